Background: an optimization exercise with open tools, aiming at small area, a short achievable clock period and few clock cycles per item. Do not read the settings as production practice.
RTL that was checked went through simulation tests only; none was proved equivalent to the original.
Runs are listed by start time; runs that overlapped did not see each other's results, and the first one shown may already differ from the original design.
The series may have gaps, and a smaller design here may also do less where the tests do not look.
No functional check of the RTL was part of runs 4, 5, 13, 18, 22, 27, 31, 32, 39 and 40.
Power and IR drop assume default switching activity.

==> constraint.sdc <==
create_clock -name core_clock -period 12.0 [get_ports {clk}]
set_input_delay 2.4000 -clock core_clock [delete_from_list [all_inputs] [get_ports {clk}]]
set_output_delay 2.4000 -clock core_clock [all_outputs]
set_load 0.01 [all_outputs]
==> config.mk <==
export PLATFORM = sky130hd
export DESIGN_NAME = best_disp_select
export DESIGN_NICKNAME = best_disp_select
export VERILOG_FILES = /design/flow/design.v
export SDC_FILE = /design/flow/constraint.sdc
export NUM_CORES = 4
export LEC_CHECK = 0
export CAP_MARGIN = 20
export CORE_MARGIN = 2
export CORE_UTILIZATION = 40
export SLEW_MARGIN = 20
==> run.sh <==
#!/bin/bash
# synth_recipe.tcl (not shown) runs the flow's synth.tcl, then flattens the netlist and writes it again
# the make line also repeats each setting of config.mk as NAME=value (left out here)
make -C /OpenROAD-flow-scripts/flow DESIGN_CONFIG=/design/flow/config.mk WORK_HOME=/design/flow/orfs CLKGATE_MAP_FILE= SYNTH_SCRIPT=/design/flow/synth_recipe.tcl finish
==> design.v <==
module best_disp_select #(
    parameter int unsigned NPIX_LOG2 = 8
) (
    input  logic               clk,
    input  logic               rst,
    input  logic               frame_start,
    input  logic [10:0]        fsum,
    input  logic               valid,
    input  logic               last,
    input  logic [13:0]        g2sum,
    input  logic [10:0]        gsum,
    input  logic [13:0]        fg,
    input  logic [5:0]         place,
    output logic               busy,
    output logic [5:0]         best_place,
    output logic               best_valid,
    output logic               done,
    output logic               overrun
);
    typedef enum logic [2:0] {
        S_IDLE,
        S_M1,
        S_M2,
        S_M3,
        S_M4,
        S_M5,
        S_UPD
    } state_t;
    state_t      r_state;
    logic [10:0] r_fsum;
    logic [10:0] r_gsum;
    logic [13:0] r_fg;
    logic [13:0] r_g2sum;
    logic [5:0]  r_place;
    logic        r_last;
    logic [22:0] r_num;
    logic [22:0] r_den;
    logic [43:0] r_sq_c;
    logic [65:0] r_p4;
    logic [65:0] r_p5;
    logic [43:0] r_sq_b;
    logic [22:0] r_den_b;
    logic        r_busy;
    logic [5:0]  r_best_place;
    logic        r_best_valid;
    logic        r_done;
    logic        r_overrun;
    logic [43:0] w_mul_a;
    logic [22:0] w_mul_b;
    logic [65:0] w_prod;
    logic [22:0] w_fg_sh;
    logic [22:0] w_g2_sh;
    logic        w_accept;
    logic        w_eligible;
    assign w_fg_sh    = 23'(r_fg) << NPIX_LOG2;
    assign w_g2_sh    = 23'(r_g2sum) << NPIX_LOG2;
    assign w_accept   = valid && (frame_start || r_state == S_IDLE);
    assign w_eligible = !r_num[22] && (|r_num) && !r_den[22] && (|r_den);
    always_comb begin
        w_mul_a = '0;
        w_mul_b = '0;
        case (r_state)
            S_M1: begin
                w_mul_a = 44'(r_fsum);
                w_mul_b = 23'(r_gsum);
            end
            S_M2: begin
                w_mul_a = 44'(r_gsum);
                w_mul_b = 23'(r_gsum);
            end
            S_M3: begin
                w_mul_a = 44'(r_num[21:0]);
                w_mul_b = {1'b0, r_num[21:0]};
            end
            S_M4: begin
                w_mul_a = r_sq_c;
                w_mul_b = r_den_b;
            end
            S_M5: begin
                w_mul_a = r_sq_b;
                w_mul_b = r_den;
            end
            default: begin
                w_mul_a = '0;
                w_mul_b = '0;
            end
        endcase
    end
    assign w_prod = {22'b0, w_mul_a} * {43'b0, w_mul_b};
    always_ff @(posedge clk) begin
        if (rst) begin
            r_state      <= S_IDLE;
            r_fsum       <= '0;
            r_gsum       <= '0;
            r_fg         <= '0;
            r_g2sum      <= '0;
            r_place      <= '0;
            r_last       <= 1'b0;
            r_num        <= '0;
            r_den        <= '0;
            r_sq_c       <= '0;
            r_p4         <= '0;
            r_p5         <= '0;
            r_sq_b       <= '0;
            r_den_b      <= '0;
            r_busy       <= 1'b0;
            r_best_place <= '0;
            r_best_valid <= 1'b0;
            r_done       <= 1'b0;
            r_overrun    <= 1'b0;
        end else begin
            r_done <= 1'b0;
            if (w_accept) begin
                r_fsum  <= fsum;
                r_gsum  <= gsum;
                r_fg    <= fg;
                r_g2sum <= g2sum;
                r_place <= place;
                r_last  <= last;
            end
            if (frame_start) begin
                r_best_place <= '0;
                r_best_valid <= 1'b0;
                r_sq_b       <= '0;
                r_den_b      <= '0;
                r_overrun    <= 1'b0;
                r_busy       <= valid;
                r_state      <= valid ? S_M1 : S_IDLE;
            end else begin
                if (valid && r_state != S_IDLE)
                    r_overrun <= 1'b1;
                case (r_state)
                    S_IDLE: begin
                        if (valid) begin
                            r_busy  <= 1'b1;
                            r_state <= S_M1;
                        end
                    end
                    S_M1: begin
                        r_num   <= w_fg_sh - 23'(w_prod[21:0]);
                        r_state <= S_M2;
                    end
                    S_M2: begin
                        r_den   <= w_g2_sh - 23'(w_prod[21:0]);
                        r_state <= S_M3;
                    end
                    S_M3: begin
                        r_sq_c  <= w_prod[43:0];
                        r_state <= S_M4;
                    end
                    S_M4: begin
                        r_p4    <= w_prod;
                        r_state <= S_M5;
                    end
                    S_M5: begin
                        r_p5    <= w_prod;
                        r_state <= S_UPD;
                    end
                    S_UPD: begin
                        if (w_eligible && (!r_best_valid || r_p4 > r_p5)) begin
                            r_best_place <= r_place;
                            r_sq_b       <= r_sq_c;
                            r_den_b      <= r_den;
                            r_best_valid <= 1'b1;
                        end
                        r_done  <= r_last;
                        r_busy  <= 1'b0;
                        r_state <= S_IDLE;
                    end
                    default: begin
                        r_busy  <= 1'b0;
                        r_state <= S_IDLE;
                    end
                endcase
            end
        end
    end
    assign busy       = r_busy;
    assign best_place = r_best_place;
    assign best_valid = r_best_valid;
    assign done       = r_done;
    assign overrun    = r_overrun;
endmodule
==> summary.md, run 1 <==
| Metric | Value |
|---|---|
| EDFF count, synth | 0 |
| Post-CTS Repair Setup Buffers | 0 |
| Synth Flop Type | dfxtp_1 |
| Met3 usage | 0.0386 |
| Crit path capture type | flip-flop |
| Wire length per cell | 21.8 um |
| Placed cells | about 7400 |
| Root buffer cell | clkbuf_16 |
| Clk Latency, worst-skew pair | slightly below 0.6 ns |
| GR Util met1 | 0.377 |
| CTS tree | done |
| Core area | about 120000 um^2 |
| Initial antenna violation count | 4 |
| CP arrival | ~12 ns |
| Residual DRC | 0 |
| Yosys top cell area share | 0.357 |
| Synth top area cells | fa_1 (36%), dfxtp_1 (15%), nand2_1 (11%) |
| RSZ-0062 raised after global routing | no |
| Hpwl dp | about 130 mm |
| Gate Count Post-Synth | approximately 6000 |
| Clock transition at path regs | approximately 0.07 ns |
| #FFs+latches synth | roughly 360 |
| Hold-fix buffers at CTS | 0 |
| Non-Filler Instances | approximately 7500 |
| Hold crit path type | flip-flop to flip-flop |
| Drt pass-1 iters | 6 |
| Crit-path leading delay family | adder cells |
| Final period util | 0.926 |
| Final net count | a little over 7000 |
| Worst-margin pin slew | around 1.1 ns |
| Synthesized Nets | ~7000 |
| Seq/Total Area, Yosys | 0.146 |
| Worst Path Buf+Inv | 7 |
| Slowest-stage cell, CP | a2111oi_1 |
| Total of max-cap violations | 0 |
| Area Growth Syn to Fin | 7.99% |
| Initial Util | 0.404 |
| Die footprint | 126000 um^2 |
| ANT nets after route | 0 |
| Share of cells above drive strength 1 | 0.0481 |
| First-pass GRT wire length | between 200 and 300 mm |
| Die Span X | ~350 um |
| Peak VDD IR | 112 uV |
| Power Dens Cells | 50.6 nW/um^2 |
| FMAX | between 80 and 90 MHz |
| DIE HEIGHT | between 300 and 400 um |
| Crit-path max FO | 22 |
| Final core occ | 0.436 |
| Number of diodes | 0 |
| DR vias/cell | between 5 and 6 |
| IO buf count | 70 |
| Ys async rst share | 0 |
| Max-slew violation count | 0 |
| CTS H-tree lvls | 2 |
| Vias in the first global route | 41500 |
| Gr ovfl total | 0 |
| Total power | 2.69 mW |
| Endpoints failing hold | 0 |
| Gr usage total | 0.265 |
| Initial drt markers | 3341 |
| Num CTS Buffers | 37 |
| FF+latch area | 7190 um^2 |
| WP data required | 12.45 ns |
| Largest net degree at the start of global routing | roughly 160 |
| Resize count post-CTS | 0 |
| Distinct cell type count after synthesis | 85 |
| Netlist Area Pre-Place | just under 50000 um^2 |
| Num Clock Sinks | approximately 360 |
| Cell with the most instances on the worst path | fa_1 |
| Leakage power | between 20 and 25 nW |
| Most used routing layer | met2 |
| Startpoint types | flip-flop |
| Area of the multi-input gates | about 37000 um^2 |
| Final setup viols | 0 |
| Minimum clock period | about 11 ns |
| Crit path largest cell delay | between 0.9 and 1 ns |
| DRT Wirelength | around 160 mm |
| Setup TNS | 0 ns |
| Syn_area_per_cell | 8.24 um^2 |
| Outcome | finished clean |
| Filler cell count | around 12000 |
| Slew headroom | 0.220 |
| Met2 usage | 0.412 |
| Final setup skew | roughly 0.032 ns |
| Setup ws final | ~0.88 ns |
| Gpl congestion | 0.993 |
| Critical setup path kind | flip-flop to flip-flop |
| Vias | roughly 41000 |
| Clk buf depth | 3 |
| Num ports | approximately 70 |
| Synth warnings | 1 |
| Std cell rows | around 130 |
| Area leader, netlist | fa_1 |
| Pre-CTS setup slack | between 1 and 1.5 ns |
synth_stat cells, types with 8 or more instances:
cell type / number
or2_2: 8
nor2_1: 341
ha_1: 279
a21o_1: 101
o311ai_0: 11
or3_1: 23
inv_1: 962
mux2_2: 21
nor3_1: 108
nor2b_1: 16
a21oi_1: 333
clkbuf_1: 330
nand2_1: 1393
o21a_1: 25
xnor2_1: 54
xor2_1: 25
and4_1: 8
o211ai_1: 13
a31oi_1: 14
o31ai_1: 16
nand2b_1: 12
and2_1: 47
a222oi_1: 9
o21ai_1: 9
a211oi_1: 19
fa_1: 878
dfxtp_1: 359
nand4_1: 35
o21ai_0: 95
buf_1: 27
and3_1: 20
nor4_1: 14
nand3_1: 84
mux2i_1: 133
o21bai_1: 16
flip-flops by register name, summed over array words and instances (netlist names), 14 cells and up:
signal   cells
r_p4        66
r_p5        66
r_sq_b      44
r_sq_c      44
r_den       23
r_den_b     23
r_num       23
r_fg        14
r_g2sum     14
cell families after synthesis:
kind of cell | count (synthesis) | synth area share
xor gates and xnor gates | 80 | 0.0144
DFF | 359 | 0.146
adders and majority gates | 1160 | 0.429
AOI/OAI and AO/OA | 755 | 0.0969
buffers and inverters | 1328 | 0.102
and+or+nand+nor | 2137 | 0.180
muxes | 154 | 0.0319
path summary, 6_finish.rpt:
path                                  from                       end  slack (ns)  depth (start not counted)
setup / recovery   r_state[1]$_SDFFE_PP0P_     r_p4[63]$_SDFFE_PP0P_        0.88                         28
hold / removal    r_den_b[22]$_SDFFE_PP0P_  r_den_b[22]$_SDFFE_PP0P_        0.43                          2
setup reg to reg   r_state[1]$_SDFFE_PP0P_     r_p4[63]$_SDFFE_PP0P_        0.88                         28
hold reg to reg   r_den_b[22]$_SDFFE_PP0P_  r_den_b[22]$_SDFFE_PP0P_        0.43                          2
cell type report:
class | count | share of cell area
multi-input combinational | 4286 | 0.700
sequential | 359 | 0.135
inverter | 962 | 0.0680
tap | 1625 | 0.0383
timing repair buffer | 210 | 0.0346
clock buffer | 50 | 0.0197
clock inverter | 16 | 0.00370
per-layer routing:
metal  up-vias  wire length (um)
met5         -                38
met4         6              6530
met3       275             12200
met2      1575             72600
met1     20500             72200
li1      18300                 -
per-stage QoR:
stage / area, um^2 / hold WS (ns)
finish: 53100 / 0.434
global route: 53100 / 0.448
CTS: 53100 / 0.432
detailed placement: 51800 / 0.422
global placement: 51800 / 0.415
floorplan: 49200 / 0.409
cell usage in the layout (no fill, tap or decap), drive strengths merged, types with 55 or more instances in the layout:
cell | synthesis | routed
xnor2 | 55 | 55
a21o | 101 | 101
o21ai | 105 | 105
mux2i | 133 | 133
nor2 | 341 | 341
fa | 878 | 878
a21oi | 334 | 334
ha | 279 | 279
dfxtp | 359 | 359
nand2 | 1393 | 1393
buf | 35 | 140
nand3 | 84 | 84
nor3 | 108 | 108
clkdlybuf4s50 | 0 | 69
inv | 962 | 963
worst min-delay path: stages, from the launching register on:
cell	delay [ns]
dfxtp_1	0.31
nand2_1	0.05
nor2_1	0.03
report_power, final:
part           leakage, nW  total (mW)  internal, mW  switching [mW]
combinational         18.0       0.250        0.0928           0.157
clock                0.592        1.21         0.684           0.527
sequential            2.90        1.22          1.21          0.0178
total                 21.4        2.69          1.98           0.702
Testbench counts, summed over its fixed seeds: cycles 65,072, items 9,296.
==> run 2: changes to the inputs <==
==> design.v (replaced) <==
module best_disp_select #(
    parameter int unsigned NPIX_LOG2 = 8
) (
    input  logic               clk,
    input  logic               rst,
    input  logic               frame_start,
    input  logic [10:0]        fsum,
    input  logic               valid,
    input  logic               last,
    input  logic [13:0]        g2sum,
    input  logic [10:0]        gsum,
    input  logic [13:0]        fg,
    input  logic [5:0]         place,
    output logic               busy,
    output logic [5:0]         best_place,
    output logic               best_valid,
    output logic               done,
    output logic               overrun
);
    logic        w_accept;
    logic [21:0] w_fsgs;
    logic [21:0] w_gsgs;
    logic [22:0] w_num;
    logic [22:0] w_den;
    assign w_accept = valid && (frame_start || !r_busy);
    assign w_fsgs   = fsum * gsum;
    assign w_gsgs   = gsum * gsum;
    assign w_num    = {1'b0, fg, 8'd0} - {1'b0, w_fsgs};
    assign w_den    = {1'b0, g2sum, 8'd0} - {1'b0, w_gsgs};
    logic        r1_v;
    logic [22:0] r1_num;
    logic [22:0] r1_den;
    logic [5:0]  r1_place;
    logic        r1_last;
    logic        r_busy;
    logic        r_done;
    logic        r_overrun;
    logic        r_bvalid;
    logic [5:0]  r_bplace;
    logic [21:0] r_bnum;
    logic [21:0] r_bden;
    logic signed [20:0] r_bk;
    logic [21:0] s_num;
    logic [21:0] s_den;
    logic [5:0]  s_place;
    logic        s_last;
    logic signed [20:0] s_k;
    logic [5:0]  s_cnt;
    logic [21:0] s_p;
    logic [21:0] s_q;
    logic signed [22:0] s_z;
    logic        s_sticky;
    logic signed [19:0] w_la;
    logic signed [19:0] w_ld;
    bds_log2 u_la (.v(r1_num[21:0]), .y(w_la));
    bds_log2 u_ld (.v(r1_den[21:0]), .y(w_ld));
    logic signed [20:0] w_k;
    logic signed [21:0]   w_delta;
    logic        w_elig;
    logic        w_go;
    logic        w_win;
    logic        w_amb;
    assign w_k     = 21'(w_la) + 21'(w_la) - 21'(w_ld);
    assign w_delta = 22'(w_k) - 22'(r_bk);
    assign w_elig  = !r1_num[22] && (|r1_num[21:0]) && !r1_den[22] && (|r1_den[21:0]);
    assign w_go    = r1_v && !r_busy;
    assign w_win   = w_elig && (!r_bvalid || (w_delta >= 22'sd24));
    assign w_amb   = w_elig && r_bvalid && (w_delta > -22'sd24) && (w_delta < 22'sd24);
    logic        w_dbit;
    logic [22:0] w_p1;
    logic [22:0] w_q1;
    logic        w_pb;
    logic        w_qb;
    logic signed [23:0] w_z1;
    logic        w_fin;
    logic        w_swin;
    logic        w_ebit;
    assign w_dbit = (s_cnt < 6'd22) ? r_bden[s_cnt[4:0]] : 1'b0;
    assign w_ebit = (s_cnt < 6'd22) ? s_den[s_cnt[4:0]] : 1'b0;
    assign w_p1   = {1'b0, s_p} + (w_dbit ? {1'b0, s_num} : 23'd0);
    assign w_q1   = {1'b0, s_q} + (w_ebit ? {1'b0, r_bnum} : 23'd0);
    assign w_pb   = w_p1[0];
    assign w_qb   = w_q1[0];
    logic signed [23:0] w_za;
    logic signed [23:0] w_zb;
    assign w_za   = w_pb ? {2'b0, s_num} : 24'd0;
    assign w_zb   = w_qb ? {2'b0, r_bnum} : 24'd0;
    assign w_z1   = s_z + w_za - w_zb;
    assign w_fin  = (s_cnt == 6'd44);
    assign w_swin = (s_z > 23'sd0) || ((s_z == 23'sd0) && s_sticky);
    always_ff @(posedge clk) begin
        if (rst) begin
            r1_v      <= 1'b0;
            r1_num    <= '0;
            r1_den    <= '0;
            r1_place  <= '0;
            r1_last   <= 1'b0;
            r_busy    <= 1'b0;
            r_done    <= 1'b0;
            r_overrun <= 1'b0;
            r_bvalid  <= 1'b0;
            r_bplace  <= '0;
            r_bnum    <= '0;
            r_bden    <= '0;
            r_bk      <= '0;
            s_num     <= '0;
            s_den     <= '0;
            s_place   <= '0;
            s_last    <= 1'b0;
            s_k       <= '0;
            s_cnt     <= '0;
            s_p       <= '0;
            s_q       <= '0;
            s_z       <= '0;
            s_sticky  <= 1'b0;
        end else if (frame_start) begin
            r1_v      <= valid;
            r1_num    <= w_num;
            r1_den    <= w_den;
            r1_place  <= place;
            r1_last   <= last;
            r_busy    <= 1'b0;
            r_done    <= 1'b0;
            r_overrun <= 1'b0;
            r_bvalid  <= 1'b0;
            r_bplace  <= '0;
        end else begin
            r_done <= 1'b0;
            if (valid && r_busy)
                r_overrun <= 1'b1;
            if (!r_busy) begin
                r1_v <= valid;
                if (valid) begin
                    r1_num   <= w_num;
                    r1_den   <= w_den;
                    r1_place <= place;
                    r1_last  <= last;
                end
            end
            if (w_go) begin
                if (w_amb) begin
                    r_busy   <= 1'b1;
                    s_num    <= r1_num[21:0];
                    s_den    <= r1_den[21:0];
                    s_place  <= r1_place;
                    s_last   <= r1_last;
                    s_k      <= w_k;
                    s_cnt    <= '0;
                    s_p      <= '0;
                    s_q      <= '0;
                    s_z      <= '0;
                    s_sticky <= 1'b0;
                end else begin
                    r_done <= r1_last;
                    if (w_win) begin
                        r_bvalid <= 1'b1;
                        r_bplace <= r1_place;
                        r_bnum   <= r1_num[21:0];
                        r_bden   <= r1_den[21:0];
                        r_bk     <= w_k;
                    end
                end
            end
            if (r_busy) begin
                if (w_fin) begin
                    r_busy <= 1'b0;
                    r_done <= s_last;
                    if (w_swin) begin
                        r_bplace <= s_place;
                        r_bnum   <= s_num;
                        r_bden   <= s_den;
                        r_bk     <= s_k;
                    end
                end else begin
                    s_cnt    <= s_cnt + 6'd1;
                    s_p      <= w_p1[22:1];
                    s_q      <= w_q1[22:1];
                    s_z      <= w_z1[23:1];
                    s_sticky <= s_sticky | w_z1[0];
                end
            end
        end
    end
    assign busy       = r_busy;
    assign best_place = r_bplace;
    assign best_valid = r_bvalid;
    assign done       = r_done;
    assign overrun    = r_overrun;
endmodule
module bds_log2 (
    input  logic [21:0]        v,
    output logic signed [19:0] y
);
    logic [4:0]  p;
    logic [21:0] n;
    always_comb begin
        n = v;
        p = 5'd21;
        if (n[21:6] == '0) begin n = n << 16; p = p - 5'd16; end
        if (n[21:14] == '0) begin n = n << 8; p = p - 5'd8; end
        if (n[21:18] == '0) begin n = n << 4; p = p - 5'd4; end
        if (n[21:20] == '0) begin n = n << 2; p = p - 5'd2; end
        if (n[21] == 1'b0) begin n = n << 1; p = p - 5'd1; end
    end
    logic [11:0] ft;
    logic [4:0] h;
    logic [6:0] fl;
    assign ft = n[20:9];
    assign h  = ft[11:7];
    assign fl = ft[6:0];
    logic signed [10:0] c0;
    logic signed [5:0]  c1;
    always_comb begin
        case (h)
            5'd0: c0 = 11'sd4;
            5'd1: c0 = 11'sd110;
            5'd2: c0 = 11'sd206;
            5'd3: c0 = 11'sd292;
            5'd4: c0 = 11'sd371;
            5'd5: c0 = 11'sd439;
            5'd6: c0 = 11'sd498;
            5'd7: c0 = 11'sd549;
            5'd8: c0 = 11'sd593;
            5'd9: c0 = 11'sd625;
            5'd10: c0 = 11'sd655;
            5'd11: c0 = 11'sd678;
            5'd12: c0 = 11'sd694;
            5'd13: c0 = 11'sd704;
            5'd14: c0 = 11'sd705;
            5'd15: c0 = 11'sd705;
            5'd16: c0 = 11'sd699;
            5'd17: c0 = 11'sd685;
            5'd18: c0 = 11'sd669;
            5'd19: c0 = 11'sd645;
            5'd20: c0 = 11'sd620;
            5'd21: c0 = 11'sd587;
            5'd22: c0 = 11'sd554;
            5'd23: c0 = 11'sd513;
            5'd24: c0 = 11'sd472;
            5'd25: c0 = 11'sd423;
            5'd26: c0 = 11'sd375;
            5'd27: c0 = 11'sd319;
            5'd28: c0 = 11'sd264;
            5'd29: c0 = 11'sd202;
            5'd30: c0 = 11'sd136;
            5'd31: c0 = 11'sd72;
            default: c0 = '0;
        endcase
    end
    always_comb begin
        case (h)
            5'd0: c1 = 6'sd13;
            5'd1: c1 = 6'sd12;
            5'd2: c1 = 6'sd11;
            5'd3: c1 = 6'sd10;
            5'd4: c1 = 6'sd8;
            5'd5: c1 = 6'sd7;
            5'd6: c1 = 6'sd6;
            5'd7: c1 = 6'sd5;
            5'd8: c1 = 6'sd4;
            5'd9: c1 = 6'sd4;
            5'd10: c1 = 6'sd3;
            5'd11: c1 = 6'sd2;
            5'd12: c1 = 6'sd1;
            5'd13: c1 = 6'sd0;
            5'd14: c1 = 6'sd0;
            5'd15: c1 = -6'sd1;
            5'd16: c1 = -6'sd2;
            5'd17: c1 = -6'sd2;
            5'd18: c1 = -6'sd3;
            5'd19: c1 = -6'sd3;
            5'd20: c1 = -6'sd4;
            5'd21: c1 = -6'sd4;
            5'd22: c1 = -6'sd5;
            5'd23: c1 = -6'sd5;
            5'd24: c1 = -6'sd6;
            5'd25: c1 = -6'sd6;
            5'd26: c1 = -6'sd7;
            5'd27: c1 = -6'sd7;
            5'd28: c1 = -6'sd8;
            5'd29: c1 = -6'sd8;
            5'd30: c1 = -6'sd8;
            5'd31: c1 = -6'sd9;
            default: c1 = '0;
        endcase
    end
    logic signed [7:0]    fls;
    logic signed [13:0] prod;
    logic signed [19:0]  ip;
    logic signed [19:0]  fp;
    assign fls  = {1'b0, fl};
    assign prod = fls * c1;
    assign ip   = {2'b0, p, 13'd0};
    assign fp   = {6'b0, ft, 1'd0};
    assign y    = ip + fp + c0 + (prod >>> 4);
endmodule
==> summary.md, run 2 <==
| Metric | Value |
|---|---|
| Final net count | 5258 (-26%) |
| Top cells by count, synth | nand2_1 (473), inv_1 (460), nor2_1 (386) |
| Share of cells above drive strength 1 | 0.219 (+0.171) |
| Final setup skew | 0.0362 ns (+0.00421 ns) |
| Yosys top cell area share | 0.169 (-0.188) |
| Layout check faults | setup timing |
| Clk Latency, worst-skew pair | 0.57 ns (about the same) |
| Commonest non-fill, non-tap cell in the layout | buf_4 |
| Slowest-stage cell, CP | or4_4 |
| Worst-margin pin slew | 1.13 ns (-0.00775 ns) |
| Endpoints failing hold | 0 (unchanged) |
| Largest net degree at the start of global routing | 84 (-47%) |
| Slew headroom | 0.245 (+0.0258) |
| Std cell rows | 104 (-19%) |
| CTS H-tree lvls | 2 (unchanged) |
| Worst R2R Path Depth | 62 (+120%) |
| Final setup viols | 218 (+218) |
| WP data required | 12.43 ns (-0.02 ns) |
| Gr usage total | 0.219 (-0.0456) |
| Netlist Area Pre-Place | 32300 um^2 (-34%) |
| Area leader, netlist | dfxtp_1 |
| Distinct cell type count after synthesis | 100 (+18%) |
| Minimum clock period | 12.84 ns (+1.73 ns) |
| Ys async rst share | 0 (unchanged) |
| Syn_area_per_cell | 8.00 um^2 (-2.9%) |
| Final period util | 1.07 (+0.144) |
| Cell with the most instances on the worst path | a21oi_2 |
| Hold-fix buffers at CTS | 0 (unchanged) |
| Non-Filler Instances | 5657 (-25%) |
| CP arrival | 13.27 ns (+1.71 ns) |
| Most frequent cell after synthesis | nand2_1 |
| Num ports | 71 (unchanged) |
| Setup ws final | -0.840 ns (-1.73 ns) |
| EDFF count, synth | 0 (unchanged) |
| Crit path capture type | flip-flop |
| DRT Wirelength | 94.0 mm (-43%) |
| Number of diodes | 0 (unchanged) |
| Initial antenna violation count | 1 (-3) |
| Residual DRC | 0 (unchanged) |
| Num Clock Sinks | 273 (-24%) |
| FMAX | 77.9 MHz (-13%) |
| First-pass GRT wire length | 149 mm (-42%) |
| Hpwl dp | 69.7 mm (-47%) |
| Die footprint | 83000 um^2 (-34%) |
| DR vias/cell | 5.24 (-3.3%) |
| Seq/Total Area, Yosys | 0.169 (+0.0232) |
| Crit path largest cell delay | 0.57 ns (-0.39 ns) |
| Hold Path Stages | 2 (unchanged) |
| Most frequent cells in the layout | buf_4 (554), inv_1 (453), nand2_1 (446) |
| Worst Hold End | s_place[0]$_SDFFE_PP0P_ |
| Critical setup path kind | flip-flop to flip-flop |
| Wire length per cell | 16.6 um (-24%) |
| Drt pass-1 iters | 6 (unchanged) |
| Synth Flop Type | dfxtp_1 |
| FF+latch area | 5480 um^2 (-24%) |
| Clk buf depth | 3 (unchanged) |
| Crit-path max FO | 10 (-55%) |
| Area of the multi-input gates | 25800 um^2 (-31%) |
| CTS tree | done |
| Initial Util | 0.403 (-0.000962) |
| Die Span X | 288 um (-19%) |
| Total of max-cap violations | 0 (unchanged) |
| R2r startpoint | r1_num[20]$_SDFFE_PP0P_ |
| R2R setup slack | -0.84 ns (-1.73 ns) |
| #FFs+latches synth | 273 (-24%) |
| Worst R2R End | s_k[1]$_SDFFE_PP0P_ |
| Filler cell count | 7607 (-38%) |
| DIE HEIGHT | 288 um (-19%) |
| Synth warnings | 2 (+1) |
| ANT nets after route | 0 (unchanged) |
| Gr ovfl total | 0 (unchanged) |
| Num CTS Buffers | 36 (-2.7%) |
| Root buffer cell | clkbuf_16 |
| Outcome | complete, but fails checks |
| Core area | 80200 um^2 (-34%) |
| Synthesized Nets | 4719 (-34%) |
| Vias | 29600 (-27%) |
| Initial drt markers | 2040 (-39%) |
| Clock transition at path regs | 0.06 ns (about the same) |
| Gpl congestion | 0.871 (-12%) |
| Hold crit path type | flip-flop to flip-flop |
| Gate Count Post-Synth | 4036 (-32%) |
| Startpoint types | flip-flop |
| Placed cells | 5516 (-26%) |
| IO buf count | 70 (unchanged) |
| RSZ-0062 raised after global routing | yes |
| Area Growth Syn to Fin | 28.6% |
| Min-delay src | s_place[0]$_SDFFE_PP0P_ |
| Max-slew violation count | 0 (unchanged) |
| Largest regs | r1_num: 23 flops, s_z: 23 flops |
| Vias in the first global route | 29300 (-29%) |
| Synth top area cells | dfxtp_1 (17%), fa_1 (16%), ha_1 (14%) |
[run 2: cell count changes after synthesis, sizes merged, moves of 67 or more]
cell    previous run  this run
and2              48       201
fa               878       258
nand2           1393       474
nor4              14        81
ha               279       364
mux2i            133        51
clkbuf           331       136
xnor2             55       123
dfxtp            359       273
inv              962       470
[run 2: metrics by stage]
stage	hold WS, ns	util	setup slack, ns	setup TNS (ns)	area [um^2]
6_report	0.447	0.518	-0.840	-158.52	41500
5_1_grt	0.467	0.518	-1.49	-299.98	41500
4_1_cts	0.448	0.505	-0.743	-141.01	40500
3_5_place_dp	0.441	0.476	-1.23	-239.76	38200
3_3_place_gp	0.435	0.476	-1.02	-196.01	38200
2_1_floorplan	0.429	-	-0.787	-119.47	32800
[run 2: how the worst max path moves through the flow]
stage                                  startpoint                    end  slack (ns)  depth (start not counted)
after CTS                  r1_den[8]$_SDFFE_PP0P_  s_den[5]$_SDFFE_PP0P_       -0.74                         63
after global routing       r1_num[6]$_SDFFE_PP0P_    s_k[1]$_SDFFE_PP0P_       -1.49                         59
final                     r1_num[20]$_SDFFE_PP0P_    s_k[1]$_SDFFE_PP0P_       -0.84                         62
after global placement    r1_den[14]$_SDFFE_PP0P_   s_q[11]$_SDFFE_PP0N_       -1.02                         61
after detailed placement  r1_den[14]$_SDFFE_PP0P_   s_z[19]$_SDFFE_PP0N_       -1.23                         61
after floorplan           r1_den[13]$_SDFFE_PP0P_    s_q[1]$_SDFFE_PP0N_       -0.79                         62
[run 2: repair_timing]
item	CTS	global route
setup buffers	46	21
pin swaps	90	100
resized for setup	130	148
endpoints found under the setup margin	218	218
gates cloned	8	10
[run 2: worst max-delay path: cells and delay by family (launching register included)]
family / cells / cell delay (ns)
mux: 2 / 0.36
flops: 1 / 0.34
buf+inv: 9 / 1.10
simple gates: 17 / 3.31
xor+xnor: 5 / 0.73
compound gates: 19 / 3.20
fa+ha+maj: 10 / 3.68
[run 2: final cells by class]
| type | count | share of cell area |
|---|---|---|
| clock inverter | 15 | 0.00338 |
| sequential | 273 | 0.132 |
| clock buffer | 45 | 0.0240 |
| tap | 1060 | 0.0320 |
| inverter | 472 | 0.0430 |
| multi-input combinational | 3106 | 0.621 |
| timing repair buffer | 686 | 0.145 |
[run 2: routing by layer]
layer / up-vias / GRT usage / part of all wire
met5: - / 0 / 0
met4: 0 / 0.0521 / 0.023
met3: 137 / 0.0290 / 0.052
met2: 687 / 0.372 / 0.47
met1: 14200 / 0.295 / 0.46
li1: 14600 / - / -
[run 2: logic make-up after synthesis]
logic type | share of synthesized area
xor gates and xnor gates | 0.0531
buffers and inverters | 0.0776
other | 0.000116
muxes | 0.0271
adders and majority gates | 0.301
DFF | 0.169
AOI/OAI and AO/OA | 0.159
and+or+nand+nor | 0.213
Testbench counts for the RTL of run 2, summed over its fixed seeds: cycles 9,597, items 9,296.
Power of run 2 is not shown: default switching activity piles up to over one toggle a cycle in this logic, so the estimate is an artifact.
==> run 3: changes to the inputs <==
==> design.v (replaced) <==
module best_disp_select #(
    parameter int unsigned NPIX_LOG2 = 8
) (
    input  logic               clk,
    input  logic               rst,
    input  logic               frame_start,
    input  logic [10:0]        fsum,
    input  logic               valid,
    input  logic               last,
    input  logic [13:0]        g2sum,
    input  logic [10:0]        gsum,
    input  logic [13:0]        fg,
    input  logic [5:0]         place,
    output logic               busy,
    output logic [5:0]         best_place,
    output logic               best_valid,
    output logic               done,
    output logic               overrun
);
    logic        r_busy;
    logic        r_done;
    logic        r_overrun;
    logic        r_bvalid;
    logic [5:0]  r_bplace;
    logic [21:0] r_bnum;
    logic [21:0] r_bden;
    logic signed [20:0] r_bk;
    logic        r0_v;
    logic [10:0] r0_fsum;
    logic [10:0] r0_gsum;
    logic [13:0] r0_fg;
    logic [13:0] r0_g2sum;
    logic [5:0]  r0_place;
    logic        r0_last;
    logic [21:0] w_fsgs;
    logic [21:0] w_gsgs;
    logic [22:0] w_num;
    logic [22:0] w_den;
    assign w_fsgs = r0_fsum * r0_gsum;
    assign w_gsgs = r0_gsum * r0_gsum;
    assign w_num  = {1'b0, r0_fg, 8'd0} - {1'b0, w_fsgs};
    assign w_den  = {1'b0, r0_g2sum, 8'd0} - {1'b0, w_gsgs};
    logic        r1_v;
    logic [22:0] r1_num;
    logic [22:0] r1_den;
    logic [5:0]  r1_place;
    logic        r1_last;
    logic signed [19:0] w_la;
    logic signed [19:0] w_ld;
    logic        w_elig1;
    bds_log2 u_la (.v(r1_num[21:0]), .y(w_la));
    bds_log2 u_ld (.v(r1_den[21:0]), .y(w_ld));
    assign w_elig1 = !r1_num[22] && (|r1_num[21:0]) && !r1_den[22] && (|r1_den[21:0]);
    logic        r2_v;
    logic        r2_elig;
    logic [21:0] r2_num;
    logic [21:0] r2_den;
    logic signed [19:0] r2_la;
    logic signed [19:0] r2_ld;
    logic [5:0]  r2_place;
    logic        r2_last;
    logic signed [20:0] w_k;
    logic signed [21:0]   w_delta;
    logic        w_go;
    logic        w_win;
    logic        w_amb;
    assign w_k     = 21'(r2_la) + 21'(r2_la) - 21'(r2_ld);
    assign w_delta = 22'(w_k) - 22'(r_bk);
    assign w_go    = r2_v && !r_busy;
    assign w_win   = r2_elig && (!r_bvalid || (w_delta >= 22'sd24));
    assign w_amb   = r2_elig && r_bvalid && (w_delta > -22'sd24) && (w_delta < 22'sd24);
    logic [21:0] s_num;
    logic [21:0] s_den;
    logic [5:0]  s_place;
    logic        s_last;
    logic signed [20:0] s_k;
    logic [5:0]  s_cnt;
    logic [21:0] s_p;
    logic [21:0] s_q;
    logic signed [22:0] s_z;
    logic        s_sticky;
    logic        w_pbit;
    logic        w_qbit;
    logic [22:0] w_p1;
    logic [22:0] w_q1;
    logic signed [23:0] w_za;
    logic signed [23:0] w_zb;
    logic signed [23:0] w_z1;
    logic        w_fin;
    logic        w_swin;
    assign w_pbit = (s_cnt < 6'd22) ? r_bden[s_cnt[4:0]] : 1'b0;
    assign w_qbit = (s_cnt < 6'd22) ? s_den[s_cnt[4:0]] : 1'b0;
    assign w_p1   = {1'b0, s_p} + (w_pbit ? {1'b0, s_num} : 23'd0);
    assign w_q1   = {1'b0, s_q} + (w_qbit ? {1'b0, r_bnum} : 23'd0);
    assign w_za   = w_p1[0] ? {2'b0, s_num} : 24'd0;
    assign w_zb   = w_q1[0] ? {2'b0, r_bnum} : 24'd0;
    assign w_z1   = s_z + w_za - w_zb;
    assign w_fin  = (s_cnt == 6'd44);
    assign w_swin = (s_z > 23'sd0) || ((s_z == 23'sd0) && s_sticky);
    always_ff @(posedge clk) begin
        if (rst) begin
            r_busy    <= 1'b0;
            r_done    <= 1'b0;
            r_overrun <= 1'b0;
            r_bvalid  <= 1'b0;
            r_bplace  <= '0;
            r0_v      <= 1'b0;
            r1_v      <= 1'b0;
            r2_v      <= 1'b0;
        end else if (frame_start) begin
            r_busy    <= 1'b0;
            r_done    <= 1'b0;
            r_overrun <= 1'b0;
            r_bvalid  <= 1'b0;
            r_bplace  <= '0;
            r0_v      <= valid;
            r1_v      <= 1'b0;
            r2_v      <= 1'b0;
        end else begin
            r_done <= 1'b0;
            if (valid && r_busy)
                r_overrun <= 1'b1;
            if (!r_busy) begin
                r0_v <= valid;
                r1_v <= r0_v;
                r2_v <= r1_v;
            end
            if (w_go) begin
                if (w_amb) begin
                    r_busy <= 1'b1;
                end else begin
                    r_done <= r2_last;
                    if (w_win) begin
                        r_bvalid <= 1'b1;
                        r_bplace <= r2_place;
                    end
                end
            end
            if (r_busy && w_fin) begin
                r_busy <= 1'b0;
                r_done <= s_last;
                if (w_swin)
                    r_bplace <= s_place;
            end
        end
    end
    always_ff @(posedge clk) begin
        if (valid && (frame_start || !r_busy)) begin
            r0_fsum  <= fsum;
            r0_gsum  <= gsum;
            r0_fg    <= fg;
            r0_g2sum <= g2sum;
            r0_place <= place;
            r0_last  <= last;
        end
        if (!r_busy) begin
            r1_num   <= w_num;
            r1_den   <= w_den;
            r1_place <= r0_place;
            r1_last  <= r0_last;
        end
        if (!r_busy) begin
            r2_elig  <= w_elig1;
            r2_num   <= r1_num[21:0];
            r2_den   <= r1_den[21:0];
            r2_la    <= w_la;
            r2_ld    <= w_ld;
            r2_place <= r1_place;
            r2_last  <= r1_last;
        end
        if (w_go && w_win && !w_amb) begin
            r_bnum <= r2_num;
            r_bden <= r2_den;
            r_bk   <= w_k;
        end
        if (w_go && w_amb) begin
            s_num    <= r2_num;
            s_den    <= r2_den;
            s_place  <= r2_place;
            s_last   <= r2_last;
            s_k      <= w_k;
            s_cnt    <= '0;
            s_p      <= '0;
            s_q      <= '0;
            s_z      <= '0;
            s_sticky <= 1'b0;
        end
        if (r_busy) begin
            if (w_fin) begin
                if (w_swin) begin
                    r_bnum <= s_num;
                    r_bden <= s_den;
                    r_bk   <= s_k;
                end
            end else begin
                s_cnt    <= s_cnt + 6'd1;
                s_p      <= w_p1[22:1];
                s_q      <= w_q1[22:1];
                s_z      <= w_z1[23:1];
                s_sticky <= s_sticky | w_z1[0];
            end
        end
    end
    assign busy       = r_busy;
    assign best_place = r_bplace;
    assign best_valid = r_bvalid;
    assign done       = r_done;
    assign overrun    = r_overrun;
endmodule
module bds_log2 (
    input  logic [21:0]          v,
    output logic signed [19:0] y
);
    logic [4:0]  p;
    logic [21:0] n;
    always_comb begin
        n = v;
        p = 5'd21;
        if (n[21:6] == '0) begin n = n << 16; p = p - 5'd16; end
        if (n[21:14] == '0) begin n = n << 8; p = p - 5'd8; end
        if (n[21:18] == '0) begin n = n << 4; p = p - 5'd4; end
        if (n[21:20] == '0) begin n = n << 2; p = p - 5'd2; end
        if (n[21] == 1'b0) begin n = n << 1; p = p - 5'd1; end
    end
    logic [11:0] ft;
    logic [4:0] h;
    logic [6:0] fl;
    logic signed [19:0] ip;
    logic signed [19:0] fp;
    assign ft = n[20:9];
    assign h  = ft[11:7];
    assign fl = ft[6:0];
    assign ip = {2'b0, p, 13'd0};
    assign fp = {7'b0, ft, 1'd0};
    logic signed [10:0] c0;
    logic signed [5:0]  c1;
    always_comb begin
        case (h)
            5'd0: c0 = 11'sd4;
            5'd1: c0 = 11'sd110;
            5'd2: c0 = 11'sd206;
            5'd3: c0 = 11'sd292;
            5'd4: c0 = 11'sd371;
            5'd5: c0 = 11'sd439;
            5'd6: c0 = 11'sd498;
            5'd7: c0 = 11'sd549;
            5'd8: c0 = 11'sd593;
            5'd9: c0 = 11'sd625;
            5'd10: c0 = 11'sd655;
            5'd11: c0 = 11'sd678;
            5'd12: c0 = 11'sd694;
            5'd13: c0 = 11'sd704;
            5'd14: c0 = 11'sd705;
            5'd15: c0 = 11'sd705;
            5'd16: c0 = 11'sd699;
            5'd17: c0 = 11'sd685;
            5'd18: c0 = 11'sd669;
            5'd19: c0 = 11'sd645;
            5'd20: c0 = 11'sd620;
            5'd21: c0 = 11'sd587;
            5'd22: c0 = 11'sd554;
            5'd23: c0 = 11'sd513;
            5'd24: c0 = 11'sd472;
            5'd25: c0 = 11'sd423;
            5'd26: c0 = 11'sd375;
            5'd27: c0 = 11'sd319;
            5'd28: c0 = 11'sd264;
            5'd29: c0 = 11'sd202;
            5'd30: c0 = 11'sd136;
            5'd31: c0 = 11'sd72;
            default: c0 = '0;
        endcase
    end
    always_comb begin
        case (h)
            5'd0: c1 = 6'sd13;
            5'd1: c1 = 6'sd12;
            5'd2: c1 = 6'sd11;
            5'd3: c1 = 6'sd10;
            5'd4: c1 = 6'sd8;
            5'd5: c1 = 6'sd7;
            5'd6: c1 = 6'sd6;
            5'd7: c1 = 6'sd5;
            5'd8: c1 = 6'sd4;
            5'd9: c1 = 6'sd4;
            5'd10: c1 = 6'sd3;
            5'd11: c1 = 6'sd2;
            5'd12: c1 = 6'sd1;
            5'd13: c1 = 6'sd0;
            5'd14: c1 = 6'sd0;
            5'd15: c1 = -6'sd1;
            5'd16: c1 = -6'sd2;
            5'd17: c1 = -6'sd2;
            5'd18: c1 = -6'sd3;
            5'd19: c1 = -6'sd3;
            5'd20: c1 = -6'sd4;
            5'd21: c1 = -6'sd4;
            5'd22: c1 = -6'sd5;
            5'd23: c1 = -6'sd5;
            5'd24: c1 = -6'sd6;
            5'd25: c1 = -6'sd6;
            5'd26: c1 = -6'sd7;
            5'd27: c1 = -6'sd7;
            5'd28: c1 = -6'sd8;
            5'd29: c1 = -6'sd8;
            5'd30: c1 = -6'sd8;
            5'd31: c1 = -6'sd9;
            default: c1 = '0;
        endcase
    end
    logic signed [7:0]    fls;
    logic signed [13:0] prod;
    assign fls  = {1'b0, fl};
    assign prod = fls * c1;
    assign y    = ip + fp + c0 + (prod >>> 4);
endmodule
==> summary.md, run 3 <==
| Metric | Value |
|---|---|
| Outcome | finished clean |
| DR vias/cell | 5.18 (-1.2%) |
| WP data required | 12.37 ns (-0.06 ns) |
| Die Span X | 308 um (+6.8%) |
| Final setup viols | 0 (-100%) |
| Total of max-cap violations | 0 (unchanged) |
| Synth Flop Type | edfxtp_1 |
| Most frequent cell after synthesis | inv_1 |
| Gr usage total | 0.180 (-0.0397) |
| Met2 usage | 0.299 (-0.0727) |
| CP arrival | 11.61 ns (-1.66 ns) |
| Clk buf depth | 3 (unchanged) |
| Hold crit path type | flip-flop to flip-flop |
| Crit path largest cell delay | 0.53 ns (-0.04 ns) |
| Share of cells above drive strength 1 | 0.0572 (-0.162) |
| Largest net degree at the start of global routing | 112 (+33%) |
| Met3 usage | 0.0239 (-0.00505) |
| Crit-path max FO | 11 (+1) |
| Hold Slack | 0.420 ns (-0.0272 ns) |
| Ys async rst share | 0 (unchanged) |
| Initial Util | 0.403 (about the same) |
| Clk Latency, worst-skew pair | 0.64 ns (+0.07 ns) |
| FMAX | 89.0 MHz (+14%) |
| Distinct cell type count after synthesis | 106 (+6.0%) |
| Startpoint types | flip-flop |
| Initial antenna violation count | 0 (-1) |
| Placed cells | 5055 (-8.4%) |
| Area leader, netlist | edfxtp_1 |
| Netlist Area Pre-Place | 36900 um^2 (+14%) |
| Final period util | 0.937 (-0.133) |
| Final setup skew | 0.0387 ns (+0.00247 ns) |
| Filler cell count | 8858 (+16%) |
| Area Growth Syn to Fin | 10.0% |
| Most frequent cells in the layout | inv_1 (536), nand2_1 (400), ha_1 (361) |
| Num Clock Sinks | 423 (+55%) |
| Slowest-stage cell, CP | fa_1 |
| Clock transition at path regs | 0.06 ns (about the same) |
| CTS H-tree lvls | 2 (unchanged) |
| Largest regs | r1_num: 23 flops, s_z: 23 flops |
| CTS tree | done |
| Yosys top cell area share | 0.221 (+0.0514) |
| Core area | 91500 um^2 (+14%) |
| Std cell rows | 111 (+6.7%) |
| Max-slew violation count | 0 (unchanged) |
| Num CTS Buffers | 52 (+44%) |
| EDFF count, synth | 271 (+271) |
| Synth warnings | 2 (unchanged) |
| DIE HEIGHT | 308 um (+6.8%) |
| Vias | 26700 (-10%) |
| Top cells by count, synth | inv_1 (539), nand2_1 (400), ha_1 (361) |
| Critical setup path kind | flip-flop to flip-flop |
| DRT Wirelength | 83.4 mm (-11%) |
| Die footprint | 94600 um^2 (+14%) |
| Gr ovfl total | 0 (unchanged) |
| Minimum clock period | 11.24 ns (-1.60 ns) |
| Syn_area_per_cell | 9.47 um^2 (+18%) |
| Seq/Total Area, Yosys | 0.303 (+0.134) |
| Hpwl dp | 63.2 mm (-9.3%) |
| Hold Path Stages | 0 (-2) |
| Crit path capture type | flip-flop |
| Commonest non-fill, non-tap cell in the layout | inv_1 |
| Gate Count Post-Synth | 3894 (-3.5%) |
| FF+latch area | 11200 um^2 (+100%) |
| Most used routing layer | met2 |
| Final core occ | 0.443 (-0.0744) |
| First-pass GRT wire length | 139 mm (-6.8%) |
| ANT nets after route | 0 (unchanged) |
| Worst R2R Path Depth | 43 (-31%) |
| Synth top area cells | edfxtp_1 (22%), fa_1 (14%), ha_1 (12%) |
| Final net count | 4606 (-12%) |
| #FFs+latches synth | 423 (+55%) |
| Worst-margin pin slew | 1.18 ns (+0.0478 ns) |
| Num ports | 71 (unchanged) |
| Initial drt markers | 1481 (-27%) |
| Area of the multi-input gates | 23100 um^2 (-10%) |
| Gpl congestion | 0.872 (about the same) |
| Endpoints failing hold | 0 (unchanged) |
| Non-Filler Instances | 5153 (-8.9%) |
| Synthesized Nets | 4576 (-3.0%) |
| Root buffer cell | clkbuf_16 |
| Wire length per cell | 16.2 um (-2.5%) |
| GR Util met1 | 0.245 (-0.0507) |
| Slew headroom | 0.207 (-0.0381) |
| Residual DRC | 0 (unchanged) |
| IO buf count | 70 (unchanged) |
| Drt pass-1 iters | 5 (-1) |
| Vias in the first global route | 26700 (-9.0%) |
| Setup TNS | 0 ns (+158.52 ns) |
==> run 3: timing repair <==
action | 4_1_cts | 5_1_grt
gates resized for setup | 0 | 5
setup buffers | 0 | 0
hold buffers | 0 | 0
setup endpoints to repair | 0 | 8
==> run 3: worst paths after layout <==
| check | to | from | slack, ns |
|---|---|---|---|
| hold reg to reg | r1_place[0]$_DFFE_PN_ | r0_place[0]$_DFFE_PP_ | 0.42 |
| setup reg to reg | r2_ld[18]$_DFFE_PN_ | r1_den[19]$_DFFE_PN_ | 0.76 |
| setup / recovery | r2_ld[18]$_DFFE_PN_ | r1_den[19]$_DFFE_PN_ | 0.76 |
| hold / removal | r1_place[0]$_DFFE_PN_ | r0_place[0]$_DFFE_PP_ | 0.42 |
==> run 3: through the flow <==
| step | instance area, um^2 | worst slack [ns] |
|---|---|---|
| 4_1_cts | 40500 | 0.435 |
| 2_1_floorplan | 36900 | 1.59 |
| 3_5_place_dp | 38800 | 0.457 |
| 6_report | 40600 | 0.761 |
| 3_3_place_gp | 38800 | 0.659 |
| 5_1_grt | 40600 | -0.0157 |
==> run 3: metal layers <==
metal,routed length [um],vias to the layer above
li1,-,13400
met1,39700,12800
met2,38500,431
met3,3130,94
met4,2070,0
met5,0,-
==> run 3: worst max-delay path: cells and delay by family, from the launching register on <==
family / cells / cell delay [ns]
mux: 1 / 0.41
xor+xnor: 4 / 0.61
compound gates: 18 / 4.11
buf+inv: 4 / 0.65
simple gates: 8 / 1.51
fa+ha+maj: 8 / 3.21
flops: 1 / 0.48
==> run 3: logic make-up (layout without fill, tap and decap cells) <==
logic type / after synthesis / count (layout) / share of synthesized area
XOR/XNOR: 184 / 184 / 0.0444
AND/OR/NAND/NOR: 1168 / 1168 / 0.151
AO/OA/AOI/OAI: 729 / 729 / 0.138
other: 1 / 2 / 0.000102
multiplexers: 80 / 80 / 0.0267
buffers and inverters: 688 / 760 / 0.0727
flip-flops: 423 / 423 / 0.303
adder cells (fa/ha/maj): 621 / 621 / 0.264
==> run 3: layout make-up <==
| type | instances | share of cell area |
|---|---|---|
| Multi-Input combinational cell | 2783 | 0.569 |
| Inverter | 548 | 0.0510 |
| Sequential cell | 423 | 0.276 |
| Clock buffer | 64 | 0.0340 |
| Tap cell | 1186 | 0.0366 |
| Antenna cell | 1 | 0.0000617 |
| Clock inverter | 32 | 0.00737 |
| Timing Repair Buffer | 116 | 0.0264 |
Testbench counts for the RTL of run 3, summed over its fixed seeds: cycles 10,109, items 9,296.
Power of run 3 is left out for the same reason.
--- run 4: outline of the changes from run 3 ---
design.v: 316 -> 1848 lines; modules unchanged: 0
  best_disp_select: edited, 209 -> 1671 lines, shown in part
  bds_norm: new, 17 lines
  bds_tab_n: new, 80 lines, not shown
  bds_tab_d: new, 80 lines, not shown
  removed: bds_log2
==> module best_disp_select, changes in run 4, first 89 of 1657 lines <==
@@ -24,7 +24,7 @@
     logic [5:0]  r_bplace;
     logic [21:0] r_bnum;
     logic [21:0] r_bden;
-    logic signed [20:0] r_bk;
+    logic signed [24:0] r_bk;
     logic        r0_v;
     logic [10:0] r0_fsum;
     logic [10:0] r0_gsum;
@@ -32,48 +32,1321 @@
     logic [13:0] r0_g2sum;
     logic [5:0]  r0_place;
     logic        r0_last;
-    logic [21:0] w_fsgs;
-    logic [21:0] w_gsgs;
+    logic cn_t1;
+    logic cn_t2;
+    logic cn_t3;
+    logic cn_t4;
+    logic cn_t5;
+    logic cn_t6;
+    logic cn_t7;
+    logic cn_t8;
+    logic cn_t9;
+    logic cn_t10;
+    logic cn_t11;
+    logic cn_t12;
+    logic cn_t13;
+    logic cn_t14;
+    logic cn_t15;
+    logic cn_t16;
+    logic cn_t17;
+    logic cn_t18;
+    logic cn_t19;
+    logic cn_t20;
+    logic cn_t21;
+    logic cn_t22;
+    logic cn_t23;
+    logic cn_t24;
+    logic cn_t25;
+    logic cn_t26;
+    logic cn_t27;
+    logic cn_t28;
+    logic cn_t29;
+    logic cn_t30;
+    logic cn_t31;
+    logic cn_t32;
+    logic cn_t33;
+    logic cn_t34;
+    logic cn_t35;
+    logic cn_t36;
+    logic cn_t37;
+    logic cn_t38;
+    logic cn_t39;
+    logic cn_t40;
+    logic cn_t41;
+    logic cn_t42;
+    logic cn_t43;
+    logic cn_t44;
+    logic cn_t45;
+    logic cn_t46;
+    logic cn_t47;
+    logic cn_t48;
+    logic cn_t49;
+    logic cn_t50;
+    logic cn_t51;
+    logic cn_t52;
+    logic cn_t53;
+    logic cn_t54;
+    logic cn_t55;
+    logic cn_t56;
+    logic cn_t57;
+    logic cn_t58;
+    logic cn_t59;
+    logic cn_t60;
+    logic cn_t61;
+    logic cn_t62;
+    logic cn_t63;
+    logic cn_t64;
+    logic cn_t65;
+    logic cn_t66;
+    logic cn_t67;
+    logic cn_t68;
+    logic cn_t69;
+    logic cn_t70;
+    logic cn_t71;
+    logic cn_t72;
+    logic cn_t73;
+    logic cn_t74;
==> module bds_norm as of run 4 <==
module bds_norm (
    input  logic [21:0]   v,
    output logic [4:0]    p,
    output logic [11:0]   ft
);
    logic [21:0] n;
    always_comb begin
        n = v;
        p = 5'd21;
        if (n[21:6] == '0) begin n = n << 16; p = p - 5'd16; end
        if (n[21:14] == '0) begin n = n << 8; p = p - 5'd8; end
        if (n[21:18] == '0) begin n = n << 4; p = p - 5'd4; end
        if (n[21:20] == '0) begin n = n << 2; p = p - 5'd2; end
        if (n[21] == 1'b0) begin n = n << 1; p = p - 5'd1; end
    end
    assign ft = n[20:9];
endmodule
--- a/config.mk
+++ b/config.mk
@@ -8,4 +8,5 @@
 export CAP_MARGIN = 20
 export CORE_MARGIN = 2
 export CORE_UTILIZATION = 40
+export SETUP_SLACK_MARGIN = 5
 export SLEW_MARGIN = 20
==> summary.md, run 4 <==
| Metric | Value |
|---|---|
| Num ports | 71 (unchanged) |
| Area after DPL | 40200 um^2 (+3.6%) |
| Vias in the first global route | 26800 (+0.40%) |
| Startpoint types | flip-flop |
| Largest regs | r_bk: 25 flops, rf_k: 25 flops, s_k: 25 flops |
| Max-slew violation count | 0 (unchanged) |
| Distinct cell type count after synthesis | 112 (+5.7%) |
| Clk Latency, worst-skew pair | 0.63 ns (about the same) |
| Ys async rst share | 0 (unchanged) |
| Synth warnings | 4 (+2) |
| Final period util | 0.544 (-0.393) |
| Synth top area cells | edfxtp_1 (27%), fa_1 (13%), dfxtp_1 (10%) |
| #FFs+latches synth | 540 (+28%) |
| Hpwl dp | 64.5 mm (+2.0%) |
| Post-CTS Repair Setup Buffers | 0 (unchanged) |
| Slew headroom | 0.306 (+0.0982) |
| Synthesized Nets | 4336 (-5.2%) |
| Residual DRC | 0 (unchanged) |
| EDFF count, synth | 345 (+27%) |
| RSZ-0062 raised after global routing | no |
| Most frequent cells in the layout | inv_1 (488), edfxtp_1 (345), nand2_1 (342) |
| Commonest non-fill, non-tap cell in the layout | inv_1 |
| Critical setup path kind | flip-flop to flip-flop |
| Seq/Total Area, Yosys | 0.371 (+0.0680) |
| Final setup viols | 0 (unchanged) |
| DRT Wirelength | 86.1 mm (+3.1%) |
| DIE HEIGHT | 314 um (+2.1%) |
| CP arrival | 7.06 ns (-4.55 ns) |
| ANT nets after route | 0 (unchanged) |
| Synth Flop Type | edfxtp_1 |
| Number of diodes | 0 (-1) |
| Initial drt markers | 1654 (+12%) |
| Filler cell count | 8996 (+1.6%) |
| Clock transition at path regs | 0.06 ns (about the same) |
| CTS H-tree lvls | 3 (+1) |
| Gpl congestion | 0.876 (+0.53%) |
| Largest net degree at the start of global routing | 91 (-19%) |
| First-pass GRT wire length | 144 mm (+3.6%) |
| Area Growth Syn to Fin | 10.6% |
| Crit path capture type | flip-flop |
| Clk buf depth | 3 (unchanged) |
| Minimum clock period | 6.52 ns (-4.72 ns) |
| Gate Count Post-Synth | 3738 (-4.0%) |
| Final setup skew | 0.0252 ns (-0.0135 ns) |
| Top cells by count, synth | inv_1 (489), edfxtp_1 (345), nand2_1 (342) |
| Drt pass-1 iters | 5 (unchanged) |
| Total of max-cap violations | 0 (unchanged) |
| CTS tree | done |
| Worst-margin pin slew | 1.04 ns (-0.136 ns) |
| Final net count | 4349 (-5.6%) |
| Vias | 26400 (-0.89%) |
| Setup TNS | 0 ns (unchanged) |
| Root buffer cell | clkbuf_16 |
| DR vias/cell | 5.22 (+0.77%) |
| Share of cells above drive strength 1 | 0.0886 (+0.0314) |
| Num Clock Sinks | 540 (+28%) |
| Die footprint | 98600 um^2 (+4.2%) |
| Finished Cell Area | 42500 um^2 (+4.8%) |
| Initial Util | 0.404 (+0.000943) |
| Wire length per cell | 17.0 um (+4.9%) |
| Die Span X | 314 um (+2.1%) |
| Crit-path max FO | 22 (+11) |
| Area leader, netlist | edfxtp_1 |
| Endpoints failing hold | 0 (unchanged) |
| Gr usage total | 0.180 (about the same) |
| Gr ovfl total | 0 (unchanged) |
| Num CTS Buffers | 67 (+29%) |
| Initial antenna violation count | 0 (unchanged) |
| Outcome | finished clean |
| IO buf count | 70 (unchanged) |
| WP data required | 12.54 ns (+0.17 ns) |
| Yosys top cell area share | 0.270 (+0.0489) |
| Most frequent cell after synthesis | inv_1 |
| Syn_area_per_cell | 10.3 um^2 (+8.6%) |
| Hold crit path type | flip-flop to flip-flop |
| Core area | 95200 um^2 (+4.0%) |
| FMAX | 153 MHz (+72%) |
| Std cell rows | 113 (+1.8%) |
| Netlist Area Pre-Place | 38400 um^2 (+4.2%) |
[run 4: changes by cell type in the layout (fill, tap and decap cells not counted), sizes merged, moves of 43 or more]
| cell | before | now |
|---|---|---|
| nor2 | 278 | 180 |
| or2 | 14 | 63 |
| inv | 553 | 508 |
| dfxtp | 152 | 195 |
| nand2 | 401 | 343 |
| o221a | 0 | 56 |
| o21ai | 145 | 89 |
| ha | 361 | 284 |
| xnor2 | 123 | 65 |
| edfxtp | 271 | 345 |
[run 4: worst paths after layout]
path,from,end,slack (ns),depth (start not counted)
min,r1_place[3]$_DFFE_PN_,rn_place[3]$_DFFE_PN_,0.40,0
max reg2reg,s_cnt[0]$_DFF_P_,s_z[22]$_DFF_P_,5.48,25
max,s_cnt[0]$_DFF_P_,s_z[22]$_DFF_P_,5.48,25
min reg2reg,r1_place[3]$_DFFE_PN_,rn_place[3]$_DFFE_PN_,0.40,0
[run 4: timing repair]
item,4_1_cts,5_1_grt
endpoints found under the setup margin,2,4
hold buffers,0,0
gates cloned,0,0
gates resized for setup,1,4
[run 4: cell type report]
class	instances	area (um^2)	share of cell area
clock buffers	85	1840	0.0432
clock inverters	36	414	0.00974
inverters	499	1890	0.0445
multi-input cells	2548	21600	0.509
flip-flops and latches	540	14300	0.336
well taps	1265	1580	0.0372
repair buffers	95	888	0.0209
[run 4: routing by layer]
| metal | up-vias | routed length (um) | track usage |
|---|---|---|---|
| met5 | - | 0 | 0 |
| met3 | 153 | 3520 | 0.0292 |
| met2 | 555 | 39100 | 0.289 |
| met1 | 12700 | 40300 | 0.246 |
| li1 | 13000 | - | - |
| met4 | 0 | 3090 | 0.0655 |
[run 4: worst max-delay path: stages, from the launching register on]
cell and delay (ns):
dfxtp_4 0.50, mux4_2 0.55, mux4_2 0.48, nand2_1 0.08
o31a_1 0.13, nor2_1 0.05, buf_4 0.19, and2_1 0.20
ha_4 0.29, and2_1 0.17, ha_1 0.28, inv_1 0.05
fa_1 0.55, inv_1 0.06, ha_1 0.30, a211oi_1 0.35
o21ai_0 0.21, a211o_1 0.35, o31a_1 0.31, a211oi_1 0.25
nor3_1 0.14, a211o_1 0.29, a41oi_1 0.23, xor2_1 0.18
nor2_1 0.06, a211oi_1 0.17
[run 4: per-stage QoR]
stage | hold slack, ns | utilization | setup WS, ns | cells
4_1_cts | 0.402 | 0.447 | 5.03 | 5068
5_1_grt | 0.409 | 0.447 | 5.02 | 5068
3_3_place_gp | 0.401 | 0.423 | 4.83 | 4947
3_5_place_dp | 0.405 | 0.423 | 4.76 | 4947
6_report | 0.399 | 0.447 | 5.48 | 5068
2_1_floorplan | 0.400 | - | 5.81 | 3738
[run 4: cell families after synthesis]
kind of cell    count (synthesis)  share of synthesized area
flops                         540                      0.371
buf+inv                       650                     0.0677
xor+xnor                      124                     0.0283
fa+ha+maj                     537                      0.224
compound gates                707                      0.137
mux                            78                     0.0257
simple gates                 1102                      0.146
Power of run 4 is left out for the same reason.
==> run 5: changes to the inputs <==
--- a/config.mk
+++ b/config.mk
@@ -8,5 +8,4 @@
 export CAP_MARGIN = 20
 export CORE_MARGIN = 2
 export CORE_UTILIZATION = 40
-export SETUP_SLACK_MARGIN = 5
 export SLEW_MARGIN = 20
==> summary.md, run 5 <==
| Metric | Value |
|---|---|
| Outcome | finished clean |
| Post-CTS Repair Setup Buffers | 0 (unchanged) |
| Top cells by count, synth | inv_1 (489), edfxtp_1 (345), nand2_1 (342) |
| Largest regs | r_bk: 25 flops, rf_k: 25 flops, s_k: 25 flops |
| Area leader, netlist | edfxtp_1 |
| Synthesized Nets | 4336 (unchanged) |
| CP arrival | 7.56 ns (+0.50 ns) |
| Synth Flop Type | edfxtp_1 |
| Number of diodes | 0 (unchanged) |
| Num ports | 71 (unchanged) |
| WP data required | 12.52 ns (-0.02 ns) |
| R2r startpoint | s_cnt[0]$_DFF_P_ |
| Synth warnings | 4 (unchanged) |
| Worst R2R End | s_z[22]$_DFF_P_ |
| Worst-margin pin slew | 1.03 ns (-0.00965 ns) |
| Die footprint | 98600 um^2 (unchanged) |
| Worst Setup EP | s_z[22]$_DFF_P_ |
| Vias | 26400 (-0.20%) |
| Hpwl dp | 64.4 mm (-0.14%) |
| Die Span X | 314 um (unchanged) |
| Initial Util | 0.404 (unchanged) |
| DRT Wirelength | 86.0 mm (about the same) |
| Std cell rows | 113 (unchanged) |
| Met3 wire length | 3.28 mm (-6.9%) |
| Synth top area cells | edfxtp_1 (27%), fa_1 (13%), dfxtp_1 (10%) |
| Setup ws final | 4.97 ns (-0.513 ns) |
| Largest net degree at the start of global routing | 104 (+14%) |
| DR vias/cell | 5.21 (-0.20%) |
| Distinct cell type count after synthesis | 112 (unchanged) |
| Setup crit start | s_cnt[0]$_DFF_P_ |
| Final net count | 4347 (-0.046%) |
| Met1 wire length | 41.0 mm (+1.8%) |
| Drt pass-1 iters | 6 (+1) |
| Setup TNS | 0 ns (unchanged) |
| Resize count post-CTS | 0 (-1) |
| CTS tree | done |
| DIE HEIGHT | 314 um (unchanged) |
| EDFF count, synth | 345 (unchanged) |
| Max-slew violation count | 0 (unchanged) |
| ANT nets after route | 0 (unchanged) |
| Yosys top cell area share | 0.270 (unchanged) |
| Hold-fix buffers at CTS | 0 (unchanged) |
| Netlist Area Pre-Place | 38400 um^2 (unchanged) |
| Num CTS Buffers | 66 (-1.5%) |
| Num Clock Sinks | 540 (unchanged) |
| Gr ovfl total | 0 (unchanged) |
| Root buffer cell | clkbuf_16 |
| Clock transition at path regs | 0.06 ns (about the same) |
| Top routing layer in use | met4 |
| FMAX | 142 MHz (-7.3%) |
| Initial drt markers | 1693 (+2.4%) |
| Commonest non-fill, non-tap cell in the layout | inv_1 |
| Seq/Total Area, Yosys | 0.371 (unchanged) |
| Endpoints failing hold | 0 (unchanged) |
| Final setup viols | 0 (unchanged) |
| Gate Count Post-Synth | 3738 (unchanged) |
| Area Growth Syn to Fin | 10.5% |
| Slew headroom | 0.312 (+0.00643) |
| Gr usage total | 0.177 (-0.00268) |
| Crit-path max FO | 22 (unchanged) |
| Clk buf depth | 3 (unchanged) |
| Syn_area_per_cell | 10.3 um^2 (unchanged) |
| Most frequent cell after synthesis | inv_1 |
| Vias in the first global route | 26000 (-3.1%) |
| Gpl congestion | 0.875 (-0.10%) |
| R2R setup slack | 4.97 ns (-0.51 ns) |
| Core area | 95200 um^2 (unchanged) |
| First-pass GRT wire length | 141 mm (-1.9%) |
| Total of max-cap violations | 0 (unchanged) |
| Share of cells above drive strength 1 | 0.0873 (-0.00131) |
| Startpoint types | flip-flop |
| Ys async rst share | 0 (unchanged) |
| CTS H-tree lvls | 3 (unchanged) |
| Hold Slack | 0.415 ns (+0.0161 ns) |
| #FFs+latches synth | 540 (unchanged) |
| Clk Latency, worst-skew pair | 0.62 ns (about the same) |
| Crit path capture type | flip-flop |
| Final core occ | 0.446 (-0.000526) |
| Critical setup path kind | flip-flop to flip-flop |
| Minimum clock period | 7.03 ns (+0.513 ns) |
| Most frequent cells in the layout | inv_1 (488), edfxtp_1 (345), nand2_1 (342) |
| IO buf count | 70 (unchanged) |
| DR WL met2 | 39.2 mm (+0.33%) |
| Final setup skew | 0.0288 ns (+0.00362 ns) |
| Wire length per cell | 17.0 um (about the same) |
| Residual DRC | 0 (unchanged) |
| Final period util | 0.586 (+0.0427) |
| Crit path largest cell delay | 0.88 ns (+0.33 ns) |
| RSZ-0062 raised after global routing | no |
| Slowest-stage cell, CP | dfxtp_1 |
| Worst R2R Path Depth | 25 (unchanged) |
| Hold crit path type | flip-flop to flip-flop |
| Pre-CTS setup slack | 4.90 ns (+0.142 ns) |
| Initial antenna violation count | 0 (unchanged) |
## run 5: changes by cell type in the layout (fill, tap and decap cells not counted), sizes merged
cell,delta
clkbuf,-3
clkinvlp,-3
buf,-1
clkinv,+5
bufinv,+2
## run 5: metal layers
| metal | up-vias | track usage |
|---|---|---|
| met5 | - | 0 |
| met4 | 0 | 0.0538 |
| met3 | 126 | 0.0243 |
| met2 | 522 | 0.287 |
| met1 | 12700 | 0.247 |
| li1 | 13000 | - |
## run 5: logic make-up (layout without fill, tap and decap cells)
kind of cell / count (synthesis) / after routing / share of synthesized area
AO/OA/AOI/OAI: 707 / 707 / 0.137
XOR/XNOR: 124 / 124 / 0.0283
adder cells (fa/ha/maj): 537 / 537 / 0.224
buffers and inverters: 650 / 715 / 0.0677
flip-flops: 540 / 540 / 0.371
multiplexers: 78 / 78 / 0.0257
AND/OR/NAND/NOR: 1102 / 1102 / 0.146
## run 5: worst min-delay path by stage
stage	start	to	slack (ns)	depth (start not counted)
5_1_grt	rn_den[12]$_DFFE_PN_	rf_den[12]$_DFFE_PN_	0.42	0
4_1_cts	rn_num[17]$_DFFE_PN_	rf_num[17]$_DFFE_PN_	0.42	0
3_5_place_dp	rn_den[12]$_DFFE_PN_	rf_den[12]$_DFFE_PN_	0.40	0
3_3_place_gp	rn_den[10]$_DFFE_PN_	rf_den[10]$_DFFE_PN_	0.40	0
2_1_floorplan	r0_last$_DFFE_PP_	r1_last$_DFFE_PN_	0.40	0
6_report	rn_num[8]$_DFFE_PN_	rf_num[8]$_DFFE_PN_	0.42	0
## run 5: critical path, delay by kind of cell, from the launching register on
kind / cells / cell delay (ns)
AO/OA/AOI/OAI: 9 / 2.22
adder cells (fa/ha/maj): 4 / 1.61
multiplexers: 2 / 1.07
flip-flops: 1 / 0.88
AND/OR/NAND/NOR: 6 / 0.71
buffers and inverters: 3 / 0.29
XOR/XNOR: 1 / 0.16
## run 5: cell type report
| cell class | count | area (um^2) |
|---|---|---|
| clock buffers | 82 | 1780 |
| clock inverters | 40 | 439 |
| fillers | 8978 | 52700 |
| inverters | 499 | 1890 |
| multi-input cells | 2548 | 21600 |
| flip-flops and latches | 540 | 14300 |
| well taps | 1265 | 1580 |
| repair buffers | 94 | 881 |
## run 5: through the flow
step | instance area (um^2) | cells
2_1_floorplan | 38400 | 3738
3_3_place_gp | 40200 | 4946
3_5_place_dp | 40200 | 4946
4_1_cts | 42500 | 5068
5_1_grt | 42500 | 5068
6_report | 42500 | 5068
Power of run 5 is left out for the same reason.
--- run 6: outline of the changes from run 5 ---
design.v: 1848 -> 2048 lines; modules unchanged: 3
  best_disp_select: edited, 1671 -> 1871 lines, shown in part
==> module best_disp_select, changes in run 6, first 69 of 448 lines <==
@@ -1334,14 +1334,200 @@
     logic signed [24:0] rf_k;
     logic [5:0]  rf_place;
     logic        rf_last;
-    logic signed [25:0] w_delta;
+    logic cg1_t1;
+    logic cg1_t2;
+    logic cg1_t3;
+    logic cg1_t4;
+    logic cg1_t5;
+    logic cg1_t6;
+    logic cg1_t7;
+    logic cg1_t8;
+    logic cg1_t9;
+    logic cg1_t10;
+    logic cg1_t11;
+    logic cg1_t12;
+    logic cg1_t13;
+    logic cg1_t14;
+    logic cg1_t15;
+    logic cg1_t16;
+    logic cg1_t17;
+    logic cg1_t18;
+    logic cg1_t19;
+    logic cg1_t20;
+    logic cg1_t21;
+    logic cg1_t22;
+    logic cg1_t23;
+    logic cg1_t24;
+    logic cg1_t25;
+    logic cg1_t26;
+    logic cg1_t27;
+    logic cg1_t28;
+    logic cg1_t29;
+    logic cg1_t30;
+    logic cg1_t31;
+    logic cg1_t32;
+    logic cg1_t33;
+    logic cg1_t34;
+    logic cg1_t35;
+    logic cg1_t36;
+    logic cg1_t37;
+    logic cg1_t38;
+    logic cg1_t39;
+    logic cg1_t40;
+    logic cg1_t41;
+    logic cg1_t42;
+    logic cg1_t43;
+    logic cg1_t44;
+    logic cg1_t45;
+    logic cg1_t46;
+    logic cg1_t47;
+    logic cg1_t48;
+    logic cg1_t49;
+    logic cg1_t50;
+    assign cg1_t1 = rf_k[0] ^ ~r_bk[0];
+    assign cg1_t2 = rf_k[0] & ~r_bk[0];
+    assign cg1_t3 = rf_k[1] ^ ~r_bk[1];
+    assign cg1_t4 = rf_k[1] & ~r_bk[1];
+    assign cg1_t5 = rf_k[2] ^ ~r_bk[2];
+    assign cg1_t6 = rf_k[2] & ~r_bk[2];
+    assign cg1_t7 = rf_k[3] ^ ~r_bk[3];
+    assign cg1_t8 = rf_k[3] & ~r_bk[3];
+    assign cg1_t9 = rf_k[4] ^ ~r_bk[4];
+    assign cg1_t10 = rf_k[4] & ~r_bk[4];
+    assign cg1_t11 = rf_k[5] ^ ~r_bk[5];
+    assign cg1_t12 = rf_k[5] & ~r_bk[5];
+    assign cg1_t13 = rf_k[6] ^ ~r_bk[6] ^ 1'b1;
+    assign cg1_t14 = (rf_k[6] & ~r_bk[6]) | (rf_k[6] & 1'b1) | (~r_bk[6] & 1'b1);
--- a/config.mk
+++ b/config.mk
@@ -8,4 +8,5 @@
 export CAP_MARGIN = 20
 export CORE_MARGIN = 2
 export CORE_UTILIZATION = 40
+export SETUP_SLACK_MARGIN = 5
 export SLEW_MARGIN = 20
==> summary.md, run 6 <==
| Metric | Value |
|---|---|
| Synth Flop Type | edfxtp_1 |
| Synth warnings | 4 (unchanged) |
| Filler cell count | 9253 (+3.1%) |
| Outcome | finished clean |
| Netlist Area Pre-Place | 38800 um^2 (+0.93%) |
| Final period util | 0.546 (-0.0403) |
| Synth top area cells | edfxtp_1 (27%), fa_1 (13%), ha_1 (11%) |
| Hpwl dp | 63.8 mm (-0.94%) |
| ANT nets after route | 0 (unchanged) |
| Largest regs | r_bk: 25 flops, rf_k: 25 flops, s_k: 25 flops |
| EDFF count, synth | 345 (unchanged) |
| Crit-path max FO | 6 (-73%) |
| Most frequent cell after synthesis | inv_1 |
| DIE HEIGHT | 315 um (+0.46%) |
| Residual DRC | 0 (unchanged) |
| Number of diodes | 0 (unchanged) |
| Setup TNS | 0 ns (unchanged) |
| Most frequent cells in the layout | inv_1 (547), ha_1 (346), edfxtp_1 (345) |
| Gpl congestion | 0.899 (+2.7%) |
| Critical-path cell list | and2_1 -> fa_1 -> inv_1 -> fa_1 -> inv_1 -> fa_1 -> inv_1 -> fa_1 -> fa_1 -> inv_1 -> fa_1 -> ha_1 -> o21a_1 -> a21oi_1 -> o211ai_1 -> o31ai_1 -> o21ai_0 -> o41ai_1 -> o2111ai_1 -> a21o_1 -> xnor2_1 |
| Pre-CTS setup slack | 5.31 ns (+0.412 ns) |
| Slew headroom | 0.243 (-0.0692) |
| Initial drt markers | 1702 (+0.53%) |
| Vias in the first global route | 26300 (+1.3%) |
| Distinct cell type count after synthesis | 110 (-1.8%) |
| Syn_area_per_cell | 10.2 um^2 (-0.51%) |
| Die footprint | 99500 um^2 (+0.92%) |
| Wire length per cell | 16.9 um (-0.59%) |
| Critical setup path kind | flip-flop to flip-flop |
| Clk buf depth | 3 (unchanged) |
| IO buf count | 70 (unchanged) |
| Core area | 96400 um^2 (+1.3%) |
| Cell with the most instances on the worst path | fa_1 |
| Initial antenna violation count | 0 (unchanged) |
| Crit path capture type | flip-flop |
| FMAX | 153 MHz (+7.4%) |
| Area Growth Syn to Fin | 10.7% |
| Worst-margin pin slew | 1.13 ns (+0.0951 ns) |
| Hold-fix buffers at CTS | 0 (unchanged) |
| Gr ovfl total | 0 (unchanged) |
| First-pass GRT wire length | 141 mm (about the same) |
| Area leader, netlist | edfxtp_1 |
| Std cell rows | 114 (+0.88%) |
| Clk Latency, worst-skew pair | 0.66 ns (+0.04 ns) |
| Root buffer cell | clkbuf_16 |
| WP data required | 12.39 ns (-0.13 ns) |
| Synthesized Nets | 4453 (+2.7%) |
| CTS tree | done |
| Clock transition at path regs | 0.06 ns (about the same) |
| #FFs+latches synth | 544 (+0.74%) |
| Gr usage total | 0.176 (-0.00158) |
| Die Span X | 315 um (+0.46%) |
| Max-slew violation count | 0 (unchanged) |
| Total of max-cap violations | 0 (unchanged) |
| Share of cells above drive strength 1 | 0.0590 (-0.0283) |
| CP arrival | 6.94 ns (-0.62 ns) |
| Num CTS Buffers | 61 (-7.6%) |
| Drt pass-1 iters | 5 (-1) |
| Yosys top cell area share | 0.267 (-0.00248) |
| Commonest non-fill, non-tap cell in the layout | inv_1 |
| Ys async rst share | 0 (unchanged) |
| DRT Wirelength | 86.7 mm (+0.80%) |
| Gate Count Post-Synth | 3792 (+1.4%) |
| Endpoints failing hold | 0 (unchanged) |
| Slowest-stage cell, CP | o41ai_1 |
| RSZ-0062 raised after global routing | no |
| CTS H-tree lvls | 2 (-1) |
| Hold crit path type | flip-flop to flip-flop |
| Initial Util | 0.402 (-0.00162) |
| Crit path largest cell delay | 0.56 ns (-0.32 ns) |
| Final core occ | 0.445 (-0.000803) |
| Largest net degree at the start of global routing | 99 (-4.8%) |
| Final net count | 4471 (+2.9%) |
| Startpoint types | flip-flop |
| Setup ws final | 5.45 ns (+0.483 ns) |
| Final setup skew | 0.0251 ns (-0.00371 ns) |
| Vias | 26400 (+0.015%) |
| Minimum clock period | 6.55 ns (-0.483 ns) |
| Seq/Total Area, Yosys | 0.370 (-0.00135) |
| Num ports | 71 (unchanged) |
| DR vias/cell | 5.13 (-1.4%) |
| Num Clock Sinks | 544 (+0.74%) |
| Final setup viols | 0 (unchanged) |
| Top cells by count, synth | inv_1 (548), ha_1 (346), edfxtp_1 (345) |
## run 6: changes by cell type after synthesis, sizes merged, moves of 49 or more
| cell | change |
|---|---|
| a21oi | +87 |
| ha | +62 |
| inv | +56 |
| mux2i | +68 |
| nand2 | -49 |
| o221a | -55 |
| or2 | -53 |
## run 6: worst paths after layout
check / endpoint / depth (start not counted) / slack (ns) / startpoint
setup / recovery: rf_k[22]$_DFFE_PN_ / 21 / 5.45 / rn_fa[1]$_DFFE_PN_
hold / removal: rf_den[16]$_DFFE_PN_ / 0 / 0.41 / rn_den[16]$_DFFE_PN_
setup reg to reg: rf_k[22]$_DFFE_PN_ / 21 / 5.45 / rn_fa[1]$_DFFE_PN_
hold reg to reg: rf_den[16]$_DFFE_PN_ / 0 / 0.41 / rn_den[16]$_DFFE_PN_
## run 6: per-stage QoR
step           hold slack [ns]  cell area [um^2]  cells
6_report                 0.412             42900   5139
5_1_grt                  0.419             42900   5139
4_1_cts                  0.411             42900   5138
3_5_place_dp             0.405             40700   5022
3_3_place_gp             0.400             40700   5022
2_1_floorplan            0.400             38800   3792
## run 6: final cells by class
cell class,count,area (um^2),share of cell area
Clock buffer,72,1650,0.0384
Clock inverter,44,538,0.0125
Inverter,557,2100,0.0489
Multi-Input combinational cell,2546,21800,0.507
Sequential cell,544,14300,0.334
Tap cell,1276,1600,0.0372
Timing Repair Buffer,100,938,0.0219
## run 6: logic make-up after synthesis
logic type,share of synthesized area
AOI/OAI and AO/OA,0.130
xor gates and xnor gates,0.0230
muxes,0.0381
buffers and inverters,0.0704
DFF,0.370
and+or+nand+nor,0.126
adders and majority gates,0.243
## run 6: timing repair
action                     in CTS  in global routing
setup endpoints to repair       0                  1
setup buffers                   0                  0
resized for setup               0                  2
## run 6: per-layer routing
| layer | part of all wire | wire length, um | track usage |
|---|---|---|---|
| met1 | 0.48 | 41200 | 0.246 |
| met3 | 0.041 | 3540 | 0.0192 |
| met2 | 0.46 | 39500 | 0.285 |
| met4 | 0.029 | 2510 | 0.0567 |
| met5 | 0 | 0 | 0 |
## run 6: critical path: cells and delay by family (launching register included)
kind,cells,cell delay (ns)
AO/OA/AOI/OAI,8,2.07
buffers and inverters,4,0.22
XOR/XNOR,1,0.12
flip-flops,1,0.46
adder cells (fa/ha/maj),7,3.22
AND/OR/NAND/NOR,1,0.21
Testbench counts for the RTL of run 6, summed over its fixed seeds: cycles 10,366, items 9,296.
Power of run 6 is left out for the same reason.
==> run 7: changes to the inputs <==
--- a/config.mk
+++ b/config.mk
@@ -8,5 +8,4 @@
 export CAP_MARGIN = 20
 export CORE_MARGIN = 2
 export CORE_UTILIZATION = 40
-export SETUP_SLACK_MARGIN = 5
 export SLEW_MARGIN = 20
==> summary.md, run 7 <==
| Metric | Value |
|---|---|
| Gpl congestion | 0.899 (unchanged) |
| Top cells by count, synth | inv_1 (548), ha_1 (346), edfxtp_1 (345) |
| Die Span X | 315 um (unchanged) |
| Number of diodes | 0 (unchanged) |
| Num Clock Sinks | 544 (unchanged) |
| CTS H-tree lvls | 2 (unchanged) |
| Clock transition at path regs | 0.06 ns (about the same) |
| Final setup skew | 0.0251 ns (+0.0000511 ns) |
| Residual DRC | 0 (unchanged) |
| Most frequent cell after synthesis | inv_1 |
| Outcome | finished clean |
| Initial antenna violation count | 0 (unchanged) |
| Most frequent cells in the layout | inv_1 (547), ha_1 (346), edfxtp_1 (345) |
| Minimum clock period | 6.73 ns (+0.176 ns) |
| CTS tree | done |
| Initial Util | 0.402 (unchanged) |
| Initial drt markers | 1701 (-0.059%) |
| Crit-path leading delay family | adder cells |
| Hpwl dp | 63.8 mm (unchanged) |
| Final setup viols | 0 (unchanged) |
| Synth Flop Type | edfxtp_1 |
| Die footprint | 99500 um^2 (unchanged) |
| CP arrival | 7.12 ns (+0.18 ns) |
| Setup ws final | 5.27 ns (-0.176 ns) |
| Clk Latency, worst-skew pair | 0.66 ns (about the same) |
| Gr usage total | 0.176 (unchanged) |
| Ys async rst share | 0 (unchanged) |
| Hold crit path type | flip-flop to flip-flop |
| Final net count | 4471 (unchanged) |
| Distinct cell type count after synthesis | 110 (unchanged) |
| Max-slew violation count | 0 (unchanged) |
| Critical setup path kind | flip-flop to flip-flop |
| Worst-margin pin slew | 1.13 ns (+0.000867 ns) |
| RSZ-0062 raised after global routing | no |
| Worst Path Buf+Inv | 4 (unchanged) |
| IO buf count | 70 (unchanged) |
| Commonest non-fill, non-tap cell in the layout | inv_1 |
| Pre-CTS setup slack | 5.31 ns (unchanged) |
| Filler cell count | 9254 (+0.011%) |
| Gate Count Post-Synth | 3792 (unchanged) |
| Slowest-stage cell, CP | a2111oi_0 |
| Yosys top cell area share | 0.267 (unchanged) |
| Post-CTS Repair Setup Buffers | 0 (unchanged) |
| Synth warnings | 4 (unchanged) |
| Final period util | 0.561 (+0.0147) |
| FMAX | 149 MHz (-2.6%) |
| Drt pass-1 iters | 5 (unchanged) |
| Crit path largest cell delay | 0.57 ns (about the same) |
| Crit-path max FO | 6 (unchanged) |
| Critical-path cell list | and2_1 -> fa_1 -> inv_1 -> fa_1 -> inv_1 -> fa_1 -> inv_1 -> fa_1 -> fa_1 -> inv_1 -> fa_1 -> ha_1 -> o21a_1 -> o211ai_1 -> o21ai_0 -> a41oi_1 -> a2111oi_0 -> nand3b_1 -> a31oi_1 -> o21ai_0 -> a21o_1 -> a21oi_1 -> xor2_1 |
| #FFs+latches synth | 544 (unchanged) |
| Slew headroom | 0.242 (-0.000583) |
| Cell with the most instances on the worst path | fa_1 |
| Gr ovfl total | 0 (unchanged) |
| Core area | 96400 um^2 (unchanged) |
| EDFF count, synth | 345 (unchanged) |
| Std cell rows | 114 (unchanged) |
| Share of cells above drive strength 1 | 0.0590 (unchanged) |
| Largest regs | r_bk: 25 flops, rf_k: 25 flops, s_k: 25 flops |
| ANT nets after route | 0 (unchanged) |
| DR vias/cell | 5.14 (about the same) |
| Hold-fix buffers at CTS | 0 (unchanged) |
| Vias | 26400 (+0.027%) |
| Synthesized Nets | 4453 (unchanged) |
| Area after DPL | 40700 um^2 (unchanged) |
| Syn_area_per_cell | 10.2 um^2 (unchanged) |
| DIE HEIGHT | 315 um (unchanged) |
| Synth top area cells | edfxtp_1 (27%), fa_1 (13%), ha_1 (11%) |
| WP data required | 12.39 ns (about the same) |
| Endpoints failing hold | 0 (unchanged) |
| Resize count post-CTS | 0 (unchanged) |
| Vias in the first global route | 26300 (unchanged) |
| Wire length per cell | 16.9 um (about the same) |
| Clk buf depth | 3 (unchanged) |
| Num CTS Buffers | 61 (unchanged) |
| Area Growth Syn to Fin | 10.7% (about the same) |
| Largest net degree at the start of global routing | 99 (unchanged) |
| Startpoint types | flip-flop |
| Setup TNS | 0 ns (unchanged) |
| Crit path capture type | flip-flop |
| First-pass GRT wire length | 141 mm (unchanged) |
| Netlist Area Pre-Place | 38800 um^2 (unchanged) |
| Finished Cell Area | 42900 um^2 (about the same) |
| R2R setup slack | 5.27 ns (-0.18 ns) |
| Num ports | 71 (unchanged) |
| Seq/Total Area, Yosys | 0.370 (unchanged) |
| Root buffer cell | clkbuf_16 |
| Area leader, netlist | edfxtp_1 |
| DRT Wirelength | 86.6 mm (about the same) |
| Total of max-cap violations | 0 (unchanged) |
-- run 7: final timing paths --
| kind | startpoint | end | depth (start not counted) |
|---|---|---|---|
| worst max-delay path | rn_fa[1]$_DFFE_PN_ | rf_k[23]$_DFFE_PN_ | 23 |
| worst min-delay path | rn_den[16]$_DFFE_PN_ | rf_den[16]$_DFFE_PN_ | 0 |
| worst max register to register | rn_fa[1]$_DFFE_PN_ | rf_k[23]$_DFFE_PN_ | 23 |
| worst min register to register | rn_den[16]$_DFFE_PN_ | rf_den[16]$_DFFE_PN_ | 0 |
-- run 7: cell type report --
class / count / area, um^2 / share of cell area
multi-input combinational: 2546 / 21800 / 0.507
sequential: 544 / 14300 / 0.334
inverter: 557 / 2100 / 0.0489
clock buffer: 72 / 1650 / 0.0384
tap: 1276 / 1600 / 0.0372
timing repair buffer: 100 / 938 / 0.0219
clock inverter: 44 / 538 / 0.0125
-- run 7: cells by family after synthesis --
kind of cell	Yosys count	share of synthesized area
AND/OR/NAND/NOR	975	0.126
multiplexers	133	0.0381
AO/OA/AOI/OAI	736	0.130
adder cells (fa/ha/maj)	600	0.243
XOR/XNOR	102	0.0230
buffers and inverters	702	0.0704
flip-flops	544	0.370
-- run 7: layer usage --
layer | up-vias | global-route usage | part of all wire
met1 | 12700 | 0.246 | 0.47
met5 | - | 0 | 0
met2 | 527 | 0.285 | 0.45
met4 | 0 | 0.0567 | 0.029
li1 | 13000 | - | -
met3 | 148 | 0.0192 | 0.041
-- run 7: stage by stage --
step	util	instances	hold slack, ns
after floorplan	-	3792	0.400
after global routing	0.445	5139	0.419
after global placement	0.422	5022	0.400
after CTS	0.445	5138	0.411
final	0.445	5139	0.412
after detailed placement	0.422	5022	0.405
Power of run 7 is left out for the same reason.
--- run 8: outline of the changes from run 7 ---
design.v: 2048 -> 2152 lines; modules unchanged: 1
  best_disp_select: edited, 1871 -> 2073 lines, shown in part
  bds_tab_n: edited, 80 -> 31 lines
  bds_tab_d: edited, 80 -> 31 lines, not shown
==> module best_disp_select, changes in run 8, first 36 of 466 lines <==
@@ -1325,15 +1325,16 @@
     logic [24:0] ck_b;
     assign ck_a = {1'b1, ck_t266, ck_t264, ck_t262, ck_t260, ck_t258, ck_t256, ck_t254, ck_t252, ck_t250, ck_t248, ck_t246, ck_t244, ck_t242, ck_t240, ck_t238, ck_t236, ck_t234, ck_t232, ck_t230, ck_t228, ck_t226, ck_t224, ck_t222, ck_t221};
     assign ck_b = {1'b0, 1'b1, ck_t265, ck_t263, ck_t261, ck_t259, ck_t257, ck_t255, ck_t253, ck_t251, ck_t249, ck_t247, ck_t245, ck_t243, ck_t241, ck_t239, ck_t237, ck_t235, ck_t233, ck_t231, ck_t229, ck_t227, ck_t225, ck_t223, ~(rn_fd[0] & w_cd1[0])};
-    logic signed [24:0] w_k;
-    assign w_k = ck_a + ck_b;
     logic        rf_v;
     logic        rf_elig;
     logic [21:0] rf_num;
     logic [21:0] rf_den;
-    logic signed [24:0] rf_k;
+    logic [24:0] rf_ka;
+    logic [24:0] rf_kb;
     logic [5:0]  rf_place;
     logic        rf_last;
+    logic signed [24:0] w_k;
+    assign w_k = rf_ka + rf_kb;
     logic cg1_t1;
     logic cg1_t2;
     logic cg1_t3;
@@ -1384,60 +1385,160 @@
     logic cg1_t48;
     logic cg1_t49;
     logic cg1_t50;
-    assign cg1_t1 = rf_k[0] ^ ~r_bk[0];
-    assign cg1_t2 = rf_k[0] & ~r_bk[0];
-    assign cg1_t3 = rf_k[1] ^ ~r_bk[1];
-    assign cg1_t4 = rf_k[1] & ~r_bk[1];
-    assign cg1_t5 = rf_k[2] ^ ~r_bk[2];
-    assign cg1_t6 = rf_k[2] & ~r_bk[2];
-    assign cg1_t7 = rf_k[3] ^ ~r_bk[3];
-    assign cg1_t8 = rf_k[3] & ~r_bk[3];
-    assign cg1_t9 = rf_k[4] ^ ~r_bk[4];
-    assign cg1_t10 = rf_k[4] & ~r_bk[4];
-    assign cg1_t11 = rf_k[5] ^ ~r_bk[5];
-    assign cg1_t12 = rf_k[5] & ~r_bk[5];
==> module bds_tab_n as of run 8 <==
module bds_tab_n (
    input  logic [4:0]           h,
    output logic signed [16:0]  c0,
    output logic signed [5:0]  c1
);
    logic [31:0] sel;
    assign sel = 32'd1 << h;
    assign c0[0] = |(sel & 32'h0);
    assign c0[1] = |(sel & 32'hf10958b3);
    assign c0[2] = |(sel & 32'h964e6e32);
    assign c0[3] = |(sel & 32'hdc581c3);
    assign c0[4] = |(sel & 32'hba3192e6);
    assign c0[5] = |(sel & 32'hb150585f);
    assign c0[6] = |(sel & 32'h9f310439);
    assign c0[7] = |(sel & 32'h9f0e1ca6);
    assign c0[8] = |(sel & 32'h68770406);
    assign c0[9] = |(sel & 32'hd051370);
    assign c0[10] = |(sel & 32'he531afa);
    assign c0[11] = |(sel & 32'ha530e356);
    assign c0[12] = |(sel & 32'h630ffc64);
    assign c0[13] = |(sel & 32'h1f000078);
    assign c0[14] = |(sel & 32'hffff80);
    assign c0[15] = |(sel & 32'h0);
    assign c0[16] = |(sel & 32'h0);
    assign c1[0] = |(sel & 32'h0);
    assign c1[1] = |(sel & 32'h8ccc94a5);
    assign c1[2] = |(sel & 32'h83c38c6c);
    assign c1[3] = |(sel & 32'h803f83e3);
    assign c1[4] = |(sel & 32'h7fff801f);
    assign c1[5] = |(sel & 32'hffff8000);
endmodule
==> summary.md, run 8 <==
| Metric | Value |
|---|---|
| Outcome | finished clean |
| Endpoints failing hold | 0 (unchanged) |
| Share of cells above drive strength 1 | 0.0493 (-0.00971) |
| Slew headroom | 0.309 (+0.0667) |
| Area leader, netlist | edfxtp_1 |
| First-pass GRT wire length | 138 mm (-2.0%) |
| DIE HEIGHT | 314 um (-0.59%) |
| Largest regs | r_bk: 25 flops, s_k: 25 flops |
| Max-slew violation count | 0 (unchanged) |
| Clk buf depth | 3 (unchanged) |
| Critical setup path kind | flip-flop to flip-flop |
| Hpwl dp | 62.0 mm (-2.9%) |
| Wire length per cell | 16.6 um (-1.7%) |
| Resize count post-CTS | 0 (unchanged) |
| Final period util | 0.494 (-0.0666) |
| Hold crit path type | flip-flop to flip-flop |
| Compound-Gate Fraction of Synth Area | 0.116 (-0.0141) |
| Final net count | 4393 (-1.7%) |
| Final core occ | 0.445 (-0.000667) |
| CP arrival | 6.31 ns (-0.81 ns) |
| Multiplexer share of the synthesized area | 0.0383 (+0.000164) |
| Commonest non-fill, non-tap cell in the layout | inv_1 |
| Total of max-cap violations | 0 (unchanged) |
| Initial Util | 0.403 (+0.00113) |
| Core area | 95000 um^2 (-1.5%) |
| Syn_area_per_cell | 10.3 um^2 (+1.1%) |
| Clock transition at path regs | 0.06 ns (about the same) |
| Seq/Total Area, Yosys | 0.371 (+0.00105) |
| Vias | 25600 (-2.8%) |
| CTS tree | done |
| Gpl congestion | 0.869 (-3.3%) |
| Most frequent cell after synthesis | inv_1 |
| WP data required | 12.38 ns (about the same) |
| Crit path capture type | flip-flop |
| CTS H-tree lvls | 2 (unchanged) |
| Residual DRC | 0 (unchanged) |
| Post-synthesis simple-gate area fraction | 0.116 (-0.00943) |
| Largest net degree at the start of global routing | 117 (+18%) |
| Area Growth Syn to Fin | 10.3% |
| Die footprint | 98300 um^2 (-1.2%) |
| Most frequent cells in the layout | inv_1 (550), edfxtp_1 (366), nand2_1 (312) |
| EDFF count, synth | 366 (+6.1%) |
| Yosys top cell area share | 0.287 (+0.0197) |
| Number of diodes | 0 (unchanged) |
| Synth top area cells | edfxtp_1 (29%), fa_1 (16%), ha_1 (9.9%) |
| Hold-fix buffers at CTS | 0 (unchanged) |
| Startpoint types | flip-flop |
| Filler cell count | 9007 (-2.7%) |
| FMAX | 169 MHz (+13%) |
| #FFs+latches synth | 527 (-3.1%) |
| Root buffer cell | clkbuf_16 |
| Distinct cell type count after synthesis | 94 (-15%) |
| Num Clock Sinks | 527 (-3.1%) |
| Minimum clock period | 5.93 ns (-0.799 ns) |
| Clk Latency, worst-skew pair | 0.64 ns (-0.02 ns) |
| Synthesized Nets | 4381 (-1.6%) |
| Initial antenna violation count | 0 (unchanged) |
| Worst-margin pin slew | 1.04 ns (-0.0914 ns) |
| Drt pass-1 iters | 6 (+1) |
| Ys async rst share | 0 (unchanged) |
| IO buf count | 70 (unchanged) |
| Top cells by count, synth | inv_1 (552), edfxtp_1 (366), nand2_1 (312) |
| Area share of fa/ha/maj cells after synthesis | 0.261 (+0.0181) |
| DR vias/cell | 5.09 (-0.87%) |
| Gate Count Post-Synth | 3708 (-2.2%) |
| Gr usage total | 0.173 (-0.00245) |
| DRT Wirelength | 83.5 mm (-3.6%) |
| Synth Flop Type | edfxtp_1 |
| XOR/XNOR share of the synthesized area | 0.0274 (+0.00439) |
| Main combinational cell family by area after synthesis | adder cells |
| Initial drt markers | 1634 (-3.9%) |
| Die Span X | 314 um (-0.59%) |
| ANT nets after route | 0 (unchanged) |
| Num CTS Buffers | 60 (-1.6%) |
| Synth warnings | 2 (-2) |
| Crit-path max FO | 22 (+16) |
| Setup TNS | 0 ns (unchanged) |
| Gr ovfl total | 0 (unchanged) |
| Post-CTS Repair Setup Buffers | 0 (unchanged) |
| Num ports | 71 (unchanged) |
| Final setup skew | 0.0194 ns (-0.00575 ns) |
| RSZ-0062 raised after global routing | no |
| Vias in the first global route | 25800 (-1.9%) |
| Netlist Area Pre-Place | 38300 um^2 (-1.2%) |
| Std cell rows | 113 (-0.88%) |
| Final setup viols | 0 (unchanged) |
## run 8: cell types whose count changed in the layout (fill, tap and decap cells not counted), sizes merged, moves of 12 or more
cell and change:
fa +56, ha -44, dfxtp -38, and2 -31, edfxtp +21, o22ai +21, nand2 +18, nand3 -12
## run 8: metrics by stage
step | cell area (um^2) | instances | worst slack, ns | hold WS [ns]
after floorplan | 38300 | 3708 | 4.55 | 0.400
after global placement | 40200 | 4923 | 6.09 | 0.401
after detailed placement | 40200 | 4923 | 6.07 | 0.405
after CTS | 42200 | 5037 | 6.04 | 0.418
after global routing | 42200 | 5037 | 5.54 | 0.422
final | 42200 | 5037 | 6.07 | 0.417
## run 8: cell families (layout without fill, tap and decap cells)
family	count (synthesis)	count (layout)
mux	132	132
flops	527	527
simple gates	935	935
fa+ha+maj	613	613
xor+xnor	120	120
compound gates	678	678
buf+inv	703	767
## run 8: final cells by class
cell class / count / area [um^2] / area share
clock buffers: 75 / 1580 / 0.0373
flip-flops and latches: 527 / 14200 / 0.336
well taps: 1265 / 1580 / 0.0375
multi-input cells: 2478 / 21500 / 0.508
clock inverters: 39 / 437 / 0.0103
repair buffers: 94 / 881 / 0.0208
inverters: 559 / 2110 / 0.0498
## run 8: worst max-delay path, cell delays in order, from the launching register on
cell and delay, ns:
edfxtp_1 0.83, nand2_1 0.16, fa_1 0.54, inv_1 0.05, fa_1 0.37, fa_1 0.47
fa_1 0.52, fa_1 0.51, inv_1 0.04, ha_1 0.30, a211oi_1 0.24, nor2_1 0.08
o31ai_1 0.36, o211ai_1 0.18, a31oi_1 0.26, nor2b_1 0.08, o21a_1 0.19, o41a_1 0.34
xor2_1 0.15
## run 8: path summary, 6_finish.rpt
path	start	end	slack, ns	depth (start not counted)
hold / removal	rn_den[5]$_DFFE_PN_	rf_den[5]$_DFFE_PN_	0.42	0
setup reg to reg	r0_gsum[7]$_DFFE_PP_	r1_num[20]$_DFFE_PN_	6.07	18
hold reg to reg	rn_den[5]$_DFFE_PN_	rf_den[5]$_DFFE_PN_	0.42	0
setup / recovery	r0_gsum[7]$_DFFE_PP_	r1_num[20]$_DFFE_PN_	6.07	18
## run 8: metal layers
| layer | global-route usage | share of wire |
|---|---|---|
| met3 | 0.0209 | 0.039 |
| met4 | 0.0498 | 0.026 |
| met1 | 0.249 | 0.48 |
| met2 | 0.276 | 0.45 |
| met5 | 0 | 0 |
Testbench counts for the RTL of run 8, summed over its fixed seeds: cycles 10,366, items 9,296.
Power of run 8 is not shown: the default activity estimate is doubtful for this run.
==> run 9: changes to the inputs <==
--- a/config.mk
+++ b/config.mk
@@ -5,6 +5,7 @@
 export SDC_FILE = /design/flow/constraint.sdc
 export NUM_CORES = 4
 export LEC_CHECK = 0
+export ABC_AREA = 1
 export CAP_MARGIN = 20
 export CORE_MARGIN = 2
 export CORE_UTILIZATION = 40
==> summary.md, run 9 <==
| Metric | Value |
|---|---|
| Residual DRC | 0 (unchanged) |
| DR vias/cell | 5.02 (-1.4%) |
| Gate Count Post-Synth | 4726 (+27%) |
| Gr usage total | 0.198 (+0.0250) |
| Largest regs | r_bk: 25 flops, s_k: 25 flops |
| Area Growth Syn to Fin | 10.2% (about the same) |
| FMAX | 165 MHz (-1.9%) |
| Crit-path leading delay family | adder cells |
| Minimum clock period | 6.05 ns (+0.117 ns) |
| ANT nets after route | 0 (unchanged) |
| First-pass GRT wire length | 163 mm (+18%) |
| Synth warnings | 2 (unchanged) |
| Resize count post-CTS | 0 (unchanged) |
| Final setup viols | 0 (unchanged) |
| Crit-path max FO | 12 (-45%) |
| Hold crit path type | flip-flop to flip-flop |
| Clk buf depth | 3 (unchanged) |
| Number of diodes | 0 (unchanged) |
| Initial drt markers | 2071 (+27%) |
| Std cell rows | 116 (+2.7%) |
| Gpl congestion | 0.935 (+7.6%) |
| Initial antenna violation count | 0 (unchanged) |
| Endpoints failing hold | 0 (unchanged) |
| Max-slew violation count | 0 (unchanged) |
| Hpwl dp | 75.6 mm (+22%) |
| Most frequent cell after synthesis | inv_1 |
| Die footprint | 103000 um^2 (+5.0%) |
| Synth top area cells | edfxtp_1 (27%), fa_1 (15%), inv_1 (9.5%) |
| CP arrival | 6.39 ns (+0.08 ns) |
| Final setup skew | 0.0382 ns (+0.0188 ns) |
| Crit path largest cell delay | 0.61 ns (-0.22 ns) |
| CTS H-tree lvls | 3 (+1) |
| Seq/Total Area, Yosys | 0.353 (-0.0179) |
| Clock transition at path regs | 0.06 ns (about the same) |
| Core area | 100000 um^2 (+5.3%) |
| DRT Wirelength | 100 mm (+20%) |
| Die Span X | 321 um (+2.5%) |
| IO buf count | 70 (unchanged) |
| Post-CTS Repair Setup Buffers | 0 (unchanged) |
| Netlist Area Pre-Place | 40300 um^2 (+5.1%) |
| Clk Latency, worst-skew pair | 0.63 ns (about the same) |
| Synthesized Nets | 5399 (+23%) |
| Num CTS Buffers | 67 (+12%) |
| Total of max-cap violations | 0 (unchanged) |
| Most frequent cells in the layout | inv_1 (1012), nand2_1 (984), edfxtp_1 (366) |
| Commonest non-fill, non-tap cell in the layout | inv_1 |
| Setup TNS | 0 ns (unchanged) |
| EDFF count, synth | 366 (unchanged) |
| Filler cell count | 9785 (+8.6%) |
| Worst-margin pin slew | 1.11 ns (+0.0694 ns) |
| Root buffer cell | clkbuf_16 |
| Wire length per cell | 16.5 um (-0.72%) |
| Drt pass-1 iters | 7 (+1) |
| Final period util | 0.504 (+0.00972) |
| WP data required | 12.35 ns (-0.03 ns) |
| CTS tree | done |
| #FFs+latches synth | 527 (unchanged) |
| Critical setup path kind | flip-flop to flip-flop |
| Ys async rst share | 0 (unchanged) |
| Critical-path cell list | clkinv_1 -> nor2_1 -> inv_1 -> nor2_1 -> a2111oi_0 -> nand3_1 -> nor3_1 -> inv_1 -> nand2_1 -> fa_1 -> fa_1 -> fa_1 -> fa_1 -> fa_1 -> inv_1 -> fa_1 |
| Share of cells above drive strength 1 | 0.0409 (-0.00843) |
| Finished Cell Area | 44400 um^2 (+5.0%) |
| Distinct cell type count after synthesis | 58 (-38%) |
| Vias | 30600 (+19%) |
| Final net count | 5415 (+23%) |
| Startpoint types | flip-flop |
| DIE HEIGHT | 321 um (+2.5%) |
| Crit path capture type | flip-flop |
| Syn_area_per_cell | 8.52 um^2 (-18%) |
| Largest net degree at the start of global routing | 109 (-6.8%) |
| Slew headroom | 0.263 (-0.0463) |
| Area leader, netlist | edfxtp_1 |
| Cell with the most instances on the worst path | fa_1 |
| Num Clock Sinks | 527 (unchanged) |
| Vias in the first global route | 30600 (+18%) |
| Area after DPL | 42200 um^2 (+4.8%) |
| Yosys top cell area share | 0.273 (-0.0138) |
| Worst Path Buf+Inv | 4 (+2) |
| Outcome | finished clean |
| Top cells by count, synth | inv_1 (1018), nand2_1 (985), edfxtp_1 (366) |
| Synth Flop Type | edfxtp_1 |
| Slowest-stage cell, CP | a2111oi_0 |
| Num ports | 71 (unchanged) |
| Initial Util | 0.403 (-0.000743) |
| RSZ-0062 raised after global routing | no |
| Gr ovfl total | 0 (unchanged) |
| Hold-fix buffers at CTS | 0 (unchanged) |
## run 9: per-layer routing
metal	track usage	part of all wire	up-vias
met5	0	0	-
met4	0.0627	0.028	0
met3	0.0230	0.043	171
met2	0.331	0.47	692
met1	0.269	0.46	14600
li1	-	-	15200
## run 9: cells by family after synthesis
logic type / Yosys count / share of synthesized area
mux: 2 / 0.000497
xor+xnor: 81 / 0.0176
simple gates: 1701 / 0.183
fa+ha+maj: 612 / 0.248
compound gates: 627 / 0.0869
flops: 527 / 0.353
buf+inv: 1176 / 0.111
## run 9: final cells by class
cell class / count / area (um^2) / area share
inverter: 1036 / 3900 / 0.0879
timing repair buffer: 87 / 841 / 0.0190
tap: 1298 / 1620 / 0.0366
multi-input combinational: 3023 / 21600 / 0.487
sequential: 527 / 14200 / 0.320
clock inverter: 42 / 410 / 0.00925
clock buffer: 79 / 1770 / 0.0400
## run 9: stage by stage
stage               hold slack (ns)  cells  utilization  worst slack (ns)
finish                        0.411   6092        0.444              5.95
floorplan                     0.400   4726            -              2.18
global placement              0.400   5970        0.421              6.03
detailed placement            0.405   5971        0.422              6.07
CTS                           0.412   6092        0.444              6.05
global route                  0.418   6092        0.444              5.65
## run 9: final timing paths
path / start / endpoint / slack [ns] / depth (start not counted)
max: rn_fa[10]$_DFFE_PN_ / rf_kb[6]$_DFFE_PN_ / 5.95 / 16
min: rn_place[4]$_DFFE_PN_ / rf_place[4]$_DFFE_PN_ / 0.41 / 0
max reg2reg: rn_fa[10]$_DFFE_PN_ / rf_kb[6]$_DFFE_PN_ / 5.95 / 16
min reg2reg: rn_place[4]$_DFFE_PN_ / rf_place[4]$_DFFE_PN_ / 0.41 / 0
## run 9: worst reg2reg max path, cell delays in order, from the launching register on
cell	delay (ns)
edfxtp_1	0.57
clkinv_1	0.29
nor2_1	0.09
inv_1	0.19
nor2_1	0.15
a2111oi_0	0.62
nand3_1	0.22
nor3_1	0.42
inv_1	0.18
nand2_1	0.11
fa_1	0.46
fa_1	0.58
fa_1	0.44
fa_1	0.46
fa_1	0.52
inv_1	0.05
fa_1	0.43
Power of run 9 is not shown: the default activity estimate is doubtful for this run.
==> run 10: changes to the inputs <==
==> flow/run.sh (new file) <==
#!/bin/bash
set -euo pipefail
bash standard.sh SETUP_SLACK_MARGIN=6.5 finish > make.log 2>&1
==> standard.sh (new file) <==
#!/bin/bash
# synth_recipe.tcl (not shown) runs the flow's synth.tcl, then flattens the netlist and writes it again
# the make line also repeats each setting of config.mk as NAME=value (left out here)
make -C /OpenROAD-flow-scripts/flow DESIGN_CONFIG=/design/flow/config.mk WORK_HOME=/design/flow/orfs CLKGATE_MAP_FILE= SYNTH_SCRIPT=/design/flow/synth_recipe.tcl "${@:-finish}"
--- a/config.mk
+++ b/config.mk
@@ -5,7 +5,6 @@
 export SDC_FILE = /design/flow/constraint.sdc
 export NUM_CORES = 4
 export LEC_CHECK = 0
-export ABC_AREA = 1
 export CAP_MARGIN = 20
 export CORE_MARGIN = 2
 export CORE_UTILIZATION = 40
removed: run.sh
==> summary.md, run 10 <==
| Metric | Value |
|---|---|
| Commonest non-fill, non-tap cell in the layout | inv_1 |
| First-pass GRT wire length | 140 mm (-15%) |
| Most frequent cell after synthesis | inv_1 |
| Final period util | 0.440 (-0.0638) |
| Final setup skew | 0.0184 ns (-0.0198 ns) |
| Max-slew violation count | 0 (unchanged) |
| Synthesized Nets | 4381 (-19%) |
| Initial drt markers | 1585 (-23%) |
| #FFs+latches synth | 527 (unchanged) |
| Netlist Area Pre-Place | 38300 um^2 (-4.8%) |
| Synth Flop Type | edfxtp_1 |
| Gpl congestion | 0.864 (-7.6%) |
| Synth top area cells | edfxtp_1 (29%), fa_1 (16%), ha_1 (9.9%) |
| CTS H-tree lvls | 2 (-1) |
| Hold crit path type | flip-flop to flip-flop |
| Num CTS Buffers | 59 (-12%) |
| Num ports | 71 (unchanged) |
| Final net count | 4452 (-18%) |
| Clk Latency, worst-skew pair | 0.64 ns (about the same) |
| Gr usage total | 0.176 (-0.0220) |
| DIE HEIGHT | 314 um (-2.4%) |
| FMAX | 189 MHz (+14%) |
| Wire length per cell | 16.8 um (+1.8%) |
| Filler cell count | 8993 (-8.1%) |
| Seq/Total Area, Yosys | 0.371 (+0.0179) |
| Crit path largest cell delay | 0.56 ns (-0.05 ns) |
| Num Clock Sinks | 527 (unchanged) |
| WP data required | 12.39 ns (+0.04 ns) |
| Distinct cell type count after synthesis | 94 (+62%) |
| Area Growth Syn to Fin | 12.0% |
| Endpoints failing hold | 0 (unchanged) |
| Critical setup path kind | flip-flop to flip-flop |
| Die Span X | 314 um (-2.4%) |
| Initial antenna violation count | 0 (unchanged) |
| Critical-path cell list | buf_4 -> nand2_1 -> fa_1 -> inv_1 -> fa_1 -> inv_1 -> fa_1 -> fa_1 -> ha_1 -> or3_1 -> o41ai_4 -> o2111ai_1 -> a31oi_1 -> nor2b_1 -> o21a_1 -> o41a_1 -> xor2_1 |
| Std cell rows | 113 (-2.6%) |
| Most frequent cells in the layout | inv_1 (550), edfxtp_1 (366), nand2_1 (312) |
| Root buffer cell | clkbuf_16 |
| Share of cells above drive strength 1 | 0.0679 (+0.0270) |
| DR vias/cell | 5.08 (+1.2%) |
| Setup TNS | 0 ns (unchanged) |
| Ys async rst share | 0 (unchanged) |
| ANT nets after route | 0 (unchanged) |
| EDFF count, synth | 366 (unchanged) |
| Worst-margin pin slew | 0.949 ns (-0.157 ns) |
| Outcome | finished clean |
| IO buf count | 70 (unchanged) |
| Cell with the most instances on the worst path | fa_1 |
| RSZ-0062 raised after global routing | yes |
| Minimum clock period | 5.28 ns (-0.765 ns) |
| Startpoint types | flip-flop |
| CP arrival | 5.67 ns (-0.72 ns) |
| Yosys top cell area share | 0.287 (+0.0138) |
| Core area | 95000 um^2 (-5.0%) |
| Gate Count Post-Synth | 3708 (-22%) |
| Hpwl dp | 61.8 mm (-18%) |
| Worst Path Buf+Inv | 3 (-1) |
| Slew headroom | 0.367 (+0.104) |
| Residual DRC | 0 (unchanged) |
| Crit path capture type | flip-flop |
| CTS tree | done |
| Crit-path leading delay family | adder cells |
| Syn_area_per_cell | 10.3 um^2 (+21%) |
| Slowest-stage cell, CP | fa_1 |
| Clock transition at path regs | 0.06 ns (about the same) |
| Total of max-cap violations | 0 (unchanged) |
| Top cells by count, synth | inv_1 (552), edfxtp_1 (366), nand2_1 (312) |
| Drt pass-1 iters | 6 (-1) |
| Hold-fix buffers at CTS | 0 (unchanged) |
| Initial Util | 0.403 (+0.000743) |
| Largest regs | r_bk: 25 flops, s_k: 25 flops |
| Die footprint | 98300 um^2 (-4.8%) |
| Largest net degree at the start of global routing | 106 (-2.8%) |
| Crit path depth | 17 (+1) |
| Hold Path Stages | 0 (unchanged) |
| Final setup viols | 0 (unchanged) |
| Vias | 25900 (-15%) |
| Vias in the first global route | 26000 (-15%) |
| DRT Wirelength | 85.4 mm (-15%) |
| Synth warnings | 2 (unchanged) |
| Worst R2R Path Depth | 17 (+1) |
| Clk buf depth | 3 (unchanged) |
| Crit-path max FO | 5 (-7) |
| Gr ovfl total | 0 (unchanged) |
| Area leader, netlist | edfxtp_1 |
[run 10: timing repair]
| item | 4_1_cts | 5_1_grt |
|---|---|---|
| setup buffers | 30 | 27 |
| pin swaps | 0 | 7 |
| setup endpoints to repair | 13 | 20 |
| hold endpoints to repair | 0 | 0 |
| cloned | 0 | 0 |
| gates resized for setup | 3 | 23 |
[run 10: through the flow]
| step | area, um^2 | hold WS (ns) | instances | worst slack (ns) | util |
|---|---|---|---|---|---|
| 4_1_cts | 42600 | 0.418 | 5067 | 6.50 | 0.448 |
| 2_1_floorplan | 38300 | 0.400 | 3708 | 6.51 | - |
| 5_1_grt | 42900 | 0.421 | 5095 | 6.46 | 0.452 |
| 3_5_place_dp | 40200 | 0.405 | 4925 | 6.07 | 0.424 |
| 3_3_place_gp | 40200 | 0.401 | 4925 | 6.09 | 0.424 |
| 6_report | 42900 | 0.415 | 5096 | 6.72 | 0.452 |
[run 10: cell families (layout without fill, tap and decap cells)]
| logic type | Yosys count | in the layout | synth area share |
|---|---|---|---|
| and+or+nand+nor | 935 | 935 | 0.116 |
| buffers and inverters | 703 | 825 | 0.0702 |
| AOI/OAI and AO/OA | 678 | 678 | 0.116 |
| adders and majority gates | 613 | 613 | 0.261 |
| DFF | 527 | 527 | 0.371 |
| muxes | 132 | 132 | 0.0383 |
| xor gates and xnor gates | 120 | 120 | 0.0274 |
| other | 0 | 1 | 0 |
[run 10: routing by layer]
| metal | wire length (um) | GRT usage |
|---|---|---|
| met1 | 41100 | 0.250 |
| met2 | 38300 | 0.283 |
| met3 | 3290 | 0.0197 |
| met4 | 2710 | 0.0559 |
| met5 | 0 | 0 |
[run 10: layout make-up]
| type | instances | area, um^2 | area share |
|---|---|---|---|
| Inverter | 559 | 2100 | 0.0490 |
| Tap cell | 1265 | 1580 | 0.0369 |
| Antenna cell | 1 | 2.50 | 0.0000583 |
| Multi-Input combinational cell | 2478 | 21500 | 0.502 |
| Clock inverter | 46 | 563 | 0.0131 |
| Clock buffer | 66 | 1530 | 0.0357 |
| Timing Repair Buffer | 154 | 1400 | 0.0326 |
| Sequential cell | 527 | 14200 | 0.331 |
[run 10: worst register-to-register path, stage by stage, from the launching register on]
cell	delay (ns)
edfxtp_1	0.49
buf_4	0.18
nand2_1	0.07
fa_1	0.48
inv_1	0.05
fa_1	0.49
inv_1	0.05
fa_1	0.56
fa_1	0.43
ha_1	0.24
or3_1	0.45
o41ai_4	0.40
o2111ai_1	0.16
a31oi_1	0.26
nor2b_1	0.08
o21a_1	0.19
o41a_1	0.33
xor2_1	0.15
[run 10: worst paths after layout]
| kind | from | to | slack, ns |
|---|---|---|---|
| setup / recovery | r0_gsum[6]$_DFFE_PP_ | r1_num[21]$_DFFE_PN_ | 6.72 |
| hold / removal | rn_den[20]$_DFFE_PN_ | rf_den[20]$_DFFE_PN_ | 0.42 |
| setup reg to reg | r0_gsum[6]$_DFFE_PP_ | r1_num[21]$_DFFE_PN_ | 6.72 |
| hold reg to reg | rn_den[20]$_DFFE_PN_ | rf_den[20]$_DFFE_PN_ | 0.42 |
Power of run 10 is not shown: the default activity estimate is doubtful for this run.
==> run 11: changes to the inputs <==
==> run.sh (new file) <==
#!/bin/bash
# synth_recipe.tcl (not shown) runs the flow's synth.tcl, then flattens the netlist and writes it again
# the make line also repeats each setting of config.mk as NAME=value (left out here)
make -C /OpenROAD-flow-scripts/flow DESIGN_CONFIG=/design/flow/config.mk WORK_HOME=/design/flow/orfs CLKGATE_MAP_FILE= SYNTH_SCRIPT=/design/flow/synth_recipe.tcl finish
--- a/config.mk
+++ b/config.mk
@@ -7,5 +7,6 @@
 export LEC_CHECK = 0
 export CAP_MARGIN = 20
 export CORE_MARGIN = 2
-export CORE_UTILIZATION = 40
+export CORE_UTILIZATION = 65
+export PLACE_DENSITY = 0.75
 export SLEW_MARGIN = 20
removed: flow/run.sh
removed: standard.sh
==> summary.md, run 11 <==
| Metric | Value |
|---|---|
| Crit path largest cell delay | 0.87 ns (+0.31 ns) |
| Largest net degree at the start of global routing | 99 (-6.6%) |
| Most frequent cells in the layout | inv_1 (550), edfxtp_1 (366), nand2_1 (312) |
| Core area | 58700 um^2 (-38%) |
| ANT nets after route | 0 (unchanged) |
| CP arrival | 6.46 ns (+0.79 ns) |
| Post-CTS Repair Setup Buffers | 0 (-100%) |
| Residual DRC | 0 (unchanged) |
| Max-slew violation count | 0 (unchanged) |
| Synth Flop Type | edfxtp_1 |
| Hold crit path type | flip-flop to flip-flop |
| Hpwl dp | 65.2 mm (+5.5%) |
| Initial drt markers | 1840 (+16%) |
| Final net count | 4383 (-1.5%) |
| Gate Count Post-Synth | 3708 (unchanged) |
| Multiplexer share of the synthesized area | 0.0383 (unchanged) |
| FMAX | 164 MHz (-13%) |
| Syn_area_per_cell | 10.3 um^2 (unchanged) |
| Share of cells above drive strength 1 | 0.0468 (-0.0211) |
| DR vias/cell | 5.88 (+16%) |
| IO buf count | 70 (unchanged) |
| Largest regs | r_bk: 25 flops, s_k: 25 flops |
| Drt pass-1 iters | 6 (unchanged) |
| Slew headroom | 0.277 (-0.0905) |
| Critical setup path kind | flip-flop to flip-flop |
| R2r startpoint | r0_gsum[7]$_DFFE_PP_ |
| Commonest non-fill, non-tap cell in the layout | inv_1 |
| Std cell rows | 89 (-21%) |
| EDFF count, synth | 366 (unchanged) |
| Endpoints failing hold | 0 (unchanged) |
| Critical-path cell list | nand2_1 -> fa_1 -> inv_1 -> fa_1 -> fa_1 -> fa_1 -> fa_1 -> inv_1 -> ha_1 -> o21ai_0 -> a211oi_1 -> o31ai_1 -> o211ai_1 -> a31oi_1 -> nor2b_1 -> o21a_1 -> o41a_1 -> xor2_1 |
| Number of diodes | 0 (-1) |
| Area share of fa/ha/maj cells after synthesis | 0.261 (unchanged) |
| #FFs+latches synth | 527 (unchanged) |
| Final setup viols | 0 (unchanged) |
| DIE HEIGHT | 247 um (-21%) |
| Wire length per cell | 19.2 um (+15%) |
| Gpl congestion | 0.880 (+1.8%) |
| Main combinational cell family by area after synthesis | adder cells |
| Startpoint types | flip-flop |
| CTS tree | done |
| Worst R2R Path Depth | 18 (+1) |
| Initial Util | 0.653 (+0.250) |
| Vias | 26700 (+3.1%) |
| Minimum clock period | 6.09 ns (+0.811 ns) |
| DRT Wirelength | 87.0 mm (+1.9%) |
| Synthesized Nets | 4381 (unchanged) |
| Crit path capture type | flip-flop |
| Compound-Gate Fraction of Synth Area | 0.116 (unchanged) |
| Worst-margin pin slew | 1.08 ns (+0.134 ns) |
| Yosys top cell area share | 0.287 (unchanged) |
| Non-Filler Instances | 4531 (-11%) |
| Gr usage total | 0.294 (+0.118) |
| Initial antenna violation count | 0 (unchanged) |
| RSZ-0062 raised after global routing | no |
| Placed cells | 4423 (-10%) |
| Most frequent cell after synthesis | inv_1 |
| Crit-path max FO | 22 (+17) |
| Resize count post-CTS | 0 (-3) |
| Ys async rst share | 0 (unchanged) |
| Gr ovfl total | 0 (unchanged) |
| Num Clock Sinks | 527 (unchanged) |
| Synth top area cells | edfxtp_1 (29%), fa_1 (16%), ha_1 (9.9%) |
| Worst Hold End | rf_den[18]$_DFFE_PN_ |
| Post-synthesis simple-gate area fraction | 0.116 (unchanged) |
| Hold-fix buffers at CTS | 0 (unchanged) |
| Clk buf depth | 3 (unchanged) |
| Clk Latency, worst-skew pair | 0.65 ns (about the same) |
| Outcome | finished clean |
| Cell with the most instances on the worst path | fa_1 |
| Num CTS Buffers | 57 (-3.4%) |
| XOR/XNOR share of the synthesized area | 0.0274 (unchanged) |
| Setup TNS | 0 ns (unchanged) |
| CTS H-tree lvls | 2 (unchanged) |
| Synth warnings | 2 (unchanged) |
| Area leader, netlist | edfxtp_1 |
| Total of max-cap violations | 0 (unchanged) |
| First-pass GRT wire length | 142 mm (+1.9%) |
| Netlist Area Pre-Place | 38300 um^2 (unchanged) |
| Final setup skew | 0.0357 ns (+0.0173 ns) |
| Root buffer cell | clkbuf_16 |
| Vias in the first global route | 27400 (+5.7%) |
| Die Span X | 247 um (-21%) |
| R2R setup slack | 5.91 ns (-0.81 ns) |
| Die footprint | 60900 um^2 (-38%) |
| Top cells by count, synth | inv_1 (552), edfxtp_1 (366), nand2_1 (312) |
| Worst R2R End | r1_num[20]$_DFFE_PN_ |
| Area Growth Syn to Fin | 8.56% |
| Final period util | 0.508 (+0.0676) |
| Distinct cell type count after synthesis | 94 (unchanged) |
| Slowest-stage cell, CP | edfxtp_1 |
| Num ports | 71 (unchanged) |
| WP data required | 12.37 ns (-0.02 ns) |
| Clock transition at path regs | 0.06 ns (about the same) |
| Seq/Total Area, Yosys | 0.371 (unchanged) |
| Min-delay src | rn_den[18]$_DFFE_PN_ |
| Hold Path Stages | 0 (unchanged) |
==> run 11: cell counts after synthesis <==
No cell type changed its count.
==> run 11: per-stage QoR <==
stage          cell area [um^2]  utilization  hold slack (ns)  setup slack [ns]
6_report                  41600        0.709            0.394              5.91
3_3_place_gp              39600        0.674            0.401              6.09
2_1_floorplan             38300            -            0.400              4.55
5_1_grt                   41600        0.709            0.391              5.55
3_5_place_dp              39600        0.674            0.405              5.95
4_1_cts                   41600        0.709            0.390              5.91
==> run 11: final cells by class <==
| cell class | instances | area [um^2] |
|---|---|---|
| clock inverter | 37 | 482 |
| clock buffer | 70 | 1550 |
| fill | 4203 | 17100 |
| multi-input combinational | 2478 | 21500 |
| timing repair buffer | 87 | 836 |
| sequential | 527 | 14200 |
| inverter | 559 | 2110 |
| tap | 773 | 967 |
==> run 11: worst max-delay path by stage <==
stage | slack [ns] | from | cells after the start | endpoint
CTS | 5.91 | r0_gsum[7]$_DFFE_PP_ | 18 | r1_num[20]$_DFFE_PN_
detailed placement | 5.95 | r0_gsum[7]$_DFFE_PP_ | 18 | r1_num[20]$_DFFE_PN_
global route | 5.55 | r0_gsum[7]$_DFFE_PP_ | 18 | r1_num[22]$_DFFE_PN_
floorplan | 4.55 | r_busy$_SDFFE_PP0P_ | 3 | r0_fg[0]$_DFFE_PP_
finish | 5.91 | r0_gsum[7]$_DFFE_PP_ | 18 | r1_num[20]$_DFFE_PN_
global placement | 6.09 | r0_gsum[7]$_DFFE_PP_ | 18 | r1_num[20]$_DFFE_PN_
==> run 11: metal layers <==
metal,share of wire,track usage,vias to the layer above
li1,-,-,12600
met1,0.44,0.401,13100
met2,0.48,0.491,790
met3,0.056,0.0396,175
met4,0.028,0.0909,0
met5,0,0,-
==> run 11: kinds of logic (layout without fill, tap and decap cells) <==
kind of cell / count (synthesis) / count (layout)
compound gates: 678 / 678
xor+xnor: 120 / 120
fa+ha+maj: 613 / 613
buf+inv: 703 / 753
flops: 527 / 527
mux: 132 / 132
simple gates: 935 / 935
==> run 11: critical path: cells and delay by family, from the launching register on <==
kind / cells / cell delay [ns]
flops: 1 / 0.87
compound gates: 7 / 1.76
xor+xnor: 1 / 0.16
simple gates: 2 / 0.24
fa+ha+maj: 6 / 2.72
buf+inv: 2 / 0.09
Power of run 11 is not shown: the default activity estimate is doubtful for this run.
==> run 12: changes to the inputs <==
==> flow/run.sh (new file) <==
#!/bin/bash
set -euo pipefail
bash standard.sh SETUP_SLACK_MARGIN=7.5 finish > make.log 2>&1
==> standard.sh (new file) <==
#!/bin/bash
# synth_recipe.tcl (not shown) runs the flow's synth.tcl, then flattens the netlist and writes it again
# the make line also repeats each setting of config.mk as NAME=value (left out here)
make -C /OpenROAD-flow-scripts/flow DESIGN_CONFIG=/design/flow/config.mk WORK_HOME=/design/flow/orfs CLKGATE_MAP_FILE= SYNTH_SCRIPT=/design/flow/synth_recipe.tcl "${@:-finish}"
--- a/config.mk
+++ b/config.mk
@@ -7,6 +7,5 @@
 export LEC_CHECK = 0
 export CAP_MARGIN = 20
 export CORE_MARGIN = 2
-export CORE_UTILIZATION = 65
-export PLACE_DENSITY = 0.75
+export CORE_UTILIZATION = 40
 export SLEW_MARGIN = 20
removed: run.sh
==> summary.md, run 12 <==
| Metric | Value |
|---|---|
| Residual DRC | 0 (unchanged) |
| Setup TNS | 0 ns (unchanged) |
| Filler cell count | 8814 (+110%) |
| Crit-path max FO | 6 (-73%) |
| Crit path capture type | flip-flop |
| Max-slew violation count | 0 (unchanged) |
| Clk buf depth | 3 (unchanged) |
| EDFF count, synth | 366 (unchanged) |
| Top routing layer in use | met4 |
| Commonest non-fill, non-tap cell in the layout | inv_1 |
| FMAX | 195 MHz (+19%) |
| Non-Filler Instances | 5183 (+14%) |
| ANT nets after route | 0 (unchanged) |
| Final setup viols | 0 (unchanged) |
| Vias in the first global route | 26900 (-1.8%) |
| Yosys top cell area share | 0.287 (unchanged) |
| Outcome | finished clean |
| IO buf count | 70 (unchanged) |
| Clock transition at path regs | 0.06 ns (about the same) |
| Netlist Area Pre-Place | 38300 um^2 (unchanged) |
| Area leader, netlist | edfxtp_1 |
| First-pass GRT wire length | 145 mm (+2.2%) |
| DR vias/cell | 5.15 (-13%) |
| DR WL met2 | 41.0 mm (-1.5%) |
| Final setup skew | 0.0176 ns (-0.0181 ns) |
| Die footprint | 98300 um^2 (+61%) |
| CTS H-tree lvls | 2 (unchanged) |
| Num ports | 71 (unchanged) |
| Distinct cell type count after synthesis | 94 (unchanged) |
| Wire length per cell | 17.6 um (-8.4%) |
| Num CTS Buffers | 60 (+5.3%) |
| Most frequent cell after synthesis | inv_1 |
| Gr ovfl total | 0 (unchanged) |
| Startpoint types | flip-flop |
| CP arrival | 5.53 ns (-0.93 ns) |
| Largest regs | r_bk: 25 flops, s_k: 25 flops |
| Initial antenna violation count | 0 (unchanged) |
| Met3 wire length | 4.52 mm (-7.6%) |
| Drt pass-1 iters | 6 (unchanged) |
| Hold-fix buffers at CTS | 0 (unchanged) |
| Synthesized Nets | 4381 (unchanged) |
| Top cells by count, synth | inv_1 (552), edfxtp_1 (366), nand2_1 (312) |
| Std cell rows | 113 (+27%) |
| Final period util | 0.428 (-0.0794) |
| Synth warnings | 2 (unchanged) |
| Die Span X | 314 um (+27%) |
| Synth Flop Type | edfxtp_1 |
| #FFs+latches synth | 527 (unchanged) |
| Critical setup path kind | flip-flop to flip-flop |
| DRT Wirelength | 91.1 mm (+4.8%) |
| Root buffer cell | clkbuf_16 |
| Clk Latency, worst-skew pair | 0.64 ns (about the same) |
| Final net count | 4539 (+3.6%) |
| Share of cells above drive strength 1 | 0.128 (+0.0810) |
| Minimum clock period | 5.14 ns (-0.953 ns) |
| Gpl congestion | 0.869 (-1.2%) |
| Syn_area_per_cell | 10.3 um^2 (unchanged) |
| Slew headroom | 0.355 (+0.0779) |
| Hold crit path type | flip-flop to flip-flop |
| WP data required | 12.39 ns (+0.02 ns) |
| Number of diodes | 0 (unchanged) |
| Largest net degree at the start of global routing | 181 (+83%) |
| Core area | 95000 um^2 (+62%) |
| Vias | 26700 (+0.026%) |
| Placed cells | 4919 (+11%) |
| Gate Count Post-Synth | 3708 (unchanged) |
| Num Clock Sinks | 527 (unchanged) |
| Most frequent cells in the layout | inv_1 (525), edfxtp_1 (366), nand2_1 (297) |
| Met1 wire length | 42.4 mm (+11%) |
| Area Growth Syn to Fin | 16.3% |
| Initial drt markers | 1851 (+0.60%) |
| Pre-CTS setup slack | 6.35 ns (+0.404 ns) |
| Gr usage total | 0.184 (-0.110) |
| Initial Util | 0.403 (-0.250) |
| Hpwl dp | 62.2 mm (-4.5%) |
| Ys async rst share | 0 (unchanged) |
| RSZ-0062 raised after global routing | yes |
| Setup ws final | 6.86 ns (+0.953 ns) |
| DIE HEIGHT | 314 um (+27%) |
| Seq/Total Area, Yosys | 0.371 (unchanged) |
| CTS tree | done |
| Endpoints failing hold | 0 (unchanged) |
| Hold Slack | 0.416 ns (+0.0215 ns) |
| Total of max-cap violations | 0 (unchanged) |
| Synth top area cells | edfxtp_1 (29%), fa_1 (16%), ha_1 (9.9%) |
| Worst-margin pin slew | 0.968 ns (-0.115 ns) |
==> run 12: cell families (layout without fill, tap and decap cells) <==
group | count (synthesis) | in the layout | share of synthesized area
flip-flops | 527 | 527 | 0.371
multiplexers | 132 | 132 | 0.0383
AO/OA/AOI/OAI | 678 | 678 | 0.116
adder cells (fa/ha/maj) | 613 | 613 | 0.261
XOR/XNOR | 120 | 120 | 0.0274
AND/OR/NAND/NOR | 935 | 936 | 0.116
buffers and inverters | 703 | 912 | 0.0702
==> run 12: timing repair <==
action | in CTS | in global routing
setup buffers | 109 | 32
pin swaps | 47 | 67
endpoints found under the setup margin | 118 | 172
gates cloned | 5 | 3
resized for setup | 100 | 117
==> run 12: per-layer routing <==
layer,GRT usage,vias to the layer above
li1,-,12900
met1,0.257,12900
met2,0.294,703
met3,0.0241,193
met4,0.0630,0
met5,0,-
==> run 12: worst paths after layout <==
kind / from / end / depth (start not counted) / slack [ns]
worst max-delay path: r0_fsum[2]$_DFFE_PP_ / r1_num[20]$_DFFE_PN_ / 19 / 6.86
worst min-delay path: rn_num[7]$_DFFE_PN_ / rf_num[7]$_DFFE_PN_ / 0 / 0.42
worst max register to register: r0_fsum[2]$_DFFE_PP_ / r1_num[20]$_DFFE_PN_ / 19 / 6.86
worst min register to register: rn_num[7]$_DFFE_PN_ / rf_num[7]$_DFFE_PN_ / 0 / 0.42
==> run 12: stage by stage <==
step / instance area (um^2) / util
CTS: 43800 / 0.461
global route: 44600 / 0.469
detailed placement: 40500 / 0.426
global placement: 40500 / 0.426
floorplan: 38800 / -
finish: 44600 / 0.469
==> run 12: worst max-delay path, stage by stage, from the launching register on <==
cell	delay [ns]
edfxtp_1	0.53
buf_6	0.19
and2_4	0.13
fa_1	0.49
inv_2	0.05
fa_1	0.55
inv_1	0.06
fa_2	0.42
fa_1	0.56
inv_2	0.05
ha_4	0.22
a211oi_2	0.21
nor2_2	0.10
o31ai_4	0.27
o211ai_1	0.13
a31oi_1	0.20
nor2b_1	0.07
o21a_1	0.18
o41a_1	0.34
xor2_1	0.15
==> run 12: layout make-up <==
type / count / area [um^2] / share of cell area
Sequential cell: 527 / 14200 / 0.319
Clock buffer: 82 / 1670 / 0.0374
Clock inverter: 32 / 256 / 0.00576
Tap cell: 1265 / 1580 / 0.0355
Inverter: 559 / 2130 / 0.0479
Multi-Input combinational cell: 2479 / 22300 / 0.500
Timing Repair Buffer: 239 / 2400 / 0.0539
Power of run 12 is not shown: the default activity estimate is doubtful for this run.
==> run 13: too many edits to list; what changed since run 12 <==
design.v: 2152 -> 4198 lines; modules unchanged: 3
  best_disp_select: edited, 2073 -> 4119 lines, shown in part
==> module best_disp_select, changes in run 13, first 32 of 2312 lines <==
@@ -758,8 +758,500 @@
     assign cd_b = {1'b1, cd_t137, cd_t135, cd_t133, cd_t131, cd_t129, cd_t127, cd_t125, cd_t123, cd_t121, cd_t119, cd_t117, cd_t115, cd_t113, cd_t111, cd_t109, cd_t107, cd_t105, cd_t103, cd_t101, 1'b1, 1'b0, 1'b1};
     logic [22:0] w_num;
     logic [22:0] w_den;
-    assign w_num = cn_a + cn_b;
-    assign w_den = cd_a + cd_b;
+    logic [22:0] w_nums_g0;
+    logic [22:0] w_nums_p0;
+    assign w_nums_g0 = cn_a & cn_b;
+    assign w_nums_p0 = cn_a ^ cn_b;
+    logic [22:0] w_nums_g1;
+    logic [22:0] w_nums_p1;
+    assign w_nums_g1[0] = w_nums_g0[0];
+    assign w_nums_p1[0] = w_nums_p0[0];
+    assign w_nums_g1[1] = w_nums_g0[1] | (w_nums_p0[1] & w_nums_g0[0]);
+    assign w_nums_p1[1] = w_nums_p0[1] & w_nums_p0[0];
+    assign w_nums_g1[2] = w_nums_g0[2] | (w_nums_p0[2] & w_nums_g0[1]);
+    assign w_nums_p1[2] = w_nums_p0[2] & w_nums_p0[1];
+    assign w_nums_g1[3] = w_nums_g0[3] | (w_nums_p0[3] & w_nums_g0[2]);
+    assign w_nums_p1[3] = w_nums_p0[3] & w_nums_p0[2];
+    assign w_nums_g1[4] = w_nums_g0[4] | (w_nums_p0[4] & w_nums_g0[3]);
+    assign w_nums_p1[4] = w_nums_p0[4] & w_nums_p0[3];
+    assign w_nums_g1[5] = w_nums_g0[5] | (w_nums_p0[5] & w_nums_g0[4]);
+    assign w_nums_p1[5] = w_nums_p0[5] & w_nums_p0[4];
+    assign w_nums_g1[6] = w_nums_g0[6] | (w_nums_p0[6] & w_nums_g0[5]);
+    assign w_nums_p1[6] = w_nums_p0[6] & w_nums_p0[5];
+    assign w_nums_g1[7] = w_nums_g0[7] | (w_nums_p0[7] & w_nums_g0[6]);
+    assign w_nums_p1[7] = w_nums_p0[7] & w_nums_p0[6];
+    assign w_nums_g1[8] = w_nums_g0[8] | (w_nums_p0[8] & w_nums_g0[7]);
+    assign w_nums_p1[8] = w_nums_p0[8] & w_nums_p0[7];
+    assign w_nums_g1[9] = w_nums_g0[9] | (w_nums_p0[9] & w_nums_g0[8]);
+    assign w_nums_p1[9] = w_nums_p0[9] & w_nums_p0[8];
==> summary.md, run 13 <==
| Metric | Value |
|---|---|
| Outcome | finished clean |
| R2R setup slack | 6.82 ns (-0.04 ns) |
| CTS H-tree lvls | 2 (unchanged) |
| Drt pass-1 iters | 7 (+1) |
| Core area | 93600 um^2 (-1.5%) |
| Largest regs | r_bk: 25 flops, s_k: 25 flops |
| Ys async rst share | 0 (unchanged) |
| Commonest non-fill, non-tap cell in the layout | inv_1 |
| Final period util | 0.432 (+0.00368) |
| Total of max-cap violations | 0 (unchanged) |
| Setup TNS | 0 ns (unchanged) |
| FMAX | 193 MHz (-0.85%) |
| Hold crit path type | flip-flop to flip-flop |
| Main combinational cell family by area after synthesis | adder cells |
| Gpl congestion | 0.880 (+1.3%) |
| Setup crit start | r0_fsum[5]$_DFFE_PP_ |
| Area share of fa/ha/maj cells after synthesis | 0.263 (+0.00240) |
| Root buffer cell | clkbuf_16 |
| Top cells by count, synth | inv_1 (480), edfxtp_1 (366), nand2_1 (329) |
| Die footprint | 97300 um^2 (-1.0%) |
| Hold Slack | 0.412 ns (-0.00378 ns) |
| Vias | 26600 (-0.21%) |
| Synth Flop Type | edfxtp_1 |
| Most frequent cells in the layout | inv_1 (451), edfxtp_1 (366), nand2_1 (316) |
| Yosys top cell area share | 0.290 (+0.00293) |
| Residual DRC | 0 (unchanged) |
| Gr usage total | 0.185 (+0.00184) |
| Cell with the most instances on the worst path | fa_1 |
| Crit-path leading delay family | adder cells |
| Post-synthesis simple-gate area fraction | 0.121 (+0.00482) |
| #FFs+latches synth | 527 (unchanged) |
| Synthesized Nets | 4335 (-1.0%) |
| First-pass GRT wire length | 145 mm (about the same) |
| Most frequent cell after synthesis | inv_1 |
| Num CTS Buffers | 58 (-3.3%) |
| Initial antenna violation count | 0 (unchanged) |
| Compound-Gate Fraction of Synth Area | 0.113 (-0.00307) |
| Crit path largest cell delay | 0.54 ns (-0.02 ns) |
| Slew headroom | 0.339 (-0.0156) |
| Initial drt markers | 1642 (-11%) |
| RSZ-0062 raised after global routing | yes |
| Synth top area cells | edfxtp_1 (29%), fa_1 (16%), ha_1 (10%) |
| Minimum clock period | 5.18 ns (+0.0441 ns) |
| Synth warnings | 2 (unchanged) |
| Share of cells above drive strength 1 | 0.126 (-0.00146) |
| Critical-path cell list | buf_6 -> and2_4 -> fa_1 -> inv_2 -> fa_2 -> inv_2 -> fa_2 -> fa_1 -> inv_1 -> fa_1 -> ha_4 -> and3_4 -> a221o_1 -> a31oi_2 -> a21o_1 -> o21ai_2 -> a21oi_2 -> o21bai_1 -> a21oi_2 -> xnor2_1 |
| IO buf count | 70 (unchanged) |
| Std cell rows | 112 (-0.88%) |
| Gate Count Post-Synth | 3662 (-1.2%) |
| Endpoints failing hold | 0 (unchanged) |
| Netlist Area Pre-Place | 37900 um^2 (-1.0%) |
| Seq/Total Area, Yosys | 0.375 (+0.00379) |
| Non-Filler Instances | 5146 (-0.71%) |
| WP data required | 12.40 ns (about the same) |
| Final net count | 4516 (-0.51%) |
| Hold Path Stages | 0 (unchanged) |
| Number of diodes | 0 (unchanged) |
| Clk Latency, worst-skew pair | 0.66 ns (+0.02 ns) |
| Distinct cell type count after synthesis | 81 (-14%) |
| CTS tree | done |
| R2r startpoint | r0_fsum[5]$_DFFE_PP_ |
| Area Growth Syn to Fin | 16.9% |
| Crit path capture type | flip-flop |
| Worst R2R End | r1_num[21]$_DFFE_PN_ |
| Filler cell count | 8758 (-0.64%) |
| Worst-margin pin slew | 0.992 ns (+0.0234 ns) |
| Wire length per cell | 17.7 um (+0.37%) |
| Worst Hold End | rn_place[2]$_DFFE_PN_ |
| Min-delay src | r1_place[2]$_DFFE_PN_ |
| Die Span X | 312 um (-0.50%) |
| ANT nets after route | 0 (unchanged) |
| Slowest-stage cell, CP | fa_1 |
| Hold-fix buffers at CTS | 0 (unchanged) |
| Gr ovfl total | 0 (unchanged) |
| Final setup skew | 0.0213 ns (+0.00368 ns) |
| Worst Path Buf+Inv | 4 (unchanged) |
| DIE HEIGHT | 312 um (-0.50%) |
| DRT Wirelength | 90.8 mm (-0.35%) |
| DR vias/cell | 5.17 (+0.50%) |
| Worst R2R Path Depth | 20 (+1) |
| Area leader, netlist | edfxtp_1 |
| Startpoint types | flip-flop |
| Num ports | 71 (unchanged) |
| Clk buf depth | 3 (unchanged) |
| XOR/XNOR share of the synthesized area | 0.0277 (+0.000280) |
| Hpwl dp | 63.9 mm (+2.6%) |
| Clock transition at path regs | 0.06 ns (about the same) |
| Crit-path max FO | 4 (-2) |
| Final setup viols | 0 (unchanged) |
| Placed cells | 4870 (-1.0%) |
| Critical setup path kind | flip-flop to flip-flop |
| CP arrival | 5.58 ns (+0.05 ns) |
| Vias in the first global route | 26800 (-0.54%) |
| Max-slew violation count | 0 (unchanged) |
| Crit path depth | 20 (+1) |
| Multiplexer share of the synthesized area | 0.0379 (-0.000367) |
| Initial Util | 0.405 (+0.00189) |
| Num Clock Sinks | 527 (unchanged) |
| EDFF count, synth | 366 (unchanged) |
| Syn_area_per_cell | 10.4 um^2 (+0.23%) |
| Largest net degree at the start of global routing | 101 (-44%) |
## run 13: cell count changes in the layout (fill, tap and decap cells not counted), moves of 10 or more
cell      change
a211oi_1     -10
a21oi_1      +20
a22o_1       -16
buf_4        +15
inv_1        -74
nand2_1      +19
o21ai_0      +36
xnor2_1      -12
xor2_1       +16
## run 13: stage by stage
step                      setup slack (ns)   util  cell area, um^2
after CTS                             6.86  0.465            43600
final                                 6.82  0.474            44300
after detailed placement              6.37  0.428            40100
after global placement                6.45  0.428            40100
after floorplan                       6.50      -            38300
after global routing                  6.64  0.474            44300
## run 13: timing repair
action,in CTS,in global routing
pin swaps,51,60
endpoints found under the setup margin,187,159
gates resized for setup,112,128
cloned,5,4
setup buffers,118,40
## run 13: worst max path at each step
stage	end
finish	r1_num[21]$_DFFE_PN_
floorplan	r0_fg[0]$_DFFE_PP_
global placement	r1_num[21]$_DFFE_PN_
global route	r1_num[21]$_DFFE_PN_
CTS	r1_num[21]$_DFFE_PN_
detailed placement	r1_num[21]$_DFFE_PN_
## run 13: cell type report
cell class	instances	area, um^2	share of cell area
Clock buffer	72	1540	0.0346
Multi-Input combinational cell	2510	22100	0.498
Sequential cell	527	14200	0.321
Tap cell	1254	1570	0.0354
Inverter	484	1850	0.0416
Clock inverter	37	439	0.00990
Timing Repair Buffer	262	2630	0.0593
## run 13: logic make-up (layout without fill, tap and decap cells)
kind of cell | Yosys count | count (layout)
xor+xnor | 120 | 120
mux | 129 | 129
compound gates | 689 | 689
fa+ha+maj | 612 | 612
flops | 527 | 527
buf+inv | 625 | 855
simple gates | 960 | 960
## run 13: routing by layer
metal	GRT usage	vias up	part of all wire
met5	0	-	0
met4	0.0578	0	0.033
met3	0.0242	172	0.048
met2	0.305	690	0.47
met1	0.255	12900	0.45
li1	-	12800	-
Power of run 13 is not shown: the default activity estimate is doubtful for this run.
==> run 14: too many edits to list; what changed since run 13 <==
design.v: 4198 -> 3740 lines; modules unchanged: 3
  best_disp_select: edited, 4119 -> 3661 lines, shown in part
==> module best_disp_select, changes in run 14, first 32 of 2295 lines <==
@@ -32,6 +32,126 @@
     logic [13:0] r0_g2sum;
     logic [5:0]  r0_place;
     logic        r0_last;
+    logic bn_one0;
+    logic bn_two0;
+    logic bn_neg0;
+    logic [12:0] bn_r0;
+    assign bn_one0 = r0_gsum[0] ^ 1'b0;
+    assign bn_two0 = (r0_gsum[1] & ~r0_gsum[0] & ~1'b0) | (~r0_gsum[1] & r0_gsum[0] & 1'b0);
+    assign bn_neg0 = ~r0_gsum[1];
+    assign bn_r0[0] = ((bn_one0 & r0_fsum[0]) | (bn_two0 & 1'b0)) ^ bn_neg0;
+    assign bn_r0[1] = ((bn_one0 & r0_fsum[1]) | (bn_two0 & r0_fsum[0])) ^ bn_neg0;
+    assign bn_r0[2] = ((bn_one0 & r0_fsum[2]) | (bn_two0 & r0_fsum[1])) ^ bn_neg0;
+    assign bn_r0[3] = ((bn_one0 & r0_fsum[3]) | (bn_two0 & r0_fsum[2])) ^ bn_neg0;
+    assign bn_r0[4] = ((bn_one0 & r0_fsum[4]) | (bn_two0 & r0_fsum[3])) ^ bn_neg0;
+    assign bn_r0[5] = ((bn_one0 & r0_fsum[5]) | (bn_two0 & r0_fsum[4])) ^ bn_neg0;
+    assign bn_r0[6] = ((bn_one0 & r0_fsum[6]) | (bn_two0 & r0_fsum[5])) ^ bn_neg0;
+    assign bn_r0[7] = ((bn_one0 & r0_fsum[7]) | (bn_two0 & r0_fsum[6])) ^ bn_neg0;
+    assign bn_r0[8] = ((bn_one0 & r0_fsum[8]) | (bn_two0 & r0_fsum[7])) ^ bn_neg0;
+    assign bn_r0[9] = ((bn_one0 & r0_fsum[9]) | (bn_two0 & r0_fsum[8])) ^ bn_neg0;
+    assign bn_r0[10] = ((bn_one0 & r0_fsum[10]) | (bn_two0 & r0_fsum[9])) ^ bn_neg0;
+    assign bn_r0[11] = ((bn_one0 & 1'b0) | (bn_two0 & r0_fsum[10])) ^ bn_neg0;
+    assign bn_r0[12] = bn_neg0;
+    logic bn_one1;
+    logic bn_two1;
+    logic bn_neg1;
+    logic [12:0] bn_r1;
+    assign bn_one1 = r0_gsum[2] ^ r0_gsum[1];
+    assign bn_two1 = (r0_gsum[3] & ~r0_gsum[2] & ~r0_gsum[1]) | (~r0_gsum[3] & r0_gsum[2] & r0_gsum[1]);
+    assign bn_neg1 = ~r0_gsum[3];
+    assign bn_r1[0] = ((bn_one1 & r0_fsum[0]) | (bn_two1 & 1'b0)) ^ bn_neg1;
==> summary.md, run 14 <==
| Metric | Value |
|---|---|
| Outcome | finished clean |
| Final net count | 4526 (+0.22%) |
| Number of diodes | 0 (unchanged) |
| Share of cells above drive strength 1 | 0.159 (+0.0330) |
| Initial antenna violation count | 0 (unchanged) |
| Multiplexer share of the synthesized area | 0.0247 (-0.0132) |
| IO buf count | 70 (unchanged) |
| Residual DRC | 0 (unchanged) |
| Main combinational cell family by area after synthesis | adder cells |
| Wire length per cell | 18.9 um (+6.9%) |
| Seq/Total Area, Yosys | 0.379 (+0.00451) |
| Top routing layer in use | met4 |
| Commonest non-fill, non-tap cell in the layout | inv_1 |
| Synth Flop Type | edfxtp_1 |
| Synthesized Nets | 4310 (-0.58%) |
| Distinct cell type count after synthesis | 92 (+14%) |
| Endpoints failing hold | 0 (unchanged) |
| Largest regs | r_bk: 25 flops, s_k: 25 flops |
| CP arrival | 5.49 ns (-0.09 ns) |
| Hold Slack | 0.408 ns (-0.00427 ns) |
| Core area | 94900 um^2 (+1.3%) |
| Netlist Area Pre-Place | 38300 um^2 (+0.90%) |
| Most frequent cells in the layout | inv_1 (462), edfxtp_1 (376), nand2_1 (292) |
| Initial Util | 0.403 (-0.00179) |
| Hold crit path type | flip-flop to flip-flop |
| Vias | 28100 (+5.7%) |
| Num CTS Buffers | 68 (+17%) |
| Final setup skew | 0.0345 ns (+0.0132 ns) |
| Area Growth Syn to Fin | 22.4% |
| DR vias/cell | 5.35 (+3.5%) |
| CTS tree | done |
| Startpoint types | flip-flop |
| Setup TNS | 0 ns (unchanged) |
| Synth top area cells | edfxtp_1 (30%), fa_1 (13%), ha_1 (9.0%) |
| Top cells by count, synth | inv_1 (480), edfxtp_1 (376), nand2_1 (306) |
| Met1 wire length | 44.1 mm (+7.2%) |
| Clk Latency, worst-skew pair | 0.64 ns (-0.02 ns) |
| Clk buf depth | 3 (unchanged) |
| Ys async rst share | 0 (unchanged) |
| DRT Wirelength | 99.2 mm (+9.2%) |
| #FFs+latches synth | 537 (+1.9%) |
| XOR/XNOR share of the synthesized area | 0.0419 (+0.0142) |
| Gr ovfl total | 0 (unchanged) |
| Pre-CTS setup slack | 5.88 ns (-0.488 ns) |
| FMAX | 196 MHz (+1.4%) |
| Area leader, netlist | edfxtp_1 |
| Post-synthesis simple-gate area fraction | 0.119 (-0.00176) |
| RSZ-0062 raised after global routing | yes |
| Largest net degree at the start of global routing | 178 (+76%) |
| Final setup viols | 0 (unchanged) |
| Initial drt markers | 1997 (+22%) |
| Die Span X | 313 um (+0.44%) |
| Final core occ | 0.494 (+0.0203) |
| Compound-Gate Fraction of Synth Area | 0.150 (+0.0372) |
| Setup ws final | 6.89 ns (+0.0714 ns) |
| Max-slew violation count | 0 (unchanged) |
| WP data required | 12.38 ns (-0.02 ns) |
| Num ports | 71 (unchanged) |
| Clock transition at path regs | 0.06 ns (about the same) |
| Critical setup path kind | flip-flop to flip-flop |
| Syn_area_per_cell | 10.3 um^2 (-0.81%) |
| Total of max-cap violations | 0 (unchanged) |
| EDFF count, synth | 376 (+2.7%) |
| Num Clock Sinks | 537 (+1.9%) |
| Worst-margin pin slew | 1.06 ns (+0.0685 ns) |
| Crit-path max FO | 6 (+2) |
| Std cell rows | 113 (+0.89%) |
| DR WL met2 | 47.9 mm (+13%) |
| Gr usage total | 0.201 (+0.0155) |
| Slew headroom | 0.284 (-0.0547) |
| Crit path capture type | flip-flop |
| Area share of fa/ha/maj cells after synthesis | 0.220 (-0.0431) |
| Final period util | 0.426 (-0.00595) |
| Minimum clock period | 5.11 ns (-0.0714 ns) |
| Gate Count Post-Synth | 3725 (+1.7%) |
| CTS H-tree lvls | 3 (+1) |
| DIE HEIGHT | 313 um (+0.44%) |
| Vias in the first global route | 28200 (+5.2%) |
| ANT nets after route | 0 (unchanged) |
| Drt pass-1 iters | 6 (-1) |
| Most frequent cell after synthesis | inv_1 |
| First-pass GRT wire length | 158 mm (+8.3%) |
| Yosys top cell area share | 0.295 (+0.00527) |
| Die footprint | 98200 um^2 (+0.89%) |
| Synth warnings | 2 (unchanged) |
| Root buffer cell | clkbuf_16 |
| Hpwl dp | 64.1 mm (+0.42%) |
| Gpl congestion | 0.875 (-0.55%) |
| Met3 wire length | 4.53 mm (+4.8%) |
-- run 14: changes by cell type after synthesis, sizes merged, moves of 27 or more --
cell   before  now
xnor2      67  142
mux2i     111   47
a221o       4   68
o22ai      51    4
nand3      39   66
and2      199  134
a21oi     242  171
fa        310  249
ha        302  275
a22oi       5   38
a22o        6   64
-- run 14: worst max-delay path: stages (launching register included) --
cell	delay, ns
edfxtp_1	0.51
or3_4	0.44
o21ai_4	0.12
a22oi_2	0.11
xnor2_2	0.18
fa_1	0.53
inv_1	0.05
fa_1	0.49
inv_2	0.04
fa_2	0.52
inv_2	0.04
fa_1	0.48
ha_4	0.21
nor3_2	0.11
nand3_1	0.13
a311o_1	0.36
a21oi_2	0.20
o21bai_1	0.10
a21oi_1	0.16
xnor2_1	0.09
-- run 14: logic make-up (layout without fill, tap and decap cells) --
family          count (synthesis)  after routing
flops                         537            537
fa+ha+maj                     524            524
mux                            75             75
simple gates                  959            966
buf+inv                       646            909
compound gates                801            801
xor+xnor                      183            183
-- run 14: layer usage --
layer,vias to the layer above,global-route usage
met1,13700,0.270
met4,0,0.0589
met5,-,0
li1,13500,-
met3,185,0.0247
met2,768,0.341
-- run 14: repair_timing --
item	CTS	global route
hold buffers	0	0
gates cloned	36	3
gates resized for setup	266	131
setup endpoints to repair	274	266
setup buffers	124	49
pin swaps	123	66
-- run 14: cell type report --
class	instances	area [um^2]
clock inverter	36	479
multi-input combinational	2549	23000
tap	1265	1580
clock buffer	88	1840
timing repair buffer	296	3520
sequential	537	14500
inverter	489	1880
fill	8476	48000
-- run 14: through the flow --
step / cell area [um^2] / std cells
5_1_grt: 46900 / 5260
6_report: 46900 / 5260
3_5_place_dp: 40300 / 4924
4_1_cts: 45800 / 5208
3_3_place_gp: 40300 / 4924
2_1_floorplan: 38700 / 3725
-- run 14: worst paths after layout --
path                         from              endpoint  slack, ns  depth (start not counted)
max          r0_gsum[2]$_DFFE_PP_  r1_num[19]$_DFFE_PN_       6.89                         19
min          rn_den[12]$_DFFE_PN_  rf_den[12]$_DFFE_PN_       0.41                          0
max reg2reg  r0_gsum[2]$_DFFE_PP_  r1_num[19]$_DFFE_PN_       6.89                         19
min reg2reg  rn_den[12]$_DFFE_PN_  rf_den[12]$_DFFE_PN_       0.41                          0
Testbench counts for the RTL of run 14, summed over its fixed seeds: cycles 10,366, items 9,296.
Power of run 14 is not shown: default switching activity piles up to over one toggle a cycle in this logic, so the estimate is an artifact.
==> run 15: changes to the inputs <==
==> flow/run.sh (replaced) <==
#!/bin/bash
set -euo pipefail
bash standard.sh SETUP_SLACK_MARGIN=6.5 finish > make.log 2>&1
==> summary.md, run 15 <==
| Metric | Value |
|---|---|
| Crit path capture type | flip-flop |
| CTS H-tree lvls | 3 (unchanged) |
| Top cells by count, synth | inv_1 (480), edfxtp_1 (376), nand2_1 (306) |
| Synthesized Nets | 4310 (unchanged) |
| Clk buf depth | 3 (unchanged) |
| Core area | 94900 um^2 (unchanged) |
| Root buffer cell | clkbuf_16 |
| Endpoints failing hold | 0 (unchanged) |
| Worst R2R Path Depth | 19 (unchanged) |
| Hold Slack | 0.412 ns (+0.00450 ns) |
| Gpl congestion | 0.860 (-1.7%) |
| Num ports | 71 (unchanged) |
| Vias | 26700 (-5.0%) |
| CTS tree | done |
| Area Growth Syn to Fin | 12.2% |
| Final setup skew | 0.0320 ns (-0.00248 ns) |
| Ys async rst share | 0 (unchanged) |
| Drt pass-1 iters | 5 (-1) |
| DIE HEIGHT | 313 um (unchanged) |
| Commonest non-fill, non-tap cell in the layout | inv_1 |
| Std cell rows | 113 (unchanged) |
| Gr ovfl total | 0 (unchanged) |
| #FFs+latches synth | 537 (unchanged) |
| Minimum clock period | 5.28 ns (+0.168 ns) |
| Most frequent cell after synthesis | inv_1 |
| Final setup viols | 0 (unchanged) |
| Critical setup path kind | flip-flop to flip-flop |
| Netlist Area Pre-Place | 38300 um^2 (unchanged) |
| Min-delay src | rn_num[10]$_DFFE_PN_ |
| Final net count | 4342 (-4.1%) |
| Startpoint types | flip-flop |
| Final core occ | 0.453 (-0.0413) |
| Vias in the first global route | 26600 (-5.7%) |
| Hold crit path type | flip-flop to flip-flop |
| Initial antenna violation count | 0 (unchanged) |
| Slew headroom | 0.274 (-0.0100) |
| WP data required | 12.35 ns (-0.03 ns) |
| Number of diodes | 0 (unchanged) |
| Clock transition at path regs | 0.06 ns (about the same) |
| Worst Hold End | rf_num[10]$_DFFE_PN_ |
| Clk Latency, worst-skew pair | 0.63 ns (about the same) |
| ANT nets after route | 0 (unchanged) |
| Gate Count Post-Synth | 3725 (unchanged) |
| DR vias/cell | 5.27 (-1.5%) |
| RSZ-0062 raised after global routing | yes |
| Gr usage total | 0.178 (-0.0224) |
| Initial drt markers | 1724 (-14%) |
| EDFF count, synth | 376 (unchanged) |
| Yosys top cell area share | 0.295 (unchanged) |
| Total of max-cap violations | 0 (unchanged) |
| First-pass GRT wire length | 142 mm (-9.9%) |
| DRT Wirelength | 87.8 mm (-11%) |
| Hpwl dp | 63.4 mm (-1.1%) |
| Synth top area cells | edfxtp_1 (30%), fa_1 (13%), ha_1 (9.0%) |
| Worst R2R End | r1_num[21]$_DFFE_PN_ |
| Hold Path Stages | 0 (unchanged) |
| Crit-path max FO | 17 (+11) |
| Die Span X | 313 um (unchanged) |
| CP arrival | 5.63 ns (+0.14 ns) |
| Synth warnings | 2 (unchanged) |
| Setup TNS | 0 ns (unchanged) |
| FMAX | 189 MHz (-3.2%) |
| Wire length per cell | 17.3 um (-8.2%) |
| Residual DRC | 0 (unchanged) |
| Largest regs | r_bk: 25 flops, s_k: 25 flops |
| Share of cells above drive strength 1 | 0.0672 (-0.0922) |
| Syn_area_per_cell | 10.3 um^2 (unchanged) |
| Worst-margin pin slew | 1.06 ns (+0.00108 ns) |
| Num CTS Buffers | 66 (-2.9%) |
| IO buf count | 70 (unchanged) |
| Outcome | finished clean |
| Max-slew violation count | 0 (unchanged) |
| R2R setup slack | 6.72 ns (-0.17 ns) |
| R2r startpoint | r0_gsum[3]$_DFFE_PP_ |
| Initial Util | 0.403 (unchanged) |
| Seq/Total Area, Yosys | 0.379 (unchanged) |
| Most frequent cells in the layout | inv_1 (476), edfxtp_1 (376), nand2_1 (306) |
| Final period util | 0.440 (+0.0140) |
| Synth Flop Type | edfxtp_1 |
| Num Clock Sinks | 537 (unchanged) |
| Largest net degree at the start of global routing | 196 (+10%) |
| Die footprint | 98200 um^2 (unchanged) |
| Distinct cell type count after synthesis | 92 (unchanged) |
| Area leader, netlist | edfxtp_1 |
## run 15: worst max path at each step
stage / from / end / slack, ns / cells past startpoint
after floorplan: r_busy$_SDFFE_PP0P_ / s_p[20]$_DFF_P_ / 6.36 / 9
after global placement: r0_gsum[3]$_DFFE_PP_ / r1_num[21]$_DFFE_PN_ / 5.34 / 20
after detailed placement: r0_gsum[3]$_DFFE_PP_ / r1_num[21]$_DFFE_PN_ / 5.22 / 19
after CTS: r0_gsum[5]$_DFFE_PP_ / r1_num[21]$_DFFE_PN_ / 6.46 / 16
after global routing: r0_gsum[3]$_DFFE_PP_ / r1_num[22]$_DFFE_PN_ / 6.44 / 18
final: r0_gsum[3]$_DFFE_PP_ / r1_num[21]$_DFFE_PN_ / 6.72 / 19
## run 15: worst max-delay path, stage by stage (launching register included)
cell and delay (ns):
edfxtp_1 0.40, buf_4 0.14, buf_8 0.18, nand2_1 0.11, o2bb2ai_4 0.24, a21oi_1 0.13, xnor2_1 0.17, fa_1 0.48
inv_1 0.06, fa_1 0.50, fa_1 0.54, inv_1 0.05, fa_1 0.46, ha_1 0.38, and3_1 0.24, a311o_1 0.37
a21oi_2 0.18, o21ai_0 0.11, a21oi_1 0.16, xnor2_1 0.09
## run 15: kinds of logic after synthesis
family | Yosys count | synth area share
AND/OR/NAND/NOR | 959 | 0.119
AO/OA/AOI/OAI | 801 | 0.150
buffers and inverters | 646 | 0.0645
flip-flops | 537 | 0.379
adder cells (fa/ha/maj) | 524 | 0.220
XOR/XNOR | 183 | 0.0419
multiplexers | 75 | 0.0247
## run 15: timing repair
item                                    CTS  global route
cloned                                    1             2
endpoints found under the setup margin  187           181
hold buffers                              0             0
resized for setup                        24            31
setup buffers                            14            13
pin swaps                                 4            15
## run 15: cell type report
type	count	area [um^2]
fill	8869	51900
inverter	489	1850
clock inverter	30	434
multi-input combinational	2543	21500
clock buffer	88	1830
timing repair buffer	120	1190
sequential	537	14500
tap	1265	1580
## run 15: per-stage QoR
| stage | cell area (um^2) | worst slack, ns | instances |
|---|---|---|---|
| after floorplan | 38400 | 6.36 | 3725 |
| after global placement | 40200 | 5.34 | 4924 |
| after CTS | 42600 | 6.46 | 5057 |
| after global routing | 42900 | 6.44 | 5072 |
| final | 42900 | 6.72 | 5072 |
| after detailed placement | 40200 | 5.22 | 4924 |
## run 15: layer usage
metal	part of all wire	routed length, um	GRT usage	up-vias
met5	0	0	0	-
met4	0.033	2930	0.0663	0
met3	0.044	3860	0.0263	163
li1	-	-	-	13100
met2	0.46	40200	0.290	604
met1	0.46	40800	0.242	12900
Power of run 15 is not shown: the default activity estimate is doubtful for this run.
==> run 16: changes to the inputs <==
==> flow/run.sh (replaced) <==
#!/bin/bash
set -euo pipefail
bash standard.sh SETUP_SLACK_MARGIN=6.5 "CTS_ARGS=-sink_clustering_enable -repair_clock_nets -dont_use_dummy_load" finish > make.log 2>&1
==> summary.md, run 16 <==
| Metric | Value |
|---|---|
| Most frequent cells in the layout | inv_1 (476), edfxtp_1 (376), nand2_1 (306) |
| Finished Cell Area | 42300 um^2 (-1.4%) |
| Wire length per cell | 17.4 um (+0.72%) |
| CP arrival | 5.63 ns (about the same) |
| First-pass GRT wire length | 141 mm (-0.44%) |
| Area after DPL | 40200 um^2 (unchanged) |
| WP data required | 12.33 ns (-0.02 ns) |
| Ys async rst share | 0 (unchanged) |
| Initial Util | 0.403 (unchanged) |
| Die footprint | 98200 um^2 (unchanged) |
| Top cells by count, synth | inv_1 (480), edfxtp_1 (376), nand2_1 (306) |
| IO buf count | 70 (unchanged) |
| Std cell rows | 113 (unchanged) |
| Final setup viols | 0 (unchanged) |
| Gate Count Post-Synth | 3725 (unchanged) |
| Slew headroom | 0.246 (-0.0278) |
| Endpoints failing hold | 0 (unchanged) |
| CTS H-tree lvls | 3 (unchanged) |
| Multiplexer share of the synthesized area | 0.0247 (unchanged) |
| Hold crit path type | flip-flop to flip-flop |
| Minimum clock period | 5.30 ns (+0.0203 ns) |
| Outcome | finished clean |
| DIE HEIGHT | 313 um (unchanged) |
| DR vias/cell | 5.30 (+0.64%) |
| XOR/XNOR share of the synthesized area | 0.0419 (unchanged) |
| EDFF count, synth | 376 (unchanged) |
| Synth top area cells | edfxtp_1 (30%), fa_1 (13%), ha_1 (9.0%) |
| Area leader, netlist | edfxtp_1 |
| Yosys top cell area share | 0.295 (unchanged) |
| Post-synthesis simple-gate area fraction | 0.119 (unchanged) |
| Drt pass-1 iters | 6 (+1) |
| Final core occ | 0.446 (-0.00648) |
| #FFs+latches synth | 537 (unchanged) |
| Distinct cell type count after synthesis | 92 (unchanged) |
| Gr usage total | 0.178 (-0.000588) |
| Hpwl dp | 63.4 mm (unchanged) |
| Die Span X | 313 um (unchanged) |
| Num ports | 71 (unchanged) |
| Seq/Total Area, Yosys | 0.379 (unchanged) |
| Syn_area_per_cell | 10.3 um^2 (unchanged) |
| Compound-Gate Fraction of Synth Area | 0.150 (unchanged) |
| Clk buf depth | 3 (unchanged) |
| Most frequent cell after synthesis | inv_1 |
| Initial antenna violation count | 0 (unchanged) |
| Largest net degree at the start of global routing | 196 (unchanged) |
| Synth warnings | 2 (unchanged) |
| Hold-fix buffers at CTS | 0 (unchanged) |
| Crit path capture type | flip-flop |
| GR Util met1 | 0.242 (-0.000513) |
| Met2 usage | 0.290 (+0.000302) |
| CTS tree | done |
| Share of cells above drive strength 1 | 0.0581 (-0.00916) |
| Area Growth Syn to Fin | 10.6% |
| Worst-margin pin slew | 1.13 ns (+0.0691 ns) |
| Most used routing layer | met2 |
| Met3 usage | 0.0257 (-0.000528) |
| Total of max-cap violations | 0 (unchanged) |
| Final period util | 0.442 (+0.00170) |
| Crit-path max FO | 17 (unchanged) |
| Vias | 26600 (-0.43%) |
| ANT nets after route | 0 (unchanged) |
| RSZ-0062 raised after global routing | yes |
| Residual DRC | 0 (unchanged) |
| Final net count | 4340 (-0.046%) |
| Synth Flop Type | edfxtp_1 |
| Final setup skew | 0.0648 ns (+0.0327 ns) |
| Number of diodes | 0 (unchanged) |
| Gpl congestion | 0.860 (unchanged) |
| Num CTS Buffers | 66 (unchanged) |
| FMAX | 189 MHz (-0.38%) |
| Initial drt markers | 1700 (-1.4%) |
| Root buffer cell | clkbuf_16 |
| Core area | 94900 um^2 (unchanged) |
| Clk Latency, worst-skew pair | 0.62 ns (about the same) |
| Synthesized Nets | 4310 (unchanged) |
| Num Clock Sinks | 537 (unchanged) |
| Setup TNS | 0 ns (unchanged) |
| Commonest non-fill, non-tap cell in the layout | inv_1 |
| Main combinational cell family by area after synthesis | adder cells |
| Area share of fa/ha/maj cells after synthesis | 0.220 (unchanged) |
| DRT Wirelength | 87.5 mm (-0.35%) |
| Critical setup path kind | flip-flop to flip-flop |
| Max-slew violation count | 0 (unchanged) |
| Non-Filler Instances | 5018 (-1.1%) |
| Clock transition at path regs | 0.06 ns (about the same) |
| Gr ovfl total | 0 (unchanged) |
| Vias in the first global route | 26400 (-0.67%) |
| Netlist Area Pre-Place | 38300 um^2 (unchanged) |
| Placed cells | 4924 (unchanged) |
| Largest regs | r_bk: 25 flops, s_k: 25 flops |
| Startpoint types | flip-flop |
==> run 16: repair_timing <==
item / CTS / global route
setup buffers: 14 / 11
gates resized for setup: 25 / 30
endpoints found under the setup margin: 187 / 181
cloned: 1 / 2
pin swaps: 4 / 13
==> run 16: critical path: stages, from the launching register on <==
cell	delay (ns)
edfxtp_1	0.40
buf_4	0.14
buf_8	0.18
nand2_1	0.11
o2bb2ai_4	0.25
a21oi_1	0.13
xnor2_1	0.17
fa_1	0.48
inv_1	0.06
fa_1	0.50
fa_1	0.54
inv_1	0.05
fa_1	0.46
ha_1	0.38
and3_1	0.25
a311o_1	0.37
a21oi_2	0.18
o21ai_0	0.11
a21oi_1	0.16
xnor2_1	0.09
==> run 16: logic make-up after synthesis <==
kind of cell	Yosys count
mux	75
flops	537
buf+inv	646
xor+xnor	183
compound gates	801
simple gates	959
fa+ha+maj	524
==> run 16: area by class of cell <==
cell class	instances	area (um^2)
clock buffers	66	1650
multi-input cells	2543	21600
flip-flops and latches	537	14500
repair buffers	118	1180
well taps	1265	1580
fillers	8934	52500
inverters	489	1850
==> run 16: per-layer routing <==
layer  share of wire  wire, um
met1            0.47     40800
met2            0.46     40300
met3           0.043      3790
met4           0.030      2630
met5               0         0
==> run 16: stage by stage <==
stage / hold WS, ns / setup WS (ns)
6_report: 0.390 / 6.70
5_1_grt: 0.399 / 6.44
4_1_cts: 0.387 / 6.46
3_5_place_dp: 0.405 / 5.22
3_3_place_gp: 0.401 / 5.34
2_1_floorplan: 0.400 / 6.36
==> run 16: final timing paths <==
| kind | from | to | slack (ns) | cells past startpoint |
|---|---|---|---|---|
| hold reg to reg | rn_num[10]$_DFFE_PN_ | rf_num[10]$_DFFE_PN_ | 0.39 | 0 |
| hold / removal | rn_num[10]$_DFFE_PN_ | rf_num[10]$_DFFE_PN_ | 0.39 | 0 |
| setup reg to reg | r0_gsum[3]$_DFFE_PP_ | r1_num[21]$_DFFE_PN_ | 6.70 | 19 |
| setup / recovery | r0_gsum[3]$_DFFE_PP_ | r1_num[21]$_DFFE_PN_ | 6.70 | 19 |
Power of run 16 is not shown: the default activity estimate is doubtful for this run.
==> run 17: changes to the inputs <==
==> flow/run.sh (replaced) <==
#!/bin/bash
set -euo pipefail
bash standard.sh SETUP_SLACK_MARGIN=7.0 "CTS_ARGS=-sink_clustering_enable -repair_clock_nets -dont_use_dummy_load" finish > make.log 2>&1
==> summary.md, run 17 <==
| Metric | Value |
|---|---|
| Outcome | finished clean |
| Num ports | 71 (unchanged) |
| Vias | 26800 (+0.60%) |
| Seq/Total Area, Yosys | 0.379 (unchanged) |
| Commonest non-fill, non-tap cell in the layout | inv_1 |
| Main combinational cell family by area after synthesis | adder cells |
| Endpoints failing hold | 0 (unchanged) |
| Compound-Gate Fraction of Synth Area | 0.150 (unchanged) |
| Synth warnings | 2 (unchanged) |
| Syn_area_per_cell | 10.3 um^2 (unchanged) |
| Num Clock Sinks | 537 (unchanged) |
| Clock transition at path regs | 0.06 ns (about the same) |
| Root buffer cell | clkbuf_16 |
| Startpoint types | flip-flop |
| Final setup skew | 0.0911 ns (+0.0264 ns) |
| WP data required | 12.27 ns (-0.06 ns) |
| Synth top area cells | edfxtp_1 (30%), fa_1 (13%), ha_1 (9.0%) |
| CP arrival | 5.43 ns (-0.20 ns) |
| EDFF count, synth | 376 (unchanged) |
| FMAX | 194 MHz (+2.7%) |
| Slew headroom | 0.313 (+0.0664) |
| Met1 wire length | 41.1 mm (+0.67%) |
| Netlist Area Pre-Place | 38300 um^2 (unchanged) |
| Worst-margin pin slew | 1.02 ns (-0.113 ns) |
| Largest net degree at the start of global routing | 172 (-12%) |
| Total of max-cap violations | 0 (unchanged) |
| Vias in the first global route | 26700 (+1.2%) |
| Final setup viols | 0 (unchanged) |
| Multiplexer share of the synthesized area | 0.0247 (unchanged) |
| ANT nets after route | 0 (unchanged) |
| Largest regs | r_bk: 25 flops, s_k: 25 flops |
| Non-Filler Instances | 5046 (+0.56%) |
| DR vias/cell | 5.31 (about the same) |
| Post-synthesis simple-gate area fraction | 0.119 (unchanged) |
| Synthesized Nets | 4310 (unchanged) |
| Die footprint | 98200 um^2 (unchanged) |
| CTS tree | done |
| Setup TNS | 0 ns (unchanged) |
| RSZ-0062 raised after global routing | yes |
| Gpl congestion | 0.876 (+1.9%) |
| Most frequent cells in the layout | inv_1 (472), edfxtp_1 (376), nand2_1 (305) |
| CTS H-tree lvls | 3 (unchanged) |
| Final period util | 0.430 (-0.0114) |
| Area of the multi-input gates | 22000 um^2 (+2.0%) |
| Crit path capture type | flip-flop |
| Drt pass-1 iters | 5 (-1) |
| Distinct cell type count after synthesis | 92 (unchanged) |
| IO buf count | 70 (unchanged) |
| Initial Util | 0.403 (unchanged) |
| Most frequent cell after synthesis | inv_1 |
| Final core occ | 0.454 (+0.00794) |
| DRT Wirelength | 90.6 mm (+3.6%) |
| Critical setup path kind | flip-flop to flip-flop |
| Clk Latency, worst-skew pair | 0.62 ns (about the same) |
| First-pass GRT wire length | 145 mm (+2.5%) |
| Met3 wire length | 4.39 mm (+16%) |
| DIE HEIGHT | 313 um (unchanged) |
| Gr ovfl total | 0 (unchanged) |
| Wire length per cell | 18.0 um (+3.0%) |
| Yosys top cell area share | 0.295 (unchanged) |
| Gr usage total | 0.183 (+0.00538) |
| Clk buf depth | 3 (unchanged) |
| Hpwl dp | 64.2 mm (+1.3%) |
| Ys async rst share | 0 (unchanged) |
| Share of cells above drive strength 1 | 0.0825 (+0.0244) |
| Placed cells | 4924 (unchanged) |
| DR WL met2 | 41.9 mm (+4.1%) |
| Top routing layer in use | met5 |
| Area leader, netlist | edfxtp_1 |
| FF+latch area | 14500 um^2 (unchanged) |
| Gate Count Post-Synth | 3725 (unchanged) |
| XOR/XNOR share of the synthesized area | 0.0419 (unchanged) |
| Std cell rows | 113 (unchanged) |
| Area share of fa/ha/maj cells after synthesis | 0.220 (unchanged) |
| Num CTS Buffers | 66 (unchanged) |
| Core area | 94900 um^2 (unchanged) |
| Number of diodes | 0 (unchanged) |
| Top cells by count, synth | inv_1 (480), edfxtp_1 (376), nand2_1 (306) |
| Area Growth Syn to Fin | 12.6% |
| Crit-path max FO | 13 (-4) |
| Synth Flop Type | edfxtp_1 |
| Hold crit path type | flip-flop to flip-flop |
| Minimum clock period | 5.16 ns (-0.137 ns) |
| #FFs+latches synth | 537 (unchanged) |
| Final net count | 4368 (+0.65%) |
| Initial drt markers | 1738 (+2.2%) |
| Initial antenna violation count | 1 (+1) |
| Filler cell count | 8852 (-0.92%) |
| Die Span X | 313 um (unchanged) |
| Max-slew violation count | 0 (unchanged) |
| Residual DRC | 0 (unchanged) |
| Hold-fix buffers at CTS | 0 (unchanged) |
[run 17: cell counts after synthesis]
No cell type changed its count.
[run 17: cells by family after synthesis]
kind of cell	count (synthesis)
AOI/OAI and AO/OA	801
DFF	537
muxes	75
buffers and inverters	646
and+or+nand+nor	959
xor gates and xnor gates	183
adders and majority gates	524
[run 17: cell type report]
| type | instances | share of cell area |
|---|---|---|
| Timing Repair Buffer | 144 | 0.0347 |
| Inverter | 489 | 0.0432 |
| Tap cell | 1265 | 0.0367 |
| Sequential cell | 537 | 0.337 |
| Multi-Input combinational cell | 2545 | 0.510 |
| Clock buffer | 66 | 0.0383 |
[run 17: worst paths after layout]
| check | startpoint | end | slack, ns | cells after the start |
|---|---|---|---|---|
| worst min register to register | rn_num[13]$_DFFE_PN_ | rf_num[13]$_DFFE_PN_ | 0.40 | 0 |
| worst max-delay path | r0_gsum[3]$_DFFE_PP_ | r1_num[21]$_DFFE_PN_ | 6.84 | 21 |
| worst max register to register | r0_gsum[3]$_DFFE_PP_ | r1_num[21]$_DFFE_PN_ | 6.84 | 21 |
| worst min-delay path | rn_num[13]$_DFFE_PN_ | rf_num[13]$_DFFE_PN_ | 0.40 | 0 |
[run 17: layer usage]
layer | up-vias | track usage
met1 | 12900 | 0.247
met4 | 2 | 0.0652
met2 | 630 | 0.298
li1 | 13100 | -
met5 | - | 0
met3 | 167 | 0.0314
[run 17: worst max-delay path, stage by stage (launching register included)]
cell	delay, ns
edfxtp_1	0.33
buf_6	0.14
inv_8	0.07
or3_4	0.40
o21ai_4	0.13
a22oi_2	0.11
xnor2_2	0.18
fa_1	0.53
inv_1	0.05
fa_1	0.50
inv_2	0.04
fa_2	0.52
inv_2	0.04
fa_1	0.48
ha_4	0.22
nor3_4	0.12
nand3_2	0.11
a311o_1	0.35
a21oi_2	0.17
o21ai_1	0.09
a21oi_1	0.17
xnor2_1	0.10
[run 17: timing repair]
action	in CTS	in global routing
setup buffers	23	25
gates cloned	6	2
setup endpoints to repair	213	213
gates resized for setup	54	63
endpoints found under the hold margin	0	0
pin swaps	14	17
[run 17: metrics by stage]
stage | worst slack, ns | hold slack [ns] | cell area [um^2]
3_5_place_dp | 5.81 | 0.405 | 40300
4_1_cts | 6.81 | 0.396 | 42500
2_1_floorplan | 6.38 | 0.400 | 38600
5_1_grt | 6.60 | 0.408 | 43100
3_3_place_gp | 5.96 | 0.401 | 40300
6_report | 6.84 | 0.399 | 43100
Power of run 17 is left out: the tool's default activity adds up to more than one toggle a clock period on the data nets, which glitch-free logic cannot reach.
==> run 18: changes to the inputs <==
--- a/design.v
+++ b/design.v
@@ -3623,6 +3623,13 @@
             s_place  <= rf_place;
             s_last   <= rf_last;
             s_k      <= w_k;
+        end
+        if (r_busy && w_fin && w_swin) begin
+            r_bnum <= s_num;
+            r_bden <= s_den;
+            r_bk   <= s_k;
+        end
+        if (!r_busy) begin
             s_cnt    <= '0;
             s_pb     <= r_bden[0];
             s_qb     <= rf_den[0];
@@ -3632,25 +3639,16 @@
             s_q      <= '0;
             s_z      <= '0;
             s_sticky <= 1'b0;
-        end
-        if (r_busy) begin
-            if (w_fin) begin
-                if (w_swin) begin
-                    r_bnum <= s_num;
-                    r_bden <= s_den;
-                    r_bk   <= s_k;
-                end
-            end else begin
-                s_cnt    <= w_cnt1;
-                s_pb     <= w_pbit;
-                s_qb     <= w_qbit;
-                s_pl     <= w_p1[0];
-                s_ql     <= w_q1[0];
-                s_p      <= w_p1[22:1];
-                s_q      <= w_q1[22:1];
-                s_z      <= w_z1[23:1];
-                s_sticky <= s_sticky | w_z1[0];
-            end
+        end else begin
+            s_cnt    <= w_cnt1;
+            s_pb     <= w_pbit;
+            s_qb     <= w_qbit;
+            s_pl     <= w_p1[0];
+            s_ql     <= w_q1[0];
+            s_p      <= w_p1[22:1];
+            s_q      <= w_q1[22:1];
+            s_z      <= w_z1[23:1];
+            s_sticky <= s_sticky | w_z1[0];
         end
     end
     assign busy       = r_busy;
==> flow/run.sh (replaced) <==
#!/bin/bash
set -euo pipefail
bash standard.sh SETUP_SLACK_MARGIN=6.5 "CTS_ARGS=-sink_clustering_enable -repair_clock_nets -dont_use_dummy_load" finish > make.log 2>&1
==> summary.md, run 18 <==
| Metric | Value |
|---|---|
| Minimum clock period | 5.47 ns (+0.304 ns) |
| Initial Util | 0.402 (-0.00159) |
| Worst Setup EP | r1_num[16]$_DFFE_PN_ |
| Slew headroom | 0.349 (+0.0358) |
| Setup crit start | r0_gsum[3]$_DFFE_PP_ |
| Synth warnings | 2 (unchanged) |
| Clock transition at path regs | 0.06 ns (about the same) |
| Non-Filler Instances | 4985 (-1.2%) |
| Max-slew violation count | 0 (unchanged) |
| Gr usage total | 0.173 (-0.0105) |
| Gate Count Post-Synth | 3657 (-1.8%) |
| Crit-path max FO | 4 (-9) |
| Core area | 94600 um^2 (-0.30%) |
| Final period util | 0.455 (+0.0253) |
| Startpoint types | flip-flop |
| Synth top area cells | edfxtp_1 (35%), fa_1 (13%), ha_1 (9.1%) |
| Num ports | 71 (unchanged) |
| Residual DRC | 0 (unchanged) |
| DR vias/cell | 5.11 (-3.7%) |
| WP data required | 12.36 ns (+0.09 ns) |
| Endpoints failing hold | 0 (unchanged) |
| Num CTS Buffers | 60 (-9.1%) |
| XOR/XNOR share of the synthesized area | 0.0408 (-0.00109) |
| Largest regs | r_bk: 25 flops, s_k: 25 flops |
| Critical setup path kind | flip-flop to flip-flop |
| Std cell rows | 113 (unchanged) |
| ANT nets after route | 0 (unchanged) |
| Final setup skew | 0.0944 ns (+0.00321 ns) |
| Outcome | finished clean |
| Initial antenna violation count | 0 (-1) |
| Most frequent cell after synthesis | inv_1 |
| Crit path capture type | flip-flop |
| Share of cells above drive strength 1 | 0.0683 (-0.0142) |
| Commonest non-fill, non-tap cell in the layout | inv_1 |
| Hold crit path type | flip-flop to flip-flop |
| Gr ovfl total | 0 (unchanged) |
| Die Span X | 312 um (-0.34%) |
| Worst R2R Path Depth | 21 (unchanged) |
| Post-synthesis simple-gate area fraction | 0.135 (+0.0157) |
| Worst-margin pin slew | 0.952 ns (-0.0654 ns) |
| Setup TNS | 0 ns (unchanged) |
| Seq/Total Area, Yosys | 0.399 (+0.0200) |
| Num Clock Sinks | 536 (-0.19%) |
| Wire length per cell | 16.8 um (-6.3%) |
| DRT Wirelength | 83.9 mm (-7.4%) |
| Multiplexer share of the synthesized area | 0.0268 (+0.00215) |
| Worst R2R End | r1_num[16]$_DFFE_PN_ |
| FMAX | 183 MHz (-5.6%) |
| R2r startpoint | r0_gsum[3]$_DFFE_PP_ |
| Total of max-cap violations | 0 (unchanged) |
| Yosys top cell area share | 0.351 (+0.0558) |
| Syn_area_per_cell | 10.4 um^2 (+1.2%) |
| Area leader, netlist | edfxtp_1 |
| Ys async rst share | 0 (unchanged) |
| Root buffer cell | clkbuf_16 |
| Drt pass-1 iters | 5 (unchanged) |
| #FFs+latches synth | 536 (-0.19%) |
| Synthesized Nets | 4242 (-1.6%) |
| CTS H-tree lvls | 2 (-1) |
| Vias in the first global route | 25500 (-4.6%) |
| CTS tree | done |
| Final net count | 4307 (-1.4%) |
| Area share of fa/ha/maj cells after synthesis | 0.222 (+0.00179) |
| Distinct cell type count after synthesis | 107 (+16%) |
| First-pass GRT wire length | 136 mm (-5.9%) |
| Most frequent cells in the layout | inv_1 (480), edfxtp_1 (444), nand2_1 (421) |
| Number of diodes | 0 (unchanged) |
| Clk buf depth | 3 (unchanged) |
| Vias | 25500 (-4.9%) |
| EDFF count, synth | 444 (+18%) |
| Main combinational cell family by area after synthesis | adder cells |
| Area Growth Syn to Fin | 10.9% |
| Initial drt markers | 1806 (+3.9%) |
| Netlist Area Pre-Place | 38000 um^2 (-0.69%) |
| IO buf count | 70 (unchanged) |
| Die footprint | 97500 um^2 (-0.68%) |
| R2R setup slack | 6.53 ns (-0.30 ns) |
| DIE HEIGHT | 312 um (-0.34%) |
| Final setup viols | 0 (unchanged) |
| Clk Latency, worst-skew pair | 0.67 ns (+0.05 ns) |
| Compound-Gate Fraction of Synth Area | 0.113 (-0.0370) |
| Largest net degree at the start of global routing | 165 (-4.1%) |
| Gpl congestion | 0.888 (+1.4%) |
| CP arrival | 5.83 ns (+0.40 ns) |
| Hpwl dp | 61.5 mm (-4.2%) |
| Synth Flop Type | edfxtp_1 |
| Top cells by count, synth | inv_1 (486), edfxtp_1 (444), nand2_1 (422) |
| RSZ-0062 raised after global routing | yes |
| Placed cells | 4887 (-0.75%) |
run 18: changes by cell type after synthesis, sizes merged, moves of 36 or more:
cell,previous run,this run
a221o,68,3
a22o,64,13
dfxtp,161,92
edfxtp,376,444
nand2,306,424
nor2,243,207
run 18: metrics by stage:
step                      hold slack [ns]   util  area (um^2)  worst slack, ns
after global routing                0.417  0.446        42100             6.33
final                               0.416  0.446        42100             6.53
after global placement              0.400  0.422        40000             5.47
after detailed placement            0.405  0.422        40000             5.42
after CTS                           0.412  0.442        41800             6.48
after floorplan                     0.400      -        38000             6.51
run 18: worst min-delay path by stage:
stage / startpoint / to / slack, ns / depth (start not counted)
6_report: r1_place[0]$_DFFE_PN_ / rn_place[0]$_DFFE_PN_ / 0.42 / 0
5_1_grt: rf_num[18]$_DFFE_PN_ / s_num[18]$_DFFE_PP_ / 0.42 / 0
4_1_cts: rf_num[18]$_DFFE_PN_ / s_num[18]$_DFFE_PP_ / 0.41 / 0
3_5_place_dp: rn_num[17]$_DFFE_PN_ / rf_num[17]$_DFFE_PN_ / 0.40 / 0
3_3_place_gp: r0_place[0]$_DFFE_PP_ / r1_place[0]$_DFFE_PN_ / 0.40 / 0
2_1_floorplan: r0_last$_DFFE_PP_ / r1_last$_DFFE_PN_ / 0.40 / 0
run 18: worst max-delay path, cell delays in order (launching register included):
cell	delay (ns)
edfxtp_1	0.44
clkinvlp_4	0.12
or3_1	0.36
o21ai_1	0.08
buf_4	0.16
a22oi_2	0.06
xnor2_1	0.17
fa_1	0.50
inv_1	0.05
fa_1	0.49
inv_2	0.04
fa_1	0.52
inv_1	0.05
fa_1	0.43
ha_2	0.20
or3_1	0.32
or4_4	0.53
a31o_4	0.25
a31oi_2	0.12
nor2b_1	0.06
nor2_1	0.13
xnor2_1	0.08
run 18: kinds of logic (layout without fill, tap and decap cells):
group,after synthesis,after routing
AND/OR/NAND/NOR,1067,1068
XOR/XNOR,177,177
flip-flops,536,536
AO/OA/AOI/OAI,647,647
multiplexers,82,82
adder cells (fa/ha/maj),525,525
buffers and inverters,623,685
run 18: what timing repair did:
item / in CTS / in global routing
setup buffers: 18 / 17
hold buffers: 0 / 0
resized for setup: 29 / 37
pin swaps: 9 / 31
cloned: 2 / 1
setup endpoints to repair: 129 / 148
run 18: layout make-up:
cell class / count / area, um^2
Sequential cell: 536 / 15200
Tap cell: 1265 / 1580
Clock buffer: 60 / 1500
Timing Repair Buffer: 128 / 1280
Fill cell: 8907 / 52400
Inverter: 497 / 1890
Multi-Input combinational cell: 2499 / 20700
run 18: metal layers:
layer  GRT usage  wire length [um]  vias up
met2       0.281             39000      475
met5           0                 0        -
met4      0.0533              2130        0
met1       0.242             39800    12300
met3      0.0199              2990      126
li1            -                 -    12600
Power of run 18 is left out for the same reason.
==> run 19: changes to the inputs <==
--- a/design.v
+++ b/design.v
@@ -2081,214 +2081,18 @@
     logic [24:0] w_ks;
     assign w_ks = w_ks_p0 ^ {w_ks_g5[23:0], 1'b0};
     assign w_k = w_ks;
-    logic cdl_t1;
-    logic cdl_t2;
-    logic cdl_t3;
-    logic cdl_t4;
-    logic cdl_t5;
-    logic cdl_t6;
-    logic cdl_t7;
-    logic cdl_t8;
-    logic cdl_t9;
-    logic cdl_t10;
-    logic cdl_t11;
-    logic cdl_t12;
-    logic cdl_t13;
-    logic cdl_t14;
-    logic cdl_t15;
-    logic cdl_t16;
-    logic cdl_t17;
-    logic cdl_t18;
-    logic cdl_t19;
-    logic cdl_t20;
-    logic cdl_t21;
-    logic cdl_t22;
-    logic cdl_t23;
-    logic cdl_t24;
-    logic cdl_t25;
-    logic cdl_t26;
-    logic cdl_t27;
-    logic cdl_t28;
-    logic cdl_t29;
-    logic cdl_t30;
-    logic cdl_t31;
-    logic cdl_t32;
-    logic cdl_t33;
-    logic cdl_t34;
-    logic cdl_t35;
-    logic cdl_t36;
-    logic cdl_t37;
-    logic cdl_t38;
-    logic cdl_t39;
-    logic cdl_t40;
-    logic cdl_t41;
-    logic cdl_t42;
-    logic cdl_t43;
-    logic cdl_t44;
-    logic cdl_t45;
-    logic cdl_t46;
-    logic cdl_t47;
-    logic cdl_t48;
-    logic cdl_t49;
-    logic cdl_t50;
-    logic cdl_t51;
-    logic cdl_t52;
-    logic cdl_t53;
-    logic cdl_t54;
-    logic cdl_t55;
-    logic cdl_t56;
-    logic cdl_t57;
-    logic cdl_t58;
-    logic cdl_t59;
-    logic cdl_t60;
-    logic cdl_t61;
-    logic cdl_t62;
-    logic cdl_t63;
-    logic cdl_t64;
-    logic cdl_t65;
-    logic cdl_t66;
-    logic cdl_t67;
-    logic cdl_t68;
-    logic cdl_t69;
-    logic cdl_t70;
-    logic cdl_t71;
-    logic cdl_t72;
-    logic cdl_t73;
-    logic cdl_t74;
-    logic cdl_t75;
-    logic cdl_t76;
-    logic cdl_t77;
-    logic cdl_t78;
-    logic cdl_t79;
-    logic cdl_t80;
-    logic cdl_t81;
-    logic cdl_t82;
-    logic cdl_t83;
-    logic cdl_t84;
-    logic cdl_t85;
-    logic cdl_t86;
-    logic cdl_t87;
-    logic cdl_t88;
-    logic cdl_t89;
-    logic cdl_t90;
-    logic cdl_t91;
-    logic cdl_t92;
-    logic cdl_t93;
-    logic cdl_t94;
-    logic cdl_t95;
-    logic cdl_t96;
-    logic cdl_t97;
-    logic cdl_t98;
-    logic cdl_t99;
-    logic cdl_t100;
-    assign cdl_t1 = rf_ka[0] ^ rf_kb[0];
-    assign cdl_t2 = rf_ka[0] & rf_kb[0];
-    assign cdl_t3 = rf_ka[1] ^ rf_kb[1];
-    assign cdl_t4 = rf_ka[1] & rf_kb[1];
-    assign cdl_t5 = rf_ka[2] ^ rf_kb[2];
-    assign cdl_t6 = rf_ka[2] & rf_kb[2];
-    assign cdl_t7 = rf_ka[3] ^ rf_kb[3];
-    assign cdl_t8 = rf_ka[3] & rf_kb[3];
-    assign cdl_t9 = rf_ka[4] ^ rf_kb[4];
-    assign cdl_t10 = rf_ka[4] & rf_kb[4];
-    assign cdl_t11 = rf_ka[5] ^ rf_kb[5];
-    assign cdl_t12 = rf_ka[5] & rf_kb[5];
-    assign cdl_t13 = rf_ka[6] ^ rf_kb[6];
-    assign cdl_t14 = rf_ka[6] & rf_kb[6];
-    assign cdl_t15 = rf_ka[7] ^ rf_kb[7];
-    assign cdl_t16 = rf_ka[7] & rf_kb[7];
-    assign cdl_t17 = rf_ka[8] ^ rf_kb[8];
-    assign cdl_t18 = rf_ka[8] & rf_kb[8];
-    assign cdl_t19 = rf_ka[9] ^ rf_kb[9];
-    assign cdl_t20 = rf_ka[9] & rf_kb[9];
-    assign cdl_t21 = rf_ka[10] ^ rf_kb[10];
-    assign cdl_t22 = rf_ka[10] & rf_kb[10];
-    assign cdl_t23 = rf_ka[11] ^ rf_kb[11];
-    assign cdl_t24 = rf_ka[11] & rf_kb[11];
-    assign cdl_t25 = rf_ka[12] ^ rf_kb[12];
-    assign cdl_t26 = rf_ka[12] & rf_kb[12];
-    assign cdl_t27 = rf_ka[13] ^ rf_kb[13];
-    assign cdl_t28 = rf_ka[13] & rf_kb[13];
-    assign cdl_t29 = rf_ka[14] ^ rf_kb[14];
-    assign cdl_t30 = rf_ka[14] & rf_kb[14];
-    assign cdl_t31 = rf_ka[15] ^ rf_kb[15];
-    assign cdl_t32 = rf_ka[15] & rf_kb[15];
-    assign cdl_t33 = rf_ka[16] ^ rf_kb[16];
-    assign cdl_t34 = rf_ka[16] & rf_kb[16];
-    assign cdl_t35 = rf_ka[17] ^ rf_kb[17];
-    assign cdl_t36 = rf_ka[17] & rf_kb[17];
-    assign cdl_t37 = rf_ka[18] ^ rf_kb[18];
-    assign cdl_t38 = rf_ka[18] & rf_kb[18];
-    assign cdl_t39 = rf_ka[19] ^ rf_kb[19];
-    assign cdl_t40 = rf_ka[19] & rf_kb[19];
-    assign cdl_t41 = rf_ka[20] ^ rf_kb[20];
-    assign cdl_t42 = rf_ka[20] & rf_kb[20];
-    assign cdl_t43 = rf_ka[21] ^ rf_kb[21];
-    assign cdl_t44 = rf_ka[21] & rf_kb[21];
-    assign cdl_t45 = rf_ka[22] ^ rf_kb[22];
-    assign cdl_t46 = rf_ka[22] & rf_kb[22];
-    assign cdl_t47 = rf_ka[23] ^ rf_kb[23];
-    assign cdl_t48 = rf_ka[23] & rf_kb[23];
-    assign cdl_t49 = rf_ka[24] ^ rf_kb[24];
-    assign cdl_t50 = rf_ka[24] & rf_kb[24];
-    assign cdl_t51 = cdl_t1 ^ ~r_bk[0];
-    assign cdl_t52 = cdl_t1 & ~r_bk[0];
-    assign cdl_t53 = cdl_t2 ^ cdl_t3 ^ ~r_bk[1];
-    assign cdl_t54 = (cdl_t2 & cdl_t3) | (cdl_t2 & ~r_bk[1]) | (cdl_t3 & ~r_bk[1]);
-    assign cdl_t55 = cdl_t4 ^ cdl_t5 ^ ~r_bk[2];
-    assign cdl_t56 = (cdl_t4 & cdl_t5) | (cdl_t4 & ~r_bk[2]) | (cdl_t5 & ~r_bk[2]);
-    assign cdl_t57 = cdl_t6 ^ cdl_t7 ^ ~r_bk[3];
-    assign cdl_t58 = (cdl_t6 & cdl_t7) | (cdl_t6 & ~r_bk[3]) | (cdl_t7 & ~r_bk[3]);
-    assign cdl_t59 = cdl_t8 ^ cdl_t9 ^ ~r_bk[4];
-    assign cdl_t60 = (cdl_t8 & cdl_t9) | (cdl_t8 & ~r_bk[4]) | (cdl_t9 & ~r_bk[4]);
-    assign cdl_t61 = cdl_t10 ^ cdl_t11 ^ ~r_bk[5];
-    assign cdl_t62 = (cdl_t10 & cdl_t11) | (cdl_t10 & ~r_bk[5]) | (cdl_t11 & ~r_bk[5]);
-    assign cdl_t63 = cdl_t12 ^ cdl_t13 ^ ~r_bk[6];
-    assign cdl_t64 = (cdl_t12 & cdl_t13) | (cdl_t12 & ~r_bk[6]) | (cdl_t13 & ~r_bk[6]);
-    assign cdl_t65 = cdl_t14 ^ cdl_t15 ^ ~r_bk[7];
-    assign cdl_t66 = (cdl_t14 & cdl_t15) | (cdl_t14 & ~r_bk[7]) | (cdl_t15 & ~r_bk[7]);
-    assign cdl_t67 = cdl_t16 ^ cdl_t17 ^ ~r_bk[8];
-    assign cdl_t68 = (cdl_t16 & cdl_t17) | (cdl_t16 & ~r_bk[8]) | (cdl_t17 & ~r_bk[8]);
-    assign cdl_t69 = cdl_t18 ^ cdl_t19 ^ ~r_bk[9];
-    assign cdl_t70 = (cdl_t18 & cdl_t19) | (cdl_t18 & ~r_bk[9]) | (cdl_t19 & ~r_bk[9]);
-    assign cdl_t71 = cdl_t20 ^ cdl_t21 ^ ~r_bk[10];
-    assign cdl_t72 = (cdl_t20 & cdl_t21) | (cdl_t20 & ~r_bk[10]) | (cdl_t21 & ~r_bk[10]);
-    assign cdl_t73 = cdl_t22 ^ cdl_t23 ^ ~r_bk[11];
-    assign cdl_t74 = (cdl_t22 & cdl_t23) | (cdl_t22 & ~r_bk[11]) | (cdl_t23 & ~r_bk[11]);
-    assign cdl_t75 = cdl_t24 ^ cdl_t25 ^ ~r_bk[12];
-    assign cdl_t76 = (cdl_t24 & cdl_t25) | (cdl_t24 & ~r_bk[12]) | (cdl_t25 & ~r_bk[12]);
-    assign cdl_t77 = cdl_t26 ^ cdl_t27 ^ ~r_bk[13];
-    assign cdl_t78 = (cdl_t26 & cdl_t27) | (cdl_t26 & ~r_bk[13]) | (cdl_t27 & ~r_bk[13]);
-    assign cdl_t79 = cdl_t28 ^ cdl_t29 ^ ~r_bk[14];
-    assign cdl_t80 = (cdl_t28 & cdl_t29) | (cdl_t28 & ~r_bk[14]) | (cdl_t29 & ~r_bk[14]);
-    assign cdl_t81 = cdl_t30 ^ cdl_t31 ^ ~r_bk[15];
-    assign cdl_t82 = (cdl_t30 & cdl_t31) | (cdl_t30 & ~r_bk[15]) | (cdl_t31 & ~r_bk[15]);
-    assign cdl_t83 = cdl_t32 ^ cdl_t33 ^ ~r_bk[16];
-    assign cdl_t84 = (cdl_t32 & cdl_t33) | (cdl_t32 & ~r_bk[16]) | (cdl_t33 & ~r_bk[16]);
-    assign cdl_t85 = cdl_t34 ^ cdl_t35 ^ ~r_bk[17];
-    assign cdl_t86 = (cdl_t34 & cdl_t35) | (cdl_t34 & ~r_bk[17]) | (cdl_t35 & ~r_bk[17]);
-    assign cdl_t87 = cdl_t36 ^ cdl_t37 ^ ~r_bk[18];
-    assign cdl_t88 = (cdl_t36 & cdl_t37) | (cdl_t36 & ~r_bk[18]) | (cdl_t37 & ~r_bk[18]);
-    assign cdl_t89 = cdl_t38 ^ cdl_t39 ^ ~r_bk[19];
-    assign cdl_t90 = (cdl_t38 & cdl_t39) | (cdl_t38 & ~r_bk[19]) | (cdl_t39 & ~r_bk[19]);
-    assign cdl_t91 = cdl_t40 ^ cdl_t41 ^ ~r_bk[20];
-    assign cdl_t92 = (cdl_t40 & cdl_t41) | (cdl_t40 & ~r_bk[20]) | (cdl_t41 & ~r_bk[20]);
-    assign cdl_t93 = cdl_t42 ^ cdl_t43 ^ ~r_bk[21];
-    assign cdl_t94 = (cdl_t42 & cdl_t43) | (cdl_t42 & ~r_bk[21]) | (cdl_t43 & ~r_bk[21]);
-    assign cdl_t95 = cdl_t44 ^ cdl_t45 ^ ~r_bk[22];
-    assign cdl_t96 = (cdl_t44 & cdl_t45) | (cdl_t44 & ~r_bk[22]) | (cdl_t45 & ~r_bk[22]);
-    assign cdl_t97 = cdl_t46 ^ cdl_t47 ^ ~r_bk[23];
-    assign cdl_t98 = (cdl_t46 & cdl_t47) | (cdl_t46 & ~r_bk[23]) | (cdl_t47 & ~r_bk[23]);
-    assign cdl_t99 = cdl_t48 ^ cdl_t49 ^ ~r_bk[24];
-    assign cdl_t100 = (cdl_t48 & cdl_t49) | (cdl_t48 & ~r_bk[24]) | (cdl_t49 & ~r_bk[24]);
-    logic [24:0] cdl_a;
-    logic [24:0] cdl_b;
-    assign cdl_a = {cdl_t98, cdl_t96, cdl_t94, cdl_t92, cdl_t90, cdl_t88, cdl_t86, cdl_t84, cdl_t82, cdl_t80, cdl_t78, cdl_t76, cdl_t74, cdl_t72, cdl_t70, cdl_t68, cdl_t66, cdl_t64, cdl_t62, cdl_t60, cdl_t58, cdl_t56, cdl_t54, cdl_t52, cdl_t51};
-    assign cdl_b = {cdl_t99, cdl_t97, cdl_t95, cdl_t93, cdl_t91, cdl_t89, cdl_t87, cdl_t85, cdl_t83, cdl_t81, cdl_t79, cdl_t77, cdl_t75, cdl_t73, cdl_t71, cdl_t69, cdl_t67, cdl_t65, cdl_t63, cdl_t61, cdl_t59, cdl_t57, cdl_t55, cdl_t53, 1'b1};
+    logic [24:0] w_nbk;
+    assign w_nbk = ~r_bk;
+    logic [24:0] cdl_s;
+    logic [24:0] cdl_c;
+    assign cdl_s = rf_ka ^ rf_kb ^ w_nbk;
+    assign cdl_c = {((rf_ka[23:0] & rf_kb[23:0]) | (rf_ka[23:0] & w_nbk[23:0]) | (rf_kb[23:0] & w_nbk[23:0])), 1'b0};
     logic [24:0] w_dls_g0;
     logic [24:0] w_dls_p0;
-    assign w_dls_g0 = cdl_a & cdl_b;
-    assign w_dls_p0 = cdl_a ^ cdl_b;
+    logic [24:0] w_dls_x;
+    assign w_dls_x = cdl_s ^ cdl_c;
+    assign w_dls_p0 = w_dls_x;
+    assign w_dls_g0 = (cdl_s & cdl_c) | {24'b0, w_dls_x[0]};
     logic [24:0] w_dls_g1;
     logic [24:0] w_dls_p1;
     assign w_dls_g1[0] = w_dls_g0[0];
@@ -2550,7 +2354,7 @@
     assign w_dls_g5[24] = w_dls_g4[24] | (w_dls_p4[24] & w_dls_g4[8]);
     assign w_dls_p5[24] = w_dls_p4[24] & w_dls_p4[8];
     logic [24:0] w_dls;
-    assign w_dls = w_dls_p0 ^ {w_dls_g5[23:0], 1'b0};
+    assign w_dls = w_dls_x ^ {w_dls_g5[23:0], 1'b1};
     logic signed [24:0] w_d;
     assign w_d = w_dls;
     logic        w_go;
==> flow/run.sh (replaced) <==
#!/bin/bash
set -euo pipefail
bash standard.sh SETUP_SLACK_MARGIN=7.0 "CTS_ARGS=-sink_clustering_enable -repair_clock_nets -dont_use_dummy_load" finish > make.log 2>&1
--- a/config.mk
+++ b/config.mk
@@ -7,5 +7,5 @@
 export LEC_CHECK = 0
 export CAP_MARGIN = 20
 export CORE_MARGIN = 2
-export CORE_UTILIZATION = 40
+export CORE_UTILIZATION = 55
 export SLEW_MARGIN = 20
==> summary.md, run 19 <==
| Metric | Value |
|---|---|
| Core area | 68300 um^2 (-28%) |
| Gr usage total | 0.261 (+0.0878) |
| Gate Count Post-Synth | 3710 (+1.4%) |
| Hold Path Stages | 0 (unchanged) |
| FMAX | 192 MHz (+4.8%) |
| Num ports | 71 (unchanged) |
| Commonest non-fill, non-tap cell in the layout | inv_1 |
| Final period util | 0.434 (-0.0211) |
| Outcome | finished clean |
| Slew headroom | 0.256 (-0.0924) |
| WP data required | 12.32 ns (-0.04 ns) |
| Vias in the first global route | 27500 (+7.7%) |
| Area of the multi-input gates | 20800 um^2 (+0.27%) |
| Endpoints failing hold | 0 (unchanged) |
| Number of diodes | 0 (unchanged) |
| Filler cell count | 5599 (-37%) |
| Crit path largest cell delay | 0.58 ns (+0.05 ns) |
| Gpl congestion | 0.912 (+2.7%) |
| Worst R2R Path Depth | 20 (-4.8%) |
| Final setup skew | 0.0859 ns (-0.00845 ns) |
| Area Growth Syn to Fin | 10.4% |
| Synthesized Nets | 4272 (+0.71%) |
| Crit path capture type | flip-flop |
| Initial drt markers | 2088 (+16%) |
| ANT nets after route | 0 (unchanged) |
| #FFs+latches synth | 536 (unchanged) |
| Non-Filler Instances | 4662 (-6.5%) |
| Root buffer cell | clkbuf_16 |
| Hold Slack | 0.354 ns (-0.0622 ns) |
| CP arrival | 5.53 ns (-0.30 ns) |
| Total of max-cap violations | 0 (unchanged) |
| Ys async rst share | 0 (unchanged) |
| Worst-margin pin slew | 1.12 ns (+0.163 ns) |
| Placed cells | 4541 (-7.1%) |
| Vias | 27200 (+6.9%) |
| Drt pass-1 iters | 6 (+1) |
| Most frequent cells in the layout | inv_1 (451), edfxtp_1 (444), nand2_1 (415) |
| Startpoint types | flip-flop |
| Die footprint | 71000 um^2 (-27%) |
| Largest net degree at the start of global routing | 155 (-6.1%) |
| Post-synthesis simple-gate area fraction | 0.143 (+0.00802) |
| Worst Path Buf+Inv | 6 (+1) |
| Initial Util | 0.554 (+0.152) |
| First-pass GRT wire length | 147 mm (+7.9%) |
| Hpwl dp | 67.2 mm (+9.3%) |
| Most frequent cell after synthesis | inv_1 |
| Num CTS Buffers | 57 (-5.0%) |
| Area share of fa/ha/maj cells after synthesis | 0.212 (-0.0103) |
| Num Clock Sinks | 536 (unchanged) |
| Synth Flop Type | edfxtp_1 |
| DRT Wirelength | 91.7 mm (+9.3%) |
| Initial antenna violation count | 1 (+1) |
| Crit-path max FO | 6 (+2) |
| XOR/XNOR share of the synthesized area | 0.0368 (-0.00402) |
| Clk buf depth | 3 (unchanged) |
| Seq/Total Area, Yosys | 0.401 (+0.00136) |
| Distinct cell type count after synthesis | 90 (-16%) |
| Pre-CTS setup slack | 5.75 ns (+0.336 ns) |
| Main combinational cell family by area after synthesis | adder cells |
| Final setup viols | 0 (unchanged) |
| Max-slew violation count | 0 (unchanged) |
| Residual DRC | 0 (unchanged) |
| Critical setup path kind | flip-flop to flip-flop |
| Critical-path cell list | buf_12 -> or3_4 -> o21ai_4 -> buf_6 -> buf_4 -> a22oi_1 -> xnor2_1 -> fa_1 -> fa_1 -> inv_1 -> fa_1 -> ha_4 -> and3_1 -> a21oi_1 -> o21ai_1 -> o41a_1 -> a211o_1 -> buf_4 -> buf_6 -> xor2_1 |
| RSZ-0062 raised after global routing | yes |
| CTS tree | done |
| Std cell rows | 96 (-15%) |
| Synth top area cells | edfxtp_1 (35%), fa_1 (12%), ha_1 (8.9%) |
| CTS H-tree lvls | 2 (unchanged) |
| Clk Latency, worst-skew pair | 0.64 ns (-0.03 ns) |
| FF+latch area | 15200 um^2 (about the same) |
| EDFF count, synth | 444 (unchanged) |
| Top cells by count, synth | inv_1 (459), edfxtp_1 (444), nand2_1 (417) |
| Minimum clock period | 5.21 ns (-0.253 ns) |
| Multiplexer share of the synthesized area | 0.0248 (-0.00206) |
| Crit-path leading delay family | adder cells |
| Wire length per cell | 19.7 um (+17%) |
| DIE HEIGHT | 266 um (-15%) |
| Hold crit path type | flip-flop to flip-flop |
| Share of cells above drive strength 1 | 0.0762 (+0.00791) |
| Synth warnings | 2 (unchanged) |
| Largest regs | r_bk: 25 flops, s_k: 25 flops |
| Clock transition at path regs | 0.06 ns (about the same) |
| DR vias/cell | 5.84 (+14%) |
| Cell with the most instances on the worst path | fa_1 |
| Setup ws final | 6.79 ns (+0.253 ns) |
| Compound-Gate Fraction of Synth Area | 0.122 (+0.00868) |
| Gr ovfl total | 0 (unchanged) |
| Netlist Area Pre-Place | 37900 um^2 (-0.34%) |
| Slowest-stage cell, CP | fa_1 |
| Syn_area_per_cell | 10.2 um^2 (-1.8%) |
| Yosys top cell area share | 0.352 (+0.00119) |
| Crit path depth | 20 (-4.8%) |
| Area leader, netlist | edfxtp_1 |
| IO buf count | 70 (unchanged) |
| Final net count | 4344 (+0.86%) |
| Setup TNS | 0 ns (unchanged) |
| Die Span X | 266 um (-15%) |
==> run 19: cell count changes in the layout (fill, tap and decap cells not counted), moves of 10 or more <==
cell      delta
nand3_1     +42
inv_1       -29
a31oi_1     +19
fa_1        -18
and3_1      +17
nor2b_1     -14
o211ai_1    +14
or2_2       +13
xnor2_1     -10
==> run 19: kinds of logic (layout without fill, tap and decap cells) <==
group,count (synthesis),after routing
simple gates,1134,1134
flops,536,536
fa+ha+maj,501,501
buf+inv,608,678
xor+xnor,159,159
mux,76,76
compound gates,696,696
==> run 19: repair_timing <==
action,CTS,global route
setup endpoints to repair,154,162
setup buffers,41,17
hold buffers,0,0
cloned,2,3
hold endpoints to repair,0,0
pin swaps,31,32
gates resized for setup,52,43
==> run 19: path summary, 6_finish.rpt <==
| kind | to | slack, ns | start |
|---|---|---|---|
| worst max-delay path | r1_num[16]$_DFFE_PN_ | 6.79 | r0_gsum[1]$_DFFE_PP_ |
| worst min-delay path | rf_den[2]$_DFFE_PN_ | 0.35 | rn_den[2]$_DFFE_PN_ |
| worst min register to register | rf_den[2]$_DFFE_PN_ | 0.35 | rn_den[2]$_DFFE_PN_ |
| worst max register to register | r1_num[16]$_DFFE_PN_ | 6.79 | r0_gsum[1]$_DFFE_PP_ |
==> run 19: layout make-up <==
cell class	count	share of cell area
Clock buffer	57	0.0341
Inverter	471	0.0428
Multi-Input combinational cell	2566	0.497
Sequential cell	536	0.363
Tap cell	882	0.0264
Timing Repair Buffer	150	0.0373
==> run 19: metrics by stage <==
stage / instance area (um^2) / utilization
after detailed placement: 39400 / 0.576
after floorplan: 38000 / -
after global routing: 41800 / 0.612
final: 41800 / 0.612
after global placement: 39400 / 0.576
after CTS: 41400 / 0.606
==> run 19: per-layer routing <==
metal  vias to the layer above  wire length [um]  share of wire  track usage
li1                      13000                 -              -            -
met5                         -                 0              0            0
met3                       158              4890          0.053       0.0348
met4                         0              2650          0.029       0.0826
met1                     13300             41200           0.45        0.363
met2                       802             43000           0.47        0.425
Testbench counts for the RTL of run 19, summed over its fixed seeds: cycles 10,366, items 9,296.
Power of run 19 is not shown: the default activity estimate is doubtful for this run.
==> run 20: changes to the inputs <==
--- a/config.mk
+++ b/config.mk
@@ -7,5 +7,5 @@
 export LEC_CHECK = 0
 export CAP_MARGIN = 20
 export CORE_MARGIN = 2
-export CORE_UTILIZATION = 55
+export CORE_UTILIZATION = 40
 export SLEW_MARGIN = 20
==> summary.md, run 20 <==
| Metric | Value |
|---|---|
| Outcome | finished clean |
| RSZ-0062 raised after global routing | yes |
| Crit-path max FO | 5 (-1) |
| Final net count | 4355 (+0.25%) |
| CP arrival | 5.45 ns (-0.08 ns) |
| Yosys top cell area share | 0.352 (unchanged) |
| ANT nets after route | 0 (unchanged) |
| Die Span X | 312 um (+17%) |
| DRT Wirelength | 88.1 mm (-3.9%) |
| Setup TNS | 0 ns (unchanged) |
| Die footprint | 97200 um^2 (+37%) |
| Gr ovfl total | 0 (unchanged) |
| IO buf count | 70 (unchanged) |
| DIE HEIGHT | 312 um (+17%) |
| Max-slew violation count | 0 (unchanged) |
| Minimum clock period | 5.12 ns (-0.0909 ns) |
| Hold Path Stages | 0 (unchanged) |
| Num Clock Sinks | 536 (unchanged) |
| R2R setup slack | 6.88 ns (+0.09 ns) |
| Total of max-cap violations | 0 (unchanged) |
| Syn_area_per_cell | 10.2 um^2 (unchanged) |
| Top cells by count, synth | inv_1 (459), edfxtp_1 (444), nand2_1 (417) |
| Hpwl dp | 64.0 mm (-4.9%) |
| Synthesized Nets | 4272 (unchanged) |
| Worst Hold End | rf_place[1]$_DFFE_PN_ |
| Std cell rows | 112 (+17%) |
| Min-delay src | rn_place[1]$_DFFE_PN_ |
| Initial Util | 0.405 (-0.150) |
| WP data required | 12.32 ns (about the same) |
| Most frequent cells in the layout | inv_1 (451), edfxtp_1 (444), nand2_1 (414) |
| Vias | 26300 (-3.3%) |
| Worst R2R Path Depth | 20 (unchanged) |
| CTS tree | done |
| Drt pass-1 iters | 7 (+1) |
| Largest net degree at the start of global routing | 78 (-50%) |
| Core area | 93600 um^2 (+37%) |
| Netlist Area Pre-Place | 37900 um^2 (unchanged) |
| Clock transition at path regs | 0.06 ns (about the same) |
| Clk buf depth | 3 (unchanged) |
| EDFF count, synth | 444 (unchanged) |
| Synth Flop Type | edfxtp_1 |
| R2r startpoint | r0_gsum[1]$_DFFE_PP_ |
| Area leader, netlist | edfxtp_1 |
| Seq/Total Area, Yosys | 0.401 (unchanged) |
| Initial drt markers | 1668 (-20%) |
| Hold crit path type | flip-flop to flip-flop |
| Ys async rst share | 0 (unchanged) |
| Worst-margin pin slew | 0.988 ns (-0.127 ns) |
| Root buffer cell | clkbuf_16 |
| DR vias/cell | 5.22 (-11%) |
| Area Growth Syn to Fin | 12.3% |
| Slew headroom | 0.341 (+0.0848) |
| Final setup viols | 0 (unchanged) |
| Endpoints failing hold | 0 (unchanged) |
| Number of diodes | 0 (unchanged) |
| Num CTS Buffers | 66 (+16%) |
| #FFs+latches synth | 536 (unchanged) |
| Residual DRC | 0 (unchanged) |
| Gate Count Post-Synth | 3710 (unchanged) |
| Num ports | 71 (unchanged) |
| Final period util | 0.427 (-0.00757) |
| Crit path capture type | flip-flop |
| Clk Latency, worst-skew pair | 0.62 ns (-0.02 ns) |
| FMAX | 195 MHz (+1.8%) |
| Gpl congestion | 0.891 (-2.2%) |
| Critical setup path kind | flip-flop to flip-flop |
| First-pass GRT wire length | 142 mm (-3.7%) |
| Share of cells above drive strength 1 | 0.0789 (+0.00268) |
| Wire length per cell | 17.5 um (-11%) |
| Gr usage total | 0.181 (-0.0801) |
| CTS H-tree lvls | 3 (+1) |
| Synth warnings | 2 (unchanged) |
| Startpoint types | flip-flop |
| Initial antenna violation count | 0 (-1) |
| Vias in the first global route | 26200 (-4.7%) |
| Largest regs | r_bk: 25 flops, s_k: 25 flops |
| Most frequent cell after synthesis | inv_1 |
| Distinct cell type count after synthesis | 90 (unchanged) |
| Commonest non-fill, non-tap cell in the layout | inv_1 |
| Synth top area cells | edfxtp_1 (35%), fa_1 (12%), ha_1 (8.9%) |
| Final setup skew | 0.0451 ns (-0.0408 ns) |
| Worst R2R End | r1_num[18]$_DFFE_PN_ |
[run 20: final cells by class]
type	instances	area [um^2]
fill	8901	51100
multi-input combinational	2569	20900
sequential	536	15200
inverter	471	1790
clock buffer	66	1650
tap	1254	1570
timing repair buffer	149	1460
[run 20: logic make-up after synthesis]
logic type | share of synthesized area
flops | 0.401
xor+xnor | 0.0368
buf+inv | 0.0611
compound gates | 0.122
fa+ha+maj | 0.212
simple gates | 0.143
mux | 0.0248
[run 20: per-stage QoR]
stage               setup slack, ns   util  cells  hold WS (ns)  area (um^2)
CTS                            6.86  0.450   5025         0.401        42100
global route                   6.67  0.454   5045         0.406        42500
global placement               5.86  0.426   4920         0.401        39900
floorplan                      6.83      -   3710         0.400        38000
detailed placement             5.78  0.426   4920         0.405        39900
finish                         6.88  0.454   5045         0.402        42500
[run 20: how the worst max path moves through the flow]
stage | from | to | slack, ns
floorplan | r0_gsum[3]$_DFFE_PP_ | r1_num[21]$_DFFE_PN_ | 6.83
global placement | r0_gsum[3]$_DFFE_PP_ | r1_num[21]$_DFFE_PN_ | 5.86
detailed placement | r0_gsum[3]$_DFFE_PP_ | r1_num[21]$_DFFE_PN_ | 5.78
CTS | r0_gsum[1]$_DFFE_PP_ | r1_num[21]$_DFFE_PN_ | 6.86
global route | r0_gsum[3]$_DFFE_PP_ | r1_num[21]$_DFFE_PN_ | 6.67
finish | r0_gsum[1]$_DFFE_PP_ | r1_num[18]$_DFFE_PN_ | 6.88
[run 20: layer usage]
layer | track usage | vias to the layer above | wire (um)
met5 | 0 | - | 0
met4 | 0.0549 | 0 | 2430
met3 | 0.0228 | 133 | 3720
met2 | 0.294 | 606 | 40900
met1 | 0.251 | 12600 | 41000
li1 | - | 13000 | -
[run 20: repair_timing]
item	in CTS	in global routing
pin swaps	15	35
endpoints found under the setup margin	148	153
cloned	3	2
endpoints found under the hold margin	0	0
hold buffers	0	0
setup buffers	36	18
gates resized for setup	45	50
[run 20: critical path, stage by stage, from the launching register on]
cell,delay (ns)
edfxtp_1,0.42
buf_12,0.16
or3_4,0.34
o21ai_4,0.10
buf_6,0.13
a22oi_2,0.06
xnor2_2,0.17
fa_1,0.50
inv_1,0.05
fa_1,0.45
fa_1,0.49
inv_1,0.05
fa_1,0.52
ha_4,0.21
or2_4,0.23
o31a_1,0.10
o41a_1,0.15
a211o_1,0.35
a21o_1,0.18
a21oi_2,0.12
xnor2_1,0.07
Power of run 20 is not shown: the default activity estimate is doubtful for this run.
==> run 21: changes to the inputs <==
==> flow/run.sh (replaced) <==
#!/bin/bash
set -euo pipefail
bash standard.sh SETUP_SLACK_MARGIN=7.25 "CTS_ARGS=-sink_clustering_enable -repair_clock_nets -dont_use_dummy_load" finish > make.log 2>&1
==> summary.md, run 21 <==
| Metric | Value |
|---|---|
| Initial drt markers | 1876 (+12%) |
| Outcome | finished clean |
| Share of cells above drive strength 1 | 0.0836 (+0.00475) |
| Die footprint | 97200 um^2 (unchanged) |
| Top cells by count, synth | inv_1 (459), edfxtp_1 (444), nand2_1 (417) |
| Crit path capture type | flip-flop |
| Gate Count Post-Synth | 3710 (unchanged) |
| Clk buf depth | 3 (unchanged) |
| Ys async rst share | 0 (unchanged) |
| Initial antenna violation count | 0 (unchanged) |
| Vias | 26500 (+0.70%) |
| Area leader, netlist | edfxtp_1 |
| Commonest non-fill, non-tap cell in the layout | inv_1 |
| Most frequent cell after synthesis | inv_1 |
| CP arrival | 5.53 ns (+0.08 ns) |
| DRT Wirelength | 88.5 mm (+0.47%) |
| Largest net degree at the start of global routing | 170 (+120%) |
| Root buffer cell | clkbuf_16 |
| Residual DRC | 0 (unchanged) |
| Clock transition at path regs | 0.06 ns (about the same) |
| Vias in the first global route | 26000 (-0.66%) |
| Crit-path max FO | 4 (-1) |
| Num Clock Sinks | 536 (unchanged) |
| EDFF count, synth | 444 (unchanged) |
| Netlist Area Pre-Place | 37900 um^2 (unchanged) |
| Core area | 93600 um^2 (unchanged) |
| Initial Util | 0.405 (unchanged) |
| Minimum clock period | 5.16 ns (+0.0349 ns) |
| DIE HEIGHT | 312 um (unchanged) |
| Startpoint types | flip-flop |
| Slew headroom | 0.277 (-0.0645) |
| #FFs+latches synth | 536 (unchanged) |
| Wire length per cell | 17.5 um (+0.23%) |
| Area Growth Syn to Fin | 12.7% |
| First-pass GRT wire length | 143 mm (+0.65%) |
| Total of max-cap violations | 0 (unchanged) |
| WP data required | 12.38 ns (+0.06 ns) |
| CTS H-tree lvls | 2 (-1) |
| Clk Latency, worst-skew pair | 0.66 ns (+0.04 ns) |
| Final net count | 4367 (+0.28%) |
| Yosys top cell area share | 0.352 (unchanged) |
| Synthesized Nets | 4272 (unchanged) |
| Final setup viols | 0 (unchanged) |
| Hpwl dp | 63.8 mm (-0.27%) |
| RSZ-0062 raised after global routing | yes |
| Num CTS Buffers | 61 (-7.6%) |
| Gr usage total | 0.181 (+0.000908) |
| Std cell rows | 112 (unchanged) |
| Synth warnings | 2 (unchanged) |
| Final period util | 0.430 (+0.00291) |
| Max-slew violation count | 0 (unchanged) |
| CTS tree | done |
| Number of diodes | 0 (unchanged) |
| Final setup skew | 0.0531 ns (+0.00799 ns) |
| Die Span X | 312 um (unchanged) |
| Gpl congestion | 0.912 (+2.3%) |
| Num ports | 71 (unchanged) |
| IO buf count | 70 (unchanged) |
| Hold crit path type | flip-flop to flip-flop |
| Hold-fix buffers at CTS | 0 (unchanged) |
| Syn_area_per_cell | 10.2 um^2 (unchanged) |
| FMAX | 194 MHz (-0.68%) |
| Most frequent cells in the layout | inv_1 (452), edfxtp_1 (444), nand2_1 (413) |
| ANT nets after route | 0 (unchanged) |
| Critical setup path kind | flip-flop to flip-flop |
| Endpoints failing hold | 0 (unchanged) |
| Drt pass-1 iters | 5 (-2) |
| Setup TNS | 0 ns (unchanged) |
| Largest regs | r_bk: 25 flops, s_k: 25 flops |
| Synth Flop Type | edfxtp_1 |
| DR vias/cell | 5.24 (+0.46%) |
| Seq/Total Area, Yosys | 0.401 (unchanged) |
| Worst-margin pin slew | 1.09 ns (+0.0967 ns) |
| Synth top area cells | edfxtp_1 (35%), fa_1 (12%), ha_1 (8.9%) |
| Gr ovfl total | 0 (unchanged) |
| Distinct cell type count after synthesis | 90 (unchanged) |
[run 21: path summary, 6_finish.rpt]
path | startpoint | cells after the start | slack [ns] | to
min reg2reg | rn_num[15]$_DFFE_PN_ | 0 | 0.38 | rf_num[15]$_DFFE_PN_
max | r0_gsum[1]$_DFFE_PP_ | 20 | 6.84 | r1_num[18]$_DFFE_PN_
max reg2reg | r0_gsum[1]$_DFFE_PP_ | 20 | 6.84 | r1_num[18]$_DFFE_PN_
min | rn_num[15]$_DFFE_PN_ | 0 | 0.38 | rf_num[15]$_DFFE_PN_
[run 21: kinds of logic after synthesis]
group           Yosys count  synth area share
xor+xnor                159            0.0368
flops                   536             0.401
compound gates          696             0.122
buf+inv                 608            0.0611
simple gates           1134             0.143
fa+ha+maj               501             0.212
mux                      76            0.0248
[run 21: metal layers]
metal,global-route usage,wire length [um],up-vias
li1,-,-,13000
met3,0.0218,3680,124
met5,0,0,-
met2,0.298,41200,611
met4,0.0446,2150,0
met1,0.255,41500,12800
[run 21: area by class of cell]
| class | count | area (um^2) |
|---|---|---|
| multi-input combinational | 2567 | 20900 |
| timing repair buffer | 168 | 1740 |
| inverter | 471 | 1800 |
| sequential | 536 | 15200 |
| tap | 1254 | 1570 |
| fill | 8853 | 50900 |
| clock buffer | 61 | 1530 |
[run 21: through the flow]
step / hold WS (ns) / std cells / cell area, um^2 / util / setup slack (ns)
after global routing: 0.411 / 5057 / 42700 / 0.456 / 6.65
after global placement: 0.402 / 4917 / 39900 / 0.426 / 5.80
final: 0.382 / 5057 / 42700 / 0.456 / 6.84
after CTS: 0.377 / 5033 / 42300 / 0.451 / 6.92
after detailed placement: 0.405 / 4917 / 39900 / 0.426 / 5.70
after floorplan: 0.400 / 3710 / 38100 / - / 6.83
[run 21: worst max-delay path, cell delays in order, from the launching register on]
cell      delay [ns]
edfxtp_1        0.43
buf_12          0.17
or3_4           0.34
o21ai_4         0.10
buf_6           0.13
a22oi_2         0.06
xnor2_2         0.17
fa_1            0.50
inv_1           0.05
fa_1            0.45
fa_1            0.49
inv_1           0.05
fa_1            0.54
ha_4            0.22
or2_4           0.23
o31a_1          0.10
o41a_1          0.15
a211o_1         0.32
a21o_1          0.18
a21oi_2         0.14
xnor2_1         0.08
[run 21: what timing repair did]
action                                 CTS  global route
endpoints found under the hold margin    0             0
setup endpoints to repair              168           177
pin swaps                               16            20
setup buffers                           51            19
gates resized for setup                 60            39
gates cloned                             4             5
Power of run 21 is not shown: the default activity estimate is doubtful for this run.
==> run 22: changes to the inputs <==
--- a/design.v
+++ b/design.v
@@ -32,126 +32,114 @@
     logic [13:0] r0_g2sum;
     logic [5:0]  r0_place;
     logic        r0_last;
-    logic bn_one0;
-    logic bn_two0;
-    logic bn_neg0;
+    logic [5:0] w_bg_one;
+    logic [5:0] w_bg_two;
+    logic [5:0] w_bg_neg;
+    assign w_bg_one[0] = gsum[0] ^ 1'b0;
+    assign w_bg_two[0] = (gsum[1] & ~gsum[0] & ~1'b0) | (~gsum[1] & gsum[0] & 1'b0);
+    assign w_bg_neg[0] = ~gsum[1];
+    assign w_bg_one[1] = gsum[2] ^ gsum[1];
+    assign w_bg_two[1] = (gsum[3] & ~gsum[2] & ~gsum[1]) | (~gsum[3] & gsum[2] & gsum[1]);
+    assign w_bg_neg[1] = ~gsum[3];
+    assign w_bg_one[2] = gsum[4] ^ gsum[3];
+    assign w_bg_two[2] = (gsum[5] & ~gsum[4] & ~gsum[3]) | (~gsum[5] & gsum[4] & gsum[3]);
+    assign w_bg_neg[2] = ~gsum[5];
+    assign w_bg_one[3] = gsum[6] ^ gsum[5];
+    assign w_bg_two[3] = (gsum[7] & ~gsum[6] & ~gsum[5]) | (~gsum[7] & gsum[6] & gsum[5]);
+    assign w_bg_neg[3] = ~gsum[7];
+    assign w_bg_one[4] = gsum[8] ^ gsum[7];
+    assign w_bg_two[4] = (gsum[9] & ~gsum[8] & ~gsum[7]) | (~gsum[9] & gsum[8] & gsum[7]);
+    assign w_bg_neg[4] = ~gsum[9];
+    assign w_bg_one[5] = gsum[10] ^ gsum[9];
+    assign w_bg_two[5] = (1'b0 & ~gsum[10] & ~gsum[9]) | (~1'b0 & gsum[10] & gsum[9]);
+    assign w_bg_neg[5] = ~1'b0;
+    logic [5:0] r0_bg_one;
+    logic [5:0] r0_bg_two;
+    logic [5:0] r0_bg_neg;
     logic [12:0] bn_r0;
-    assign bn_one0 = r0_gsum[0] ^ 1'b0;
-    assign bn_two0 = (r0_gsum[1] & ~r0_gsum[0] & ~1'b0) | (~r0_gsum[1] & r0_gsum[0] & 1'b0);
-    assign bn_neg0 = ~r0_gsum[1];
-    assign bn_r0[0] = ((bn_one0 & r0_fsum[0]) | (bn_two0 & 1'b0)) ^ bn_neg0;
-    assign bn_r0[1] = ((bn_one0 & r0_fsum[1]) | (bn_two0 & r0_fsum[0])) ^ bn_neg0;
-    assign bn_r0[2] = ((bn_one0 & r0_fsum[2]) | (bn_two0 & r0_fsum[1])) ^ bn_neg0;
-    assign bn_r0[3] = ((bn_one0 & r0_fsum[3]) | (bn_two0 & r0_fsum[2])) ^ bn_neg0;
-    assign bn_r0[4] = ((bn_one0 & r0_fsum[4]) | (bn_two0 & r0_fsum[3])) ^ bn_neg0;
-    assign bn_r0[5] = ((bn_one0 & r0_fsum[5]) | (bn_two0 & r0_fsum[4])) ^ bn_neg0;
-    assign bn_r0[6] = ((bn_one0 & r0_fsum[6]) | (bn_two0 & r0_fsum[5])) ^ bn_neg0;
-    assign bn_r0[7] = ((bn_one0 & r0_fsum[7]) | (bn_two0 & r0_fsum[6])) ^ bn_neg0;
-    assign bn_r0[8] = ((bn_one0 & r0_fsum[8]) | (bn_two0 & r0_fsum[7])) ^ bn_neg0;
-    assign bn_r0[9] = ((bn_one0 & r0_fsum[9]) | (bn_two0 & r0_fsum[8])) ^ bn_neg0;
-    assign bn_r0[10] = ((bn_one0 & r0_fsum[10]) | (bn_two0 & r0_fsum[9])) ^ bn_neg0;
-    assign bn_r0[11] = ((bn_one0 & 1'b0) | (bn_two0 & r0_fsum[10])) ^ bn_neg0;
-    assign bn_r0[12] = bn_neg0;
-    logic bn_one1;
-    logic bn_two1;
-    logic bn_neg1;
+    assign bn_r0[0] = ((r0_bg_one[0] & r0_fsum[0]) | (r0_bg_two[0] & 1'b0)) ^ r0_bg_neg[0];
+    assign bn_r0[1] = ((r0_bg_one[0] & r0_fsum[1]) | (r0_bg_two[0] & r0_fsum[0])) ^ r0_bg_neg[0];
+    assign bn_r0[2] = ((r0_bg_one[0] & r0_fsum[2]) | (r0_bg_two[0] & r0_fsum[1])) ^ r0_bg_neg[0];
+    assign bn_r0[3] = ((r0_bg_one[0] & r0_fsum[3]) | (r0_bg_two[0] & r0_fsum[2])) ^ r0_bg_neg[0];
+    assign bn_r0[4] = ((r0_bg_one[0] & r0_fsum[4]) | (r0_bg_two[0] & r0_fsum[3])) ^ r0_bg_neg[0];
+    assign bn_r0[5] = ((r0_bg_one[0] & r0_fsum[5]) | (r0_bg_two[0] & r0_fsum[4])) ^ r0_bg_neg[0];
+    assign bn_r0[6] = ((r0_bg_one[0] & r0_fsum[6]) | (r0_bg_two[0] & r0_fsum[5])) ^ r0_bg_neg[0];
+    assign bn_r0[7] = ((r0_bg_one[0] & r0_fsum[7]) | (r0_bg_two[0] & r0_fsum[6])) ^ r0_bg_neg[0];
+    assign bn_r0[8] = ((r0_bg_one[0] & r0_fsum[8]) | (r0_bg_two[0] & r0_fsum[7])) ^ r0_bg_neg[0];
+    assign bn_r0[9] = ((r0_bg_one[0] & r0_fsum[9]) | (r0_bg_two[0] & r0_fsum[8])) ^ r0_bg_neg[0];
+    assign bn_r0[10] = ((r0_bg_one[0] & r0_fsum[10]) | (r0_bg_two[0] & r0_fsum[9])) ^ r0_bg_neg[0];
+    assign bn_r0[11] = ((r0_bg_one[0] & 1'b0) | (r0_bg_two[0] & r0_fsum[10])) ^ r0_bg_neg[0];
+    assign bn_r0[12] = r0_bg_neg[0];
     logic [12:0] bn_r1;
-    assign bn_one1 = r0_gsum[2] ^ r0_gsum[1];
-    assign bn_two1 = (r0_gsum[3] & ~r0_gsum[2] & ~r0_gsum[1]) | (~r0_gsum[3] & r0_gsum[2] & r0_gsum[1]);
-    assign bn_neg1 = ~r0_gsum[3];
-    assign bn_r1[0] = ((bn_one1 & r0_fsum[0]) | (bn_two1 & 1'b0)) ^ bn_neg1;
-    assign bn_r1[1] = ((bn_one1 & r0_fsum[1]) | (bn_two1 & r0_fsum[0])) ^ bn_neg1;
-    assign bn_r1[2] = ((bn_one1 & r0_fsum[2]) | (bn_two1 & r0_fsum[1])) ^ bn_neg1;
-    assign bn_r1[3] = ((bn_one1 & r0_fsum[3]) | (bn_two1 & r0_fsum[2])) ^ bn_neg1;
-    assign bn_r1[4] = ((bn_one1 & r0_fsum[4]) | (bn_two1 & r0_fsum[3])) ^ bn_neg1;
-    assign bn_r1[5] = ((bn_one1 & r0_fsum[5]) | (bn_two1 & r0_fsum[4])) ^ bn_neg1;
-    assign bn_r1[6] = ((bn_one1 & r0_fsum[6]) | (bn_two1 & r0_fsum[5])) ^ bn_neg1;
-    assign bn_r1[7] = ((bn_one1 & r0_fsum[7]) | (bn_two1 & r0_fsum[6])) ^ bn_neg1;
-    assign bn_r1[8] = ((bn_one1 & r0_fsum[8]) | (bn_two1 & r0_fsum[7])) ^ bn_neg1;
-    assign bn_r1[9] = ((bn_one1 & r0_fsum[9]) | (bn_two1 & r0_fsum[8])) ^ bn_neg1;
-    assign bn_r1[10] = ((bn_one1 & r0_fsum[10]) | (bn_two1 & r0_fsum[9])) ^ bn_neg1;
-    assign bn_r1[11] = ((bn_one1 & 1'b0) | (bn_two1 & r0_fsum[10])) ^ bn_neg1;
-    assign bn_r1[12] = bn_neg1;
-    logic bn_one2;
-    logic bn_two2;
-    logic bn_neg2;
+    assign bn_r1[0] = ((r0_bg_one[1] & r0_fsum[0]) | (r0_bg_two[1] & 1'b0)) ^ r0_bg_neg[1];
+    assign bn_r1[1] = ((r0_bg_one[1] & r0_fsum[1]) | (r0_bg_two[1] & r0_fsum[0])) ^ r0_bg_neg[1];
+    assign bn_r1[2] = ((r0_bg_one[1] & r0_fsum[2]) | (r0_bg_two[1] & r0_fsum[1])) ^ r0_bg_neg[1];
+    assign bn_r1[3] = ((r0_bg_one[1] & r0_fsum[3]) | (r0_bg_two[1] & r0_fsum[2])) ^ r0_bg_neg[1];
+    assign bn_r1[4] = ((r0_bg_one[1] & r0_fsum[4]) | (r0_bg_two[1] & r0_fsum[3])) ^ r0_bg_neg[1];
+    assign bn_r1[5] = ((r0_bg_one[1] & r0_fsum[5]) | (r0_bg_two[1] & r0_fsum[4])) ^ r0_bg_neg[1];
+    assign bn_r1[6] = ((r0_bg_one[1] & r0_fsum[6]) | (r0_bg_two[1] & r0_fsum[5])) ^ r0_bg_neg[1];
+    assign bn_r1[7] = ((r0_bg_one[1] & r0_fsum[7]) | (r0_bg_two[1] & r0_fsum[6])) ^ r0_bg_neg[1];
+    assign bn_r1[8] = ((r0_bg_one[1] & r0_fsum[8]) | (r0_bg_two[1] & r0_fsum[7])) ^ r0_bg_neg[1];
+    assign bn_r1[9] = ((r0_bg_one[1] & r0_fsum[9]) | (r0_bg_two[1] & r0_fsum[8])) ^ r0_bg_neg[1];
+    assign bn_r1[10] = ((r0_bg_one[1] & r0_fsum[10]) | (r0_bg_two[1] & r0_fsum[9])) ^ r0_bg_neg[1];
+    assign bn_r1[11] = ((r0_bg_one[1] & 1'b0) | (r0_bg_two[1] & r0_fsum[10])) ^ r0_bg_neg[1];
+    assign bn_r1[12] = r0_bg_neg[1];
     logic [12:0] bn_r2;
-    assign bn_one2 = r0_gsum[4] ^ r0_gsum[3];
-    assign bn_two2 = (r0_gsum[5] & ~r0_gsum[4] & ~r0_gsum[3]) | (~r0_gsum[5] & r0_gsum[4] & r0_gsum[3]);
-    assign bn_neg2 = ~r0_gsum[5];
-    assign bn_r2[0] = ((bn_one2 & r0_fsum[0]) | (bn_two2 & 1'b0)) ^ bn_neg2;
-    assign bn_r2[1] = ((bn_one2 & r0_fsum[1]) | (bn_two2 & r0_fsum[0])) ^ bn_neg2;
-    assign bn_r2[2] = ((bn_one2 & r0_fsum[2]) | (bn_two2 & r0_fsum[1])) ^ bn_neg2;
-    assign bn_r2[3] = ((bn_one2 & r0_fsum[3]) | (bn_two2 & r0_fsum[2])) ^ bn_neg2;
-    assign bn_r2[4] = ((bn_one2 & r0_fsum[4]) | (bn_two2 & r0_fsum[3])) ^ bn_neg2;
-    assign bn_r2[5] = ((bn_one2 & r0_fsum[5]) | (bn_two2 & r0_fsum[4])) ^ bn_neg2;
-    assign bn_r2[6] = ((bn_one2 & r0_fsum[6]) | (bn_two2 & r0_fsum[5])) ^ bn_neg2;
-    assign bn_r2[7] = ((bn_one2 & r0_fsum[7]) | (bn_two2 & r0_fsum[6])) ^ bn_neg2;
-    assign bn_r2[8] = ((bn_one2 & r0_fsum[8]) | (bn_two2 & r0_fsum[7])) ^ bn_neg2;
-    assign bn_r2[9] = ((bn_one2 & r0_fsum[9]) | (bn_two2 & r0_fsum[8])) ^ bn_neg2;
-    assign bn_r2[10] = ((bn_one2 & r0_fsum[10]) | (bn_two2 & r0_fsum[9])) ^ bn_neg2;
-    assign bn_r2[11] = ((bn_one2 & 1'b0) | (bn_two2 & r0_fsum[10])) ^ bn_neg2;
-    assign bn_r2[12] = bn_neg2;
-    logic bn_one3;
-    logic bn_two3;
-    logic bn_neg3;
+    assign bn_r2[0] = ((r0_bg_one[2] & r0_fsum[0]) | (r0_bg_two[2] & 1'b0)) ^ r0_bg_neg[2];
+    assign bn_r2[1] = ((r0_bg_one[2] & r0_fsum[1]) | (r0_bg_two[2] & r0_fsum[0])) ^ r0_bg_neg[2];
+    assign bn_r2[2] = ((r0_bg_one[2] & r0_fsum[2]) | (r0_bg_two[2] & r0_fsum[1])) ^ r0_bg_neg[2];
+    assign bn_r2[3] = ((r0_bg_one[2] & r0_fsum[3]) | (r0_bg_two[2] & r0_fsum[2])) ^ r0_bg_neg[2];
+    assign bn_r2[4] = ((r0_bg_one[2] & r0_fsum[4]) | (r0_bg_two[2] & r0_fsum[3])) ^ r0_bg_neg[2];
+    assign bn_r2[5] = ((r0_bg_one[2] & r0_fsum[5]) | (r0_bg_two[2] & r0_fsum[4])) ^ r0_bg_neg[2];
+    assign bn_r2[6] = ((r0_bg_one[2] & r0_fsum[6]) | (r0_bg_two[2] & r0_fsum[5])) ^ r0_bg_neg[2];
+    assign bn_r2[7] = ((r0_bg_one[2] & r0_fsum[7]) | (r0_bg_two[2] & r0_fsum[6])) ^ r0_bg_neg[2];
+    assign bn_r2[8] = ((r0_bg_one[2] & r0_fsum[8]) | (r0_bg_two[2] & r0_fsum[7])) ^ r0_bg_neg[2];
+    assign bn_r2[9] = ((r0_bg_one[2] & r0_fsum[9]) | (r0_bg_two[2] & r0_fsum[8])) ^ r0_bg_neg[2];
+    assign bn_r2[10] = ((r0_bg_one[2] & r0_fsum[10]) | (r0_bg_two[2] & r0_fsum[9])) ^ r0_bg_neg[2];
+    assign bn_r2[11] = ((r0_bg_one[2] & 1'b0) | (r0_bg_two[2] & r0_fsum[10])) ^ r0_bg_neg[2];
+    assign bn_r2[12] = r0_bg_neg[2];
     logic [12:0] bn_r3;
-    assign bn_one3 = r0_gsum[6] ^ r0_gsum[5];
-    assign bn_two3 = (r0_gsum[7] & ~r0_gsum[6] & ~r0_gsum[5]) | (~r0_gsum[7] & r0_gsum[6] & r0_gsum[5]);
-    assign bn_neg3 = ~r0_gsum[7];
-    assign bn_r3[0] = ((bn_one3 & r0_fsum[0]) | (bn_two3 & 1'b0)) ^ bn_neg3;
-    assign bn_r3[1] = ((bn_one3 & r0_fsum[1]) | (bn_two3 & r0_fsum[0])) ^ bn_neg3;
-    assign bn_r3[2] = ((bn_one3 & r0_fsum[2]) | (bn_two3 & r0_fsum[1])) ^ bn_neg3;
-    assign bn_r3[3] = ((bn_one3 & r0_fsum[3]) | (bn_two3 & r0_fsum[2])) ^ bn_neg3;
-    assign bn_r3[4] = ((bn_one3 & r0_fsum[4]) | (bn_two3 & r0_fsum[3])) ^ bn_neg3;
-    assign bn_r3[5] = ((bn_one3 & r0_fsum[5]) | (bn_two3 & r0_fsum[4])) ^ bn_neg3;
-    assign bn_r3[6] = ((bn_one3 & r0_fsum[6]) | (bn_two3 & r0_fsum[5])) ^ bn_neg3;
-    assign bn_r3[7] = ((bn_one3 & r0_fsum[7]) | (bn_two3 & r0_fsum[6])) ^ bn_neg3;
-    assign bn_r3[8] = ((bn_one3 & r0_fsum[8]) | (bn_two3 & r0_fsum[7])) ^ bn_neg3;
-    assign bn_r3[9] = ((bn_one3 & r0_fsum[9]) | (bn_two3 & r0_fsum[8])) ^ bn_neg3;
-    assign bn_r3[10] = ((bn_one3 & r0_fsum[10]) | (bn_two3 & r0_fsum[9])) ^ bn_neg3;
-    assign bn_r3[11] = ((bn_one3 & 1'b0) | (bn_two3 & r0_fsum[10])) ^ bn_neg3;
-    assign bn_r3[12] = bn_neg3;
-    logic bn_one4;
-    logic bn_two4;
-    logic bn_neg4;
+    assign bn_r3[0] = ((r0_bg_one[3] & r0_fsum[0]) | (r0_bg_two[3] & 1'b0)) ^ r0_bg_neg[3];
+    assign bn_r3[1] = ((r0_bg_one[3] & r0_fsum[1]) | (r0_bg_two[3] & r0_fsum[0])) ^ r0_bg_neg[3];
+    assign bn_r3[2] = ((r0_bg_one[3] & r0_fsum[2]) | (r0_bg_two[3] & r0_fsum[1])) ^ r0_bg_neg[3];
+    assign bn_r3[3] = ((r0_bg_one[3] & r0_fsum[3]) | (r0_bg_two[3] & r0_fsum[2])) ^ r0_bg_neg[3];
+    assign bn_r3[4] = ((r0_bg_one[3] & r0_fsum[4]) | (r0_bg_two[3] & r0_fsum[3])) ^ r0_bg_neg[3];
+    assign bn_r3[5] = ((r0_bg_one[3] & r0_fsum[5]) | (r0_bg_two[3] & r0_fsum[4])) ^ r0_bg_neg[3];
+    assign bn_r3[6] = ((r0_bg_one[3] & r0_fsum[6]) | (r0_bg_two[3] & r0_fsum[5])) ^ r0_bg_neg[3];
+    assign bn_r3[7] = ((r0_bg_one[3] & r0_fsum[7]) | (r0_bg_two[3] & r0_fsum[6])) ^ r0_bg_neg[3];
+    assign bn_r3[8] = ((r0_bg_one[3] & r0_fsum[8]) | (r0_bg_two[3] & r0_fsum[7])) ^ r0_bg_neg[3];
+    assign bn_r3[9] = ((r0_bg_one[3] & r0_fsum[9]) | (r0_bg_two[3] & r0_fsum[8])) ^ r0_bg_neg[3];
+    assign bn_r3[10] = ((r0_bg_one[3] & r0_fsum[10]) | (r0_bg_two[3] & r0_fsum[9])) ^ r0_bg_neg[3];
+    assign bn_r3[11] = ((r0_bg_one[3] & 1'b0) | (r0_bg_two[3] & r0_fsum[10])) ^ r0_bg_neg[3];
+    assign bn_r3[12] = r0_bg_neg[3];
     logic [12:0] bn_r4;
-    assign bn_one4 = r0_gsum[8] ^ r0_gsum[7];
-    assign bn_two4 = (r0_gsum[9] & ~r0_gsum[8] & ~r0_gsum[7]) | (~r0_gsum[9] & r0_gsum[8] & r0_gsum[7]);
-    assign bn_neg4 = ~r0_gsum[9];
-    assign bn_r4[0] = ((bn_one4 & r0_fsum[0]) | (bn_two4 & 1'b0)) ^ bn_neg4;
-    assign bn_r4[1] = ((bn_one4 & r0_fsum[1]) | (bn_two4 & r0_fsum[0])) ^ bn_neg4;
-    assign bn_r4[2] = ((bn_one4 & r0_fsum[2]) | (bn_two4 & r0_fsum[1])) ^ bn_neg4;
-    assign bn_r4[3] = ((bn_one4 & r0_fsum[3]) | (bn_two4 & r0_fsum[2])) ^ bn_neg4;
-    assign bn_r4[4] = ((bn_one4 & r0_fsum[4]) | (bn_two4 & r0_fsum[3])) ^ bn_neg4;
-    assign bn_r4[5] = ((bn_one4 & r0_fsum[5]) | (bn_two4 & r0_fsum[4])) ^ bn_neg4;
-    assign bn_r4[6] = ((bn_one4 & r0_fsum[6]) | (bn_two4 & r0_fsum[5])) ^ bn_neg4;
-    assign bn_r4[7] = ((bn_one4 & r0_fsum[7]) | (bn_two4 & r0_fsum[6])) ^ bn_neg4;
-    assign bn_r4[8] = ((bn_one4 & r0_fsum[8]) | (bn_two4 & r0_fsum[7])) ^ bn_neg4;
-    assign bn_r4[9] = ((bn_one4 & r0_fsum[9]) | (bn_two4 & r0_fsum[8])) ^ bn_neg4;
-    assign bn_r4[10] = ((bn_one4 & r0_fsum[10]) | (bn_two4 & r0_fsum[9])) ^ bn_neg4;
-    assign bn_r4[11] = ((bn_one4 & 1'b0) | (bn_two4 & r0_fsum[10])) ^ bn_neg4;
-    assign bn_r4[12] = bn_neg4;
-    logic bn_one5;
-    logic bn_two5;
-    logic bn_neg5;
+    assign bn_r4[0] = ((r0_bg_one[4] & r0_fsum[0]) | (r0_bg_two[4] & 1'b0)) ^ r0_bg_neg[4];
+    assign bn_r4[1] = ((r0_bg_one[4] & r0_fsum[1]) | (r0_bg_two[4] & r0_fsum[0])) ^ r0_bg_neg[4];
+    assign bn_r4[2] = ((r0_bg_one[4] & r0_fsum[2]) | (r0_bg_two[4] & r0_fsum[1])) ^ r0_bg_neg[4];
+    assign bn_r4[3] = ((r0_bg_one[4] & r0_fsum[3]) | (r0_bg_two[4] & r0_fsum[2])) ^ r0_bg_neg[4];
+    assign bn_r4[4] = ((r0_bg_one[4] & r0_fsum[4]) | (r0_bg_two[4] & r0_fsum[3])) ^ r0_bg_neg[4];
+    assign bn_r4[5] = ((r0_bg_one[4] & r0_fsum[5]) | (r0_bg_two[4] & r0_fsum[4])) ^ r0_bg_neg[4];
+    assign bn_r4[6] = ((r0_bg_one[4] & r0_fsum[6]) | (r0_bg_two[4] & r0_fsum[5])) ^ r0_bg_neg[4];
+    assign bn_r4[7] = ((r0_bg_one[4] & r0_fsum[7]) | (r0_bg_two[4] & r0_fsum[6])) ^ r0_bg_neg[4];
+    assign bn_r4[8] = ((r0_bg_one[4] & r0_fsum[8]) | (r0_bg_two[4] & r0_fsum[7])) ^ r0_bg_neg[4];
+    assign bn_r4[9] = ((r0_bg_one[4] & r0_fsum[9]) | (r0_bg_two[4] & r0_fsum[8])) ^ r0_bg_neg[4];
+    assign bn_r4[10] = ((r0_bg_one[4] & r0_fsum[10]) | (r0_bg_two[4] & r0_fsum[9])) ^ r0_bg_neg[4];
+    assign bn_r4[11] = ((r0_bg_one[4] & 1'b0) | (r0_bg_two[4] & r0_fsum[10])) ^ r0_bg_neg[4];
+    assign bn_r4[12] = r0_bg_neg[4];
     logic [12:0] bn_r5;
-    assign bn_one5 = r0_gsum[10] ^ r0_gsum[9];
-    assign bn_two5 = (1'b0 & ~r0_gsum[10] & ~r0_gsum[9]) | (~1'b0 & r0_gsum[10] & r0_gsum[9]);
-    assign bn_neg5 = ~1'b0;
-    assign bn_r5[0] = ((bn_one5 & r0_fsum[0]) | (bn_two5 & 1'b0)) ^ bn_neg5;
-    assign bn_r5[1] = ((bn_one5 & r0_fsum[1]) | (bn_two5 & r0_fsum[0])) ^ bn_neg5;
-    assign bn_r5[2] = ((bn_one5 & r0_fsum[2]) | (bn_two5 & r0_fsum[1])) ^ bn_neg5;
-    assign bn_r5[3] = ((bn_one5 & r0_fsum[3]) | (bn_two5 & r0_fsum[2])) ^ bn_neg5;
-    assign bn_r5[4] = ((bn_one5 & r0_fsum[4]) | (bn_two5 & r0_fsum[3])) ^ bn_neg5;
-    assign bn_r5[5] = ((bn_one5 & r0_fsum[5]) | (bn_two5 & r0_fsum[4])) ^ bn_neg5;
-    assign bn_r5[6] = ((bn_one5 & r0_fsum[6]) | (bn_two5 & r0_fsum[5])) ^ bn_neg5;
-    assign bn_r5[7] = ((bn_one5 & r0_fsum[7]) | (bn_two5 & r0_fsum[6])) ^ bn_neg5;
-    assign bn_r5[8] = ((bn_one5 & r0_fsum[8]) | (bn_two5 & r0_fsum[7])) ^ bn_neg5;
-    assign bn_r5[9] = ((bn_one5 & r0_fsum[9]) | (bn_two5 & r0_fsum[8])) ^ bn_neg5;
-    assign bn_r5[10] = ((bn_one5 & r0_fsum[10]) | (bn_two5 & r0_fsum[9])) ^ bn_neg5;
-    assign bn_r5[11] = ((bn_one5 & 1'b0) | (bn_two5 & r0_fsum[10])) ^ bn_neg5;
-    assign bn_r5[12] = bn_neg5;
+    assign bn_r5[0] = ((r0_bg_one[5] & r0_fsum[0]) | (r0_bg_two[5] & 1'b0)) ^ r0_bg_neg[5];
+    assign bn_r5[1] = ((r0_bg_one[5] & r0_fsum[1]) | (r0_bg_two[5] & r0_fsum[0])) ^ r0_bg_neg[5];
+    assign bn_r5[2] = ((r0_bg_one[5] & r0_fsum[2]) | (r0_bg_two[5] & r0_fsum[1])) ^ r0_bg_neg[5];
+    assign bn_r5[3] = ((r0_bg_one[5] & r0_fsum[3]) | (r0_bg_two[5] & r0_fsum[2])) ^ r0_bg_neg[5];
+    assign bn_r5[4] = ((r0_bg_one[5] & r0_fsum[4]) | (r0_bg_two[5] & r0_fsum[3])) ^ r0_bg_neg[5];
+    assign bn_r5[5] = ((r0_bg_one[5] & r0_fsum[5]) | (r0_bg_two[5] & r0_fsum[4])) ^ r0_bg_neg[5];
+    assign bn_r5[6] = ((r0_bg_one[5] & r0_fsum[6]) | (r0_bg_two[5] & r0_fsum[5])) ^ r0_bg_neg[5];
+    assign bn_r5[7] = ((r0_bg_one[5] & r0_fsum[7]) | (r0_bg_two[5] & r0_fsum[6])) ^ r0_bg_neg[5];
+    assign bn_r5[8] = ((r0_bg_one[5] & r0_fsum[8]) | (r0_bg_two[5] & r0_fsum[7])) ^ r0_bg_neg[5];
+    assign bn_r5[9] = ((r0_bg_one[5] & r0_fsum[9]) | (r0_bg_two[5] & r0_fsum[8])) ^ r0_bg_neg[5];
+    assign bn_r5[10] = ((r0_bg_one[5] & r0_fsum[10]) | (r0_bg_two[5] & r0_fsum[9])) ^ r0_bg_neg[5];
+    assign bn_r5[11] = ((r0_bg_one[5] & 1'b0) | (r0_bg_two[5] & r0_fsum[10])) ^ r0_bg_neg[5];
+    assign bn_r5[12] = r0_bg_neg[5];
     logic cn_t1;
     logic cn_t2;
     logic cn_t3;
@@ -340,8 +328,8 @@
     assign cn_t36 = (bn_r2[5] & bn_r3[3]) | (bn_r2[5] & bn_r4[1]) | (bn_r3[3] & bn_r4[1]);
     assign cn_t37 = cn_t4 ^ cn_t5 ^ cn_t7;
     assign cn_t38 = (cn_t4 & cn_t5) | (cn_t4 & cn_t7) | (cn_t5 & cn_t7);
-    assign cn_t39 = bn_r4[2] ^ bn_r5[0] ^ bn_neg5;
-    assign cn_t40 = (bn_r4[2] & bn_r5[0]) | (bn_r4[2] & bn_neg5) | (bn_r5[0] & bn_neg5);
+    assign cn_t39 = bn_r4[2] ^ bn_r5[0] ^ r0_bg_neg[5];
+    assign cn_t40 = (bn_r4[2] & bn_r5[0]) | (bn_r4[2] & r0_bg_neg[5]) | (bn_r5[0] & r0_bg_neg[5]);
     assign cn_t41 = cn_t6 ^ cn_t8 ^ cn_t9;
     assign cn_t42 = (cn_t6 & cn_t8) | (cn_t6 & cn_t9) | (cn_t8 & cn_t9);
     assign cn_t43 = cn_t11 ^ bn_r4[3] ^ bn_r5[1];
@@ -414,16 +402,16 @@
     assign cn_t110 = bn_r0[2] & bn_r1[0];
     assign cn_t111 = bn_r0[3] ^ bn_r1[1];
     assign cn_t112 = bn_r0[3] & bn_r1[1];
-    assign cn_t113 = cn_t73 ^ bn_r2[0] ^ bn_neg2;
-    assign cn_t114 = (cn_t73 & bn_r2[0]) | (cn_t73 & bn_neg2) | (bn_r2[0] & bn_neg2);
+    assign cn_t113 = cn_t73 ^ bn_r2[0] ^ r0_bg_neg[2];
+    assign cn_t114 = (cn_t73 & bn_r2[0]) | (cn_t73 & r0_bg_neg[2]) | (bn_r2[0] & r0_bg_neg[2]);
     assign cn_t115 = cn_t74 ^ cn_t75 ^ bn_r2[1];
     assign cn_t116 = (cn_t74 & cn_t75) | (cn_t74 & bn_r2[1]) | (cn_t75 & bn_r2[1]);
-    assign cn_t117 = cn_t76 ^ cn_t77 ^ bn_neg3;
-    assign cn_t118 = (cn_t76 & cn_t77) | (cn_t76 & bn_neg3) | (cn_t77 & bn_neg3);
+    assign cn_t117 = cn_t76 ^ cn_t77 ^ r0_bg_neg[3];
+    assign cn_t118 = (cn_t76 & cn_t77) | (cn_t76 & r0_bg_neg[3]) | (cn_t77 & r0_bg_neg[3]);
     assign cn_t119 = cn_t78 ^ cn_t79 ^ bn_r3[1];
     assign cn_t120 = (cn_t78 & cn_t79) | (cn_t78 & bn_r3[1]) | (cn_t79 & bn_r3[1]);
-    assign cn_t121 = cn_t80 ^ cn_t81 ^ bn_neg4;
-    assign cn_t122 = (cn_t80 & cn_t81) | (cn_t80 & bn_neg4) | (cn_t81 & bn_neg4);
+    assign cn_t121 = cn_t80 ^ cn_t81 ^ r0_bg_neg[4];
+    assign cn_t122 = (cn_t80 & cn_t81) | (cn_t80 & r0_bg_neg[4]) | (cn_t81 & r0_bg_neg[4]);
     assign cn_t123 = cn_t82 ^ cn_t83 ^ cn_t35;
     assign cn_t124 = (cn_t82 & cn_t83) | (cn_t82 & cn_t35) | (cn_t83 & cn_t35);
     assign cn_t125 = cn_t84 ^ cn_t85 ^ cn_t39;
@@ -455,7 +443,7 @@
     logic [22:0] cn_a;
     logic [22:0] cn_b;
     assign cn_a = {cn_t148, cn_t146, cn_t144, cn_t142, cn_t140, cn_t138, cn_t136, cn_t134, cn_t132, cn_t130, cn_t128, cn_t126, cn_t124, cn_t122, cn_t120, cn_t118, cn_t116, cn_t114, cn_t112, cn_t110, cn_t109, bn_r0[1], bn_r0[0]};
-    assign cn_b = {cn_t149, cn_t147, cn_t145, cn_t143, cn_t141, cn_t139, cn_t137, cn_t135, cn_t133, cn_t131, cn_t129, cn_t127, cn_t125, cn_t123, cn_t121, cn_t119, cn_t117, cn_t115, cn_t113, cn_t111, bn_neg1, 1'b0, bn_neg0};
+    assign cn_b = {cn_t149, cn_t147, cn_t145, cn_t143, cn_t141, cn_t139, cn_t137, cn_t135, cn_t133, cn_t131, cn_t129, cn_t127, cn_t125, cn_t123, cn_t121, cn_t119, cn_t117, cn_t115, cn_t113, cn_t111, r0_bg_neg[1], 1'b0, r0_bg_neg[0]};
     logic cd_t1;
     logic cd_t2;
     logic cd_t3;
@@ -3391,6 +3379,9 @@
             r0_g2sum <= g2sum;
             r0_place <= place;
             r0_last  <= last;
+            r0_bg_one <= w_bg_one;
+            r0_bg_two <= w_bg_two;
+            r0_bg_neg <= w_bg_neg;
         end
         if (!r_busy) begin
             r1_num   <= w_num;
==> flow/run.sh (replaced) <==
#!/bin/bash
set -euo pipefail
bash standard.sh SETUP_SLACK_MARGIN=7.0 "CTS_ARGS=-sink_clustering_enable -repair_clock_nets -dont_use_dummy_load" finish > make.log 2>&1
==> summary.md, run 22 <==
| Metric | Value |
|---|---|
| Minimum clock period | 5.13 ns (-0.0299 ns) |
| R2R setup slack | 6.87 ns (+0.03 ns) |
| Area Growth Syn to Fin | 12.9% |
| Root buffer cell | clkbuf_16 |
| Hold crit path type | flip-flop to flip-flop |
| Drt pass-1 iters | 6 (+1) |
| Slew headroom | 0.339 (+0.0624) |
| Setup TNS | 0 ns (unchanged) |
| Ys async rst share | 0 (unchanged) |
| Num Clock Sinks | 552 (+3.0%) |
| Gate Count Post-Synth | 3540 (-4.6%) |
| Synthesized Nets | 4096 (-4.1%) |
| Commonest non-fill, non-tap cell in the layout | edfxtp_1 |
| FMAX | 195 MHz (+0.58%) |
| Final setup viols | 0 (unchanged) |
| Residual DRC | 0 (unchanged) |
| CTS H-tree lvls | 3 (+1) |
| Max-slew violation count | 0 (unchanged) |
| Vias in the first global route | 25200 (-2.8%) |
| First-pass GRT wire length | 136 mm (-4.6%) |
| Vias | 25700 (-3.0%) |
| Largest net degree at the start of global routing | 75 (-56%) |
| Distinct cell type count after synthesis | 97 (+7.8%) |
| Clk buf depth | 3 (unchanged) |
| Worst-margin pin slew | 0.991 ns (-0.0936 ns) |
| Gr usage total | 0.171 (-0.0108) |
| Final period util | 0.427 (-0.00249) |
| Final net count | 4218 (-3.4%) |
| IO buf count | 70 (unchanged) |
| Initial drt markers | 1535 (-18%) |
| CTS tree | done |
| Synth warnings | 2 (unchanged) |
| Synth Flop Type | edfxtp_1 |
| Critical setup path kind | flip-flop to flip-flop |
| Num CTS Buffers | 66 (+8.2%) |
| Initial Util | 0.403 (-0.00176) |
| #FFs+latches synth | 552 (+3.0%) |
| ANT nets after route | 0 (unchanged) |
| Std cell rows | 113 (+0.89%) |
| Clk Latency, worst-skew pair | 0.62 ns (-0.04 ns) |
| Syn_area_per_cell | 10.8 um^2 (+5.8%) |
| Yosys top cell area share | 0.361 (+0.00941) |
| Hpwl dp | 61.0 mm (-4.3%) |
| Synth top area cells | edfxtp_1 (36%), fa_1 (12%), ha_1 (8.6%) |
| Crit-path max FO | 6 (+2) |
| Seq/Total Area, Yosys | 0.410 (+0.00898) |
| DIE HEIGHT | 313 um (+0.45%) |
| Top cells by count, synth | edfxtp_1 (460), inv_1 (453), ha_1 (262) |
| Final setup skew | 0.0699 ns (+0.0168 ns) |
| Wire length per cell | 17.2 um (-1.6%) |
| Most frequent cell after synthesis | edfxtp_1 |
| Core area | 94900 um^2 (+1.3%) |
| Die footprint | 98000 um^2 (+0.89%) |
| Outcome | finished clean |
| Gpl congestion | 0.867 (-4.9%) |
| Die Span X | 313 um (+0.45%) |
| Largest regs | r_bk: 25 flops, s_k: 25 flops |
| Total of max-cap violations | 0 (unchanged) |
| WP data required | 12.36 ns (-0.02 ns) |
| Initial antenna violation count | 0 (unchanged) |
| Netlist Area Pre-Place | 38200 um^2 (+0.91%) |
| Share of cells above drive strength 1 | 0.108 (+0.0243) |
| Num ports | 71 (unchanged) |
| CP arrival | 5.48 ns (-0.05 ns) |
| Endpoints failing hold | 0 (unchanged) |
| Most frequent cells in the layout | edfxtp_1 (460), inv_1 (447), ha_1 (250) |
| Startpoint types | flip-flop |
| Final core occ | 0.455 (-0.00103) |
| DR vias/cell | 5.22 (-0.38%) |
| Crit path capture type | flip-flop |
| Gr ovfl total | 0 (unchanged) |
| DRT Wirelength | 84.8 mm (-4.2%) |
| EDFF count, synth | 460 (+3.6%) |
| Clock transition at path regs | 0.05 ns (about the same) |
| Area leader, netlist | edfxtp_1 |
| RSZ-0062 raised after global routing | yes |
run 22: cell count changes after synthesis, sizes merged, moves of 12 or more:
cell    change
xor2       +15
a21oi      -18
mux2       +67
mux2i      -13
nand3      -25
edfxtp     +16
nand2     -189
a22oi      +24
nor2       -12
run 22: path summary, 6_finish.rpt:
kind	from	to	depth (start not counted)
setup / recovery	r0_bg_two[0]$_DFFE_PP_	r1_num[9]$_DFFE_PN_	27
hold / removal	r1_place[0]$_DFFE_PN_	rn_place[0]$_DFFE_PN_	0
setup reg to reg	r0_bg_two[0]$_DFFE_PP_	r1_num[9]$_DFFE_PN_	27
hold reg to reg	r1_place[0]$_DFFE_PN_	rn_place[0]$_DFFE_PN_	0
run 22: repair_timing:
| action | in CTS | in global routing |
|---|---|---|
| hold buffers | 0 | 0 |
| setup endpoints to repair | 150 | 149 |
| gates cloned | 2 | 8 |
| setup buffers | 64 | 21 |
| resized for setup | 32 | 43 |
| pin swaps | 22 | 24 |
run 22: stage by stage:
stage,std cells,hold WS (ns),instance area (um^2),worst slack (ns)
after CTS,4896,0.392,42600,6.88
after detailed placement,4764,0.405,40300,6.22
after floorplan,3540,0.400,38400,6.54
after global routing,4925,0.396,43200,6.67
after global placement,4764,0.401,40300,6.32
final,4926,0.390,43200,6.87
run 22: cell families (layout without fill, tap and decap cells):
group | after synthesis | in the layout | synth area share
flip-flops | 552 | 552 | 0.410
multiplexers | 128 | 128 | 0.0406
other | 0 | 1 | 0
AO/OA/AOI/OAI | 698 | 698 | 0.124
adder cells (fa/ha/maj) | 495 | 495 | 0.208
buffers and inverters | 590 | 709 | 0.0588
XOR/XNOR | 168 | 168 | 0.0385
AND/OR/NAND/NOR | 909 | 910 | 0.120
run 22: final cells by class:
type	instances	area, um^2
Tap cell	1265	1580
Inverter	466	1760
Timing Repair Buffer	177	1720
Antenna cell	1	2.50
Sequential cell	552	15700
Multi-Input combinational cell	2399	20800
Fill cell	8798	51700
Clock buffer	66	1650
run 22: worst max-delay path, cell delays in order (launching register included):
cell	delay, ns
edfxtp_1	0.50
buf_6	0.17
a22oi_2	0.18
xnor2_1	0.14
ha_1	0.24
inv_1	0.07
fa_1	0.45
fa_1	0.52
inv_1	0.04
ha_2	0.20
or2_2	0.31
nor3_2	0.18
o211ai_1	0.14
buf_4	0.17
buf_4	0.12
buf_4	0.12
buf_4	0.12
buf_4	0.12
buf_4	0.12
buf_4	0.12
buf_4	0.12
buf_4	0.12
buf_4	0.12
buf_4	0.12
buf_4	0.12
buf_4	0.12
a21oi_2	0.11
nor2_1	0.05
run 22: per-layer routing:
layer | track usage | routed length, um | vias to the layer above
li1 | - | - | 12700
met4 | 0.0461 | 1990 | 0
met2 | 0.279 | 39400 | 493
met3 | 0.0210 | 2880 | 121
met1 | 0.240 | 40600 | 12500
met5 | 0 | 0 | -
Power of run 22 is not shown: the default activity estimate is doubtful for this run.
==> run 23: changes to the inputs <==
==> design.v: back to that of run 19 <==
--- a/config.mk
+++ b/config.mk
@@ -8,4 +8,5 @@
 export CAP_MARGIN = 20
 export CORE_MARGIN = 2
 export CORE_UTILIZATION = 40
+export CTS_BUF_LIST = sky130_fd_sc_hd__clkbuf_4
 export SLEW_MARGIN = 20
==> summary.md, run 23 <==
| Metric | Value |
|---|---|
| DR vias/cell | 5.22 (about the same) |
| Final period util | 0.427 (about the same) |
| DR WL met2 | 40.9 mm (+4.0%) |
| Slew headroom | 0.341 (+0.00205) |
| Most frequent cells in the layout | inv_1 (451), edfxtp_1 (444), nand2_1 (414) |
| Gr usage total | 0.181 (+0.00988) |
| Num CTS Buffers | 66 (unchanged) |
| Max-slew violation count | 0 (unchanged) |
| First-pass GRT wire length | 142 mm (+4.2%) |
| Startpoint types | flip-flop |
| Synth Flop Type | edfxtp_1 |
| Final setup viols | 0 (unchanged) |
| Total of max-cap violations | 0 (unchanged) |
| Share of cells above drive strength 1 | 0.0789 (-0.0291) |
| Number of diodes | 0 (-1) |
| Worst-margin pin slew | 0.988 ns (-0.00308 ns) |
| Met3 wire length | 3.72 mm (+29%) |
| IO buf count | 70 (unchanged) |
| Largest net degree at the start of global routing | 78 (+4.0%) |
| Vias | 26300 (+2.3%) |
| DRT Wirelength | 88.1 mm (+3.9%) |
| Area leader, netlist | edfxtp_1 |
| Initial antenna violation count | 0 (unchanged) |
| Syn_area_per_cell | 10.2 um^2 (-5.4%) |
| FMAX | 195 MHz (about the same) |
| Crit-path leading delay family | adder cells |
| Critical-path cell list | buf_12 -> or3_4 -> o21ai_4 -> buf_6 -> a22oi_2 -> xnor2_2 -> fa_1 -> inv_1 -> fa_1 -> fa_1 -> inv_1 -> fa_1 -> ha_4 -> or2_4 -> o31a_1 -> o41a_1 -> a211o_1 -> a21o_1 -> a21oi_2 -> xnor2_1 |
| Die footprint | 97200 um^2 (-0.89%) |
| Slowest-stage cell, CP | fa_1 |
| Clk buf depth | 3 (unchanged) |
| Top routing layer in use | met4 |
| Final net count | 4355 (+3.2%) |
| Std cell rows | 112 (-0.88%) |
| Minimum clock period | 5.12 ns (-0.00508 ns) |
| Distinct cell type count after synthesis | 90 (-7.2%) |
| Clock transition at path regs | 0.06 ns (about the same) |
| Synth warnings | 2 (unchanged) |
| Synth top area cells | edfxtp_1 (35%), fa_1 (12%), ha_1 (8.9%) |
| Top cells by count, synth | inv_1 (459), edfxtp_1 (444), nand2_1 (417) |
| EDFF count, synth | 444 (-3.5%) |
| Outcome | finished clean |
| Crit-path max FO | 5 (-1) |
| Wire length per cell | 17.5 um (+1.4%) |
| CTS H-tree lvls | 3 (unchanged) |
| Initial drt markers | 1668 (+8.7%) |
| Hold crit path type | flip-flop to flip-flop |
| Gate Count Post-Synth | 3710 (+4.8%) |
| Synthesized Nets | 4272 (+4.3%) |
| Clk Latency, worst-skew pair | 0.62 ns (about the same) |
| Commonest non-fill, non-tap cell in the layout | inv_1 |
| Ys async rst share | 0 (unchanged) |
| Hold Slack | 0.402 ns (+0.0115 ns) |
| Die Span X | 312 um (-0.44%) |
| ANT nets after route | 0 (unchanged) |
| CP arrival | 5.45 ns (-0.03 ns) |
| Final setup skew | 0.0451 ns (-0.0248 ns) |
| DIE HEIGHT | 312 um (-0.44%) |
| Worst Path Buf+Inv | 4 (-12) |
| Hpwl dp | 64.0 mm (+4.8%) |
| Num ports | 71 (unchanged) |
| Most frequent cell after synthesis | inv_1 |
| Hold-fix buffers at CTS | 0 (unchanged) |
| Gpl congestion | 0.891 (+2.8%) |
| Endpoints failing hold | 0 (unchanged) |
| Area Growth Syn to Fin | 12.3% |
| Cell with the most instances on the worst path | fa_1 |
| Met1 wire length | 41.0 mm (+1.1%) |
| Vias in the first global route | 26200 (+3.6%) |
| Initial Util | 0.405 (+0.00176) |
| Gr ovfl total | 0 (unchanged) |
| Netlist Area Pre-Place | 37900 um^2 (-0.90%) |
| Crit path capture type | flip-flop |
| Setup TNS | 0 ns (unchanged) |
| Seq/Total Area, Yosys | 0.401 (-0.00898) |
| Crit path largest cell delay | 0.52 ns (about the same) |
| Drt pass-1 iters | 7 (+1) |
| WP data required | 12.32 ns (-0.04 ns) |
| #FFs+latches synth | 536 (-2.9%) |
| Residual DRC | 0 (unchanged) |
| RSZ-0062 raised after global routing | yes |
| Critical setup path kind | flip-flop to flip-flop |
| Num Clock Sinks | 536 (-2.9%) |
| CTS tree | done |
| Yosys top cell area share | 0.352 (-0.00941) |
| Root buffer cell | clkbuf_16 |
| Largest regs | r_bk: 25 flops, s_k: 25 flops |
| Core area | 93600 um^2 (-1.3%) |
-- run 23: cell count changes after synthesis, sizes merged, moves of 15 or more --
cell | previous run | this run
edfxtp | 460 | 444
a22oi | 59 | 35
nand2 | 229 | 418
mux2 | 79 | 12
nand3 | 65 | 90
xor2 | 58 | 43
a21oi | 164 | 182
-- run 23: logic make-up (layout without fill, tap and decap cells) --
logic type	Yosys count	after routing	synth area share
AOI/OAI and AO/OA	696	696	0.122
xor gates and xnor gates	159	159	0.0368
adders and majority gates	501	501	0.212
buffers and inverters	608	686	0.0611
DFF	536	536	0.401
muxes	76	76	0.0248
and+or+nand+nor	1134	1137	0.143
-- run 23: worst paths after layout --
path         slack (ns)                     to  depth (start not counted)                   from
max                6.88   r1_num[18]$_DFFE_PN_                         20   r0_gsum[1]$_DFFE_PP_
min                0.40  rf_place[1]$_DFFE_PN_                          0  rn_place[1]$_DFFE_PN_
min reg2reg        0.40  rf_place[1]$_DFFE_PN_                          0  rn_place[1]$_DFFE_PN_
max reg2reg        6.88   r1_num[18]$_DFFE_PN_                         20   r0_gsum[1]$_DFFE_PP_
-- run 23: metrics by stage --
stage	setup WS [ns]	std cells	area (um^2)	util
4_1_cts	6.86	5025	42100	0.450
2_1_floorplan	6.83	3710	38000	-
3_5_place_dp	5.78	4920	39900	0.426
5_1_grt	6.67	5045	42500	0.454
3_3_place_gp	5.86	4920	39900	0.426
6_report	6.88	5045	42500	0.454
-- run 23: what timing repair did --
item,CTS,global route
setup endpoints to repair,148,153
setup buffers,36,18
resized for setup,45,50
pin swaps,15,35
gates cloned,3,2
-- run 23: cell type report --
cell class,instances,area [um^2]
Fill cell,8901,51100
Multi-Input combinational cell,2569,20900
Sequential cell,536,15200
Inverter,471,1790
Clock buffer,66,1650
Tap cell,1254,1570
Timing Repair Buffer,149,1460
-- run 23: worst register-to-register path, delay by kind of cell (launching register included) --
kind                     cells  cell delay [ns]
AO/OA/AOI/OAI                7             1.07
XOR/XNOR                     2             0.24
adder cells (fa/ha/maj)      5             2.17
buffers and inverters        4             0.40
flip-flops                   1             0.42
AND/OR/NAND/NOR              2             0.57
-- run 23: layer usage --
metal,vias to the layer above,global-route usage
met1,12600,0.251
met4,0,0.0549
li1,13000,-
met2,606,0.294
met5,-,0
met3,133,0.0228
Testbench counts for the RTL of run 23, summed over its fixed seeds: cycles 10,366, items 9,296.
Power of run 23 is not shown: the default activity estimate is doubtful for this run.
==> run 24: changes to the inputs <==
--- a/config.mk
+++ b/config.mk
@@ -8,5 +8,5 @@
 export CAP_MARGIN = 20
 export CORE_MARGIN = 2
 export CORE_UTILIZATION = 40
-export CTS_BUF_LIST = sky130_fd_sc_hd__clkbuf_4
+export CTS_BUF_LIST = sky130_fd_sc_hd__clkbuf_8
 export SLEW_MARGIN = 20
==> summary.md, run 24 <==
| Metric | Value |
|---|---|
| Outcome | finished clean |
| Slowest-stage cell, CP | fa_1 |
| Met2 usage | 0.294 (unchanged) |
| Core area | 93600 um^2 (unchanged) |
| Initial antenna violation count | 0 (unchanged) |
| Vias | 26300 (unchanged) |
| IO buf count | 70 (unchanged) |
| Residual DRC | 0 (unchanged) |
| Ys async rst share | 0 (unchanged) |
| Main combinational cell family by area after synthesis | adder cells |
| Max-slew violation count | 0 (unchanged) |
| Root buffer cell | clkbuf_16 |
| Vias in the first global route | 26200 (unchanged) |
| Final net count | 4355 (unchanged) |
| ANT nets after route | 0 (unchanged) |
| Synth top area cells | edfxtp_1 (35%), fa_1 (12%), ha_1 (8.9%) |
| R2r startpoint | r0_gsum[1]$_DFFE_PP_ |
| Minimum clock period | 5.12 ns (unchanged) |
| Num ports | 71 (unchanged) |
| First-pass GRT wire length | 142 mm (unchanged) |
| Num CTS Buffers | 66 (unchanged) |
| CTS H-tree lvls | 3 (unchanged) |
| DR vias/cell | 5.22 (unchanged) |
| Top cells by count, synth | inv_1 (459), edfxtp_1 (444), nand2_1 (417) |
| Netlist Area Pre-Place | 37900 um^2 (unchanged) |
| Largest regs | r_bk: 25 flops, s_k: 25 flops |
| Seq/Total Area, Yosys | 0.401 (unchanged) |
| Die Span X | 312 um (unchanged) |
| Synthesized Nets | 4272 (unchanged) |
| Number of diodes | 0 (unchanged) |
| Startpoint types | flip-flop |
| Die footprint | 97200 um^2 (unchanged) |
| Crit path largest cell delay | 0.52 ns (about the same) |
| Worst R2R End | r1_num[18]$_DFFE_PN_ |
| DRT Wirelength | 88.1 mm (unchanged) |
| Hold-fix buffers at CTS | 0 (unchanged) |
| #FFs+latches synth | 536 (unchanged) |
| DIE HEIGHT | 312 um (unchanged) |
| Largest net degree at the start of global routing | 78 (unchanged) |
| Synth Flop Type | edfxtp_1 |
| GR Util met1 | 0.251 (unchanged) |
| Clk buf depth | 3 (unchanged) |
| FMAX | 195 MHz (unchanged) |
| Area leader, netlist | edfxtp_1 |
| Most frequent cells in the layout | inv_1 (451), edfxtp_1 (444), nand2_1 (414) |
| Initial Util | 0.405 (unchanged) |
| CTS tree | done |
| Area of the multi-input gates | 20900 um^2 (unchanged) |
| Critical setup path kind | flip-flop to flip-flop |
| Clock transition at path regs | 0.06 ns (about the same) |
| Crit path capture type | flip-flop |
| RSZ-0062 raised after global routing | yes |
| Commonest non-fill, non-tap cell in the layout | inv_1 |
| Area Growth Syn to Fin | 12.3% (unchanged) |
| Crit-path max FO | 5 (unchanged) |
| Worst-margin pin slew | 0.988 ns (unchanged) |
| Endpoints failing hold | 0 (unchanged) |
| Setup TNS | 0 ns (unchanged) |
| Num Clock Sinks | 536 (unchanged) |
| Filler cell count | 8901 (unchanged) |
| Final setup skew | 0.0451 ns (unchanged) |
| XOR/XNOR share of the synthesized area | 0.0368 (unchanged) |
| Slew headroom | 0.341 (unchanged) |
| Total of max-cap violations | 0 (unchanged) |
| Synth warnings | 2 (unchanged) |
| Std cell rows | 112 (unchanged) |
| Post-synthesis simple-gate area fraction | 0.143 (unchanged) |
| Most used routing layer | met2 |
| Final setup viols | 0 (unchanged) |
| Gate Count Post-Synth | 3710 (unchanged) |
| FF+latch area | 15200 um^2 (unchanged) |
| Initial drt markers | 1668 (unchanged) |
| Worst Setup EP | r1_num[18]$_DFFE_PN_ |
| Final period util | 0.427 (unchanged) |
| Share of cells above drive strength 1 | 0.0789 (unchanged) |
| R2R setup slack | 6.88 ns (about the same) |
| Critical-path cell list | buf_12 -> or3_4 -> o21ai_4 -> buf_6 -> a22oi_2 -> xnor2_2 -> fa_1 -> inv_1 -> fa_1 -> fa_1 -> inv_1 -> fa_1 -> ha_4 -> or2_4 -> o31a_1 -> o41a_1 -> a211o_1 -> a21o_1 -> a21oi_2 -> xnor2_1 |
| Yosys top cell area share | 0.352 (unchanged) |
| Wire length per cell | 17.5 um (unchanged) |
| Worst R2R Path Depth | 20 (unchanged) |
| Clk Latency, worst-skew pair | 0.62 ns (about the same) |
| Final core occ | 0.454 (unchanged) |
| Hold crit path type | flip-flop to flip-flop |
| Compound-Gate Fraction of Synth Area | 0.122 (unchanged) |
| Most frequent cell after synthesis | inv_1 |
| Drt pass-1 iters | 7 (unchanged) |
| Gr ovfl total | 0 (unchanged) |
| Hold Slack | 0.402 ns (unchanged) |
| Multiplexer share of the synthesized area | 0.0248 (unchanged) |
| Hpwl dp | 64.0 mm (unchanged) |
| Distinct cell type count after synthesis | 90 (unchanged) |
| Area share of fa/ha/maj cells after synthesis | 0.212 (unchanged) |
| Met3 usage | 0.0228 (unchanged) |
| Gr usage total | 0.181 (unchanged) |
| Cell with the most instances on the worst path | fa_1 |
| EDFF count, synth | 444 (unchanged) |
| Syn_area_per_cell | 10.2 um^2 (unchanged) |
| CP arrival | 5.45 ns (about the same) |
| WP data required | 12.32 ns (about the same) |
| Gpl congestion | 0.891 (unchanged) |
| Setup crit start | r0_gsum[1]$_DFFE_PP_ |
-- run 24: worst max-delay path: cells and delay by family, from the launching register on --
family                     cells  cell delay (ns)
DFF                            1             0.42
xor gates and xnor gates       2             0.24
AOI/OAI and AO/OA              7             1.06
buffers and inverters          4             0.39
adders and majority gates      5             2.17
and+or+nand+nor                2             0.57
-- run 24: cells by family after synthesis --
kind of cell	after synthesis
compound gates	696
xor+xnor	159
fa+ha+maj	501
buf+inv	608
flops	536
mux	76
simple gates	1134
-- run 24: final cells by class --
type                    count  share of cell area
clock buffers              66              0.0388
inverters                 471              0.0420
multi-input cells        2569               0.491
flip-flops and latches    536               0.357
well taps                1254              0.0369
repair buffers            149              0.0343
-- run 24: metal layers --
layer	routed length, um	vias up
met1	41000	12600
met4	2430	0
met5	0	-
met2	40900	606
li1	-	13000
met3	3720	133
-- run 24: repair_timing --
| item | 4_1_cts | 5_1_grt |
|---|---|---|
| pin swaps | 15 | 35 |
| endpoints found under the setup margin | 148 | 153 |
| setup buffers | 36 | 18 |
| cloned | 3 | 2 |
| resized for setup | 45 | 50 |
-- run 24: worst min-delay path by stage --
stage,startpoint,endpoint,slack (ns),depth (start not counted)
floorplan,r0_last$_DFFE_PP_,r1_last$_DFFE_PN_,0.40,0
global placement,rn_den[14]$_DFFE_PN_,rf_den[14]$_DFFE_PN_,0.40,0
detailed placement,rn_den[1]$_DFFE_PN_,rf_den[1]$_DFFE_PN_,0.40,0
CTS,r1_place[5]$_DFFE_PN_,rn_place[5]$_DFFE_PN_,0.40,0
global route,r1_place[5]$_DFFE_PN_,rn_place[5]$_DFFE_PN_,0.41,0
finish,rn_place[1]$_DFFE_PN_,rf_place[1]$_DFFE_PN_,0.40,0
-- run 24: metrics by stage --
stage | cells | worst slack, ns | area, um^2
after floorplan | 3710 | 6.83 | 38000
final | 5045 | 6.88 | 42500
after global placement | 4920 | 5.86 | 39900
after detailed placement | 4920 | 5.78 | 39900
after global routing | 5045 | 6.67 | 42500
after CTS | 5025 | 6.86 | 42100
Power of run 24 is not shown: the default activity estimate is doubtful for this run.
==> run 25: changes to the inputs <==
==> flow/run.sh (replaced) <==
#!/bin/bash
set -euo pipefail
bash standard.sh SETUP_SLACK_MARGIN=7.0 "CTS_ARGS=-sink_clustering_enable -repair_clock_nets -dont_use_dummy_load -buf_list sky130_fd_sc_hd__clkbuf_8" finish > make.log 2>&1
--- a/config.mk
+++ b/config.mk
@@ -8,5 +8,4 @@
 export CAP_MARGIN = 20
 export CORE_MARGIN = 2
 export CORE_UTILIZATION = 40
-export CTS_BUF_LIST = sky130_fd_sc_hd__clkbuf_8
 export SLEW_MARGIN = 20
==> summary.md, run 25 <==
| Metric | Value |
|---|---|
| Final period util | 0.435 (+0.00784) |
| Gr usage total | 0.180 (-0.000465) |
| Clk buf depth | 3 (unchanged) |
| Final core occ | 0.452 (-0.00229) |
| Synth warnings | 2 (unchanged) |
| Num ports | 71 (unchanged) |
| Worst R2R Path Depth | 22 (+10%) |
| Clk Latency, worst-skew pair | 0.73 ns (+0.11 ns) |
| Residual DRC | 0 (unchanged) |
| DRT Wirelength | 88.0 mm (-0.13%) |
| Synth Flop Type | edfxtp_1 |
| Vias | 26400 (+0.15%) |
| Std cell rows | 112 (unchanged) |
| Top cells by count, synth | inv_1 (459), edfxtp_1 (444), nand2_1 (417) |
| Crit path capture type | flip-flop |
| Most frequent cells in the layout | inv_1 (446), edfxtp_1 (444), nand2_1 (411) |
| Largest regs | r_bk: 25 flops, s_k: 25 flops |
| DIE HEIGHT | 312 um (unchanged) |
| Slew headroom | 0.345 (+0.00424) |
| Total of max-cap violations | 0 (unchanged) |
| Crit-path leading delay family | adder cells |
| Drt pass-1 iters | 7 (unchanged) |
| Crit path largest cell delay | 0.56 ns (+0.04 ns) |
| Share of cells above drive strength 1 | 0.0917 (+0.0128) |
| Seq/Total Area, Yosys | 0.401 (unchanged) |
| Outcome | finished clean |
| Distinct cell type count after synthesis | 90 (unchanged) |
| RSZ-0062 raised after global routing | yes |
| Clock transition at path regs | 0.06 ns (about the same) |
| Root buffer cell | clkbuf_8 |
| Endpoints failing hold | 0 (unchanged) |
| Hold Path Stages | 0 (unchanged) |
| Non-Filler Instances | 5082 (+0.73%) |
| Largest net degree at the start of global routing | 78 (unchanged) |
| Area leader, netlist | edfxtp_1 |
| FMAX | 192 MHz (-1.8%) |
| Initial drt markers | 1533 (-8.1%) |
| #FFs+latches synth | 536 (unchanged) |
| Hpwl dp | 64.0 mm (unchanged) |
| Area Growth Syn to Fin | 11.7% |
| Startpoint types | flip-flop |
| Most frequent cell after synthesis | inv_1 |
| CTS H-tree lvls | 3 (unchanged) |
| CP arrival | 5.61 ns (+0.16 ns) |
| Worst Path Buf+Inv | 6 (+2) |
| Final setup skew | 0.0875 ns (+0.0423 ns) |
| Num Clock Sinks | 536 (unchanged) |
| Num CTS Buffers | 96 (+45%) |
| Synth top area cells | edfxtp_1 (35%), fa_1 (12%), ha_1 (8.9%) |
| Critical setup path kind | flip-flop to flip-flop |
| Die Span X | 312 um (unchanged) |
| Worst-margin pin slew | 0.982 ns (-0.00635 ns) |
| ANT nets after route | 0 (unchanged) |
| Max-slew violation count | 0 (unchanged) |
| Hold Slack | 0.354 ns (-0.0483 ns) |
| Gpl congestion | 0.891 (unchanged) |
| Placed cells | 4920 (unchanged) |
| CTS tree | done |
| IO buf count | 70 (unchanged) |
| Gate Count Post-Synth | 3710 (unchanged) |
| Final setup viols | 0 (unchanged) |
| Setup TNS | 0 ns (unchanged) |
| DR vias/cell | 5.19 (-0.58%) |
| Commonest non-fill, non-tap cell in the layout | inv_1 |
| Vias in the first global route | 26400 (+0.86%) |
| WP data required | 12.40 ns (+0.08 ns) |
| Yosys top cell area share | 0.352 (unchanged) |
| Crit path depth | 22 (+10%) |
| Crit-path max FO | 4 (-1) |
| Netlist Area Pre-Place | 37900 um^2 (unchanged) |
| Wire length per cell | 17.3 um (-0.85%) |
| EDFF count, synth | 444 (unchanged) |
| Core area | 93600 um^2 (unchanged) |
| Synthesized Nets | 4272 (unchanged) |
| Initial antenna violation count | 1 (+1) |
| Ys async rst share | 0 (unchanged) |
| Critical-path cell list | buf_12 -> or3_4 -> o21ai_4 -> buf_6 -> buf_6 -> buf_6 -> buf_6 -> a22oi_2 -> xnor2_2 -> fa_1 -> fa_1 -> fa_1 -> inv_2 -> ha_4 -> and3_4 -> a21oi_2 -> o21ai_2 -> o41a_1 -> a211o_1 -> a21o_1 -> a21oi_2 -> xnor2_1 |
| Minimum clock period | 5.22 ns (+0.0941 ns) |
| Syn_area_per_cell | 10.2 um^2 (unchanged) |
| Die footprint | 97200 um^2 (unchanged) |
| First-pass GRT wire length | 142 mm (about the same) |
| Slowest-stage cell, CP | fa_1 |
| Cell with the most instances on the worst path | buf_6 |
| Initial Util | 0.405 (unchanged) |
| Filler cell count | 8932 (+0.35%) |
| Gr ovfl total | 0 (unchanged) |
| Final net count | 4391 (+0.83%) |
| Hold crit path type | flip-flop to flip-flop |
-- run 25: cell families (layout without fill, tap and decap cells) --
logic type | count (synthesis) | in the layout | synth area share
flip-flops | 536 | 536 | 0.401
multiplexers | 76 | 76 | 0.0248
AND/OR/NAND/NOR | 1134 | 1137 | 0.143
adder cells (fa/ha/maj) | 501 | 501 | 0.212
XOR/XNOR | 159 | 159 | 0.0368
AO/OA/AOI/OAI | 696 | 696 | 0.122
other | 0 | 1 | 0
buffers and inverters | 608 | 722 | 0.0611
-- run 25: layout make-up --
class,count,area [um^2],share of cell area
Multi-Input combinational cell,2569,20900,0.495
Sequential cell,536,15200,0.359
Inverter,471,1790,0.0422
Timing Repair Buffer,155,1520,0.0359
Antenna cell,1,2.50,0.0000591
Tap cell,1254,1570,0.0371
Clock buffer,96,1320,0.0312
-- run 25: worst reg2reg max path: cells and delay by family (launching register included) --
kind	cells	cell delay, ns
AOI/OAI and AO/OA	8	1.40
DFF	1	0.43
buffers and inverters	6	0.61
xor gates and xnor gates	2	0.27
and+or+nand+nor	2	0.52
adders and majority gates	4	1.74
-- run 25: through the flow --
step	instance area, um^2	setup WS (ns)
6_report	42300	6.78
5_1_grt	42300	6.59
4_1_cts	41900	6.85
3_5_place_dp	39900	5.78
3_3_place_gp	39900	5.86
2_1_floorplan	38000	6.83
-- run 25: timing repair --
| action | in CTS | in global routing |
|---|---|---|
| pin swaps | 26 | 34 |
| gates cloned | 3 | 2 |
| setup buffers | 43 | 17 |
| resized for setup | 57 | 58 |
| setup endpoints to repair | 149 | 124 |
| hold buffers | 0 | 0 |
-- run 25: metal layers --
metal	wire length [um]	global-route usage	vias to the layer above
met5	0	0	-
met4	2240	0.0549	0
met3	3540	0.0250	139
met2	40900	0.292	549
met1	41400	0.250	12600
li1	-	-	13000
-- run 25: path summary, 6_finish.rpt --
| kind | startpoint | end | slack (ns) |
|---|---|---|---|
| worst min-delay path | rn_den[11]$_DFFE_PN_ | rf_den[11]$_DFFE_PN_ | 0.35 |
| worst max register to register | r0_gsum[1]$_DFFE_PP_ | r1_num[18]$_DFFE_PN_ | 6.78 |
| worst min register to register | rn_den[11]$_DFFE_PN_ | rf_den[11]$_DFFE_PN_ | 0.35 |
| worst max-delay path | r0_gsum[1]$_DFFE_PP_ | r1_num[18]$_DFFE_PN_ | 6.78 |
Power of run 25 is not shown: the default activity estimate is doubtful for this run.
==> run 26: changes to the inputs <==
==> flow/run.sh (replaced) <==
#!/bin/bash
set -euo pipefail
bash standard.sh SETUP_SLACK_MARGIN=7.0 "CTS_ARGS=-sink_clustering_enable -repair_clock_nets -dont_use_dummy_load -buf_list sky130_fd_sc_hd__clkbuf_4" finish > make.log 2>&1
==> summary.md, run 26 <==
| Metric | Value |
|---|---|
| Outcome | finished clean |
| Clk buf depth | 3 (unchanged) |
| CTS tree | done |
| Gate Count Post-Synth | 3710 (unchanged) |
| Slew headroom | 0.348 (+0.00233) |
| Final setup skew | 0.115 ns (+0.0273 ns) |
| Num Clock Sinks | 536 (unchanged) |
| Synthesized Nets | 4272 (unchanged) |
| R2R setup slack | 6.85 ns (+0.06 ns) |
| Synth top area cells | edfxtp_1 (35%), fa_1 (12%), ha_1 (8.9%) |
| Filler cell count | 9012 (+0.90%) |
| Hpwl dp | 64.0 mm (unchanged) |
| Gpl congestion | 0.891 (unchanged) |
| Minimum clock period | 5.15 ns (-0.0625 ns) |
| Initial Util | 0.405 (unchanged) |
| Vias | 26800 (+1.5%) |
| RSZ-0062 raised after global routing | yes |
| Final period util | 0.429 (-0.00521) |
| Core area | 93600 um^2 (unchanged) |
| DRT Wirelength | 88.7 mm (+0.82%) |
| DIE HEIGHT | 312 um (unchanged) |
| Final core occ | 0.449 (-0.00262) |
| Root buffer cell | clkbuf_4 |
| Synth Flop Type | edfxtp_1 |
| Gr usage total | 0.183 (+0.00271) |
| Startpoint types | flip-flop |
| Clock transition at path regs | 0.06 ns (about the same) |
| Largest regs | r_bk: 25 flops, s_k: 25 flops |
| DR vias/cell | 5.21 (+0.44%) |
| Setup ws final | 6.85 ns (+0.0625 ns) |
| #FFs+latches synth | 536 (unchanged) |
| Vias in the first global route | 26800 (+1.4%) |
| First-pass GRT wire length | 143 mm (+0.65%) |
| Worst-margin pin slew | 0.979 ns (-0.00350 ns) |
| Gr ovfl total | 0 (unchanged) |
| Die Span X | 312 um (unchanged) |
| Die footprint | 97200 um^2 (unchanged) |
| Endpoints failing hold | 0 (unchanged) |
| Netlist Area Pre-Place | 37900 um^2 (unchanged) |
| Largest net degree at the start of global routing | 78 (unchanged) |
| Setup crit start | r0_gsum[3]$_DFFE_PP_ |
| Max-slew violation count | 0 (unchanged) |
| Final net count | 4441 (+1.1%) |
| IO buf count | 70 (unchanged) |
| Drt pass-1 iters | 7 (unchanged) |
| Num ports | 71 (unchanged) |
| ANT nets after route | 0 (unchanged) |
| FMAX | 194 MHz (+1.2%) |
| Hold-fix buffers at CTS | 0 (unchanged) |
| Initial drt markers | 1519 (-0.91%) |
| Seq/Total Area, Yosys | 0.401 (unchanged) |
| Setup TNS | 0 ns (unchanged) |
| Yosys top cell area share | 0.352 (unchanged) |
| R2r startpoint | r0_gsum[3]$_DFFE_PP_ |
| Area leader, netlist | edfxtp_1 |
| Most frequent cells in the layout | inv_1 (450), edfxtp_1 (444), nand2_1 (413) |
| Most frequent cell after synthesis | inv_1 |
| FF+latch area | 15200 um^2 (unchanged) |
| Num CTS Buffers | 150 (+56%) |
| Worst R2R Path Depth | 20 (-9.1%) |
| Crit path capture type | flip-flop |
| Synth warnings | 2 (unchanged) |
| Hold crit path type | flip-flop to flip-flop |
| Ys async rst share | 0 (unchanged) |
| Residual DRC | 0 (unchanged) |
| Std cell rows | 112 (unchanged) |
| Final setup viols | 0 (unchanged) |
| Share of cells above drive strength 1 | 0.101 (+0.00913) |
| Worst R2R End | r1_num[21]$_DFFE_PN_ |
| Wire length per cell | 17.3 um (-0.21%) |
| CTS H-tree lvls | 4 (+1) |
| Area of the multi-input gates | 20900 um^2 (-0.26%) |
| WP data required | 12.69 ns (+0.29 ns) |
| Distinct cell type count after synthesis | 90 (unchanged) |
| Clk Latency, worst-skew pair | 1.00 ns (+0.27 ns) |
| Commonest non-fill, non-tap cell in the layout | inv_1 |
| Pre-CTS setup slack | 5.78 ns (unchanged) |
| Top cells by count, synth | inv_1 (459), edfxtp_1 (444), nand2_1 (417) |
| Syn_area_per_cell | 10.2 um^2 (unchanged) |
| EDFF count, synth | 444 (unchanged) |
| Worst Setup EP | r1_num[21]$_DFFE_PN_ |
| Critical setup path kind | flip-flop to flip-flop |
| Total of max-cap violations | 0 (unchanged) |
| CP arrival | 5.85 ns (+0.24 ns) |
| Area Growth Syn to Fin | 11.1% |
| Crit-path max FO | 5 (+1) |
| Initial antenna violation count | 2 (+1) |
-- run 26: final cells by class --
cell class                      count  share of cell area
Antenna cell                        3            0.000178
Timing Repair Buffer              151              0.0361
Tap cell                         1254              0.0373
Clock buffer                      150              0.0268
Multi-Input combinational cell   2569               0.496
Inverter                          471              0.0424
Sequential cell                   536               0.361
-- run 26: stage by stage --
step                instances  instance area (um^2)  hold WS [ns]
CTS                      5111                 41600         0.387
floorplan                3710                 38000         0.400
global placement         4920                 39900         0.401
global route             5134                 42100         0.395
finish                   5134                 42100         0.392
detailed placement       4920                 39900         0.405
-- run 26: critical path: stages, from the launching register on --
cell      delay (ns)
edfxtp_1        0.48
inv_4           0.07
or3_4           0.38
o21ai_4         0.11
a22oi_2         0.10
xnor2_2         0.18
fa_1            0.52
inv_2           0.04
fa_2            0.53
fa_1            0.42
fa_1            0.50
inv_2           0.05
ha_4            0.27
and3_4          0.16
o211ai_1        0.11
a31o_2          0.25
o21ba_4         0.23
o21bai_4        0.14
a21o_1          0.15
a21oi_2         0.06
xnor2_1         0.13
-- run 26: timing repair --
action	in CTS	in global routing
endpoints found under the setup margin	148	151
setup buffers	38	16
gates cloned	3	4
pin swaps	22	15
resized for setup	51	49
-- run 26: worst min path at each step --
stage / cells after the start / end / start
floorplan: 0 / r1_last$_DFFE_PN_ / r0_last$_DFFE_PP_
global placement: 0 / rf_den[14]$_DFFE_PN_ / rn_den[14]$_DFFE_PN_
detailed placement: 0 / rf_den[1]$_DFFE_PN_ / rn_den[1]$_DFFE_PN_
CTS: 0 / rf_den[17]$_DFFE_PN_ / rn_den[17]$_DFFE_PN_
global route: 0 / rf_den[4]$_DFFE_PN_ / rn_den[4]$_DFFE_PN_
finish: 0 / rf_den[17]$_DFFE_PN_ / rn_den[17]$_DFFE_PN_
-- run 26: metal layers --
layer	up-vias	wire length, um	track usage
met5	-	0	0
met4	0	2420	0.0597
met1	12700	41400	0.250
li1	13200	-	-
met2	642	40900	0.292
met3	164	4000	0.0351
-- run 26: kinds of logic after synthesis --
logic type      share of synthesized area
buf+inv                            0.0611
flops                               0.401
xor+xnor                           0.0368
fa+ha+maj                           0.212
compound gates                      0.122
simple gates                        0.143
mux                                0.0248
Power of run 26 is not shown: the default activity estimate is doubtful for this run.
--- run 27: outline of the changes from run 26 ---
design.v: 3542 -> 3582 lines; modules unchanged: 1
  best_disp_select: edited, 3463 -> 3503 lines, not shown
  bds_tab_n: edited, 31 -> 31 lines
  bds_tab_d: edited, 31 -> 31 lines, not shown
==> module bds_tab_n as of run 27 <==
module bds_tab_n (
    input  logic [3:0]           h,
    output logic signed [16:0]  c0,
    output logic signed [5:0]  c1
);
    logic [15:0] sel;
    assign sel = 16'd1 << h;
    assign c0[0] = |(sel & 16'h0);
    assign c0[1] = |(sel & 16'h5e22);
    assign c0[2] = |(sel & 16'hf38b);
    assign c0[3] = |(sel & 16'h697c);
    assign c0[4] = |(sel & 16'h558d);
    assign c0[5] = |(sel & 16'hc083);
    assign c0[6] = |(sel & 16'h7524);
    assign c0[7] = |(sel & 16'hf2c0);
    assign c0[8] = |(sel & 16'h8f00);
    assign c0[9] = |(sel & 16'h337e);
    assign c0[10] = |(sel & 16'h2d4c);
    assign c0[11] = |(sel & 16'h349e);
    assign c0[12] = |(sel & 16'h93ea);
    assign c0[13] = |(sel & 16'h700c);
    assign c0[14] = |(sel & 16'hff0);
    assign c0[15] = |(sel & 16'h0);
    assign c0[16] = |(sel & 16'h0);
    assign c1[0] = |(sel & 16'h0);
    assign c1[1] = |(sel & 16'haac1);
    assign c1[2] = |(sel & 16'h99aa);
    assign c1[3] = |(sel & 16'h8799);
    assign c1[4] = |(sel & 16'h7f87);
    assign c1[5] = |(sel & 16'hff80);
endmodule
==> summary.md, run 27 <==
| Metric | Value |
|---|---|
| DR WL met2 | 37.4 mm (-8.5%) |
| Initial Util | 0.403 (-0.00117) |
| Worst R2R End | r1_num[22]$_DFFE_PN_ |
| Core area | 91700 um^2 (-2.1%) |
| Clk buf depth | 3 (unchanged) |
| DRT Wirelength | 81.6 mm (-8.0%) |
| Die Span X | 308 um (-1.2%) |
| Gate Count Post-Synth | 3385 (-8.8%) |
| Num ports | 71 (unchanged) |
| Num Clock Sinks | 536 (unchanged) |
| Synth warnings | 2 (unchanged) |
| CTS H-tree lvls | 4 (unchanged) |
| Non-Filler Instances | 4753 (-7.4%) |
| Top routing layer in use | met4 |
| Synth Flop Type | edfxtp_1 |
| Met3 wire length | 3.55 mm (-11%) |
| Hold-fix buffers at CTS | 0 (unchanged) |
| R2r startpoint | r0_gsum[1]$_DFFE_PP_ |
| Vias in the first global route | 24900 (-6.8%) |
| Critical setup path kind | flip-flop to flip-flop |
| Seq/Total Area, Yosys | 0.410 (+0.00969) |
| Area Growth Syn to Fin | 10.8% |
| Setup crit start | r0_gsum[1]$_DFFE_PP_ |
| First-pass GRT wire length | 132 mm (-7.5%) |
| Initial drt markers | 1249 (-18%) |
| Slowest-stage cell, CP | fa_1 |
| Std cell rows | 111 (-0.89%) |
| Initial antenna violation count | 3 (+1) |
| Crit path largest cell delay | 0.51 ns (-0.02 ns) |
| Commonest non-fill, non-tap cell in the layout | edfxtp_1 |
| R2R setup slack | 6.69 ns (-0.16 ns) |
| Netlist Area Pre-Place | 37000 um^2 (-2.4%) |
| Total of max-cap violations | 0 (unchanged) |
| Final setup viols | 0 (unchanged) |
| Worst Setup EP | r1_num[22]$_DFFE_PN_ |
| #FFs+latches synth | 536 (unchanged) |
| DIE HEIGHT | 308 um (-1.2%) |
| WP data required | 12.64 ns (-0.05 ns) |
| FF+latch area | 15200 um^2 (about the same) |
| Startpoint types | flip-flop |
| Cell with the most instances on the worst path | fa_1 |
| Slew headroom | 0.356 (+0.00848) |
| Yosys top cell area share | 0.360 (+0.00851) |
| Gr ovfl total | 0 (unchanged) |
| Final setup skew | 0.104 ns (-0.0104 ns) |
| Worst-margin pin slew | 0.965 ns (-0.0140 ns) |
| Placed cells | 4549 (-7.5%) |
| Setup TNS | 0 ns (unchanged) |
| Most frequent cell after synthesis | inv_1 |
| Gpl congestion | 0.875 (-1.9%) |
| FMAX | 188 MHz (-3.0%) |
| Area of the multi-input gates | 20100 um^2 (-3.6%) |
| Ys async rst share | 0 (unchanged) |
| Clk Latency, worst-skew pair | 1.01 ns (about the same) |
| Synth top area cells | edfxtp_1 (36%), fa_1 (13%), ha_1 (9.1%) |
| CTS tree | done |
| ANT nets after route | 0 (unchanged) |
| IO buf count | 70 (unchanged) |
| Residual DRC | 0 (unchanged) |
| Main combinational cell family by area after synthesis | adder cells |
| CP arrival | 5.95 ns (+0.10 ns) |
| Worst R2R Path Depth | 21 (+5.0%) |
| Top cells by count, synth | inv_1 (450), edfxtp_1 (444), ha_1 (270) |
| Minimum clock period | 5.31 ns (+0.160 ns) |
| Multiplexer share of the synthesized area | 0.0432 (+0.0184) |
| Crit-path max FO | 5 (unchanged) |
| Final core occ | 0.447 (-0.00237) |
| Vias | 24400 (-8.6%) |
| Hpwl dp | 60.3 mm (-5.7%) |
| Share of cells above drive strength 1 | 0.119 (+0.0182) |
| Largest regs | r_bk: 25 flops, s_k: 25 flops |
| Drt pass-1 iters | 5 (-2) |
| Met1 wire length | 38.3 mm (-7.7%) |
| Distinct cell type count after synthesis | 95 (+5.6%) |
| Crit path capture type | flip-flop |
| Area leader, netlist | edfxtp_1 |
| Wire length per cell | 17.2 um (-0.62%) |
| RSZ-0062 raised after global routing | yes |
| Post-synthesis simple-gate area fraction | 0.115 (-0.0280) |
| Max-slew violation count | 0 (unchanged) |
| Hold crit path type | flip-flop to flip-flop |
| Endpoints failing hold | 0 (unchanged) |
| Syn_area_per_cell | 10.9 um^2 (+7.0%) |
| Die footprint | 94900 um^2 (-2.3%) |
| Critical-path cell list | buf_12 -> or3_4 -> o21ai_4 -> a22oi_2 -> xnor2_2 -> fa_1 -> inv_1 -> fa_1 -> fa_1 -> inv_1 -> fa_1 -> ha_4 -> nand2_4 -> a21oi_2 -> a211o_1 -> a221o_1 -> nand4_1 -> a41oi_2 -> o21a_1 -> nor2_2 -> xnor2_1 |
| Filler cell count | 8702 (-3.4%) |
| Synthesized Nets | 3959 (-7.3%) |
| Final period util | 0.443 (+0.0134) |
| Outcome | finished clean |
| Area share of fa/ha/maj cells after synthesis | 0.223 (+0.0112) |
| Largest net degree at the start of global routing | 70 (-10%) |
| Most frequent cells in the layout | edfxtp_1 (444), inv_1 (442), ha_1 (256) |
| Root buffer cell | clkbuf_4 |
| Gr usage total | 0.175 (-0.00796) |
| DR vias/cell | 5.14 (-1.3%) |
| Clock transition at path regs | 0.05 ns (about the same) |
| EDFF count, synth | 444 (unchanged) |
| XOR/XNOR share of the synthesized area | 0.0412 (+0.00444) |
| Num CTS Buffers | 152 (+1.3%) |
| Compound-Gate Fraction of Synth Area | 0.109 (-0.0128) |
| Final net count | 4136 (-6.9%) |
==> run 27: area by class of cell <==
class                   count  area share
inverters                 459      0.0426
diodes                      7    0.000427
flip-flops and latches    536       0.370
well taps                1186      0.0362
clock buffers             152      0.0278
multi-input cells        2282       0.491
repair buffers            131      0.0312
==> run 27: per-layer routing <==
layer / global-route usage / vias up
met5: 0 / -
met2: 0.278 / 543
met4: 0.0672 / 0
li1: - / 12100
met3: 0.0325 / 138
met1: 0.237 / 11700
==> run 27: cell families (layout without fill, tap and decap cells) <==
| logic type | count (synthesis) | in the layout |
|---|---|---|
| other | 0 | 7 |
| adder cells (fa/ha/maj) | 513 | 513 |
| AND/OR/NAND/NOR | 858 | 858 |
| XOR/XNOR | 174 | 174 |
| AO/OA/AOI/OAI | 600 | 600 |
| multiplexers | 137 | 137 |
| buffers and inverters | 567 | 742 |
| flip-flops | 536 | 536 |
==> run 27: stage by stage <==
step                      setup slack, ns  hold WS [ns]  instance area (um^2)
after floorplan                      6.49         0.400                 37300
after detailed placement             5.64         0.405                 39100
after global routing                 6.47         0.387                 41000
after global placement               5.75         0.401                 39100
after CTS                            6.66         0.382                 40700
final                                6.69         0.391                 41000
==> run 27: worst min path at each step <==
| stage | from | to | slack (ns) | cells after the start |
|---|---|---|---|---|
| after floorplan | r0_last$_DFFE_PP_ | r1_last$_DFFE_PN_ | 0.40 | 0 |
| after global placement | r1_place[2]$_DFFE_PN_ | rn_place[2]$_DFFE_PN_ | 0.40 | 0 |
| after detailed placement | r0_place[5]$_DFFE_PP_ | r1_place[5]$_DFFE_PN_ | 0.40 | 0 |
| after CTS | rn_den[10]$_DFFE_PN_ | rf_den[10]$_DFFE_PN_ | 0.38 | 0 |
| after global routing | rn_den[10]$_DFFE_PN_ | rf_den[10]$_DFFE_PN_ | 0.39 | 0 |
| final | rn_den[10]$_DFFE_PN_ | rf_den[10]$_DFFE_PN_ | 0.39 | 0 |
==> run 27: timing repair <==
| action | 4_1_cts | 5_1_grt |
|---|---|---|
| hold endpoints to repair | 0 | 0 |
| setup buffers | 33 | 10 |
| cloned | 1 | 1 |
| pin swaps | 15 | 18 |
| resized for setup | 38 | 39 |
| endpoints found under the setup margin | 119 | 156 |
==> run 27: critical path, delay by kind of cell (launching register included) <==
| family | cells | cell delay [ns] |
|---|---|---|
| simple gates | 4 | 0.62 |
| flops | 1 | 0.44 |
| compound gates | 7 | 1.25 |
| fa+ha+maj | 5 | 2.17 |
| buf+inv | 3 | 0.27 |
| xor+xnor | 2 | 0.24 |
Power of run 27 is left out: the tool's default activity adds up to more than one toggle a clock period on the data nets, which glitch-free logic cannot reach.
==> run 28: changes to the inputs <==
==> design.v: back to that of run 19 <==
--- a/config.mk
+++ b/config.mk
@@ -8,4 +8,5 @@
 export CAP_MARGIN = 20
 export CORE_MARGIN = 2
 export CORE_UTILIZATION = 40
+export PLACE_DENSITY = 0.7
 export SLEW_MARGIN = 20
==> summary.md, run 28 <==
| Metric | Value |
|---|---|
| Outcome | finished clean |
| Core area | 93600 um^2 (+2.1%) |
| Final setup skew | 0.109 ns (+0.00492 ns) |
| R2r startpoint | r0_gsum[1]$_DFFE_PP_ |
| Hold-fix buffers at CTS | 0 (unchanged) |
| Area share of fa/ha/maj cells after synthesis | 0.212 (-0.0112) |
| Critical setup path kind | flip-flop to flip-flop |
| Slew headroom | 0.292 (-0.0642) |
| Worst Path Buf+Inv | 4 (+1) |
| Met3 wire length | 4.66 mm (+31%) |
| Clk Latency, worst-skew pair | 1.03 ns (+0.02 ns) |
| Vias in the first global route | 27100 (+8.7%) |
| Setup TNS | 0 ns (unchanged) |
| Final net count | 4438 (+7.3%) |
| Root buffer cell | clkbuf_4 |
| Most frequent cells in the layout | inv_1 (451), edfxtp_1 (444), nand2_1 (415) |
| Filler cell count | 8846 (+1.7%) |
| Total of max-cap violations | 0 (unchanged) |
| Top cells by count, synth | inv_1 (459), edfxtp_1 (444), nand2_1 (417) |
| Initial drt markers | 1846 (+48%) |
| Worst Setup EP | r1_num[18]$_DFFE_PN_ |
| Seq/Total Area, Yosys | 0.401 (-0.00969) |
| IO buf count | 70 (unchanged) |
| Crit-path max FO | 5 (unchanged) |
| Ys async rst share | 0 (unchanged) |
| Commonest non-fill, non-tap cell in the layout | inv_1 |
| Synth top area cells | edfxtp_1 (35%), fa_1 (12%), ha_1 (8.9%) |
| Setup crit start | r0_gsum[1]$_DFFE_PP_ |
| Clk buf depth | 3 (unchanged) |
| Die Span X | 312 um (+1.2%) |
| Worst R2R Path Depth | 20 (-4.8%) |
| Critical-path cell list | buf_12 -> or3_4 -> o21ai_4 -> buf_6 -> a22oi_2 -> xnor2_2 -> fa_1 -> inv_1 -> fa_1 -> fa_1 -> inv_1 -> fa_1 -> ha_4 -> or2_4 -> o31a_1 -> o41a_1 -> a211o_1 -> a21o_1 -> a21oi_2 -> xnor2_1 |
| RSZ-0062 raised after global routing | yes |
| Slowest-stage cell, CP | fa_1 |
| Num CTS Buffers | 148 (-2.6%) |
| WP data required | 12.70 ns (+0.06 ns) |
| Die footprint | 97200 um^2 (+2.4%) |
| DIE HEIGHT | 312 um (+1.2%) |
| Gr ovfl total | 0 (unchanged) |
| CP arrival | 5.88 ns (-0.07 ns) |
| Most frequent cell after synthesis | inv_1 |
| Num Clock Sinks | 536 (unchanged) |
| Synth warnings | 2 (unchanged) |
| R2R setup slack | 6.82 ns (+0.14 ns) |
| Worst R2R End | r1_num[18]$_DFFE_PN_ |
| Synthesized Nets | 4272 (+7.9%) |
| Final core occ | 0.449 (+0.00240) |
| Main combinational cell family by area after synthesis | adder cells |
| DRT Wirelength | 87.0 mm (+6.6%) |
| Startpoint types | flip-flop |
| Multiplexer share of the synthesized area | 0.0248 (-0.0184) |
| Met1 wire length | 39.3 mm (+2.7%) |
| Hpwl dp | 62.7 mm (+3.9%) |
| Worst-margin pin slew | 1.06 ns (+0.0976 ns) |
| ANT nets after route | 0 (unchanged) |
| Gr usage total | 0.178 (+0.00333) |
| Netlist Area Pre-Place | 37900 um^2 (+2.4%) |
| Syn_area_per_cell | 10.2 um^2 (-6.6%) |
| CTS H-tree lvls | 4 (unchanged) |
| XOR/XNOR share of the synthesized area | 0.0368 (-0.00444) |
| Hold crit path type | flip-flop to flip-flop |
| Final period util | 0.431 (-0.0114) |
| Minimum clock period | 5.18 ns (-0.137 ns) |
| Gpl congestion | 0.910 (+4.1%) |
| Placed cells | 4917 (+8.1%) |
| Yosys top cell area share | 0.352 (-0.00851) |
| Max-slew violation count | 0 (unchanged) |
| Top routing layer in use | met4 |
| #FFs+latches synth | 536 (unchanged) |
| Clock transition at path regs | 0.06 ns (about the same) |
| Crit path capture type | flip-flop |
| CTS tree | done |
| EDFF count, synth | 444 (unchanged) |
| Wire length per cell | 16.9 um (-1.5%) |
| Crit-path leading delay family | adder cells |
| Num ports | 71 (unchanged) |
| Vias | 27200 (+11%) |
| Residual DRC | 0 (unchanged) |
| Gate Count Post-Synth | 3710 (+9.6%) |
| DR vias/cell | 5.28 (+2.7%) |
| DR WL met2 | 40.8 mm (+9.1%) |
| Distinct cell type count after synthesis | 90 (-5.3%) |
| FMAX | 193 MHz (+2.6%) |
| Compound-Gate Fraction of Synth Area | 0.122 (+0.0128) |
| First-pass GRT wire length | 140 mm (+6.5%) |
| FF+latch area | 15200 um^2 (unchanged) |
| Crit path largest cell delay | 0.52 ns (about the same) |
| Area of the multi-input gates | 20800 um^2 (+3.4%) |
| Hold Path Stages | 0 (unchanged) |
| Area Growth Syn to Fin | 11.1% |
| Post-synthesis simple-gate area fraction | 0.143 (+0.0280) |
| Non-Filler Instances | 5143 (+8.2%) |
| Cell with the most instances on the worst path | fa_1 |
| Crit path depth | 20 (-4.8%) |
| Initial Util | 0.405 (+0.00117) |
| Initial antenna violation count | 3 (unchanged) |
| Area leader, netlist | edfxtp_1 |
| Synth Flop Type | edfxtp_1 |
| Share of cells above drive strength 1 | 0.0986 (-0.0205) |
| Final setup viols | 0 (unchanged) |
| Endpoints failing hold | 0 (unchanged) |
| Largest net degree at the start of global routing | 109 (+56%) |
| Std cell rows | 112 (+0.90%) |
| Largest regs | r_bk: 25 flops, s_k: 25 flops |
| Drt pass-1 iters | 9 (+4) |
run 28: routing by layer:
layer | track usage | vias to the layer above
met5 | 0 | -
met4 | 0.0660 | 0
met3 | 0.0313 | 177
met2 | 0.290 | 749
met1 | 0.237 | 13000
li1 | - | 13200
run 28: worst reg2reg max path: stages, from the launching register on:
cell	delay, ns
edfxtp_1	0.42
buf_12	0.16
or3_4	0.34
o21ai_4	0.12
buf_6	0.14
a22oi_2	0.06
xnor2_2	0.17
fa_1	0.50
inv_1	0.05
fa_1	0.45
fa_1	0.49
inv_1	0.05
fa_1	0.52
ha_4	0.21
or2_4	0.23
o31a_1	0.12
o41a_1	0.16
a211o_1	0.31
a21o_1	0.18
a21oi_2	0.13
xnor2_1	0.08
run 28: worst min-delay path by stage:
stage	end	startpoint	slack, ns
2_1_floorplan	r1_last$_DFFE_PN_	r0_last$_DFFE_PP_	0.40
3_5_place_dp	rf_den[14]$_DFFE_PN_	rn_den[14]$_DFFE_PN_	0.40
5_1_grt	rf_num[8]$_DFFE_PN_	rn_num[8]$_DFFE_PN_	0.36
6_report	rf_num[8]$_DFFE_PN_	rn_num[8]$_DFFE_PN_	0.38
4_1_cts	rf_num[8]$_DFFE_PN_	rn_num[8]$_DFFE_PN_	0.36
3_3_place_gp	rf_num[12]$_DFFE_PN_	rn_num[12]$_DFFE_PN_	0.40
run 28: repair_timing:
item	4_1_cts	5_1_grt
endpoints found under the setup margin	160	165
pin swaps	19	20
resized for setup	49	45
cloned	2	4
setup buffers	42	15
run 28: logic make-up after synthesis:
logic type / Yosys count
buffers and inverters: 608
multiplexers: 76
XOR/XNOR: 159
flip-flops: 536
AO/OA/AOI/OAI: 696
adder cells (fa/ha/maj): 501
AND/OR/NAND/NOR: 1134
run 28: layout make-up:
cell class | count | share of cell area
sequential | 536 | 0.361
clock buffer | 148 | 0.0264
antenna | 15 | 0.000892
inverter | 471 | 0.0426
timing repair buffer | 152 | 0.0374
multi-input combinational | 2567 | 0.495
tap | 1254 | 0.0373
run 28: metrics by stage:
| stage | setup WS (ns) | instance area, um^2 | hold WS (ns) |
|---|---|---|---|
| after CTS | 6.81 | 41600 | 0.360 |
| after global routing | 6.64 | 42100 | 0.360 |
| after floorplan | 6.83 | 38000 | 0.400 |
| after global placement | 5.83 | 39900 | 0.402 |
| after detailed placement | 5.81 | 39900 | 0.405 |
| final | 6.82 | 42100 | 0.376 |
Testbench counts for the RTL of run 28, summed over its fixed seeds: cycles 10,366, items 9,296.
Power of run 28 is not shown: the default activity estimate is doubtful for this run.
==> run 29: changes to the inputs <==
--- a/config.mk
+++ b/config.mk
@@ -8,5 +8,5 @@
 export CAP_MARGIN = 20
 export CORE_MARGIN = 2
 export CORE_UTILIZATION = 40
-export PLACE_DENSITY = 0.7
 export SLEW_MARGIN = 20
+export TNS_END_PERCENT = 20
==> summary.md, run 29 <==
| Metric | Value |
|---|---|
| Hold Path Stages | 0 (unchanged) |
| DIE HEIGHT | 312 um (unchanged) |
| ANT nets after route | 0 (unchanged) |
| Final setup skew | 0.102 ns (-0.00740 ns) |
| Largest net degree at the start of global routing | 80 (-27%) |
| Crit path capture type | flip-flop |
| Initial drt markers | 1856 (+0.54%) |
| Final setup viols | 0 (unchanged) |
| Gate Count Post-Synth | 3710 (unchanged) |
| IO buf count | 70 (unchanged) |
| Wire length per cell | 17.2 um (+1.7%) |
| Crit-path max FO | 5 (unchanged) |
| Max-slew violation count | 0 (unchanged) |
| Num ports | 71 (unchanged) |
| Die footprint | 97200 um^2 (unchanged) |
| Distinct cell type count after synthesis | 90 (unchanged) |
| Min-delay src | rn_num[21]$_DFFE_PN_ |
| Most frequent cells in the layout | inv_1 (453), edfxtp_1 (444), nand2_1 (415) |
| Drt pass-1 iters | 5 (-4) |
| Hold crit path type | flip-flop to flip-flop |
| Clk Latency, worst-skew pair | 1.03 ns (about the same) |
| Seq/Total Area, Yosys | 0.401 (unchanged) |
| EDFF count, synth | 444 (unchanged) |
| Critical setup path kind | flip-flop to flip-flop |
| Total of max-cap violations | 0 (unchanged) |
| Endpoints failing hold | 0 (unchanged) |
| FMAX | 191 MHz (-1.0%) |
| R2R setup slack | 6.77 ns (-0.05 ns) |
| Synthesized Nets | 4272 (unchanged) |
| Clk buf depth | 3 (unchanged) |
| Worst-margin pin slew | 1.10 ns (+0.0339 ns) |
| Startpoint types | flip-flop |
| Num CTS Buffers | 152 (+2.7%) |
| R2r startpoint | r0_gsum[1]$_DFFE_PP_ |
| Most frequent cell after synthesis | inv_1 |
| Area Growth Syn to Fin | 10.3% |
| Top cells by count, synth | inv_1 (459), edfxtp_1 (444), nand2_1 (417) |
| Final net count | 4431 (-0.16%) |
| Initial Util | 0.405 (unchanged) |
| First-pass GRT wire length | 142 mm (+0.99%) |
| Gpl congestion | 0.888 (-2.4%) |
| #FFs+latches synth | 536 (unchanged) |
| Synth top area cells | edfxtp_1 (35%), fa_1 (12%), ha_1 (8.9%) |
| Largest regs | r_bk: 25 flops, s_k: 25 flops |
| Gr usage total | 0.183 (+0.00478) |
| CTS tree | done |
| Vias | 26700 (-1.6%) |
| Residual DRC | 0 (unchanged) |
| WP data required | 12.73 ns (+0.03 ns) |
| Minimum clock period | 5.23 ns (+0.0526 ns) |
| Num Clock Sinks | 536 (unchanged) |
| Setup TNS | 0 ns (unchanged) |
| Root buffer cell | clkbuf_4 |
| DRT Wirelength | 88.2 mm (+1.3%) |
| Clock transition at path regs | 0.06 ns (about the same) |
| Synth warnings | 2 (unchanged) |
| Std cell rows | 112 (unchanged) |
| Core area | 93600 um^2 (unchanged) |
| Worst R2R Path Depth | 20 (unchanged) |
| Hpwl dp | 63.9 mm (+1.9%) |
| Gr ovfl total | 0 (unchanged) |
| Share of cells above drive strength 1 | 0.0926 (-0.00603) |
| Vias in the first global route | 26600 (-2.0%) |
| Die Span X | 312 um (unchanged) |
| Synth Flop Type | edfxtp_1 |
| Final core occ | 0.446 (-0.00298) |
| Commonest non-fill, non-tap cell in the layout | inv_1 |
| Syn_area_per_cell | 10.2 um^2 (unchanged) |
| Netlist Area Pre-Place | 37900 um^2 (unchanged) |
| Outcome | finished clean |
| Yosys top cell area share | 0.352 (unchanged) |
| Initial antenna violation count | 3 (unchanged) |
| Setup crit start | r0_gsum[1]$_DFFE_PP_ |
| Slew headroom | 0.269 (-0.0226) |
| Area leader, netlist | edfxtp_1 |
| CP arrival | 5.96 ns (+0.08 ns) |
| Ys async rst share | 0 (unchanged) |
| RSZ-0062 raised after global routing | yes |
| DR vias/cell | 5.22 (-1.2%) |
| CTS H-tree lvls | 4 (unchanged) |
| Final period util | 0.436 (+0.00439) |
| Hold-fix buffers at CTS | 0 (unchanged) |
## run 29: what timing repair did
action	CTS	global route
pin swaps	32	25
endpoints found under the setup margin	166	161
setup buffers	34	13
resized for setup	55	25
gates cloned	2	2
## run 29: layer usage
layer | routed length, um | GRT usage
met1 | 40600 | 0.248
met2 | 40200 | 0.287
met3 | 4600 | 0.0339
met4 | 2830 | 0.0775
met5 | 0 | 0
## run 29: layout make-up
type / instances / area (um^2)
clock buffers: 152 / 1140
flip-flops and latches: 536 / 15200
repair buffers: 141 / 1390
multi-input cells: 2567 / 20700
well taps: 1254 / 1570
inverters: 471 / 1790
fillers: 9058 / 51800
diodes: 3 / 7.51
## run 29: critical path, stage by stage, from the launching register on
cell	delay, ns
edfxtp_1	0.42
buf_12	0.16
or3_4	0.38
o21ai_4	0.10
a22oi_2	0.10
xnor2_2	0.18
fa_1	0.55
inv_2	0.04
fa_1	0.50
fa_1	0.52
fa_1	0.56
inv_2	0.05
ha_4	0.26
and3_1	0.15
o211ai_1	0.13
a31o_4	0.26
o21ba_4	0.21
o21bai_4	0.11
a21o_1	0.15
a21oi_2	0.06
xnor2_1	0.12
## run 29: stage by stage
step | setup WS (ns) | area [um^2] | hold slack [ns] | cells
after floorplan | 4.47 | 37900 | 0.400 | 3710
after global placement | 5.44 | 39800 | 0.401 | 4916
after detailed placement | 5.29 | 39800 | 0.405 | 4916
after CTS | 6.82 | 41500 | 0.350 | 5104
after global routing | 6.56 | 41800 | 0.363 | 5123
final | 6.77 | 41800 | 0.367 | 5124
## run 29: kinds of logic after synthesis
| kind of cell | after synthesis | share of synthesized area |
|---|---|---|
| adders and majority gates | 501 | 0.212 |
| buffers and inverters | 608 | 0.0611 |
| DFF | 536 | 0.401 |
| xor gates and xnor gates | 159 | 0.0368 |
| muxes | 76 | 0.0248 |
| AOI/OAI and AO/OA | 696 | 0.122 |
| and+or+nand+nor | 1134 | 0.143 |
## run 29: path summary, 6_finish.rpt
path | to
worst min register to register | rf_num[21]$_DFFE_PN_
worst max-delay path | r1_num[21]$_DFFE_PN_
worst max register to register | r1_num[21]$_DFFE_PN_
worst min-delay path | rf_num[21]$_DFFE_PN_
Power of run 29 is not shown: the default activity estimate is doubtful for this run.
==> run 30: changes to the inputs <==
==> flow/run.sh (replaced) <==
#!/bin/bash
set -euo pipefail
bash standard.sh SETUP_SLACK_MARGIN=7.0 SETUP_MOVE_SEQUENCE=unbuffer,sizeup,swap,clone "CTS_ARGS=-sink_clustering_enable -repair_clock_nets -dont_use_dummy_load -buf_list sky130_fd_sc_hd__clkbuf_4" finish > make.log 2>&1
--- a/config.mk
+++ b/config.mk
@@ -9,4 +9,3 @@
 export CORE_MARGIN = 2
 export CORE_UTILIZATION = 40
 export SLEW_MARGIN = 20
-export TNS_END_PERCENT = 20
==> summary.md, run 30 <==
| Metric | Value |
|---|---|
| Outcome | finished clean |
| Std cell rows | 112 (unchanged) |
| First-pass GRT wire length | 142 mm (about the same) |
| R2R setup slack | 6.11 ns (-0.66 ns) |
| Num CTS Buffers | 150 (-1.3%) |
| Gpl congestion | 0.891 (+0.35%) |
| Hold Slack | 0.391 ns (+0.0237 ns) |
| Hpwl dp | 64.0 mm (about the same) |
| Worst Hold End | rf_den[17]$_DFFE_PN_ |
| Endpoints failing hold | 0 (unchanged) |
| Die footprint | 97200 um^2 (unchanged) |
| Final net count | 4399 (-0.72%) |
| DIE HEIGHT | 312 um (unchanged) |
| EDFF count, synth | 444 (unchanged) |
| Critical-path cell list | clkinvlp_4 -> nor2_4 -> o2bb2ai_4 -> a21oi_2 -> xnor2_1 -> ha_1 -> inv_2 -> fa_2 -> fa_1 -> fa_1 -> inv_2 -> ha_4 -> and3_4 -> o211ai_1 -> a31o_2 -> o21ba_4 -> o21bai_4 -> a21o_1 -> a21oi_1 -> xnor2_1 |
| Crit path largest cell delay | 0.97 ns (+0.41 ns) |
| Seq/Total Area, Yosys | 0.401 (unchanged) |
| Area leader, netlist | edfxtp_1 |
| Clock transition at path regs | 0.06 ns (about the same) |
| Synth top area cells | edfxtp_1 (35%), fa_1 (12%), ha_1 (8.9%) |
| Gr usage total | 0.182 (-0.00129) |
| FF+latch area | 15200 um^2 (unchanged) |
| Startpoint types | flip-flop |
| Ys async rst share | 0 (unchanged) |
| Wire length per cell | 17.5 um (+1.6%) |
| Vias | 26600 (-0.50%) |
| Slowest-stage cell, CP | edfxtp_1 |
| CTS H-tree lvls | 4 (unchanged) |
| Clk buf depth | 3 (unchanged) |
| Minimum clock period | 5.89 ns (+0.661 ns) |
| Final setup skew | 0.116 ns (+0.0138 ns) |
| ANT nets after route | 0 (unchanged) |
| Worst R2R Path Depth | 20 (unchanged) |
| Yosys top cell area share | 0.352 (unchanged) |
| Root buffer cell | clkbuf_4 |
| Min-delay src | rn_den[17]$_DFFE_PN_ |
| Initial Util | 0.405 (unchanged) |
| Drt pass-1 iters | 5 (unchanged) |
| Total of max-cap violations | 0 (unchanged) |
| Area Growth Syn to Fin | 10.0% |
| WP data required | 12.70 ns (-0.03 ns) |
| Initial drt markers | 1556 (-16%) |
| Syn_area_per_cell | 10.2 um^2 (unchanged) |
| Residual DRC | 0 (unchanged) |
| Die Span X | 312 um (unchanged) |
| Top cells by count, synth | inv_1 (459), edfxtp_1 (444), nand2_1 (417) |
| FMAX | 170 MHz (-11%) |
| Hold Path Stages | 0 (unchanged) |
| Distinct cell type count after synthesis | 90 (unchanged) |
| CP arrival | 6.59 ns (+0.63 ns) |
| Num ports | 71 (unchanged) |
| Hold-fix buffers at CTS | 0 (unchanged) |
| RSZ-0062 raised after global routing | yes |
| Most frequent cells in the layout | inv_1 (451), edfxtp_1 (444), nand2_1 (414) |
| Crit path capture type | flip-flop |
| Critical setup path kind | flip-flop to flip-flop |
| Most frequent cell after synthesis | inv_1 |
| Final core occ | 0.445 (-0.00128) |
| Final setup viols | 0 (unchanged) |
| Clk Latency, worst-skew pair | 1.01 ns (-0.02 ns) |
| DRT Wirelength | 89.1 mm (+0.99%) |
| Share of cells above drive strength 1 | 0.0894 (-0.00314) |
| Hold crit path type | flip-flop to flip-flop |
| Vias in the first global route | 26600 (+0.098%) |
| Crit-path max FO | 19 (+14) |
| CTS tree | done |
| Num Clock Sinks | 536 (unchanged) |
| Initial antenna violation count | 2 (-1) |
| IO buf count | 70 (unchanged) |
| Slew headroom | 0.344 (+0.0743) |
| Netlist Area Pre-Place | 37900 um^2 (unchanged) |
| #FFs+latches synth | 536 (unchanged) |
| Commonest non-fill, non-tap cell in the layout | inv_1 |
| Synthesized Nets | 4272 (unchanged) |
| Area after DPL | 39900 um^2 (+0.31%) |
| Final period util | 0.491 (+0.0551) |
| Worst R2R End | r1_num[21]$_DFFE_PN_ |
| Core area | 93600 um^2 (unchanged) |
| Largest regs | r_bk: 25 flops, s_k: 25 flops |
| R2r startpoint | r0_gsum[5]$_DFFE_PP_ |
| Setup TNS | 0 ns (unchanged) |
| Area of the multi-input gates | 20900 um^2 (+0.84%) |
| Gate Count Post-Synth | 3710 (unchanged) |
| Finished Cell Area | 41700 um^2 (-0.29%) |
| Gr ovfl total | 0 (unchanged) |
| DR vias/cell | 5.22 (+0.12%) |
| Largest net degree at the start of global routing | 78 (-2.5%) |
| Synth warnings | 2 (unchanged) |
| Synth Flop Type | edfxtp_1 |
| Filler cell count | 9032 (-0.29%) |
| Worst-margin pin slew | 0.985 ns (-0.111 ns) |
| Max-slew violation count | 0 (unchanged) |
==> run 30: changes by cell type in the layout (fill, tap and decap cells not counted), moves of 3 or more <==
cell and change:
buf_4 -36, clkbuf_16 +3, clkbuf_4 -3, fa_1 -3, fa_2 +3, ha_1 +5
ha_4 -3, nand2_8 +3, o21ai_0 -4, o21ai_2 +4
==> run 30: cells by family after synthesis <==
group                      count (synthesis)  synth area share
AOI/OAI and AO/OA                        696             0.122
xor gates and xnor gates                 159            0.0368
adders and majority gates                501             0.212
buffers and inverters                    608            0.0611
DFF                                      536             0.401
muxes                                     76            0.0248
and+or+nand+nor                         1134             0.143
==> run 30: critical path: cells and delay by family, from the launching register on <==
family | cells | cell delay, ns
buffers and inverters | 3 | 0.60
adder cells (fa/ha/maj) | 5 | 2.08
AND/OR/NAND/NOR | 2 | 0.44
flip-flops | 1 | 0.97
XOR/XNOR | 2 | 0.29
AO/OA/AOI/OAI | 8 | 1.23
==> run 30: metrics by stage <==
step	cells	worst slack, ns
after floorplan	3710	6.83
after global placement	4920	5.86
after detailed placement	4920	5.78
after CTS	5077	6.15
after global routing	5092	5.89
final	5092	6.11
==> run 30: layout make-up <==
| type | count | area share |
|---|---|---|
| Inverter | 471 | 0.0430 |
| Antenna cell | 3 | 0.000180 |
| Timing Repair inverter | 3 | 0.000420 |
| Sequential cell | 536 | 0.364 |
| Multi-Input combinational cell | 2573 | 0.502 |
| Clock buffer | 150 | 0.0270 |
| Tap cell | 1254 | 0.0377 |
| Timing Repair Buffer | 102 | 0.0259 |
==> run 30: per-layer routing <==
layer	global-route usage	wire, um	vias to the layer above	part of all wire
li1	-	-	13100	-
met1	0.249	41500	12700	0.47
met2	0.289	41000	623	0.46
met3	0.0351	4220	163	0.047
met4	0.0592	2300	0	0.026
met5	0	0	-	0
==> run 30: timing repair <==
action / 4_1_cts / 5_1_grt
gates resized for setup: 29 / 56
pin swaps: 14 / 42
setup endpoints to repair: 148 / 158
cloned: 7 / 12
setup buffers: 0 / 0
==> run 30: how the worst max path moves through the flow <==
| stage | cells past startpoint | startpoint | slack [ns] | endpoint |
|---|---|---|---|---|
| 2_1_floorplan | 21 | r0_gsum[3]$_DFFE_PP_ | 6.83 | r1_num[21]$_DFFE_PN_ |
| 3_3_place_gp | 20 | r0_gsum[3]$_DFFE_PP_ | 5.86 | r1_num[21]$_DFFE_PN_ |
| 3_5_place_dp | 20 | r0_gsum[3]$_DFFE_PP_ | 5.78 | r1_num[21]$_DFFE_PN_ |
| 4_1_cts | 20 | r0_gsum[3]$_DFFE_PP_ | 6.15 | r1_num[21]$_DFFE_PN_ |
| 5_1_grt | 20 | r0_gsum[5]$_DFFE_PP_ | 5.89 | r1_num[18]$_DFFE_PN_ |
| 6_report | 20 | r0_gsum[5]$_DFFE_PP_ | 6.11 | r1_num[21]$_DFFE_PN_ |
Power of run 30 is not shown: the default activity estimate is doubtful for this run.
--- run 31: outline of the changes from run 30 ---
design.v: 3542 -> 3820 lines; modules unchanged: 3
  best_disp_select: edited, 3463 -> 3741 lines, shown in part
==> module best_disp_select, changes in run 31, first 38 of 837 lines <==
@@ -2083,286 +2083,564 @@
     assign w_k = w_ks;
     logic [24:0] w_nbk;
     assign w_nbk = ~r_bk;
+    logic [24:0] w_c1;
+    logic [24:0] w_c2;
+    assign w_c1 = 25'd33554112;
+    assign w_c2 = 25'd319;
     logic [24:0] cdl_s;
     logic [24:0] cdl_c;
     assign cdl_s = rf_ka ^ rf_kb ^ w_nbk;
     assign cdl_c = {((rf_ka[23:0] & rf_kb[23:0]) | (rf_ka[23:0] & w_nbk[23:0]) | (rf_kb[23:0] & w_nbk[23:0])), 1'b0};
-    logic [24:0] w_dls_g0;
-    logic [24:0] w_dls_p0;
-    logic [24:0] w_dls_x;
-    assign w_dls_x = cdl_s ^ cdl_c;
-    assign w_dls_p0 = w_dls_x;
-    assign w_dls_g0 = (cdl_s & cdl_c) | {24'b0, w_dls_x[0]};
-    logic [24:0] w_dls_g1;
-    logic [24:0] w_dls_p1;
-    assign w_dls_g1[0] = w_dls_g0[0];
-    assign w_dls_p1[0] = w_dls_p0[0];
-    assign w_dls_g1[1] = w_dls_g0[1] | (w_dls_p0[1] & w_dls_g0[0]);
-    assign w_dls_p1[1] = w_dls_p0[1] & w_dls_p0[0];
-    assign w_dls_g1[2] = w_dls_g0[2] | (w_dls_p0[2] & w_dls_g0[1]);
-    assign w_dls_p1[2] = w_dls_p0[2] & w_dls_p0[1];
-    assign w_dls_g1[3] = w_dls_g0[3] | (w_dls_p0[3] & w_dls_g0[2]);
-    assign w_dls_p1[3] = w_dls_p0[3] & w_dls_p0[2];
-    assign w_dls_g1[4] = w_dls_g0[4] | (w_dls_p0[4] & w_dls_g0[3]);
-    assign w_dls_p1[4] = w_dls_p0[4] & w_dls_p0[3];
-    assign w_dls_g1[5] = w_dls_g0[5] | (w_dls_p0[5] & w_dls_g0[4]);
-    assign w_dls_p1[5] = w_dls_p0[5] & w_dls_p0[4];
-    assign w_dls_g1[6] = w_dls_g0[6] | (w_dls_p0[6] & w_dls_g0[5]);
-    assign w_dls_p1[6] = w_dls_p0[6] & w_dls_p0[5];
-    assign w_dls_g1[7] = w_dls_g0[7] | (w_dls_p0[7] & w_dls_g0[6]);
-    assign w_dls_p1[7] = w_dls_p0[7] & w_dls_p0[6];
-    assign w_dls_g1[8] = w_dls_g0[8] | (w_dls_p0[8] & w_dls_g0[7]);
-    assign w_dls_p1[8] = w_dls_p0[8] & w_dls_p0[7];
==> flow/run.sh (replaced) <==
#!/bin/bash
set -euo pipefail
bash standard.sh SETUP_SLACK_MARGIN=7.0 "CTS_ARGS=-sink_clustering_enable -repair_clock_nets -dont_use_dummy_load -buf_list sky130_fd_sc_hd__clkbuf_4" finish > make.log 2>&1
==> summary.md, run 31 <==
| Metric | Value |
|---|---|
| Outcome | finished clean |
| Area leader, netlist | edfxtp_1 |
| Worst R2R End | r1_num[20]$_DFFE_PN_ |
| Setup crit start | r0_gsum[1]$_DFFE_PP_ |
| R2r startpoint | r0_gsum[1]$_DFFE_PP_ |
| Clock transition at path regs | 0.06 ns (about the same) |
| Synth Flop Type | edfxtp_1 |
| Hpwl dp | 61.7 mm (-3.5%) |
| Most used routing layer | met2 |
| Crit path depth | 18 (-10%) |
| Setup ws final | 6.83 ns (+0.721 ns) |
| Clk Latency, worst-skew pair | 0.96 ns (-0.05 ns) |
| Std cell rows | 112 (unchanged) |
| FMAX | 193 MHz (+14%) |
| Top cells by count, synth | inv_1 (510), edfxtp_1 (444), ha_1 (335) |
| Worst R2R Path Depth | 18 (-10%) |
| RSZ-0062 raised after global routing | yes |
| CTS H-tree lvls | 4 (unchanged) |
| Root buffer cell | clkbuf_4 |
| Final net count | 4311 (-2.0%) |
| DR vias/cell | 5.10 (-2.3%) |
| Initial antenna violation count | 2 (unchanged) |
| Synth warnings | 2 (unchanged) |
| Die footprint | 96800 um^2 (-0.40%) |
| Largest regs | r_bk: 25 flops, s_k: 25 flops |
| Synth top area cells | edfxtp_1 (35%), fa_1 (12%), ha_1 (11%) |
| Critical-path cell list | or3_4 -> o21ai_4 -> a22oi_2 -> xnor2_2 -> fa_1 -> fa_1 -> fa_1 -> inv_2 -> fa_1 -> ha_4 -> or2_4 -> a21oi_4 -> a21oi_2 -> a21bo_2 -> o21a_1 -> buf_4 -> buf_6 -> xor2_2 |
| Gr ovfl total | 0 (unchanged) |
| Core area | 93300 um^2 (-0.30%) |
| Die Span X | 311 um (-0.20%) |
| Seq/Total Area, Yosys | 0.402 (+0.00165) |
| Initial Util | 0.404 (-0.000447) |
| Crit-path leading delay family | adder cells |
| Commonest non-fill, non-tap cell in the layout | inv_1 |
| Num CTS Buffers | 146 (-2.7%) |
| CP arrival | 5.80 ns (-0.79 ns) |
| Slowest-stage cell, CP | fa_1 |
| First-pass GRT wire length | 137 mm (-3.8%) |
| Initial drt markers | 1522 (-2.2%) |
| Gr usage total | 0.175 (-0.00667) |
| WP data required | 12.63 ns (-0.07 ns) |
| Max-slew violation count | 0 (unchanged) |
| CTS tree | done |
| Drt pass-1 iters | 6 (+1) |
| Share of cells above drive strength 1 | 0.117 (+0.0279) |
| Syn_area_per_cell | 10.8 um^2 (+5.9%) |
| Hold-fix buffers at CTS | 0 (unchanged) |
| Yosys top cell area share | 0.353 (+0.00145) |
| IO buf count | 70 (unchanged) |
| Final period util | 0.431 (-0.0601) |
| Setup TNS | 0 ns (unchanged) |
| Worst Setup EP | r1_num[20]$_DFFE_PN_ |
| ANT nets after route | 0 (unchanged) |
| Hold Slack | 0.383 ns (-0.00789 ns) |
| Vias in the first global route | 25800 (-3.1%) |
| Cell with the most instances on the worst path | fa_1 |
| Num Clock Sinks | 536 (unchanged) |
| Residual DRC | 0 (unchanged) |
| Worst-margin pin slew | 0.971 ns (-0.0133 ns) |
| Clk buf depth | 3 (unchanged) |
| Met2 usage | 0.292 (+0.00337) |
| Endpoints failing hold | 0 (unchanged) |
| Crit-path max FO | 5 (-14) |
| Netlist Area Pre-Place | 37700 um^2 (-0.41%) |
| R2R setup slack | 6.83 ns (+0.72 ns) |
| Hold crit path type | flip-flop to flip-flop |
| EDFF count, synth | 444 (unchanged) |
| Total of max-cap violations | 0 (unchanged) |
| Slew headroom | 0.353 (+0.00886) |
| Vias | 25200 (-5.2%) |
| Synthesized Nets | 4118 (-3.6%) |
| GR Util met1 | 0.227 (-0.0217) |
| Distinct cell type count after synthesis | 94 (+4.4%) |
| Most frequent cells in the layout | inv_1 (503), edfxtp_1 (444), ha_1 (323) |
| Crit path largest cell delay | 0.55 ns (-0.42 ns) |
| Minimum clock period | 5.17 ns (-0.721 ns) |
| Final setup skew | 0.117 ns (+0.00140 ns) |
| Final setup viols | 0 (unchanged) |
| Gate Count Post-Synth | 3490 (-5.9%) |
| Most frequent cell after synthesis | inv_1 |
| Num ports | 71 (unchanged) |
| #FFs+latches synth | 536 (unchanged) |
| Met3 usage | 0.0319 (-0.00315) |
| Critical setup path kind | flip-flop to flip-flop |
| Largest net degree at the start of global routing | 96 (+23%) |
| Filler cell count | 8894 (-1.5%) |
| DIE HEIGHT | 311 um (-0.20%) |
| Wire length per cell | 17.0 um (-3.1%) |
| Crit path capture type | flip-flop |
| Pre-CTS setup slack | 6.15 ns (+0.375 ns) |
| Worst Path Buf+Inv | 3 (unchanged) |
| DRT Wirelength | 83.7 mm (-6.0%) |
| Ys async rst share | 0 (unchanged) |
| Area Growth Syn to Fin | 11.1% |
| Gpl congestion | 0.879 (-1.4%) |
| Startpoint types | flip-flop |
==> run 31: layer usage <==
layer / share of wire / up-vias / routed length, um
li1: - / 12400 / -
met1: 0.46 / 12100 / 38300
met2: 0.48 / 548 / 39800
met5: 0 / - / 0
met4: 0.026 / 0 / 2150
met3: 0.042 / 134 / 3480
==> run 31: cell families (layout without fill, tap and decap cells) <==
family	after synthesis	after routing	share of synthesized area
and+or+nand+nor	836	837	0.111
buffers and inverters	638	828	0.0645
AOI/OAI and AO/OA	612	612	0.107
adders and majority gates	567	567	0.234
DFF	536	536	0.402
muxes	152	152	0.0465
xor gates and xnor gates	149	149	0.0350
other	0	3	0
==> run 31: cell type report <==
type,instances,area [um^2],share of cell area
inverters,520,1980,0.0474
multi-input cells,2317,20500,0.490
clock buffers,146,1100,0.0262
repair buffers,162,1540,0.0368
diodes,3,7.51,0.000179
flip-flops and latches,536,15200,0.362
well taps,1254,1570,0.0374
==> run 31: repair_timing <==
| item | 4_1_cts | 5_1_grt |
|---|---|---|
| gates cloned | 3 | 0 |
| setup endpoints to repair | 135 | 155 |
| pin swaps | 37 | 16 |
| setup buffers | 53 | 17 |
| resized for setup | 46 | 32 |
==> run 31: how the worst min path moves through the flow <==
stage | from | endpoint | slack [ns] | cells past startpoint
finish | rn_num[7]$_DFFE_PN_ | rf_num[7]$_DFFE_PN_ | 0.38 | 0
global route | rn_num[11]$_DFFE_PN_ | rf_num[11]$_DFFE_PN_ | 0.41 | 0
CTS | rn_num[7]$_DFFE_PN_ | rf_num[7]$_DFFE_PN_ | 0.39 | 0
detailed placement | r0_place[2]$_DFFE_PP_ | r1_place[2]$_DFFE_PN_ | 0.40 | 0
global placement | r0_place[2]$_DFFE_PP_ | r1_place[2]$_DFFE_PN_ | 0.40 | 0
floorplan | r0_last$_DFFE_PP_ | r1_last$_DFFE_PN_ | 0.40 | 0
==> run 31: per-stage QoR <==
step | util | instance area, um^2 | instances
3_5_place_dp | 0.427 | 39900 | 4716
4_1_cts | 0.446 | 41600 | 4918
5_1_grt | 0.449 | 41900 | 4938
3_3_place_gp | 0.427 | 39900 | 4716
6_report | 0.449 | 41900 | 4938
2_1_floorplan | - | 38000 | 3490
Power of run 31 is not shown: the default activity estimate is doubtful for this run.
==> run 32: changes to the inputs <==
==> flow/run.sh (replaced) <==
#!/bin/bash
set -euo pipefail
bash standard.sh SETUP_SLACK_MARGIN=7.3 "CTS_ARGS=-sink_clustering_enable -repair_clock_nets -dont_use_dummy_load -buf_list sky130_fd_sc_hd__clkbuf_4" finish > make.log 2>&1
==> summary.md, run 32 <==
| Metric | Value |
|---|---|
| Outcome | finished clean |
| FMAX | 193 MHz (-0.36%) |
| Hold Slack | 0.354 ns (-0.0288 ns) |
| Most frequent cell after synthesis | inv_1 |
| Slowest-stage cell, CP | fa_1 |
| Cell with the most instances on the worst path | fa_1 |
| Vias in the first global route | 25500 (-1.1%) |
| Clk Latency, worst-skew pair | 1.00 ns (+0.04 ns) |
| Minimum clock period | 5.19 ns (+0.0188 ns) |
| Initial drt markers | 1549 (+1.8%) |
| Crit path capture type | flip-flop |
| Share of cells above drive strength 1 | 0.120 (+0.00278) |
| Die Span X | 311 um (unchanged) |
| DRT Wirelength | 84.4 mm (+0.83%) |
| Gr ovfl total | 0 (unchanged) |
| Startpoint types | flip-flop |
| Num Clock Sinks | 536 (unchanged) |
| Crit-path max FO | 6 (+1) |
| CP arrival | 5.83 ns (+0.03 ns) |
| R2r startpoint | r0_gsum[3]$_DFFE_PP_ |
| Pre-CTS setup slack | 6.15 ns (-0.000800 ns) |
| Critical-path cell list | buf_12 -> inv_12 -> or3_4 -> o21ai_4 -> a22oi_2 -> xnor2_2 -> fa_1 -> fa_1 -> fa_1 -> inv_1 -> fa_1 -> ha_4 -> or2_4 -> a21oi_4 -> a21oi_2 -> a21bo_2 -> o21a_1 -> a21o_1 -> a21oi_2 -> xnor2_1 |
| Multiplexer share of the synthesized area | 0.0465 (unchanged) |
| Synth warnings | 2 (unchanged) |
| Post-synthesis simple-gate area fraction | 0.111 (unchanged) |
| Synth top area cells | edfxtp_1 (35%), fa_1 (12%), ha_1 (11%) |
| Gr usage total | 0.174 (-0.000591) |
| Drt pass-1 iters | 5 (-1) |
| Crit path largest cell delay | 0.54 ns (about the same) |
| Syn_area_per_cell | 10.8 um^2 (unchanged) |
| Residual DRC | 0 (unchanged) |
| Hpwl dp | 61.7 mm (about the same) |
| Final setup viols | 0 (unchanged) |
| Hold-fix buffers at CTS | 0 (unchanged) |
| CTS tree | done |
| Setup crit start | r0_gsum[3]$_DFFE_PP_ |
| Clock transition at path regs | 0.05 ns (about the same) |
| DIE HEIGHT | 311 um (unchanged) |
| Total of max-cap violations | 0 (unchanged) |
| Synth Flop Type | edfxtp_1 |
| Netlist Area Pre-Place | 37700 um^2 (unchanged) |
| Critical setup path kind | flip-flop to flip-flop |
| Crit-path leading delay family | adder cells |
| Initial antenna violation count | 1 (-1) |
| WP data required | 12.65 ns (+0.02 ns) |
| XOR/XNOR share of the synthesized area | 0.0350 (unchanged) |
| Setup ws final | 6.81 ns (-0.0188 ns) |
| Num ports | 71 (unchanged) |
| Top cells by count, synth | inv_1 (510), edfxtp_1 (444), ha_1 (335) |
| ANT nets after route | 0 (unchanged) |
| Main combinational cell family by area after synthesis | adder cells |
| Num CTS Buffers | 147 (+0.68%) |
| CTS H-tree lvls | 4 (unchanged) |
| Seq/Total Area, Yosys | 0.402 (unchanged) |
| Distinct cell type count after synthesis | 94 (unchanged) |
| Max-slew violation count | 0 (unchanged) |
| RSZ-0062 raised after global routing | yes |
| EDFF count, synth | 444 (unchanged) |
| Endpoints failing hold | 0 (unchanged) |
| Core area | 93300 um^2 (unchanged) |
| #FFs+latches synth | 536 (unchanged) |
| Largest net degree at the start of global routing | 85 (-11%) |
| Clk buf depth | 3 (unchanged) |
| Std cell rows | 112 (unchanged) |
| Largest regs | r_bk: 25 flops, s_k: 25 flops |
| Setup TNS | 0 ns (unchanged) |
| Wire length per cell | 17.1 um (+0.87%) |
| Initial Util | 0.404 (unchanged) |
| Compound-Gate Fraction of Synth Area | 0.107 (unchanged) |
| Root buffer cell | clkbuf_4 |
| Gpl congestion | 0.894 (+1.8%) |
| Final setup skew | 0.136 ns (+0.0190 ns) |
| Yosys top cell area share | 0.353 (unchanged) |
| Die footprint | 96800 um^2 (unchanged) |
| First-pass GRT wire length | 136 mm (-0.57%) |
| Ys async rst share | 0 (unchanged) |
| Area share of fa/ha/maj cells after synthesis | 0.234 (unchanged) |
| Synthesized Nets | 4118 (unchanged) |
| Worst-margin pin slew | 0.950 ns (-0.0216 ns) |
| Final net count | 4309 (-0.046%) |
| Hold crit path type | flip-flop to flip-flop |
| Final period util | 0.432 (+0.00157) |
| Min-delay src | rn_num[16]$_DFFE_PN_ |
| Area leader, netlist | edfxtp_1 |
| Most frequent cells in the layout | inv_1 (504), edfxtp_1 (444), ha_1 (324) |
| Vias | 25200 (-0.13%) |
| IO buf count | 70 (unchanged) |
| Commonest non-fill, non-tap cell in the layout | inv_1 |
| Area Growth Syn to Fin | 11.5% |
| Gate Count Post-Synth | 3490 (unchanged) |
| DR vias/cell | 5.10 (about the same) |
| Worst Path Buf+Inv | 3 (unchanged) |
| Slew headroom | 0.351 (-0.00199) |
[run 32: kinds of logic after synthesis]
family                   after synthesis
flip-flops                           536
adder cells (fa/ha/maj)              567
AND/OR/NAND/NOR                      836
XOR/XNOR                             149
AO/OA/AOI/OAI                        612
multiplexers                         152
buffers and inverters                638
[run 32: layout make-up]
class	instances	area, um^2
timing repair buffer	159	1640
fill	8822	51300
clock buffer	147	1100
inverter	520	1980
tap	1254	1570
antenna	3	7.51
sequential	536	15200
multi-input combinational	2317	20600
[run 32: worst reg2reg max path, cell delays in order (launching register included)]
cell      delay, ns
edfxtp_1       0.39
buf_12         0.15
inv_12         0.04
or3_4          0.40
o21ai_4        0.13
a22oi_2        0.13
xnor2_2        0.18
fa_1           0.54
fa_1           0.44
fa_1           0.49
inv_1          0.05
fa_1           0.54
ha_4           0.21
or2_4          0.23
a21oi_4        0.17
a21oi_2        0.06
a21bo_2        0.20
o21a_1         0.20
a21o_1         0.16
a21oi_2        0.12
xnor2_1        0.08
[run 32: path summary, 6_finish.rpt]
path	endpoint	slack (ns)	depth (start not counted)
setup reg to reg	r1_num[22]$_DFFE_PN_	6.81	20
hold reg to reg	rf_num[16]$_DFFE_PN_	0.35	0
setup / recovery	r1_num[22]$_DFFE_PN_	6.81	20
hold / removal	rf_num[16]$_DFFE_PN_	0.35	0
[run 32: repair_timing]
| action | in CTS | in global routing |
|---|---|---|
| gates cloned | 5 | 1 |
| setup endpoints to repair | 161 | 166 |
| setup buffers | 44 | 19 |
| resized for setup | 77 | 32 |
| pin swaps | 31 | 18 |
[run 32: through the flow]
step	instance area [um^2]	std cells	utilization
2_1_floorplan	37900	3490	-
3_3_place_gp	39800	4717	0.427
3_5_place_dp	39800	4717	0.427
4_1_cts	41800	4913	0.447
5_1_grt	42100	4936	0.451
6_report	42100	4936	0.451
[run 32: per-layer routing]
layer | global-route usage | up-vias | part of all wire
li1 | - | 12400 | -
met1 | 0.227 | 12000 | 0.46
met2 | 0.286 | 574 | 0.47
met3 | 0.0308 | 168 | 0.042
met4 | 0.0735 | 0 | 0.033
met5 | 0 | - | 0
Power of run 32 is not shown: the default activity estimate is doubtful for this run.
==> run 33: changes to the inputs <==
--- a/design.v
+++ b/design.v
@@ -32,126 +32,114 @@
     logic [13:0] r0_g2sum;
     logic [5:0]  r0_place;
     logic        r0_last;
-    logic bn_one0;
-    logic bn_two0;
-    logic bn_neg0;
+    logic [5:0] w_bg_one;
+    logic [5:0] w_bg_two;
+    logic [5:0] w_bg_neg;
+    assign w_bg_one[0] = gsum[0] ^ 1'b0;
+    assign w_bg_two[0] = (gsum[1] & ~gsum[0] & ~1'b0) | (~gsum[1] & gsum[0] & 1'b0);
+    assign w_bg_neg[0] = ~gsum[1];
+    assign w_bg_one[1] = gsum[2] ^ gsum[1];
+    assign w_bg_two[1] = (gsum[3] & ~gsum[2] & ~gsum[1]) | (~gsum[3] & gsum[2] & gsum[1]);
+    assign w_bg_neg[1] = ~gsum[3];
+    assign w_bg_one[2] = gsum[4] ^ gsum[3];
+    assign w_bg_two[2] = (gsum[5] & ~gsum[4] & ~gsum[3]) | (~gsum[5] & gsum[4] & gsum[3]);
+    assign w_bg_neg[2] = ~gsum[5];
+    assign w_bg_one[3] = gsum[6] ^ gsum[5];
+    assign w_bg_two[3] = (gsum[7] & ~gsum[6] & ~gsum[5]) | (~gsum[7] & gsum[6] & gsum[5]);
+    assign w_bg_neg[3] = ~gsum[7];
+    assign w_bg_one[4] = gsum[8] ^ gsum[7];
+    assign w_bg_two[4] = (gsum[9] & ~gsum[8] & ~gsum[7]) | (~gsum[9] & gsum[8] & gsum[7]);
+    assign w_bg_neg[4] = ~gsum[9];
+    assign w_bg_one[5] = gsum[10] ^ gsum[9];
+    assign w_bg_two[5] = (1'b0 & ~gsum[10] & ~gsum[9]) | (~1'b0 & gsum[10] & gsum[9]);
+    assign w_bg_neg[5] = ~1'b0;
+    logic [5:0] r0_bg_one;
+    logic [5:0] r0_bg_two;
+    logic [5:0] r0_bg_neg;
     logic [12:0] bn_r0;
-    assign bn_one0 = r0_gsum[0] ^ 1'b0;
-    assign bn_two0 = (r0_gsum[1] & ~r0_gsum[0] & ~1'b0) | (~r0_gsum[1] & r0_gsum[0] & 1'b0);
-    assign bn_neg0 = ~r0_gsum[1];
-    assign bn_r0[0] = ((bn_one0 & r0_fsum[0]) | (bn_two0 & 1'b0)) ^ bn_neg0;
-    assign bn_r0[1] = ((bn_one0 & r0_fsum[1]) | (bn_two0 & r0_fsum[0])) ^ bn_neg0;
-    assign bn_r0[2] = ((bn_one0 & r0_fsum[2]) | (bn_two0 & r0_fsum[1])) ^ bn_neg0;
-    assign bn_r0[3] = ((bn_one0 & r0_fsum[3]) | (bn_two0 & r0_fsum[2])) ^ bn_neg0;
-    assign bn_r0[4] = ((bn_one0 & r0_fsum[4]) | (bn_two0 & r0_fsum[3])) ^ bn_neg0;
-    assign bn_r0[5] = ((bn_one0 & r0_fsum[5]) | (bn_two0 & r0_fsum[4])) ^ bn_neg0;
-    assign bn_r0[6] = ((bn_one0 & r0_fsum[6]) | (bn_two0 & r0_fsum[5])) ^ bn_neg0;
-    assign bn_r0[7] = ((bn_one0 & r0_fsum[7]) | (bn_two0 & r0_fsum[6])) ^ bn_neg0;
-    assign bn_r0[8] = ((bn_one0 & r0_fsum[8]) | (bn_two0 & r0_fsum[7])) ^ bn_neg0;
-    assign bn_r0[9] = ((bn_one0 & r0_fsum[9]) | (bn_two0 & r0_fsum[8])) ^ bn_neg0;
-    assign bn_r0[10] = ((bn_one0 & r0_fsum[10]) | (bn_two0 & r0_fsum[9])) ^ bn_neg0;
-    assign bn_r0[11] = ((bn_one0 & 1'b0) | (bn_two0 & r0_fsum[10])) ^ bn_neg0;
-    assign bn_r0[12] = bn_neg0;
-    logic bn_one1;
-    logic bn_two1;
-    logic bn_neg1;
+    assign bn_r0[0] = ((r0_bg_one[0] & r0_fsum[0]) | (r0_bg_two[0] & 1'b0)) ^ r0_bg_neg[0];
+    assign bn_r0[1] = ((r0_bg_one[0] & r0_fsum[1]) | (r0_bg_two[0] & r0_fsum[0])) ^ r0_bg_neg[0];
+    assign bn_r0[2] = ((r0_bg_one[0] & r0_fsum[2]) | (r0_bg_two[0] & r0_fsum[1])) ^ r0_bg_neg[0];
+    assign bn_r0[3] = ((r0_bg_one[0] & r0_fsum[3]) | (r0_bg_two[0] & r0_fsum[2])) ^ r0_bg_neg[0];
+    assign bn_r0[4] = ((r0_bg_one[0] & r0_fsum[4]) | (r0_bg_two[0] & r0_fsum[3])) ^ r0_bg_neg[0];
+    assign bn_r0[5] = ((r0_bg_one[0] & r0_fsum[5]) | (r0_bg_two[0] & r0_fsum[4])) ^ r0_bg_neg[0];
+    assign bn_r0[6] = ((r0_bg_one[0] & r0_fsum[6]) | (r0_bg_two[0] & r0_fsum[5])) ^ r0_bg_neg[0];
+    assign bn_r0[7] = ((r0_bg_one[0] & r0_fsum[7]) | (r0_bg_two[0] & r0_fsum[6])) ^ r0_bg_neg[0];
+    assign bn_r0[8] = ((r0_bg_one[0] & r0_fsum[8]) | (r0_bg_two[0] & r0_fsum[7])) ^ r0_bg_neg[0];
+    assign bn_r0[9] = ((r0_bg_one[0] & r0_fsum[9]) | (r0_bg_two[0] & r0_fsum[8])) ^ r0_bg_neg[0];
+    assign bn_r0[10] = ((r0_bg_one[0] & r0_fsum[10]) | (r0_bg_two[0] & r0_fsum[9])) ^ r0_bg_neg[0];
+    assign bn_r0[11] = ((r0_bg_one[0] & 1'b0) | (r0_bg_two[0] & r0_fsum[10])) ^ r0_bg_neg[0];
+    assign bn_r0[12] = r0_bg_neg[0];
     logic [12:0] bn_r1;
-    assign bn_one1 = r0_gsum[2] ^ r0_gsum[1];
-    assign bn_two1 = (r0_gsum[3] & ~r0_gsum[2] & ~r0_gsum[1]) | (~r0_gsum[3] & r0_gsum[2] & r0_gsum[1]);
-    assign bn_neg1 = ~r0_gsum[3];
-    assign bn_r1[0] = ((bn_one1 & r0_fsum[0]) | (bn_two1 & 1'b0)) ^ bn_neg1;
-    assign bn_r1[1] = ((bn_one1 & r0_fsum[1]) | (bn_two1 & r0_fsum[0])) ^ bn_neg1;
-    assign bn_r1[2] = ((bn_one1 & r0_fsum[2]) | (bn_two1 & r0_fsum[1])) ^ bn_neg1;
-    assign bn_r1[3] = ((bn_one1 & r0_fsum[3]) | (bn_two1 & r0_fsum[2])) ^ bn_neg1;
-    assign bn_r1[4] = ((bn_one1 & r0_fsum[4]) | (bn_two1 & r0_fsum[3])) ^ bn_neg1;
-    assign bn_r1[5] = ((bn_one1 & r0_fsum[5]) | (bn_two1 & r0_fsum[4])) ^ bn_neg1;
-    assign bn_r1[6] = ((bn_one1 & r0_fsum[6]) | (bn_two1 & r0_fsum[5])) ^ bn_neg1;
-    assign bn_r1[7] = ((bn_one1 & r0_fsum[7]) | (bn_two1 & r0_fsum[6])) ^ bn_neg1;
-    assign bn_r1[8] = ((bn_one1 & r0_fsum[8]) | (bn_two1 & r0_fsum[7])) ^ bn_neg1;
-    assign bn_r1[9] = ((bn_one1 & r0_fsum[9]) | (bn_two1 & r0_fsum[8])) ^ bn_neg1;
-    assign bn_r1[10] = ((bn_one1 & r0_fsum[10]) | (bn_two1 & r0_fsum[9])) ^ bn_neg1;
-    assign bn_r1[11] = ((bn_one1 & 1'b0) | (bn_two1 & r0_fsum[10])) ^ bn_neg1;
-    assign bn_r1[12] = bn_neg1;
-    logic bn_one2;
-    logic bn_two2;
-    logic bn_neg2;
+    assign bn_r1[0] = ((r0_bg_one[1] & r0_fsum[0]) | (r0_bg_two[1] & 1'b0)) ^ r0_bg_neg[1];
+    assign bn_r1[1] = ((r0_bg_one[1] & r0_fsum[1]) | (r0_bg_two[1] & r0_fsum[0])) ^ r0_bg_neg[1];
+    assign bn_r1[2] = ((r0_bg_one[1] & r0_fsum[2]) | (r0_bg_two[1] & r0_fsum[1])) ^ r0_bg_neg[1];
+    assign bn_r1[3] = ((r0_bg_one[1] & r0_fsum[3]) | (r0_bg_two[1] & r0_fsum[2])) ^ r0_bg_neg[1];
+    assign bn_r1[4] = ((r0_bg_one[1] & r0_fsum[4]) | (r0_bg_two[1] & r0_fsum[3])) ^ r0_bg_neg[1];
+    assign bn_r1[5] = ((r0_bg_one[1] & r0_fsum[5]) | (r0_bg_two[1] & r0_fsum[4])) ^ r0_bg_neg[1];
+    assign bn_r1[6] = ((r0_bg_one[1] & r0_fsum[6]) | (r0_bg_two[1] & r0_fsum[5])) ^ r0_bg_neg[1];
+    assign bn_r1[7] = ((r0_bg_one[1] & r0_fsum[7]) | (r0_bg_two[1] & r0_fsum[6])) ^ r0_bg_neg[1];
+    assign bn_r1[8] = ((r0_bg_one[1] & r0_fsum[8]) | (r0_bg_two[1] & r0_fsum[7])) ^ r0_bg_neg[1];
+    assign bn_r1[9] = ((r0_bg_one[1] & r0_fsum[9]) | (r0_bg_two[1] & r0_fsum[8])) ^ r0_bg_neg[1];
+    assign bn_r1[10] = ((r0_bg_one[1] & r0_fsum[10]) | (r0_bg_two[1] & r0_fsum[9])) ^ r0_bg_neg[1];
+    assign bn_r1[11] = ((r0_bg_one[1] & 1'b0) | (r0_bg_two[1] & r0_fsum[10])) ^ r0_bg_neg[1];
+    assign bn_r1[12] = r0_bg_neg[1];
     logic [12:0] bn_r2;
-    assign bn_one2 = r0_gsum[4] ^ r0_gsum[3];
-    assign bn_two2 = (r0_gsum[5] & ~r0_gsum[4] & ~r0_gsum[3]) | (~r0_gsum[5] & r0_gsum[4] & r0_gsum[3]);
-    assign bn_neg2 = ~r0_gsum[5];
-    assign bn_r2[0] = ((bn_one2 & r0_fsum[0]) | (bn_two2 & 1'b0)) ^ bn_neg2;
-    assign bn_r2[1] = ((bn_one2 & r0_fsum[1]) | (bn_two2 & r0_fsum[0])) ^ bn_neg2;
-    assign bn_r2[2] = ((bn_one2 & r0_fsum[2]) | (bn_two2 & r0_fsum[1])) ^ bn_neg2;
-    assign bn_r2[3] = ((bn_one2 & r0_fsum[3]) | (bn_two2 & r0_fsum[2])) ^ bn_neg2;
-    assign bn_r2[4] = ((bn_one2 & r0_fsum[4]) | (bn_two2 & r0_fsum[3])) ^ bn_neg2;
-    assign bn_r2[5] = ((bn_one2 & r0_fsum[5]) | (bn_two2 & r0_fsum[4])) ^ bn_neg2;
-    assign bn_r2[6] = ((bn_one2 & r0_fsum[6]) | (bn_two2 & r0_fsum[5])) ^ bn_neg2;
-    assign bn_r2[7] = ((bn_one2 & r0_fsum[7]) | (bn_two2 & r0_fsum[6])) ^ bn_neg2;
-    assign bn_r2[8] = ((bn_one2 & r0_fsum[8]) | (bn_two2 & r0_fsum[7])) ^ bn_neg2;
-    assign bn_r2[9] = ((bn_one2 & r0_fsum[9]) | (bn_two2 & r0_fsum[8])) ^ bn_neg2;
-    assign bn_r2[10] = ((bn_one2 & r0_fsum[10]) | (bn_two2 & r0_fsum[9])) ^ bn_neg2;
-    assign bn_r2[11] = ((bn_one2 & 1'b0) | (bn_two2 & r0_fsum[10])) ^ bn_neg2;
-    assign bn_r2[12] = bn_neg2;
-    logic bn_one3;
-    logic bn_two3;
-    logic bn_neg3;
+    assign bn_r2[0] = ((r0_bg_one[2] & r0_fsum[0]) | (r0_bg_two[2] & 1'b0)) ^ r0_bg_neg[2];
+    assign bn_r2[1] = ((r0_bg_one[2] & r0_fsum[1]) | (r0_bg_two[2] & r0_fsum[0])) ^ r0_bg_neg[2];
+    assign bn_r2[2] = ((r0_bg_one[2] & r0_fsum[2]) | (r0_bg_two[2] & r0_fsum[1])) ^ r0_bg_neg[2];
+    assign bn_r2[3] = ((r0_bg_one[2] & r0_fsum[3]) | (r0_bg_two[2] & r0_fsum[2])) ^ r0_bg_neg[2];
+    assign bn_r2[4] = ((r0_bg_one[2] & r0_fsum[4]) | (r0_bg_two[2] & r0_fsum[3])) ^ r0_bg_neg[2];
+    assign bn_r2[5] = ((r0_bg_one[2] & r0_fsum[5]) | (r0_bg_two[2] & r0_fsum[4])) ^ r0_bg_neg[2];
+    assign bn_r2[6] = ((r0_bg_one[2] & r0_fsum[6]) | (r0_bg_two[2] & r0_fsum[5])) ^ r0_bg_neg[2];
+    assign bn_r2[7] = ((r0_bg_one[2] & r0_fsum[7]) | (r0_bg_two[2] & r0_fsum[6])) ^ r0_bg_neg[2];
+    assign bn_r2[8] = ((r0_bg_one[2] & r0_fsum[8]) | (r0_bg_two[2] & r0_fsum[7])) ^ r0_bg_neg[2];
+    assign bn_r2[9] = ((r0_bg_one[2] & r0_fsum[9]) | (r0_bg_two[2] & r0_fsum[8])) ^ r0_bg_neg[2];
+    assign bn_r2[10] = ((r0_bg_one[2] & r0_fsum[10]) | (r0_bg_two[2] & r0_fsum[9])) ^ r0_bg_neg[2];
+    assign bn_r2[11] = ((r0_bg_one[2] & 1'b0) | (r0_bg_two[2] & r0_fsum[10])) ^ r0_bg_neg[2];
+    assign bn_r2[12] = r0_bg_neg[2];
     logic [12:0] bn_r3;
-    assign bn_one3 = r0_gsum[6] ^ r0_gsum[5];
-    assign bn_two3 = (r0_gsum[7] & ~r0_gsum[6] & ~r0_gsum[5]) | (~r0_gsum[7] & r0_gsum[6] & r0_gsum[5]);
-    assign bn_neg3 = ~r0_gsum[7];
-    assign bn_r3[0] = ((bn_one3 & r0_fsum[0]) | (bn_two3 & 1'b0)) ^ bn_neg3;
-    assign bn_r3[1] = ((bn_one3 & r0_fsum[1]) | (bn_two3 & r0_fsum[0])) ^ bn_neg3;
-    assign bn_r3[2] = ((bn_one3 & r0_fsum[2]) | (bn_two3 & r0_fsum[1])) ^ bn_neg3;
-    assign bn_r3[3] = ((bn_one3 & r0_fsum[3]) | (bn_two3 & r0_fsum[2])) ^ bn_neg3;
-    assign bn_r3[4] = ((bn_one3 & r0_fsum[4]) | (bn_two3 & r0_fsum[3])) ^ bn_neg3;
-    assign bn_r3[5] = ((bn_one3 & r0_fsum[5]) | (bn_two3 & r0_fsum[4])) ^ bn_neg3;
-    assign bn_r3[6] = ((bn_one3 & r0_fsum[6]) | (bn_two3 & r0_fsum[5])) ^ bn_neg3;
-    assign bn_r3[7] = ((bn_one3 & r0_fsum[7]) | (bn_two3 & r0_fsum[6])) ^ bn_neg3;
-    assign bn_r3[8] = ((bn_one3 & r0_fsum[8]) | (bn_two3 & r0_fsum[7])) ^ bn_neg3;
-    assign bn_r3[9] = ((bn_one3 & r0_fsum[9]) | (bn_two3 & r0_fsum[8])) ^ bn_neg3;
-    assign bn_r3[10] = ((bn_one3 & r0_fsum[10]) | (bn_two3 & r0_fsum[9])) ^ bn_neg3;
-    assign bn_r3[11] = ((bn_one3 & 1'b0) | (bn_two3 & r0_fsum[10])) ^ bn_neg3;
-    assign bn_r3[12] = bn_neg3;
-    logic bn_one4;
-    logic bn_two4;
-    logic bn_neg4;
+    assign bn_r3[0] = ((r0_bg_one[3] & r0_fsum[0]) | (r0_bg_two[3] & 1'b0)) ^ r0_bg_neg[3];
+    assign bn_r3[1] = ((r0_bg_one[3] & r0_fsum[1]) | (r0_bg_two[3] & r0_fsum[0])) ^ r0_bg_neg[3];
+    assign bn_r3[2] = ((r0_bg_one[3] & r0_fsum[2]) | (r0_bg_two[3] & r0_fsum[1])) ^ r0_bg_neg[3];
+    assign bn_r3[3] = ((r0_bg_one[3] & r0_fsum[3]) | (r0_bg_two[3] & r0_fsum[2])) ^ r0_bg_neg[3];
+    assign bn_r3[4] = ((r0_bg_one[3] & r0_fsum[4]) | (r0_bg_two[3] & r0_fsum[3])) ^ r0_bg_neg[3];
+    assign bn_r3[5] = ((r0_bg_one[3] & r0_fsum[5]) | (r0_bg_two[3] & r0_fsum[4])) ^ r0_bg_neg[3];
+    assign bn_r3[6] = ((r0_bg_one[3] & r0_fsum[6]) | (r0_bg_two[3] & r0_fsum[5])) ^ r0_bg_neg[3];
+    assign bn_r3[7] = ((r0_bg_one[3] & r0_fsum[7]) | (r0_bg_two[3] & r0_fsum[6])) ^ r0_bg_neg[3];
+    assign bn_r3[8] = ((r0_bg_one[3] & r0_fsum[8]) | (r0_bg_two[3] & r0_fsum[7])) ^ r0_bg_neg[3];
+    assign bn_r3[9] = ((r0_bg_one[3] & r0_fsum[9]) | (r0_bg_two[3] & r0_fsum[8])) ^ r0_bg_neg[3];
+    assign bn_r3[10] = ((r0_bg_one[3] & r0_fsum[10]) | (r0_bg_two[3] & r0_fsum[9])) ^ r0_bg_neg[3];
+    assign bn_r3[11] = ((r0_bg_one[3] & 1'b0) | (r0_bg_two[3] & r0_fsum[10])) ^ r0_bg_neg[3];
+    assign bn_r3[12] = r0_bg_neg[3];
     logic [12:0] bn_r4;
-    assign bn_one4 = r0_gsum[8] ^ r0_gsum[7];
-    assign bn_two4 = (r0_gsum[9] & ~r0_gsum[8] & ~r0_gsum[7]) | (~r0_gsum[9] & r0_gsum[8] & r0_gsum[7]);
-    assign bn_neg4 = ~r0_gsum[9];
-    assign bn_r4[0] = ((bn_one4 & r0_fsum[0]) | (bn_two4 & 1'b0)) ^ bn_neg4;
-    assign bn_r4[1] = ((bn_one4 & r0_fsum[1]) | (bn_two4 & r0_fsum[0])) ^ bn_neg4;
-    assign bn_r4[2] = ((bn_one4 & r0_fsum[2]) | (bn_two4 & r0_fsum[1])) ^ bn_neg4;
-    assign bn_r4[3] = ((bn_one4 & r0_fsum[3]) | (bn_two4 & r0_fsum[2])) ^ bn_neg4;
-    assign bn_r4[4] = ((bn_one4 & r0_fsum[4]) | (bn_two4 & r0_fsum[3])) ^ bn_neg4;
-    assign bn_r4[5] = ((bn_one4 & r0_fsum[5]) | (bn_two4 & r0_fsum[4])) ^ bn_neg4;
-    assign bn_r4[6] = ((bn_one4 & r0_fsum[6]) | (bn_two4 & r0_fsum[5])) ^ bn_neg4;
-    assign bn_r4[7] = ((bn_one4 & r0_fsum[7]) | (bn_two4 & r0_fsum[6])) ^ bn_neg4;
-    assign bn_r4[8] = ((bn_one4 & r0_fsum[8]) | (bn_two4 & r0_fsum[7])) ^ bn_neg4;
-    assign bn_r4[9] = ((bn_one4 & r0_fsum[9]) | (bn_two4 & r0_fsum[8])) ^ bn_neg4;
-    assign bn_r4[10] = ((bn_one4 & r0_fsum[10]) | (bn_two4 & r0_fsum[9])) ^ bn_neg4;
-    assign bn_r4[11] = ((bn_one4 & 1'b0) | (bn_two4 & r0_fsum[10])) ^ bn_neg4;
-    assign bn_r4[12] = bn_neg4;
-    logic bn_one5;
-    logic bn_two5;
-    logic bn_neg5;
+    assign bn_r4[0] = ((r0_bg_one[4] & r0_fsum[0]) | (r0_bg_two[4] & 1'b0)) ^ r0_bg_neg[4];
+    assign bn_r4[1] = ((r0_bg_one[4] & r0_fsum[1]) | (r0_bg_two[4] & r0_fsum[0])) ^ r0_bg_neg[4];
+    assign bn_r4[2] = ((r0_bg_one[4] & r0_fsum[2]) | (r0_bg_two[4] & r0_fsum[1])) ^ r0_bg_neg[4];
+    assign bn_r4[3] = ((r0_bg_one[4] & r0_fsum[3]) | (r0_bg_two[4] & r0_fsum[2])) ^ r0_bg_neg[4];
+    assign bn_r4[4] = ((r0_bg_one[4] & r0_fsum[4]) | (r0_bg_two[4] & r0_fsum[3])) ^ r0_bg_neg[4];
+    assign bn_r4[5] = ((r0_bg_one[4] & r0_fsum[5]) | (r0_bg_two[4] & r0_fsum[4])) ^ r0_bg_neg[4];
+    assign bn_r4[6] = ((r0_bg_one[4] & r0_fsum[6]) | (r0_bg_two[4] & r0_fsum[5])) ^ r0_bg_neg[4];
+    assign bn_r4[7] = ((r0_bg_one[4] & r0_fsum[7]) | (r0_bg_two[4] & r0_fsum[6])) ^ r0_bg_neg[4];
+    assign bn_r4[8] = ((r0_bg_one[4] & r0_fsum[8]) | (r0_bg_two[4] & r0_fsum[7])) ^ r0_bg_neg[4];
+    assign bn_r4[9] = ((r0_bg_one[4] & r0_fsum[9]) | (r0_bg_two[4] & r0_fsum[8])) ^ r0_bg_neg[4];
+    assign bn_r4[10] = ((r0_bg_one[4] & r0_fsum[10]) | (r0_bg_two[4] & r0_fsum[9])) ^ r0_bg_neg[4];
+    assign bn_r4[11] = ((r0_bg_one[4] & 1'b0) | (r0_bg_two[4] & r0_fsum[10])) ^ r0_bg_neg[4];
+    assign bn_r4[12] = r0_bg_neg[4];
     logic [12:0] bn_r5;
-    assign bn_one5 = r0_gsum[10] ^ r0_gsum[9];
-    assign bn_two5 = (1'b0 & ~r0_gsum[10] & ~r0_gsum[9]) | (~1'b0 & r0_gsum[10] & r0_gsum[9]);
-    assign bn_neg5 = ~1'b0;
-    assign bn_r5[0] = ((bn_one5 & r0_fsum[0]) | (bn_two5 & 1'b0)) ^ bn_neg5;
-    assign bn_r5[1] = ((bn_one5 & r0_fsum[1]) | (bn_two5 & r0_fsum[0])) ^ bn_neg5;
-    assign bn_r5[2] = ((bn_one5 & r0_fsum[2]) | (bn_two5 & r0_fsum[1])) ^ bn_neg5;
-    assign bn_r5[3] = ((bn_one5 & r0_fsum[3]) | (bn_two5 & r0_fsum[2])) ^ bn_neg5;
-    assign bn_r5[4] = ((bn_one5 & r0_fsum[4]) | (bn_two5 & r0_fsum[3])) ^ bn_neg5;
-    assign bn_r5[5] = ((bn_one5 & r0_fsum[5]) | (bn_two5 & r0_fsum[4])) ^ bn_neg5;
-    assign bn_r5[6] = ((bn_one5 & r0_fsum[6]) | (bn_two5 & r0_fsum[5])) ^ bn_neg5;
-    assign bn_r5[7] = ((bn_one5 & r0_fsum[7]) | (bn_two5 & r0_fsum[6])) ^ bn_neg5;
-    assign bn_r5[8] = ((bn_one5 & r0_fsum[8]) | (bn_two5 & r0_fsum[7])) ^ bn_neg5;
-    assign bn_r5[9] = ((bn_one5 & r0_fsum[9]) | (bn_two5 & r0_fsum[8])) ^ bn_neg5;
-    assign bn_r5[10] = ((bn_one5 & r0_fsum[10]) | (bn_two5 & r0_fsum[9])) ^ bn_neg5;
-    assign bn_r5[11] = ((bn_one5 & 1'b0) | (bn_two5 & r0_fsum[10])) ^ bn_neg5;
-    assign bn_r5[12] = bn_neg5;
+    assign bn_r5[0] = ((r0_bg_one[5] & r0_fsum[0]) | (r0_bg_two[5] & 1'b0)) ^ r0_bg_neg[5];
+    assign bn_r5[1] = ((r0_bg_one[5] & r0_fsum[1]) | (r0_bg_two[5] & r0_fsum[0])) ^ r0_bg_neg[5];
+    assign bn_r5[2] = ((r0_bg_one[5] & r0_fsum[2]) | (r0_bg_two[5] & r0_fsum[1])) ^ r0_bg_neg[5];
+    assign bn_r5[3] = ((r0_bg_one[5] & r0_fsum[3]) | (r0_bg_two[5] & r0_fsum[2])) ^ r0_bg_neg[5];
+    assign bn_r5[4] = ((r0_bg_one[5] & r0_fsum[4]) | (r0_bg_two[5] & r0_fsum[3])) ^ r0_bg_neg[5];
+    assign bn_r5[5] = ((r0_bg_one[5] & r0_fsum[5]) | (r0_bg_two[5] & r0_fsum[4])) ^ r0_bg_neg[5];
+    assign bn_r5[6] = ((r0_bg_one[5] & r0_fsum[6]) | (r0_bg_two[5] & r0_fsum[5])) ^ r0_bg_neg[5];
+    assign bn_r5[7] = ((r0_bg_one[5] & r0_fsum[7]) | (r0_bg_two[5] & r0_fsum[6])) ^ r0_bg_neg[5];
+    assign bn_r5[8] = ((r0_bg_one[5] & r0_fsum[8]) | (r0_bg_two[5] & r0_fsum[7])) ^ r0_bg_neg[5];
+    assign bn_r5[9] = ((r0_bg_one[5] & r0_fsum[9]) | (r0_bg_two[5] & r0_fsum[8])) ^ r0_bg_neg[5];
+    assign bn_r5[10] = ((r0_bg_one[5] & r0_fsum[10]) | (r0_bg_two[5] & r0_fsum[9])) ^ r0_bg_neg[5];
+    assign bn_r5[11] = ((r0_bg_one[5] & 1'b0) | (r0_bg_two[5] & r0_fsum[10])) ^ r0_bg_neg[5];
+    assign bn_r5[12] = r0_bg_neg[5];
     logic cn_t1;
     logic cn_t2;
     logic cn_t3;
@@ -340,8 +328,8 @@
     assign cn_t36 = (bn_r2[5] & bn_r3[3]) | (bn_r2[5] & bn_r4[1]) | (bn_r3[3] & bn_r4[1]);
     assign cn_t37 = cn_t4 ^ cn_t5 ^ cn_t7;
     assign cn_t38 = (cn_t4 & cn_t5) | (cn_t4 & cn_t7) | (cn_t5 & cn_t7);
-    assign cn_t39 = bn_r4[2] ^ bn_r5[0] ^ bn_neg5;
-    assign cn_t40 = (bn_r4[2] & bn_r5[0]) | (bn_r4[2] & bn_neg5) | (bn_r5[0] & bn_neg5);
+    assign cn_t39 = bn_r4[2] ^ bn_r5[0] ^ r0_bg_neg[5];
+    assign cn_t40 = (bn_r4[2] & bn_r5[0]) | (bn_r4[2] & r0_bg_neg[5]) | (bn_r5[0] & r0_bg_neg[5]);
     assign cn_t41 = cn_t6 ^ cn_t8 ^ cn_t9;
     assign cn_t42 = (cn_t6 & cn_t8) | (cn_t6 & cn_t9) | (cn_t8 & cn_t9);
     assign cn_t43 = cn_t11 ^ bn_r4[3] ^ bn_r5[1];
@@ -414,16 +402,16 @@
     assign cn_t110 = bn_r0[2] & bn_r1[0];
     assign cn_t111 = bn_r0[3] ^ bn_r1[1];
     assign cn_t112 = bn_r0[3] & bn_r1[1];
-    assign cn_t113 = cn_t73 ^ bn_r2[0] ^ bn_neg2;
-    assign cn_t114 = (cn_t73 & bn_r2[0]) | (cn_t73 & bn_neg2) | (bn_r2[0] & bn_neg2);
+    assign cn_t113 = cn_t73 ^ bn_r2[0] ^ r0_bg_neg[2];
+    assign cn_t114 = (cn_t73 & bn_r2[0]) | (cn_t73 & r0_bg_neg[2]) | (bn_r2[0] & r0_bg_neg[2]);
     assign cn_t115 = cn_t74 ^ cn_t75 ^ bn_r2[1];
     assign cn_t116 = (cn_t74 & cn_t75) | (cn_t74 & bn_r2[1]) | (cn_t75 & bn_r2[1]);
-    assign cn_t117 = cn_t76 ^ cn_t77 ^ bn_neg3;
-    assign cn_t118 = (cn_t76 & cn_t77) | (cn_t76 & bn_neg3) | (cn_t77 & bn_neg3);
+    assign cn_t117 = cn_t76 ^ cn_t77 ^ r0_bg_neg[3];
+    assign cn_t118 = (cn_t76 & cn_t77) | (cn_t76 & r0_bg_neg[3]) | (cn_t77 & r0_bg_neg[3]);
     assign cn_t119 = cn_t78 ^ cn_t79 ^ bn_r3[1];
     assign cn_t120 = (cn_t78 & cn_t79) | (cn_t78 & bn_r3[1]) | (cn_t79 & bn_r3[1]);
-    assign cn_t121 = cn_t80 ^ cn_t81 ^ bn_neg4;
-    assign cn_t122 = (cn_t80 & cn_t81) | (cn_t80 & bn_neg4) | (cn_t81 & bn_neg4);
+    assign cn_t121 = cn_t80 ^ cn_t81 ^ r0_bg_neg[4];
+    assign cn_t122 = (cn_t80 & cn_t81) | (cn_t80 & r0_bg_neg[4]) | (cn_t81 & r0_bg_neg[4]);
     assign cn_t123 = cn_t82 ^ cn_t83 ^ cn_t35;
     assign cn_t124 = (cn_t82 & cn_t83) | (cn_t82 & cn_t35) | (cn_t83 & cn_t35);
     assign cn_t125 = cn_t84 ^ cn_t85 ^ cn_t39;
@@ -455,7 +443,7 @@
     logic [22:0] cn_a;
     logic [22:0] cn_b;
     assign cn_a = {cn_t148, cn_t146, cn_t144, cn_t142, cn_t140, cn_t138, cn_t136, cn_t134, cn_t132, cn_t130, cn_t128, cn_t126, cn_t124, cn_t122, cn_t120, cn_t118, cn_t116, cn_t114, cn_t112, cn_t110, cn_t109, bn_r0[1], bn_r0[0]};
-    assign cn_b = {cn_t149, cn_t147, cn_t145, cn_t143, cn_t141, cn_t139, cn_t137, cn_t135, cn_t133, cn_t131, cn_t129, cn_t127, cn_t125, cn_t123, cn_t121, cn_t119, cn_t117, cn_t115, cn_t113, cn_t111, bn_neg1, 1'b0, bn_neg0};
+    assign cn_b = {cn_t149, cn_t147, cn_t145, cn_t143, cn_t141, cn_t139, cn_t137, cn_t135, cn_t133, cn_t131, cn_t129, cn_t127, cn_t125, cn_t123, cn_t121, cn_t119, cn_t117, cn_t115, cn_t113, cn_t111, r0_bg_neg[1], 1'b0, r0_bg_neg[0]};
     logic cd_t1;
     logic cd_t2;
     logic cd_t3;
@@ -3669,6 +3657,9 @@
             r0_g2sum <= g2sum;
             r0_place <= place;
             r0_last  <= last;
+            r0_bg_one <= w_bg_one;
+            r0_bg_two <= w_bg_two;
+            r0_bg_neg <= w_bg_neg;
         end
         if (!r_busy) begin
             r1_num   <= w_num;
==> summary.md, run 33 <==
| Metric | Value |
|---|---|
| Outcome | finished clean |
| DR vias/cell | 5.12 (+0.36%) |
| Die Span X | 313 um (+0.59%) |
| CTS H-tree lvls | 4 (unchanged) |
| Initial Util | 0.403 (-0.00120) |
| Setup ws final | 7.23 ns (+0.423 ns) |
| Crit-path max FO | 5 (-1) |
| Most frequent cells in the layout | inv_1 (518), edfxtp_1 (460), nand2_1 (403) |
| DR WL met2 | 39.4 mm (-0.56%) |
| Wire length per cell | 16.8 um (-1.8%) |
| Gate Count Post-Synth | 3620 (+3.7%) |
| Gr usage total | 0.174 (about the same) |
| CTS tree | done |
| Clk Latency, worst-skew pair | 0.99 ns (about the same) |
| Crit path largest cell delay | 0.53 ns (about the same) |
| Num Clock Sinks | 552 (+3.0%) |
| Hpwl dp | 61.4 mm (-0.46%) |
| Seq/Total Area, Yosys | 0.410 (+0.00783) |
| Initial antenna violation count | 3 (+2) |
| Pre-CTS setup slack | 6.81 ns (+0.659 ns) |
| Area Growth Syn to Fin | 11.1% |
| First-pass GRT wire length | 137 mm (+1.0%) |
| Die footprint | 97900 um^2 (+1.2%) |
| Top routing layer in use | met4 |
| FMAX | 210 MHz (+8.9%) |
| Worst Path Buf+Inv | 2 (-1) |
| Endpoints failing hold | 0 (unchanged) |
| DIE HEIGHT | 313 um (+0.59%) |
| ANT nets after route | 0 (unchanged) |
| Top cells by count, synth | inv_1 (527), edfxtp_1 (460), nand2_1 (403) |
| R2r startpoint | r0_bg_two[1]$_DFFE_PP_ |
| Final setup skew | 0.104 ns (-0.0324 ns) |
| R2R setup slack | 7.23 ns (+0.42 ns) |
| Ys async rst share | 0 (unchanged) |
| Hold-fix buffers at CTS | 0 (unchanged) |
| Vias | 26100 (+3.5%) |
| DRT Wirelength | 85.5 mm (+1.3%) |
| Root buffer cell | clkbuf_4 |
| Synthesized Nets | 4242 (+3.0%) |
| Slowest-stage cell, CP | fa_1 |
| Netlist Area Pre-Place | 38200 um^2 (+1.2%) |
| Synth Flop Type | edfxtp_1 |
| Drt pass-1 iters | 6 (+1) |
| Startpoint types | flip-flop |
| Clk buf depth | 3 (unchanged) |
| Crit-path leading delay family | adder cells |
| Std cell rows | 113 (+0.89%) |
| Gpl congestion | 0.890 (-0.48%) |
| Max-slew violation count | 0 (unchanged) |
| Core area | 94700 um^2 (+1.5%) |
| Syn_area_per_cell | 10.5 um^2 (-2.4%) |
| Setup TNS | 0 ns (unchanged) |
| Crit path capture type | flip-flop |
| Initial drt markers | 1752 (+13%) |
| Num CTS Buffers | 152 (+3.4%) |
| Area leader, netlist | edfxtp_1 |
| Share of cells above drive strength 1 | 0.101 (-0.0193) |
| CP arrival | 5.42 ns (-0.41 ns) |
| Num ports | 71 (unchanged) |
| Yosys top cell area share | 0.362 (+0.00840) |
| Filler cell count | 9058 (+2.7%) |
| Final period util | 0.397 (-0.0352) |
| Final setup viols | 0 (unchanged) |
| Synth warnings | 2 (unchanged) |
| Met1 wire length | 39.6 mm (+3.1%) |
| #FFs+latches synth | 552 (+3.0%) |
| Hold Path Stages | 0 (unchanged) |
| Cell with the most instances on the worst path | fa_1 |
| Worst R2R End | r1_num[21]$_DFFE_PN_ |
| Worst Hold End | rf_num[17]$_DFFE_PN_ |
| Vias in the first global route | 26000 (+2.1%) |
| Met3 wire length | 4.21 mm (+19%) |
| Worst R2R Path Depth | 17 (-15%) |
| IO buf count | 70 (unchanged) |
| Residual DRC | 0 (unchanged) |
| Slew headroom | 0.351 (+0.000539) |
| Gr ovfl total | 0 (unchanged) |
| Distinct cell type count after synthesis | 93 (-1.1%) |
| Hold crit path type | flip-flop to flip-flop |
| WP data required | 12.65 ns (about the same) |
| Largest net degree at the start of global routing | 145 (+71%) |
| Setup crit start | r0_bg_two[1]$_DFFE_PP_ |
| Minimum clock period | 4.77 ns (-0.423 ns) |
| Final net count | 4443 (+3.1%) |
| Critical-path cell list | buf_6 -> a22oi_2 -> xor2_1 -> fa_1 -> fa_1 -> fa_1 -> fa_1 -> inv_2 -> ha_4 -> nand3_1 -> nand2_1 -> a41oi_2 -> a211o_1 -> o21ai_2 -> a31o_4 -> nor4b_1 -> a211o_1 |
| Synth top area cells | edfxtp_1 (36%), fa_1 (12%), ha_1 (11%) |
| Min-delay src | rn_num[17]$_DFFE_PN_ |
| Commonest non-fill, non-tap cell in the layout | inv_1 |
| Largest regs | r_bk: 25 flops, s_k: 25 flops |
| Critical setup path kind | flip-flop to flip-flop |
| Total of max-cap violations | 0 (unchanged) |
| Worst-margin pin slew | 0.973 ns (+0.0237 ns) |
| RSZ-0062 raised after global routing | yes |
| Clock transition at path regs | 0.06 ns (about the same) |
| Most frequent cell after synthesis | inv_1 |
| EDFF count, synth | 460 (+3.6%) |
| Crit path depth | 17 (-15%) |
==> run 33: cell types whose count changed in the layout (fill, tap and decap cells not counted), sizes merged, moves of 22 or more <==
cell | previous run | this run
nand2 | 214 | 403
mux2 | 83 | 22
a21oi | 179 | 145
nor2 | 191 | 162
xnor2 | 91 | 118
a22oi | 36 | 58
==> run 33: cell type report <==
cell class	count	area (um^2)	area share
Antenna cell	6	15.0	0.000354
Clock buffer	152	1140	0.0269
Inverter	532	2010	0.0475
Multi-Input combinational cell	2413	20400	0.481
Sequential cell	552	15700	0.369
Tap cell	1265	1580	0.0373
Timing Repair Buffer	170	1610	0.0380
==> run 33: how the worst max path moves through the flow <==
| stage | slack [ns] | to |
|---|---|---|
| 5_1_grt | 7.07 | r1_num[21]$_DFFE_PN_ |
| 2_1_floorplan | 7.18 | r_bden[10]$_DFFE_PP_ |
| 6_report | 7.23 | r1_num[21]$_DFFE_PN_ |
| 3_3_place_gp | 6.85 | r1_num[22]$_DFFE_PN_ |
| 4_1_cts | 7.23 | r1_num[22]$_DFFE_PN_ |
| 3_5_place_dp | 6.81 | r1_num[22]$_DFFE_PN_ |
==> run 33: metrics by stage <==
step | hold slack, ns | area [um^2] | std cells | util
global placement | 0.401 | 40100 | 4843 | 0.423
finish | 0.340 | 42400 | 5090 | 0.448
CTS | 0.361 | 41900 | 5053 | 0.442
detailed placement | 0.405 | 40100 | 4843 | 0.423
floorplan | 0.400 | 38200 | 3620 | -
global route | 0.359 | 42400 | 5089 | 0.448
==> run 33: cell families (layout without fill, tap and decap cells) <==
kind of cell    Yosys count  in the layout  synth area share
fa+ha+maj               561            561             0.229
flops                   552            552             0.410
xor+xnor                181            181            0.0415
compound gates          615            615             0.107
buf+inv                 656            854            0.0659
mux                      74             74            0.0238
other cells               0              6                 0
simple gates            981            982             0.122
==> run 33: worst reg2reg max path, stage by stage, from the launching register on <==
cell and delay (ns):
edfxtp_1 0.44, buf_6 0.17, a22oi_2 0.16, xor2_1 0.21, fa_1 0.46, fa_1 0.51
fa_1 0.43, fa_1 0.53, inv_2 0.05, ha_4 0.28, nand3_1 0.07, nand2_1 0.08
a41oi_2 0.05, a211o_1 0.32, o21ai_2 0.17, a31o_4 0.19, nor4b_1 0.05, a211o_1 0.27
==> run 33: timing repair <==
action                     in CTS  in global routing
hold endpoints to repair        0                  0
setup buffers                  57                 28
cloned                          1                  3
resized for setup              31                 42
pin swaps                      27                 46
setup endpoints to repair     122                146
==> run 33: layer usage <==
layer,GRT usage,vias up
met5,0,-
met4,0.0636,0
met3,0.0290,170
met2,0.280,728
met1,0.239,12400
li1,-,12800
Testbench counts for the RTL of run 33, summed over its fixed seeds: cycles 10,366, items 9,296.
Power of run 33 is not shown: the default activity estimate is doubtful for this run.
==> run 34: changes to the inputs <==
==> flow/run.sh (replaced) <==
#!/bin/bash
set -euo pipefail
bash standard.sh SETUP_SLACK_MARGIN=7.0 "CTS_ARGS=-sink_clustering_enable -repair_clock_nets -dont_use_dummy_load -buf_list sky130_fd_sc_hd__clkbuf_4" finish > make.log 2>&1
==> summary.md, run 34 <==
| Metric | Value |
|---|---|
| Std cell rows | 113 (unchanged) |
| Final setup viols | 0 (unchanged) |
| Gr ovfl total | 0 (unchanged) |
| Clk Latency, worst-skew pair | 1.02 ns (+0.03 ns) |
| Crit-path leading delay family | adder cells |
| CTS H-tree lvls | 4 (unchanged) |
| Max-slew violation count | 0 (unchanged) |
| Slowest-stage cell, CP | fa_1 |
| FMAX | 206 MHz (-2.0%) |
| Synth Flop Type | edfxtp_1 |
| Drt pass-1 iters | 7 (+1) |
| First-pass GRT wire length | 134 mm (-2.6%) |
| RSZ-0062 raised after global routing | yes |
| Cell with the most instances on the worst path | fa_1 |
| Initial Util | 0.403 (unchanged) |
| Startpoint types | flip-flop |
| Synth warnings | 2 (unchanged) |
| Crit path largest cell delay | 0.55 ns (+0.02 ns) |
| Num Clock Sinks | 552 (unchanged) |
| Ys async rst share | 0 (unchanged) |
| Area leader, netlist | edfxtp_1 |
| Initial antenna violation count | 4 (+1) |
| IO buf count | 70 (unchanged) |
| Worst Path Buf+Inv | 4 (+2) |
| Root buffer cell | clkbuf_4 |
| Vias in the first global route | 25600 (-1.8%) |
| WP data required | 12.72 ns (+0.07 ns) |
| Netlist Area Pre-Place | 38200 um^2 (unchanged) |
| Core area | 94700 um^2 (unchanged) |
| Gr usage total | 0.170 (-0.00434) |
| Slew headroom | 0.218 (-0.133) |
| #FFs+latches synth | 552 (unchanged) |
| Final period util | 0.405 (+0.00792) |
| Total of max-cap violations | 0 (unchanged) |
| DIE HEIGHT | 313 um (unchanged) |
| Clk buf depth | 3 (unchanged) |
| Final net count | 4394 (-1.1%) |
| Num CTS Buffers | 151 (-0.66%) |
| Vias | 25500 (-2.1%) |
| Clock transition at path regs | 0.07 ns (about the same) |
| Yosys top cell area share | 0.362 (unchanged) |
| EDFF count, synth | 460 (unchanged) |
| Gate Count Post-Synth | 3620 (unchanged) |
| Synthesized Nets | 4242 (unchanged) |
| Syn_area_per_cell | 10.5 um^2 (unchanged) |
| Largest regs | r_bk: 25 flops, s_k: 25 flops |
| Initial drt markers | 1908 (+8.9%) |
| Die Span X | 313 um (unchanged) |
| Hold crit path type | flip-flop to flip-flop |
| Synth top area cells | edfxtp_1 (36%), fa_1 (12%), ha_1 (11%) |
| DRT Wirelength | 82.5 mm (-3.5%) |
| Share of cells above drive strength 1 | 0.0844 (-0.0165) |
| Top cells by count, synth | inv_1 (527), edfxtp_1 (460), nand2_1 (403) |
| Setup TNS | 0 ns (unchanged) |
| DR vias/cell | 5.06 (-1.1%) |
| Crit path capture type | flip-flop |
| Endpoints failing hold | 0 (unchanged) |
| Area Growth Syn to Fin | 9.69% |
| Worst-margin pin slew | 1.17 ns (+0.196 ns) |
| Critical setup path kind | flip-flop to flip-flop |
| Residual DRC | 0 (unchanged) |
| Largest net degree at the start of global routing | 155 (+6.9%) |
| Distinct cell type count after synthesis | 93 (unchanged) |
| Gpl congestion | 0.884 (-0.67%) |
| Critical-path cell list | buf_6 -> a22oi_2 -> xnor2_2 -> fa_1 -> fa_1 -> inv_1 -> fa_1 -> fa_1 -> inv_2 -> ha_4 -> nor3_4 -> buf_4 -> a211o_1 -> o21ai_2 -> a31o_4 -> nor4b_2 -> a211o_1 |
| Most frequent cells in the layout | inv_1 (523), edfxtp_1 (460), nand2_1 (403) |
| Num ports | 71 (unchanged) |
| Seq/Total Area, Yosys | 0.410 (unchanged) |
| Outcome | finished clean |
| Wire length per cell | 16.4 um (-2.5%) |
| ANT nets after route | 0 (unchanged) |
| Filler cell count | 9078 (+0.22%) |
| Hpwl dp | 61.3 mm (-0.27%) |
| CTS tree | done |
| Minimum clock period | 4.86 ns (+0.0950 ns) |
| CP arrival | 5.58 ns (+0.16 ns) |
| Hold-fix buffers at CTS | 0 (unchanged) |
| Commonest non-fill, non-tap cell in the layout | inv_1 |
| Final setup skew | 0.122 ns (+0.0183 ns) |
| Die footprint | 97900 um^2 (unchanged) |
| Most frequent cell after synthesis | inv_1 |
| Crit-path max FO | 5 (unchanged) |
## run 34: cell counts after synthesis
No cell type changed its count.
## run 34: final timing paths
path                          start                   end  slack [ns]  depth (start not counted)
max          r0_bg_two[1]$_DFFE_PP_  r1_num[21]$_DFFE_PN_        7.14                         17
min            rn_den[11]$_DFFE_PN_  rf_den[11]$_DFFE_PN_        0.34                          0
max reg2reg  r0_bg_two[1]$_DFFE_PP_  r1_num[21]$_DFFE_PN_        7.14                         17
min reg2reg    rn_den[11]$_DFFE_PN_  rf_den[11]$_DFFE_PN_        0.34                          0
## run 34: cells by family after synthesis
logic type               Yosys count  share of synthesized area
flip-flops                       552                      0.410
multiplexers                      74                     0.0238
AO/OA/AOI/OAI                    615                      0.107
XOR/XNOR                         181                     0.0415
adder cells (fa/ha/maj)          561                      0.229
AND/OR/NAND/NOR                  981                      0.122
buffers and inverters            656                     0.0659
## run 34: timing repair
action / CTS / global route
resized for setup: 11 / 49
gates cloned: 0 / 0
setup endpoints to repair: 149 / 154
setup buffers: 18 / 22
pin swaps: 2 / 30
## run 34: final cells by class
class,instances,area (um^2),area share
multi-input combinational,2412,20300,0.485
timing repair buffer,123,1190,0.0284
tap,1265,1580,0.0378
clock buffer,151,1130,0.0271
sequential,552,15700,0.374
antenna,5,12.5,0.000299
inverter,532,2010,0.0480
## run 34: routing by layer
| metal | track usage | routed length [um] |
|---|---|---|
| met1 | 0.230 | 38600 |
| met5 | 0 | 15 |
| met4 | 0.0766 | 2790 |
| met3 | 0.0347 | 4160 |
| met2 | 0.264 | 36900 |
## run 34: per-stage QoR
stage	cells	area, um^2	hold WS (ns)	utilization	setup WS [ns]
3_5_place_dp	4844	40100	0.405	0.423	6.75
4_1_cts	5013	41400	0.355	0.437	7.01
3_3_place_gp	4844	40100	0.402	0.423	6.79
2_1_floorplan	3620	38200	0.400	-	7.01
6_report	5040	41900	0.336	0.442	7.14
5_1_grt	5040	41900	0.360	0.442	6.93
Power of run 34 is not shown: the default activity estimate is doubtful for this run.
==> run 35: changes to the inputs <==
==> flow/run.sh (replaced) <==
#!/bin/bash
set -euo pipefail
bash standard.sh SETUP_SLACK_MARGIN=7.6 "CTS_ARGS=-sink_clustering_enable -repair_clock_nets -dont_use_dummy_load -buf_list sky130_fd_sc_hd__clkbuf_4" finish > make.log 2>&1
==> summary.md, run 35 <==
| Metric | Value |
|---|---|
| Netlist Area Pre-Place | 38200 um^2 (unchanged) |
| Largest net degree at the start of global routing | 75 (-52%) |
| Synth Flop Type | edfxtp_1 |
| Gr ovfl total | 0 (unchanged) |
| Distinct cell type count after synthesis | 93 (unchanged) |
| Drt pass-1 iters | 6 (-1) |
| Vias | 26300 (+2.9%) |
| Final setup skew | 0.102 ns (-0.0199 ns) |
| Max-slew violation count | 0 (unchanged) |
| Cell with the most instances on the worst path | fa_1 |
| Die Span X | 313 um (unchanged) |
| RSZ-0062 raised after global routing | yes |
| Worst-margin pin slew | 1.11 ns (-0.0564 ns) |
| Yosys top cell area share | 0.362 (unchanged) |
| CTS tree | done |
| Final period util | 0.393 (-0.0119) |
| Vias in the first global route | 26400 (+3.3%) |
| Hold crit path type | flip-flop to flip-flop |
| Root buffer cell | clkbuf_4 |
| Die footprint | 97900 um^2 (unchanged) |
| Ys async rst share | 0 (unchanged) |
| FMAX | 212 MHz (+3.0%) |
| CTS H-tree lvls | 4 (unchanged) |
| Slowest-stage cell, CP | edfxtp_1 |
| Core area | 94700 um^2 (unchanged) |
| Critical setup path kind | flip-flop to flip-flop |
| Hold Slack | 0.371 ns (+0.0342 ns) |
| Worst Path Buf+Inv | 1 (-3) |
| Most frequent cell after synthesis | inv_1 |
| Synth top area cells | edfxtp_1 (36%), fa_1 (12%), ha_1 (11%) |
| Num CTS Buffers | 156 (+3.3%) |
| Clock transition at path regs | 0.05 ns (-0.02 ns) |
| Clk Latency, worst-skew pair | 1.01 ns (about the same) |
| Synth warnings | 2 (unchanged) |
| Endpoints failing hold | 0 (unchanged) |
| Share of cells above drive strength 1 | 0.118 (+0.0337) |
| #FFs+latches synth | 552 (unchanged) |
| Crit-path max FO | 6 (+1) |
| IO buf count | 70 (unchanged) |
| Gate Count Post-Synth | 3620 (unchanged) |
| Crit path capture type | flip-flop |
| Final net count | 4487 (+2.1%) |
| Final setup viols | 0 (unchanged) |
| Std cell rows | 113 (unchanged) |
| Setup TNS | 0 ns (unchanged) |
| Gr usage total | 0.177 (+0.00648) |
| Most frequent cells in the layout | inv_1 (513), edfxtp_1 (460), nand2_1 (402) |
| Startpoint types | flip-flop |
| Minimum clock period | 4.72 ns (-0.143 ns) |
| Area leader, netlist | edfxtp_1 |
| Crit path largest cell delay | 0.55 ns (about the same) |
| Area Growth Syn to Fin | 12.6% |
| Initial drt markers | 1588 (-17%) |
| ANT nets after route | 0 (unchanged) |
| Seq/Total Area, Yosys | 0.410 (unchanged) |
| Num ports | 71 (unchanged) |
| Hold-fix buffers at CTS | 0 (unchanged) |
| Synthesized Nets | 4242 (unchanged) |
| DRT Wirelength | 86.9 mm (+5.3%) |
| Critical-path cell list | a22oi_2 -> xor2_1 -> fa_1 -> fa_1 -> fa_1 -> fa_1 -> inv_2 -> ha_4 -> nand2_1 -> nand2_2 -> a41oi_2 -> a211o_1 -> o21ai_2 -> a31o_4 -> nor4b_2 -> a211o_1 |
| Outcome | finished clean |
| Initial Util | 0.403 (unchanged) |
| Gpl congestion | 0.875 (-1.0%) |
| DR vias/cell | 5.12 (+1.1%) |
| Syn_area_per_cell | 10.5 um^2 (unchanged) |
| Clk buf depth | 3 (unchanged) |
| Wire length per cell | 16.9 um (+3.3%) |
| Commonest non-fill, non-tap cell in the layout | inv_1 |
| Total of max-cap violations | 0 (unchanged) |
| CP arrival | 5.37 ns (-0.21 ns) |
| Num Clock Sinks | 552 (unchanged) |
| Hpwl dp | 61.8 mm (+0.90%) |
| WP data required | 12.65 ns (-0.07 ns) |
| EDFF count, synth | 460 (unchanged) |
| Initial antenna violation count | 4 (unchanged) |
| Residual DRC | 0 (unchanged) |
| Slew headroom | 0.256 (+0.0377) |
| Crit-path leading delay family | adder cells |
| Largest regs | r_bk: 25 flops, s_k: 25 flops |
| DIE HEIGHT | 313 um (unchanged) |
| Top cells by count, synth | inv_1 (527), edfxtp_1 (460), nand2_1 (403) |
| First-pass GRT wire length | 139 mm (+4.0%) |
[run 35: kinds of logic (layout without fill, tap and decap cells)]
group | count (synthesis) | count (layout) | share of synthesized area
AND/OR/NAND/NOR | 981 | 982 | 0.122
buffers and inverters | 656 | 897 | 0.0659
AO/OA/AOI/OAI | 615 | 616 | 0.107
adder cells (fa/ha/maj) | 561 | 561 | 0.229
flip-flops | 552 | 552 | 0.410
XOR/XNOR | 181 | 181 | 0.0415
multiplexers | 74 | 74 | 0.0238
other | 0 | 6 | 0
[run 35: repair_timing]
item / CTS / global route
pin swaps: 27 / 34
setup endpoints to repair: 178 / 133
cloned: 3 / 6
setup buffers: 75 / 44
resized for setup: 37 / 41
[run 35: metrics by stage]
step                worst slack, ns   util  area, um^2  cells
floorplan                      7.17      -       38500   3620
global placement               6.88  0.426       40300   4844
detailed placement             6.81  0.426       40300   4844
CTS                            7.28  0.447       42300   5078
global route                   7.12  0.454       43000   5134
finish                         7.28  0.454       43000   5134
[run 35: worst paths after layout]
path                         from                    to  cells after the start  slack, ns
max          r0_fsum[8]$_DFFE_PP_  r1_num[21]$_DFFE_PN_                     16       7.28
min          rn_num[21]$_DFFE_PN_  rf_num[21]$_DFFE_PN_                      0       0.37
max reg2reg  r0_fsum[8]$_DFFE_PP_  r1_num[21]$_DFFE_PN_                     16       7.28
min reg2reg  rn_num[21]$_DFFE_PN_  rf_num[21]$_DFFE_PN_                      0       0.37
[run 35: area by class of cell]
| type | count | area (um^2) |
|---|---|---|
| Clock buffer | 156 | 1170 |
| Antenna cell | 6 | 15.0 |
| Inverter | 532 | 2020 |
| Timing Repair Buffer | 209 | 1980 |
| Fill cell | 8997 | 51700 |
| Multi-Input combinational cell | 2414 | 20600 |
| Tap cell | 1265 | 1580 |
| Sequential cell | 552 | 15700 |
[run 35: routing by layer]
metal  wire (um)  GRT usage
met1       40100      0.238
met2       40100      0.282
met3        4430     0.0322
met4        2250     0.0692
met5           0          0
[run 35: worst register-to-register path, cell delays in order, from the launching register on]
cell	delay, ns
edfxtp_1	0.55
a22oi_2	0.23
xor2_1	0.22
fa_1	0.44
fa_1	0.52
fa_1	0.44
fa_1	0.51
inv_2	0.05
ha_4	0.30
nand2_1	0.07
nand2_2	0.07
a41oi_2	0.05
a211o_1	0.32
o21ai_2	0.17
a31o_4	0.21
nor4b_2	0.05
a211o_1	0.23
Power of run 35 is not shown: the default activity estimate is doubtful for this run.
--- run 36: outline of the changes from run 35 ---
design.v: 3811 -> 3575 lines; modules unchanged: 1
  best_disp_select: edited, 3732 -> 3496 lines, not shown
  bds_tab_n: edited, 31 -> 31 lines
  bds_tab_d: edited, 31 -> 31 lines, not shown
==> module bds_tab_n as of run 36 <==
module bds_tab_n (
    input  logic [3:0]           h,
    output logic signed [16:0]  c0,
    output logic signed [5:0]  c1
);
    logic [15:0] sel;
    assign sel = 16'd1 << h;
    assign c0[0] = |(sel & 16'h0);
    assign c0[1] = |(sel & 16'h5e22);
    assign c0[2] = |(sel & 16'hf38b);
    assign c0[3] = |(sel & 16'h697c);
    assign c0[4] = |(sel & 16'h558d);
    assign c0[5] = |(sel & 16'hc083);
    assign c0[6] = |(sel & 16'h7524);
    assign c0[7] = |(sel & 16'hf2c0);
    assign c0[8] = |(sel & 16'h8f00);
    assign c0[9] = |(sel & 16'h337e);
    assign c0[10] = |(sel & 16'h2d4c);
    assign c0[11] = |(sel & 16'h349e);
    assign c0[12] = |(sel & 16'h93ea);
    assign c0[13] = |(sel & 16'h700c);
    assign c0[14] = |(sel & 16'hff0);
    assign c0[15] = |(sel & 16'h0);
    assign c0[16] = |(sel & 16'h0);
    assign c1[0] = |(sel & 16'h0);
    assign c1[1] = |(sel & 16'haac1);
    assign c1[2] = |(sel & 16'h99aa);
    assign c1[3] = |(sel & 16'h8799);
    assign c1[4] = |(sel & 16'h7f87);
    assign c1[5] = |(sel & 16'hff80);
endmodule
==> flow/run.sh (replaced) <==
#!/bin/bash
set -euo pipefail
bash standard.sh SETUP_SLACK_MARGIN=7.0 "CTS_ARGS=-sink_clustering_enable -repair_clock_nets -dont_use_dummy_load -buf_list sky130_fd_sc_hd__clkbuf_4" finish > make.log 2>&1
==> summary.md, run 36 <==
| Metric | Value |
|---|---|
| Outcome | finished clean |
| Hpwl dp | 58.6 mm (-5.1%) |
| Area Growth Syn to Fin | 9.69% |
| Num Clock Sinks | 552 (unchanged) |
| Filler cell count | 8763 (-2.6%) |
| Crit-path max FO | 6 (unchanged) |
| Drt pass-1 iters | 6 (unchanged) |
| Die footprint | 96500 um^2 (-1.5%) |
| Num ports | 71 (unchanged) |
| Largest net degree at the start of global routing | 81 (+8.0%) |
| FMAX | 210 MHz (-1.1%) |
| Finished Cell Area | 41300 um^2 (-4.0%) |
| Synth top area cells | edfxtp_1 (37%), fa_1 (15%), ha_1 (11%) |
| Most frequent cell after synthesis | inv_1 |
| Endpoints failing hold | 0 (unchanged) |
| Synthesized Nets | 3938 (-7.2%) |
| Final setup skew | 0.103 ns (+0.000538 ns) |
| Critical setup path kind | flip-flop to flip-flop |
| Initial Util | 0.404 (+0.000587) |
| WP data required | 12.75 ns (+0.10 ns) |
| Clock transition at path regs | 0.06 ns (about the same) |
| Distinct cell type count after synthesis | 92 (-1.1%) |
| Cell with the most instances on the worst path | fa_1 |
| Initial drt markers | 1367 (-14%) |
| Core area | 93200 um^2 (-1.6%) |
| #FFs+latches synth | 552 (unchanged) |
| Synth warnings | 2 (unchanged) |
| Most frequent cells in the layout | inv_1 (505), edfxtp_1 (460), ha_1 (323) |
| Max-slew violation count | 0 (unchanged) |
| Gr ovfl total | 0 (unchanged) |
| Syn_area_per_cell | 11.5 um^2 (+8.8%) |
| Gpl congestion | 0.869 (-0.71%) |
| FF+latch area | 15700 um^2 (unchanged) |
| ANT nets after route | 0 (unchanged) |
| Worst-margin pin slew | 1.07 ns (-0.0386 ns) |
| Startpoint types | flip-flop |
| CP arrival | 5.52 ns (+0.15 ns) |
| Clk Latency, worst-skew pair | 1.03 ns (+0.02 ns) |
| Area leader, netlist | edfxtp_1 |
| Crit path capture type | flip-flop |
| Netlist Area Pre-Place | 37600 um^2 (-1.5%) |
| Residual DRC | 0 (unchanged) |
| Hold crit path type | flip-flop to flip-flop |
| Final net count | 4121 (-8.2%) |
| Wire length per cell | 16.5 um (-2.4%) |
| IO buf count | 70 (unchanged) |
| Gr usage total | 0.166 (-0.0106) |
| Initial antenna violation count | 3 (-1) |
| Seq/Total Area, Yosys | 0.416 (+0.00617) |
| Top cells by count, synth | inv_1 (506), edfxtp_1 (460), ha_1 (326) |
| Hold-fix buffers at CTS | 0 (unchanged) |
| Largest regs | r_bk: 25 flops, s_k: 25 flops |
| Std cell rows | 112 (-0.88%) |
| Final setup viols | 0 (unchanged) |
| Vias in the first global route | 24500 (-7.0%) |
| CTS H-tree lvls | 4 (unchanged) |
| Commonest non-fill, non-tap cell in the layout | inv_1 |
| Share of cells above drive strength 1 | 0.109 (-0.00934) |
| Critical-path cell list | inv_1 -> nor2_1 -> fa_1 -> fa_1 -> fa_1 -> fa_1 -> inv_1 -> ha_1 -> nand3_1 -> a211oi_2 -> o31ai_4 -> o21ai_1 -> o2111ai_2 -> a21oi_1 -> nor2_1 -> xor2_1 |
| Die Span X | 311 um (-0.73%) |
| Gate Count Post-Synth | 3278 (-9.4%) |
| Final period util | 0.398 (+0.00452) |
| RSZ-0062 raised after global routing | no |
| First-pass GRT wire length | 129 mm (-7.2%) |
| Area after DPL | 39700 um^2 (-1.6%) |
| Setup TNS | 0 ns (unchanged) |
| Clk buf depth | 3 (unchanged) |
| Slowest-stage cell, CP | fa_1 |
| Synth Flop Type | edfxtp_1 |
| Slew headroom | 0.278 (+0.0225) |
| Vias | 23700 (-9.8%) |
| EDFF count, synth | 460 (unchanged) |
| Ys async rst share | 0 (unchanged) |
| Area of the multi-input gates | 19900 um^2 (-3.3%) |
| Root buffer cell | clkbuf_4 |
| Total of max-cap violations | 0 (unchanged) |
| Minimum clock period | 4.77 ns (+0.0542 ns) |
| Yosys top cell area share | 0.367 (+0.00544) |
| Crit path largest cell delay | 0.54 ns (about the same) |
| DR vias/cell | 5.02 (-1.9%) |
| Num CTS Buffers | 154 (-1.3%) |
| DRT Wirelength | 77.9 mm (-10%) |
| DIE HEIGHT | 311 um (-0.73%) |
| CTS tree | done |
==> run 36: cell count changes after synthesis, sizes merged, moves of 13 or more <==
cell / before / now
inv: 530 / 510
xor2: 63 / 42
nor3: 73 / 43
a21oi: 145 / 98
mux2: 22 / 78
and2: 129 / 168
fa: 232 / 273
buf: 27 / 14
clkbuf: 97 / 75
nand2: 403 / 191
o21ai: 135 / 90
==> run 36: repair_timing <==
action                                  CTS  global route
endpoints found under the setup margin   82            83
setup buffers                            17            14
pin swaps                                 0             8
resized for setup                         8            26
==> run 36: routing by layer <==
| layer | track usage | vias up | part of all wire |
|---|---|---|---|
| li1 | - | 11600 | - |
| met1 | 0.220 | 11400 | 0.46 |
| met2 | 0.271 | 471 | 0.47 |
| met3 | 0.0338 | 139 | 0.045 |
| met4 | 0.0554 | 0 | 0.022 |
| met5 | 0 | - | 0 |
==> run 36: cells by family (layout without fill, tap and decap cells) <==
group                      after synthesis  after routing  share of synthesized area
AOI/OAI and AO/OA                      497            497                     0.0923
DFF                                    552            552                      0.416
buffers and inverters                  600            781                     0.0604
muxes                                  132            132                     0.0409
xor gates and xnor gates               165            165                     0.0384
other                                    0              5                          0
adders and majority gates              599            599                      0.254
and+or+nand+nor                        733            733                     0.0979
==> run 36: final cells by class <==
type	count	share of cell area
multi-input cells	2126	0.482
flip-flops and latches	552	0.380
inverters	511	0.0468
well taps	1254	0.0380
clock buffers	154	0.0280
repair buffers	116	0.0257
diodes	5	0.000303
==> run 36: path summary, 6_finish.rpt <==
path	from	slack [ns]	to	cells after the start
worst max-delay path	r0_gsum[8]$_DFFE_PP_	7.23	r1_den[22]$_DFFE_PN_	16
worst min-delay path	rn_num[12]$_DFFE_PN_	0.38	rf_num[12]$_DFFE_PN_	0
worst max register to register	r0_gsum[8]$_DFFE_PP_	7.23	r1_den[22]$_DFFE_PN_	16
worst min register to register	rn_num[12]$_DFFE_PN_	0.38	rf_num[12]$_DFFE_PN_	0
==> run 36: worst max-delay path, delay by kind of cell (launching register included) <==
kind	cells	cell delay, ns
compound gates	5	1.10
xor+xnor	1	0.14
fa+ha+maj	5	2.28
buf+inv	2	0.20
flops	1	0.45
simple gates	3	0.37
==> run 36: stage by stage <==
stage / worst slack, ns / util / hold slack, ns / cells
3_3_place_gp: 6.65 / 0.426 / 0.401 / 4528
4_1_cts: 7.00 / 0.440 / 0.386 / 4699
5_1_grt: 6.99 / 0.443 / 0.397 / 4717
6_report: 7.23 / 0.443 / 0.380 / 4718
2_1_floorplan: 6.88 / - / 0.400 / 3278
3_5_place_dp: 6.58 / 0.426 / 0.405 / 4528
Testbench counts for the RTL of run 36, summed over its fixed seeds: cycles 10,412, items 9,296.
Power of run 36 is not shown: the default activity estimate is doubtful for this run.
==> run 37: changes to the inputs <==
==> flow/run.sh (replaced) <==
#!/bin/bash
set -euo pipefail
bash standard.sh SETUP_SLACK_MARGIN=7.3 "CTS_ARGS=-sink_clustering_enable -repair_clock_nets -dont_use_dummy_load -buf_list sky130_fd_sc_hd__clkbuf_4" finish > make.log 2>&1
==> summary.md, run 37 <==
| Metric | Value |
|---|---|
| EDFF count, synth | 460 (unchanged) |
| DR vias/cell | 5.00 (-0.38%) |
| ANT nets after route | 0 (unchanged) |
| Hold-fix buffers at CTS | 0 (unchanged) |
| Main combinational cell family by area after synthesis | adder cells |
| Largest net degree at the start of global routing | 144 (+78%) |
| Clk buf depth | 3 (unchanged) |
| CTS H-tree lvls | 4 (unchanged) |
| Setup TNS | 0 ns (unchanged) |
| Gate Count Post-Synth | 3278 (unchanged) |
| R2r startpoint | r0_fsum[8]$_DFFE_PP_ |
| Slew headroom | 0.306 (+0.0280) |
| Crit path largest cell delay | 0.51 ns (-0.03 ns) |
| DRT Wirelength | 78.3 mm (+0.48%) |
| CP arrival | 5.42 ns (-0.10 ns) |
| Commonest non-fill, non-tap cell in the layout | inv_1 |
| Std cell rows | 112 (unchanged) |
| Share of cells above drive strength 1 | 0.120 (+0.0117) |
| Synth Flop Type | edfxtp_1 |
| Finished Cell Area | 41700 um^2 (+1.0%) |
| Min-delay src | rn_num[9]$_DFFE_PN_ |
| Wire length per cell | 16.5 um (about the same) |
| Worst Hold End | rf_num[9]$_DFFE_PN_ |
| CTS tree | done |
| XOR/XNOR share of the synthesized area | 0.0384 (unchanged) |
| Final setup viols | 0 (unchanged) |
| Num ports | 71 (unchanged) |
| Core area | 93200 um^2 (unchanged) |
| FMAX | 212 MHz (+1.4%) |
| Initial drt markers | 1482 (+8.4%) |
| Most frequent cells in the layout | inv_1 (502), edfxtp_1 (460), ha_1 (320) |
| Final setup skew | 0.146 ns (+0.0432 ns) |
| Area leader, netlist | edfxtp_1 |
| Final core occ | 0.447 (+0.00454) |
| Multiplexer share of the synthesized area | 0.0409 (unchanged) |
| Hpwl dp | 58.3 mm (-0.63%) |
| Minimum clock period | 4.71 ns (-0.0638 ns) |
| Worst R2R Path Depth | 19 (+3) |
| #FFs+latches synth | 552 (unchanged) |
| Area Growth Syn to Fin | 10.8% |
| Initial Util | 0.404 (unchanged) |
| Final net count | 4143 (+0.53%) |
| Gpl congestion | 0.885 (+1.9%) |
| Netlist Area Pre-Place | 37600 um^2 (unchanged) |
| Post-synthesis simple-gate area fraction | 0.0979 (unchanged) |
| Num CTS Buffers | 150 (-2.6%) |
| Crit-path max FO | 5 (-1) |
| Total of max-cap violations | 0 (unchanged) |
| Initial antenna violation count | 2 (-1) |
| Area share of fa/ha/maj cells after synthesis | 0.254 (unchanged) |
| Drt pass-1 iters | 6 (unchanged) |
| WP data required | 12.71 ns (-0.04 ns) |
| Worst-margin pin slew | 1.03 ns (-0.0413 ns) |
| Yosys top cell area share | 0.367 (unchanged) |
| Die footprint | 96500 um^2 (unchanged) |
| Outcome | finished clean |
| Max-slew violation count | 0 (unchanged) |
| Seq/Total Area, Yosys | 0.416 (unchanged) |
| Num Clock Sinks | 552 (unchanged) |
| First-pass GRT wire length | 128 mm (-0.38%) |
| Hold crit path type | flip-flop to flip-flop |
| Gr ovfl total | 0 (unchanged) |
| Root buffer cell | clkbuf_4 |
| Critical setup path kind | flip-flop to flip-flop |
| Vias in the first global route | 24300 (-1.2%) |
| Synthesized Nets | 3938 (unchanged) |
| RSZ-0062 raised after global routing | yes |
| Area after DPL | 39700 um^2 (about the same) |
| Vias | 23700 (+0.13%) |
| Gr usage total | 0.166 (-0.000242) |
| Critical-path cell list | buf_6 -> a22oi_2 -> xnor2_1 -> ha_1 -> inv_1 -> fa_1 -> fa_1 -> inv_1 -> fa_1 -> ha_4 -> nand3_1 -> or3b_4 -> a31oi_4 -> a41oi_2 -> buf_4 -> a21oi_2 -> nand4_1 -> nand2_1 -> xnor2_1 |
| Residual DRC | 0 (unchanged) |
| Endpoints failing hold | 0 (unchanged) |
| Clk Latency, worst-skew pair | 1.04 ns (about the same) |
| Clock transition at path regs | 0.06 ns (about the same) |
| R2R setup slack | 7.29 ns (+0.06 ns) |
| Most frequent cell after synthesis | inv_1 |
| Distinct cell type count after synthesis | 92 (unchanged) |
| Startpoint types | flip-flop |
| Final period util | 0.392 (-0.00532) |
| Compound-Gate Fraction of Synth Area | 0.0923 (unchanged) |
| DIE HEIGHT | 311 um (unchanged) |
| Worst R2R End | r1_num[22]$_DFFE_PN_ |
| Syn_area_per_cell | 11.5 um^2 (unchanged) |
| Synth top area cells | edfxtp_1 (37%), fa_1 (15%), ha_1 (11%) |
| IO buf count | 70 (unchanged) |
| Die Span X | 311 um (unchanged) |
| Top cells by count, synth | inv_1 (506), edfxtp_1 (460), ha_1 (326) |
| Largest regs | r_bk: 25 flops, s_k: 25 flops |
| Synth warnings | 2 (unchanged) |
| Crit path capture type | flip-flop |
| Slowest-stage cell, CP | fa_1 |
| Ys async rst share | 0 (unchanged) |
| Cell with the most instances on the worst path | fa_1 |
| Hold Path Stages | 0 (unchanged) |
| Hold Slack | 0.363 ns (-0.0171 ns) |
-- run 37: cell counts after synthesis --
No cell type changed its count.
-- run 37: kinds of logic after synthesis --
kind of cell | Yosys count
xor gates and xnor gates | 165
DFF | 552
and+or+nand+nor | 733
AOI/OAI and AO/OA | 497
muxes | 132
adders and majority gates | 599
buffers and inverters | 600
-- run 37: final cells by class --
class,count,area (um^2)
diodes,7,17.5
clock buffers,150,1130
fillers,8690,51500
inverters,511,1930
multi-input cells,2127,20100
flip-flops and latches,552,15700
well taps,1254,1570
repair buffers,141,1320
-- run 37: metal layers --
metal | GRT usage | share of wire | vias to the layer above
met3 | 0.0352 | 0.049 | 132
met4 | 0.0576 | 0.023 | 0
met1 | 0.221 | 0.46 | 11400
met2 | 0.267 | 0.47 | 527
met5 | 0 | 0 | -
li1 | - | - | 11700
-- run 37: stage by stage --
stage / cells / worst slack [ns]
2_1_floorplan: 3278 / 6.88
3_3_place_gp: 4528 / 6.80
3_5_place_dp: 4528 / 6.74
4_1_cts: 4715 / 7.28
5_1_grt: 4742 / 7.06
6_report: 4742 / 7.29
-- run 37: worst max-delay path by stage --
| stage | start | endpoint | slack, ns | cells past startpoint |
|---|---|---|---|---|
| global placement | r0_bg_one[0]$_DFFE_PP_ | r1_num[18]$_DFFE_PN_ | 6.80 | 16 |
| CTS | r0_fsum[8]$_DFFE_PP_ | r1_num[22]$_DFFE_PN_ | 7.28 | 17 |
| finish | r0_fsum[8]$_DFFE_PP_ | r1_num[22]$_DFFE_PN_ | 7.29 | 19 |
| global route | r0_fsum[8]$_DFFE_PP_ | r1_num[22]$_DFFE_PN_ | 7.06 | 19 |
| detailed placement | r0_bg_one[0]$_DFFE_PP_ | r1_num[22]$_DFFE_PN_ | 6.74 | 17 |
| floorplan | rf_kb[2]$_DFFE_PN_ | r_bden[10]$_DFFE_PP_ | 6.88 | 16 |
-- run 37: worst max-delay path: cells and delay by family, from the launching register on --
family | cells | cell delay, ns
adders and majority gates | 5 | 1.99
buffers and inverters | 4 | 0.47
and+or+nand+nor | 4 | 0.64
AOI/OAI and AO/OA | 4 | 0.67
DFF | 1 | 0.47
xor gates and xnor gates | 2 | 0.21
-- run 37: what timing repair did --
action | 4_1_cts | 5_1_grt
hold endpoints to repair | 0 | 0
gates resized for setup | 25 | 50
setup buffers | 36 | 20
cloned | 1 | 0
pin swaps | 3 | 33
setup endpoints to repair | 108 | 131
Power of run 37 is not shown: the default activity estimate is doubtful for this run.
==> run 38: changes to the inputs <==
--- a/config.mk
+++ b/config.mk
@@ -7,5 +7,5 @@
 export LEC_CHECK = 0
 export CAP_MARGIN = 20
 export CORE_MARGIN = 2
-export CORE_UTILIZATION = 40
+export CORE_UTILIZATION = 55
 export SLEW_MARGIN = 20
==> summary.md, run 38 <==
| Metric | Value |
|---|---|
| CTS H-tree lvls | 4 (unchanged) |
| Critical-path cell list | a22oi_2 -> xnor2_2 -> fa_1 -> fa_1 -> fa_1 -> fa_1 -> inv_2 -> ha_4 -> or2_4 -> a21oi_4 -> a31oi_4 -> a41oi_2 -> nand2_1 -> a21oi_2 -> o21bai_1 -> xor2_1 |
| EDFF count, synth | 460 (unchanged) |
| Synthesized Nets | 3938 (unchanged) |
| Vias | 24600 (+3.7%) |
| WP data required | 12.65 ns (-0.06 ns) |
| Syn_area_per_cell | 11.5 um^2 (unchanged) |
| Placed cells | 4148 (-8.4%) |
| Synth warnings | 2 (unchanged) |
| Synth top area cells | edfxtp_1 (37%), fa_1 (15%), ha_1 (11%) |
| Wire length per cell | 19.5 um (+18%) |
| Synth Flop Type | edfxtp_1 |
| Outcome | finished clean |
| Hpwl dp | 61.3 mm (+5.2%) |
| Critical setup path kind | flip-flop to flip-flop |
| Distinct cell type count after synthesis | 92 (unchanged) |
| Slowest-stage cell, CP | edfxtp_1 |
| Share of cells above drive strength 1 | 0.133 (+0.0122) |
| Std cell rows | 95 (-15%) |
| Worst R2R End | r1_num[18]$_DFFE_PN_ |
| Startpoint types | flip-flop |
| Initial antenna violation count | 2 (unchanged) |
| Worst R2R Path Depth | 16 (-3) |
| Clk buf depth | 3 (unchanged) |
| Final setup viols | 0 (unchanged) |
| Crit path capture type | flip-flop |
| Die footprint | 70500 um^2 (-27%) |
| Clock transition at path regs | 0.07 ns (about the same) |
| Die Span X | 266 um (-15%) |
| Residual DRC | 0 (unchanged) |
| Core area | 67400 um^2 (-28%) |
| Finished Cell Area | 41700 um^2 (about the same) |
| Yosys top cell area share | 0.367 (unchanged) |
| Final period util | 0.394 (+0.00144) |
| R2R setup slack | 7.27 ns (-0.02 ns) |
| Final net count | 4177 (+0.82%) |
| Slew headroom | 0.357 (+0.0503) |
| Hold crit path type | flip-flop to flip-flop |
| FMAX | 212 MHz (-0.37%) |
| Minimum clock period | 4.73 ns (+0.0173 ns) |
| Commonest non-fill, non-tap cell in the layout | inv_1 |
| Hold-fix buffers at CTS | 0 (unchanged) |
| DIE HEIGHT | 266 um (-15%) |
| Largest regs | r_bk: 25 flops, s_k: 25 flops |
| Non-Filler Instances | 4396 (-7.3%) |
| Setup crit start | r0_fsum[9]$_DFFE_PP_ |
| IO buf count | 70 (unchanged) |
| Root buffer cell | clkbuf_4 |
| Worst-margin pin slew | 0.958 ns (-0.0750 ns) |
| Min-delay src | rn_den[13]$_DFFE_PN_ |
| Gpl congestion | 0.898 (+1.4%) |
| Endpoints failing hold | 0 (unchanged) |
| Netlist Area Pre-Place | 37600 um^2 (unchanged) |
| Max-slew violation count | 0 (unchanged) |
| Worst Hold End | rf_den[13]$_DFFE_PN_ |
| Hold Path Stages | 0 (unchanged) |
| Most frequent cell after synthesis | inv_1 |
| Vias in the first global route | 25800 (+6.5%) |
| Num ports | 71 (unchanged) |
| Num Clock Sinks | 552 (unchanged) |
| #FFs+latches synth | 552 (unchanged) |
| Drt pass-1 iters | 5 (-1) |
| Ys async rst share | 0 (unchanged) |
| Total of max-cap violations | 0 (unchanged) |
| Clk Latency, worst-skew pair | 0.99 ns (-0.05 ns) |
| Cell with the most instances on the worst path | fa_1 |
| Worst Path Buf+Inv | 1 (-3) |
| DR vias/cell | 5.60 (+12%) |
| Area after DPL | 39200 um^2 (-1.2%) |
| CTS tree | done |
| Initial Util | 0.558 (+0.154) |
| Num CTS Buffers | 154 (+2.7%) |
| Largest net degree at the start of global routing | 74 (-49%) |
| Initial drt markers | 1409 (-4.9%) |
| Crit-path max FO | 7 (+2) |
| Setup TNS | 0 ns (unchanged) |
| Area Growth Syn to Fin | 10.8% (about the same) |
| ANT nets after route | 0 (unchanged) |
| Crit-path leading delay family | adder cells |
| Crit path largest cell delay | 0.56 ns (+0.05 ns) |
| Gate Count Post-Synth | 3278 (unchanged) |
| Seq/Total Area, Yosys | 0.416 (unchanged) |
| R2r startpoint | r0_fsum[9]$_DFFE_PP_ |
| Area leader, netlist | edfxtp_1 |
| Final setup skew | 0.103 ns (-0.0425 ns) |
| First-pass GRT wire length | 137 mm (+6.4%) |
| DRT Wirelength | 85.6 mm (+9.3%) |
| RSZ-0062 raised after global routing | yes |
| Gr ovfl total | 0 (unchanged) |
| Top cells by count, synth | inv_1 (506), edfxtp_1 (460), ha_1 (326) |
| Gr usage total | 0.247 (+0.0811) |
| CP arrival | 5.37 ns (-0.05 ns) |
| Most frequent cells in the layout | inv_1 (498), edfxtp_1 (460), ha_1 (317) |
run 38: cell count changes in the layout (fill, tap and decap cells not counted), moves of 3 or more:
cell | previous run | this run
ha_1 | 320 | 317
buf_4 | 61 | 89
buf_12 | 6 | 2
o21ai_4 | 1 | 4
clkbuf_16 | 0 | 4
inv_1 | 502 | 498
clkbuf_4 | 150 | 154
run 38: repair_timing:
action                                  4_1_cts  5_1_grt
pin swaps                                    14       39
hold endpoints to repair                      0        0
resized for setup                            41       50
endpoints found under the setup margin      157      162
setup buffers                                50       27
cloned                                        3        6
run 38: final cells by class:
| class | instances | area [um^2] |
|---|---|---|
| Fill cell | 5473 | 25700 |
| Multi-Input combinational cell | 2127 | 20100 |
| Tap cell | 873 | 1090 |
| Sequential cell | 552 | 15700 |
| Timing Repair Buffer | 171 | 1650 |
| Inverter | 511 | 1930 |
| Clock buffer | 154 | 1160 |
| Antenna cell | 8 | 20.0 |
run 38: cells by family (layout without fill, tap and decap cells):
| family | count (synthesis) | in the layout | synth area share |
|---|---|---|---|
| other | 0 | 8 | 0 |
| xor gates and xnor gates | 165 | 165 | 0.0384 |
| and+or+nand+nor | 733 | 734 | 0.0979 |
| DFF | 552 | 552 | 0.416 |
| adders and majority gates | 599 | 599 | 0.254 |
| muxes | 132 | 132 | 0.0409 |
| AOI/OAI and AO/OA | 497 | 497 | 0.0923 |
| buffers and inverters | 600 | 836 | 0.0604 |
run 38: worst register-to-register path, stage by stage (launching register included):
cell and delay, ns:
edfxtp_1 0.56, a22oi_2 0.31, xnor2_2 0.16, fa_1 0.46, fa_1 0.53, fa_1 0.43
fa_1 0.50, inv_2 0.05, ha_4 0.20, or2_4 0.23, a21oi_4 0.22, a31oi_4 0.06
a41oi_2 0.20, nand2_1 0.11, a21oi_2 0.17, o21bai_1 0.09, xor2_1 0.14
run 38: how the worst max path moves through the flow:
| stage | depth (start not counted) | end |
|---|---|---|
| after floorplan | 16 | r_bden[10]$_DFFE_PP_ |
| after global placement | 17 | r1_num[22]$_DFFE_PN_ |
| after detailed placement | 16 | r1_num[17]$_DFFE_PN_ |
| after CTS | 16 | r1_den[22]$_DFFE_PN_ |
| after global routing | 16 | r1_num[18]$_DFFE_PN_ |
| final | 16 | r1_num[18]$_DFFE_PN_ |
run 38: routing by layer:
| metal | GRT usage | wire, um |
|---|---|---|
| met5 | 0 | 0 |
| met2 | 0.413 | 41600 |
| met1 | 0.325 | 37900 |
| met4 | 0.0823 | 2160 |
| met3 | 0.0457 | 4010 |
run 38: metrics by stage:
stage / util / worst slack [ns] / hold WS (ns)
after global routing: 0.618 / 7.13 / 0.333
after global placement: 0.582 / 6.81 / 0.402
final: 0.618 / 7.27 / 0.351
after detailed placement: 0.582 / 6.64 / 0.405
after floorplan: - / 6.88 / 0.400
after CTS: 0.609 / 7.27 / 0.332
Power of run 38 is not shown: the default activity estimate is doubtful for this run.
==> run 39: changes to the inputs <==
--- a/design.v
+++ b/design.v
@@ -27,6 +27,7 @@
     logic signed [24:0] r_bk;
     logic        r0_v;
     logic [10:0] r0_fsum;
+    logic [10:0] r0_fsumn;    
     logic [10:0] r0_gsum;
     logic [13:0] r0_fg;
     logic [13:0] r0_g2sum;
@@ -58,87 +59,87 @@
     logic [5:0] r0_bg_neg;
     logic [12:0] bn_r0;
     assign bn_r0[0] = ((r0_bg_one[0] & r0_fsum[0]) | (r0_bg_two[0] & 1'b0)) ^ r0_bg_neg[0];
-    assign bn_r0[1] = ((r0_bg_one[0] & r0_fsum[1]) | (r0_bg_two[0] & r0_fsum[0])) ^ r0_bg_neg[0];
-    assign bn_r0[2] = ((r0_bg_one[0] & r0_fsum[2]) | (r0_bg_two[0] & r0_fsum[1])) ^ r0_bg_neg[0];
-    assign bn_r0[3] = ((r0_bg_one[0] & r0_fsum[3]) | (r0_bg_two[0] & r0_fsum[2])) ^ r0_bg_neg[0];
-    assign bn_r0[4] = ((r0_bg_one[0] & r0_fsum[4]) | (r0_bg_two[0] & r0_fsum[3])) ^ r0_bg_neg[0];
-    assign bn_r0[5] = ((r0_bg_one[0] & r0_fsum[5]) | (r0_bg_two[0] & r0_fsum[4])) ^ r0_bg_neg[0];
-    assign bn_r0[6] = ((r0_bg_one[0] & r0_fsum[6]) | (r0_bg_two[0] & r0_fsum[5])) ^ r0_bg_neg[0];
-    assign bn_r0[7] = ((r0_bg_one[0] & r0_fsum[7]) | (r0_bg_two[0] & r0_fsum[6])) ^ r0_bg_neg[0];
-    assign bn_r0[8] = ((r0_bg_one[0] & r0_fsum[8]) | (r0_bg_two[0] & r0_fsum[7])) ^ r0_bg_neg[0];
-    assign bn_r0[9] = ((r0_bg_one[0] & r0_fsum[9]) | (r0_bg_two[0] & r0_fsum[8])) ^ r0_bg_neg[0];
-    assign bn_r0[10] = ((r0_bg_one[0] & r0_fsum[10]) | (r0_bg_two[0] & r0_fsum[9])) ^ r0_bg_neg[0];
-    assign bn_r0[11] = ((r0_bg_one[0] & 1'b0) | (r0_bg_two[0] & r0_fsum[10])) ^ r0_bg_neg[0];
+    assign bn_r0[1] = ((r0_bg_one[0] & r0_fsum[1]) | (r0_bg_two[0] & ~r0_fsumn[0])) ^ r0_bg_neg[0];
+    assign bn_r0[2] = ((r0_bg_one[0] & r0_fsum[2]) | (r0_bg_two[0] & ~r0_fsumn[1])) ^ r0_bg_neg[0];
+    assign bn_r0[3] = ((r0_bg_one[0] & r0_fsum[3]) | (r0_bg_two[0] & ~r0_fsumn[2])) ^ r0_bg_neg[0];
+    assign bn_r0[4] = ((r0_bg_one[0] & r0_fsum[4]) | (r0_bg_two[0] & ~r0_fsumn[3])) ^ r0_bg_neg[0];
+    assign bn_r0[5] = ((r0_bg_one[0] & r0_fsum[5]) | (r0_bg_two[0] & ~r0_fsumn[4])) ^ r0_bg_neg[0];
+    assign bn_r0[6] = ((r0_bg_one[0] & r0_fsum[6]) | (r0_bg_two[0] & ~r0_fsumn[5])) ^ r0_bg_neg[0];
+    assign bn_r0[7] = ((r0_bg_one[0] & r0_fsum[7]) | (r0_bg_two[0] & ~r0_fsumn[6])) ^ r0_bg_neg[0];
+    assign bn_r0[8] = ((r0_bg_one[0] & r0_fsum[8]) | (r0_bg_two[0] & ~r0_fsumn[7])) ^ r0_bg_neg[0];
+    assign bn_r0[9] = ((r0_bg_one[0] & r0_fsum[9]) | (r0_bg_two[0] & ~r0_fsumn[8])) ^ r0_bg_neg[0];
+    assign bn_r0[10] = ((r0_bg_one[0] & r0_fsum[10]) | (r0_bg_two[0] & ~r0_fsumn[9])) ^ r0_bg_neg[0];
+    assign bn_r0[11] = ((r0_bg_one[0] & 1'b0) | (r0_bg_two[0] & ~r0_fsumn[10])) ^ r0_bg_neg[0];
     assign bn_r0[12] = r0_bg_neg[0];
     logic [12:0] bn_r1;
     assign bn_r1[0] = ((r0_bg_one[1] & r0_fsum[0]) | (r0_bg_two[1] & 1'b0)) ^ r0_bg_neg[1];
-    assign bn_r1[1] = ((r0_bg_one[1] & r0_fsum[1]) | (r0_bg_two[1] & r0_fsum[0])) ^ r0_bg_neg[1];
-    assign bn_r1[2] = ((r0_bg_one[1] & r0_fsum[2]) | (r0_bg_two[1] & r0_fsum[1])) ^ r0_bg_neg[1];
-    assign bn_r1[3] = ((r0_bg_one[1] & r0_fsum[3]) | (r0_bg_two[1] & r0_fsum[2])) ^ r0_bg_neg[1];
-    assign bn_r1[4] = ((r0_bg_one[1] & r0_fsum[4]) | (r0_bg_two[1] & r0_fsum[3])) ^ r0_bg_neg[1];
-    assign bn_r1[5] = ((r0_bg_one[1] & r0_fsum[5]) | (r0_bg_two[1] & r0_fsum[4])) ^ r0_bg_neg[1];
-    assign bn_r1[6] = ((r0_bg_one[1] & r0_fsum[6]) | (r0_bg_two[1] & r0_fsum[5])) ^ r0_bg_neg[1];
-    assign bn_r1[7] = ((r0_bg_one[1] & r0_fsum[7]) | (r0_bg_two[1] & r0_fsum[6])) ^ r0_bg_neg[1];
-    assign bn_r1[8] = ((r0_bg_one[1] & r0_fsum[8]) | (r0_bg_two[1] & r0_fsum[7])) ^ r0_bg_neg[1];
-    assign bn_r1[9] = ((r0_bg_one[1] & r0_fsum[9]) | (r0_bg_two[1] & r0_fsum[8])) ^ r0_bg_neg[1];
-    assign bn_r1[10] = ((r0_bg_one[1] & r0_fsum[10]) | (r0_bg_two[1] & r0_fsum[9])) ^ r0_bg_neg[1];
-    assign bn_r1[11] = ((r0_bg_one[1] & 1'b0) | (r0_bg_two[1] & r0_fsum[10])) ^ r0_bg_neg[1];
+    assign bn_r1[1] = ((r0_bg_one[1] & r0_fsum[1]) | (r0_bg_two[1] & ~r0_fsumn[0])) ^ r0_bg_neg[1];
+    assign bn_r1[2] = ((r0_bg_one[1] & r0_fsum[2]) | (r0_bg_two[1] & ~r0_fsumn[1])) ^ r0_bg_neg[1];
+    assign bn_r1[3] = ((r0_bg_one[1] & r0_fsum[3]) | (r0_bg_two[1] & ~r0_fsumn[2])) ^ r0_bg_neg[1];
+    assign bn_r1[4] = ((r0_bg_one[1] & r0_fsum[4]) | (r0_bg_two[1] & ~r0_fsumn[3])) ^ r0_bg_neg[1];
+    assign bn_r1[5] = ((r0_bg_one[1] & r0_fsum[5]) | (r0_bg_two[1] & ~r0_fsumn[4])) ^ r0_bg_neg[1];
+    assign bn_r1[6] = ((r0_bg_one[1] & r0_fsum[6]) | (r0_bg_two[1] & ~r0_fsumn[5])) ^ r0_bg_neg[1];
+    assign bn_r1[7] = ((r0_bg_one[1] & r0_fsum[7]) | (r0_bg_two[1] & ~r0_fsumn[6])) ^ r0_bg_neg[1];
+    assign bn_r1[8] = ((r0_bg_one[1] & r0_fsum[8]) | (r0_bg_two[1] & ~r0_fsumn[7])) ^ r0_bg_neg[1];
+    assign bn_r1[9] = ((r0_bg_one[1] & r0_fsum[9]) | (r0_bg_two[1] & ~r0_fsumn[8])) ^ r0_bg_neg[1];
+    assign bn_r1[10] = ((r0_bg_one[1] & r0_fsum[10]) | (r0_bg_two[1] & ~r0_fsumn[9])) ^ r0_bg_neg[1];
+    assign bn_r1[11] = ((r0_bg_one[1] & 1'b0) | (r0_bg_two[1] & ~r0_fsumn[10])) ^ r0_bg_neg[1];
     assign bn_r1[12] = r0_bg_neg[1];
     logic [12:0] bn_r2;
     assign bn_r2[0] = ((r0_bg_one[2] & r0_fsum[0]) | (r0_bg_two[2] & 1'b0)) ^ r0_bg_neg[2];
-    assign bn_r2[1] = ((r0_bg_one[2] & r0_fsum[1]) | (r0_bg_two[2] & r0_fsum[0])) ^ r0_bg_neg[2];
-    assign bn_r2[2] = ((r0_bg_one[2] & r0_fsum[2]) | (r0_bg_two[2] & r0_fsum[1])) ^ r0_bg_neg[2];
-    assign bn_r2[3] = ((r0_bg_one[2] & r0_fsum[3]) | (r0_bg_two[2] & r0_fsum[2])) ^ r0_bg_neg[2];
-    assign bn_r2[4] = ((r0_bg_one[2] & r0_fsum[4]) | (r0_bg_two[2] & r0_fsum[3])) ^ r0_bg_neg[2];
-    assign bn_r2[5] = ((r0_bg_one[2] & r0_fsum[5]) | (r0_bg_two[2] & r0_fsum[4])) ^ r0_bg_neg[2];
-    assign bn_r2[6] = ((r0_bg_one[2] & r0_fsum[6]) | (r0_bg_two[2] & r0_fsum[5])) ^ r0_bg_neg[2];
-    assign bn_r2[7] = ((r0_bg_one[2] & r0_fsum[7]) | (r0_bg_two[2] & r0_fsum[6])) ^ r0_bg_neg[2];
-    assign bn_r2[8] = ((r0_bg_one[2] & r0_fsum[8]) | (r0_bg_two[2] & r0_fsum[7])) ^ r0_bg_neg[2];
-    assign bn_r2[9] = ((r0_bg_one[2] & r0_fsum[9]) | (r0_bg_two[2] & r0_fsum[8])) ^ r0_bg_neg[2];
-    assign bn_r2[10] = ((r0_bg_one[2] & r0_fsum[10]) | (r0_bg_two[2] & r0_fsum[9])) ^ r0_bg_neg[2];
-    assign bn_r2[11] = ((r0_bg_one[2] & 1'b0) | (r0_bg_two[2] & r0_fsum[10])) ^ r0_bg_neg[2];
+    assign bn_r2[1] = ((r0_bg_one[2] & r0_fsum[1]) | (r0_bg_two[2] & ~r0_fsumn[0])) ^ r0_bg_neg[2];
+    assign bn_r2[2] = ((r0_bg_one[2] & r0_fsum[2]) | (r0_bg_two[2] & ~r0_fsumn[1])) ^ r0_bg_neg[2];
+    assign bn_r2[3] = ((r0_bg_one[2] & r0_fsum[3]) | (r0_bg_two[2] & ~r0_fsumn[2])) ^ r0_bg_neg[2];
+    assign bn_r2[4] = ((r0_bg_one[2] & r0_fsum[4]) | (r0_bg_two[2] & ~r0_fsumn[3])) ^ r0_bg_neg[2];
+    assign bn_r2[5] = ((r0_bg_one[2] & r0_fsum[5]) | (r0_bg_two[2] & ~r0_fsumn[4])) ^ r0_bg_neg[2];
+    assign bn_r2[6] = ((r0_bg_one[2] & r0_fsum[6]) | (r0_bg_two[2] & ~r0_fsumn[5])) ^ r0_bg_neg[2];
+    assign bn_r2[7] = ((r0_bg_one[2] & r0_fsum[7]) | (r0_bg_two[2] & ~r0_fsumn[6])) ^ r0_bg_neg[2];
+    assign bn_r2[8] = ((r0_bg_one[2] & r0_fsum[8]) | (r0_bg_two[2] & ~r0_fsumn[7])) ^ r0_bg_neg[2];
+    assign bn_r2[9] = ((r0_bg_one[2] & r0_fsum[9]) | (r0_bg_two[2] & ~r0_fsumn[8])) ^ r0_bg_neg[2];
+    assign bn_r2[10] = ((r0_bg_one[2] & r0_fsum[10]) | (r0_bg_two[2] & ~r0_fsumn[9])) ^ r0_bg_neg[2];
+    assign bn_r2[11] = ((r0_bg_one[2] & 1'b0) | (r0_bg_two[2] & ~r0_fsumn[10])) ^ r0_bg_neg[2];
     assign bn_r2[12] = r0_bg_neg[2];
     logic [12:0] bn_r3;
     assign bn_r3[0] = ((r0_bg_one[3] & r0_fsum[0]) | (r0_bg_two[3] & 1'b0)) ^ r0_bg_neg[3];
-    assign bn_r3[1] = ((r0_bg_one[3] & r0_fsum[1]) | (r0_bg_two[3] & r0_fsum[0])) ^ r0_bg_neg[3];
-    assign bn_r3[2] = ((r0_bg_one[3] & r0_fsum[2]) | (r0_bg_two[3] & r0_fsum[1])) ^ r0_bg_neg[3];
-    assign bn_r3[3] = ((r0_bg_one[3] & r0_fsum[3]) | (r0_bg_two[3] & r0_fsum[2])) ^ r0_bg_neg[3];
-    assign bn_r3[4] = ((r0_bg_one[3] & r0_fsum[4]) | (r0_bg_two[3] & r0_fsum[3])) ^ r0_bg_neg[3];
-    assign bn_r3[5] = ((r0_bg_one[3] & r0_fsum[5]) | (r0_bg_two[3] & r0_fsum[4])) ^ r0_bg_neg[3];
-    assign bn_r3[6] = ((r0_bg_one[3] & r0_fsum[6]) | (r0_bg_two[3] & r0_fsum[5])) ^ r0_bg_neg[3];
-    assign bn_r3[7] = ((r0_bg_one[3] & r0_fsum[7]) | (r0_bg_two[3] & r0_fsum[6])) ^ r0_bg_neg[3];
-    assign bn_r3[8] = ((r0_bg_one[3] & r0_fsum[8]) | (r0_bg_two[3] & r0_fsum[7])) ^ r0_bg_neg[3];
-    assign bn_r3[9] = ((r0_bg_one[3] & r0_fsum[9]) | (r0_bg_two[3] & r0_fsum[8])) ^ r0_bg_neg[3];
-    assign bn_r3[10] = ((r0_bg_one[3] & r0_fsum[10]) | (r0_bg_two[3] & r0_fsum[9])) ^ r0_bg_neg[3];
-    assign bn_r3[11] = ((r0_bg_one[3] & 1'b0) | (r0_bg_two[3] & r0_fsum[10])) ^ r0_bg_neg[3];
+    assign bn_r3[1] = ((r0_bg_one[3] & r0_fsum[1]) | (r0_bg_two[3] & ~r0_fsumn[0])) ^ r0_bg_neg[3];
+    assign bn_r3[2] = ((r0_bg_one[3] & r0_fsum[2]) | (r0_bg_two[3] & ~r0_fsumn[1])) ^ r0_bg_neg[3];
+    assign bn_r3[3] = ((r0_bg_one[3] & r0_fsum[3]) | (r0_bg_two[3] & ~r0_fsumn[2])) ^ r0_bg_neg[3];
+    assign bn_r3[4] = ((r0_bg_one[3] & r0_fsum[4]) | (r0_bg_two[3] & ~r0_fsumn[3])) ^ r0_bg_neg[3];
+    assign bn_r3[5] = ((r0_bg_one[3] & r0_fsum[5]) | (r0_bg_two[3] & ~r0_fsumn[4])) ^ r0_bg_neg[3];
+    assign bn_r3[6] = ((r0_bg_one[3] & r0_fsum[6]) | (r0_bg_two[3] & ~r0_fsumn[5])) ^ r0_bg_neg[3];
+    assign bn_r3[7] = ((r0_bg_one[3] & r0_fsum[7]) | (r0_bg_two[3] & ~r0_fsumn[6])) ^ r0_bg_neg[3];
+    assign bn_r3[8] = ((r0_bg_one[3] & r0_fsum[8]) | (r0_bg_two[3] & ~r0_fsumn[7])) ^ r0_bg_neg[3];
+    assign bn_r3[9] = ((r0_bg_one[3] & r0_fsum[9]) | (r0_bg_two[3] & ~r0_fsumn[8])) ^ r0_bg_neg[3];
+    assign bn_r3[10] = ((r0_bg_one[3] & r0_fsum[10]) | (r0_bg_two[3] & ~r0_fsumn[9])) ^ r0_bg_neg[3];
+    assign bn_r3[11] = ((r0_bg_one[3] & 1'b0) | (r0_bg_two[3] & ~r0_fsumn[10])) ^ r0_bg_neg[3];
     assign bn_r3[12] = r0_bg_neg[3];
     logic [12:0] bn_r4;
     assign bn_r4[0] = ((r0_bg_one[4] & r0_fsum[0]) | (r0_bg_two[4] & 1'b0)) ^ r0_bg_neg[4];
-    assign bn_r4[1] = ((r0_bg_one[4] & r0_fsum[1]) | (r0_bg_two[4] & r0_fsum[0])) ^ r0_bg_neg[4];
-    assign bn_r4[2] = ((r0_bg_one[4] & r0_fsum[2]) | (r0_bg_two[4] & r0_fsum[1])) ^ r0_bg_neg[4];
-    assign bn_r4[3] = ((r0_bg_one[4] & r0_fsum[3]) | (r0_bg_two[4] & r0_fsum[2])) ^ r0_bg_neg[4];
-    assign bn_r4[4] = ((r0_bg_one[4] & r0_fsum[4]) | (r0_bg_two[4] & r0_fsum[3])) ^ r0_bg_neg[4];
-    assign bn_r4[5] = ((r0_bg_one[4] & r0_fsum[5]) | (r0_bg_two[4] & r0_fsum[4])) ^ r0_bg_neg[4];
-    assign bn_r4[6] = ((r0_bg_one[4] & r0_fsum[6]) | (r0_bg_two[4] & r0_fsum[5])) ^ r0_bg_neg[4];
-    assign bn_r4[7] = ((r0_bg_one[4] & r0_fsum[7]) | (r0_bg_two[4] & r0_fsum[6])) ^ r0_bg_neg[4];
-    assign bn_r4[8] = ((r0_bg_one[4] & r0_fsum[8]) | (r0_bg_two[4] & r0_fsum[7])) ^ r0_bg_neg[4];
-    assign bn_r4[9] = ((r0_bg_one[4] & r0_fsum[9]) | (r0_bg_two[4] & r0_fsum[8])) ^ r0_bg_neg[4];
-    assign bn_r4[10] = ((r0_bg_one[4] & r0_fsum[10]) | (r0_bg_two[4] & r0_fsum[9])) ^ r0_bg_neg[4];
-    assign bn_r4[11] = ((r0_bg_one[4] & 1'b0) | (r0_bg_two[4] & r0_fsum[10])) ^ r0_bg_neg[4];
+    assign bn_r4[1] = ((r0_bg_one[4] & r0_fsum[1]) | (r0_bg_two[4] & ~r0_fsumn[0])) ^ r0_bg_neg[4];
+    assign bn_r4[2] = ((r0_bg_one[4] & r0_fsum[2]) | (r0_bg_two[4] & ~r0_fsumn[1])) ^ r0_bg_neg[4];
+    assign bn_r4[3] = ((r0_bg_one[4] & r0_fsum[3]) | (r0_bg_two[4] & ~r0_fsumn[2])) ^ r0_bg_neg[4];
+    assign bn_r4[4] = ((r0_bg_one[4] & r0_fsum[4]) | (r0_bg_two[4] & ~r0_fsumn[3])) ^ r0_bg_neg[4];
+    assign bn_r4[5] = ((r0_bg_one[4] & r0_fsum[5]) | (r0_bg_two[4] & ~r0_fsumn[4])) ^ r0_bg_neg[4];
+    assign bn_r4[6] = ((r0_bg_one[4] & r0_fsum[6]) | (r0_bg_two[4] & ~r0_fsumn[5])) ^ r0_bg_neg[4];
+    assign bn_r4[7] = ((r0_bg_one[4] & r0_fsum[7]) | (r0_bg_two[4] & ~r0_fsumn[6])) ^ r0_bg_neg[4];
+    assign bn_r4[8] = ((r0_bg_one[4] & r0_fsum[8]) | (r0_bg_two[4] & ~r0_fsumn[7])) ^ r0_bg_neg[4];
+    assign bn_r4[9] = ((r0_bg_one[4] & r0_fsum[9]) | (r0_bg_two[4] & ~r0_fsumn[8])) ^ r0_bg_neg[4];
+    assign bn_r4[10] = ((r0_bg_one[4] & r0_fsum[10]) | (r0_bg_two[4] & ~r0_fsumn[9])) ^ r0_bg_neg[4];
+    assign bn_r4[11] = ((r0_bg_one[4] & 1'b0) | (r0_bg_two[4] & ~r0_fsumn[10])) ^ r0_bg_neg[4];
     assign bn_r4[12] = r0_bg_neg[4];
     logic [12:0] bn_r5;
     assign bn_r5[0] = ((r0_bg_one[5] & r0_fsum[0]) | (r0_bg_two[5] & 1'b0)) ^ r0_bg_neg[5];
-    assign bn_r5[1] = ((r0_bg_one[5] & r0_fsum[1]) | (r0_bg_two[5] & r0_fsum[0])) ^ r0_bg_neg[5];
-    assign bn_r5[2] = ((r0_bg_one[5] & r0_fsum[2]) | (r0_bg_two[5] & r0_fsum[1])) ^ r0_bg_neg[5];
-    assign bn_r5[3] = ((r0_bg_one[5] & r0_fsum[3]) | (r0_bg_two[5] & r0_fsum[2])) ^ r0_bg_neg[5];
-    assign bn_r5[4] = ((r0_bg_one[5] & r0_fsum[4]) | (r0_bg_two[5] & r0_fsum[3])) ^ r0_bg_neg[5];
-    assign bn_r5[5] = ((r0_bg_one[5] & r0_fsum[5]) | (r0_bg_two[5] & r0_fsum[4])) ^ r0_bg_neg[5];
-    assign bn_r5[6] = ((r0_bg_one[5] & r0_fsum[6]) | (r0_bg_two[5] & r0_fsum[5])) ^ r0_bg_neg[5];
-    assign bn_r5[7] = ((r0_bg_one[5] & r0_fsum[7]) | (r0_bg_two[5] & r0_fsum[6])) ^ r0_bg_neg[5];
-    assign bn_r5[8] = ((r0_bg_one[5] & r0_fsum[8]) | (r0_bg_two[5] & r0_fsum[7])) ^ r0_bg_neg[5];
-    assign bn_r5[9] = ((r0_bg_one[5] & r0_fsum[9]) | (r0_bg_two[5] & r0_fsum[8])) ^ r0_bg_neg[5];
-    assign bn_r5[10] = ((r0_bg_one[5] & r0_fsum[10]) | (r0_bg_two[5] & r0_fsum[9])) ^ r0_bg_neg[5];
-    assign bn_r5[11] = ((r0_bg_one[5] & 1'b0) | (r0_bg_two[5] & r0_fsum[10])) ^ r0_bg_neg[5];
+    assign bn_r5[1] = ((r0_bg_one[5] & r0_fsum[1]) | (r0_bg_two[5] & ~r0_fsumn[0])) ^ r0_bg_neg[5];
+    assign bn_r5[2] = ((r0_bg_one[5] & r0_fsum[2]) | (r0_bg_two[5] & ~r0_fsumn[1])) ^ r0_bg_neg[5];
+    assign bn_r5[3] = ((r0_bg_one[5] & r0_fsum[3]) | (r0_bg_two[5] & ~r0_fsumn[2])) ^ r0_bg_neg[5];
+    assign bn_r5[4] = ((r0_bg_one[5] & r0_fsum[4]) | (r0_bg_two[5] & ~r0_fsumn[3])) ^ r0_bg_neg[5];
+    assign bn_r5[5] = ((r0_bg_one[5] & r0_fsum[5]) | (r0_bg_two[5] & ~r0_fsumn[4])) ^ r0_bg_neg[5];
+    assign bn_r5[6] = ((r0_bg_one[5] & r0_fsum[6]) | (r0_bg_two[5] & ~r0_fsumn[5])) ^ r0_bg_neg[5];
+    assign bn_r5[7] = ((r0_bg_one[5] & r0_fsum[7]) | (r0_bg_two[5] & ~r0_fsumn[6])) ^ r0_bg_neg[5];
+    assign bn_r5[8] = ((r0_bg_one[5] & r0_fsum[8]) | (r0_bg_two[5] & ~r0_fsumn[7])) ^ r0_bg_neg[5];
+    assign bn_r5[9] = ((r0_bg_one[5] & r0_fsum[9]) | (r0_bg_two[5] & ~r0_fsumn[8])) ^ r0_bg_neg[5];
+    assign bn_r5[10] = ((r0_bg_one[5] & r0_fsum[10]) | (r0_bg_two[5] & ~r0_fsumn[9])) ^ r0_bg_neg[5];
+    assign bn_r5[11] = ((r0_bg_one[5] & 1'b0) | (r0_bg_two[5] & ~r0_fsumn[10])) ^ r0_bg_neg[5];
     assign bn_r5[12] = r0_bg_neg[5];
     logic cn_t1;
     logic cn_t2;
@@ -3414,8 +3415,9 @@
         end
     end
     always_ff @(posedge clk) begin
-        if (valid && (frame_start || !r_busy)) begin
+        if (frame_start || !r_busy) begin
             r0_fsum  <= fsum;
+            r0_fsumn <= ~fsum;
             r0_gsum  <= gsum;
             r0_fg    <= fg;
             r0_g2sum <= g2sum;
==> flow/run.sh (replaced) <==
#!/bin/bash
set -euo pipefail
bash standard.sh SETUP_SLACK_MARGIN=7.5 "CTS_ARGS=-sink_clustering_enable -repair_clock_nets -dont_use_dummy_load -buf_list sky130_fd_sc_hd__clkbuf_4" finish > make.log 2>&1
--- a/config.mk
+++ b/config.mk
@@ -7,5 +7,5 @@
 export LEC_CHECK = 0
 export CAP_MARGIN = 20
 export CORE_MARGIN = 2
-export CORE_UTILIZATION = 55
+export CORE_UTILIZATION = 40
 export SLEW_MARGIN = 20
==> summary.md, run 39 <==
| Metric | Value |
|---|---|
| Largest net degree at the start of global routing | 85 (+15%) |
| Clock transition at path regs | 0.06 ns (about the same) |
| Hpwl dp | 58.4 mm (-4.7%) |
| Critical-path cell list | a22oi_2 -> xor2_1 -> fa_1 -> fa_1 -> fa_1 -> fa_1 -> inv_2 -> ha_4 -> a21o_1 -> a21oi_4 -> nand2_1 -> a211o_1 -> a31o_4 -> a21o_1 -> a21oi_2 -> xnor2_1 |
| Synthesized Nets | 3947 (+0.23%) |
| Synth top area cells | edfxtp_1 (37%), fa_1 (14%), ha_1 (11%) |
| Largest regs | r_bk: 25 flops, s_k: 25 flops |
| Met1 wire length | 37.0 mm (-2.4%) |
| Critical setup path kind | flip-flop to flip-flop |
| Crit path capture type | flip-flop |
| Multiplexer share of the synthesized area | 0.0403 (-0.000644) |
| WP data required | 12.72 ns (+0.07 ns) |
| Most frequent cell after synthesis | inv_1 |
| Final net count | 4171 (-0.14%) |
| Clk Latency, worst-skew pair | 1.02 ns (+0.03 ns) |
| Netlist Area Pre-Place | 37700 um^2 (+0.36%) |
| Max-slew violation count | 0 (unchanged) |
| Minimum clock period | 4.66 ns (-0.0639 ns) |
| R2R setup slack | 7.34 ns (+0.06 ns) |
| Outcome | finished clean |
| First-pass GRT wire length | 129 mm (-5.5%) |
| DR vias/cell | 5.01 (-10%) |
| Wire length per cell | 16.8 um (-14%) |
| Drt pass-1 iters | 6 (+1) |
| Synth Flop Type | edfxtp_1 |
| Worst R2R Path Depth | 16 (unchanged) |
| Vias in the first global route | 24600 (-4.6%) |
| Commonest non-fill, non-tap cell in the layout | inv_1 |
| Num Clock Sinks | 563 (+2.0%) |
| Seq/Total Area, Yosys | 0.424 (+0.00726) |
| Residual DRC | 0 (unchanged) |
| RSZ-0062 raised after global routing | yes |
| IO buf count | 70 (unchanged) |
| Ys async rst share | 0 (unchanged) |
| Endpoints failing hold | 0 (unchanged) |
| Gate Count Post-Synth | 3287 (+0.27%) |
| Gpl congestion | 0.890 (-0.89%) |
| Synth warnings | 2 (unchanged) |
| Main combinational cell family by area after synthesis | adder cells |
| Filler cell count | 8721 (+59%) |
| Crit path largest cell delay | 0.53 ns (-0.03 ns) |
| R2r startpoint | r0_fsum[9]$_DFFE_PP_ |
| Area of the multi-input gates | 19900 um^2 (-1.0%) |
| DRT Wirelength | 80.0 mm (-6.5%) |
| Core area | 93500 um^2 (+39%) |
| Worst-margin pin slew | 1.01 ns (+0.0517 ns) |
| Initial Util | 0.404 (-0.154) |
| Root buffer cell | clkbuf_4 |
| CTS H-tree lvls | 4 (unchanged) |
| FMAX | 215 MHz (+1.4%) |
| DIE HEIGHT | 311 um (+17%) |
| Gr ovfl total | 0 (unchanged) |
| Distinct cell type count after synthesis | 78 (-15%) |
| Clk buf depth | 3 (unchanged) |
| Std cell rows | 112 (+18%) |
| CTS tree | done |
| Vias | 23900 (-2.8%) |
| Total of max-cap violations | 0 (unchanged) |
| FF+latch area | 16000 um^2 (+2.1%) |
| Startpoint types | flip-flop |
| Syn_area_per_cell | 11.5 um^2 (about the same) |
| Area share of fa/ha/maj cells after synthesis | 0.253 (-0.000909) |
| Gr usage total | 0.167 (-0.0800) |
| Slowest-stage cell, CP | fa_1 |
| CP arrival | 5.38 ns (about the same) |
| Worst Hold End | rf_den[12]$_DFFE_PN_ |
| Initial drt markers | 1326 (-5.9%) |
| Worst R2R End | r1_num[21]$_DFFE_PN_ |
| Final setup viols | 0 (unchanged) |
| XOR/XNOR share of the synthesized area | 0.0390 (+0.000559) |
| Num CTS Buffers | 152 (-1.3%) |
| Final setup skew | 0.0924 ns (-0.0109 ns) |
| Compound-Gate Fraction of Synth Area | 0.0872 (-0.00507) |
| Yosys top cell area share | 0.375 (+0.00744) |
| Min-delay src | rn_den[12]$_DFFE_PN_ |
| Slew headroom | 0.327 (-0.0301) |
| Die footprint | 96800 um^2 (+37%) |
| Setup TNS | 0 ns (unchanged) |
| Post-synthesis simple-gate area fraction | 0.0967 (-0.00121) |
| Met3 wire length | 4.03 mm (+0.40%) |
| Hold Path Stages | 0 (unchanged) |
| Final period util | 0.388 (-0.00533) |
| DR WL met2 | 37.1 mm (-11%) |
| Top routing layer in use | met4 |
| Area leader, netlist | edfxtp_1 |
| Hold crit path type | flip-flop to flip-flop |
| Share of cells above drive strength 1 | 0.125 (-0.00747) |
| ANT nets after route | 0 (unchanged) |
| Initial antenna violation count | 2 (unchanged) |
| Most frequent cells in the layout | inv_1 (506), edfxtp_1 (471), ha_1 (315) |
| Area Growth Syn to Fin | 11.4% |
| Crit-path max FO | 4 (-3) |
| #FFs+latches synth | 563 (+2.0%) |
| Num ports | 71 (unchanged) |
| Cell with the most instances on the worst path | fa_1 |
| Die Span X | 311 um (+17%) |
| EDFF count, synth | 471 (+2.4%) |
| Top cells by count, synth | inv_1 (516), edfxtp_1 (471), ha_1 (326) |
-- run 39: cell types whose count changed after synthesis, sizes merged, moves of 10 or more --
cell / before / now
a21o: 40 / 59
nor3: 43 / 30
nand2: 191 / 203
edfxtp: 460 / 471
inv: 510 / 521
nor4: 27 / 17
-- run 39: timing repair --
item	4_1_cts	5_1_grt
cloned	1	1
resized for setup	36	50
setup buffers	60	6
setup endpoints to repair	164	106
pin swaps	24	19
hold buffers	0	0
-- run 39: kinds of logic after synthesis --
family	after synthesis
AOI/OAI and AO/OA	486
xor gates and xnor gates	168
adders and majority gates	599
buffers and inverters	606
DFF	563
muxes	129
and+or+nand+nor	736
-- run 39: worst max-delay path by stage --
stage	start	to	slack (ns)	depth (start not counted)
floorplan	r_bk[2]$_DFFE_PP_	r_bden[10]$_DFFE_PP_	5.64	14
global placement	r0_bg_one[0]$_DFFE_PP_	r1_num[22]$_DFFE_PN_	6.87	17
detailed placement	r0_bg_one[0]$_DFFE_PP_	r1_num[22]$_DFFE_PN_	6.83	17
CTS	r0_bg_two[2]$_DFFE_PP_	r1_num[21]$_DFFE_PN_	7.34	16
global route	r0_bg_two[2]$_DFFE_PP_	r1_num[21]$_DFFE_PN_	7.18	16
finish	r0_fsum[9]$_DFFE_PP_	r1_num[21]$_DFFE_PN_	7.34	16
-- run 39: area by class of cell --
type                            count  area share
Timing Repair Buffer              153      0.0335
Sequential cell                   563       0.381
Clock buffer                      152      0.0271
Antenna cell                        9    0.000536
Inverter                          523      0.0469
Tap cell                         1254      0.0373
Multi-Input combinational cell   2118       0.474
-- run 39: critical path: cells and delay by family (launching register included) --
kind / cells / cell delay (ns)
simple gates: 1 / 0.08
buf+inv: 1 / 0.05
compound gates: 7 / 1.31
flops: 1 / 0.50
xor+xnor: 2 / 0.29
fa+ha+maj: 5 / 2.15
-- run 39: stage by stage --
stage / setup WS, ns / utilization / instance area (um^2) / cells / hold WS [ns]
floorplan: 5.64 / - / 37900 / 3287 / 0.400
global placement: 6.87 / 0.428 / 40000 / 4543 / 0.401
detailed placement: 6.83 / 0.428 / 40000 / 4543 / 0.405
CTS: 7.34 / 0.447 / 41800 / 4756 / 0.369
global route: 7.18 / 0.450 / 42000 / 4772 / 0.379
finish: 7.34 / 0.450 / 42000 / 4772 / 0.377
-- run 39: per-layer routing --
layer,GRT usage,vias up
met5,0,-
met4,0.0623,0
met3,0.0351,156
met2,0.269,585
met1,0.221,11500
li1,-,11700
Power of run 39 is not shown: the default activity estimate is doubtful for this run.
==> run 40: changes to the inputs <==
==> flow/run.sh (replaced) <==
#!/bin/bash
set -euo pipefail
bash standard.sh SETUP_SLACK_MARGIN=7.3 "CTS_ARGS=-sink_clustering_enable -repair_clock_nets -dont_use_dummy_load -buf_list sky130_fd_sc_hd__clkbuf_4" finish > make.log 2>&1
==> summary.md, run 40 <==
| Metric | Value |
|---|---|
| Outcome | finished clean |
| Hold-fix buffers at CTS | 0 (unchanged) |
| Area leader, netlist | edfxtp_1 |
| Num Clock Sinks | 563 (unchanged) |
| Clk buf depth | 3 (unchanged) |
| Num CTS Buffers | 152 (unchanged) |
| FMAX | 210 MHz (-2.0%) |
| Residual DRC | 0 (unchanged) |
| DR vias/cell | 5.04 (+0.64%) |
| Worst Path Buf+Inv | 2 (+1) |
| Final period util | 0.397 (+0.00811) |
| Met1 wire length | 37.0 mm (about the same) |
| CP arrival | 5.49 ns (+0.11 ns) |
| #FFs+latches synth | 563 (unchanged) |
| Endpoints failing hold | 0 (unchanged) |
| Root buffer cell | clkbuf_4 |
| Most frequent cells in the layout | inv_1 (510), edfxtp_1 (471), ha_1 (322) |
| Initial antenna violation count | 3 (+1) |
| CTS tree | done |
| Netlist Area Pre-Place | 37700 um^2 (unchanged) |
| Drt pass-1 iters | 7 (+1) |
| Slowest-stage cell, CP | fa_1 |
| Critical-path cell list | buf_4 -> a22oi_1 -> xor2_1 -> fa_1 -> fa_1 -> fa_1 -> inv_1 -> fa_1 -> ha_4 -> a21oi_4 -> nand2_1 -> a211o_1 -> a31o_2 -> a21o_1 -> a21oi_2 -> xnor2_1 |
| Met3 wire length | 3.58 mm (-11%) |
| Minimum clock period | 4.76 ns (+0.0974 ns) |
| R2R setup slack | 7.24 ns (-0.10 ns) |
| Gate Count Post-Synth | 3287 (unchanged) |
| Max-slew violation count | 0 (unchanged) |
| EDFF count, synth | 471 (unchanged) |
| Clock transition at path regs | 0.06 ns (about the same) |
| Placed cells | 4545 (+0.044%) |
| Hpwl dp | 59.6 mm (+2.1%) |
| Final net count | 4157 (-0.34%) |
| RSZ-0062 raised after global routing | yes |
| Crit path depth | 16 (unchanged) |
| Gpl congestion | 0.914 (+2.7%) |
| Die Span X | 311 um (unchanged) |
| Crit-path max FO | 9 (+5) |
| Most frequent cell after synthesis | inv_1 |
| Total of max-cap violations | 0 (unchanged) |
| Hold crit path type | flip-flop to flip-flop |
| Synth warnings | 2 (unchanged) |
| Largest net degree at the start of global routing | 69 (-19%) |
| Initial Util | 0.404 (unchanged) |
| First-pass GRT wire length | 129 mm (-0.20%) |
| Final setup viols | 0 (unchanged) |
| Distinct cell type count after synthesis | 78 (unchanged) |
| Initial drt markers | 1349 (+1.7%) |
| Final core occ | 0.446 (-0.00355) |
| Filler cell count | 8824 (+1.2%) |
| Hold Path Stages | 0 (unchanged) |
| Worst R2R Path Depth | 16 (unchanged) |
| Top routing layer in use | met4 |
| Synth top area cells | edfxtp_1 (37%), fa_1 (14%), ha_1 (11%) |
| Final setup skew | 0.102 ns (+0.0101 ns) |
| Critical setup path kind | flip-flop to flip-flop |
| Seq/Total Area, Yosys | 0.424 (unchanged) |
| Share of cells above drive strength 1 | 0.113 (-0.0121) |
| Cell with the most instances on the worst path | fa_1 |
| Largest regs | r_bk: 25 flops, s_k: 25 flops |
| Setup TNS | 0 ns (unchanged) |
| DIE HEIGHT | 311 um (unchanged) |
| Wire length per cell | 16.8 um (about the same) |
| Commonest non-fill, non-tap cell in the layout | inv_1 |
| Std cell rows | 112 (unchanged) |
| Non-Filler Instances | 4751 (-0.44%) |
| Gr usage total | 0.165 (-0.00151) |
| Slew headroom | 0.407 (+0.0805) |
| Syn_area_per_cell | 11.5 um^2 (unchanged) |
| Hold Slack | 0.356 ns (-0.0206 ns) |
| Die footprint | 96800 um^2 (unchanged) |
| Gr ovfl total | 0 (unchanged) |
| Ys async rst share | 0 (unchanged) |
| Num ports | 71 (unchanged) |
| Worst-margin pin slew | 0.885 ns (-0.126 ns) |
| Vias in the first global route | 24600 (+0.024%) |
| Core area | 93500 um^2 (unchanged) |
| Synthesized Nets | 3947 (unchanged) |
| Vias | 24000 (+0.19%) |
| Synth Flop Type | edfxtp_1 |
| Yosys top cell area share | 0.375 (unchanged) |
| WP data required | 12.73 ns (about the same) |
| DR WL met2 | 37.3 mm (+0.74%) |
| Area Growth Syn to Fin | 10.5% |
| DRT Wirelength | 79.8 mm (-0.35%) |
| IO buf count | 70 (unchanged) |
| Startpoint types | flip-flop |
| Crit-path leading delay family | adder cells |
| Crit path largest cell delay | 0.55 ns (+0.02 ns) |
| CTS H-tree lvls | 4 (unchanged) |
| Top cells by count, synth | inv_1 (516), edfxtp_1 (471), ha_1 (326) |
| Clk Latency, worst-skew pair | 1.00 ns (-0.02 ns) |
| Crit path capture type | flip-flop |
| ANT nets after route | 0 (unchanged) |
[run 40: cell counts after synthesis]
No cell type changed its count.
[run 40: kinds of logic (layout without fill, tap and decap cells)]
kind of cell               Yosys count  in the layout  share of synthesized area
muxes                              129            129                     0.0403
other                                0              2                          0
buffers and inverters              606            814                     0.0604
DFF                                563            563                      0.424
adders and majority gates          599            599                      0.253
xor gates and xnor gates           168            168                     0.0390
and+or+nand+nor                    736            736                     0.0967
AOI/OAI and AO/OA                  486            486                     0.0872
[run 40: final cells by class]
type,count,area (um^2),area share
diodes,2,5.00,0.000120
well taps,1254,1570,0.0376
multi-input cells,2118,19700,0.473
clock buffers,152,1140,0.0274
inverters,523,1970,0.0473
repair buffers,139,1280,0.0306
flip-flops and latches,563,16000,0.384
[run 40: worst paths after layout]
path / startpoint / to
worst min register to register: rn_den[2]$_DFFE_PN_ / rf_den[2]$_DFFE_PN_
worst max-delay path: r0_bg_two[2]$_DFFE_PP_ / r1_num[21]$_DFFE_PN_
worst max register to register: r0_bg_two[2]$_DFFE_PP_ / r1_num[21]$_DFFE_PN_
worst min-delay path: rn_den[2]$_DFFE_PN_ / rf_den[2]$_DFFE_PN_
[run 40: per-layer routing]
metal  GRT usage  up-vias
met1       0.219    11600
li1            -    11700
met3      0.0318      168
met2       0.271      558
met4      0.0570        0
met5           0        -
[run 40: metrics by stage]
step	worst slack, ns	area [um^2]
2_1_floorplan	5.57	37800
3_3_place_gp	6.90	39900
3_5_place_dp	6.84	39900
4_1_cts	7.14	41200
5_1_grt	7.09	41700
6_report	7.24	41700
[run 40: repair_timing]
item	in CTS	in global routing
setup buffers	17	34
gates cloned	0	1
resized for setup	11	49
pin swaps	5	14
setup endpoints to repair	149	106
Power of run 40 is not shown: the default activity estimate is doubtful for this run.

-- separate check: timing with driven ports --
Ports are ideal in the flow. The routed layouts listed here were re-timed in OpenROAD. Step 1 sets driving cells, clkbuf_16 on the clock port and buf_2 on the other inputs (assumed; they add their load-dependent delay and slew). Step 2, shift: input delay + t, output delay - t, t = (earliest + latest rising clock arrival at the registers) / 2. This alone moves slack from input paths to output paths. Slacks: ideal / step 1 / step 2; pairs: ideal / step 1.
run	shift t [ns]	slack for setup (ns)	slew at the worst register clock pin (ns)	worst slew at a driven data input, ns
run 1	0.627	0.885 / 0.885 / 0.885	0.09 / 0.09	0.06
run 2	0.623	-0.840 / -0.840 / -0.840	0.06 / 0.06	0.10
run 3	0.684	0.761 / 0.761 / 0.761	0.07 / 0.07	0.06
run 4	0.682	5.478 / 5.478 / 5.478	0.06 / 0.06	0.07
run 5	0.675	4.965 / 4.965 / 4.965	0.06 / 0.06	0.07
run 6	0.711	5.449 / 5.449 / 5.449	0.07 / 0.07	0.06
run 7	0.711	5.273 / 5.273 / 5.273	0.07 / 0.07	0.06
run 8	0.692	6.071 / 6.071 / 6.071	0.06 / 0.06	0.06
run 9	0.684	5.955 / 5.955 / 5.955	0.07 / 0.07	0.06
run 10	0.694	6.720 / 6.720 / 6.720	0.07 / 0.07	0.06
run 11	0.692	5.909 / 5.909 / 5.909	0.07 / 0.07	0.08
run 12	0.700	6.862 / 6.862 / 6.862	0.06 / 0.06	0.06
run 13	0.708	6.818 / 6.818 / 6.818	0.07 / 0.07	0.07
run 14	0.686	6.889 / 6.889 / 6.889	0.06 / 0.06	0.06
run 15	0.675	6.722 / 6.722 / 6.722	0.06 / 0.06	0.06
run 16	0.647	6.701 / 6.701 / 6.701	0.06 / 0.06	0.06
run 17	0.631	6.838 / 6.838 / 6.838	0.07 / 0.07	0.05
run 18	0.694	6.535 / 6.535 / 6.535	0.06 / 0.06	0.05
run 19	0.660	6.787 / 6.787 / 6.787	0.06 / 0.06	0.05
run 20	0.655	6.878 / 6.878 / 6.878	0.06 / 0.06	0.06
run 21	0.702	6.843 / 6.843 / 6.843	0.07 / 0.07	0.08
run 22	0.647	6.873 / 6.873 / 6.873	0.06 / 0.06	0.07
run 23	0.655	6.878 / 6.878 / 6.878	0.06 / 0.06	0.06
run 24	0.655	6.878 / 6.878 / 6.878	0.06 / 0.06	0.06
run 25	0.746	6.784 / 6.784 / 6.784	0.06 / 0.06	0.06
run 26	1.008	6.847 / 6.847 / 6.847	0.07 / 0.07	0.06
run 27	1.000	6.686 / 6.686 / 6.686	0.07 / 0.07	0.06
run 28	1.044	6.823 / 6.823 / 6.823	0.07 / 0.07	0.06
run 29	1.033	6.770 / 6.770 / 6.770	0.07 / 0.07	0.05
run 30	1.010	6.109 / 6.109 / 6.109	0.07 / 0.07	0.06
run 31	0.960	6.831 / 6.831 / 6.831	0.07 / 0.07	0.06
run 32	0.998	6.812 / 6.812 / 6.812	0.07 / 0.07	0.06
run 33	1.002	7.235 / 7.235 / 7.235	0.07 / 0.07	0.10
run 34	1.027	7.140 / 7.130 / 7.140	0.07 / 0.07	0.06
run 35	1.022	7.282 / 7.282 / 7.282	0.07 / 0.07	0.08
run 36	1.040	7.228 / 7.185 / 7.228	0.07 / 0.07	0.06
run 37	1.023	7.292 / 7.292 / 7.292	0.07 / 0.07	0.06
run 38	1.006	7.275 / 7.275 / 7.275	0.07 / 0.07	0.06
run 39	1.040	7.338 / 7.338 / 7.338	0.07 / 0.07	0.06
run 40	1.009	7.241 / 7.241 / 7.241	0.07 / 0.07	0.06
